This is an optimization exercise on Yosys and OpenROAD, whose aim is small area, a short achievable clock period and few clock cycles per item, not a production implementation.
At most, simulation tests tie the RTL to the original design; equivalence was not proved.
Order is by start time. A run may have started before the one above it ended, and the first run may already hold edits.
Some runs may be left out. An edit can pass the tests and still lose a function that they never use.
Only the layout flow was run in runs 9, 10, 12 to 19, 27, 34 and 37 to 41; the RTL was not checked for function there.
Power is estimated from default activity; no workload was simulated.

<file path="design/flow/design.v">
package matmul_pkg;
    typedef enum logic [1:0] {
        ST_IDLE  = 2'd0,
        ST_LOAD  = 2'd1,
        ST_DRAIN = 2'd2,
        ST_DONE  = 2'd3
    } state_e;
    localparam int DEF_DATA_WIDTH = 8;
    localparam int DEF_BUS_WIDTH  = 16;
    localparam int DEF_DIM        = 4;
    localparam int SAT_GUARD_BITS = 1;
    function automatic int drain_last(input int dim);
        drain_last = 2 * dim - 2;
    endfunction
endpackage
module pe_sat
#(
    parameter int DATA_WIDTH = matmul_pkg::DEF_DATA_WIDTH,
    parameter int BUS_WIDTH  = matmul_pkg::DEF_BUS_WIDTH
) (
    input  logic                  clk_i,
    input  logic                  rst_i,
    input  logic                  load_i,
    input  logic [BUS_WIDTH-1:0]  init_i,
    input  logic [DATA_WIDTH-1:0] a_i,
    input  logic                  a_valid_i,
    input  logic [DATA_WIDTH-1:0] b_i,
    input  logic                  b_valid_i,
    output logic [DATA_WIDTH-1:0] a_o,
    output logic                  a_valid_o,
    output logic [DATA_WIDTH-1:0] b_o,
    output logic                  b_valid_o,
    output logic [BUS_WIDTH-1:0]  acc_o,
    output logic                  flag_o
);
    localparam int PW = 2 * DATA_WIDTH;
    localparam int SW = BUS_WIDTH + matmul_pkg::SAT_GUARD_BITS;
    logic [BUS_WIDTH-1:0]  acc_q, acc_d;
    logic                  flag_q, flag_d;
    logic [DATA_WIDTH-1:0] a_q, a_d, b_q, b_d;
    logic                  a_valid_q, a_valid_d, b_valid_q, b_valid_d;
    logic signed [PW-1:0] prod;
    logic        [SW-1:0] sum;
    logic                 overflow;
    assign prod     = $signed(a_i) * $signed(b_i);
    assign sum      = {{matmul_pkg::SAT_GUARD_BITS{acc_q[BUS_WIDTH-1]}}, acc_q}
                    + {{(SW-PW){prod[PW-1]}}, prod};
    assign overflow = sum[SW-1] != sum[BUS_WIDTH-1];
    always_comb begin
        acc_d     = acc_q;
        flag_d    = flag_q;
        a_d       = a_i;
        a_valid_d = a_valid_i;
        b_d       = b_i;
        b_valid_d = b_valid_i;
        if (load_i) begin
            acc_d  = init_i;
            flag_d = 1'b0;
        end else if (a_valid_i && b_valid_i) begin
            if (overflow) begin
                acc_d  = sum[SW-1] ? {1'b1, {(BUS_WIDTH-1){1'b0}}}
                                   : {1'b0, {(BUS_WIDTH-1){1'b1}}};
                flag_d = 1'b1;
            end else begin
                acc_d = sum[BUS_WIDTH-1:0];
            end
        end
    end
    always_ff @(posedge clk_i) begin
        if (rst_i) begin
            acc_q     <= '0;
            flag_q    <= 1'b0;
            a_q       <= '0;
            a_valid_q <= 1'b0;
            b_q       <= '0;
            b_valid_q <= 1'b0;
        end else begin
            acc_q     <= acc_d;
            flag_q    <= flag_d;
            a_q       <= a_d;
            a_valid_q <= a_valid_d;
            b_q       <= b_d;
            b_valid_q <= b_valid_d;
        end
    end
    assign a_o       = a_q;
    assign a_valid_o = a_valid_q;
    assign b_o       = b_q;
    assign b_valid_o = b_valid_q;
    assign acc_o     = acc_q;
    assign flag_o    = flag_q;
endmodule
module matmul_engine
#(
    parameter int DATA_WIDTH = matmul_pkg::DEF_DATA_WIDTH,
    parameter int BUS_WIDTH  = matmul_pkg::DEF_BUS_WIDTH,
    parameter int DIM        = matmul_pkg::DEF_DIM
) (
    input  logic                          clk_i,
    input  logic                          rst_i,
    input  logic                          start_i,
    input  logic                          mode_i,
    input  logic [DIM*DATA_WIDTH-1:0]     a_col_i,
    input  logic [DIM*DATA_WIDTH-1:0]     b_row_i,
    input  logic                          op_valid_i,
    output logic                          op_ready_o,
    input  logic [DIM*DIM*BUS_WIDTH-1:0]  c_i,
    output logic [DIM*DIM*BUS_WIDTH-1:0]  m_o,
    output logic [DIM*DIM-1:0]            flags_o,
    output logic                          busy_o,
    output logic                          done_o,
    output logic [$clog2(DIM+1)-1:0]      beat_cnt_o
);
    localparam int CW  = $clog2(DIM + 1);
    localparam int DCW = $clog2(2 * DIM);
    matmul_pkg::state_e          state_q, state_d;
    logic [CW-1:0]   beat_cnt_q, beat_cnt_d;
    logic [DCW-1:0]  drain_cnt_q, drain_cnt_d;
    logic            op_ready_q, op_ready_d;
    logic            busy_q, busy_d;
    logic            done_q, done_d;
    logic start_ok;
    logic accept;
    logic [DATA_WIDTH-1:0] a_h [DIM][DIM];
    logic                  av_h [DIM][DIM];
    logic [DATA_WIDTH-1:0] b_v [DIM][DIM];
    logic                  bv_v [DIM][DIM];
    logic [DATA_WIDTH:0]   a_sink_unused [DIM];
    logic [DATA_WIDTH:0]   b_sink_unused [DIM];
    assign start_ok = start_i && ((state_q == matmul_pkg::ST_IDLE) || (state_q == matmul_pkg::ST_DONE));
    assign accept   = op_valid_i && op_ready_q;
    always_comb begin
        state_d     = state_q;
        beat_cnt_d  = beat_cnt_q;
        drain_cnt_d = drain_cnt_q;
        case (state_q)
            matmul_pkg::ST_IDLE, matmul_pkg::ST_DONE: begin
                state_d = matmul_pkg::ST_IDLE;
                if (start_ok) begin
                    state_d    = matmul_pkg::ST_LOAD;
                    beat_cnt_d = '0;
                end
            end
            matmul_pkg::ST_LOAD: begin
                if (accept) begin
                    beat_cnt_d = beat_cnt_q + CW'(1);
                    if (beat_cnt_q == CW'(DIM - 1)) begin
                        state_d     = matmul_pkg::ST_DRAIN;
                        drain_cnt_d = '0;
                    end
                end
            end
            matmul_pkg::ST_DRAIN: begin
                if (drain_cnt_q == DCW'(matmul_pkg::drain_last(DIM))) begin
                    state_d = matmul_pkg::ST_DONE;
                end else begin
                    drain_cnt_d = drain_cnt_q + DCW'(1);
                end
            end
            default: state_d = matmul_pkg::ST_IDLE;
        endcase
        op_ready_d = (state_d == matmul_pkg::ST_LOAD);
        busy_d     = (state_d == matmul_pkg::ST_LOAD) || (state_d == matmul_pkg::ST_DRAIN);
        done_d     = (state_d == matmul_pkg::ST_DONE);
    end
    always_ff @(posedge clk_i) begin
        if (rst_i) begin
            state_q     <= matmul_pkg::ST_IDLE;
            beat_cnt_q  <= '0;
            drain_cnt_q <= '0;
            op_ready_q  <= 1'b0;
            busy_q      <= 1'b0;
            done_q      <= 1'b0;
        end else begin
            state_q     <= state_d;
            beat_cnt_q  <= beat_cnt_d;
            drain_cnt_q <= drain_cnt_d;
            op_ready_q  <= op_ready_d;
            busy_q      <= busy_d;
            done_q      <= done_d;
        end
    end
    assign op_ready_o = op_ready_q;
    assign busy_o     = busy_q;
    assign done_o     = done_q;
    assign beat_cnt_o = beat_cnt_q;
    for (genvar i = 0; i < DIM; i++) begin : g_skew
        if (i == 0) begin : g_direct
            assign a_h[0][0]  = a_col_i[DATA_WIDTH-1:0];
            assign av_h[0][0] = accept;
            assign b_v[0][0]  = b_row_i[DATA_WIDTH-1:0];
            assign bv_v[0][0] = accept;
        end else begin : g_delay
            logic [DATA_WIDTH:0] a_sk_q [i];
            logic [DATA_WIDTH:0] a_sk_d [i];
            logic [DATA_WIDTH:0] b_sk_q [i];
            logic [DATA_WIDTH:0] b_sk_d [i];
            always_comb begin
                a_sk_d[0] = {accept, a_col_i[i*DATA_WIDTH +: DATA_WIDTH]};
                b_sk_d[0] = {accept, b_row_i[i*DATA_WIDTH +: DATA_WIDTH]};
                for (int s = 1; s < i; s++) begin
                    a_sk_d[s] = a_sk_q[s-1];
                    b_sk_d[s] = b_sk_q[s-1];
                end
            end
            always_ff @(posedge clk_i) begin
                if (rst_i) begin
                    for (int s = 0; s < i; s++) begin
                        a_sk_q[s] <= '0;
                        b_sk_q[s] <= '0;
                    end
                end else begin
                    for (int s = 0; s < i; s++) begin
                        a_sk_q[s] <= a_sk_d[s];
                        b_sk_q[s] <= b_sk_d[s];
                    end
                end
            end
            assign a_h[i][0]  = a_sk_q[i-1][DATA_WIDTH-1:0];
            assign av_h[i][0] = a_sk_q[i-1][DATA_WIDTH];
            assign b_v[0][i]  = b_sk_q[i-1][DATA_WIDTH-1:0];
            assign bv_v[0][i] = b_sk_q[i-1][DATA_WIDTH];
        end
    end
    for (genvar i = 0; i < DIM; i++) begin : g_row
        for (genvar j = 0; j < DIM; j++) begin : g_col
            logic [DATA_WIDTH-1:0] a_fwd, b_fwd;
            logic                  a_fwd_v, b_fwd_v;
            pe_sat #(
                .DATA_WIDTH (DATA_WIDTH),
                .BUS_WIDTH  (BUS_WIDTH)
            ) u_pe (
                .clk_i     (clk_i),
                .rst_i     (rst_i),
                .load_i    (start_ok),
                .init_i    (mode_i ? c_i[(i*DIM+j)*BUS_WIDTH +: BUS_WIDTH] : '0),
                .a_i       (a_h[i][j]),
                .a_valid_i (av_h[i][j]),
                .b_i       (b_v[i][j]),
                .b_valid_i (bv_v[i][j]),
                .a_o       (a_fwd),
                .a_valid_o (a_fwd_v),
                .b_o       (b_fwd),
                .b_valid_o (b_fwd_v),
                .acc_o     (m_o[(i*DIM+j)*BUS_WIDTH +: BUS_WIDTH]),
                .flag_o    (flags_o[i*DIM+j])
            );
            if (j < DIM - 1) begin : g_pass_a
                assign a_h[i][j+1]  = a_fwd;
                assign av_h[i][j+1] = a_fwd_v;
            end else begin : g_sink_a
                assign a_sink_unused[i] = {a_fwd_v, a_fwd};
            end
            if (i < DIM - 1) begin : g_pass_b
                assign b_v[i+1][j]  = b_fwd;
                assign bv_v[i+1][j] = b_fwd_v;
            end else begin : g_sink_b
                assign b_sink_unused[j] = {b_fwd_v, b_fwd};
            end
        end
    end
endmodule
</file>
<file path="design/flow/run.sh">
#!/bin/bash
# synth_recipe.tcl (not shown) runs the flow's synth.tcl, then flattens the netlist and writes it again
# the make line also repeats each setting of config.mk as NAME=value (left out here)
make -C /OpenROAD-flow-scripts/flow DESIGN_CONFIG=/design/flow/config.mk WORK_HOME=/design/flow/orfs CLKGATE_MAP_FILE= SYNTH_SCRIPT=/design/flow/synth_recipe.tcl finish
</file>
<file path="design/flow/config.mk">
export PLATFORM = sky130hd
export DESIGN_NAME = matmul_engine
export DESIGN_NICKNAME = matmul_engine
export VERILOG_FILES = /design/flow/design.v
export SDC_FILE = /design/flow/constraint.sdc
export NUM_CORES = 4
export LEC_CHECK = 0
export CAP_MARGIN = 20
export CORE_MARGIN = 2
export CORE_UTILIZATION = 40
export SLEW_MARGIN = 20
</file>
<file path="design/flow/constraint.sdc">
create_clock -name core_clock -period 7.0 [get_ports {clk_i}]
set_input_delay 1.4000 -clock core_clock [delete_from_list [all_inputs] [get_ports {clk_i}]]
set_output_delay 1.4000 -clock core_clock [all_outputs]
set_load 0.01 [all_outputs]
</file>
==> results.yml, run 1 <==
outcome:
  outcome: "no timing/DRC/antenna violations"
timing:
  fin_setup_tns_ns: 0
  max_freq_mhz: 155.7
  skew_ns: 0.02093
  final_hold_viol_count: 0
  period_share_pct: 91.76
  max_slew_margin_pct: 26.98
  min_period_ns: 6.423
  finalSetupViolations: 0
  worst_slew_pin_slew_ns: 1.091
  fin_ws_ns: 0.5766
  slew_viol_final: 0
  rsz0062_at_grt: "false"
place:
  dp.cells: 10270
  preCtsSetupSlack_ns: 0.007453
  dpl.hpwl_mm: 182.8
  placed_area_mm2: 0.07917
  port_buffers: 602
  gp_congestion: 0.9054
route:
  drtIter0Drc: 2805
  viasPerCell: 5.170
  drt-total-wl_mm: 219.6
  ant_nets: 0
  num_vias: 53880
  drc: 0
  dr.pass1.iters: 5
  wl_per_cell_um: 21.07
clock_network:
  root_buffer: "clkbuf_16"
  clock_path_buffers: 3
  clkSinkCount: 577
  path_clk_slew_ns: 0.06
  worst_skew_pair.late_latency_ns: 0.69
  cts-buffers-inserted: 77
  cts_tree: "built"
  hold_buffers: 0
  htree_levels: 3
  cts_setup_buffers: 0
  cts_resized: 0
yosys:
  synth_cell_types: 88
  yosysMostFrequentCell: "inv_1"
  netlist_instances: 7482
  synth.area.top_cells: "fa_1, dfxtp_1, ha_1, inv_1, and2_1"
  avgSynthCellArea_um2: 9.414
  yosysWarningCount: 38
  ys.flop_type: "dfxtp_1"
  synth_area_mm2: 0.07043
  synth_edf_count: 0
  synth_seq_cells: 577
  synth_top_area_cell: "fa_1"
  ys_top_cells_by_count: "inv_1, fa_1, nand2_1"
  netlist.area_leader.share_pct: 34.56
  synth-seq-area-share_pct: 16.40
  synth_nets: 9656
  async_flop_share_pct: 0
finish:
  layout.cells.non_filler: 10420
  final_core_util_pct: 46.66
  multiInputGateArea_mm2: 0.05306
  layout.nets: 10180
  design_area_mm2: 0.08191
  nFillCells: 16680
  drive_gt1_share_pct: 3.606
  area_growth_pct: 16.29
  seqCellArea_mm2: 0.01155
power_and_ir_drop:
  power.density_mw_per_mm2: 186.9
  vdd_drop_max_v: 0.0004260
  power_leakage_nw: 39.67
die:
  die_w_um: 423.6
  dieArea_mm2: 0.1795
  initial_utilization_pct: 40.12
  core-area_mm2: 0.1755
  rows: 154
  pin_count: 603
  dieHeight_um: 423.6
setup_path:
  crit_arrival_ns: 7.01
  end_kind: "flip-flop"
  r2r-end: "g_row[1].g_col[1].u_pe.acc_q[13]"
  startpoint_type: "flip-flop"
  r2r_cells: 17
  cp.required_ns: 7.58
  rrSetupSlack_ns: 0.58
  reg2reg_from: "g_row[0].g_col[1].u_pe.b_q[0]"
  critPathKind: "reg2reg"
  critPathMaxFanout: 9
worst_hold_path:
  hold_start: "g_skew[2].g_delay.a_sk_q[0][6]"
  hold-path-endpoint: "g_skew[2].g_delay.a_sk_q[1][6]"
  hold_depth: 1
  hp-class: "reg2reg"
global_route:
  grt_pass1_vias: 57560
  grt_usage_pct: 24.72
  grt_antenna_before_repair: 17
  overflow: 0
  grt_max_degree: 90
  grt_pass1_wl_mm: 341.2
flow_run:
  cap_violations: 0
critical path, stage by stage (launching register included):
cell,delay [ns]
dfxtp_1,0.57
and2_1,0.22
inv_1,0.09
fa_1,0.52
inv_1,0.07
fa_1,0.49
fa_1,0.58
fa_1,0.43
fa_1,0.45
ha_1,0.35
nand3_1,0.10
o2111ai_1,0.28
or3b_2,0.52
nand2_1,0.09
xor2_1,0.40
o2111ai_1,0.58
buf_4,0.39
a211oi_1,0.19
state kept, by name, summed over array words and instances, names as in the netlist:
name,cells
beat_cnt_q,3
busy_q,1
done_q,1
drain_cnt_q,3
g_row.g_col.u_pe.a_q,96
g_row.g_col.u_pe.a_valid_q,2
g_row.g_col.u_pe.acc_q,256
g_row.g_col.u_pe.b_q,96
g_row.g_col.u_pe.b_valid_q,1
g_row.g_col.u_pe.flag_q,16
g_skew.g_delay.a_sk_q,51
g_skew.g_delay.b_sk_q,48
op_ready_q,1
state_q,2
routing by layer:
metal | vias up | routed length [µm] | global-route usage [%]
li1 | 24890 | - | -
met1 | 27250 | 89270 | 30.48
met2 | 1342 | 108000 | 42.22
met3 | 390 | 9403 | 2.982
met4 | 2 | 12910 | 13.23
met5 | - | 13 | 0
metrics by stage:
step           hold WS, ns  power (mW)
2_1_floorplan       0.4138       8.595
3_3_place_gp        0.4206       10.97
3_5_place_dp        0.4220       11.04
4_1_cts             0.4351       15.46
5_1_grt             0.4563       16.43
6_report            0.4310       15.31
worst max path at each step:
stage	end	from	slack, ns
after floorplan	g_row[0].g_col[0].u_pe.acc_q[10]	b_row_i[0]	0.26
after global routing	g_row[1].g_col[0].u_pe.acc_q[1]	g_row[0].g_col[0].u_pe.b_q[0]	0.07
after detailed placement	g_row[0].g_col[0].u_pe.acc_q[5]	a_col_i[7]	0.007
after global placement	g_row[0].g_col[0].u_pe.acc_q[5]	a_col_i[7]	0.06
after CTS	g_row[1].g_col[2].u_pe.acc_q[7]	g_row[0].g_col[2].u_pe.b_q[0]	0.58
final	g_row[1].g_col[1].u_pe.acc_q[13]	g_row[0].g_col[1].u_pe.b_q[0]	0.58
cells by family after synthesis:
logic type,count (synthesis),synth area share (%)
simple gates,2217,15.61
fa+ha+maj,1853,45.86
buf+inv,1539,8.328
compound gates,1000,10.06
flops,577,16.40
xor+xnor,287,3.580
mux,9,0.1510
power by group:
group          leakage (nW)  switching, mW  internal, mW
sequential             4.74          0.452          3.55
clock                  1.33           1.74          2.56
combinational          33.6           3.92          3.07
cells in the final DEF, fill, tap and decap left out, drive strengths merged, types with 23 or more instances in the layout:
cell | netlist | routed
o21bai | 46 | 46
nor3 | 63 | 63
a221oi | 28 | 28
a21o | 49 | 49
fa | 1216 | 1216
nor2 | 398 | 398
a21oi | 177 | 177
a31oi | 34 | 34
clkinv | 17 | 36
ha | 633 | 633
xor2 | 78 | 78
nand2 | 703 | 703
o211ai | 63 | 63
clkdlybuf4s50 | 0 | 601
nand3 | 86 | 86
dfxtp | 577 | 577
a22oi | 54 | 54
and2 | 530 | 530
nor2b | 296 | 296
o21ai | 172 | 172
o21a | 23 | 23
buf | 49 | 105
a311oi | 144 | 144
clkbuf | 208 | 93
a2111oi | 23 | 23
xnor2 | 209 | 209
a211oi | 73 | 73
inv | 1265 | 1278
nand2b | 43 | 43
cell type report:
type                    count  area share [%]
diodes                     10         0.03055
inverters                1282           5.875
well taps                2340           3.574
clock inverters            47          0.7073
clock buffers              93           2.601
multi-input cells        5366           64.78
flip-flops and latches    577           14.10
repair buffers            706           8.331
Testbench counts, summed over its fixed seeds: cycles 19,208, items 1,600.
==> inputs of run 2 (changes only) <==
==> design/flow/design.v (replaced) <==
package matmul_pkg;
    localparam int DEF_DATA_WIDTH = 8;
    localparam int DEF_BUS_WIDTH  = 16;
    localparam int DEF_DIM        = 4;
endpackage
module pe_sat
#(
    parameter int DATA_WIDTH = matmul_pkg::DEF_DATA_WIDTH,
    parameter int BUS_WIDTH  = matmul_pkg::DEF_BUS_WIDTH
) (
    input  logic                  clk_i,
    input  logic                  clr_i,     
    input  logic                  load_i,    
    input  logic [BUS_WIDTH-1:0]  init_i,
    input  logic [DATA_WIDTH-1:0] a_i,       
    input  logic [DATA_WIDTH-1:0] b_i,
    output logic [BUS_WIDTH-1:0]  acc_o,
    output logic                  flag_o
);
    localparam int SW = BUS_WIDTH + 1;
    logic [BUS_WIDTH-1:0] acc_q, acc_d, base;
    logic                 flag_q, flag_d;
    logic signed [SW-1:0] sum;
    logic                 overflow;
    always_comb begin
        if (clr_i)       base = '0;
        else if (load_i) base = init_i;
        else             base = acc_q;
    end
    assign sum      = $signed({base[BUS_WIDTH-1], base}) + $signed(a_i) * $signed(b_i);
    assign overflow = sum[SW-1] != sum[BUS_WIDTH-1];
    always_comb begin
        if (overflow) acc_d = sum[SW-1] ? {1'b1, {(BUS_WIDTH-1){1'b0}}}
                                        : {1'b0, {(BUS_WIDTH-1){1'b1}}};
        else          acc_d = sum[BUS_WIDTH-1:0];
        flag_d = !(clr_i || load_i) && (flag_q || overflow);
    end
    always_ff @(posedge clk_i) begin
        acc_q  <= acc_d;
        flag_q <= flag_d;
    end
    assign acc_o  = acc_q;
    assign flag_o = flag_q;
endmodule
module matmul_engine
#(
    parameter int DATA_WIDTH = matmul_pkg::DEF_DATA_WIDTH,
    parameter int BUS_WIDTH  = matmul_pkg::DEF_BUS_WIDTH,
    parameter int DIM        = matmul_pkg::DEF_DIM
) (
    input  logic                          clk_i,
    input  logic                          rst_i,
    input  logic                          start_i,
    input  logic                          mode_i,
    input  logic [DIM*DATA_WIDTH-1:0]     a_col_i,
    input  logic [DIM*DATA_WIDTH-1:0]     b_row_i,
    input  logic                          op_valid_i,
    output logic                          op_ready_o,
    input  logic [DIM*DIM*BUS_WIDTH-1:0]  c_i,
    output logic [DIM*DIM*BUS_WIDTH-1:0]  m_o,
    output logic [DIM*DIM-1:0]            flags_o,
    output logic                          busy_o,
    output logic                          done_o,
    output logic [$clog2(DIM+1)-1:0]      beat_cnt_o
);
    localparam int CW = $clog2(DIM + 1);
    logic          busy_q, done_q;
    logic [CW-1:0] beat_cnt_q;
    logic          start_ok, accept, last;
    assign start_ok = start_i && !busy_q && !rst_i;
    assign accept   = op_valid_i && busy_q && !rst_i;
    assign last     = (beat_cnt_q == CW'(DIM - 1));
    always_ff @(posedge clk_i) begin
        if (rst_i) begin
            busy_q     <= 1'b0;
            done_q     <= 1'b0;
            beat_cnt_q <= '0;
        end else begin
            done_q <= accept && last;
            if (start_ok) begin
                busy_q     <= 1'b1;
                beat_cnt_q <= '0;
            end else if (accept) begin
                beat_cnt_q <= beat_cnt_q + CW'(1);
                if (last) busy_q <= 1'b0;
            end
        end
    end
    assign op_ready_o = busy_q;
    assign busy_o     = busy_q;
    assign done_o     = done_q;
    assign beat_cnt_o = beat_cnt_q;
    logic [DATA_WIDTH-1:0] a_g [DIM];
    logic [DATA_WIDTH-1:0] b_g [DIM];
    for (genvar i = 0; i < DIM; i++) begin : g_gate
        assign a_g[i] = accept ? a_col_i[i*DATA_WIDTH +: DATA_WIDTH] : '0;
        assign b_g[i] = b_row_i[i*DATA_WIDTH +: DATA_WIDTH];
    end
    for (genvar i = 0; i < DIM; i++) begin : g_row
        for (genvar j = 0; j < DIM; j++) begin : g_col
            pe_sat #(
                .DATA_WIDTH (DATA_WIDTH),
                .BUS_WIDTH  (BUS_WIDTH)
            ) u_pe (
                .clk_i  (clk_i),
                .clr_i  (rst_i),
                .load_i (start_ok),
                .init_i (mode_i ? c_i[(i*DIM+j)*BUS_WIDTH +: BUS_WIDTH] : '0),
                .a_i    (a_g[i]),
                .b_i    (b_g[j]),
                .acc_o  (m_o[(i*DIM+j)*BUS_WIDTH +: BUS_WIDTH]),
                .flag_o (flags_o[i*DIM+j])
            );
        end
    end
endmodule
==> run 2 against run 1 <==
Sequential power decreased by 17%. Maximum frequency decreased by 6.4%. Still clean. Total power increased by 40%. Hold slack improved by 0.035 ns. Critical path type is now in2reg. Cell area decreased by 4.0%. Final cell count decreased by 4.2%. Flip-flop and latch count decreased by 300. Wire length decreased by 2.7%. Via count decreased by 4.8%.
==> results.yml, run 2 <==
place:
  port_buffers: 602
  dpl.hpwl_mm: 178.0
  dp.cells: 9850
  gp_congestion: 0.9403
  preCtsSetupSlack_ns: -0.8867
yosys:
  avgSynthCellArea_um2: 9.140
  synth_area_mm2: 0.06018
  ys_top_cells_by_count: "inv_1, fa_1, ha_1"
  synth_nets: 8751
  synth_seq_cells: 277
  synth_edf_count: 0
  yosysMostFrequentCell: "inv_1"
  yosysWarningCount: 6
  synth-seq-area-share_pct: 9.215
  synth_top_area_cell: "fa_1"
  netlist.area_leader.share_pct: 40.45
  netlist_instances: 6584
  ys.flop_type: "dfxtp_1"
  synth_cell_types: 44
  synth.area.top_cells: "fa_1, ha_1, dfxtp_1, inv_1, and3_1"
  async_flop_share_pct: 0
global_route:
  grt_antenna_before_repair: 21
  grt_pass1_wl_mm: 322.5
  grt_pass1_vias: 54530
  grt_max_degree: 39
  grt_usage_pct: 27.73
  overflow: 0
power_and_ir_drop:
  p_switching_mw: 9.676
  power_switching_share_pct: 45.16
  pwr-share-seq_pct: 15.4
  intPower_mw: 11.75
  power_leakage_nw: 41.91
  p_comb_share_pct: 73.4
  clockPowerShare_pct: 11.2
  power.density_mw_per_mm2: 272.5
  vdd_drop_max_v: 0.0002166
route:
  drtIter0Drc: 2968
  dr.pass1.iters: 7
  ant_nets: 0
  drt-total-wl_mm: 213.7
  viasPerCell: 5.138
  wl_per_cell_um: 21.41
  num_vias: 51290
  drc: 0
clock_network:
  root_buffer: "clkbuf_16"
  htree_levels: 2
  cts-buffers-inserted: 42
  worst_skew_pair.late_latency_ns: 0.65
  path_clk_slew_ns: 0.05
  clkSinkCount: 277
  hold_buffers: 0
  cts_tree: "built"
  clock_path_buffers: 3
finish:
  layout.nets: 10090
  layout.cells.non_filler: 9982
  final_common_cell: "inv_1"
  largest_register: "g_row.g_col.u_pe.acc_q"
  final_core_util_pct: 52.57
  largest_register_ffs: 256
  mostFrequentLayoutCells: "inv_1, fa_1, buf_4"
  drive_gt1_share_pct: 17.05
  largest_registers: "g_row.g_col.u_pe.acc_q (256), g_row.g_col.u_pe.flag_q (16), beat_cnt_q (3)"
  area_growth_pct: 30.68
timing:
  slew_viol_final: 0
  worst_slew_pin_slew_ns: 0.9071
  max_freq_mhz: 145.7
  final_hold_viol_count: 0
  min_period_ns: 6.865
  rsz0062_at_grt: "true"
  skew_ns: 0.03080
  whs_ns: 0.4657
  max_slew_margin_pct: 39.53
  finalSetupViolations: 0
  fin_ws_ns: 0.1345
  period_share_pct: 98.08
die:
  dieHeight_um: 391.9
  initial_utilization_pct: 40.23
  rows: 142
  pin_count: 603
  dieArea_mm2: 0.1536
  core-area_mm2: 0.1496
  die_w_um: 391.9
setup_path:
  critPathMaxFanout: 7
  startpoint_type: "input pin"
  cp_slowest_cell: "fa_1"
  cp_common_cell: "buf_4"
  critPathMaxStageDelay_ns: 0.57
  cp.required_ns: 7.53
  crit_arrival_ns: 7.40
  end_kind: "flip-flop"
  critPathKind: "in2reg"
worst_hold_path:
  hp-class: "reg2reg"
outcome:
  outcome: "no timing/DRC/antenna violations"
flow_run:
  cap_violations: 0
==> run 2: cell types whose count changed after synthesis, moves of 32 or more <==
cell / delta
and2_1: -499
and3_1: +493
dfxtp_1: -300
nor2b_1: -278
nand2_1: -153
a311oi_1: -142
clkbuf_1: +122
a22o_1: +93
a21oi_1: +59
nand3_1: -53
o211ai_1: -46
nor3_1: -43
a22oi_1: +36
a31oi_1: -32
==> run 2: critical path, delay by kind of cell <==
family                   cells  cell delay [ns]
buffers and inverters       13             2.04
XOR/XNOR                     1             0.18
adder cells (fa/ha/maj)      6             2.54
AO/OA/AOI/OAI                5             0.90
AND/OR/NAND/NOR              4             0.31
==> run 2: through the flow <==
step           instance area (µm²)  setup TNS [ns]  power (mW)
5_1_grt                      78630          -1.551       23.25
3_5_place_dp                 75690         -156.61       18.12
4_1_cts                      77330               0       20.81
3_3_place_gp                 75690         -137.06       17.98
2_1_floorplan                60300         -0.4856       11.27
6_report                     78640               0       21.43
==> run 2: power groups by stage <==
| stage | Sequential [mW] | Combinational [mW] | Clock [mW] |
|---|---|---|---|
| floorplan | 3.26 | 8.00 | 0 |
| global placement | 3.34 | 14.6 | 0 |
| detailed placement | 3.30 | 14.8 | 0 |
| CTS | 3.29 | 15.1 | 2.44 |
| global route | 3.35 | 17.4 | 2.49 |
| finish | 3.31 | 15.7 | 2.39 |
==> run 2: metal layers <==
metal / up-vias / track usage, % / routed length (µm)
li1: 23400 / - / -
met1: 25830 / 36.86 / 89870
met2: 1706 / 45.56 / 98910
met3: 334 / 4.803 / 16050
met4: 25 / 9.231 / 8451
met5: - / 1.308 / 427
==> run 2: what timing repair did <==
action	CTS	global route
setup buffers	7	35
pin swaps	8	60
cloned	1	6
gates resized for setup	13	237
endpoints found under the setup margin	78	260
==> run 2: final timing paths <==
kind                            startpoint                         endpoint  cells after the start  slack [ns]
min reg2reg  g_row[1].g_col[3].u_pe.flag_q    g_row[1].g_col[3].u_pe.flag_q                      1        0.47
min          g_row[1].g_col[3].u_pe.flag_q    g_row[1].g_col[3].u_pe.flag_q                      1        0.47
max reg2reg                         busy_q  g_row[2].g_col[2].u_pe.acc_q[2]                     28        0.74
max                                start_i  g_row[2].g_col[2].u_pe.acc_q[2]                     29        0.13
==> run 2: layout make-up <==
cell class                 count  area, µm²
multi-input combinational   4640      49080
inverter                    1285       4823
sequential                   277       5545
fill                       13850      70960
timing repair buffer        1680      15150
tap                         2016       2522
antenna                        8      20.02
clock buffer                  52       1170
clock inverter                24      330.3
==> run 2: logic make-up (layout without fill, tap and decap cells) <==
kind of cell | Yosys count | count (layout) | synth area share (%)
AO/OA/AOI/OAI | 906 | 906 | 9.733
XOR/XNOR | 266 | 266 | 3.903
adder cells (fa/ha/maj) | 1875 | 1875 | 54.02
buffers and inverters | 1668 | 3041 | 10.58
flip-flops | 277 | 277 | 9.215
multiplexers | 1 | 1 | 0.01663
other | 0 | 8 | 0
AND/OR/NAND/NOR | 1591 | 1592 | 12.54
Testbench counts for the RTL of run 2, summed over its fixed seeds: cycles 8,008, items 1,600.
==> inputs of run 3 (changes only) <==
--- a/design/flow/design.v
+++ b/design/flow/design.v
@@ -6,6 +6,6 @@
 module pe_sat
 #(
-    parameter int DATA_WIDTH = matmul_pkg::DEF_DATA_WIDTH,
-    parameter int BUS_WIDTH  = matmul_pkg::DEF_BUS_WIDTH
+    parameter int DATA_WIDTH = 8,
+    parameter int BUS_WIDTH  = 16
 ) (
     input  logic                  clk_i,
@@ -13,33 +13,184 @@
     input  logic                  load_i,    
     input  logic [BUS_WIDTH-1:0]  init_i,
-    input  logic [DATA_WIDTH-1:0] a_i,       
-    input  logic [DATA_WIDTH-1:0] b_i,
+    input  logic [3:0]            bo_one,    
+    input  logic [3:0]            bo_two,
+    input  logic [3:0]            bo_neg,
+    input  logic [DATA_WIDTH-1:0] a_i,
     output logic [BUS_WIDTH-1:0]  acc_o,
     output logic                  flag_o
 );
-    localparam int SW = BUS_WIDTH + 1;
-    logic [BUS_WIDTH-1:0] acc_q, acc_d, base;
-    logic                 flag_q, flag_d;
-    logic signed [SW-1:0] sum;
-    logic                 overflow;
+    logic [16:0] s_q, c_q, s_d, c_d;
+    logic [16:0] sum;
+    logic        overflow, flag_q, flag_d;
+    logic [15:0] res, base;
+    logic pp1, pp2, pp3, pp4, pp5, pp6, pp7, pp8, pp9, pp10, pp11, pp12, pp13, pp14, pp15, pp16, pp17, pp18, pp19, pp20, pp21, pp22, pp23, pp24, pp25, pp26, pp27, pp28, pp29, pp30, pp31, pp32, pp33, pp34, pp35, pp36, pp37, pp38, pp39, pp40, hs41, hc42, hs43, hc44, fs45, fc46, hs47, hc48, fs49, fc50, hs51, hc52, fs53, fc54, fs55, fc56, hs57, hc58, fs59, fc60, fs61, fc62, hs63, hc64, fs65, fc66, fs67, fc68, fs69, fc70, hs71, hc72, fs73, fc74, fs75, fc76, fs77, fc78, hs79, hc80, fs81, fc82, fs83, fc84, fs85, fc86, fs87, fc88, fs89, fc90, fs91, fc92, fs93, fc94, hs95, hc96, fs97, fc98, fs99, fc100, fs101, fc102, fs103, fc104, fs105, fc106, hs107, hc108, fs109, fc110, fs111, fc112, fs113, fc114, hs115, hc116, fs117, fc118;
+    assign sum      = s_q + c_q;
+    assign overflow = sum[16] != sum[15];
+    assign res      = overflow ? {sum[16], {15{!sum[16]}}} : sum[15:0];
+    assign acc_o    = res;
+    assign flag_o   = flag_q || overflow;
     always_comb begin
         if (clr_i)       base = '0;
         else if (load_i) base = init_i;
-        else             base = acc_q;
-    end
-    assign sum      = $signed({base[BUS_WIDTH-1], base}) + $signed(a_i) * $signed(b_i);
-    assign overflow = sum[SW-1] != sum[BUS_WIDTH-1];
-    always_comb begin
-        if (overflow) acc_d = sum[SW-1] ? {1'b1, {(BUS_WIDTH-1){1'b0}}}
-                                        : {1'b0, {(BUS_WIDTH-1){1'b1}}};
-        else          acc_d = sum[BUS_WIDTH-1:0];
-        flag_d = !(clr_i || load_i) && (flag_q || overflow);
-    end
+        else             base = res;
+    end
+    assign flag_d = !(clr_i || load_i) && (flag_q || overflow);
+    assign pp1 = ((bo_one[0] & a_i[0]) | (bo_two[0] & 1'b0)) ^ bo_neg[0];
+    assign pp2 = ((bo_one[0] & a_i[1]) | (bo_two[0] & a_i[0])) ^ bo_neg[0];
+    assign pp3 = ((bo_one[0] & a_i[2]) | (bo_two[0] & a_i[1])) ^ bo_neg[0];
+    assign pp4 = ((bo_one[0] & a_i[3]) | (bo_two[0] & a_i[2])) ^ bo_neg[0];
+    assign pp5 = ((bo_one[0] & a_i[4]) | (bo_two[0] & a_i[3])) ^ bo_neg[0];
+    assign pp6 = ((bo_one[0] & a_i[5]) | (bo_two[0] & a_i[4])) ^ bo_neg[0];
+    assign pp7 = ((bo_one[0] & a_i[6]) | (bo_two[0] & a_i[5])) ^ bo_neg[0];
+    assign pp8 = ((bo_one[0] & a_i[7]) | (bo_two[0] & a_i[6])) ^ bo_neg[0];
+    assign pp9 = ((bo_one[0] & a_i[7]) | (bo_two[0] & a_i[7])) ^ bo_neg[0];
+    assign pp10 = ~pp9;
+    assign pp11 = ((bo_one[1] & a_i[0]) | (bo_two[1] & 1'b0)) ^ bo_neg[1];
+    assign pp12 = ((bo_one[1] & a_i[1]) | (bo_two[1] & a_i[0])) ^ bo_neg[1];
+    assign pp13 = ((bo_one[1] & a_i[2]) | (bo_two[1] & a_i[1])) ^ bo_neg[1];
+    assign pp14 = ((bo_one[1] & a_i[3]) | (bo_two[1] & a_i[2])) ^ bo_neg[1];
+    assign pp15 = ((bo_one[1] & a_i[4]) | (bo_two[1] & a_i[3])) ^ bo_neg[1];
+    assign pp16 = ((bo_one[1] & a_i[5]) | (bo_two[1] & a_i[4])) ^ bo_neg[1];
+    assign pp17 = ((bo_one[1] & a_i[6]) | (bo_two[1] & a_i[5])) ^ bo_neg[1];
+    assign pp18 = ((bo_one[1] & a_i[7]) | (bo_two[1] & a_i[6])) ^ bo_neg[1];
+    assign pp19 = ((bo_one[1] & a_i[7]) | (bo_two[1] & a_i[7])) ^ bo_neg[1];
+    assign pp20 = ~pp19;
+    assign pp21 = ((bo_one[2] & a_i[0]) | (bo_two[2] & 1'b0)) ^ bo_neg[2];
+    assign pp22 = ((bo_one[2] & a_i[1]) | (bo_two[2] & a_i[0])) ^ bo_neg[2];
+    assign pp23 = ((bo_one[2] & a_i[2]) | (bo_two[2] & a_i[1])) ^ bo_neg[2];
+    assign pp24 = ((bo_one[2] & a_i[3]) | (bo_two[2] & a_i[2])) ^ bo_neg[2];
+    assign pp25 = ((bo_one[2] & a_i[4]) | (bo_two[2] & a_i[3])) ^ bo_neg[2];
+    assign pp26 = ((bo_one[2] & a_i[5]) | (bo_two[2] & a_i[4])) ^ bo_neg[2];
+    assign pp27 = ((bo_one[2] & a_i[6]) | (bo_two[2] & a_i[5])) ^ bo_neg[2];
+    assign pp28 = ((bo_one[2] & a_i[7]) | (bo_two[2] & a_i[6])) ^ bo_neg[2];
+    assign pp29 = ((bo_one[2] & a_i[7]) | (bo_two[2] & a_i[7])) ^ bo_neg[2];
+    assign pp30 = ~pp29;
+    assign pp31 = ((bo_one[3] & a_i[0]) | (bo_two[3] & 1'b0)) ^ bo_neg[3];
+    assign pp32 = ((bo_one[3] & a_i[1]) | (bo_two[3] & a_i[0])) ^ bo_neg[3];
+    assign pp33 = ((bo_one[3] & a_i[2]) | (bo_two[3] & a_i[1])) ^ bo_neg[3];
+    assign pp34 = ((bo_one[3] & a_i[3]) | (bo_two[3] & a_i[2])) ^ bo_neg[3];
+    assign pp35 = ((bo_one[3] & a_i[4]) | (bo_two[3] & a_i[3])) ^ bo_neg[3];
+    assign pp36 = ((bo_one[3] & a_i[5]) | (bo_two[3] & a_i[4])) ^ bo_neg[3];
+    assign pp37 = ((bo_one[3] & a_i[6]) | (bo_two[3] & a_i[5])) ^ bo_neg[3];
+    assign pp38 = ((bo_one[3] & a_i[7]) | (bo_two[3] & a_i[6])) ^ bo_neg[3];
+    assign pp39 = ((bo_one[3] & a_i[7]) | (bo_two[3] & a_i[7])) ^ bo_neg[3];
+    assign pp40 = ~pp39;
+    assign hs41 = bo_neg[0] ^ base[0];
+    assign hc42 = bo_neg[0] & base[0];
+    assign hs43 = base[1] ^ hc42;
+    assign hc44 = base[1] & hc42;
+    assign fs45 = bo_neg[1] ^ base[2] ^ pp3;
+    assign fc46 = (bo_neg[1] & base[2]) | (bo_neg[1] & pp3) | (base[2] & pp3);
+    assign hs47 = pp11 ^ hc44;
+    assign hc48 = pp11 & hc44;
+    assign fs49 = base[3] ^ pp4 ^ pp12;
+    assign fc50 = (base[3] & pp4) | (base[3] & pp12) | (pp4 & pp12);
+    assign hs51 = hc48 ^ fc46;
+    assign hc52 = hc48 & fc46;
+    assign fs53 = bo_neg[2] ^ base[4] ^ pp5;
+    assign fc54 = (bo_neg[2] & base[4]) | (bo_neg[2] & pp5) | (base[4] & pp5);
+    assign fs55 = pp13 ^ pp21 ^ fc50;
+    assign fc56 = (pp13 & pp21) | (pp13 & fc50) | (pp21 & fc50);
+    assign hs57 = fs53 ^ hc52;
+    assign hc58 = fs53 & hc52;
+    assign fs59 = base[5] ^ pp6 ^ pp14;
+    assign fc60 = (base[5] & pp6) | (base[5] & pp14) | (pp6 & pp14);
+    assign fs61 = pp22 ^ fc54 ^ fs59;
+    assign fc62 = (pp22 & fc54) | (pp22 & fs59) | (fc54 & fs59);
+    assign hs63 = fc56 ^ hc58;
+    assign hc64 = fc56 & hc58;
+    assign fs65 = bo_neg[3] ^ base[6] ^ pp7;
+    assign fc66 = (bo_neg[3] & base[6]) | (bo_neg[3] & pp7) | (base[6] & pp7);
+    assign fs67 = pp15 ^ pp23 ^ pp31;
+    assign fc68 = (pp15 & pp23) | (pp15 & pp31) | (pp23 & pp31);
+    assign fs69 = fc60 ^ fs65 ^ fs67;
+    assign fc70 = (fc60 & fs65) | (fc60 & fs67) | (fs65 & fs67);
+    assign hs71 = fc62 ^ fs69;
+    assign hc72 = fc62 & fs69;
+    assign fs73 = base[7] ^ pp8 ^ pp16;
+    assign fc74 = (base[7] & pp8) | (base[7] & pp16) | (pp8 & pp16);
+    assign fs75 = pp24 ^ pp32 ^ fc66;
+    assign fc76 = (pp24 & pp32) | (pp24 & fc66) | (pp32 & fc66);
+    assign fs77 = fc68 ^ fs73 ^ fc70;
+    assign fc78 = (fc68 & fs73) | (fc68 & fc70) | (fs73 & fc70);
+    assign hs79 = fs75 ^ hc72;
+    assign hc80 = fs75 & hc72;
+    assign fs81 = ~(base[8] ^ pp10);
+    assign fc82 = base[8] | pp10;
+    assign fs83 = pp17 ^ pp25 ^ pp33;
+    assign fc84 = (pp17 & pp25) | (pp17 & pp33) | (pp25 & pp33);
+    assign fs85 = fc74 ^ fs81 ^ fs83;
+    assign fc86 = (fc74 & fs81) | (fc74 & fs83) | (fs81 & fs83);
+    assign fs87 = fc76 ^ fs85 ^ fc78;
+    assign fc88 = (fc76 & fs85) | (fc76 & fc78) | (fs85 & fc78);
+    assign fs89 = ~(base[9] ^ pp18);
+    assign fc90 = base[9] | pp18;
+    assign fs91 = pp26 ^ pp34 ^ fc82;
+    assign fc92 = (pp26 & pp34) | (pp26 & fc82) | (pp34 & fc82);
+    assign fs93 = fc84 ^ fs89 ^ fc86;
+    assign fc94 = (fc84 & fs89) | (fc84 & fc86) | (fs89 & fc86);
+    assign hs95 = fs91 ^ fs93;
+    assign hc96 = fs91 & fs93;
+    assign fs97 = base[10] ^ pp20 ^ pp27;
+    assign fc98 = (base[10] & pp20) | (base[10] & pp27) | (pp20 & pp27);
+    assign fs99 = pp35 ^ fc90 ^ fs97;
+    assign fc100 = (pp35 & fc90) | (pp35 & fs97) | (fc90 & fs97);
+    assign fs101 = fc92 ^ fs99 ^ fc94;
+    assign fc102 = (fc92 & fs99) | (fc92 & fc94) | (fs99 & fc94);
+    assign fs103 = ~(base[11] ^ pp28);
+    assign fc104 = base[11] | pp28;
+    assign fs105 = pp36 ^ fc98 ^ fs103;
+    assign fc106 = (pp36 & fc98) | (pp36 & fs103) | (fc98 & fs103);
+    assign hs107 = fc100 ^ fs105;
+    assign hc108 = fc100 & fs105;
+    assign fs109 = base[12] ^ pp30 ^ pp37;
+    assign fc110 = (base[12] & pp30) | (base[12] & pp37) | (pp30 & pp37);
+    assign fs111 = fc104 ^ fs109 ^ fc106;
+    assign fc112 = (fc104 & fs109) | (fc104 & fc106) | (fs109 & fc106);
+    assign fs113 = ~(base[13] ^ pp38);
+    assign fc114 = base[13] | pp38;
+    assign hs115 = fc110 ^ fs113;
+    assign hc116 = fc110 & fs113;
+    assign fs117 = base[14] ^ pp40 ^ fc114;
+    assign fc118 = (base[14] & pp40) | (base[14] & fc114) | (pp40 & fc114);
+    assign s_d[0] = pp1;
+    assign c_d[0] = hs41;
+    assign s_d[1] = pp2;
+    assign c_d[1] = hs43;
+    assign s_d[2] = fs45;
+    assign c_d[2] = hs47;
+    assign s_d[3] = fs49;
+    assign c_d[3] = hs51;
+    assign s_d[4] = fs55;
+    assign c_d[4] = hs57;
+    assign s_d[5] = fs61;
+    assign c_d[5] = hs63;
+    assign s_d[6] = hc64;
+    assign c_d[6] = hs71;
+    assign s_d[7] = fs77;
+    assign c_d[7] = hs79;
+    assign s_d[8] = hc80;
+    assign c_d[8] = fs87;
+    assign s_d[9] = fc88;
+    assign c_d[9] = hs95;
+    assign s_d[10] = hc96;
+    assign c_d[10] = fs101;
+    assign s_d[11] = fc102;
+    assign c_d[11] = hs107;
+    assign s_d[12] = hc108;
+    assign c_d[12] = fs111;
+    assign s_d[13] = fc112;
+    assign c_d[13] = hs115;
+    assign s_d[14] = hc116;
+    assign c_d[14] = fs117;
+    assign s_d[15] = ~base[15];
+    assign c_d[15] = fc118;
+    assign s_d[16] = 1'b1;
+    assign c_d[16] = 1'b0;
     always_ff @(posedge clk_i) begin
-        acc_q  <= acc_d;
+        s_q    <= s_d;
+        c_q    <= c_d;
         flag_q <= flag_d;
     end
-    assign acc_o  = acc_q;
-    assign flag_o = flag_q;
 endmodule
 module matmul_engine
@@ -91,9 +242,19 @@
     assign done_o     = done_q;
     assign beat_cnt_o = beat_cnt_q;
-    logic [DATA_WIDTH-1:0] a_g [DIM];
-    logic [DATA_WIDTH-1:0] b_g [DIM];
-    for (genvar i = 0; i < DIM; i++) begin : g_gate
-        assign a_g[i] = accept ? a_col_i[i*DATA_WIDTH +: DATA_WIDTH] : '0;
-        assign b_g[i] = b_row_i[i*DATA_WIDTH +: DATA_WIDTH];
+    logic [3:0] bo_one [DIM];
+    logic [3:0] bo_two [DIM];
+    logic [3:0] bo_neg [DIM];
+    for (genvar j = 0; j < DIM; j++) begin : g_booth
+        logic [DATA_WIDTH:0] bx;
+        assign bx = {b_row_i[j*DATA_WIDTH +: DATA_WIDTH], 1'b0};
+        for (genvar k = 0; k < 4; k++) begin : g_digit
+            logic hi, mid, lo;
+            assign lo  = bx[2*k];
+            assign mid = bx[2*k+1];
+            assign hi  = bx[2*k+2];
+            assign bo_one[j][k] = accept && (mid ^ lo);
+            assign bo_two[j][k] = accept && ((hi && !mid && !lo) || (!hi && mid && lo));
+            assign bo_neg[j][k] = accept && hi;
+        end
     end
     for (genvar i = 0; i < DIM; i++) begin : g_row
@@ -107,6 +268,8 @@
                 .load_i (start_ok),
                 .init_i (mode_i ? c_i[(i*DIM+j)*BUS_WIDTH +: BUS_WIDTH] : '0),
-                .a_i    (a_g[i]),
-                .b_i    (b_g[j]),
+                .bo_one (bo_one[j]),
+                .bo_two (bo_two[j]),
+                .bo_neg (bo_neg[j]),
+                .a_i    (a_col_i[i*DATA_WIDTH +: DATA_WIDTH]),
                 .acc_o  (m_o[(i*DIM+j)*BUS_WIDTH +: BUS_WIDTH]),
                 .flag_o (flags_o[i*DIM+j])
==> run 3 against run 2 <==
Largest cell class unchanged. Clock skew is 0.015 ns lower. Total power is 43% higher. Non-clock buffer count is 950 lower. Worst setup slack better by 0.90 ns. Synthesized cell count is 10% lower.
==> results.yml, run 3 <==
outcome:
  outcome: "no timing/DRC/antenna violations"
route:
  ant_nets: 0
  viasPerCell: 5.555
  drt-total-wl_mm: 180.9
  wl_per_cell_um: 22.41
  num_vias: 44830
  drc: 0
  dr.pass1.iters: 6
  drtIter0Drc: 3328
global_route:
  grt_pass1_vias: 44410
  grt_pass1_wl_mm: 270.3
  grt_max_degree: 67
  grt_usage_pct: 26.51
  overflow: 0
  grt_antenna_before_repair: 27
finish:
  area_growth_pct: 18.58
  final_core_util_pct: 47.74
  drive_gt1_share_pct: 6.708
  final_common_cell: "clkdlybuf4s50_1"
  layout.nets: 7492
  largest_registers: "g_row.g_col.u_pe.c_q (256), g_row.g_col.u_pe.s_q (256), g_row.g_col.u_pe.flag_q (16)"
  mostFrequentLayoutCells: "clkdlybuf4s50_1, dfxtp_1, ha_1"
yosys:
  synth_edf_count: 0
  yosysMostFrequentCell: "dfxtp_1"
  synth-seq-area-share_pct: 20.47
  synth_area_mm2: 0.05212
  netlist.area_leader.share_pct: 20.47
  async_flop_share_pct: 0
  ys_top_cells_by_count: "dfxtp_1, ha_1, inv_1"
  ys.flop_type: "dfxtp_1"
  avgSynthCellArea_um2: 8.814
  yosysWarningCount: 8
  synth_seq_cells: 533
  netlist_instances: 5914
  synth_top_area_cell: "dfxtp_1"
  synth.area.top_cells: "dfxtp_1, fa_1, ha_1, xnor2_1, a22oi_1"
  synth_cell_types: 97
  synth_nets: 7137
flow_run:
  cap_violations: 0
timing:
  min_period_ns: 5.964
  period_share_pct: 85.21
  fin_setup_tns_ns: 0
  max_slew_margin_pct: 23.55
  finalSetupViolations: 0
  rsz0062_at_grt: "false"
  slew_viol_final: 0
  worst_slew_pin_slew_ns: 1.144
  max_freq_mhz: 167.7
  final_hold_viol_count: 0
  skew_ns: 0.01579
clock_network:
  clock_path_buffers: 3
  clkSinkCount: 533
  cts_resized: 0
  cts_tree: "built"
  hold_buffers: 0
  worst_skew_pair.late_latency_ns: 0.65
  root_buffer: "clkbuf_16"
  cts_setup_buffers: 0
  cts-buffers-inserted: 67
  htree_levels: 3
  path_clk_slew_ns: 0.06
power_and_ir_drop:
  power_leakage_nw: 26.94
  vdd_drop_max_v: 0.0005086
  power.density_mw_per_mm2: 494.2
die:
  die_w_um: 365.0
  core-area_mm2: 0.1295
  dieHeight_um: 365.0
  rows: 132
  dieArea_mm2: 0.1332
  pin_count: 603
  initial_utilization_pct: 40.25
setup_path:
  end_kind: "output port"
  critPathMaxFanout: 12
  critPathKind: "reg2out"
  startpoint_type: "flip-flop"
  crit_arrival_ns: 4.56
  cp.required_ns: 5.60
worst_hold_path:
  hp-class: "reg2reg"
place:
  dpl.hpwl_mm: 140.0
  port_buffers: 602
  gp_congestion: 0.9313
==> run 3: final cells by class <==
class                      instances  area [µm²]
fill                           12480       67670
clock inverter                    27       349.1
tap                             1742        2180
clock buffer                      94        1981
sequential                       533       10670
multi-input combinational       4483       38020
inverter                         454        1704
antenna                            8       20.02
timing repair buffer             730        6884
==> run 3: critical path, cell delays in order, from the launching register on <==
cell	delay, ns
dfxtp_1	0.31
ha_1	0.20
fa_1	0.22
a21o_1	0.16
and3_1	0.19
o22ai_2	0.12
o211a_1	0.22
nor2b_1	0.75
inv_1	0.34
a21oi_2	0.44
nor2_1	0.15
nor2_1	0.21
clkdlybuf4s50_1	0.59
==> run 3: worst paths after layout <==
check                                                endpoint  slack (ns)                          start  cells after the start
worst min register to register  g_row[2].g_col[2].u_pe.flag_q        0.46  g_row[2].g_col[2].u_pe.flag_q                      2
worst max register to register  g_row[0].g_col[3].u_pe.c_q[8]        1.59  g_row[0].g_col[3].u_pe.s_q[1]                     14
worst max-delay path                                  m_o[20]        1.04  g_row[0].g_col[1].u_pe.c_q[0]                     12
worst min-delay path            g_row[2].g_col[2].u_pe.flag_q        0.46  g_row[2].g_col[2].u_pe.flag_q                      2
==> run 3: cells by family (layout without fill, tap and decap cells) <==
| family | after synthesis | after routing | synth area share, % |
|---|---|---|---|
| flip-flops | 533 | 533 | 20.47 |
| AO/OA/AOI/OAI | 1538 | 1538 | 20.15 |
| adder cells (fa/ha/maj) | 992 | 992 | 29.13 |
| other | 0 | 8 | 0 |
| buffers and inverters | 898 | 1305 | 6.858 |
| multiplexers | 131 | 131 | 2.556 |
| XOR/XNOR | 626 | 626 | 10.67 |
| AND/OR/NAND/NOR | 1196 | 1196 | 10.16 |
==> run 3: metrics by stage <==
step	instances	setup slack [ns]	hold slack, ns	power, mW	area [µm²]
final	8071	1.036	0.4598	30.55	61810
after global routing	8067	0.8068	0.4943	33.05	61800
after CTS	8062	0.9544	0.4569	30.73	61780
after detailed placement	7941	0.8765	0.4481	26.78	59450
after global placement	7941	0.9463	0.4433	26.63	59450
after floorplan	5914	2.347	0.4313	17.98	52120
==> run 3: where the power goes <==
part | total (mW) | internal, mW | switching, mW
Clock | 3.71 | 2.21 | 1.50
Sequential | 4.47 | 4.10 | 0.367
Combinational | 22.4 | 10.2 | 12.1
Total | 30.5 | 16.5 | 14.0
==> run 3: layer usage <==
metal / routed length (µm) / GRT usage (%)
met3: 12780 / 4.751
met1: 75830 / 34.00
met2: 84360 / 43.98
met4: 7672 / 10.74
met5: 203 / 0
Testbench counts for the RTL of run 3, summed over its fixed seeds: cycles 8,008, items 1,600.
==> inputs of run 4 (changes only) <==
--- a/design/flow/config.mk
+++ b/design/flow/config.mk
@@ -9,3 +9,4 @@
 export CORE_MARGIN = 2
 export CORE_UTILIZATION = 40
+export SETUP_SLACK_MARGIN = 2.5
 export SLEW_MARGIN = 20
==> run 4 against run 3 <==
Global-route usage increased by 1.9 points. Synthesized area unchanged. Final cell count grew 7.2%. Critical endpoint is now m_o[132]. Largest cell class unchanged.
==> results.yml, run 4 <==
outcome:
  outcome: "no timing/DRC/antenna violations"
setup_path:
  startpoint_type: "flip-flop"
  crit_arrival_ns: 3.44
  rrSetupSlack_ns: 2.27
  critPathMaxFanout: 5
  cp.required_ns: 5.60
  critPathKind: "reg2out"
  r2r-end: "g_row[1].g_col[1].u_pe.c_q[8]"
  reg2reg_from: "g_row[1].g_col[1].u_pe.s_q[0]"
  end_kind: "output port"
  r2r_cells: 19
timing:
  skew_ns: 0.02030
  min_period_ns: 4.842
  rsz0062_at_grt: "true"
  slew_viol_final: 0
  period_share_pct: 69.17
  final_hold_viol_count: 0
  max_slew_margin_pct: 20.54
  worst_slew_pin_slew_ns: 1.190
  finalSetupViolations: 0
  fin_setup_tns_ns: 0
  max_freq_mhz: 206.5
global_route:
  grt_antenna_before_repair: 28
  overflow: 0
  grt_max_degree: 59
  grt_pass1_vias: 48460
  grt_pass1_wl_mm: 291.1
  grt_usage_pct: 28.44
worst_hold_path:
  hold_depth: 2
  hold-path-endpoint: "g_row[2].g_col[2].u_pe.flag_q"
  hp-class: "reg2reg"
  hold_start: "g_row[2].g_col[2].u_pe.flag_q"
route:
  dr.pass1.iters: 8
  wl_per_cell_um: 23.31
  top_layer_used: "met5"
  drt-total-wl_mm: 201.6
  wl_met2_mm: 95.13
  drc: 0
  ant_nets: 0
  num_vias: 48670
  viasPerCell: 5.627
  wl_met1_mm: 80.49
  dr_wl_met3_mm: 14.52
  drtIter0Drc: 3886
die:
  dieHeight_um: 365.0
  dieArea_mm2: 0.1332
  rows: 132
  initial_utilization_pct: 40.25
  pin_count: 603
  die_w_um: 365.0
  core-area_mm2: 0.1295
finish:
  largest_registers: "g_row.g_col.u_pe.c_q (256), g_row.g_col.u_pe.s_q (256), g_row.g_col.u_pe.flag_q (16)"
  drive_gt1_share_pct: 30.43
  layout.nets: 8073
  area_growth_pct: 38.39
  final_common_cell: "dfxtp_1"
  mostFrequentLayoutCells: "dfxtp_1, buf_4, xnor2_1"
flow_run:
  cap_violations: 0
clock_network:
  clock_path_buffers: 3
  path_clk_slew_ns: 0.06
  clkSinkCount: 533
  hold_buffers: 0
  cts-buffers-inserted: 69
  root_buffer: "clkbuf_16"
  worst_skew_pair.late_latency_ns: 0.65
  cts_tree: "built"
  htree_levels: 3
place:
  port_buffers: 602
  gp_congestion: 0.8968
  dpl.hpwl_mm: 139.3
yosys:
  yosysWarningCount: 8
  async_flop_share_pct: 0
  yosysMostFrequentCell: "dfxtp_1"
  synth_seq_cells: 533
  ys_top_cells_by_count: "dfxtp_1, ha_1, inv_1"
  synth_cell_types: 97
  netlist.area_leader.share_pct: 20.47
  ys.flop_type: "dfxtp_1"
  synth_nets: 7137
  synth_edf_count: 0
  synth_top_area_cell: "dfxtp_1"
  synth.area.top_cells: "dfxtp_1, fa_1, ha_1, xnor2_1, a22oi_1"
  synth-seq-area-share_pct: 20.47
  avgSynthCellArea_um2: 8.814
  synth_area_mm2: 0.05212
  netlist_instances: 5914
run 4: cell counts after synthesis:
Identical to the previous run, type by type.
run 4: worst max-delay path: stages (launching register included):
cell and delay (ns):
dfxtp_4 0.36, ha_4 0.25, a211oi_4 0.29, o311ai_4 0.15
o21ai_2 0.22, a311oi_4 0.14, a221o_2 0.44, xor2_4 0.33
buf_6 0.19, buf_4 0.11, a21oi_2 0.06, nor2_1 0.11
buf_2 0.15
run 4: final cells by class:
type	instances	area, µm²
Clock buffer	94	2036
Fill cell	11190	57350
Tap cell	1742	2180
Timing Repair Buffer	1289	11580
Sequential cell	533	10800
Inverter	454	1739
Clock inverter	25	249.0
Multi-Input combinational cell	4503	43520
Antenna cell	9	22.52
run 4: logic make-up after synthesis:
logic type	count (synthesis)	synth area share (%)
and+or+nand+nor	1196	10.16
DFF	533	20.47
buffers and inverters	898	6.858
AOI/OAI and AO/OA	1538	20.15
adders and majority gates	992	29.13
xor gates and xnor gates	626	10.67
muxes	131	2.556
run 4: routing by layer:
layer	GRT usage, %	up-vias
met2	47.37	2040
met1	35.22	23760
met5	0	-
li1	-	22320
met3	5.176	516
met4	14.31	32
run 4: timing repair:
item	4_1_cts	5_1_grt
pin swaps	337	431
resized for setup	1846	781
gates cloned	24	2
setup endpoints to repair	551	410
setup buffers	361	186
run 4: how the worst max path moves through the flow:
stage | startpoint | end | slack [ns]
global route | g_row[2].g_col[0].u_pe.c_q[1] | m_o[132] | 2.06
global placement | rst_i | g_row[2].g_col[2].u_pe.c_q[10] | 1.04
detailed placement | rst_i | g_row[0].g_col[2].u_pe.c_q[10] | 0.94
CTS | g_row[1].g_col[1].u_pe.s_q[0] | flags_o[5] | 2.17
floorplan | rst_i | g_row[0].g_col[0].u_pe.c_q[10] | 2.49
finish | g_row[2].g_col[0].u_pe.c_q[1] | m_o[132] | 2.16
run 4: metrics by stage:
| stage | cells | hold WS, ns | setup WS, ns | instance area [µm²] | utilization [%] |
|---|---|---|---|---|---|
| global placement | 7948 | 0.4404 | 1.039 | 59480 | 45.94 |
| global route | 8649 | 0.4910 | 2.057 | 72130 | 55.71 |
| finish | 8649 | 0.4588 | 2.158 | 72130 | 55.71 |
| detailed placement | 7948 | 0.4432 | 0.9358 | 59480 | 45.94 |
| floorplan | 5914 | 0.4313 | 2.491 | 52170 | - |
| CTS | 8452 | 0.4516 | 2.172 | 67770 | 52.34 |
Power of run 4 is not shown: the default activity estimate is doubtful for this run.
==> inputs of run 5 (changes only) <==
--- a/design/flow/config.mk
+++ b/design/flow/config.mk
@@ -9,4 +9,4 @@
 export CORE_MARGIN = 2
 export CORE_UTILIZATION = 40
-export SETUP_SLACK_MARGIN = 2.5
+export SETUP_SLACK_MARGIN = 1.5
 export SLEW_MARGIN = 20
==> run 5 against run 4 <==
Non-clock buffer count shrank 522. Die area is the same. Register-to-register slack lost 0.43 ns. Utilization shrank 7.4 points. Sequential share of layout area grew 2.1 points. Worst setup slack lost 0.57 ns. Synthesized cell count is the same. Via count shrank 7.3%. Critical path depth shrank 2. Global-route usage shrank 1.9 points. Clock skew shrank 0.0034 ns. Critical path type unchanged. Highest routed layer unchanged.
==> results.yml, run 5 <==
power_and_ir_drop:
  clockPowerShare_pct: 11.8
  pwr-share-seq_pct: 14.2
  power_switching_share_pct: 45.66
  intPower_mw: 17.06
  vdd_drop_max_v: 0.0005082
  power_leakage_nw: 27.23
  p_comb_share_pct: 73.9
  p_switching_mw: 14.33
  power.density_mw_per_mm2: 502.2
route:
  dr.pass1.iters: 6
  viasPerCell: 5.562
  wl_met1_mm: 76.42
  wl_per_cell_um: 22.48
  drt-total-wl_mm: 182.3
  top_layer_used: "met5"
  wl_met2_mm: 85.36
  num_vias: 45120
  dr_wl_met3_mm: 12.58
  ant_nets: 0
  drc: 0
  drtIter0Drc: 3258
die:
  die_w_um: 365.0
  dieArea_mm2: 0.1332
  rows: 132
  dieHeight_um: 365.0
  core-area_mm2: 0.1295
  initial_utilization_pct: 40.25
  pin_count: 603
timing:
  finalSetupViolations: 0
  skew_ns: 0.01690
  slew_viol_final: 0
  rsz0062_at_grt: "true"
  whs_ns: 0.4607
  final_hold_viol_count: 0
  period_share_pct: 77.29
  fin_setup_tns_ns: 0
  fin_ws_ns: 1.590
  max_slew_margin_pct: 25.48
  max_freq_mhz: 184.8
  worst_slew_pin_slew_ns: 1.116
  min_period_ns: 5.410
yosys:
  netlist_instances: 5914
  ys.flop_type: "dfxtp_1"
  synth.area.top_cells: "dfxtp_1, fa_1, ha_1, xnor2_1, a22oi_1"
  ys_top_cells_by_count: "dfxtp_1, ha_1, inv_1"
  synth_area_mm2: 0.05212
  synth_cell_types: 97
  synth_top_area_cell: "dfxtp_1"
  netlist.area_leader.share_pct: 20.47
  avgSynthCellArea_um2: 8.814
  yosysWarningCount: 8
  synth-seq-area-share_pct: 20.47
  yosysMostFrequentCell: "dfxtp_1"
  synth_seq_cells: 533
  synth_nets: 7137
  async_flop_share_pct: 0
  synth_edf_count: 0
clock_network:
  clock_path_buffers: 3
  worst_skew_pair.late_latency_ns: 0.65
  root_buffer: "clkbuf_16"
  htree_levels: 3
  cts-buffers-inserted: 67
  hold_buffers: 0
  cts_tree: "built"
  clkSinkCount: 533
  path_clk_slew_ns: 0.06
finish:
  largest_registers: "g_row.g_col.u_pe.c_q (256), g_row.g_col.u_pe.s_q (256), g_row.g_col.u_pe.flag_q (16)"
  layout.nets: 7534
  drive_gt1_share_pct: 8.047
  seqCellArea_mm2: 0.01067
  nFillCells: 12420
  multiInputGateArea_mm2: 0.03840
  area_growth_pct: 19.92
  design_area_mm2: 0.06251
  final_common_cell: "clkdlybuf4s50_1"
  final_core_util_pct: 48.27
  mostFrequentLayoutCells: "clkdlybuf4s50_1, dfxtp_1, ha_1"
worst_hold_path:
  hold-path-endpoint: "g_row[2].g_col[2].u_pe.flag_q"
  hold_depth: 2
  hold_start: "g_row[2].g_col[2].u_pe.flag_q"
  hp-class: "reg2reg"
outcome:
  outcome: "no timing/DRC/antenna violations"
setup_path:
  critPathMaxStageDelay_ns: 0.62
  path_cells: "ha_1 -> fa_1 -> a21oi_1 -> o21a_1 -> o211ai_1 -> nand2_1 -> a311oi_4 -> nand2_1 -> a21oi_1 -> clkdlybuf4s50_1"
  cp.required_ns: 5.60
  path_delay_family: "compound AO/OA/AOI/OAI gates"
  critPathKind: "reg2out"
  crit_arrival_ns: 4.01
  end_kind: "output port"
  r2r_cells: 16
  startpoint_type: "flip-flop"
  critPathMaxFanout: 7
  reg2reg_from: "g_row[2].g_col[0].u_pe.c_q[0]"
  path_buf_inv: 1
  r2r-end: "g_row[2].g_col[0].u_pe.c_q[8]"
  cp_slowest_cell: "clkdlybuf4s50_1"
  rrSetupSlack_ns: 1.84
place:
  dpl.hpwl_mm: 140.0
  port_buffers: 602
  placed_area_mm2: 0.05945
  preCtsSetupSlack_ns: 0.8765
  gp_congestion: 0.9313
global_route:
  overflow: 0
  grt_usage_pct: 26.57
  grt_max_degree: 67
  grt_pass1_vias: 44510
  grt_pass1_wl_mm: 271.0
  grt_antenna_before_repair: 27
flow_run:
  cap_violations: 0
-- run 5: cell counts after synthesis --
Identical to the previous run, type by type.
-- run 5: how the worst max path moves through the flow --
stage	from	to	slack (ns)	cells after the start
floorplan	rst_i	g_row[0].g_col[0].u_pe.c_q[10]	2.35	15
global placement	rst_i	g_row[2].g_col[1].u_pe.c_q[10]	0.95	15
detailed placement	rst_i	g_row[1].g_col[1].u_pe.c_q[8]	0.88	13
CTS	g_row[0].g_col[3].u_pe.c_q[1]	m_o[54]	1.50	9
global route	g_row[2].g_col[0].u_pe.s_q[1]	m_o[128]	1.47	11
finish	g_row[3].g_col[2].u_pe.s_q[0]	m_o[236]	1.59	10
-- run 5: power by group through the flow --
stage / clock (mW) / sequential (mW) / combinational [mW]
global placement: 0 / 4.54 / 22.1
global route: 3.92 / 4.56 / 25.4
CTS: 3.80 / 4.48 / 22.6
floorplan: 0 / 4.39 / 13.6
finish: 3.71 / 4.47 / 23.2
detailed placement: 0 / 4.53 / 22.2
-- run 5: worst register-to-register path: stages (launching register included) --
cell and delay [ns]:
dfxtp_1 0.30, ha_1 0.23, fa_1 0.43, a21oi_2 0.20, o211a_1 0.18, o21ai_1 0.13
a31oi_2 0.29, nand2b_1 0.16, buf_4 0.17, a31o_2 0.34, o21ai_2 0.48, a2bb2oi_1 0.49
fa_1 0.54, fa_1 0.40, inv_1 0.08, fa_1 0.20, fa_1 0.40
-- run 5: logic make-up after synthesis --
kind of cell / count (synthesis) / synth area share, %
XOR/XNOR: 626 / 10.67
AND/OR/NAND/NOR: 1196 / 10.16
multiplexers: 131 / 2.556
AO/OA/AOI/OAI: 1538 / 20.15
flip-flops: 533 / 20.47
buffers and inverters: 898 / 6.858
adder cells (fa/ha/maj): 992 / 29.13
-- run 5: per-stage QoR --
step | instances | power (mW)
finish | 8112 | 31.39
global route | 8109 | 33.92
CTS | 8066 | 30.92
detailed placement | 7941 | 26.78
global placement | 7941 | 26.63
floorplan | 5914 | 17.98
-- run 5: layout make-up --
class / instances / share of cell area [%]
well taps: 1742 / 3.487
inverters: 454 / 2.726
repair buffers: 767 / 11.52
flip-flops and latches: 533 / 17.07
multi-input cells: 4488 / 61.44
diodes: 7 / 0.02802
clock buffers: 94 / 3.169
clock inverters: 27 / 0.5585
-- run 5: layer usage --
metal,track usage [%],up-vias
met1,34.08,21820
met2,44.14,1700
met5,0,-
met4,10.68,32
met3,4.732,344
li1,-,21220
-- run 5: what timing repair did --
item / CTS / global route
pin swaps: 2 / 10
setup buffers: 2 / 36
resized for setup: 27 / 47
hold endpoints to repair: 0 / 0
cloned: 2 / 3
setup endpoints to repair: 65 / 174
==> inputs of run 6 (changes only) <==
--- a/design/flow/config.mk
+++ b/design/flow/config.mk
@@ -9,4 +9,4 @@
 export CORE_MARGIN = 2
 export CORE_UTILIZATION = 40
-export SETUP_SLACK_MARGIN = 1.5
+export SETUP_SLACK_MARGIN = 2.0
 export SLEW_MARGIN = 20
==> run 6 against run 5 <==
Sequential power barely moved. Clock power barely moved. Synthesized area did not move. Sequential share of layout area fell by 0.58 points. Maximum frequency rose by 8.7%. Total power rose by 3.5%. Combinational power rose by 5%. Wire length rose by 2.8%. Clock-buffer cell count did not move. Non-clock buffer count rose by 112. Synthesized cell count did not move.
==> results.yml, run 6 <==
clock_network:
  cts-buffers-inserted: 67
  worst_skew_pair.late_latency_ns: 0.65
  htree_levels: 3
  clkSinkCount: 533
  clock_path_buffers: 3
  cts_tree: "built"
  root_buffer: "clkbuf_16"
  path_clk_slew_ns: 0.06
yosys:
  async_flop_share_pct: 0
  synth.area.top_cells: "dfxtp_1, fa_1, ha_1, xnor2_1, a22oi_1"
  netlist_instances: 5914
  synth_seq_cells: 533
  synth_nets: 7137
  synth_area_mm2: 0.05212
  ys_top_cells_by_count: "dfxtp_1, ha_1, inv_1"
  avgSynthCellArea_um2: 8.814
  synth-seq-area-share_pct: 20.47
  synth_cell_types: 97
  synth_edf_count: 0
  yosysWarningCount: 8
  yosysMostFrequentCell: "dfxtp_1"
  netlist.area_leader.share_pct: 20.47
  synth_top_area_cell: "dfxtp_1"
  ys.flop_type: "dfxtp_1"
power_and_ir_drop:
  power.density_mw_per_mm2: 501.8
  p_comb_share_pct: 74.7
  power_leakage_nw: 29.33
  clockPowerShare_pct: 11.5
  pwr-share-seq_pct: 13.8
  p_switching_mw: 15.17
  power_switching_share_pct: 46.71
  vdd_drop_max_v: 0.0004522
  intPower_mw: 17.31
die:
  initial_utilization_pct: 40.25
  dieArea_mm2: 0.1332
  pin_count: 603
  core-area_mm2: 0.1295
  die_w_um: 365.0
  dieHeight_um: 365.0
  rows: 132
setup_path:
  critPathMaxFanout: 5
  critPathMaxStageDelay_ns: 0.48
  path_cells: "ha_2 -> fa_2 -> a21oi_2 -> o21bai_1 -> or4_4 -> nand4_1 -> buf_4 -> a31oi_4 -> maj3_2 -> clkdlybuf4s50_1"
  cp.required_ns: 5.60
  path_buf_inv: 2
  reg2reg_from: "g_row[2].g_col[0].u_pe.c_q[2]"
  cp_slowest_cell: "clkdlybuf4s50_1"
  end_kind: "output port"
  critPathKind: "reg2out"
  setup.worst_path.start: "g_row[1].g_col[1].u_pe.c_q[0]"
  startpoint_type: "flip-flop"
  path_delay_family: "adder cells"
  crit_arrival_ns: 3.58
place:
  port_buffers: 602
  gp_congestion: 0.9313
  dpl.hpwl_mm: 140.0
  preCtsSetupSlack_ns: 0.8765
timing:
  final_hold_viol_count: 0
  max_freq_mhz: 200.9
  fin_ws_ns: 2.021
  whs_ns: 0.4653
  min_period_ns: 4.979
  period_share_pct: 71.12
  max_slew_margin_pct: 28.91
  worst_slew_pin_slew_ns: 1.064
  fin_setup_tns_ns: 0
  slew_viol_final: 0
  finalSetupViolations: 0
  rsz0062_at_grt: "true"
  skew_ns: 0.01794
global_route:
  grt_pass1_wl_mm: 277.7
  grt.met1_usage_pct: 34.72
  grt_max_degree: 67
  grt_usage_pct: 27.25
  top_usage_layer: "met2"
  overflow: 0
  grtUsageMet3_pct: 4.717
  grt_antenna_before_repair: 25
  grt_pass1_vias: 45650
  use_met2_pct: 45.47
route:
  ant_nets: 0
  viasPerCell: 5.585
  wl_per_cell_um: 22.75
  drt-total-wl_mm: 187.4
  drtIter0Drc: 3274
  dr.pass1.iters: 6
  drc: 0
  num_vias: 46010
finish:
  seqCellArea_mm2: 0.01068
  multiInputGateArea_mm2: 0.03962
  area_growth_pct: 24.17
  final_common_cell: "dfxtp_1"
  mostFrequentLayoutCells: "dfxtp_1, ha_1, inv_1"
  drive_gt1_share_pct: 12.13
  nFillCells: 12260
  largest_registers: "g_row.g_col.u_pe.c_q (256), g_row.g_col.u_pe.s_q (256), g_row.g_col.u_pe.flag_q (16)"
  layout.nets: 7657
worst_hold_path:
  hold_start: "g_row[2].g_col[2].u_pe.flag_q"
  hp-class: "reg2reg"
flow_run:
  cap_violations: 0
outcome:
  outcome: "no timing/DRC/antenna violations"
==> run 6: cell counts after synthesis <==
No cell type changed its count.
==> run 6: routing by layer <==
layer,up-vias,wire length [µm],share of wire [%]
met2,1748,87770,47
li1,21500,-,-
met4,26,8685,4.6
met5,-,160,0.085
met3,364,12810,6.8
met1,22370,77950,42
==> run 6: stage by stage <==
stage	std cells	total power, mW	instance area [µm²]	util, %
global placement	7941	26.63	59450	45.92
finish	8237	32.48	64720	49.98
global route	8233	35.01	64710	49.97
CTS	8166	31.85	63550	49.08
detailed placement	7941	26.78	59450	45.92
floorplan	5914	17.98	52120	-
==> run 6: final timing paths <==
check / end / slack [ns] / cells past startpoint
max: m_o[89] / 2.02 / 10
min: g_row[2].g_col[2].u_pe.flag_q / 0.47 / 2
max reg2reg: g_row[2].g_col[0].u_pe.c_q[8] / 2.15 / 16
min reg2reg: g_row[2].g_col[2].u_pe.flag_q / 0.47 / 2
==> run 6: cells by family after synthesis <==
family                   count (synthesis)  share of synthesized area [%]
multiplexers                           131                          2.556
AO/OA/AOI/OAI                         1538                          20.15
flip-flops                             533                          20.47
buffers and inverters                  898                          6.858
XOR/XNOR                               626                          10.67
adder cells (fa/ha/maj)                992                          29.13
AND/OR/NAND/NOR                       1196                          10.16
==> run 6: power by group through the flow <==
stage	sequential, mW	clock [mW]	combinational (mW)
6_report	4.49	3.72	24.3
4_1_cts	4.49	3.80	23.6
3_5_place_dp	4.53	0	22.2
5_1_grt	4.57	3.92	26.5
2_1_floorplan	4.39	0	13.6
3_3_place_gp	4.54	0	22.1
==> run 6: what timing repair did <==
action,4_1_cts,5_1_grt
gates resized for setup,350,199
gates cloned,11,6
setup buffers,93,56
hold buffers,0,0
endpoints found under the setup margin,375,290
pin swaps,70,80
==> run 6: worst reg2reg max path, stage by stage, from the launching register on <==
cell	delay, ns
dfxtp_1	0.30
ha_1	0.38
nor2_1	0.21
o311ai_2	0.15
o21ai_2	0.21
a311oi_4	0.15
a221o_2	0.44
buf_4	0.19
xor2_4	0.18
buf_12	0.17
o21ai_4	0.30
a2bb2oi_1	0.43
fa_1	0.53
fa_1	0.40
inv_1	0.08
fa_1	0.20
fa_1	0.41
==> run 6: layout make-up <==
cell class	instances	area share (%)
clock buffer	94	3.060
inverter	454	2.645
sequential	533	16.49
clock inverter	27	0.5394
multi-input combinational	4499	61.22
antenna	9	0.03480
tap	1742	3.368
timing repair buffer	879	12.64
==> inputs of run 7 (changes only) <==
==> design/flow/flow/run.sh (new file) <==
#!/bin/bash
# The standard layout, with plain buf_1 cells as the input and output port
# buffers (every port still gets its own buffer). The make output goes to
# standard.log; ORFS's per-step logs stay under orfs/logs/.
set -euo pipefail
export BUFFER_PORTS_ARGS="-buffer_cell sky130_fd_sc_hd__buf_1"
bash standard.sh > standard.log 2>&1
==> design/flow/standard.sh (new file) <==
#!/bin/bash
# synth_recipe.tcl (not shown) runs the flow's synth.tcl, then flattens the netlist and writes it again
# the make line also repeats each setting of config.mk as NAME=value (left out here)
make -C /OpenROAD-flow-scripts/flow DESIGN_CONFIG=/design/flow/config.mk WORK_HOME=/design/flow/orfs CLKGATE_MAP_FILE= SYNTH_SCRIPT=/design/flow/synth_recipe.tcl "${@:-finish}"
--- a/design/flow/config.mk
+++ b/design/flow/config.mk
@@ -9,4 +9,4 @@
 export CORE_MARGIN = 2
 export CORE_UTILIZATION = 40
-export SETUP_SLACK_MARGIN = 2.0
+export SETUP_SLACK_MARGIN = 1.5
 export SLEW_MARGIN = 20
removed: design/flow/run.sh
==> run 7 against run 6 <==
Highest routed layer unchanged. Critical endpoint is now m_o[24]. Sequential power hardly changed. Global-route usage decreased by 1.1 points. Flip-flop and latch count stayed put. Synthesized cell count unchanged.
==> results.yml, run 7 <==
outcome:
  outcome: "no timing/DRC/antenna violations"
setup_path:
  startpoint_type: "flip-flop"
  crit_arrival_ns: 3.90
  end_kind: "output port"
  cp.required_ns: 5.60
  critPathKind: "reg2out"
  critPathMaxFanout: 12
yosys:
  synth_cell_types: 97
  synth_simple_gate_area_share_pct: 10.16
  synth_comb_area_leader: "adder cells"
  synth_edf_count: 0
  synth_compound_area_share_pct: 20.15
  synth-seq-area-share_pct: 20.47
  synth_xor_area_share_pct: 10.67
  async_flop_share_pct: 0
  synth_adder_area_share_pct: 29.13
  netlist_instances: 5914
  netlist.area_leader.share_pct: 20.47
  synth.area.top_cells: "dfxtp_1, fa_1, ha_1, xnor2_1, a22oi_1"
  synth_nets: 7137
  synth_area_mm2: 0.05212
  synth_seq_cells: 533
  synthMuxAreaShare_pct: 2.556
  ys_top_cells_by_count: "dfxtp_1, ha_1, inv_1"
  yosysWarningCount: 8
  avgSynthCellArea_um2: 8.814
  synth_top_area_cell: "dfxtp_1"
  yosysMostFrequentCell: "dfxtp_1"
  ys.flop_type: "dfxtp_1"
timing:
  worst_slew_pin_slew_ns: 1.094
  final_hold_viol_count: 0
  period_share_pct: 75.74
  rsz0062_at_grt: "false"
  skew_ns: 0.02620
  slew_viol_final: 0
  finalSetupViolations: 0
  max_slew_margin_pct: 27.08
  min_period_ns: 5.302
  fin_setup_tns_ns: 0
  max_freq_mhz: 188.6
finish:
  mostFrequentLayoutCells: "buf_1, dfxtp_1, ha_1"
  largest_registers: "g_row.g_col.u_pe.c_q (256), g_row.g_col.u_pe.s_q (256), g_row.g_col.u_pe.flag_q (16)"
  layout.nets: 7497
  multiInputGateArea_mm2: 0.03808
  seqCellArea_mm2: 0.01067
  nFillCells: 12900
  area_growth_pct: 11.99
  final_core_util_pct: 45.08
  final_common_cell: "buf_1"
  drive_gt1_share_pct: 6.875
global_route:
  grt_usage_pct: 26.15
  overflow: 0
  grt_pass1_wl_mm: 264.5
  grt.met1_usage_pct: 34.07
  grt_antenna_before_repair: 22
  grt_pass1_vias: 43470
  use_met2_pct: 42.97
  grt_max_degree: 78
  grtUsageMet3_pct: 4.439
  top_usage_layer: "met2"
die:
  dieArea_mm2: 0.1332
  initial_utilization_pct: 40.25
  die_w_um: 365.0
  pin_count: 603
  rows: 132
  dieHeight_um: 365.0
  core-area_mm2: 0.1295
flow_run:
  cap_violations: 0
power_and_ir_drop:
  clockPowerShare_pct: 13.6
  intPower_mw: 13.39
  pwr-share-seq_pct: 16.4
  power_switching_share_pct: 51.02
  power_leakage_nw: 25.48
  vdd_drop_max_v: 0.0004950
  p_switching_mw: 13.95
  power.density_mw_per_mm2: 468.3
  p_comb_share_pct: 70.0
clock_network:
  root_buffer: "clkbuf_16"
  clkSinkCount: 533
  cts-buffers-inserted: 71
  hold_buffers: 0
  cts_tree: "built"
  clock_path_buffers: 3
  path_clk_slew_ns: 0.06
  htree_levels: 3
  worst_skew_pair.late_latency_ns: 0.67
  cts_setup_buffers: 0
  cts_resized: 0
worst_hold_path:
  hp-class: "reg2reg"
place:
  port_buffers: 602
  gp_congestion: 0.9249
  dpl.hpwl_mm: 138.9
route:
  dr.pass1.iters: 6
  drtIter0Drc: 3853
  ant_nets: 0
  drt-total-wl_mm: 180.1
  num_vias: 45100
  viasPerCell: 5.582
  drc: 0
  wl_per_cell_um: 22.29
run 7: cell counts after synthesis:
No cell type changed its count.
run 7: kinds of logic (layout without fill, tap and decap cells):
| logic type | after synthesis | after routing |
|---|---|---|
| DFF | 533 | 533 |
| muxes | 131 | 131 |
| AOI/OAI and AO/OA | 1538 | 1538 |
| xor gates and xnor gates | 626 | 628 |
| other | 0 | 11 |
| buffers and inverters | 898 | 1309 |
| adders and majority gates | 992 | 992 |
| and+or+nand+nor | 1196 | 1196 |
run 7: critical path, stage by stage (launching register included):
cell,delay [ns]
dfxtp_1,0.31
ha_1,0.20
fa_1,0.22
a21o_1,0.16
and3_1,0.20
o22ai_2,0.12
o211a_1,0.24
nor2b_2,0.52
inv_1,0.28
a21oi_2,0.40
nor2_1,0.13
nor2_1,0.25
buf_1,0.22
run 7: worst paths after layout:
path | slack [ns] | startpoint | cells past startpoint | endpoint
worst max-delay path | 1.70 | g_row[0].g_col[1].u_pe.c_q[0] | 12 | m_o[24]
worst min-delay path | 0.46 | g_row[2].g_col[2].u_pe.flag_q | 2 | g_row[2].g_col[2].u_pe.flag_q
worst max register to register | 1.76 | g_row[0].g_col[1].u_pe.c_q[1] | 14 | g_row[0].g_col[1].u_pe.c_q[8]
worst min register to register | 0.46 | g_row[2].g_col[2].u_pe.flag_q | 2 | g_row[2].g_col[2].u_pe.flag_q
run 7: metrics by stage:
stage | instances | power, mW | area (µm²) | worst slack [ns] | hold slack [ns]
final | 8080 | 27.33 | 58370 | 1.698 | 0.4591
after global routing | 8076 | 29.74 | 58360 | 1.506 | 0.4881
after CTS | 8067 | 27.35 | 58270 | 1.504 | 0.4577
after detailed placement | 7941 | 23.43 | 55910 | 1.250 | 0.4484
after global placement | 7941 | 23.20 | 55910 | 1.345 | 0.4424
after floorplan | 5914 | 17.98 | 52120 | 2.347 | 0.4313
run 7: final cells by class:
| cell class | instances | share of cell area (%) |
|---|---|---|
| Antenna cell | 11 | 0.04716 |
| Clock inverter | 31 | 0.5401 |
| Clock buffer | 95 | 3.498 |
| Sequential cell | 533 | 18.28 |
| Inverter | 454 | 2.919 |
| Tap cell | 1742 | 3.734 |
| Timing Repair Buffer | 729 | 5.740 |
| Multi-Input combinational cell | 4485 | 65.24 |
run 7: per-layer routing:
layer | share of wire (%) | wire length (µm)
met4 | 4.2 | 7549
met2 | 47 | 83850
met5 | 0.056 | 100
met1 | 42 | 75540
met3 | 7.2 | 13030
run 7: power by group through the flow:
stage                     clock, mW  sequential, mW  combinational (mW)
final                          3.72            4.49                19.1
after global routing           3.94            4.56                21.2
after CTS                      3.82            4.49                19.0
after detailed placement          0            4.54                18.9
after global placement            0            4.54                18.7
after floorplan                   0            4.39                13.6
==> inputs of run 8 (changes only) <==
--- a/design/flow/config.mk
+++ b/design/flow/config.mk
@@ -9,4 +9,4 @@
 export CORE_MARGIN = 2
 export CORE_UTILIZATION = 40
-export SETUP_SLACK_MARGIN = 1.5
+export SETUP_SLACK_MARGIN = 2.0
 export SLEW_MARGIN = 20
==> run 8 against run 7 <==
Critical path type is now in2reg. Global-route usage rose by 0.18 points. Highest routed layer unchanged. Synthesized cell count did not move. Clock-buffer cell count did not move. Sequential share of layout area fell by 0.30 points. Utilization rose by 0.77 points. Synthesized area did not move. Via count rose by 1.1%.
==> results.yml, run 8 <==
global_route:
  grt_pass1_vias: 43830
  grt_pass1_wl_mm: 266.4
  grt_antenna_before_repair: 22
  grt_max_degree: 78
  overflow: 0
  grt_usage_pct: 26.33
yosys:
  yosysWarningCount: 8
  netlist.area_leader.share_pct: 20.47
  synth_area_mm2: 0.05212
  avgSynthCellArea_um2: 8.814
  synth.area.top_cells: "dfxtp_1, fa_1, ha_1, xnor2_1, a22oi_1"
  synth-seq-area-share_pct: 20.47
  synth_nets: 7137
  synth_cell_types: 97
  ys.flop_type: "dfxtp_1"
  netlist_instances: 5914
  yosysMostFrequentCell: "dfxtp_1"
  ys_top_cells_by_count: "dfxtp_1, ha_1, inv_1"
  async_flop_share_pct: 0
  synth_edf_count: 0
  synth_seq_cells: 533
  synth_top_area_cell: "dfxtp_1"
setup_path:
  r2r_cells: 15
  end_kind: "flip-flop"
  r2r-end: "g_row[3].g_col[1].u_pe.c_q[8]"
  startpoint_type: "input pin"
  rrSetupSlack_ns: 2.12
  critPathKind: "in2reg"
  crit_arrival_ns: 5.49
  reg2reg_from: "g_row[3].g_col[1].u_pe.c_q[0]"
  cp.required_ns: 7.54
  critPathMaxFanout: 30
worst_hold_path:
  hold-path-endpoint: "g_row[2].g_col[2].u_pe.flag_q"
  hp-class: "reg2reg"
  hold_start: "g_row[2].g_col[2].u_pe.flag_q"
  hold_depth: 2
power_and_ir_drop:
  power.density_mw_per_mm2: 478.0
  vdd_drop_max_v: 0.0005264
  power_mw: 28.38
  power_leakage_nw: 25.87
clock_network:
  cts-buffers-inserted: 71
  path_clk_slew_ns: 0.06
  cts_tree: "built"
  clkSinkCount: 533
  root_buffer: "clkbuf_16"
  clock_path_buffers: 3
  worst_skew_pair.late_latency_ns: 0.67
  htree_levels: 3
route:
  drt-total-wl_mm: 182.7
  num_vias: 45610
  drc: 0
  ant_nets: 0
  drtIter0Drc: 3590
  viasPerCell: 5.611
  wl_per_cell_um: 22.48
  dr.pass1.iters: 6
flow_run:
  cap_violations: 0
place:
  gp_congestion: 0.9249
  dpl.hpwl_mm: 138.9
  port_buffers: 602
die:
  pin_count: 603
  dieHeight_um: 365.0
  dieArea_mm2: 0.1332
  die_w_um: 365.0
  core-area_mm2: 0.1295
  initial_utilization_pct: 40.25
  rows: 132
timing:
  max_freq_mhz: 201.9
  finalSetupViolations: 0
  skew_ns: 0.02274
  worst_slew_pin_slew_ns: 1.270
  final_hold_viol_count: 0
  slew_viol_final: 0
  rsz0062_at_grt: "true"
  fin_setup_tns_ns: 0
  max_slew_margin_pct: 15.25
  period_share_pct: 70.76
  min_period_ns: 4.953
outcome:
  outcome: "no timing/DRC/antenna violations"
finish:
  drive_gt1_share_pct: 8.771
  largest_registers: "g_row.g_col.u_pe.c_q (256), g_row.g_col.u_pe.s_q (256), g_row.g_col.u_pe.flag_q (16)"
  final_common_cell: "buf_1"
  mostFrequentLayoutCells: "buf_1, dfxtp_1, ha_1"
  area_growth_pct: 13.89
  nFillCells: 12810
  layout.nets: 7543
  final_core_util_pct: 45.85
[run 8: changes by cell type in the layout (fill, tap and decap cells not counted), sizes merged]
cell	change
clkbuf	+2
o221a	+1
buf	+38
a21oi	+1
mux2i	+1
diode	+2
nand3	+1
a31o	+1
nor2	+1
[run 8: worst max-delay path: stages]
cell	delay [ns]
buf_1	0.17
inv_1	0.30
and3_4	0.62
nand2_2	0.69
mux2_2	0.55
fa_1	0.57
fa_1	0.17
inv_1	0.06
fa_1	0.45
fa_1	0.47
[run 8: worst max path at each step]
stage	start	endpoint	cells after the start	slack, ns
after floorplan	rst_i	g_row[0].g_col[0].u_pe.c_q[10]	15	2.35
after global placement	rst_i	g_row[1].g_col[2].u_pe.c_q[10]	15	1.34
after detailed placement	rst_i	g_row[3].g_col[2].u_pe.c_q[10]	15	1.25
after CTS	g_row[0].g_col[1].u_pe.c_q[1]	m_o[21]	9	2.01
after global routing	rst_i	g_row[0].g_col[2].u_pe.c_q[8]	10	1.93
final	rst_i	g_row[1].g_col[2].u_pe.c_q[8]	10	2.05
[run 8: what timing repair did]
| action | 4_1_cts | 5_1_grt |
|---|---|---|
| setup buffers | 14 | 26 |
| setup endpoints to repair | 170 | 231 |
| pin swaps | 10 | 22 |
| hold buffers | 0 | 0 |
| gates cloned | 6 | 2 |
| gates resized for setup | 62 | 82 |
[run 8: layer usage]
| metal | GRT usage (%) | wire, µm | vias up |
|---|---|---|---|
| met5 | 0 | 101 | - |
| met4 | 10.78 | 7933 | 16 |
| met3 | 4.561 | 12680 | 336 |
| met2 | 43.32 | 85040 | 1794 |
| met1 | 34.14 | 76960 | 22220 |
| li1 | - | - | 21250 |
[run 8: cell type report]
class	count	area (µm²)	share of cell area, %
multi-input combinational	4491	38720	65.22
inverter	454	1704	2.871
timing repair buffer	769	3704	6.239
clock inverter	31	315.3	0.5311
sequential	533	10670	17.98
clock buffer	95	2042	3.440
tap	1742	2180	3.671
antenna	13	32.53	0.05480
[run 8: logic make-up after synthesis]
group,Yosys count,share of synthesized area (%)
AO/OA/AOI/OAI,1538,20.15
multiplexers,131,2.556
adder cells (fa/ha/maj),992,29.13
buffers and inverters,898,6.858
flip-flops,533,20.47
AND/OR/NAND/NOR,1196,10.16
XOR/XNOR,626,10.67
[run 8: power by group]
part / internal, mW / total [mW] / switching [mW]
clock network: 2.21 / 3.73 / 1.52
registers: 4.10 / 4.49 / 0.385
logic: 7.65 / 20.2 / 12.5
[run 8: through the flow]
stage / cell area [µm²] / worst slack, ns / cells / hold slack (ns)
2_1_floorplan: 52120 / 2.347 / 5914 / 0.4313
3_3_place_gp: 55910 / 1.345 / 7941 / 0.4424
3_5_place_dp: 55910 / 1.250 / 7941 / 0.4484
4_1_cts: 58700 / 2.005 / 8087 / 0.4577
5_1_grt: 59350 / 1.931 / 8122 / 0.4881
6_report: 59370 / 2.047 / 8128 / 0.4563
==> inputs of run 9 (changes only) <==
--- a/design/flow/design.v
+++ b/design/flow/design.v
@@ -255,5 +255,5 @@
             assign bo_one[j][k] = accept && (mid ^ lo);
             assign bo_two[j][k] = accept && ((hi && !mid && !lo) || (!hi && mid && lo));
-            assign bo_neg[j][k] = accept && hi;
+            assign bo_neg[j][k] = hi;
         end
     end
==> run 9 against run 8 <==
Clock skew is 0.012 ns higher. Utilization increased by 0.85 points. Sequential share of layout area fell by 0.11 points. Non-clock buffer count grew 38.
==> results.yml, run 9 <==
outcome:
  outcome: "no timing/DRC/antenna violations"
global_route:
  overflow: 0
  grt_pass1_wl_mm: 271.4
  grt_usage_pct: 26.83
  grt_max_degree: 77
  grt_antenna_before_repair: 23
  grt_pass1_vias: 44470
route:
  num_vias: 45310
  drc: 0
  dr.pass1.iters: 7
  wl_per_cell_um: 22.94
  drtIter0Drc: 3812
  viasPerCell: 5.674
  drt-total-wl_mm: 183.2
  ant_nets: 0
setup_path:
  cp.required_ns: 5.60
  path_delay_family: "simple AND/OR/NAND/NOR gates"
  critPathKind: "reg2out"
  r2r_cells: 19
  cp_common_cell: "buf_6"
  path_buf_inv: 3
  rrSetupSlack_ns: 2.18
  path_cells: "ha_4 -> fa_2 -> a211oi_2 -> o21bai_1 -> or4_4 -> a211oi_4 -> o31ai_2 -> buf_6 -> buf_4 -> and2_4 -> or3_4 -> buf_6"
  critPathMaxStageDelay_ns: 0.47
  cp.depth: 12
  critPathMaxFanout: 4
  reg2reg_from: "g_row[2].g_col[1].u_pe.s_q[0]"
  startpoint_type: "flip-flop"
  cp_slowest_cell: "or4_4"
  setup.worst_path.start: "g_row[2].g_col[1].u_pe.s_q[0]"
  end_kind: "output port"
  crit_arrival_ns: 3.59
yosys:
  synth_nets: 6979
  netlist_instances: 5756
  synth_adder_area_share_pct: 29.17
  synth_edf_count: 0
  async_flop_share_pct: 0
  ys.flop_type: "dfxtp_1"
  synth_xor_area_share_pct: 10.87
  synth_area_mm2: 0.05173
  synth-seq-area-share_pct: 20.63
  synth_comb_area_leader: "adder cells"
  yosysWarningCount: 8
  yosysMostFrequentCell: "dfxtp_1"
  avgSynthCellArea_um2: 8.987
  synthMuxAreaShare_pct: 2.307
  synth_seq_cells: 533
  synth_cell_types: 91
  ys_top_cells_by_count: "dfxtp_1, ha_1, a22oi_1"
  netlist.area_leader.share_pct: 20.63
  synth_compound_area_share_pct: 22.63
  synth_simple_gate_area_share_pct: 7.703
  synth.area.top_cells: "dfxtp_1, fa_1, ha_1, xnor2_1, a22oi_1"
  synth_top_area_cell: "dfxtp_1"
die:
  dieArea_mm2: 0.1322
  core-area_mm2: 0.1280
  rows: 131
  die_w_um: 363.6
  dieHeight_um: 363.6
  pin_count: 603
  initial_utilization_pct: 40.41
finish:
  layout.nets: 7417
  area_growth_pct: 15.55
  layout.cells.non_filler: 7985
  drive_gt1_share_pct: 10.73
  final_core_util_pct: 46.69
  final_common_cell: "buf_1"
  largest_registers: "g_row.g_col.u_pe.c_q (256), g_row.g_col.u_pe.s_q (256), g_row.g_col.u_pe.flag_q (16)"
  design_area_mm2: 0.05977
  mostFrequentLayoutCells: "buf_1, dfxtp_1, ha_1"
flow_run:
  cap_violations: 0
clock_network:
  worst_skew_pair.late_latency_ns: 0.67
  path_clk_slew_ns: 0.06
  clock_path_buffers: 3
  cts_tree: "built"
  root_buffer: "clkbuf_16"
  clkSinkCount: 533
  cts-buffers-inserted: 70
  hold_buffers: 0
  htree_levels: 3
place:
  port_buffers: 602
  dp.cells: 7753
  dpl.hpwl_mm: 140.7
  placed_area_mm2: 0.05549
  gp_congestion: 0.9129
timing:
  rsz0062_at_grt: "true"
  period_share_pct: 71.25
  final_hold_viol_count: 0
  finalSetupViolations: 0
  max_freq_mhz: 200.5
  min_period_ns: 4.988
  fin_setup_tns_ns: 0
  slew_viol_final: 0
  max_slew_margin_pct: 28.26
  worst_slew_pin_slew_ns: 1.076
  skew_ns: 0.03452
worst_hold_path:
  hp-class: "reg2reg"
  hold_start: "g_row[3].g_col[0].u_pe.flag_q"
  hold_depth: 1
run 9: logic make-up (layout without fill, tap and decap cells):
| group | Yosys count | in the layout |
|---|---|---|
| AOI/OAI and AO/OA | 1709 | 1711 |
| adders and majority gates | 983 | 983 |
| buffers and inverters | 898 | 1387 |
| and+or+nand+nor | 875 | 878 |
| xor gates and xnor gates | 642 | 642 |
| DFF | 533 | 533 |
| muxes | 116 | 117 |
| other | 0 | 5 |
run 9: final timing paths:
kind,to
worst max-delay path,flags_o[9]
worst max register to register,g_row[2].g_col[1].u_pe.c_q[8]
worst min-delay path,g_row[3].g_col[0].u_pe.flag_q
worst min register to register,g_row[3].g_col[0].u_pe.flag_q
run 9: per-stage QoR:
step,setup WS [ns],hold slack (ns)
3_3_place_gp,1.457,0.4549
5_1_grt,1.910,0.4946
3_5_place_dp,1.369,0.4655
4_1_cts,1.882,0.4776
6_report,2.012,0.4753
2_1_floorplan,2.098,0.4449
run 9: area by class of cell:
cell class,instances,area (µm²)
clock inverter,42,485.5
timing repair buffer,807,4103
fill,12400,68240
inverter,451,1693
tap,1729,2163
multi-input combinational,4331,38690
sequential,533,10680
clock buffer,87,1948
antenna,5,12.51
run 9: what timing repair did:
item,in CTS,in global routing
pin swaps,43,54
cloned,2,5
setup buffers,44,47
setup endpoints to repair,277,318
resized for setup,162,131
run 9: routing by layer:
metal | global-route usage, % | part of all wire (%) | up-vias
li1 | - | - | 21090
met1 | 36.35 | 44 | 22110
met2 | 42.21 | 45 | 1769
met3 | 5.290 | 7.7 | 316
met4 | 10.02 | 3.9 | 30
met5 | 0 | 0.11 | -
run 9: worst reg2reg max path: cells and delay by family, from the launching register on:
family	cells	cell delay, ns
compound gates	5	1.02
fa+ha+maj	6	1.96
buf+inv	5	0.64
flops	1	0.33
simple gates	3	0.77
Power of run 9 is not shown: the default activity estimate is doubtful for this run.
--- run 10: outline of the changes from run 9 ---
design/flow/design.v: 279 -> 363 lines; modules unchanged: 1
  pe_sat: edited, 190 -> 274 lines, shown in part
==> module pe_sat, changes in run 10, first 10 of 264 lines <==
@@ -20,5 +20,89 @@
     logic [15:0] res, base;
     logic pp1, pp2, pp3, pp4, pp5, pp6, pp7, pp8, pp9, pp10, pp11, pp12, pp13, pp14, pp15, pp16, pp17, pp18, pp19, pp20, pp21, pp22, pp23, pp24, pp25, pp26, pp27, pp28, pp29, pp30, pp31, pp32, pp33, pp34, pp35, pp36, pp37, pp38, pp39, pp40, hs41, hc42, hs43, hc44, fs45, fc46, hs47, hc48, fs49, fc50, hs51, hc52, fs53, fc54, fs55, fc56, hs57, hc58, fs59, fc60, fs61, fc62, hs63, hc64, fs65, fc66, fs67, fc68, fs69, fc70, hs71, hc72, fs73, fc74, fs75, fc76, fs77, fc78, hs79, hc80, fs81, fc82, fs83, fc84, fs85, fc86, fs87, fc88, fs89, fc90, fs91, fc92, fs93, fc94, hs95, hc96, fs97, fc98, fs99, fc100, fs101, fc102, fs103, fc104, fs105, fc106, hs107, hc108, fs109, fc110, fs111, fc112, fs113, fc114, hs115, hc116, fs117, fc118;
-    assign sum      = s_q + c_q;
+    logic xg1, xp1, xg2, xp2, xg3, xp3, xg4, xp4, xg5, xp5, xg6, xp6, xg7, xp7, xg8, xp8, xg9, xp9, xg10, xp10, xg11, xp11, xg12, xp12, xg13, xp13, xg14, xp14, xg15, xp15, xg16, xp16, xg17, xp17, xg18, xp18, xg19, xp19, xg20, xp20, xg21, xp21, xg22, xp22, xg23, xp23, xg24, xp24, xg25, xp25, xg26, xp26, xg27, xp27, xg28, xp28, xg29, xp29, xg30, xp30, xg31, xp31, xg32, xp32;
+    logic [16:0] cg, cp;
+    assign cg = s_q & c_q;
+    assign cp = s_q ^ c_q;
+    assign xg1 = cg[1] | (cp[1] & cg[0]);
+    assign xp1 = cp[1] & cp[0];
==> run 10 against run 9 <==
Utilization decreased by 0.54 points. Flip-flop and latch count unchanged. Register-to-register slack improved by 0.33 ns. Worst setup slack improved by 0.057 ns. Synthesized cell count decreased by 2.9%. Critical path depth decreased by 1. First-iteration DRC count decreased by 4.3%. Critical path type unchanged.
==> results.yml, run 10 <==
route:
  ant_nets: 0
  viasPerCell: 5.586
  drc: 0
  drtIter0Drc: 3647
  drt-total-wl_mm: 170.8
  wl_per_cell_um: 22.24
  dr.pass1.iters: 6
  num_vias: 42920
yosys:
  ys_top_cells_by_count: "inv_1, dfxtp_1, a22oi_1"
  avgSynthCellArea_um2: 8.985
  synth-seq-area-share_pct: 21.25
  synth_edf_count: 0
  netlist_instances: 5588
  synth_nets: 6827
  synth_cell_types: 94
  synth_seq_cells: 533
  async_flop_share_pct: 0
  synth_area_mm2: 0.05021
  netlist.area_leader.share_pct: 21.25
  ys.flop_type: "dfxtp_1"
  synth_top_area_cell: "dfxtp_1"
  synth.area.top_cells: "dfxtp_1, fa_1, ha_1, xnor2_1, a22oi_1"
  yosysMostFrequentCell: "inv_1"
  yosysWarningCount: 8
timing:
  min_period_ns: 4.930
  final_hold_viol_count: 0
  rsz0062_at_grt: "true"
  fin_ws_ns: 2.070
  finalSetupViolations: 0
  slew_viol_final: 0
  max_freq_mhz: 202.8
  period_share_pct: 70.43
  whs_ns: 0.4701
  fin_setup_tns_ns: 0
  worst_slew_pin_slew_ns: 1.210
  skew_ns: 0.02639
  max_slew_margin_pct: 19.32
die:
  core-area_mm2: 0.1241
  pin_count: 603
  die_w_um: 358.3
  dieHeight_um: 358.3
  rows: 129
  dieArea_mm2: 0.1284
  initial_utilization_pct: 40.45
clock_network:
  cts_tree: "built"
  worst_skew_pair.late_latency_ns: 0.66
  clock_path_buffers: 3
  path_clk_slew_ns: 0.06
  htree_levels: 3
  root_buffer: "clkbuf_16"
  cts-buffers-inserted: 70
  hold_buffers: 0
  clkSinkCount: 533
finish:
  layout.cells.non_filler: 7683
  nFillCells: 12050
  drive_gt1_share_pct: 8.734
  largest_registers: "g_row.g_col.u_pe.c_q (256), g_row.g_col.u_pe.s_q (256), g_row.g_col.u_pe.flag_q (16)"
  final_common_cell: "inv_1"
  mostFrequentLayoutCells: "inv_1, buf_1, dfxtp_1"
  layout.nets: 7220
  area_growth_pct: 14.10
global_route:
  grt_max_degree: 97
  grt_antenna_before_repair: 35
  overflow: 0
  grt_usage_pct: 25.83
  grt_pass1_vias: 41630
  grt_pass1_wl_mm: 252.3
place:
  gp_congestion: 0.8950
  dpl.hpwl_mm: 130.5
  dp.cells: 7495
  preCtsSetupSlack_ns: 1.306
  port_buffers: 602
setup_path:
  cp_slowest_cell: "fa_2"
  reg2reg_from: "g_row[0].g_col[1].u_pe.c_q[0]"
  critPathMaxFanout: 5
  cp.required_ns: 5.60
  r2r_cells: 15
  startpoint_type: "flip-flop"
  r2r-end: "g_row[0].g_col[1].u_pe.c_q[7]"
  rrSetupSlack_ns: 2.51
  critPathKind: "reg2out"
  end_kind: "output port"
  critPathMaxStageDelay_ns: 0.39
  path_cells: "ha_2 -> fa_2 -> a21o_1 -> a311o_1 -> a22o_1 -> a31o_4 -> o211a_4 -> nor3_4 -> o221ai_2 -> and2_1 -> buf_2"
  crit_arrival_ns: 3.53
worst_hold_path:
  hp-class: "reg2reg"
  hold_depth: 1
  hold_start: "g_row[1].g_col[1].u_pe.flag_q"
  hold-path-endpoint: "g_row[1].g_col[1].u_pe.flag_q"
outcome:
  outcome: "no timing/DRC/antenna violations"
flow_run:
  cap_violations: 0
==> run 10: cell count changes after synthesis, moves of 29 or more <==
cell / previous run / this run
nand2_1: 277 / 317
a211oi_1: 45 / 16
clkbuf_1: 359 / 327
xor2_1: 228 / 178
a2bb2oi_1: 63 / 26
fa_1: 400 / 432
a22oi_1: 448 / 490
a21oi_1: 285 / 231
maj3_1: 85 / 1
inv_1: 446 / 586
a21o_1: 108 / 56
==> run 10: cell families (layout without fill, tap and decap cells) <==
logic type / Yosys count / after routing / synth area share [%]
compound gates: 1512 / 1513 / 20.54
buf+inv: 1017 / 1458 / 7.825
simple gates: 873 / 874 / 7.855
flops: 533 / 533 / 21.25
other cells: 0 / 12 / 0
fa+ha+maj: 915 / 915 / 29.25
mux: 125 / 128 / 2.579
xor+xnor: 613 / 613 / 10.69
==> run 10: layout make-up <==
| cell class | instances | area, µm² | share of cell area [%] |
|---|---|---|---|
| clock inverters | 25 | 367.9 | 0.6421 |
| diodes | 12 | 30.03 | 0.05242 |
| repair buffers | 739 | 3465 | 6.047 |
| inverters | 594 | 2230 | 3.892 |
| clock buffers | 100 | 2090 | 3.647 |
| flip-flops and latches | 533 | 10670 | 18.62 |
| well taps | 1637 | 2048 | 3.575 |
| multi-input cells | 4043 | 36390 | 63.52 |
==> run 10: worst max-delay path by stage <==
stage	from	to	slack (ns)
floorplan	rst_i	g_row[0].g_col[3].u_pe.c_q[8]	1.98
global placement	b_row_i[17]	g_row[0].g_col[2].u_pe.c_q[8]	1.32
detailed placement	rst_i	g_row[1].g_col[0].u_pe.c_q[8]	1.31
CTS	g_row[3].g_col[3].u_pe.c_q[0]	m_o[248]	2.01
global route	g_row[3].g_col[3].u_pe.c_q[0]	m_o[254]	1.96
finish	g_row[3].g_col[3].u_pe.c_q[0]	m_o[253]	2.07
==> run 10: repair_timing <==
action                     4_1_cts  5_1_grt
pin swaps                       23       38
gates resized for setup         73       84
gates cloned                     2        3
setup buffers                   25       21
setup endpoints to repair      169      176
==> run 10: through the flow <==
step,cell area [µm²],util [%]
after CTS,56760,45.73
final,57290,46.16
after global placement,53770,43.32
after global routing,57280,46.15
after floorplan,50230,-
after detailed placement,53770,43.32
==> run 10: critical path: cells and delay by family (launching register included) <==
family / cells / cell delay (ns)
AOI/OAI and AO/OA: 6 / 1.41
adders and majority gates: 2 / 0.58
and+or+nand+nor: 2 / 0.44
DFF: 1 / 0.31
buffers and inverters: 1 / 0.13
==> run 10: metal layers <==
metal	wire, µm	GRT usage (%)
met2	78650	41.50
met4	5826	9.473
met1	73470	34.50
met5	264	0
met3	12630	4.868
Power of run 10 is not shown: the default activity estimate is doubtful for this run.
==> inputs of run 11 (changes only) <==
==> design/flow/design.v (replaced) <==
package matmul_pkg;
    localparam int DEF_DATA_WIDTH = 8;
    localparam int DEF_BUS_WIDTH  = 16;
    localparam int DEF_DIM        = 4;
endpackage
module pe_sat
#(
    parameter int DATA_WIDTH = 8,
    parameter int BUS_WIDTH  = 16
) (
    input  logic                  clk_i,
    input  logic                  clr_i,     
    input  logic                  load_i,    
    input  logic [BUS_WIDTH-1:0]  init_i,
    input  logic [3:0]            bo_one,    
    input  logic [3:0]            bo_two,
    input  logic [3:0]            bo_neg,
    input  logic [DATA_WIDTH-1:0] a_i,
    output logic [BUS_WIDTH-1:0]  acc_o,
    output logic                  flag_o
);
    logic [16:0] s_q, c_q, s_d, c_d;
    logic [16:0] sum;
    logic        overflow, flag_q, flag_d;
    logic [15:0] res, base;
    logic pp1, pp2, pp3, pp4, pp5, pp6, pp7, pp8, pp9, pp10, pp11, pp12, pp13, pp14, pp15, pp16, pp17, pp18, pp19, pp20, pp21, pp22, pp23, pp24, pp25, pp26, pp27, pp28, pp29, pp30, pp31, pp32, pp33, pp34, pp35, pp36, pp37, pp38, pp39, pp40, fs41, fc42, fs43, fc44, fs45, fc46, fs47, fc48, fs49, fc50, hs51, hc52, fs53, fc54, fs55, fc56, fs57, fc58, fs59, fc60, fs61, fc62, hs63, hc64, fs65, fc66, fs67, fc68, fs69, fc70, hs71, hc72, fs73, fc74, fs75, fc76, fs77, fc78, hs79, hc80, fs81, fc82, fs83, fc84, fs85, fc86, fs87, fc88, fs89, fc90, fs91, fc92, fs93, fc94, hs95, hc96, fs97, fc98, fs99, fc100, fs101, fc102, fs103, fc104, fs105, fc106, hs107, hc108, fs109, fc110, fs111, fc112, fs113, fc114, hs115, hc116, fs117, fc118;
    assign sum      = s_q + c_q;
    assign overflow = sum[16] != sum[15];
    assign res      = overflow ? {sum[16], {15{!sum[16]}}} : sum[15:0];
    assign acc_o    = res;
    assign flag_o   = flag_q || overflow;
    always_comb begin
        if (clr_i)       base = '0;
        else if (load_i) base = init_i;
        else             base = res;
    end
    assign flag_d = !(clr_i || load_i) && (flag_q || overflow);
    assign pp1 = ((bo_one[0] & a_i[0]) | (bo_two[0] & 1'b0)) ^ bo_neg[0];
    assign pp2 = ((bo_one[0] & a_i[1]) | (bo_two[0] & a_i[0])) ^ bo_neg[0];
    assign pp3 = ((bo_one[0] & a_i[2]) | (bo_two[0] & a_i[1])) ^ bo_neg[0];
    assign pp4 = ((bo_one[0] & a_i[3]) | (bo_two[0] & a_i[2])) ^ bo_neg[0];
    assign pp5 = ((bo_one[0] & a_i[4]) | (bo_two[0] & a_i[3])) ^ bo_neg[0];
    assign pp6 = ((bo_one[0] & a_i[5]) | (bo_two[0] & a_i[4])) ^ bo_neg[0];
    assign pp7 = ((bo_one[0] & a_i[6]) | (bo_two[0] & a_i[5])) ^ bo_neg[0];
    assign pp8 = ((bo_one[0] & a_i[7]) | (bo_two[0] & a_i[6])) ^ bo_neg[0];
    assign pp9 = ((bo_one[0] & a_i[7]) | (bo_two[0] & a_i[7])) ^ bo_neg[0];
    assign pp10 = ~pp9;
    assign pp11 = ((bo_one[1] & a_i[0]) | (bo_two[1] & 1'b0)) ^ bo_neg[1];
    assign pp12 = ((bo_one[1] & a_i[1]) | (bo_two[1] & a_i[0])) ^ bo_neg[1];
    assign pp13 = ((bo_one[1] & a_i[2]) | (bo_two[1] & a_i[1])) ^ bo_neg[1];
    assign pp14 = ((bo_one[1] & a_i[3]) | (bo_two[1] & a_i[2])) ^ bo_neg[1];
    assign pp15 = ((bo_one[1] & a_i[4]) | (bo_two[1] & a_i[3])) ^ bo_neg[1];
    assign pp16 = ((bo_one[1] & a_i[5]) | (bo_two[1] & a_i[4])) ^ bo_neg[1];
    assign pp17 = ((bo_one[1] & a_i[6]) | (bo_two[1] & a_i[5])) ^ bo_neg[1];
    assign pp18 = ((bo_one[1] & a_i[7]) | (bo_two[1] & a_i[6])) ^ bo_neg[1];
    assign pp19 = ((bo_one[1] & a_i[7]) | (bo_two[1] & a_i[7])) ^ bo_neg[1];
    assign pp20 = ~pp19;
    assign pp21 = ((bo_one[2] & a_i[0]) | (bo_two[2] & 1'b0)) ^ bo_neg[2];
    assign pp22 = ((bo_one[2] & a_i[1]) | (bo_two[2] & a_i[0])) ^ bo_neg[2];
    assign pp23 = ((bo_one[2] & a_i[2]) | (bo_two[2] & a_i[1])) ^ bo_neg[2];
    assign pp24 = ((bo_one[2] & a_i[3]) | (bo_two[2] & a_i[2])) ^ bo_neg[2];
    assign pp25 = ((bo_one[2] & a_i[4]) | (bo_two[2] & a_i[3])) ^ bo_neg[2];
    assign pp26 = ((bo_one[2] & a_i[5]) | (bo_two[2] & a_i[4])) ^ bo_neg[2];
    assign pp27 = ((bo_one[2] & a_i[6]) | (bo_two[2] & a_i[5])) ^ bo_neg[2];
    assign pp28 = ((bo_one[2] & a_i[7]) | (bo_two[2] & a_i[6])) ^ bo_neg[2];
    assign pp29 = ((bo_one[2] & a_i[7]) | (bo_two[2] & a_i[7])) ^ bo_neg[2];
    assign pp30 = ~pp29;
    assign pp31 = ((bo_one[3] & a_i[0]) | (bo_two[3] & 1'b0)) ^ bo_neg[3];
    assign pp32 = ((bo_one[3] & a_i[1]) | (bo_two[3] & a_i[0])) ^ bo_neg[3];
    assign pp33 = ((bo_one[3] & a_i[2]) | (bo_two[3] & a_i[1])) ^ bo_neg[3];
    assign pp34 = ((bo_one[3] & a_i[3]) | (bo_two[3] & a_i[2])) ^ bo_neg[3];
    assign pp35 = ((bo_one[3] & a_i[4]) | (bo_two[3] & a_i[3])) ^ bo_neg[3];
    assign pp36 = ((bo_one[3] & a_i[5]) | (bo_two[3] & a_i[4])) ^ bo_neg[3];
    assign pp37 = ((bo_one[3] & a_i[6]) | (bo_two[3] & a_i[5])) ^ bo_neg[3];
    assign pp38 = ((bo_one[3] & a_i[7]) | (bo_two[3] & a_i[6])) ^ bo_neg[3];
    assign pp39 = ((bo_one[3] & a_i[7]) | (bo_two[3] & a_i[7])) ^ bo_neg[3];
    assign pp40 = ~pp39;
    assign fs41 = bo_neg[0] ^ base[0] ^ pp1;
    assign fc42 = (bo_neg[0] & base[0]) | (bo_neg[0] & pp1) | (base[0] & pp1);
    assign fs43 = base[1] ^ pp2 ^ fc42;
    assign fc44 = (base[1] & pp2) | (base[1] & fc42) | (pp2 & fc42);
    assign fs45 = bo_neg[1] ^ base[2] ^ pp3;
    assign fc46 = (bo_neg[1] & base[2]) | (bo_neg[1] & pp3) | (base[2] & pp3);
    assign fs47 = pp11 ^ fs45 ^ fc44;
    assign fc48 = (pp11 & fs45) | (pp11 & fc44) | (fs45 & fc44);
    assign fs49 = base[3] ^ pp4 ^ pp12;
    assign fc50 = (base[3] & pp4) | (base[3] & pp12) | (pp4 & pp12);
    assign hs51 = fc46 ^ fs49;
    assign hc52 = fc46 & fs49;
    assign fs53 = bo_neg[2] ^ base[4] ^ pp5;
    assign fc54 = (bo_neg[2] & base[4]) | (bo_neg[2] & pp5) | (base[4] & pp5);
    assign fs55 = pp13 ^ pp21 ^ fc50;
    assign fc56 = (pp13 & pp21) | (pp13 & fc50) | (pp21 & fc50);
    assign fs57 = fs53 ^ hc52 ^ fs55;
    assign fc58 = (fs53 & hc52) | (fs53 & fs55) | (hc52 & fs55);
    assign fs59 = base[5] ^ pp6 ^ pp14;
    assign fc60 = (base[5] & pp6) | (base[5] & pp14) | (pp6 & pp14);
    assign fs61 = pp22 ^ fc54 ^ fs59;
    assign fc62 = (pp22 & fc54) | (pp22 & fs59) | (fc54 & fs59);
    assign hs63 = fc56 ^ fs61;
    assign hc64 = fc56 & fs61;
    assign fs65 = bo_neg[3] ^ base[6] ^ pp7;
    assign fc66 = (bo_neg[3] & base[6]) | (bo_neg[3] & pp7) | (base[6] & pp7);
    assign fs67 = pp15 ^ pp23 ^ pp31;
    assign fc68 = (pp15 & pp23) | (pp15 & pp31) | (pp23 & pp31);
    assign fs69 = fc60 ^ fs65 ^ fs67;
    assign fc70 = (fc60 & fs65) | (fc60 & fs67) | (fs65 & fs67);
    assign hs71 = fc62 ^ fs69;
    assign hc72 = fc62 & fs69;
    assign fs73 = base[7] ^ pp8 ^ pp16;
    assign fc74 = (base[7] & pp8) | (base[7] & pp16) | (pp8 & pp16);
    assign fs75 = pp24 ^ pp32 ^ fc66;
    assign fc76 = (pp24 & pp32) | (pp24 & fc66) | (pp32 & fc66);
    assign fs77 = fc68 ^ fs73 ^ fc70;
    assign fc78 = (fc68 & fs73) | (fc68 & fc70) | (fs73 & fc70);
    assign hs79 = fs75 ^ hc72;
    assign hc80 = fs75 & hc72;
    assign fs81 = ~(base[8] ^ pp10);
    assign fc82 = base[8] | pp10;
    assign fs83 = pp17 ^ pp25 ^ pp33;
    assign fc84 = (pp17 & pp25) | (pp17 & pp33) | (pp25 & pp33);
    assign fs85 = fc74 ^ fs81 ^ fs83;
    assign fc86 = (fc74 & fs81) | (fc74 & fs83) | (fs81 & fs83);
    assign fs87 = fc76 ^ fs85 ^ fc78;
    assign fc88 = (fc76 & fs85) | (fc76 & fc78) | (fs85 & fc78);
    assign fs89 = ~(base[9] ^ pp18);
    assign fc90 = base[9] | pp18;
    assign fs91 = pp26 ^ pp34 ^ fc82;
    assign fc92 = (pp26 & pp34) | (pp26 & fc82) | (pp34 & fc82);
    assign fs93 = fc84 ^ fs89 ^ fc86;
    assign fc94 = (fc84 & fs89) | (fc84 & fc86) | (fs89 & fc86);
    assign hs95 = fs91 ^ fs93;
    assign hc96 = fs91 & fs93;
    assign fs97 = base[10] ^ pp20 ^ pp27;
    assign fc98 = (base[10] & pp20) | (base[10] & pp27) | (pp20 & pp27);
    assign fs99 = pp35 ^ fc90 ^ fs97;
    assign fc100 = (pp35 & fc90) | (pp35 & fs97) | (fc90 & fs97);
    assign fs101 = fc92 ^ fs99 ^ fc94;
    assign fc102 = (fc92 & fs99) | (fc92 & fc94) | (fs99 & fc94);
    assign fs103 = ~(base[11] ^ pp28);
    assign fc104 = base[11] | pp28;
    assign fs105 = pp36 ^ fc98 ^ fs103;
    assign fc106 = (pp36 & fc98) | (pp36 & fs103) | (fc98 & fs103);
    assign hs107 = fc100 ^ fs105;
    assign hc108 = fc100 & fs105;
    assign fs109 = base[12] ^ pp30 ^ pp37;
    assign fc110 = (base[12] & pp30) | (base[12] & pp37) | (pp30 & pp37);
    assign fs111 = fc104 ^ fs109 ^ fc106;
    assign fc112 = (fc104 & fs109) | (fc104 & fc106) | (fs109 & fc106);
    assign fs113 = ~(base[13] ^ pp38);
    assign fc114 = base[13] | pp38;
    assign hs115 = fc110 ^ fs113;
    assign hc116 = fc110 & fs113;
    assign fs117 = base[14] ^ pp40 ^ fc114;
    assign fc118 = (base[14] & pp40) | (base[14] & fc114) | (pp40 & fc114);
    assign s_d[0] = fs41;
    assign c_d[0] = 1'b0;
    assign s_d[1] = fs43;
    assign c_d[1] = 1'b0;
    assign s_d[2] = fs47;
    assign c_d[2] = 1'b0;
    assign s_d[3] = fc48;
    assign c_d[3] = hs51;
    assign s_d[4] = fs57;
    assign c_d[4] = 1'b0;
    assign s_d[5] = fc58;
    assign c_d[5] = hs63;
    assign s_d[6] = hc64;
    assign c_d[6] = hs71;
    assign s_d[7] = fs77;
    assign c_d[7] = hs79;
    assign s_d[8] = hc80;
    assign c_d[8] = fs87;
    assign s_d[9] = fc88;
    assign c_d[9] = hs95;
    assign s_d[10] = hc96;
    assign c_d[10] = fs101;
    assign s_d[11] = fc102;
    assign c_d[11] = hs107;
    assign s_d[12] = hc108;
    assign c_d[12] = fs111;
    assign s_d[13] = fc112;
    assign c_d[13] = hs115;
    assign s_d[14] = hc116;
    assign c_d[14] = fs117;
    assign s_d[15] = ~base[15];
    assign c_d[15] = fc118;
    assign s_d[16] = 1'b1;
    assign c_d[16] = 1'b0;
    always_ff @(posedge clk_i) begin
        s_q    <= s_d;
        c_q    <= c_d;
        flag_q <= flag_d;
    end
endmodule
module matmul_engine
#(
    parameter int DATA_WIDTH = matmul_pkg::DEF_DATA_WIDTH,
    parameter int BUS_WIDTH  = matmul_pkg::DEF_BUS_WIDTH,
    parameter int DIM        = matmul_pkg::DEF_DIM
) (
    input  logic                          clk_i,
    input  logic                          rst_i,
    input  logic                          start_i,
    input  logic                          mode_i,
    input  logic [DIM*DATA_WIDTH-1:0]     a_col_i,
    input  logic [DIM*DATA_WIDTH-1:0]     b_row_i,
    input  logic                          op_valid_i,
    output logic                          op_ready_o,
    input  logic [DIM*DIM*BUS_WIDTH-1:0]  c_i,
    output logic [DIM*DIM*BUS_WIDTH-1:0]  m_o,
    output logic [DIM*DIM-1:0]            flags_o,
    output logic                          busy_o,
    output logic                          done_o,
    output logic [$clog2(DIM+1)-1:0]      beat_cnt_o
);
    localparam int CW = $clog2(DIM + 1);
    logic          busy_q, done_q;
    logic [CW-1:0] beat_cnt_q;
    logic          start_ok, accept, last;
    assign start_ok = start_i && !busy_q && !rst_i;
    assign accept   = op_valid_i && busy_q && !rst_i;
    assign last     = (beat_cnt_q == CW'(DIM - 1));
    always_ff @(posedge clk_i) begin
        if (rst_i) begin
            busy_q     <= 1'b0;
            done_q     <= 1'b0;
            beat_cnt_q <= '0;
        end else begin
            done_q <= accept && last;
            if (start_ok) begin
                busy_q     <= 1'b1;
                beat_cnt_q <= '0;
            end else if (accept) begin
                beat_cnt_q <= beat_cnt_q + CW'(1);
                if (last) busy_q <= 1'b0;
            end
        end
    end
    assign op_ready_o = busy_q;
    assign busy_o     = busy_q;
    assign done_o     = done_q;
    assign beat_cnt_o = beat_cnt_q;
    logic [3:0] bo_one [DIM];
    logic [3:0] bo_two [DIM];
    logic [3:0] bo_neg [DIM];
    for (genvar j = 0; j < DIM; j++) begin : g_booth
        logic [DATA_WIDTH:0] bx;
        assign bx = {b_row_i[j*DATA_WIDTH +: DATA_WIDTH], 1'b0};
        for (genvar k = 0; k < 4; k++) begin : g_digit
            logic hi, mid, lo;
            assign lo  = bx[2*k];
            assign mid = bx[2*k+1];
            assign hi  = bx[2*k+2];
            assign bo_one[j][k] = accept && (mid ^ lo);
            assign bo_two[j][k] = accept && ((hi && !mid && !lo) || (!hi && mid && lo));
            assign bo_neg[j][k] = hi;
        end
    end
    for (genvar i = 0; i < DIM; i++) begin : g_row
        for (genvar j = 0; j < DIM; j++) begin : g_col
            pe_sat #(
                .DATA_WIDTH (DATA_WIDTH),
                .BUS_WIDTH  (BUS_WIDTH)
            ) u_pe (
                .clk_i  (clk_i),
                .clr_i  (rst_i),
                .load_i (start_ok),
                .init_i (mode_i ? c_i[(i*DIM+j)*BUS_WIDTH +: BUS_WIDTH] : '0),
                .bo_one (bo_one[j]),
                .bo_two (bo_two[j]),
                .bo_neg (bo_neg[j]),
                .a_i    (a_col_i[i*DATA_WIDTH +: DATA_WIDTH]),
                .acc_o  (m_o[(i*DIM+j)*BUS_WIDTH +: BUS_WIDTH]),
                .flag_o (flags_o[i*DIM+j])
            );
        end
    end
endmodule
==> run 11 against run 10 <==
Still clean on timing, DRC and antenna. Sequential share of layout area shrank 1.3 points. Register-to-register slack lost 0.29 ns. Clock skew grew 0.0049 ns. Maximum frequency increased by 0.90%. Utilization is 0.47 points lower. Clock-buffer cell count is 14 lower. Via count is 3.3% lower. Synthesized cell count is 4.5% lower. Non-clock buffer count is 17 lower. Cell area decreased by 5.6%. Final cell count fell by 4.3%. Hold slack hardly changed. Critical endpoint is now m_o[94].
==> results.yml, run 11 <==
die:
  core-area_mm2: 0.1184
  dieArea_mm2: 0.1225
  die_w_um: 350.0
  dieHeight_um: 350.0
  pin_count: 603
  rows: 126
  initial_utilization_pct: 40.43
setup_path:
  r2r-end: "g_row[3].g_col[2].u_pe.c_q[8]"
  cp.required_ns: 5.60
  critPathMaxFanout: 11
  rrSetupSlack_ns: 2.22
  end_kind: "output port"
  startpoint_type: "flip-flop"
  reg2reg_from: "g_row[3].g_col[2].u_pe.c_q[5]"
  crit_arrival_ns: 3.49
  r2r_cells: 15
  critPathKind: "reg2out"
place:
  gp_congestion: 0.9159
  port_buffers: 602
  dpl.hpwl_mm: 126.9
  preCtsSetupSlack_ns: 0.8386
global_route:
  overflow: 0
  grt_max_degree: 68
  grt_pass1_vias: 40230
  grt_pass1_wl_mm: 247.7
  grt_antenna_before_repair: 14
  grt_usage_pct: 26.39
yosys:
  synth_seq_cells: 469
  yosysMostFrequentCell: "xnor2_1"
  yosysWarningCount: 8
  synth-seq-area-share_pct: 19.61
  ys.flop_type: "dfxtp_1"
  avgSynthCellArea_um2: 8.967
  synth_nets: 6482
  synth_edf_count: 0
  async_flop_share_pct: 0
  synth_cell_types: 91
  synth_area_mm2: 0.04787
  synth_top_area_cell: "dfxtp_1"
  synth.area.top_cells: "dfxtp_1, fa_1, xnor2_1, ha_1, a22oi_1"
  ys_top_cells_by_count: "xnor2_1, inv_1, a22oi_1"
  netlist_instances: 5339
  netlist.area_leader.share_pct: 19.61
timing:
  worst_slew_pin_slew_ns: 1.062
  max_slew_margin_pct: 29.04
  max_freq_mhz: 204.6
  final_hold_viol_count: 0
  fin_ws_ns: 2.114
  finalSetupViolations: 0
  rsz0062_at_grt: "false"
  skew_ns: 0.03130
  period_share_pct: 69.81
  slew_viol_final: 0
  fin_setup_tns_ns: 0
  min_period_ns: 4.887
finish:
  multiInputGateArea_mm2: 0.03510
  final_common_cell: "buf_1"
  largest_register_ffs: 256
  largest_registers: "g_row.g_col.u_pe.s_q (256), g_row.g_col.u_pe.c_q (192), g_row.g_col.u_pe.flag_q (16)"
  drive_gt1_share_pct: 7.436
  seqCellArea_mm2: 0.009389
  largest_register: "g_row.g_col.u_pe.s_q"
  area_growth_pct: 13.00
  mostFrequentLayoutCells: "buf_1, xnor2_1, inv_1"
  final_core_util_pct: 45.69
  nFillCells: 11640
  layout.nets: 6839
worst_hold_path:
  hp-class: "reg2reg"
  hold_start: "g_row[3].g_col[3].u_pe.flag_q"
  hold-path-endpoint: "g_row[3].g_col[3].u_pe.flag_q"
  hold_depth: 2
route:
  ant_nets: 0
  viasPerCell: 5.643
  dr.pass1.iters: 6
  drt-total-wl_mm: 166.8
  num_vias: 41480
  drtIter0Drc: 3874
  wl_per_cell_um: 22.70
  drc: 0
clock_network:
  clkSinkCount: 469
  path_clk_slew_ns: 0.06
  htree_levels: 2
  worst_skew_pair.late_latency_ns: 0.69
  cts-buffers-inserted: 61
  hold_buffers: 0
  cts_tree: "built"
  root_buffer: "clkbuf_16"
  clock_path_buffers: 3
outcome:
  outcome: "no timing/DRC/antenna violations"
flow_run:
  cap_violations: 0
[run 11: changes by cell type after synthesis, sizes merged, moves of 64 or more]
| cell | previous run | this run |
|---|---|---|
| nand2 | 318 | 184 |
| xor2 | 178 | 49 |
| xnor2 | 435 | 554 |
| ha | 482 | 386 |
| nor2 | 288 | 363 |
| o21ai | 376 | 301 |
| maj3 | 1 | 66 |
| dfxtp | 533 | 469 |
[run 11: area by class of cell]
cell class | instances | share of cell area (%)
Multi-Input combinational cell | 3893 | 64.88
Sequential cell | 469 | 17.36
Timing Repair Buffer | 722 | 6.180
Inverter | 549 | 3.819
Tap cell | 1600 | 3.701
Clock buffer | 86 | 3.296
Clock inverter | 23 | 0.7216
Antenna cell | 9 | 0.04163
[run 11: metal layers]
| metal | vias up | wire (µm) | global-route usage (%) |
|---|---|---|---|
| met5 | - | 52 | 0 |
| met4 | 8 | 5938 | 9.333 |
| met3 | 277 | 13540 | 4.933 |
| met2 | 1778 | 75040 | 41.54 |
| met1 | 20300 | 72270 | 36.08 |
| li1 | 19120 | - | - |
[run 11: logic make-up after synthesis]
| group | Yosys count | share of synthesized area [%] |
|---|---|---|
| AND/OR/NAND/NOR | 771 | 7.164 |
| buffers and inverters | 978 | 7.945 |
| XOR/XNOR | 603 | 11.09 |
| flip-flops | 469 | 19.61 |
| adder cells (fa/ha/maj) | 884 | 29.53 |
| multiplexers | 137 | 2.930 |
| AO/OA/AOI/OAI | 1497 | 21.72 |
[run 11: metrics by stage]
step           hold WS (ns)  cell area [µm²]  std cells
2_1_floorplan        0.4449            47870       5339
3_3_place_gp         0.4574            51420       7218
3_5_place_dp         0.4623            51430       7218
4_1_cts              0.4735            53790       7332
5_1_grt              0.4803            54090       7349
6_report             0.4704            54100       7351
[run 11: how the worst max path moves through the flow]
stage | startpoint | endpoint | slack [ns] | cells after the start
finish | g_row[1].g_col[1].u_pe.c_q[3] | m_o[94] | 2.11 | 11
global route | g_row[1].g_col[1].u_pe.c_q[5] | flags_o[5] | 1.99 | 9
CTS | g_row[2].g_col[2].u_pe.c_q[9] | m_o[171] | 1.99 | 8
detailed placement | rst_i | g_row[2].g_col[3].u_pe.c_q[10] | 0.84 | 12
global placement | rst_i | g_row[0].g_col[3].u_pe.c_q[10] | 0.91 | 12
floorplan | rst_i | g_row[2].g_col[3].u_pe.c_q[8] | 2.17 | 13
[run 11: worst max-delay path, cell delays in order (launching register included)]
cell	delay (ns)
dfxtp_1	0.30
ha_1	0.25
ha_1	0.25
a211oi_2	0.27
o21ai_1	0.12
a31oi_2	0.28
o31ai_1	0.11
xor2_1	0.16
buf_4	0.22
nand2_1	0.15
a21oi_1	0.47
buf_1	0.20
[run 11: repair_timing]
action / CTS / global route
setup buffers: 5 / 9
setup endpoints to repair: 188 / 164
resized for setup: 26 / 43
pin swaps: 1 / 8
gates cloned: 0 / 1
Testbench counts for the RTL of run 11, summed over its fixed seeds: cycles 8,008, items 1,600.
Power of run 11 is not shown: the default activity estimate is doubtful for this run.
==> inputs of run 12 (changes only) <==
--- a/design/flow/design.v
+++ b/design/flow/design.v
@@ -24,5 +24,5 @@
     logic        overflow, flag_q, flag_d;
     logic [15:0] res, base;
-    logic pp1, pp2, pp3, pp4, pp5, pp6, pp7, pp8, pp9, pp10, pp11, pp12, pp13, pp14, pp15, pp16, pp17, pp18, pp19, pp20, pp21, pp22, pp23, pp24, pp25, pp26, pp27, pp28, pp29, pp30, pp31, pp32, pp33, pp34, pp35, pp36, pp37, pp38, pp39, pp40, fs41, fc42, fs43, fc44, fs45, fc46, fs47, fc48, fs49, fc50, hs51, hc52, fs53, fc54, fs55, fc56, fs57, fc58, fs59, fc60, fs61, fc62, hs63, hc64, fs65, fc66, fs67, fc68, fs69, fc70, hs71, hc72, fs73, fc74, fs75, fc76, fs77, fc78, hs79, hc80, fs81, fc82, fs83, fc84, fs85, fc86, fs87, fc88, fs89, fc90, fs91, fc92, fs93, fc94, hs95, hc96, fs97, fc98, fs99, fc100, fs101, fc102, fs103, fc104, fs105, fc106, hs107, hc108, fs109, fc110, fs111, fc112, fs113, fc114, hs115, hc116, fs117, fc118;
+    logic pp1, pp2, pp3, pp4, pp5, pp6, pp7, pp8, pp9, pp10, pp11, pp12, pp13, pp14, pp15, pp16, pp17, pp18, pp19, pp20, pp21, pp22, pp23, pp24, pp25, pp26, pp27, pp28, pp29, pp30, pp31, pp32, pp33, pp34, pp35, pp36, pp37, pp38, pp39, pp40, fs41, fc42, fs43, fc44, fs45, fc46, fs47, fc48, fs49, fc50, fs51, fc52, fs53, fc54, fs55, fc56, hs57, hc58, fs59, fc60, fs61, fc62, fs63, fc64, fs65, fc66, fs67, fc68, fs69, fc70, fs71, fc72, fs73, fc74, fs75, fc76, fs77, fc78, hs79, hc80, fs81, fc82, fs83, fc84, fs85, fc86, fs87, fc88, fs89, fc90, fs91, fc92, fs93, fc94, hs95, hc96, fs97, fc98, fs99, fc100, fs101, fc102, fs103, fc104, fs105, fc106, hs107, hc108, fs109, fc110, fs111, fc112, fs113, fc114, fs115, fc116, fs117, fc118;
     assign sum      = s_q + c_q;
     assign overflow = sum[16] != sum[15];
@@ -86,18 +86,18 @@
     assign fs49 = base[3] ^ pp4 ^ pp12;
     assign fc50 = (base[3] & pp4) | (base[3] & pp12) | (pp4 & pp12);
-    assign hs51 = fc46 ^ fs49;
-    assign hc52 = fc46 & fs49;
+    assign fs51 = fc46 ^ fs49 ^ fc48;
+    assign fc52 = (fc46 & fs49) | (fc46 & fc48) | (fs49 & fc48);
     assign fs53 = bo_neg[2] ^ base[4] ^ pp5;
     assign fc54 = (bo_neg[2] & base[4]) | (bo_neg[2] & pp5) | (base[4] & pp5);
     assign fs55 = pp13 ^ pp21 ^ fc50;
     assign fc56 = (pp13 & pp21) | (pp13 & fc50) | (pp21 & fc50);
-    assign fs57 = fs53 ^ hc52 ^ fs55;
-    assign fc58 = (fs53 & hc52) | (fs53 & fs55) | (hc52 & fs55);
+    assign hs57 = fs53 ^ fs55;
+    assign hc58 = fs53 & fs55;
     assign fs59 = base[5] ^ pp6 ^ pp14;
     assign fc60 = (base[5] & pp6) | (base[5] & pp14) | (pp6 & pp14);
     assign fs61 = pp22 ^ fc54 ^ fs59;
     assign fc62 = (pp22 & fc54) | (pp22 & fs59) | (fc54 & fs59);
-    assign hs63 = fc56 ^ fs61;
-    assign hc64 = fc56 & fs61;
+    assign fs63 = fc56 ^ fs61 ^ hc58;
+    assign fc64 = (fc56 & fs61) | (fc56 & hc58) | (fs61 & hc58);
     assign fs65 = bo_neg[3] ^ base[6] ^ pp7;
     assign fc66 = (bo_neg[3] & base[6]) | (bo_neg[3] & pp7) | (base[6] & pp7);
@@ -106,6 +106,6 @@
     assign fs69 = fc60 ^ fs65 ^ fs67;
     assign fc70 = (fc60 & fs65) | (fc60 & fs67) | (fs65 & fs67);
-    assign hs71 = fc62 ^ fs69;
-    assign hc72 = fc62 & fs69;
+    assign fs71 = fc62 ^ fs69 ^ fc64;
+    assign fc72 = (fc62 & fs69) | (fc62 & fc64) | (fs69 & fc64);
     assign fs73 = base[7] ^ pp8 ^ pp16;
     assign fc74 = (base[7] & pp8) | (base[7] & pp16) | (pp8 & pp16);
@@ -114,6 +114,6 @@
     assign fs77 = fc68 ^ fs73 ^ fc70;
     assign fc78 = (fc68 & fs73) | (fc68 & fc70) | (fs73 & fc70);
-    assign hs79 = fs75 ^ hc72;
-    assign hc80 = fs75 & hc72;
+    assign hs79 = fs75 ^ fs77;
+    assign hc80 = fs75 & fs77;
     assign fs81 = ~(base[8] ^ pp10);
     assign fc82 = base[8] | pp10;
@@ -150,6 +150,6 @@
     assign fs113 = ~(base[13] ^ pp38);
     assign fc114 = base[13] | pp38;
-    assign hs115 = fc110 ^ fs113;
-    assign hc116 = fc110 & fs113;
+    assign fs115 = fc110 ^ fs113 ^ fc112;
+    assign fc116 = (fc110 & fs113) | (fc110 & fc112) | (fs113 & fc112);
     assign fs117 = base[14] ^ pp40 ^ fc114;
     assign fc118 = (base[14] & pp40) | (base[14] & fc114) | (pp40 & fc114);
@@ -160,13 +160,13 @@
     assign s_d[2] = fs47;
     assign c_d[2] = 1'b0;
-    assign s_d[3] = fc48;
-    assign c_d[3] = hs51;
-    assign s_d[4] = fs57;
-    assign c_d[4] = 1'b0;
-    assign s_d[5] = fc58;
-    assign c_d[5] = hs63;
-    assign s_d[6] = hc64;
-    assign c_d[6] = hs71;
-    assign s_d[7] = fs77;
+    assign s_d[3] = fs51;
+    assign c_d[3] = 1'b0;
+    assign s_d[4] = fc52;
+    assign c_d[4] = hs57;
+    assign s_d[5] = fs63;
+    assign c_d[5] = 1'b0;
+    assign s_d[6] = fs71;
+    assign c_d[6] = 1'b0;
+    assign s_d[7] = fc72;
     assign c_d[7] = hs79;
     assign s_d[8] = hc80;
@@ -180,7 +180,7 @@
     assign s_d[12] = hc108;
     assign c_d[12] = fs111;
-    assign s_d[13] = fc112;
-    assign c_d[13] = hs115;
-    assign s_d[14] = hc116;
+    assign s_d[13] = fs115;
+    assign c_d[13] = 1'b0;
+    assign s_d[14] = fc116;
     assign c_d[14] = fs117;
     assign s_d[15] = ~base[15];
==> run 12 against run 11 <==
Non-clock buffer count grew 37. Clock skew shrank 0.0094 ns. Global-route usage grew 1.5 points. First-iteration DRC count shrank 12%. Cell area shrank 2.1%. Via count grew 0.75%. Flip-flop and latch count shrank 48. Worst setup slack lost 0.063 ns. Synthesized cell count grew 0.62%. Highest routed layer unchanged.
==> results.yml, run 12 <==
outcome:
  outcome: "no timing/DRC/antenna violations"
timing:
  rsz0062_at_grt: "true"
  period_share_pct: 70.71
  final_hold_viol_count: 0
  skew_ns: 0.02191
  max_freq_mhz: 202.0
  fin_setup_tns_ns: 0
  worst_slew_pin_slew_ns: 1.101
  finalSetupViolations: 0
  min_period_ns: 4.950
  slew_viol_final: 0
  max_slew_margin_pct: 26.60
yosys:
  synth_adder_area_share_pct: 28.57
  ys_top_cells_by_count: "inv_1, fa_1, a22oi_1"
  yosysMostFrequentCell: "inv_1"
  synth_compound_area_share_pct: 22.33
  synth-seq-area-share_pct: 18.01
  synth_edf_count: 0
  netlist.area_leader.share_pct: 20.54
  yosysWarningCount: 8
  synth_area_mm2: 0.04679
  synth_xor_area_share_pct: 10.54
  synth.area.top_cells: "fa_1, dfxtp_1, xnor2_1, ha_1, a22oi_1"
  synth_simple_gate_area_share_pct: 9.114
  synth_comb_area_leader: "adder cells"
  synth_top_area_cell: "fa_1"
  netlist_instances: 5372
  synth_cell_types: 99
  async_flop_share_pct: 0
  synth_nets: 6467
  ys.flop_type: "dfxtp_1"
  synth_seq_cells: 421
  avgSynthCellArea_um2: 8.709
  synthMuxAreaShare_pct: 2.645
worst_hold_path:
  hp-class: "reg2reg"
  hold_start: "g_row[0].g_col[1].u_pe.flag_q"
route:
  drt-total-wl_mm: 174.5
  drtIter0Drc: 3391
  dr.pass1.iters: 8
  ant_nets: 0
  drc: 0
  num_vias: 41790
  wl_per_cell_um: 23.83
  viasPerCell: 5.706
finish:
  largest_registers: "g_row.g_col.u_pe.s_q (256), g_row.g_col.u_pe.c_q (144), g_row.g_col.u_pe.flag_q (16)"
  largest_register: "g_row.g_col.u_pe.s_q"
  mostFrequentLayoutCells: "inv_1, buf_1, fa_1"
  area_growth_pct: 13.18
  drive_gt1_share_pct: 8.381
  largest_register_ffs: 256
  final_common_cell: "inv_1"
  nFillCells: 11480
  layout.nets: 6851
global_route:
  grt_max_degree: 61
  grt_pass1_vias: 42020
  grt_usage_pct: 27.93
  grt_antenna_before_repair: 17
  grt_pass1_wl_mm: 256.3
  overflow: 0
die:
  die_w_um: 346.0
  pin_count: 603
  rows: 125
  initial_utilization_pct: 40.32
  dieArea_mm2: 0.1197
  core-area_mm2: 0.1160
  dieHeight_um: 346.0
setup_path:
  critPathMaxFanout: 54
  end_kind: "flip-flop"
  reg2reg_from: "g_row[2].g_col[2].u_pe.c_q[7]"
  critPathKind: "in2reg"
  cp.required_ns: 7.53
  startpoint_type: "input pin"
  crit_arrival_ns: 5.48
  setup.worst_path.start: "rst_i"
clock_network:
  htree_levels: 2
  cts_tree: "built"
  cts-buffers-inserted: 56
  root_buffer: "clkbuf_16"
  clock_path_buffers: 3
  path_clk_slew_ns: 0.06
  clkSinkCount: 421
  worst_skew_pair.late_latency_ns: 0.66
flow_run:
  cap_violations: 0
place:
  dpl.hpwl_mm: 130.2
  port_buffers: 602
  gp_congestion: 0.9241
-- run 12: cell count changes after synthesis, moves of 41 or more --
cell       previous run  this run
a221oi_1             62        21
a22oi_1             503       455
a2bb2oi_1            25        94
dfxtp_1             469       421
fa_1                432       480
ha_1                386       290
inv_1               538       601
maj3_1               66        13
nand2_1             184       270
xnor2_1             552       446
xor2_1               47       117
-- run 12: what timing repair did --
action / 4_1_cts / 5_1_grt
setup buffers: 10 / 19
endpoints found under the setup margin: 35 / 152
gates resized for setup: 13 / 46
hold endpoints to repair: 0 / 0
cloned: 3 / 6
hold buffers: 0 / 0
pin swaps: 3 / 13
-- run 12: cells by family (layout without fill, tap and decap cells) --
group | count (synthesis) | in the layout
buf+inv | 1052 | 1470
xor+xnor | 563 | 563
simple gates | 957 | 964
mux | 119 | 119
other cells | 0 | 2
compound gates | 1477 | 1479
flops | 421 | 421
fa+ha+maj | 783 | 783
-- run 12: metal layers --
| layer | vias to the layer above | part of all wire (%) | global-route usage, % |
|---|---|---|---|
| met5 | - | 0.10 | 0 |
| li1 | 19050 | - | - |
| met4 | 28 | 5.1 | 12.99 |
| met3 | 431 | 7.6 | 5.704 |
| met2 | 1726 | 48 | 48.03 |
| met1 | 20560 | 39 | 33.37 |
-- run 12: path summary, 6_finish.rpt --
kind / endpoint / slack [ns] / depth (start not counted)
worst max-delay path: g_row[2].g_col[0].u_pe.s_q[6] / 2.05 / 16
worst min-delay path: g_row[0].g_col[1].u_pe.flag_q / 0.51 / 2
worst max register to register: g_row[2].g_col[2].u_pe.s_q[6] / 2.13 / 17
worst min register to register: g_row[0].g_col[1].u_pe.flag_q / 0.51 / 2
-- run 12: metrics by stage --
stage / utilization, % / hold WS, ns / setup slack, ns / cells / instance area (µm²)
2_1_floorplan: - / 0.4796 / 2.015 / 5372 / 46790
3_3_place_gp: 43.45 / 0.4925 / 1.201 / 7184 / 50420
3_5_place_dp: 43.45 / 0.5030 / 1.212 / 7184 / 50420
4_1_cts: 45.27 / 0.5176 / 1.968 / 7298 / 52530
5_1_grt: 45.63 / 0.5446 / 1.895 / 7324 / 52950
6_report: 45.63 / 0.5140 / 2.050 / 7325 / 52950
-- run 12: final cells by class --
class | count | area (µm²) | share of cell area [%]
Sequential cell | 421 | 8428 | 15.92
Multi-Input combinational cell | 3908 | 34750 | 65.63
Clock buffer | 75 | 1595 | 3.013
Tap cell | 1524 | 1907 | 3.601
Clock inverter | 26 | 366.6 | 0.6923
Antenna cell | 2 | 5.005 | 0.009452
Inverter | 610 | 2290 | 4.324
Timing Repair Buffer | 759 | 3610 | 6.817
-- run 12: worst max-delay path, cell delays in order --
cell,delay [ns]
clkbuf_2,0.13
buf_4,0.39
nor3b_4,0.12
nor2_4,0.40
buf_12,0.29
nand2_1,0.24
o21ai_1,0.42
fa_1,0.26
inv_1,0.06
fa_1,0.46
inv_1,0.07
ha_1,0.13
inv_1,0.05
fa_1,0.41
inv_1,0.09
fa_1,0.38
Power of run 12 is not shown: the default activity estimate is doubtful for this run.
==> inputs of run 13 (changes only) <==
--- a/design/flow/config.mk
+++ b/design/flow/config.mk
@@ -8,5 +8,6 @@
 export CAP_MARGIN = 20
 export CORE_MARGIN = 2
-export CORE_UTILIZATION = 40
+export CORE_UTILIZATION = 55
+export PLACE_DENSITY = 0.7
 export SETUP_SLACK_MARGIN = 2.0
 export SLEW_MARGIN = 20
==> run 13 against run 12 <==
Largest cell class unchanged. Maximum frequency shrank 0.91%. Sequential share of layout area grew 0.24 points. Non-clock buffer count shrank 12. Flip-flop and latch count is the same. Utilization grew 17 points. Wire length shrank 7.6%. First-iteration DRC count grew 9.4%. Hold slack gained 0.0055 ns. Worst setup slack lost 0.045 ns.
==> results.yml, run 13 <==
yosys:
  synth_nets: 6467
  ys_top_cells_by_count: "inv_1, fa_1, a22oi_1"
  yosysWarningCount: 8
  yosysMostFrequentCell: "inv_1"
  synth_seq_cells: 421
  netlist_instances: 5372
  async_flop_share_pct: 0
  ys.flop_type: "dfxtp_1"
  synth-seq-area-share_pct: 18.01
  netlist.area_leader.share_pct: 20.54
  synth.area.top_cells: "fa_1, dfxtp_1, xnor2_1, ha_1, a22oi_1"
  synth_cell_types: 99
  synth_edf_count: 0
  synth_area_mm2: 0.04679
  synth_top_area_cell: "fa_1"
  avgSynthCellArea_um2: 8.709
finish:
  design_area_mm2: 0.05216
  largest_registers: "g_row.g_col.u_pe.s_q (256), g_row.g_col.u_pe.c_q (144), g_row.g_col.u_pe.flag_q (16)"
  largest_register_ffs: 256
  area_growth_pct: 11.48
  largest_register: "g_row.g_col.u_pe.s_q"
  drive_gt1_share_pct: 7.803
  mostFrequentLayoutCells: "inv_1, buf_1, fa_1"
  layout.nets: 6832
  final_common_cell: "inv_1"
setup_path:
  cp.required_ns: 7.49
  critPathKind: "in2reg"
  critPathMaxFanout: 69
  startpoint_type: "input pin"
  crit_arrival_ns: 5.49
  end_kind: "flip-flop"
place:
  dpl.hpwl_mm: 121.5
  gp_congestion: 0.9586
  port_buffers: 602
  placed_area_mm2: 0.04986
timing:
  slew_viol_final: 0
  finalSetupViolations: 0
  fin_setup_tns_ns: 0
  final_hold_viol_count: 0
  skew_ns: 0.01593
  max_slew_margin_pct: 19.35
  whs_ns: 0.5195
  period_share_pct: 71.36
  rsz0062_at_grt: "true"
  max_freq_mhz: 200.2
  min_period_ns: 4.995
  worst_slew_pin_slew_ns: 1.210
route:
  wl_per_cell_um: 23.32
  dr.pass1.iters: 6
  viasPerCell: 6.084
  num_vias: 42100
  ant_nets: 0
  drt-total-wl_mm: 161.4
  drc: 0
  drtIter0Drc: 3710
flow_run:
  cap_violations: 0
global_route:
  overflow: 0
  grt_max_degree: 70
  grt_pass1_wl_mm: 242.1
  grt_antenna_before_repair: 10
  grt_usage_pct: 35.96
  grt_pass1_vias: 41900
die:
  pin_count: 603
  core-area_mm2: 0.08395
  dieArea_mm2: 0.08742
  dieHeight_um: 295.7
  die_w_um: 295.7
  initial_utilization_pct: 55.73
  rows: 106
worst_hold_path:
  hp-class: "reg2reg"
clock_network:
  cts_tree: "built"
  path_clk_slew_ns: 0.06
  htree_levels: 2
  hold_buffers: 0
  cts-buffers-inserted: 53
  root_buffer: "clkbuf_16"
  clkSinkCount: 421
  clock_path_buffers: 3
  worst_skew_pair.late_latency_ns: 0.63
outcome:
  outcome: "no timing/DRC/antenna violations"
==> run 13: changes by cell type in the layout (fill, tap and decap cells not counted), sizes merged, moves of 2 or more <==
cell,change
diode,+3
and2,-2
bufinv,-2
and3,-2
clkbuf,-12
==> run 13: stage by stage <==
| stage | worst slack, ns | instances | util, % |
|---|---|---|---|
| after CTS | 1.871 | 6898 | 61.70 |
| after global placement | 1.432 | 6795 | 59.39 |
| final | 2.005 | 6919 | 62.13 |
| after global routing | 1.866 | 6914 | 62.12 |
| after detailed placement | 1.424 | 6795 | 59.39 |
| after floorplan | 2.015 | 5372 | - |
==> run 13: timing repair <==
item	4_1_cts	5_1_grt
setup endpoints to repair	35	146
pin swaps	1	7
gates cloned	0	5
setup buffers	5	11
resized for setup	12	46
==> run 13: area by class of cell <==
type | count | area [µm²]
antenna | 5 | 12.51
sequential | 421 | 8428
tap | 1134 | 1419
inverter | 610 | 2292
fill | 7461 | 31790
clock inverter | 24 | 300.3
clock buffer | 74 | 1558
timing repair buffer | 747 | 3480
multi-input combinational | 3904 | 34670
==> run 13: routing by layer <==
metal / up-vias / global-route usage (%) / wire [µm]
met1: 20560 / 44.21 / 61160
met4: 16 / 20.45 / 10090
met2: 2008 / 59.50 / 76380
met5: - / 0 / 92
met3: 487 / 6.483 / 13650
li1: 19030 / - / -
==> run 13: kinds of logic (layout without fill, tap and decap cells) <==
family          count (synthesis)  in the layout  synth area share, %
buf+inv                      1052           1455                8.785
fa+ha+maj                     783            783                28.57
xor+xnor                      563            563                10.54
other cells                     0              5                    0
simple gates                  957            960                9.114
flops                         421            421                18.01
compound gates               1477           1479                22.33
mux                           119            119                2.645
==> run 13: critical path, stage by stage <==
cell and delay [ns]:
clkbuf_2 0.09, inv_1 0.31, and3_4 0.80, nand2_1 0.48, mux2i_1 0.26, a22oi_1 0.20
fa_1 0.54, fa_1 0.51, fa_1 0.40, inv_1 0.09, fa_1 0.38
==> run 13: path summary, 6_finish.rpt <==
kind,startpoint,end,slack (ns),cells after the start
setup / recovery,rst_i,g_row[3].g_col[2].u_pe.s_q[6],2.00,11
setup reg to reg,g_row[3].g_col[0].u_pe.c_q[4],g_row[3].g_col[0].u_pe.s_q[6],2.12,18
hold / removal,beat_cnt_q[2],beat_cnt_q[2],0.52,2
hold reg to reg,beat_cnt_q[2],beat_cnt_q[2],0.52,2
Power of run 13 is not shown: the default activity estimate is doubtful for this run.
==> inputs of run 14 (changes only) <==
--- a/design/flow/design.v
+++ b/design/flow/design.v
@@ -24,5 +24,5 @@
     logic        overflow, flag_q, flag_d;
     logic [15:0] res, base;
-    logic pp1, pp2, pp3, pp4, pp5, pp6, pp7, pp8, pp9, pp10, pp11, pp12, pp13, pp14, pp15, pp16, pp17, pp18, pp19, pp20, pp21, pp22, pp23, pp24, pp25, pp26, pp27, pp28, pp29, pp30, pp31, pp32, pp33, pp34, pp35, pp36, pp37, pp38, pp39, pp40, fs41, fc42, fs43, fc44, fs45, fc46, fs47, fc48, fs49, fc50, fs51, fc52, fs53, fc54, fs55, fc56, hs57, hc58, fs59, fc60, fs61, fc62, fs63, fc64, fs65, fc66, fs67, fc68, fs69, fc70, fs71, fc72, fs73, fc74, fs75, fc76, fs77, fc78, hs79, hc80, fs81, fc82, fs83, fc84, fs85, fc86, fs87, fc88, fs89, fc90, fs91, fc92, fs93, fc94, hs95, hc96, fs97, fc98, fs99, fc100, fs101, fc102, fs103, fc104, fs105, fc106, hs107, hc108, fs109, fc110, fs111, fc112, fs113, fc114, fs115, fc116, fs117, fc118;
+    logic pp1, pp2, pp3, pp4, pp5, pp6, pp7, pp8, pp9, pp10, pp11, pp12, pp13, pp14, pp15, pp16, pp17, pp18, pp19, pp20, pp21, pp22, pp23, pp24, pp25, pp26, pp27, pp28, pp29, pp30, pp31, pp32, pp33, pp34, pp35, pp36, pp37, pp38, pp39, pp40, hs41, hc42, hs43, hc44, fs45, fc46, hs47, hc48, fs49, fc50, hs51, hc52, fs53, fc54, fs55, fc56, fs57, fc58, hs59, hc60, fs61, fc62, hs63, hc64, hs65, hc66, hs67, hc68, fs69, fc70, fs71, fc72, fs73, fc74, fs75, fc76, fs77, fc78, fs79, fc80, fs81, fc82, fs83, fc84, fs85, fc86, hs87, hc88, fs89, fc90, fs91, fc92, fs93, fc94, fs95, fc96, fs97, fc98, fs99, fc100, fs101, fc102, fs103, fc104, fs105, fc106, fs107, fc108, fs109, fc110, fs111, fc112, fs113, fc114, fs115, fc116, fs117, fc118;
     assign sum      = s_q + c_q;
     assign overflow = sum[16] != sum[15];
@@ -76,110 +76,110 @@
     assign pp39 = ((bo_one[3] & a_i[7]) | (bo_two[3] & a_i[7])) ^ bo_neg[3];
     assign pp40 = ~pp39;
-    assign fs41 = bo_neg[0] ^ base[0] ^ pp1;
-    assign fc42 = (bo_neg[0] & base[0]) | (bo_neg[0] & pp1) | (base[0] & pp1);
-    assign fs43 = base[1] ^ pp2 ^ fc42;
-    assign fc44 = (base[1] & pp2) | (base[1] & fc42) | (pp2 & fc42);
-    assign fs45 = bo_neg[1] ^ base[2] ^ pp3;
-    assign fc46 = (bo_neg[1] & base[2]) | (bo_neg[1] & pp3) | (base[2] & pp3);
-    assign fs47 = pp11 ^ fs45 ^ fc44;
-    assign fc48 = (pp11 & fs45) | (pp11 & fc44) | (fs45 & fc44);
-    assign fs49 = base[3] ^ pp4 ^ pp12;
-    assign fc50 = (base[3] & pp4) | (base[3] & pp12) | (pp4 & pp12);
-    assign fs51 = fc46 ^ fs49 ^ fc48;
-    assign fc52 = (fc46 & fs49) | (fc46 & fc48) | (fs49 & fc48);
-    assign fs53 = bo_neg[2] ^ base[4] ^ pp5;
-    assign fc54 = (bo_neg[2] & base[4]) | (bo_neg[2] & pp5) | (base[4] & pp5);
-    assign fs55 = pp13 ^ pp21 ^ fc50;
-    assign fc56 = (pp13 & pp21) | (pp13 & fc50) | (pp21 & fc50);
-    assign hs57 = fs53 ^ fs55;
-    assign hc58 = fs53 & fs55;
-    assign fs59 = base[5] ^ pp6 ^ pp14;
-    assign fc60 = (base[5] & pp6) | (base[5] & pp14) | (pp6 & pp14);
-    assign fs61 = pp22 ^ fc54 ^ fs59;
-    assign fc62 = (pp22 & fc54) | (pp22 & fs59) | (fc54 & fs59);
-    assign fs63 = fc56 ^ fs61 ^ hc58;
-    assign fc64 = (fc56 & fs61) | (fc56 & hc58) | (fs61 & hc58);
-    assign fs65 = bo_neg[3] ^ base[6] ^ pp7;
-    assign fc66 = (bo_neg[3] & base[6]) | (bo_neg[3] & pp7) | (base[6] & pp7);
-    assign fs67 = pp15 ^ pp23 ^ pp31;
-    assign fc68 = (pp15 & pp23) | (pp15 & pp31) | (pp23 & pp31);
-    assign fs69 = fc60 ^ fs65 ^ fs67;
-    assign fc70 = (fc60 & fs65) | (fc60 & fs67) | (fs65 & fs67);
-    assign fs71 = fc62 ^ fs69 ^ fc64;
-    assign fc72 = (fc62 & fs69) | (fc62 & fc64) | (fs69 & fc64);
-    assign fs73 = base[7] ^ pp8 ^ pp16;
-    assign fc74 = (base[7] & pp8) | (base[7] & pp16) | (pp8 & pp16);
-    assign fs75 = pp24 ^ pp32 ^ fc66;
-    assign fc76 = (pp24 & pp32) | (pp24 & fc66) | (pp32 & fc66);
-    assign fs77 = fc68 ^ fs73 ^ fc70;
-    assign fc78 = (fc68 & fs73) | (fc68 & fc70) | (fs73 & fc70);
-    assign hs79 = fs75 ^ fs77;
-    assign hc80 = fs75 & fs77;
-    assign fs81 = ~(base[8] ^ pp10);
-    assign fc82 = base[8] | pp10;
-    assign fs83 = pp17 ^ pp25 ^ pp33;
-    assign fc84 = (pp17 & pp25) | (pp17 & pp33) | (pp25 & pp33);
-    assign fs85 = fc74 ^ fs81 ^ fs83;
-    assign fc86 = (fc74 & fs81) | (fc74 & fs83) | (fs81 & fs83);
-    assign fs87 = fc76 ^ fs85 ^ fc78;
-    assign fc88 = (fc76 & fs85) | (fc76 & fc78) | (fs85 & fc78);
-    assign fs89 = ~(base[9] ^ pp18);
-    assign fc90 = base[9] | pp18;
-    assign fs91 = pp26 ^ pp34 ^ fc82;
-    assign fc92 = (pp26 & pp34) | (pp26 & fc82) | (pp34 & fc82);
-    assign fs93 = fc84 ^ fs89 ^ fc86;
-    assign fc94 = (fc84 & fs89) | (fc84 & fc86) | (fs89 & fc86);
-    assign hs95 = fs91 ^ fs93;
-    assign hc96 = fs91 & fs93;
-    assign fs97 = base[10] ^ pp20 ^ pp27;
-    assign fc98 = (base[10] & pp20) | (base[10] & pp27) | (pp20 & pp27);
-    assign fs99 = pp35 ^ fc90 ^ fs97;
-    assign fc100 = (pp35 & fc90) | (pp35 & fs97) | (fc90 & fs97);
-    assign fs101 = fc92 ^ fs99 ^ fc94;
-    assign fc102 = (fc92 & fs99) | (fc92 & fc94) | (fs99 & fc94);
-    assign fs103 = ~(base[11] ^ pp28);
-    assign fc104 = base[11] | pp28;
-    assign fs105 = pp36 ^ fc98 ^ fs103;
-    assign fc106 = (pp36 & fc98) | (pp36 & fs103) | (fc98 & fs103);
-    assign hs107 = fc100 ^ fs105;
-    assign hc108 = fc100 & fs105;
-    assign fs109 = base[12] ^ pp30 ^ pp37;
-    assign fc110 = (base[12] & pp30) | (base[12] & pp37) | (pp30 & pp37);
-    assign fs111 = fc104 ^ fs109 ^ fc106;
-    assign fc112 = (fc104 & fs109) | (fc104 & fc106) | (fs109 & fc106);
-    assign fs113 = ~(base[13] ^ pp38);
-    assign fc114 = base[13] | pp38;
-    assign fs115 = fc110 ^ fs113 ^ fc112;
-    assign fc116 = (fc110 & fs113) | (fc110 & fc112) | (fs113 & fc112);
-    assign fs117 = base[14] ^ pp40 ^ fc114;
-    assign fc118 = (base[14] & pp40) | (base[14] & fc114) | (pp40 & fc114);
-    assign s_d[0] = fs41;
+    assign hs41 = bo_neg[2] ^ base[4];
+    assign hc42 = bo_neg[2] & base[4];
+    assign hs43 = base[5] ^ pp6;
+    assign hc44 = base[5] & pp6;
+    assign fs45 = bo_neg[3] ^ base[6] ^ pp7;
+    assign fc46 = (bo_neg[3] & base[6]) | (bo_neg[3] & pp7) | (base[6] & pp7);
+    assign hs47 = pp15 ^ pp23;
+    assign hc48 = pp15 & pp23;
+    assign fs49 = base[7] ^ pp8 ^ pp16;
+    assign fc50 = (base[7] & pp8) | (base[7] & pp16) | (pp8 & pp16);
+    assign hs51 = pp24 ^ pp32;
+    assign hc52 = pp24 & pp32;
+    assign fs53 = ~(base[8] ^ pp10);
+    assign fc54 = base[8] | pp10;
+    assign fs55 = pp17 ^ pp25 ^ pp33;
+    assign fc56 = (pp17 & pp25) | (pp17 & pp33) | (pp25 & pp33);
+    assign fs57 = ~(base[9] ^ pp18);
+    assign fc58 = base[9] | pp18;
+    assign hs59 = pp26 ^ pp34;
+    assign hc60 = pp26 & pp34;
+    assign fs61 = base[10] ^ pp20 ^ pp27;
+    assign fc62 = (base[10] & pp20) | (base[10] & pp27) | (pp20 & pp27);
+    assign hs63 = ~base[11];
+    assign hc64 = base[11];
+    assign hs65 = bo_neg[1] ^ base[2];
+    assign hc66 = bo_neg[1] & base[2];
+    assign hs67 = base[3] ^ pp4;
+    assign hc68 = base[3] & pp4;
+    assign fs69 = hs41 ^ pp5 ^ pp13;
+    assign fc70 = (hs41 & pp5) | (hs41 & pp13) | (pp5 & pp13);
+    assign fs71 = hc42 ^ pp14 ^ pp22;
+    assign fc72 = (hc42 & pp14) | (hc42 & pp22) | (pp14 & pp22);
+    assign fs73 = pp31 ^ hc44 ^ hs47;
+    assign fc74 = (pp31 & hc44) | (pp31 & hs47) | (hc44 & hs47);
+    assign fs75 = hc48 ^ hs51 ^ fc46;
+    assign fc76 = (hc48 & hs51) | (hc48 & fc46) | (hs51 & fc46);
+    assign fs77 = hc52 ^ fc50 ^ fs53;
+    assign fc78 = (hc52 & fc50) | (hc52 & fs53) | (fc50 & fs53);
+    assign fs79 = hs59 ^ fc54 ^ fc56;
+    assign fc80 = (hs59 & fc54) | (hs59 & fc56) | (fc54 & fc56);
+    assign fs81 = pp35 ^ hc60 ^ fc58;
+    assign fc82 = (pp35 & hc60) | (pp35 & fc58) | (hc60 & fc58);
+    assign fs83 = hs63 ^ pp28 ^ pp36;
+    assign fc84 = (hs63 & pp28) | (hs63 & pp36) | (pp28 & pp36);
+    assign fs85 = base[12] ^ hc64 ^ pp30;
+    assign fc86 = (base[12] & hc64) | (base[12] & pp30) | (hc64 & pp30);
+    assign hs87 = ~base[13];
+    assign hc88 = base[13];
+    assign fs89 = bo_neg[0] ^ base[0] ^ pp1;
+    assign fc90 = (bo_neg[0] & base[0]) | (bo_neg[0] & pp1) | (base[0] & pp1);
+    assign fs91 = base[1] ^ pp2 ^ fc90;
+    assign fc92 = (base[1] & pp2) | (base[1] & fc90) | (pp2 & fc90);
+    assign fs93 = hs65 ^ pp3 ^ pp11;
+    assign fc94 = (hs65 & pp3) | (hs65 & pp11) | (pp3 & pp11);
+    assign fs95 = hc66 ^ pp12 ^ hs67;
+    assign fc96 = (hc66 & pp12) | (hc66 & hs67) | (pp12 & hs67);
+    assign fs97 = pp21 ^ hc68 ^ fs69;
+    assign fc98 = (pp21 & hc68) | (pp21 & fs69) | (hc68 & fs69);
+    assign fs99 = hs43 ^ fc70 ^ fs71;
+    assign fc100 = (hs43 & fc70) | (hs43 & fs71) | (fc70 & fs71);
+    assign fs101 = fc72 ^ fs45 ^ fs73;
+    assign fc102 = (fc72 & fs45) | (fc72 & fs73) | (fs45 & fs73);
+    assign fs103 = fs49 ^ fc74 ^ fs75;
+    assign fc104 = (fs49 & fc74) | (fs49 & fs75) | (fc74 & fs75);
+    assign fs105 = fs55 ^ fc76 ^ fs77;
+    assign fc106 = (fs55 & fc76) | (fs55 & fs77) | (fc76 & fs77);
+    assign fs107 = fs57 ^ fc78 ^ fs79;
+    assign fc108 = (fs57 & fc78) | (fs57 & fs79) | (fc78 & fs79);
+    assign fs109 = fs61 ^ fc80 ^ fs81;
+    assign fc110 = (fs61 & fc80) | (fs61 & fs81) | (fc80 & fs81);
+    assign fs111 = fc62 ^ fs83 ^ fc82;
+    assign fc112 = (fc62 & fs83) | (fc62 & fc82) | (fs83 & fc82);
+    assign fs113 = pp37 ^ fc84 ^ fs85;
+    assign fc114 = (pp37 & fc84) | (pp37 & fs85) | (fc84 & fs85);
+    assign fs115 = hs87 ^ pp38 ^ fc86;
+    assign fc116 = (hs87 & pp38) | (hs87 & fc86) | (pp38 & fc86);
+    assign fs117 = base[14] ^ hc88 ^ pp40;
+    assign fc118 = (base[14] & hc88) | (base[14] & pp40) | (hc88 & pp40);
+    assign s_d[0] = fs89;
     assign c_d[0] = 1'b0;
-    assign s_d[1] = fs43;
+    assign s_d[1] = fs91;
     assign c_d[1] = 1'b0;
-    assign s_d[2] = fs47;
-    assign c_d[2] = 1'b0;
-    assign s_d[3] = fs51;
-    assign c_d[3] = 1'b0;
-    assign s_d[4] = fc52;
-    assign c_d[4] = hs57;
-    assign s_d[5] = fs63;
-    assign c_d[5] = 1'b0;
-    assign s_d[6] = fs71;
-    assign c_d[6] = 1'b0;
-    assign s_d[7] = fc72;
-    assign c_d[7] = hs79;
-    assign s_d[8] = hc80;
-    assign c_d[8] = fs87;
-    assign s_d[9] = fc88;
-    assign c_d[9] = hs95;
-    assign s_d[10] = hc96;
-    assign c_d[10] = fs101;
-    assign s_d[11] = fc102;
-    assign c_d[11] = hs107;
-    assign s_d[12] = hc108;
-    assign c_d[12] = fs111;
-    assign s_d[13] = fs115;
-    assign c_d[13] = 1'b0;
+    assign s_d[2] = fc92;
+    assign c_d[2] = fs93;
+    assign s_d[3] = fc94;
+    assign c_d[3] = fs95;
+    assign s_d[4] = fc96;
+    assign c_d[4] = fs97;
+    assign s_d[5] = fc98;
+    assign c_d[5] = fs99;
+    assign s_d[6] = fc100;
+    assign c_d[6] = fs101;
+    assign s_d[7] = fc102;
+    assign c_d[7] = fs103;
+    assign s_d[8] = fc104;
+    assign c_d[8] = fs105;
+    assign s_d[9] = fc106;
+    assign c_d[9] = fs107;
+    assign s_d[10] = fc108;
+    assign c_d[10] = fs109;
+    assign s_d[11] = fc110;
+    assign c_d[11] = fs111;
+    assign s_d[12] = fc112;
+    assign c_d[12] = fs113;
+    assign s_d[13] = fc114;
+    assign c_d[13] = fs115;
     assign s_d[14] = fc116;
     assign c_d[14] = fs117;
--- a/design/flow/config.mk
+++ b/design/flow/config.mk
@@ -8,6 +8,5 @@
 export CAP_MARGIN = 20
 export CORE_MARGIN = 2
-export CORE_UTILIZATION = 55
-export PLACE_DENSITY = 0.7
+export CORE_UTILIZATION = 40
 export SETUP_SLACK_MARGIN = 2.0
 export SLEW_MARGIN = 20
==> run 14 against run 13 <==
Utilization decreased by 16 points. Die area increased by 43%. Wire length increased by 8.0%. Non-clock buffer count increased by 22. Hold slack got worse by 0.043 ns. Synthesized cell count increased by 3.3%. Register-to-register slack improved by 0.33 ns. Critical path depth increased by 1. Flip-flop and latch count increased by 80. Synthesized area increased by 4.3%. Maximum frequency increased by 1.6%. Via count increased by 1.7%. Critical endpoint is now m_o[69]. Highest routed layer unchanged.
==> results.yml, run 14 <==
die:
  dieArea_mm2: 0.1248
  initial_utilization_pct: 40.18
  rows: 128
  core-area_mm2: 0.1214
  dieHeight_um: 353.2
  pin_count: 603
  die_w_um: 353.2
yosys:
  synth_edf_count: 0
  avgSynthCellArea_um2: 8.794
  synth_top_area_cell: "dfxtp_1"
  synth-seq-area-share_pct: 20.56
  synth.area.top_cells: "dfxtp_1, fa_1, ha_1, xnor2_1, a22oi_1"
  synth_cell_types: 80
  netlist.area_leader.share_pct: 20.56
  netlist_instances: 5547
  ys_top_cells_by_count: "dfxtp_1, inv_1, a22oi_1"
  synth_seq_cells: 501
  yosysMostFrequentCell: "dfxtp_1"
  synth_area_mm2: 0.04878
  async_flop_share_pct: 0
  synth_nets: 6690
  yosysWarningCount: 8
  ys.flop_type: "dfxtp_1"
setup_path:
  end_kind: "output port"
  critPathKind: "reg2out"
  startpoint_type: "flip-flop"
  critPathMaxFanout: 6
  crit_arrival_ns: 3.52
  cp.required_ns: 5.60
route:
  viasPerCell: 5.609
  drtIter0Drc: 3614
  drc: 0
  dr.pass1.iters: 6
  wl_per_cell_um: 22.84
  drt-total-wl_mm: 174.3
  num_vias: 42810
  ant_nets: 0
finish:
  seqCellArea_mm2: 0.01004
  largest_register: "g_row.g_col.u_pe.s_q"
  drive_gt1_share_pct: 9.748
  largest_register_ffs: 256
  nFillCells: 11930
  mostFrequentLayoutCells: "buf_1, dfxtp_1, inv_1"
  largest_registers: "g_row.g_col.u_pe.s_q (256), g_row.g_col.u_pe.c_q (224), g_row.g_col.u_pe.flag_q (16)"
  layout.nets: 7094
  final_common_cell: "buf_1"
  area_growth_pct: 15.38
  multiInputGateArea_mm2: 0.03636
timing:
  fin_setup_tns_ns: 0
  skew_ns: 0.02888
  fin_ws_ns: 2.082
  slew_viol_final: 0
  whs_ns: 0.4760
  period_share_pct: 70.26
  worst_slew_pin_slew_ns: 1.171
  min_period_ns: 4.918
  finalSetupViolations: 0
  max_freq_mhz: 203.3
  rsz0062_at_grt: "true"
  max_slew_margin_pct: 21.94
  final_hold_viol_count: 0
clock_network:
  hold_buffers: 0
  clkSinkCount: 501
  root_buffer: "clkbuf_16"
  clock_path_buffers: 3
  path_clk_slew_ns: 0.06
  htree_levels: 3
  worst_skew_pair.late_latency_ns: 0.66
  cts_tree: "built"
  cts-buffers-inserted: 67
global_route:
  grt_usage_pct: 27.18
  grt_pass1_wl_mm: 261.0
  grt_max_degree: 119
  grt_pass1_vias: 42180
  overflow: 0
  grt_antenna_before_repair: 15
flow_run:
  cap_violations: 0
worst_hold_path:
  hp-class: "reg2reg"
outcome:
  outcome: "no timing/DRC/antenna violations"
place:
  gp_congestion: 0.8960
  preCtsSetupSlack_ns: 1.734
  port_buffers: 602
  dpl.hpwl_mm: 128.0
==> run 14: worst paths after layout <==
kind / from / end / slack, ns / depth (start not counted)
min reg2reg: g_row[2].g_col[0].u_pe.flag_q / g_row[2].g_col[0].u_pe.flag_q / 0.48 / 2
max reg2reg: g_row[1].g_col[2].u_pe.c_q[8] / g_row[1].g_col[2].u_pe.c_q[4] / 2.45 / 13
max: g_row[1].g_col[0].u_pe.c_q[3] / m_o[69] / 2.08 / 12
min: g_row[2].g_col[0].u_pe.flag_q / g_row[2].g_col[0].u_pe.flag_q / 0.48 / 2
==> run 14: final cells by class <==
cell class              count  area share [%]
repair buffers            769           6.743
inverters                 471           3.141
diodes                      7         0.03112
clock inverters            28          0.5669
well taps                1625           3.613
multi-input cells        4141           64.61
flip-flops and latches    501           17.83
clock buffers              91           3.464
==> run 14: per-stage QoR <==
stage	cell area, µm²	util (%)	cells
after floorplan	48780	-	5547
after global placement	52380	43.15	7442
after detailed placement	52390	43.15	7442
after CTS	55410	45.64	7592
after global routing	56270	46.35	7629
final	56280	46.36	7633
==> run 14: what timing repair did <==
item / 4_1_cts / 5_1_grt
gates resized for setup: 119 / 134
pin swaps: 29 / 47
setup buffers: 28 / 31
endpoints found under the setup margin: 228 / 178
gates cloned: 3 / 3
==> run 14: cells by family after synthesis <==
kind of cell	after synthesis	synth area share, %
compound gates	1628	22.36
xor+xnor	618	11.10
fa+ha+maj	848	28.49
buf+inv	910	7.157
flops	501	20.56
mux	84	1.780
simple gates	958	8.549
==> run 14: critical path, cell delays in order (launching register included) <==
cell      delay, ns
dfxtp_4        0.35
ha_4           0.24
a211oi_4       0.25
nor3_2         0.06
or4_4          0.49
a221o_1        0.39
a21oi_4        0.21
xnor2_4        0.20
nand2_4        0.11
buf_8          0.16
buf_6          0.12
o31ai_4        0.07
buf_2          0.20
==> run 14: metal layers <==
metal  track usage (%)  vias up  share of wire [%]  routed length [µm]
li1                  -    19860                  -                   -
met1             36.35    20990                 43               74380
met2             44.32     1700                 47               81770
met3             5.039      255                7.3               12800
met4             8.604        8                3.1                5342
met5                 0        -              0.030                  52
Power of run 14 is not shown: the default activity estimate is doubtful for this run.
==> inputs of run 15 (changes only) <==
==> design/flow/design.v: back to that of run 12 <==
--- a/design/flow/config.mk
+++ b/design/flow/config.mk
@@ -9,4 +9,4 @@
 export CORE_MARGIN = 2
 export CORE_UTILIZATION = 40
-export SETUP_SLACK_MARGIN = 2.0
+export SETUP_SLACK_MARGIN = 2.3
 export SLEW_MARGIN = 20
==> run 15 against run 14 <==
Synthesized area decreased by 4.1%. Sequential share of layout area shrank 2.5 points. Via count fell by 0.27%. Critical path type is now in2reg. Die area shrank 4.0%. First-iteration DRC count decreased by 1.3%. Cell area fell by 2.2%. Synthesized cell count shrank 3.2%. Global-route usage grew 1.6 points. Worst setup slack better by 0.24 ns. Flip-flop and latch count down 80.
==> results.yml, run 15 <==
setup_path:
  reg2reg_from: "g_row[2].g_col[1].u_pe.c_q[10]"
  crit_arrival_ns: 5.22
  end_kind: "flip-flop"
  cp.required_ns: 7.54
  r2r_cells: 17
  critPathKind: "in2reg"
  rrSetupSlack_ns: 2.40
  r2r-end: "g_row[2].g_col[1].u_pe.s_q[6]"
  critPathMaxFanout: 38
  startpoint_type: "input pin"
place:
  gp_congestion: 0.9064
  port_buffers: 602
  dpl.hpwl_mm: 130.7
  preCtsSetupSlack_ns: 1.008
timing:
  max_freq_mhz: 213.6
  min_period_ns: 4.682
  slew_viol_final: 0
  worst_slew_pin_slew_ns: 1.114
  skew_ns: 0.01868
  rsz0062_at_grt: "true"
  period_share_pct: 66.88
  fin_ws_ns: 2.318
  max_slew_margin_pct: 25.72
  fin_setup_tns_ns: 0
  finalSetupViolations: 0
  final_hold_viol_count: 0
clock_network:
  cts-buffers-inserted: 55
  worst_skew_pair.late_latency_ns: 0.66
  cts_tree: "built"
  htree_levels: 2
  path_clk_slew_ns: 0.06
  clkSinkCount: 421
  root_buffer: "clkbuf_16"
  clock_path_buffers: 3
global_route:
  grt_pass1_wl_mm: 262.2
  grt_antenna_before_repair: 21
  grt_usage_pct: 28.78
  grt_max_degree: 66
  overflow: 0
  grt_pass1_vias: 41990
finish:
  final_common_cell: "inv_1"
  largest_register: "g_row.g_col.u_pe.s_q"
  layout.nets: 6966
  largest_register_ffs: 256
  area_growth_pct: 17.63
  largest_registers: "g_row.g_col.u_pe.s_q (256), g_row.g_col.u_pe.c_q (144), g_row.g_col.u_pe.flag_q (16)"
  drive_gt1_share_pct: 12.61
  mostFrequentLayoutCells: "inv_1, buf_1, fa_1"
die:
  initial_utilization_pct: 40.32
  core-area_mm2: 0.1160
  pin_count: 603
  rows: 125
  dieArea_mm2: 0.1197
  die_w_um: 346.0
  dieHeight_um: 346.0
yosys:
  yosysMostFrequentCell: "inv_1"
  ys_top_cells_by_count: "inv_1, fa_1, a22oi_1"
  async_flop_share_pct: 0
  netlist.area_leader.share_pct: 20.54
  synth_nets: 6467
  netlist_instances: 5372
  synth-seq-area-share_pct: 18.01
  avgSynthCellArea_um2: 8.709
  synth_cell_types: 99
  synth.area.top_cells: "fa_1, dfxtp_1, xnor2_1, ha_1, a22oi_1"
  synth_seq_cells: 421
  ys.flop_type: "dfxtp_1"
  synth_edf_count: 0
  synth_area_mm2: 0.04679
  yosysWarningCount: 8
  synth_top_area_cell: "fa_1"
flow_run:
  cap_violations: 0
route:
  drt-total-wl_mm: 180.5
  ant_nets: 0
  wl_per_cell_um: 24.24
  num_vias: 42700
  drc: 0
  drtIter0Drc: 3566
  viasPerCell: 5.734
  dr.pass1.iters: 6
worst_hold_path:
  hp-class: "reg2reg"
  hold_start: "g_row[0].g_col[1].u_pe.flag_q"
  hold-path-endpoint: "g_row[0].g_col[1].u_pe.flag_q"
  hold_depth: 2
outcome:
  outcome: "no timing/DRC/antenna violations"
-- run 15: cell type report --
type / instances / area (µm²)
fillers: 11380 / 61010
diodes: 5 / 12.51
clock inverters: 29 / 371.6
repair buffers: 859 / 4541
well taps: 1524 / 1907
inverters: 610 / 2298
clock buffers: 74 / 1598
multi-input cells: 3924 / 35870
flip-flops and latches: 421 / 8434
-- run 15: logic make-up (layout without fill, tap and decap cells) --
kind of cell               after synthesis  after routing  share of synthesized area, %
xor gates and xnor gates               563            563                         10.54
AOI/OAI and AO/OA                     1477           1486                         22.33
DFF                                    421            421                         18.01
other                                    0              5                             0
muxes                                  119            120                         2.645
and+or+nand+nor                        957            972                         9.114
buffers and inverters                 1052           1572                         8.785
adders and majority gates              783            783                         28.57
-- run 15: worst max-delay path, stage by stage --
cell and delay (ns):
buf_1 0.46, nor2b_4 0.25, buf_4 0.57, a21oi_1 0.19
nor3_1 0.35, fa_1 0.25, inv_1 0.06, fa_1 0.48
inv_1 0.08, ha_1 0.16, inv_1 0.06, fa_1 0.40
inv_1 0.08, fa_1 0.38
-- run 15: per-stage QoR --
stage | area (µm²) | utilization [%] | hold WS (ns) | std cells
CTS | 53540 | 46.14 | 0.5191 | 7369
floorplan | 46950 | - | 0.4796 | 5372
global placement | 50430 | 43.46 | 0.4915 | 7188
detailed placement | 50430 | 43.46 | 0.5050 | 7188
global route | 55020 | 47.41 | 0.5424 | 7441
finish | 55040 | 47.42 | 0.5161 | 7446
-- run 15: metal layers --
layer,part of all wire [%],wire length (µm),GRT usage (%),up-vias
li1,-,-,-,19320
met1,39,70040,35.21,21050
met2,48,86520,48.52,1847
met3,7.7,13980,5.640,455
met4,5.4,9709,13.82,34
met5,0.13,239,0,-
-- run 15: worst max path at each step --
| stage | from | endpoint | slack [ns] | cells past startpoint |
|---|---|---|---|---|
| finish | mode_i | g_row[0].g_col[3].u_pe.s_q[6] | 2.32 | 14 |
| global route | g_row[2].g_col[1].u_pe.c_q[10] | g_row[2].g_col[1].u_pe.s_q[6] | 2.21 | 17 |
| CTS | g_row[3].g_col[0].u_pe.c_q[4] | g_row[3].g_col[0].u_pe.s_q[6] | 2.27 | 18 |
| detailed placement | rst_i | g_row[1].g_col[1].u_pe.s_q[6] | 1.01 | 16 |
| global placement | rst_i | g_row[0].g_col[1].u_pe.s_q[6] | 1.07 | 16 |
| floorplan | rst_i | g_row[1].g_col[2].u_pe.c_q[8] | 2.25 | 16 |
-- run 15: what timing repair did --
| item | in CTS | in global routing |
|---|---|---|
| pin swaps | 37 | 72 |
| setup buffers | 63 | 59 |
| gates cloned | 15 | 13 |
| resized for setup | 107 | 188 |
| setup endpoints to repair | 375 | 347 |
| hold buffers | 0 | 0 |
Power of run 15 is not shown: the default activity estimate is doubtful for this run.
==> inputs of run 16 (changes only) <==
--- a/design/flow/config.mk
+++ b/design/flow/config.mk
@@ -9,4 +9,4 @@
 export CORE_MARGIN = 2
 export CORE_UTILIZATION = 40
-export SETUP_SLACK_MARGIN = 2.3
+export SETUP_SLACK_MARGIN = 1.7
 export SLEW_MARGIN = 20
==> run 16 against run 15 <==
Critical path type unchanged. Critical path depth rose by 2. Flip-flop and latch count did not move. Utilization fell by 2.3 points. Global-route usage fell by 1.1 points. Still clean. Final cell count fell by 2.1%. Clock-buffer cell count rose by 1. Sequential share of layout area rose by 0.75 points. Highest routed layer unchanged. Register-to-register slack got worse by 0.56 ns. Wire length fell by 5.4%.
==> results.yml, run 16 <==
worst_hold_path:
  hold_depth: 2
  hp-class: "reg2reg"
setup_path:
  end_kind: "flip-flop"
  startpoint_type: "input pin"
  critPathMaxStageDelay_ns: 0.60
  critPathKind: "in2reg"
  path_cells: "clkbuf_2 -> buf_4 -> nor3b_2 -> nor2_4 -> buf_12 -> nand2_1 -> o21ai_0 -> fa_1 -> inv_1 -> fa_1 -> inv_1 -> ha_1 -> inv_1 -> fa_1 -> inv_1 -> fa_1"
  critPathMaxFanout: 54
  r2r_cells: 17
  cp.required_ns: 7.53
  crit_arrival_ns: 5.74
  cp_slowest_cell: "o21ai_0"
clock_network:
  hold_buffers: 0
  htree_levels: 2
  clkSinkCount: 421
  cts-buffers-inserted: 56
  root_buffer: "clkbuf_16"
  cts_tree: "built"
  path_clk_slew_ns: 0.06
  clock_path_buffers: 3
  worst_skew_pair.late_latency_ns: 0.66
die:
  pin_count: 603
  die_w_um: 346.0
  rows: 125
  initial_utilization_pct: 40.32
  dieArea_mm2: 0.1197
  core-area_mm2: 0.1160
  dieHeight_um: 346.0
timing:
  max_slew_margin_pct: 24.37
  fin_setup_tns_ns: 0
  slew_viol_final: 0
  finalSetupViolations: 0
  min_period_ns: 5.215
  period_share_pct: 74.50
  final_hold_viol_count: 0
  rsz0062_at_grt: "false"
  worst_slew_pin_slew_ns: 1.120
  max_freq_mhz: 191.8
  skew_ns: 0.02669
finish:
  largest_register_ffs: 256
  area_growth_pct: 12.02
  mostFrequentLayoutCells: "inv_1, buf_1, fa_1"
  layout.nets: 6814
  final_common_cell: "inv_1"
  drive_gt1_share_pct: 7.220
  nFillCells: 11510
  largest_register: "g_row.g_col.u_pe.s_q"
  largest_registers: "g_row.g_col.u_pe.s_q (256), g_row.g_col.u_pe.c_q (144), g_row.g_col.u_pe.flag_q (16)"
route:
  ant_nets: 0
  drt-total-wl_mm: 170.8
  drc: 0
  num_vias: 41350
  wl_per_cell_um: 23.43
  drtIter0Drc: 3391
  viasPerCell: 5.673
  dr.pass1.iters: 6
yosys:
  synth_area_mm2: 0.04679
  ys.flop_type: "dfxtp_1"
  synth_cell_types: 99
  avgSynthCellArea_um2: 8.709
  ys_top_cells_by_count: "inv_1, fa_1, a22oi_1"
  synth.area.top_cells: "fa_1, dfxtp_1, xnor2_1, ha_1, a22oi_1"
  synth_seq_cells: 421
  synth_top_area_cell: "fa_1"
  netlist.area_leader.share_pct: 20.54
  synth_edf_count: 0
  async_flop_share_pct: 0
  netlist_instances: 5372
  yosysMostFrequentCell: "inv_1"
  synth-seq-area-share_pct: 18.01
  synth_nets: 6467
  yosysWarningCount: 8
place:
  dpl.hpwl_mm: 130.2
  gp_congestion: 0.9241
  port_buffers: 602
global_route:
  overflow: 0
  grt_usage_pct: 27.69
  grt_max_degree: 61
  grt_antenna_before_repair: 17
  grt_pass1_wl_mm: 254.5
  grt_pass1_vias: 41880
outcome:
  outcome: "no timing/DRC/antenna violations"
flow_run:
  cap_violations: 0
run 16: path summary, 6_finish.rpt:
check                                  endpoint                     startpoint  slack [ns]
setup / recovery  g_row[2].g_col[0].u_pe.s_q[6]                          rst_i        1.79
hold / removal    g_row[0].g_col[1].u_pe.flag_q  g_row[0].g_col[1].u_pe.flag_q        0.51
setup reg to reg  g_row[2].g_col[0].u_pe.s_q[6]  g_row[2].g_col[0].u_pe.c_q[7]        1.84
hold reg to reg   g_row[0].g_col[1].u_pe.flag_q  g_row[0].g_col[1].u_pe.flag_q        0.51
run 16: per-layer routing:
layer | vias up | share of wire, % | track usage, %
met5 | - | 0.10 | 0
met4 | 28 | 4.9 | 13.07
met3 | 379 | 7.7 | 5.694
met2 | 1664 | 49 | 47.61
met1 | 20320 | 39 | 33.01
li1 | 18960 | - | -
run 16: what timing repair did:
action                                  4_1_cts  5_1_grt
gates resized for setup                       0        7
setup buffers                                 0        1
endpoints found under the setup margin        0        9
run 16: worst max-delay path: cells and delay by family:
family          cells  cell delay (ns)
compound gates      1             0.60
fa+ha+maj           5             1.68
simple gates        3             0.79
buf+inv             7             1.07
run 16: layout make-up:
type                            instances  area (µm²)  area share, %
Antenna cell                            3       7.507        0.01432
Clock buffer                           75        1595          3.044
Clock inverter                         26       366.6         0.6995
Inverter                              610        2290          4.369
Multi-Input combinational cell       3899       34460          65.74
Sequential cell                       421        8428          16.08
Tap cell                             1524        1907          3.638
Timing Repair Buffer                  731        3362          6.414
run 16: kinds of logic after synthesis:
family | Yosys count | synth area share (%)
AO/OA/AOI/OAI | 1477 | 22.33
XOR/XNOR | 563 | 10.54
adder cells (fa/ha/maj) | 783 | 28.57
buffers and inverters | 1052 | 8.785
flip-flops | 421 | 18.01
multiplexers | 119 | 2.645
AND/OR/NAND/NOR | 957 | 9.114
run 16: stage by stage:
step / cell area (µm²) / util (%) / instances / hold WS [ns] / setup slack, ns
floorplan: 46790 / - / 5372 / 0.4796 / 2.015
global placement: 50420 / 43.45 / 7184 / 0.4925 / 1.201
detailed placement: 50420 / 43.45 / 7184 / 0.5030 / 1.212
CTS: 52380 / 45.14 / 7285 / 0.5176 / 1.813
global route: 52410 / 45.16 / 7287 / 0.5446 / 1.707
finish: 52410 / 45.16 / 7289 / 0.5147 / 1.785
Power of run 16 is not shown: the default activity estimate is doubtful for this run.
==> inputs of run 17 (changes only) <==
--- a/design/flow/config.mk
+++ b/design/flow/config.mk
@@ -9,4 +9,4 @@
 export CORE_MARGIN = 2
 export CORE_UTILIZATION = 40
-export SETUP_SLACK_MARGIN = 1.7
+export SETUP_SLACK_MARGIN = 2.6
 export SLEW_MARGIN = 20
==> run 17 against run 16 <==
Still clean. Flip-flop and latch count unchanged. Worst setup slack improved by 0.58 ns. Hold slack got worse by 0.0037 ns. Wire length increased by 14%. First-iteration DRC count increased by 11%. Die area unchanged. Clock skew increased by 0.0086 ns. Final cell count increased by 5.4%. Utilization increased by 7.9 points. Maximum frequency increased by 12%. Critical path depth decreased by 6. Clock-buffer cell count decreased by 4. Critical endpoint is now m_o[238].
==> results.yml, run 17 <==
place:
  port_buffers: 602
  gp_congestion: 0.9135
  placed_area_mm2: 0.05069
  dpl.hpwl_mm: 132.3
setup_path:
  r2r_cells: 13
  startpoint_type: "flip-flop"
  critPathKind: "reg2out"
  cp.required_ns: 5.60
  reg2reg_from: "g_row[2].g_col[1].u_pe.c_q[10]"
  rrSetupSlack_ns: 2.41
  critPathMaxFanout: 5
  end_kind: "output port"
  crit_arrival_ns: 3.24
  r2r-end: "g_row[2].g_col[1].u_pe.s_q[6]"
yosys:
  synth.area.top_cells: "fa_1, dfxtp_1, xnor2_1, ha_1, a22oi_1"
  yosysMostFrequentCell: "inv_1"
  synth_cell_types: 99
  synth_nets: 6467
  synth_seq_cells: 421
  avgSynthCellArea_um2: 8.709
  netlist.area_leader.share_pct: 20.54
  synth_area_mm2: 0.04679
  yosysWarningCount: 8
  ys.flop_type: "dfxtp_1"
  async_flop_share_pct: 0
  synth-seq-area-share_pct: 18.01
  synth_top_area_cell: "fa_1"
  ys_top_cells_by_count: "inv_1, fa_1, a22oi_1"
  netlist_instances: 5372
  synth_edf_count: 0
finish:
  largest_register: "g_row.g_col.u_pe.s_q"
  largest_register_ffs: 256
  mostFrequentLayoutCells: "inv_1, a22oi_1, xnor2_1"
  layout.nets: 7204
  largest_registers: "g_row.g_col.u_pe.s_q (256), g_row.g_col.u_pe.c_q (144), g_row.g_col.u_pe.flag_q (16)"
  design_area_mm2: 0.06155
  drive_gt1_share_pct: 28.47
  final_common_cell: "inv_1"
  area_growth_pct: 31.56
  nFillCells: 10590
die:
  rows: 125
  die_w_um: 346.0
  core-area_mm2: 0.1160
  dieHeight_um: 346.0
  pin_count: 603
  initial_utilization_pct: 40.32
  dieArea_mm2: 0.1197
worst_hold_path:
  hp-class: "reg2reg"
  hold-path-endpoint: "beat_cnt_q[2]"
  hold_start: "beat_cnt_q[2]"
  hold_depth: 2
global_route:
  grtUsageMet3_pct: 5.640
  use_met2_pct: 51.11
  grt.met1_usage_pct: 38.08
  grt_usage_pct: 30.89
  grt_pass1_vias: 44800
  overflow: 0
  grt_pass1_wl_mm: 281.4
  top_usage_layer: "met2"
  grt_antenna_before_repair: 21
  grt_max_degree: 66
timing:
  period_share_pct: 66.27
  fin_setup_tns_ns: 0
  max_slew_margin_pct: 30.68
  slew_viol_final: 0
  rsz0062_at_grt: "true"
  max_freq_mhz: 215.6
  skew_ns: 0.03532
  final_hold_viol_count: 0
  finalSetupViolations: 0
  min_period_ns: 4.639
  worst_slew_pin_slew_ns: 1.040
route:
  dr.pass1.iters: 8
  viasPerCell: 5.837
  num_vias: 44850
  wl_per_cell_um: 25.38
  drc: 0
  drt-total-wl_mm: 195.0
  drtIter0Drc: 3777
  ant_nets: 0
clock_network:
  cts-buffers-inserted: 54
  worst_skew_pair.late_latency_ns: 0.68
  cts_tree: "built"
  clkSinkCount: 421
  clock_path_buffers: 3
  path_clk_slew_ns: 0.07
  htree_levels: 2
  root_buffer: "clkbuf_16"
flow_run:
  cap_violations: 0
outcome:
  outcome: "no timing/DRC/antenna violations"
[run 17: worst max-delay path by stage]
stage                                         end  cells after the start                          start
CTS                                      m_o[180]                     10  g_row[2].g_col[3].u_pe.s_q[7]
detailed placement  g_row[3].g_col[2].u_pe.s_q[6]                     11                          rst_i
global placement    g_row[2].g_col[0].u_pe.s_q[6]                     16                          rst_i
floorplan           g_row[1].g_col[2].u_pe.s_q[6]                     13                          rst_i
finish                                   m_o[238]                     10  g_row[3].g_col[2].u_pe.s_q[9]
global route                             m_o[163]                     11  g_row[2].g_col[2].u_pe.c_q[7]
[run 17: final cells by class]
cell class	count	area, µm²	share of cell area, %
multi-input combinational	3929	39310	63.85
sequential	421	8496	13.80
timing repair buffer	1092	7607	12.36
inverter	610	2308	3.750
tap	1524	1907	3.098
clock buffer	71	1505	2.445
clock inverter	29	405.4	0.6586
antenna	6	15.01	0.02439
timing repair inverter	1	5.005	0.008131
[run 17: repair_timing]
| action | CTS | global route |
|---|---|---|
| endpoints found under the hold margin | 0 | 0 |
| hold buffers | 0 | 0 |
| setup buffers | 237 | 129 |
| resized for setup | 676 | 697 |
| cloned | 35 | 5 |
| pin swaps | 211 | 286 |
| endpoints found under the setup margin | 515 | 417 |
[run 17: cells by family after synthesis]
logic type,after synthesis,synth area share (%)
xor+xnor,563,10.54
simple gates,957,9.114
compound gates,1477,22.33
mux,119,2.645
flops,421,18.01
buf+inv,1052,8.785
fa+ha+maj,783,28.57
[run 17: critical path, stage by stage, from the launching register on]
cell and delay (ns):
dfxtp_4 0.37, ha_4 0.21, a21o_1 0.19, a2111oi_4 0.46
a211oi_4 0.17, or3_4 0.44, mux2i_4 0.26, buf_4 0.17
buf_6 0.11, a21oi_2 0.04, buf_2 0.14
[run 17: layer usage]
metal  vias up  part of all wire (%)
met2      2214                    47
met5         -                 0.082
met1     22190                    39
li1      19820                     -
met4        24                   6.7
met3       600                   7.8
[run 17: metrics by stage]
step | hold slack, ns | util, % | cells | setup slack [ns]
finish | 0.5109 | 53.04 | 7683 | 2.361
global route | 0.5459 | 53.04 | 7683 | 2.295
CTS | 0.5105 | 49.84 | 7543 | 2.293
detailed placement | 0.5023 | 43.68 | 7171 | 1.254
global placement | 0.4844 | 43.68 | 7171 | 1.301
floorplan | 0.4796 | - | 5372 | 2.572
Power of run 17 is not shown: the default activity estimate is doubtful for this run.
==> inputs of run 18 (changes only) <==
--- a/design/flow/design.v
+++ b/design/flow/design.v
@@ -24,5 +24,5 @@
     logic        overflow, flag_q, flag_d;
     logic [15:0] res, base;
-    logic pp1, pp2, pp3, pp4, pp5, pp6, pp7, pp8, pp9, pp10, pp11, pp12, pp13, pp14, pp15, pp16, pp17, pp18, pp19, pp20, pp21, pp22, pp23, pp24, pp25, pp26, pp27, pp28, pp29, pp30, pp31, pp32, pp33, pp34, pp35, pp36, pp37, pp38, pp39, pp40, fs41, fc42, fs43, fc44, fs45, fc46, fs47, fc48, fs49, fc50, fs51, fc52, fs53, fc54, fs55, fc56, hs57, hc58, fs59, fc60, fs61, fc62, fs63, fc64, fs65, fc66, fs67, fc68, fs69, fc70, fs71, fc72, fs73, fc74, fs75, fc76, fs77, fc78, hs79, hc80, fs81, fc82, fs83, fc84, fs85, fc86, fs87, fc88, fs89, fc90, fs91, fc92, fs93, fc94, hs95, hc96, fs97, fc98, fs99, fc100, fs101, fc102, fs103, fc104, fs105, fc106, hs107, hc108, fs109, fc110, fs111, fc112, fs113, fc114, fs115, fc116, fs117, fc118;
+    logic pp1, pp2, pp3, pp4, pp5, pp6, pp7, pp8, pp9, pp10, pp11, pp12, pp13, pp14, pp15, pp16, pp17, pp18, pp19, pp20, pp21, pp22, pp23, pp24, pp25, pp26, pp27, pp28, pp29, pp30, pp31, pp32, pp33, pp34, pp35, pp36, pp37, pp38, pp39, pp40, fs41, fc42, fs43, fc44, fs45, fc46, hs47, hc48, fs49, fc50, fs51, fc52, fs53, fc54, fs55, fc56, fs57, fc58, fs59, fc60, fs61, fc62, hs63, hc64, fs65, fc66, fs67, fc68, fs69, fc70, fs71, fc72, fs73, fc74, fs75, fc76, fs77, fc78, hs79, hc80, fs81, fc82, fs83, fc84, fs85, fc86, fs87, fc88, fs89, fc90, fs91, fc92, fs93, fc94, hs95, hc96, fs97, fc98, fs99, fc100, fs101, fc102, fs103, fc104, fs105, fc106, hs107, hc108, fs109, fc110, fs111, fc112, fs113, fc114, hs115, hc116, fs117, fc118;
     assign sum      = s_q + c_q;
     assign overflow = sum[16] != sum[15];
@@ -76,94 +76,94 @@
     assign pp39 = ((bo_one[3] & a_i[7]) | (bo_two[3] & a_i[7])) ^ bo_neg[3];
     assign pp40 = ~pp39;
-    assign fs41 = bo_neg[0] ^ base[0] ^ pp1;
-    assign fc42 = (bo_neg[0] & base[0]) | (bo_neg[0] & pp1) | (base[0] & pp1);
-    assign fs43 = base[1] ^ pp2 ^ fc42;
-    assign fc44 = (base[1] & pp2) | (base[1] & fc42) | (pp2 & fc42);
-    assign fs45 = bo_neg[1] ^ base[2] ^ pp3;
-    assign fc46 = (bo_neg[1] & base[2]) | (bo_neg[1] & pp3) | (base[2] & pp3);
-    assign fs47 = pp11 ^ fs45 ^ fc44;
-    assign fc48 = (pp11 & fs45) | (pp11 & fc44) | (fs45 & fc44);
-    assign fs49 = base[3] ^ pp4 ^ pp12;
-    assign fc50 = (base[3] & pp4) | (base[3] & pp12) | (pp4 & pp12);
-    assign fs51 = fc46 ^ fs49 ^ fc48;
-    assign fc52 = (fc46 & fs49) | (fc46 & fc48) | (fs49 & fc48);
-    assign fs53 = bo_neg[2] ^ base[4] ^ pp5;
-    assign fc54 = (bo_neg[2] & base[4]) | (bo_neg[2] & pp5) | (base[4] & pp5);
-    assign fs55 = pp13 ^ pp21 ^ fc50;
-    assign fc56 = (pp13 & pp21) | (pp13 & fc50) | (pp21 & fc50);
-    assign hs57 = fs53 ^ fs55;
-    assign hc58 = fs53 & fs55;
-    assign fs59 = base[5] ^ pp6 ^ pp14;
-    assign fc60 = (base[5] & pp6) | (base[5] & pp14) | (pp6 & pp14);
-    assign fs61 = pp22 ^ fc54 ^ fs59;
-    assign fc62 = (pp22 & fc54) | (pp22 & fs59) | (fc54 & fs59);
-    assign fs63 = fc56 ^ fs61 ^ hc58;
-    assign fc64 = (fc56 & fs61) | (fc56 & hc58) | (fs61 & hc58);
-    assign fs65 = bo_neg[3] ^ base[6] ^ pp7;
-    assign fc66 = (bo_neg[3] & base[6]) | (bo_neg[3] & pp7) | (base[6] & pp7);
-    assign fs67 = pp15 ^ pp23 ^ pp31;
-    assign fc68 = (pp15 & pp23) | (pp15 & pp31) | (pp23 & pp31);
-    assign fs69 = fc60 ^ fs65 ^ fs67;
-    assign fc70 = (fc60 & fs65) | (fc60 & fs67) | (fs65 & fs67);
-    assign fs71 = fc62 ^ fs69 ^ fc64;
-    assign fc72 = (fc62 & fs69) | (fc62 & fc64) | (fs69 & fc64);
-    assign fs73 = base[7] ^ pp8 ^ pp16;
-    assign fc74 = (base[7] & pp8) | (base[7] & pp16) | (pp8 & pp16);
-    assign fs75 = pp24 ^ pp32 ^ fc66;
-    assign fc76 = (pp24 & pp32) | (pp24 & fc66) | (pp32 & fc66);
-    assign fs77 = fc68 ^ fs73 ^ fc70;
-    assign fc78 = (fc68 & fs73) | (fc68 & fc70) | (fs73 & fc70);
-    assign hs79 = fs75 ^ fs77;
-    assign hc80 = fs75 & fs77;
-    assign fs81 = ~(base[8] ^ pp10);
-    assign fc82 = base[8] | pp10;
-    assign fs83 = pp17 ^ pp25 ^ pp33;
-    assign fc84 = (pp17 & pp25) | (pp17 & pp33) | (pp25 & pp33);
-    assign fs85 = fc74 ^ fs81 ^ fs83;
-    assign fc86 = (fc74 & fs81) | (fc74 & fs83) | (fs81 & fs83);
-    assign fs87 = fc76 ^ fs85 ^ fc78;
-    assign fc88 = (fc76 & fs85) | (fc76 & fc78) | (fs85 & fc78);
-    assign fs89 = ~(base[9] ^ pp18);
-    assign fc90 = base[9] | pp18;
-    assign fs91 = pp26 ^ pp34 ^ fc82;
-    assign fc92 = (pp26 & pp34) | (pp26 & fc82) | (pp34 & fc82);
-    assign fs93 = fc84 ^ fs89 ^ fc86;
-    assign fc94 = (fc84 & fs89) | (fc84 & fc86) | (fs89 & fc86);
-    assign hs95 = fs91 ^ fs93;
-    assign hc96 = fs91 & fs93;
-    assign fs97 = base[10] ^ pp20 ^ pp27;
-    assign fc98 = (base[10] & pp20) | (base[10] & pp27) | (pp20 & pp27);
-    assign fs99 = pp35 ^ fc90 ^ fs97;
-    assign fc100 = (pp35 & fc90) | (pp35 & fs97) | (fc90 & fs97);
+    assign fs41 = bo_neg[0] ^ pp1 ^ base[0];
+    assign fc42 = (bo_neg[0] & pp1) | (bo_neg[0] & base[0]) | (pp1 & base[0]);
+    assign fs43 = pp2 ^ base[1] ^ fc42;
+    assign fc44 = (pp2 & base[1]) | (pp2 & fc42) | (base[1] & fc42);
+    assign fs45 = bo_neg[1] ^ pp3 ^ pp11;
+    assign fc46 = (bo_neg[1] & pp3) | (bo_neg[1] & pp11) | (pp3 & pp11);
+    assign hs47 = fs45 ^ base[2];
+    assign hc48 = fs45 & base[2];
+    assign fs49 = pp4 ^ pp12 ^ fc46;
+    assign fc50 = (pp4 & pp12) | (pp4 & fc46) | (pp12 & fc46);
+    assign fs51 = base[3] ^ fs49 ^ hc48;
+    assign fc52 = (base[3] & fs49) | (base[3] & hc48) | (fs49 & hc48);
+    assign fs53 = bo_neg[2] ^ pp5 ^ pp13;
+    assign fc54 = (bo_neg[2] & pp5) | (bo_neg[2] & pp13) | (pp5 & pp13);
+    assign fs55 = pp21 ^ fs53 ^ base[4];
+    assign fc56 = (pp21 & fs53) | (pp21 & base[4]) | (fs53 & base[4]);
+    assign fs57 = fc50 ^ fs55 ^ fc52;
+    assign fc58 = (fc50 & fs55) | (fc50 & fc52) | (fs55 & fc52);
+    assign fs59 = pp6 ^ pp14 ^ pp22;
+    assign fc60 = (pp6 & pp14) | (pp6 & pp22) | (pp14 & pp22);
+    assign fs61 = fc54 ^ fs59 ^ base[5];
+    assign fc62 = (fc54 & fs59) | (fc54 & base[5]) | (fs59 & base[5]);
+    assign hs63 = fc56 ^ fs61;
+    assign hc64 = fc56 & fs61;
+    assign fs65 = bo_neg[3] ^ pp7 ^ pp15;
+    assign fc66 = (bo_neg[3] & pp7) | (bo_neg[3] & pp15) | (pp7 & pp15);
+    assign fs67 = pp23 ^ pp31 ^ fc60;
+    assign fc68 = (pp23 & pp31) | (pp23 & fc60) | (pp31 & fc60);
+    assign fs69 = fs65 ^ base[6] ^ fs67;
+    assign fc70 = (fs65 & base[6]) | (fs65 & fs67) | (base[6] & fs67);
+    assign fs71 = fc62 ^ fs69 ^ hc64;
+    assign fc72 = (fc62 & fs69) | (fc62 & hc64) | (fs69 & hc64);
+    assign fs73 = pp8 ^ pp16 ^ pp24;
+    assign fc74 = (pp8 & pp16) | (pp8 & pp24) | (pp16 & pp24);
+    assign fs75 = pp32 ^ fc66 ^ fs73;
+    assign fc76 = (pp32 & fc66) | (pp32 & fs73) | (fc66 & fs73);
+    assign fs77 = base[7] ^ fc68 ^ fs75;
+    assign fc78 = (base[7] & fc68) | (base[7] & fs75) | (fc68 & fs75);
+    assign hs79 = fc70 ^ fs77;
+    assign hc80 = fc70 & fs77;
+    assign fs81 = ~(pp10 ^ pp17);
+    assign fc82 = pp10 | pp17;
+    assign fs83 = pp25 ^ pp33 ^ fc74;
+    assign fc84 = (pp25 & pp33) | (pp25 & fc74) | (pp33 & fc74);
+    assign fs85 = fs81 ^ base[8] ^ fc76;
+    assign fc86 = (fs81 & base[8]) | (fs81 & fc76) | (base[8] & fc76);
+    assign fs87 = fs83 ^ fc78 ^ fs85;
+    assign fc88 = (fs83 & fc78) | (fs83 & fs85) | (fc78 & fs85);
+    assign fs89 = ~(pp18 ^ pp26);
+    assign fc90 = pp18 | pp26;
+    assign fs91 = pp34 ^ fc82 ^ fs89;
+    assign fc92 = (pp34 & fc82) | (pp34 & fs89) | (fc82 & fs89);
+    assign fs93 = base[9] ^ fc84 ^ fs91;
+    assign fc94 = (base[9] & fc84) | (base[9] & fs91) | (fc84 & fs91);
+    assign hs95 = fc86 ^ fs93;
+    assign hc96 = fc86 & fs93;
+    assign fs97 = pp20 ^ pp27 ^ pp35;
+    assign fc98 = (pp20 & pp27) | (pp20 & pp35) | (pp27 & pp35);
+    assign fs99 = fc90 ^ fs97 ^ base[10];
+    assign fc100 = (fc90 & fs97) | (fc90 & base[10]) | (fs97 & base[10]);
     assign fs101 = fc92 ^ fs99 ^ fc94;
     assign fc102 = (fc92 & fs99) | (fc92 & fc94) | (fs99 & fc94);
-    assign fs103 = ~(base[11] ^ pp28);
-    assign fc104 = base[11] | pp28;
-    assign fs105 = pp36 ^ fc98 ^ fs103;
-    assign fc106 = (pp36 & fc98) | (pp36 & fs103) | (fc98 & fs103);
+    assign fs103 = ~(pp28 ^ pp36);
+    assign fc104 = pp28 | pp36;
+    assign fs105 = fc98 ^ fs103 ^ base[11];
+    assign fc106 = (fc98 & fs103) | (fc98 & base[11]) | (fs103 & base[11]);
     assign hs107 = fc100 ^ fs105;
     assign hc108 = fc100 & fs105;
-    assign fs109 = base[12] ^ pp30 ^ pp37;
-    assign fc110 = (base[12] & pp30) | (base[12] & pp37) | (pp30 & pp37);
-    assign fs111 = fc104 ^ fs109 ^ fc106;
-    assign fc112 = (fc104 & fs109) | (fc104 & fc106) | (fs109 & fc106);
-    assign fs113 = ~(base[13] ^ pp38);
-    assign fc114 = base[13] | pp38;
-    assign fs115 = fc110 ^ fs113 ^ fc112;
-    assign fc116 = (fc110 & fs113) | (fc110 & fc112) | (fs113 & fc112);
-    assign fs117 = base[14] ^ pp40 ^ fc114;
-    assign fc118 = (base[14] & pp40) | (base[14] & fc114) | (pp40 & fc114);
+    assign fs109 = pp30 ^ pp37 ^ fc104;
+    assign fc110 = (pp30 & pp37) | (pp30 & fc104) | (pp37 & fc104);
+    assign fs111 = base[12] ^ fs109 ^ fc106;
+    assign fc112 = (base[12] & fs109) | (base[12] & fc106) | (fs109 & fc106);
+    assign fs113 = ~(pp38 ^ base[13]);
+    assign fc114 = pp38 | base[13];
+    assign hs115 = fc110 ^ fs113;
+    assign hc116 = fc110 & fs113;
+    assign fs117 = pp40 ^ base[14] ^ fc114;
+    assign fc118 = (pp40 & base[14]) | (pp40 & fc114) | (base[14] & fc114);
     assign s_d[0] = fs41;
     assign c_d[0] = 1'b0;
     assign s_d[1] = fs43;
     assign c_d[1] = 1'b0;
-    assign s_d[2] = fs47;
-    assign c_d[2] = 1'b0;
+    assign s_d[2] = fc44;
+    assign c_d[2] = hs47;
     assign s_d[3] = fs51;
     assign c_d[3] = 1'b0;
-    assign s_d[4] = fc52;
-    assign c_d[4] = hs57;
-    assign s_d[5] = fs63;
-    assign c_d[5] = 1'b0;
+    assign s_d[4] = fs57;
+    assign c_d[4] = 1'b0;
+    assign s_d[5] = fc58;
+    assign c_d[5] = hs63;
     assign s_d[6] = fs71;
     assign c_d[6] = 1'b0;
@@ -180,7 +180,7 @@
     assign s_d[12] = hc108;
     assign c_d[12] = fs111;
-    assign s_d[13] = fs115;
-    assign c_d[13] = 1'b0;
-    assign s_d[14] = fc116;
+    assign s_d[13] = fc112;
+    assign c_d[13] = hs115;
+    assign s_d[14] = hc116;
     assign c_d[14] = fs117;
     assign s_d[15] = ~base[15];
--- a/design/flow/config.mk
+++ b/design/flow/config.mk
@@ -9,4 +9,4 @@
 export CORE_MARGIN = 2
 export CORE_UTILIZATION = 40
-export SETUP_SLACK_MARGIN = 2.6
+export SETUP_SLACK_MARGIN = 2.3
 export SLEW_MARGIN = 20
==> run 18 against run 17 <==
Final cell count decreased by 0.23%. First-iteration DRC count decreased by 2.0%. Flip-flop and latch count increased by 32. Wire length decreased by 11%. Critical path depth unchanged. Hold slack improved by 0.0020 ns. Critical endpoint is now flags_o[8]. Die area increased by 1.7%.
==> results.yml, run 18 <==
outcome:
  outcome: "no timing/DRC/antenna violations"
setup_path:
  rrSetupSlack_ns: 2.63
  critPathMaxFanout: 9
  path_buf_inv: 1
  path_cells: "ha_1 -> ha_2 -> a311o_1 -> nand3_1 -> a21oi_1 -> o31a_1 -> o21a_1 -> a31o_4 -> or3_1 -> buf_1"
  cp_slowest_cell: "o31a_1"
  cp.required_ns: 5.60
  critPathKind: "reg2out"
  crit_arrival_ns: 3.25
  critPathMaxStageDelay_ns: 0.35
  startpoint_type: "flip-flop"
  end_kind: "output port"
  path_delay_family: "compound AO/OA/AOI/OAI gates"
place:
  gp_congestion: 0.8903
  port_buffers: 602
  dpl.hpwl_mm: 124.2
die:
  rows: 126
  pin_count: 603
  initial_utilization_pct: 40.31
  die_w_um: 348.9
  core-area_mm2: 0.1181
  dieHeight_um: 348.9
  dieArea_mm2: 0.1218
global_route:
  grt_antenna_before_repair: 22
  grt_max_degree: 78
  grt_usage_pct: 27.39
  grt_pass1_vias: 42240
  grt_pass1_wl_mm: 254.9
  overflow: 0
timing:
  rsz0062_at_grt: "true"
  fin_setup_tns_ns: 0
  min_period_ns: 4.653
  slew_viol_final: 0
  finalSetupViolations: 0
  period_share_pct: 66.47
  worst_slew_pin_slew_ns: 1.161
  final_hold_viol_count: 0
  skew_ns: 0.03174
  max_slew_margin_pct: 22.61
  max_freq_mhz: 214.9
worst_hold_path:
  hp-class: "reg2reg"
yosys:
  async_flop_share_pct: 0
  ys_top_cells_by_count: "inv_1, a22oi_1, dfxtp_1"
  synth_nets: 6650
  synth_edf_count: 0
  synth_top_area_cell: "dfxtp_1"
  ys.flop_type: "dfxtp_1"
  synth-seq-area-share_pct: 19.05
  synth.area.top_cells: "dfxtp_1, fa_1, ha_1, a22oi_1, xnor2_1"
  yosysWarningCount: 8
  yosysMostFrequentCell: "inv_1"
  netlist.area_leader.share_pct: 19.05
  synth_seq_cells: 453
  avgSynthCellArea_um2: 8.593
  netlist_instances: 5539
  synth_cell_types: 93
  synth_area_mm2: 0.04759
finish:
  mostFrequentLayoutCells: "inv_1, buf_1, a22oi_1"
  largest_registers: "g_row.g_col.u_pe.s_q (256), g_row.g_col.u_pe.c_q (176), g_row.g_col.u_pe.flag_q (16)"
  drive_gt1_share_pct: 12.83
  area_growth_pct: 19.17
  final_common_cell: "inv_1"
  largest_register: "g_row.g_col.u_pe.s_q"
  largest_register_ffs: 256
  layout.nets: 7181
route:
  top_layer_used: "met5"
  drtIter0Drc: 3703
  wl_per_cell_um: 22.67
  ant_nets: 0
  viasPerCell: 5.652
  dr.pass1.iters: 6
  num_vias: 43320
  drc: 0
  dr_wl_met3_mm: 13.41
  drt-total-wl_mm: 173.7
  wl_met2_mm: 81.19
  wl_met1_mm: 71.70
clock_network:
  root_buffer: "clkbuf_16"
  path_clk_slew_ns: 0.06
  hold_buffers: 0
  cts_tree: "built"
  clkSinkCount: 453
  cts-buffers-inserted: 58
  htree_levels: 2
  clock_path_buffers: 3
  worst_skew_pair.late_latency_ns: 0.68
flow_run:
  cap_violations: 0
==> run 18: cell types whose count changed in the layout (fill, tap and decap cells not counted), moves of 112 or more <==
cell	before	now
xor2_1	115	255
buf_1	374	539
nor2_1	203	356
ha_1	205	317
o21ai_0	225	368
buf_6	152	14
buf_4	347	231
==> run 18: worst register-to-register path, delay by kind of cell, from the launching register on <==
family / cells / cell delay [ns]
multiplexers: 1 / 0.15
buffers and inverters: 1 / 0.04
adder cells (fa/ha/maj): 5 / 1.73
flip-flops: 1 / 0.35
AO/OA/AOI/OAI: 4 / 1.02
AND/OR/NAND/NOR: 2 / 0.96
==> run 18: stage by stage <==
step / instances / utilization (%) / setup WS (ns) / hold slack [ns] / instance area (µm²)
final: 7665 / 48.03 / 2.347 / 0.5129 / 56720
after global routing: 7661 / 48.03 / 2.220 / 0.5659 / 56710
after CTS: 7560 / 46.67 / 2.275 / 0.5121 / 55110
after detailed placement: 7329 / 43.33 / 1.006 / 0.5012 / 51160
after global placement: 7328 / 43.32 / 1.110 / 0.4935 / 51150
after floorplan: 5539 / - / 2.295 / 0.4798 / 48240
==> run 18: repair_timing <==
action,4_1_cts,5_1_grt
pin swaps,50,72
setup buffers,99,83
gates cloned,23,12
gates resized for setup,150,169
setup endpoints to repair,413,309
==> run 18: path summary, 6_finish.rpt <==
path	from	endpoint	cells past startpoint
worst max register to register	g_row[1].g_col[2].u_pe.s_q[2]	g_row[1].g_col[2].u_pe.s_q[6]	13
worst min-delay path	g_row[1].g_col[2].u_pe.flag_q	g_row[1].g_col[2].u_pe.flag_q	2
worst min register to register	g_row[1].g_col[2].u_pe.flag_q	g_row[1].g_col[2].u_pe.flag_q	2
worst max-delay path	g_row[2].g_col[0].u_pe.c_q[2]	flags_o[8]	10
==> run 18: per-layer routing <==
| layer | track usage [%] | vias to the layer above |
|---|---|---|
| met2 | 45.04 | 1852 |
| met3 | 4.444 | 333 |
| met4 | 10.57 | 20 |
| met5 | 0 | - |
| li1 | - | 20000 |
| met1 | 35.95 | 21120 |
==> run 18: logic make-up (layout without fill, tap and decap cells) <==
group                      count (synthesis)  after routing  share of synthesized area [%]
AOI/OAI and AO/OA                       1534           1542                          21.58
buffers and inverters                   1026           1575                          8.299
and+or+nand+nor                          986           1006                          9.264
adders and majority gates                842            842                          28.65
xor gates and xnor gates                 609            610                          11.24
DFF                                      453            453                          19.05
muxes                                     89             91                          1.909
other                                      0             10                              0
==> run 18: final cells by class <==
| cell class | count | area (µm²) |
|---|---|---|
| fillers | 11440 | 61360 |
| clock inverters | 34 | 480.5 |
| repair buffers | 877 | 4828 |
| inverters | 589 | 2213 |
| well taps | 1536 | 1922 |
| multi-input cells | 4091 | 36580 |
| clock buffers | 75 | 1597 |
| diodes | 10 | 25.02 |
| flip-flops and latches | 453 | 9076 |
Power of run 18 is not shown: the default activity estimate is doubtful for this run.
==> inputs of run 19 (changes only) <==
--- a/design/flow/design.v
+++ b/design/flow/design.v
@@ -24,5 +24,5 @@
     logic        overflow, flag_q, flag_d;
     logic [15:0] res, base;
-    logic pp1, pp2, pp3, pp4, pp5, pp6, pp7, pp8, pp9, pp10, pp11, pp12, pp13, pp14, pp15, pp16, pp17, pp18, pp19, pp20, pp21, pp22, pp23, pp24, pp25, pp26, pp27, pp28, pp29, pp30, pp31, pp32, pp33, pp34, pp35, pp36, pp37, pp38, pp39, pp40, fs41, fc42, fs43, fc44, fs45, fc46, hs47, hc48, fs49, fc50, fs51, fc52, fs53, fc54, fs55, fc56, fs57, fc58, fs59, fc60, fs61, fc62, hs63, hc64, fs65, fc66, fs67, fc68, fs69, fc70, fs71, fc72, fs73, fc74, fs75, fc76, fs77, fc78, hs79, hc80, fs81, fc82, fs83, fc84, fs85, fc86, fs87, fc88, fs89, fc90, fs91, fc92, fs93, fc94, hs95, hc96, fs97, fc98, fs99, fc100, fs101, fc102, fs103, fc104, fs105, fc106, hs107, hc108, fs109, fc110, fs111, fc112, fs113, fc114, hs115, hc116, fs117, fc118;
+    logic pp1, pp2, pp3, pp4, pp5, pp6, pp7, pp8, pp9, pp10, pp11, pp12, pp13, pp14, pp15, pp16, pp17, pp18, pp19, pp20, pp21, pp22, pp23, pp24, pp25, pp26, pp27, pp28, pp29, pp30, pp31, pp32, pp33, pp34, pp35, pp36, pp37, pp38, pp39, pp40, fs41, fc42, fs43, fc44, fs45, fc46, fs47, fc48, fs49, fc50, fs51, fc52, fs53, fc54, fs55, fc56, hs57, hc58, fs59, fc60, fs61, fc62, fs63, fc64, fs65, fc66, fs67, fc68, fs69, fc70, fs71, fc72, fs73, fc74, fs75, fc76, fs77, fc78, hs79, hc80, fs81, fc82, fs83, fc84, fs85, fc86, fs87, fc88, fs89, fc90, fs91, fc92, fs93, fc94, hs95, hc96, fs97, fc98, fs99, fc100, fs101, fc102, fs103, fc104, fs105, fc106, hs107, hc108, fs109, fc110, fs111, fc112, fs113, fc114, fs115, fc116, fs117, fc118;
     assign sum      = s_q + c_q;
     assign overflow = sum[16] != sum[15];
@@ -82,74 +82,74 @@
     assign fs45 = bo_neg[1] ^ pp3 ^ pp11;
     assign fc46 = (bo_neg[1] & pp3) | (bo_neg[1] & pp11) | (pp3 & pp11);
-    assign hs47 = fs45 ^ base[2];
-    assign hc48 = fs45 & base[2];
-    assign fs49 = pp4 ^ pp12 ^ fc46;
-    assign fc50 = (pp4 & pp12) | (pp4 & fc46) | (pp12 & fc46);
-    assign fs51 = base[3] ^ fs49 ^ hc48;
-    assign fc52 = (base[3] & fs49) | (base[3] & hc48) | (fs49 & hc48);
+    assign fs47 = base[2] ^ fs45 ^ fc44;
+    assign fc48 = (base[2] & fs45) | (base[2] & fc44) | (fs45 & fc44);
+    assign fs49 = pp4 ^ pp12 ^ base[3];
+    assign fc50 = (pp4 & pp12) | (pp4 & base[3]) | (pp12 & base[3]);
+    assign fs51 = fc46 ^ fs49 ^ fc48;
+    assign fc52 = (fc46 & fs49) | (fc46 & fc48) | (fs49 & fc48);
     assign fs53 = bo_neg[2] ^ pp5 ^ pp13;
     assign fc54 = (bo_neg[2] & pp5) | (bo_neg[2] & pp13) | (pp5 & pp13);
-    assign fs55 = pp21 ^ fs53 ^ base[4];
-    assign fc56 = (pp21 & fs53) | (pp21 & base[4]) | (fs53 & base[4]);
-    assign fs57 = fc50 ^ fs55 ^ fc52;
-    assign fc58 = (fc50 & fs55) | (fc50 & fc52) | (fs55 & fc52);
+    assign fs55 = pp21 ^ base[4] ^ fs53;
+    assign fc56 = (pp21 & base[4]) | (pp21 & fs53) | (base[4] & fs53);
+    assign hs57 = fc50 ^ fs55;
+    assign hc58 = fc50 & fs55;
     assign fs59 = pp6 ^ pp14 ^ pp22;
     assign fc60 = (pp6 & pp14) | (pp6 & pp22) | (pp14 & pp22);
-    assign fs61 = fc54 ^ fs59 ^ base[5];
-    assign fc62 = (fc54 & fs59) | (fc54 & base[5]) | (fs59 & base[5]);
-    assign hs63 = fc56 ^ fs61;
-    assign hc64 = fc56 & fs61;
+    assign fs61 = base[5] ^ fc54 ^ fs59;
+    assign fc62 = (base[5] & fc54) | (base[5] & fs59) | (fc54 & fs59);
+    assign fs63 = fc56 ^ fs61 ^ hc58;
+    assign fc64 = (fc56 & fs61) | (fc56 & hc58) | (fs61 & hc58);
     assign fs65 = bo_neg[3] ^ pp7 ^ pp15;
     assign fc66 = (bo_neg[3] & pp7) | (bo_neg[3] & pp15) | (pp7 & pp15);
-    assign fs67 = pp23 ^ pp31 ^ fc60;
-    assign fc68 = (pp23 & pp31) | (pp23 & fc60) | (pp31 & fc60);
-    assign fs69 = fs65 ^ base[6] ^ fs67;
-    assign fc70 = (fs65 & base[6]) | (fs65 & fs67) | (base[6] & fs67);
-    assign fs71 = fc62 ^ fs69 ^ hc64;
-    assign fc72 = (fc62 & fs69) | (fc62 & hc64) | (fs69 & hc64);
+    assign fs67 = pp23 ^ pp31 ^ base[6];
+    assign fc68 = (pp23 & pp31) | (pp23 & base[6]) | (pp31 & base[6]);
+    assign fs69 = fc60 ^ fs65 ^ fs67;
+    assign fc70 = (fc60 & fs65) | (fc60 & fs67) | (fs65 & fs67);
+    assign fs71 = fc62 ^ fs69 ^ fc64;
+    assign fc72 = (fc62 & fs69) | (fc62 & fc64) | (fs69 & fc64);
     assign fs73 = pp8 ^ pp16 ^ pp24;
     assign fc74 = (pp8 & pp16) | (pp8 & pp24) | (pp16 & pp24);
-    assign fs75 = pp32 ^ fc66 ^ fs73;
-    assign fc76 = (pp32 & fc66) | (pp32 & fs73) | (fc66 & fs73);
-    assign fs77 = base[7] ^ fc68 ^ fs75;
-    assign fc78 = (base[7] & fc68) | (base[7] & fs75) | (fc68 & fs75);
+    assign fs75 = pp32 ^ base[7] ^ fc66;
+    assign fc76 = (pp32 & base[7]) | (pp32 & fc66) | (base[7] & fc66);
+    assign fs77 = fs73 ^ fc68 ^ fs75;
+    assign fc78 = (fs73 & fc68) | (fs73 & fs75) | (fc68 & fs75);
     assign hs79 = fc70 ^ fs77;
     assign hc80 = fc70 & fs77;
     assign fs81 = ~(pp10 ^ pp17);
     assign fc82 = pp10 | pp17;
-    assign fs83 = pp25 ^ pp33 ^ fc74;
-    assign fc84 = (pp25 & pp33) | (pp25 & fc74) | (pp33 & fc74);
-    assign fs85 = fs81 ^ base[8] ^ fc76;
-    assign fc86 = (fs81 & base[8]) | (fs81 & fc76) | (base[8] & fc76);
-    assign fs87 = fs83 ^ fc78 ^ fs85;
-    assign fc88 = (fs83 & fc78) | (fs83 & fs85) | (fc78 & fs85);
+    assign fs83 = pp25 ^ pp33 ^ base[8];
+    assign fc84 = (pp25 & pp33) | (pp25 & base[8]) | (pp33 & base[8]);
+    assign fs85 = fc74 ^ fs81 ^ fs83;
+    assign fc86 = (fc74 & fs81) | (fc74 & fs83) | (fs81 & fs83);
+    assign fs87 = fc76 ^ fs85 ^ fc78;
+    assign fc88 = (fc76 & fs85) | (fc76 & fc78) | (fs85 & fc78);
     assign fs89 = ~(pp18 ^ pp26);
     assign fc90 = pp18 | pp26;
-    assign fs91 = pp34 ^ fc82 ^ fs89;
-    assign fc92 = (pp34 & fc82) | (pp34 & fs89) | (fc82 & fs89);
-    assign fs93 = base[9] ^ fc84 ^ fs91;
-    assign fc94 = (base[9] & fc84) | (base[9] & fs91) | (fc84 & fs91);
+    assign fs91 = pp34 ^ base[9] ^ fc82;
+    assign fc92 = (pp34 & base[9]) | (pp34 & fc82) | (base[9] & fc82);
+    assign fs93 = fs89 ^ fc84 ^ fs91;
+    assign fc94 = (fs89 & fc84) | (fs89 & fs91) | (fc84 & fs91);
     assign hs95 = fc86 ^ fs93;
     assign hc96 = fc86 & fs93;
     assign fs97 = pp20 ^ pp27 ^ pp35;
     assign fc98 = (pp20 & pp27) | (pp20 & pp35) | (pp27 & pp35);
-    assign fs99 = fc90 ^ fs97 ^ base[10];
-    assign fc100 = (fc90 & fs97) | (fc90 & base[10]) | (fs97 & base[10]);
+    assign fs99 = base[10] ^ fc90 ^ fs97;
+    assign fc100 = (base[10] & fc90) | (base[10] & fs97) | (fc90 & fs97);
     assign fs101 = fc92 ^ fs99 ^ fc94;
     assign fc102 = (fc92 & fs99) | (fc92 & fc94) | (fs99 & fc94);
     assign fs103 = ~(pp28 ^ pp36);
     assign fc104 = pp28 | pp36;
-    assign fs105 = fc98 ^ fs103 ^ base[11];
-    assign fc106 = (fc98 & fs103) | (fc98 & base[11]) | (fs103 & base[11]);
+    assign fs105 = base[11] ^ fc98 ^ fs103;
+    assign fc106 = (base[11] & fc98) | (base[11] & fs103) | (fc98 & fs103);
     assign hs107 = fc100 ^ fs105;
     assign hc108 = fc100 & fs105;
-    assign fs109 = pp30 ^ pp37 ^ fc104;
-    assign fc110 = (pp30 & pp37) | (pp30 & fc104) | (pp37 & fc104);
-    assign fs111 = base[12] ^ fs109 ^ fc106;
-    assign fc112 = (base[12] & fs109) | (base[12] & fc106) | (fs109 & fc106);
+    assign fs109 = pp30 ^ pp37 ^ base[12];
+    assign fc110 = (pp30 & pp37) | (pp30 & base[12]) | (pp37 & base[12]);
+    assign fs111 = fc104 ^ fs109 ^ fc106;
+    assign fc112 = (fc104 & fs109) | (fc104 & fc106) | (fs109 & fc106);
     assign fs113 = ~(pp38 ^ base[13]);
     assign fc114 = pp38 | base[13];
-    assign hs115 = fc110 ^ fs113;
-    assign hc116 = fc110 & fs113;
+    assign fs115 = fc110 ^ fs113 ^ fc112;
+    assign fc116 = (fc110 & fs113) | (fc110 & fc112) | (fs113 & fc112);
     assign fs117 = pp40 ^ base[14] ^ fc114;
     assign fc118 = (pp40 & base[14]) | (pp40 & fc114) | (base[14] & fc114);
@@ -158,12 +158,12 @@
     assign s_d[1] = fs43;
     assign c_d[1] = 1'b0;
-    assign s_d[2] = fc44;
-    assign c_d[2] = hs47;
+    assign s_d[2] = fs47;
+    assign c_d[2] = 1'b0;
     assign s_d[3] = fs51;
     assign c_d[3] = 1'b0;
-    assign s_d[4] = fs57;
-    assign c_d[4] = 1'b0;
-    assign s_d[5] = fc58;
-    assign c_d[5] = hs63;
+    assign s_d[4] = fc52;
+    assign c_d[4] = hs57;
+    assign s_d[5] = fs63;
+    assign c_d[5] = 1'b0;
     assign s_d[6] = fs71;
     assign c_d[6] = 1'b0;
@@ -180,7 +180,7 @@
     assign s_d[12] = hc108;
     assign c_d[12] = fs111;
-    assign s_d[13] = fc112;
-    assign c_d[13] = hs115;
-    assign s_d[14] = hc116;
+    assign s_d[13] = fs115;
+    assign c_d[13] = 1'b0;
+    assign s_d[14] = fc116;
     assign c_d[14] = fs117;
     assign s_d[15] = ~base[15];
==> run 19 against run 18 <==
Still clean. Final cell count fell by 6.7%. Wire length is 3.3% lower. Via count decreased by 6.6%. Sequential share of layout area decreased by 0.20 points. Largest cell class unchanged.
==> results.yml, run 19 <==
yosys:
  synth_simple_gate_area_share_pct: 8.387
  synth_area_mm2: 0.04570
  synth_adder_area_share_pct: 29.10
  ys.flop_type: "dfxtp_1"
  synth_compound_area_share_pct: 22.07
  ys_top_cells_by_count: "inv_1, a22oi_1, fa_1"
  synthMuxAreaShare_pct: 2.834
  synth_cell_types: 89
  synth_edf_count: 0
  netlist.area_leader.share_pct: 20.33
  synth.area.top_cells: "fa_1, dfxtp_1, a22oi_1, ha_1, xnor2_1"
  synth_xor_area_share_pct: 11.21
  synth_top_area_cell: "fa_1"
  avgSynthCellArea_um2: 8.875
  netlist_instances: 5149
  yosysWarningCount: 8
  synth_seq_cells: 421
  synth-seq-area-share_pct: 18.44
  synth_comb_area_leader: "adder cells"
  async_flop_share_pct: 0
  synth_nets: 6228
  yosysMostFrequentCell: "inv_1"
place:
  dpl.hpwl_mm: 124.2
  preCtsSetupSlack_ns: 1.102
  port_buffers: 602
  gp_congestion: 0.8798
die:
  dieHeight_um: 342.0
  core-area_mm2: 0.1130
  die_w_um: 342.0
  pin_count: 603
  dieArea_mm2: 0.1170
  initial_utilization_pct: 40.45
  rows: 123
finish:
  area_growth_pct: 16.73
  drive_gt1_share_pct: 11.27
  largest_registers: "g_row.g_col.u_pe.s_q (256), g_row.g_col.u_pe.c_q (144), g_row.g_col.u_pe.flag_q (16)"
  nFillCells: 11020
  layout.nets: 6679
  largest_register: "g_row.g_col.u_pe.s_q"
  largest_register_ffs: 256
  mostFrequentLayoutCells: "buf_1, inv_1, a22oi_1"
  final_common_cell: "buf_1"
route:
  wl_per_cell_um: 23.50
  dr.pass1.iters: 6
  drc: 0
  viasPerCell: 5.659
  ant_nets: 0
  drtIter0Drc: 3027
  drt-total-wl_mm: 168.1
  num_vias: 40480
timing:
  rsz0062_at_grt: "true"
  min_period_ns: 4.701
  max_slew_margin_pct: 29.55
  finalSetupViolations: 0
  max_freq_mhz: 212.7
  slew_viol_final: 0
  final_hold_viol_count: 0
  fin_setup_tns_ns: 0
  skew_ns: 0.03170
  fin_ws_ns: 2.299
  period_share_pct: 67.16
  worst_slew_pin_slew_ns: 1.057
worst_hold_path:
  hp-class: "reg2reg"
clock_network:
  path_clk_slew_ns: 0.06
  root_buffer: "clkbuf_16"
  cts_tree: "built"
  cts-buffers-inserted: 55
  htree_levels: 2
  worst_skew_pair.late_latency_ns: 0.67
  clock_path_buffers: 3
  hold_buffers: 0
  clkSinkCount: 421
global_route:
  overflow: 0
  grt_antenna_before_repair: 35
  grt_pass1_vias: 39760
  grt_pass1_wl_mm: 245.2
  grt_usage_pct: 27.67
  grt_max_degree: 76
setup_path:
  crit_arrival_ns: 5.23
  cp_slowest_cell: "fa_1"
  cp.required_ns: 7.53
  critPathMaxFanout: 21
  critPathMaxStageDelay_ns: 0.50
  path_cells: "buf_2 -> nand2b_4 -> buf_4 -> nor2_2 -> buf_4 -> buf_4 -> nand2_1 -> mux2i_1 -> a22oi_1 -> fa_1 -> fa_1 -> inv_1 -> fa_1"
  critPathKind: "in2reg"
  end_kind: "flip-flop"
  startpoint_type: "input pin"
flow_run:
  cap_violations: 0
outcome:
  outcome: "no timing/DRC/antenna violations"
-- run 19: area by class of cell --
type / instances / area, µm² / share of cell area, %
Timing Repair Buffer: 801 / 4250 / 7.968
Sequential cell: 421 / 8428 / 15.80
Clock inverter: 27 / 310.3 / 0.5817
Antenna cell: 10 / 25.02 / 0.04691
Tap cell: 1500 / 1877 / 3.519
Clock buffer: 73 / 1556 / 2.918
Inverter: 521 / 1956 / 3.666
Multi-Input combinational cell: 3800 / 34940 / 65.50
-- run 19: critical path: cells and delay by family --
kind	cells	cell delay (ns)
buf+inv	5	0.90
mux	1	0.34
fa+ha+maj	3	1.32
compound gates	1	0.21
simple gates	3	1.04
-- run 19: stage by stage --
stage	util [%]	instance area [µm²]	std cells	hold slack [ns]
after floorplan	-	46120	5149	0.4313
after global placement	43.81	49490	6949	0.4425
after detailed placement	43.81	49490	6949	0.4452
after CTS	46.11	52090	7087	0.4548
after global routing	47.21	53330	7148	0.4997
final	47.22	53340	7153	0.4516
-- run 19: layer usage --
metal / vias up / global-route usage, % / share of wire, %
met2: 1590 / 45.95 / 47
met4: 42 / 10.12 / 4.2
met3: 320 / 6.391 / 9.2
li1: 18590 / - / -
met1: 19940 / 35.03 / 40
met5: - / 0 / 0.17
-- run 19: cells by family (layout without fill, tap and decap cells) --
kind of cell               count (synthesis)  after routing
AOI/OAI and AO/OA                       1440           1441
xor gates and xnor gates                 584            584
adders and majority gates                792            792
buffers and inverters                    941           1422
DFF                                      421            421
muxes                                    126            126
other                                      0             10
and+or+nand+nor                          845            857
-- run 19: worst paths after layout --
path	from	endpoint	slack [ns]	cells after the start
worst max-delay path	rst_i	g_row[2].g_col[3].u_pe.s_q[3]	2.30	13
worst min-delay path	g_row[1].g_col[2].u_pe.flag_q	g_row[1].g_col[2].u_pe.flag_q	0.45	2
worst max register to register	g_row[3].g_col[1].u_pe.c_q[7]	g_row[3].g_col[1].u_pe.s_q[6]	2.60	15
worst min register to register	g_row[1].g_col[2].u_pe.flag_q	g_row[1].g_col[2].u_pe.flag_q	0.45	2
-- run 19: what timing repair did --
action                     in CTS  in global routing
gates resized for setup        80                128
pin swaps                      17                 43
setup buffers                  30                 50
hold endpoints to repair        0                  0
setup endpoints to repair     316                264
cloned                          8                  6
Power of run 19 is not shown: the default activity estimate is doubtful for this run.
==> inputs of run 20 (changes only) <==
--- a/design/flow/design.v
+++ b/design/flow/design.v
@@ -24,5 +24,5 @@
     logic        overflow, flag_q, flag_d;
     logic [15:0] res, base;
-    logic pp1, pp2, pp3, pp4, pp5, pp6, pp7, pp8, pp9, pp10, pp11, pp12, pp13, pp14, pp15, pp16, pp17, pp18, pp19, pp20, pp21, pp22, pp23, pp24, pp25, pp26, pp27, pp28, pp29, pp30, pp31, pp32, pp33, pp34, pp35, pp36, pp37, pp38, pp39, pp40, fs41, fc42, fs43, fc44, fs45, fc46, fs47, fc48, fs49, fc50, fs51, fc52, fs53, fc54, fs55, fc56, hs57, hc58, fs59, fc60, fs61, fc62, fs63, fc64, fs65, fc66, fs67, fc68, fs69, fc70, fs71, fc72, fs73, fc74, fs75, fc76, fs77, fc78, hs79, hc80, fs81, fc82, fs83, fc84, fs85, fc86, fs87, fc88, fs89, fc90, fs91, fc92, fs93, fc94, hs95, hc96, fs97, fc98, fs99, fc100, fs101, fc102, fs103, fc104, fs105, fc106, hs107, hc108, fs109, fc110, fs111, fc112, fs113, fc114, fs115, fc116, fs117, fc118;
+    logic pp1, pp2, pp3, pp4, pp5, pp6, pp7, pp8, pp9, pp10, pp11, pp12, pp13, pp14, pp15, pp16, pp17, pp18, pp19, pp20, pp21, pp22, pp23, pp24, pp25, pp26, pp27, pp28, pp29, pp30, pp31, pp32, pp33, pp34, pp35, pp36, pp37, pp38, pp39, pp40, fs41, fc42, fs43, fc44, fs45, fc46, fs47, fc48, fs49, fc50, hs51, hc52, fs53, fc54, fs55, fc56, fs57, fc58, fs59, fc60, fs61, fc62, fs63, fc64, fs65, fc66, fs67, fc68, fs69, fc70, hs71, hc72, fs73, fc74, fs75, fc76, fs77, fc78, fs79, fc80, fs81, fc82, fs83, fc84, fs85, fc86, fs87, fc88, fs89, fc90, fs91, fc92, fs93, fc94, hs95, hc96, fs97, fc98, fs99, fc100, fs101, fc102, fs103, fc104, fs105, fc106, hs107, hc108, fs109, fc110, fs111, fc112, fs113, fc114, fs115, fc116, fs117, fc118;
     assign sum      = s_q + c_q;
     assign overflow = sum[16] != sum[15];
@@ -86,18 +86,18 @@
     assign fs49 = pp4 ^ pp12 ^ base[3];
     assign fc50 = (pp4 & pp12) | (pp4 & base[3]) | (pp12 & base[3]);
-    assign fs51 = fc46 ^ fs49 ^ fc48;
-    assign fc52 = (fc46 & fs49) | (fc46 & fc48) | (fs49 & fc48);
+    assign hs51 = fc46 ^ fs49;
+    assign hc52 = fc46 & fs49;
     assign fs53 = bo_neg[2] ^ pp5 ^ pp13;
     assign fc54 = (bo_neg[2] & pp5) | (bo_neg[2] & pp13) | (pp5 & pp13);
     assign fs55 = pp21 ^ base[4] ^ fs53;
     assign fc56 = (pp21 & base[4]) | (pp21 & fs53) | (base[4] & fs53);
-    assign hs57 = fc50 ^ fs55;
-    assign hc58 = fc50 & fs55;
+    assign fs57 = fc50 ^ fs55 ^ hc52;
+    assign fc58 = (fc50 & fs55) | (fc50 & hc52) | (fs55 & hc52);
     assign fs59 = pp6 ^ pp14 ^ pp22;
     assign fc60 = (pp6 & pp14) | (pp6 & pp22) | (pp14 & pp22);
     assign fs61 = base[5] ^ fc54 ^ fs59;
     assign fc62 = (base[5] & fc54) | (base[5] & fs59) | (fc54 & fs59);
-    assign fs63 = fc56 ^ fs61 ^ hc58;
-    assign fc64 = (fc56 & fs61) | (fc56 & hc58) | (fs61 & hc58);
+    assign fs63 = fc56 ^ fs61 ^ fc58;
+    assign fc64 = (fc56 & fs61) | (fc56 & fc58) | (fs61 & fc58);
     assign fs65 = bo_neg[3] ^ pp7 ^ pp15;
     assign fc66 = (bo_neg[3] & pp7) | (bo_neg[3] & pp15) | (pp7 & pp15);
@@ -106,6 +106,6 @@
     assign fs69 = fc60 ^ fs65 ^ fs67;
     assign fc70 = (fc60 & fs65) | (fc60 & fs67) | (fs65 & fs67);
-    assign fs71 = fc62 ^ fs69 ^ fc64;
-    assign fc72 = (fc62 & fs69) | (fc62 & fc64) | (fs69 & fc64);
+    assign hs71 = fc62 ^ fs69;
+    assign hc72 = fc62 & fs69;
     assign fs73 = pp8 ^ pp16 ^ pp24;
     assign fc74 = (pp8 & pp16) | (pp8 & pp24) | (pp16 & pp24);
@@ -114,6 +114,6 @@
     assign fs77 = fs73 ^ fc68 ^ fs75;
     assign fc78 = (fs73 & fc68) | (fs73 & fs75) | (fc68 & fs75);
-    assign hs79 = fc70 ^ fs77;
-    assign hc80 = fc70 & fs77;
+    assign fs79 = fc70 ^ fs77 ^ hc72;
+    assign fc80 = (fc70 & fs77) | (fc70 & hc72) | (fs77 & hc72);
     assign fs81 = ~(pp10 ^ pp17);
     assign fc82 = pp10 | pp17;
@@ -160,15 +160,15 @@
     assign s_d[2] = fs47;
     assign c_d[2] = 1'b0;
-    assign s_d[3] = fs51;
-    assign c_d[3] = 1'b0;
-    assign s_d[4] = fc52;
-    assign c_d[4] = hs57;
+    assign s_d[3] = fc48;
+    assign c_d[3] = hs51;
+    assign s_d[4] = fs57;
+    assign c_d[4] = 1'b0;
     assign s_d[5] = fs63;
     assign c_d[5] = 1'b0;
-    assign s_d[6] = fs71;
-    assign c_d[6] = 1'b0;
-    assign s_d[7] = fc72;
-    assign c_d[7] = hs79;
-    assign s_d[8] = hc80;
+    assign s_d[6] = fc64;
+    assign c_d[6] = hs71;
+    assign s_d[7] = fs79;
+    assign c_d[7] = 1'b0;
+    assign s_d[8] = fc80;
     assign c_d[8] = fs87;
     assign s_d[9] = fc88;
--- a/design/flow/config.mk
+++ b/design/flow/config.mk
@@ -9,4 +9,4 @@
 export CORE_MARGIN = 2
 export CORE_UTILIZATION = 40
-export SETUP_SLACK_MARGIN = 2.3
+export SETUP_SLACK_MARGIN = 2.5
 export SLEW_MARGIN = 20
==> run 20 against run 19 <==
Still clean. Global-route usage rose by 0.95 points. Maximum frequency rose by 3.6%. Cell area rose by 6.8%. Via count rose by 4.3%. Non-clock buffer count rose by 131. Utilization rose by 2.5 points. Wire length rose by 5.3%. Sequential share of layout area fell by 0.95 points.
==> results.yml, run 20 <==
outcome:
  outcome: "no timing/DRC/antenna violations"
route:
  drc: 0
  drt-total-wl_mm: 176.9
  ant_nets: 0
  wl_per_cell_um: 23.69
  dr.pass1.iters: 5
  num_vias: 42210
  viasPerCell: 5.651
  drtIter0Drc: 2881
yosys:
  synth.area.top_cells: "fa_1, dfxtp_1, ha_1, a22oi_1, xnor2_1"
  netlist_instances: 5316
  ys.flop_type: "dfxtp_1"
  netlist.area_leader.share_pct: 20.02
  synth_edf_count: 0
  synth_seq_cells: 421
  ys_top_cells_by_count: "inv_1, fa_1, a22oi_1"
  async_flop_share_pct: 0
  synth_area_mm2: 0.04640
  yosysMostFrequentCell: "inv_1"
  avgSynthCellArea_um2: 8.728
  synth_cell_types: 96
  synth_top_area_cell: "fa_1"
  synth_nets: 6395
  synth-seq-area-share_pct: 18.17
  yosysWarningCount: 8
finish:
  largest_registers: "g_row.g_col.u_pe.s_q (256), g_row.g_col.u_pe.c_q (144), g_row.g_col.u_pe.flag_q (16)"
  drive_gt1_share_pct: 17.73
  largest_register: "g_row.g_col.u_pe.s_q"
  largest_register_ffs: 256
  mostFrequentLayoutCells: "inv_1, buf_1, a22oi_1"
  final_common_cell: "inv_1"
  layout.nets: 6981
  area_growth_pct: 22.74
  final_core_util_pct: 49.67
global_route:
  top_usage_layer: "met2"
  grt_pass1_vias: 41770
  overflow: 0
  grt_usage_pct: 28.62
  grt_pass1_wl_mm: 256.7
  grt_antenna_before_repair: 26
  grt.met1_usage_pct: 35.45
  grt_max_degree: 57
  use_met2_pct: 48.11
  grtUsageMet3_pct: 6.690
setup_path:
  critPathMaxFanout: 7
  startpoint_type: "flip-flop"
  path_delay_family: "compound AO/OA/AOI/OAI gates"
  critPathKind: "reg2out"
  cp_common_cell: "buf_6"
  path_cells: "ha_4 -> a21o_1 -> a221oi_4 -> a21oi_2 -> or2_4 -> o31ai_4 -> buf_6 -> buf_6 -> nor2_4 -> nor2_4 -> buf_6"
  cp.required_ns: 5.60
  cp_slowest_cell: "dfxtp_2"
  end_kind: "output port"
  crit_arrival_ns: 3.14
  critPathMaxStageDelay_ns: 0.34
  path_buf_inv: 3
  rrSetupSlack_ns: 2.55
  r2r_cells: 16
  r2r-end: "g_row[2].g_col[1].u_pe.s_q[7]"
  reg2reg_from: "g_row[2].g_col[1].u_pe.c_q[3]"
timing:
  period_share_pct: 64.80
  max_freq_mhz: 220.5
  rsz0062_at_grt: "true"
  max_slew_margin_pct: 19.25
  skew_ns: 0.05191
  fin_setup_tns_ns: 0
  finalSetupViolations: 0
  min_period_ns: 4.536
  final_hold_viol_count: 0
  worst_slew_pin_slew_ns: 1.211
  slew_viol_final: 0
clock_network:
  clock_path_buffers: 3
  htree_levels: 2
  path_clk_slew_ns: 0.08
  worst_skew_pair.late_latency_ns: 0.68
  root_buffer: "clkbuf_16"
  cts_tree: "built"
  cts-buffers-inserted: 55
  clkSinkCount: 421
place:
  gp_congestion: 0.9031
  dpl.hpwl_mm: 125.5
  port_buffers: 602
worst_hold_path:
  hold-path-endpoint: "g_row[2].g_col[2].u_pe.flag_q"
  hold_start: "g_row[2].g_col[2].u_pe.flag_q"
  hold_depth: 1
  hp-class: "reg2reg"
flow_run:
  cap_violations: 0
die:
  rows: 124
  dieHeight_um: 344.6
  core-area_mm2: 0.1147
  pin_count: 603
  die_w_um: 344.6
  dieArea_mm2: 0.1187
  initial_utilization_pct: 40.47
[run 20: cell count changes after synthesis, sizes merged, moves of 25 or more]
| cell | previous run | this run |
|---|---|---|
| nor2 | 242 | 395 |
| a21o | 82 | 26 |
| inv | 521 | 576 |
| xnor2 | 293 | 348 |
| a22oi | 508 | 458 |
| nand2 | 330 | 280 |
| xor2 | 291 | 241 |
| a2bb2oi | 27 | 69 |
| buf | 73 | 110 |
| o21bai | 7 | 41 |
| a31o | 12 | 37 |
| clkbuf | 347 | 322 |
[run 20: area by class of cell]
type                       instances  area (µm²)
timing repair buffer             932        5609
antenna                           11       27.53
tap                             1512        1892
sequential                       421        8456
multi-input combinational       3916       36690
clock inverter                    31       555.5
inverter                         576        2165
clock buffer                      70        1555
fill                           10840       57710
[run 20: timing repair]
action,in CTS,in global routing
setup endpoints to repair,439,307
setup buffers,133,85
gates cloned,25,10
hold buffers,0,0
pin swaps,80,115
resized for setup,266,335
[run 20: worst max path at each step]
stage / startpoint / to / slack (ns) / depth (start not counted)
after floorplan: rst_i / g_row[2].g_col[3].u_pe.s_q[7] / 2.35 / 13
after global placement: rst_i / g_row[2].g_col[2].u_pe.s_q[13] / 1.32 / 12
after detailed placement: rst_i / g_row[3].g_col[1].u_pe.c_q[10] / 1.19 / 10
after CTS: g_row[2].g_col[2].u_pe.s_q[9] / m_o[167] / 2.35 / 10
after global routing: g_row[2].g_col[2].u_pe.c_q[9] / m_o[168] / 2.35 / 11
final: g_row[2].g_col[2].u_pe.s_q[9] / m_o[168] / 2.46 / 11
[run 20: per-layer routing]
metal  up-vias  wire length (µm)
met5         -               198
met4        30              7826
met3       352             14310
met2      1624             84250
met1     20910             70350
li1      19300                 -
[run 20: per-stage QoR]
step                cells  area (µm²)  setup slack, ns  hold slack [ns]
CTS                  7363       54740            2.347           0.4734
floorplan            5316       46790            2.352           0.4329
finish               7469       56950            2.464           0.4720
global placement     7104       50040            1.324           0.4407
global route         7465       56940            2.354           0.4828
detailed placement   7104       50040            1.188           0.4569
[run 20: cell families after synthesis]
family	count (synthesis)	synth area share (%)
AO/OA/AOI/OAI	1408	21.30
XOR/XNOR	589	11.12
adder cells (fa/ha/maj)	783	28.47
buffers and inverters	1008	8.473
flip-flops	421	18.17
multiplexers	139	3.090
AND/OR/NAND/NOR	968	9.379
[run 20: worst reg2reg max path, stage by stage (launching register included)]
cell	delay (ns)
dfxtp_2	0.33
ha_4	0.17
ha_4	0.16
a31o_4	0.22
a221o_1	0.37
and3_4	0.21
a211o_4	0.39
buf_12	0.15
nor2_4	0.19
o21ai_2	0.09
a22o_4	0.25
fa_1	0.49
inv_1	0.06
fa_1	0.53
inv_1	0.04
ha_2	0.18
fa_2	0.55
Testbench counts for the RTL of run 20, summed over its fixed seeds: cycles 8,008, items 1,600.
Power of run 20 is not shown: the default activity estimate is doubtful for this run.
==> inputs of run 21 (changes only) <==
--- a/design/flow/config.mk
+++ b/design/flow/config.mk
@@ -9,4 +9,4 @@
 export CORE_MARGIN = 2
 export CORE_UTILIZATION = 40
-export SETUP_SLACK_MARGIN = 2.5
+export SETUP_SLACK_MARGIN = 2.3
 export SLEW_MARGIN = 20
==> run 21 against run 20 <==
Still clean on timing, DRC and antenna. Hold slack worse by 0.013 ns. Critical path depth decreased by 2. Non-clock buffer count shrank 128. Via count down 2.4%. Maximum frequency decreased by 3.3%. Synthesized cell count stayed put. Final cell count fell by 2.0%. Cell area is 6.1% lower. Wire length decreased by 3.7%. Sequential share of layout area grew 0.92 points. Critical path type unchanged. Highest routed layer unchanged.
==> results.yml, run 21 <==
outcome:
  outcome: "no timing/DRC/antenna violations"
clock_network:
  path_clk_slew_ns: 0.06
  hold_buffers: 0
  clkSinkCount: 421
  root_buffer: "clkbuf_16"
  cts-buffers-inserted: 53
  worst_skew_pair.late_latency_ns: 0.67
  clock_path_buffers: 3
  cts_tree: "built"
  htree_levels: 2
die:
  core-area_mm2: 0.1147
  pin_count: 603
  initial_utilization_pct: 40.47
  die_w_um: 344.6
  rows: 124
  dieArea_mm2: 0.1187
  dieHeight_um: 344.6
timing:
  whs_ns: 0.4589
  skew_ns: 0.03561
  period_share_pct: 67.03
  fin_ws_ns: 2.308
  final_hold_viol_count: 0
  rsz0062_at_grt: "true"
  slew_viol_final: 0
  max_freq_mhz: 213.1
  max_slew_margin_pct: 25.44
  min_period_ns: 4.692
  worst_slew_pin_slew_ns: 1.117
  finalSetupViolations: 0
  fin_setup_tns_ns: 0
route:
  viasPerCell: 5.629
  wl_met2_mm: 75.77
  drt-total-wl_mm: 170.3
  drc: 0
  wl_met1_mm: 76.02
  wl_per_cell_um: 23.28
  dr.pass1.iters: 5
  top_layer_used: "met5"
  drtIter0Drc: 3223
  ant_nets: 0
  dr_wl_met3_mm: 13.16
  num_vias: 41180
yosys:
  netlist_instances: 5316
  synth_seq_cells: 421
  synth_compound_area_share_pct: 21.30
  yosysMostFrequentCell: "inv_1"
  synth_xor_area_share_pct: 11.12
  synth-seq-area-share_pct: 18.17
  yosysWarningCount: 8
  synth_adder_area_share_pct: 28.47
  synth_comb_area_leader: "adder cells"
  ys.flop_type: "dfxtp_1"
  ys_top_cells_by_count: "inv_1, fa_1, a22oi_1"
  synth.area.top_cells: "fa_1, dfxtp_1, ha_1, a22oi_1, xnor2_1"
  async_flop_share_pct: 0
  synth_nets: 6395
  netlist.area_leader.share_pct: 20.02
  synth_cell_types: 96
  synth_edf_count: 0
  synth_top_area_cell: "fa_1"
  synthMuxAreaShare_pct: 3.090
  synth_area_mm2: 0.04640
  synth_simple_gate_area_share_pct: 9.379
  avgSynthCellArea_um2: 8.728
finish:
  drive_gt1_share_pct: 10.90
  seqCellArea_mm2: 0.008428
  layout.nets: 6832
  multiInputGateArea_mm2: 0.03500
  largest_register: "g_row.g_col.u_pe.s_q"
  largest_registers: "g_row.g_col.u_pe.s_q (256), g_row.g_col.u_pe.c_q (144), g_row.g_col.u_pe.flag_q (16)"
  largest_register_ffs: 256
  nFillCells: 11210
  area_growth_pct: 15.24
  final_common_cell: "inv_1"
  mostFrequentLayoutCells: "inv_1, buf_1, a22oi_1"
global_route:
  overflow: 0
  grt_pass1_wl_mm: 249.1
  grt_max_degree: 111
  grt_usage_pct: 27.71
  grt_antenna_before_repair: 19
  grt_pass1_vias: 39880
setup_path:
  critPathMaxFanout: 6
  end_kind: "output port"
  cp.required_ns: 5.60
  critPathKind: "reg2out"
  startpoint_type: "flip-flop"
  r2r_cells: 14
  crit_arrival_ns: 3.29
place:
  dpl.hpwl_mm: 128.9
  gp_congestion: 0.9171
  preCtsSetupSlack_ns: 1.277
  port_buffers: 602
worst_hold_path:
  hp-class: "reg2reg"
  hold_depth: 1
flow_run:
  cap_violations: 0
[run 21: cell types whose count changed in the layout (fill, tap and decap cells not counted), sizes merged, moves of 4 or more]
| cell | change |
|---|---|
| buf | -110 |
| clkbuf | -20 |
| nor2 | -7 |
| bufinv | -6 |
| clkinv | +5 |
| diode | -5 |
| or2 | -4 |
[run 21: stage by stage]
stage | instances | cell area, µm² | utilization (%)
5_1_grt | 7314 | 53460 | 46.63
3_3_place_gp | 7112 | 49920 | 43.54
4_1_cts | 7249 | 52500 | 45.79
2_1_floorplan | 5316 | 46630 | -
3_5_place_dp | 7112 | 49930 | 43.55
6_report | 7316 | 53470 | 46.63
[run 21: what timing repair did]
action,4_1_cts,5_1_grt
pin swaps,20,31
setup buffers,31,56
setup endpoints to repair,276,221
gates resized for setup,75,110
gates cloned,6,5
[run 21: worst max-delay path, cell delays in order, from the launching register on]
cell,delay (ns)
dfxtp_1,0.30
ha_1,0.22
ha_2,0.20
a31o_4,0.25
a221o_1,0.37
and3_1,0.23
a211o_4,0.40
clkbuf_2,0.17
maj3_2,0.36
buf_1,0.14
[run 21: worst paths after layout]
kind                                                      end  slack (ns)                           start
worst min register to register  g_row[2].g_col[2].u_pe.flag_q        0.46   g_row[2].g_col[2].u_pe.flag_q
worst max-delay path                                 m_o[148]        2.31   g_row[2].g_col[1].u_pe.c_q[3]
worst min-delay path            g_row[2].g_col[2].u_pe.flag_q        0.46   g_row[2].g_col[2].u_pe.flag_q
worst max register to register  g_row[2].g_col[2].u_pe.s_q[7]        2.40  g_row[2].g_col[2].u_pe.c_q[11]
[run 21: cell type report]
type                            instances  share of cell area, %
Sequential cell                       421                  15.76
Clock buffer                           68                  2.773
Clock inverter                         32                 0.8120
Timing Repair Buffer                  804                  7.589
Multi-Input combinational cell       3897                  65.45
Antenna cell                            6                0.02808
Tap cell                             1512                  3.538
Inverter                              576                  4.044
[run 21: cells by family after synthesis]
logic type               count (synthesis)
flip-flops                             421
buffers and inverters                 1008
AND/OR/NAND/NOR                        968
adder cells (fa/ha/maj)                783
XOR/XNOR                               589
multiplexers                           139
AO/OA/AOI/OAI                         1408
[run 21: layer usage]
layer / up-vias / global-route usage (%)
met1: 20290 / 39.29
met5: - / 0
li1: 18970 / -
met4: 24 / 8.288
met3: 228 / 4.678
met2: 1677 / 43.12
Power of run 21 is not shown: the default activity estimate is doubtful for this run.
==> inputs of run 22 (changes only) <==
--- a/design/flow/config.mk
+++ b/design/flow/config.mk
@@ -6,7 +6,7 @@
 export NUM_CORES = 4
 export LEC_CHECK = 0
-export CAP_MARGIN = 20
+export CAP_MARGIN = 0
 export CORE_MARGIN = 2
 export CORE_UTILIZATION = 40
 export SETUP_SLACK_MARGIN = 2.3
-export SLEW_MARGIN = 20
+export SLEW_MARGIN = 0
==> run 22 against run 21 <==
Non-clock buffer count down 23. First-iteration DRC count rose by 6.9%. Maximum frequency up 1.3%. Register-to-register slack better by 0.04 ns. Clock-buffer cell count rose by 1. Still clean. Critical path type unchanged. Hold slack better by 0.0023 ns.
==> results.yml, run 22 <==
outcome:
  outcome: "no timing/DRC/antenna violations"
timing:
  skew_ns: 0.04120
  max_freq_mhz: 216.0
  fin_setup_tns_ns: 0
  max_slew_margin_pct: 19.44
  slew_viol_final: 0
  rsz0062_at_grt: "true"
  final_hold_viol_count: 0
  period_share_pct: 66.15
  min_period_ns: 4.630
  worst_slew_pin_slew_ns: 1.207
  finalSetupViolations: 0
yosys:
  netlist.area_leader.share_pct: 20.02
  synth-seq-area-share_pct: 18.17
  async_flop_share_pct: 0
  ys.flop_type: "dfxtp_1"
  ys_top_cells_by_count: "inv_1, fa_1, a22oi_1"
  synth_nets: 6395
  yosysWarningCount: 8
  netlist_instances: 5316
  synth_area_mm2: 0.04640
  synth_edf_count: 0
  synth_top_area_cell: "fa_1"
  yosysMostFrequentCell: "inv_1"
  avgSynthCellArea_um2: 8.728
  synth_seq_cells: 421
  synth.area.top_cells: "fa_1, dfxtp_1, ha_1, a22oi_1, xnor2_1"
  synth_cell_types: 96
setup_path:
  critPathKind: "reg2out"
  end_kind: "output port"
  cp.required_ns: 5.60
  startpoint_type: "flip-flop"
  rrSetupSlack_ns: 2.44
  endpoint: "m_o[30]"
  critPathMaxFanout: 4
  reg2reg_from: "g_row[2].g_col[2].u_pe.c_q[9]"
  r2r-end: "g_row[2].g_col[2].u_pe.s_q[7]"
  setup.worst_path.start: "g_row[0].g_col[1].u_pe.c_q[6]"
  crit_arrival_ns: 3.23
  r2r_cells: 14
finish:
  largest_register_ffs: 256
  final_common_cell: "inv_1"
  nFillCells: 11300
  layout.nets: 6810
  seqCellArea_mm2: 0.008431
  mostFrequentLayoutCells: "inv_1, buf_1, a22oi_1"
  largest_registers: "g_row.g_col.u_pe.s_q (256), g_row.g_col.u_pe.c_q (144), g_row.g_col.u_pe.flag_q (16)"
  drive_gt1_share_pct: 10.70
  area_growth_pct: 15.13
  multiInputGateArea_mm2: 0.03510
  largest_register: "g_row.g_col.u_pe.s_q"
die:
  core-area_mm2: 0.1147
  dieHeight_um: 344.6
  die_w_um: 344.6
  rows: 124
  dieArea_mm2: 0.1187
  pin_count: 603
  initial_utilization_pct: 40.47
clock_network:
  worst_skew_pair.late_latency_ns: 0.67
  htree_levels: 2
  cts_tree: "built"
  clock_path_buffers: 3
  clkSinkCount: 421
  path_clk_slew_ns: 0.06
  hold_buffers: 0
  root_buffer: "clkbuf_16"
  cts-buffers-inserted: 53
global_route:
  grt_usage_pct: 27.80
  grt_pass1_wl_mm: 249.4
  grt_max_degree: 111
  grt_antenna_before_repair: 19
  overflow: 0
  grt_pass1_vias: 39900
place:
  gp_congestion: 0.9171
  dpl.hpwl_mm: 128.9
  port_buffers: 602
route:
  wl_met1_mm: 74.45
  top_layer_used: "met5"
  ant_nets: 0
  dr_wl_met3_mm: 15.04
  num_vias: 41240
  drc: 0
  drtIter0Drc: 3444
  dr.pass1.iters: 7
  wl_per_cell_um: 23.48
  viasPerCell: 5.653
  wl_met2_mm: 76.15
  drt-total-wl_mm: 171.3
flow_run:
  cap_violations: 0
worst_hold_path:
  hp-class: "reg2reg"
## run 22: changes by cell type in the layout (fill, tap and decap cells not counted), sizes merged
cell / before / now
a211o: 5 / 6
buf: 750 / 726
bufinv: 8 / 10
clkbuf: 122 / 124
clkinv: 13 / 11
clkinvlp: 6 / 8
diode: 6 / 8
inv: 581 / 577
mux2i: 109 / 108
nor2: 403 / 404
## run 22: worst min-delay path by stage
stage	start	to	slack (ns)	cells past startpoint
after detailed placement	g_row[2].g_col[2].u_pe.flag_q	g_row[2].g_col[2].u_pe.flag_q	0.45	1
after global routing	g_row[2].g_col[2].u_pe.flag_q	g_row[2].g_col[2].u_pe.flag_q	0.48	1
final	g_row[2].g_col[2].u_pe.flag_q	g_row[2].g_col[2].u_pe.flag_q	0.46	1
after global placement	g_row[2].g_col[2].u_pe.flag_q	g_row[2].g_col[2].u_pe.flag_q	0.44	1
after CTS	g_row[2].g_col[2].u_pe.flag_q	g_row[2].g_col[2].u_pe.flag_q	0.46	1
after floorplan	g_row[2].g_col[2].u_pe.flag_q	g_row[2].g_col[2].u_pe.flag_q	0.43	1
## run 22: routing by layer
layer / GRT usage [%] / vias up
li1: - / 18910
met2: 43.04 / 1695
met4: 8.714 / 20
met3: 5.849 / 253
met5: 0 / -
met1: 38.71 / 20360
## run 22: cell families after synthesis
family | Yosys count | share of synthesized area [%]
AO/OA/AOI/OAI | 1408 | 21.30
buffers and inverters | 1008 | 8.473
AND/OR/NAND/NOR | 968 | 9.379
adder cells (fa/ha/maj) | 783 | 28.47
XOR/XNOR | 589 | 11.12
flip-flops | 421 | 18.17
multiplexers | 139 | 3.090
## run 22: layout make-up
type                            instances  share of cell area, %
Sequential cell                       421                  15.78
Inverter                              576                  4.048
Clock inverter                         30                 0.8644
Tap cell                             1512                  3.542
Multi-Input combinational cell       3898                  65.71
Antenna cell                            8                0.03748
Clock buffer                           69                  2.708
Timing Repair Buffer                  781                  7.306
## run 22: critical path, stage by stage, from the launching register on
cell      delay (ns)
dfxtp_1         0.30
ha_1            0.33
a41o_1          0.32
a221oi_4        0.33
o21bai_1        0.20
o211ai_1        0.15
o41ai_2         0.15
or3b_2          0.52
nor2b_1         0.15
buf_1           0.13
## run 22: what timing repair did
action,CTS,global route
setup buffers,30,34
cloned,6,6
endpoints found under the hold margin,0,0
pin swaps,21,33
gates resized for setup,89,122
endpoints found under the setup margin,283,245
## run 22: metrics by stage
step	util [%]	cells	hold slack, ns	instance area (µm²)	worst slack [ns]
after floorplan	-	5316	0.4329	46630	2.278
after global placement	43.54	7112	0.4388	49920	1.306
after detailed placement	43.54	7112	0.4476	49920	1.234
after CTS	45.84	7247	0.4617	52560	2.282
after global routing	46.58	7292	0.4791	53410	2.258
final	46.59	7295	0.4612	53420	2.370
Power of run 22 is not shown: the default activity estimate is doubtful for this run.
==> inputs of run 23 (changes only) <==
--- a/design/flow/config.mk
+++ b/design/flow/config.mk
@@ -6,7 +6,8 @@
 export NUM_CORES = 4
 export LEC_CHECK = 0
-export CAP_MARGIN = 0
+export CAP_MARGIN = 20
 export CORE_MARGIN = 2
 export CORE_UTILIZATION = 40
 export SETUP_SLACK_MARGIN = 2.3
-export SLEW_MARGIN = 0
+export SLEW_MARGIN = 20
+export TNS_END_PERCENT = 10
==> run 23 against run 22 <==
Wire length barely moved. Hold slack hardly changed. Utilization is 0.27 points lower.
==> results.yml, run 23 <==
timing:
  worst_slew_pin_slew_ns: 1.069
  rsz0062_at_grt: "true"
  skew_ns: 0.02161
  fin_setup_tns_ns: 0
  max_freq_mhz: 212.5
  min_period_ns: 4.706
  slew_viol_final: 0
  max_slew_margin_pct: 28.75
  period_share_pct: 67.23
  finalSetupViolations: 0
  whs_ns: 0.4616
  final_hold_viol_count: 0
finish:
  nFillCells: 11310
  largest_register_ffs: 256
  multiInputGateArea_mm2: 0.03484
  mostFrequentLayoutCells: "inv_1, buf_1, a22oi_1"
  final_common_cell: "inv_1"
  seqCellArea_mm2: 0.008428
  area_growth_pct: 14.46
  largest_register: "g_row.g_col.u_pe.s_q"
  largest_registers: "g_row.g_col.u_pe.s_q (256), g_row.g_col.u_pe.c_q (144), g_row.g_col.u_pe.flag_q (16)"
  layout.nets: 6809
  drive_gt1_share_pct: 9.846
die:
  core-area_mm2: 0.1147
  dieHeight_um: 344.6
  die_w_um: 344.6
  dieArea_mm2: 0.1187
  initial_utilization_pct: 40.47
  rows: 124
  pin_count: 603
setup_path:
  critPathMaxFanout: 9
  crit_arrival_ns: 3.31
  end_kind: "output port"
  cp.required_ns: 5.60
  startpoint_type: "flip-flop"
  critPathKind: "reg2out"
clock_network:
  cts-buffers-inserted: 54
  worst_skew_pair.late_latency_ns: 0.65
  clkSinkCount: 421
  clock_path_buffers: 3
  cts_tree: "built"
  path_clk_slew_ns: 0.06
  htree_levels: 2
  hold_buffers: 0
  root_buffer: "clkbuf_16"
place:
  dpl.hpwl_mm: 127.3
  gp_congestion: 0.8917
  port_buffers: 602
yosys:
  synth_area_mm2: 0.04640
  ys.flop_type: "dfxtp_1"
  yosysWarningCount: 8
  synth.area.top_cells: "fa_1, dfxtp_1, ha_1, a22oi_1, xnor2_1"
  netlist.area_leader.share_pct: 20.02
  synth_nets: 6395
  ys_top_cells_by_count: "inv_1, fa_1, a22oi_1"
  synth_seq_cells: 421
  async_flop_share_pct: 0
  synth_cell_types: 96
  synth_edf_count: 0
  netlist_instances: 5316
  synth-seq-area-share_pct: 18.17
  avgSynthCellArea_um2: 8.728
  yosysMostFrequentCell: "inv_1"
  synth_top_area_cell: "fa_1"
flow_run:
  cap_violations: 0
route:
  drtIter0Drc: 3071
  drt-total-wl_mm: 171.2
  ant_nets: 0
  num_vias: 41110
  dr.pass1.iters: 6
  viasPerCell: 5.640
  drc: 0
  wl_per_cell_um: 23.48
global_route:
  grt_pass1_vias: 39820
  grt_usage_pct: 27.59
  grt_antenna_before_repair: 30
  overflow: 0
  grt_pass1_wl_mm: 248.4
  grt_max_degree: 87
outcome:
  outcome: "no timing/DRC/antenna violations"
worst_hold_path:
  hp-class: "reg2reg"
==> run 23: cell type report <==
cell class | count | share of cell area, %
multi-input combinational | 3899 | 65.60
sequential | 421 | 15.87
timing repair buffer | 778 | 7.504
inverter | 576 | 4.071
tap | 1512 | 3.562
clock buffer | 75 | 2.940
clock inverter | 20 | 0.4147
antenna | 9 | 0.04241
==> run 23: cells by family after synthesis <==
| kind of cell | count (synthesis) | synth area share (%) |
|---|---|---|
| AO/OA/AOI/OAI | 1408 | 21.30 |
| XOR/XNOR | 589 | 11.12 |
| adder cells (fa/ha/maj) | 783 | 28.47 |
| buffers and inverters | 1008 | 8.473 |
| flip-flops | 421 | 18.17 |
| multiplexers | 139 | 3.090 |
| AND/OR/NAND/NOR | 968 | 9.379 |
==> run 23: worst max-delay path, stage by stage (launching register included) <==
cell,delay [ns]
dfxtp_1,0.31
ha_1,0.24
ha_1,0.23
a31oi_2,0.25
nor3_1,0.12
or3_1,0.38
o311ai_4,0.30
buf_4,0.22
nor2_4,0.06
o21ai_0,0.36
buf_1,0.19
==> run 23: final timing paths <==
check / start / to / slack, ns / cells after the start
setup / recovery: g_row[0].g_col[3].u_pe.c_q[3] / m_o[59] / 2.29 / 10
hold / removal: g_row[2].g_col[2].u_pe.flag_q / g_row[2].g_col[2].u_pe.flag_q / 0.46 / 1
setup reg to reg: g_row[1].g_col[0].u_pe.c_q[8] / g_row[1].g_col[0].u_pe.s_q[7] / 2.38 / 14
hold reg to reg: g_row[2].g_col[2].u_pe.flag_q / g_row[2].g_col[2].u_pe.flag_q / 0.46 / 1
==> run 23: per-layer routing <==
layer,routed length [µm],global-route usage (%),part of all wire [%],up-vias
met1,74280,37.98,43,20220
met4,5494,8.034,3.2,36
met3,14020,5.656,8.2,283
met5,228,0,0.13,-
met2,77160,43.62,45,1675
li1,-,-,-,18900
==> run 23: metrics by stage <==
step	std cells	cell area [µm²]	worst slack, ns	util (%)
after CTS	7207	51950	2.103	45.31
after global routing	7287	53100	2.172	46.31
final	7290	53110	2.294	46.32
after global placement	7102	49900	1.314	43.52
after detailed placement	7102	49910	1.243	43.53
after floorplan	5316	46630	2.262	-
==> run 23: what timing repair did <==
item	4_1_cts	5_1_grt
resized for setup	37	111
gates cloned	4	10
pin swaps	9	30
setup buffers	6	64
endpoints found under the setup margin	286	365
Power of run 23 is not shown: the default activity estimate is doubtful for this run.
==> inputs of run 24 (changes only) <==
--- a/design/flow/config.mk
+++ b/design/flow/config.mk
@@ -9,5 +9,5 @@
 export CORE_MARGIN = 2
 export CORE_UTILIZATION = 40
-export SETUP_SLACK_MARGIN = 2.3
+export SETUP_SLACK_MARGIN = 2.6
 export SLEW_MARGIN = 20
 export TNS_END_PERCENT = 10
==> run 24 against run 23 <==
Non-clock buffer count increased by 172. Flip-flop and latch count unchanged. Worst setup slack better by 0.12 ns. Critical path type unchanged. Largest cell class unchanged. Highest routed layer unchanged.
==> results.yml, run 24 <==
clock_network:
  clkSinkCount: 421
  root_buffer: "clkbuf_16"
  path_clk_slew_ns: 0.06
  htree_levels: 2
  clock_path_buffers: 3
  cts_tree: "built"
  worst_skew_pair.late_latency_ns: 0.68
  cts-buffers-inserted: 56
yosys:
  synth_top_area_cell: "fa_1"
  async_flop_share_pct: 0
  synth-seq-area-share_pct: 18.17
  ys.flop_type: "dfxtp_1"
  yosysMostFrequentCell: "inv_1"
  netlist.area_leader.share_pct: 20.02
  yosysWarningCount: 8
  synth_cell_types: 96
  synth_area_mm2: 0.04640
  synth.area.top_cells: "fa_1, dfxtp_1, ha_1, a22oi_1, xnor2_1"
  synth_seq_cells: 421
  synth_nets: 6395
  ys_top_cells_by_count: "inv_1, fa_1, a22oi_1"
  avgSynthCellArea_um2: 8.728
  synth_edf_count: 0
  netlist_instances: 5316
outcome:
  outcome: "no timing/DRC/antenna violations"
flow_run:
  cap_violations: 0
finish:
  mostFrequentLayoutCells: "inv_1, buf_1, a22oi_1"
  largest_registers: "g_row.g_col.u_pe.s_q (256), g_row.g_col.u_pe.c_q (144), g_row.g_col.u_pe.flag_q (16)"
  layout.nets: 6999
  drive_gt1_share_pct: 17.99
  multiInputGateArea_mm2: 0.03676
  nFillCells: 10880
  largest_register: "g_row.g_col.u_pe.s_q"
  final_core_util_pct: 49.95
  area_growth_pct: 23.44
  design_area_mm2: 0.05727
  final_common_cell: "inv_1"
  largest_register_ffs: 256
  seqCellArea_mm2: 0.008463
route:
  drtIter0Drc: 3262
  ant_nets: 0
  drc: 0
  wl_per_cell_um: 24.24
  dr.pass1.iters: 8
  viasPerCell: 5.691
  num_vias: 42610
  drt-total-wl_mm: 181.5
worst_hold_path:
  hold_depth: 1
  hp-class: "reg2reg"
setup_path:
  r2r-end: "g_row[3].g_col[0].u_pe.s_q[7]"
  startpoint_type: "flip-flop"
  critPathKind: "reg2out"
  crit_arrival_ns: 3.18
  r2r_cells: 15
  end_kind: "output port"
  critPathMaxFanout: 8
  cp.required_ns: 5.60
  rrSetupSlack_ns: 2.57
  setup.worst_path.start: "g_row[2].g_col[2].u_pe.s_q[11]"
  reg2reg_from: "g_row[3].g_col[0].u_pe.c_q[3]"
  endpoint: "m_o[167]"
timing:
  worst_slew_pin_slew_ns: 1.123
  period_share_pct: 65.48
  max_slew_margin_pct: 25.13
  slew_viol_final: 0
  min_period_ns: 4.584
  rsz0062_at_grt: "true"
  whs_ns: 0.4607
  fin_setup_tns_ns: 0
  finalSetupViolations: 0
  skew_ns: 0.03973
  max_freq_mhz: 218.2
  final_hold_viol_count: 0
global_route:
  overflow: 0
  grt_usage_pct: 29.26
  grt_max_degree: 62
  grt_antenna_before_repair: 22
  grt_pass1_vias: 42140
  grt_pass1_wl_mm: 261.6
place:
  placed_area_mm2: 0.04993
  gp_congestion: 0.9628
  port_buffers: 602
  dpl.hpwl_mm: 128.6
die:
  initial_utilization_pct: 40.47
  pin_count: 603
  die_w_um: 344.6
  dieHeight_um: 344.6
  core-area_mm2: 0.1147
  dieArea_mm2: 0.1187
  rows: 124
==> run 24: cell counts after synthesis <==
No cell type changed its count.
==> run 24: metal layers <==
layer	track usage, %	routed length (µm)	vias to the layer above
met5	0	137	-
met4	15.14	9991	24
met3	5.530	13740	414
met2	47.68	84740	1811
met1	36.89	72890	21030
li1	-	-	19340
==> run 24: cell families after synthesis <==
family / share of synthesized area, %
fa+ha+maj: 28.47
xor+xnor: 11.12
compound gates: 21.30
mux: 3.090
flops: 18.17
buf+inv: 8.473
simple gates: 9.379
==> run 24: cell type report <==
class | count | area share (%)
tap | 1512 | 3.303
antenna | 11 | 0.04806
timing repair buffer | 950 | 10.42
multi-input combinational | 3915 | 64.18
clock inverter | 31 | 0.8017
sequential | 421 | 14.78
clock buffer | 72 | 2.694
inverter | 576 | 3.782
==> run 24: worst min path at each step <==
| stage | startpoint | to |
|---|---|---|
| after floorplan | g_row[2].g_col[2].u_pe.flag_q | g_row[2].g_col[2].u_pe.flag_q |
| after global placement | g_row[2].g_col[2].u_pe.flag_q | g_row[2].g_col[2].u_pe.flag_q |
| after detailed placement | g_row[2].g_col[2].u_pe.flag_q | g_row[2].g_col[2].u_pe.flag_q |
| after CTS | g_row[2].g_col[2].u_pe.flag_q | g_row[2].g_col[2].u_pe.flag_q |
| after global routing | g_row[2].g_col[2].u_pe.flag_q | g_row[2].g_col[2].u_pe.flag_q |
| final | g_row[2].g_col[2].u_pe.flag_q | g_row[2].g_col[2].u_pe.flag_q |
==> run 24: stage by stage <==
stage          instances  setup WS [ns]
3_3_place_gp        7097          1.163
3_5_place_dp        7097          1.106
5_1_grt             7481          2.373
4_1_cts             7341          2.416
2_1_floorplan       5316          2.352
6_report            7488          2.416
==> run 24: worst max-delay path: stages, from the launching register on <==
cell,delay [ns]
dfxtp_2,0.33
ha_4,0.26
and2_4,0.18
a221oi_4,0.35
a21oi_4,0.13
or2_4,0.29
o31ai_4,0.29
buf_6,0.21
buf_6,0.12
a21oi_4,0.04
nor2_4,0.16
buf_6,0.13
==> run 24: timing repair <==
action / 4_1_cts / 5_1_grt
setup endpoints to repair: 474 / 416
hold buffers: 0 / 0
setup buffers: 118 / 123
pin swaps: 99 / 140
cloned: 23 / 13
gates resized for setup: 326 / 299
Power of run 24 is not shown: the default activity estimate is doubtful for this run.
==> inputs of run 25 (changes only) <==
--- a/design/flow/config.mk
+++ b/design/flow/config.mk
@@ -9,5 +9,5 @@
 export CORE_MARGIN = 2
 export CORE_UTILIZATION = 40
-export SETUP_SLACK_MARGIN = 2.6
+export GPL_ROUTABILITY_DRIVEN = 0
+export SETUP_SLACK_MARGIN = 2.3
 export SLEW_MARGIN = 20
-export TNS_END_PERCENT = 10
==> run 25 against run 24 <==
Cell area decreased by 6.3%. Synthesized cell count unchanged. Register-to-register slack lost 0.15 ns. Flip-flop and latch count stayed put. Largest cell class unchanged.
==> results.yml, run 25 <==
timing:
  rsz0062_at_grt: "true"
  slew_viol_final: 0
  worst_slew_pin_slew_ns: 1.095
  skew_ns: 0.05393
  max_slew_margin_pct: 26.98
  final_hold_viol_count: 0
  fin_setup_tns_ns: 0
  min_period_ns: 4.645
  whs_ns: 0.4587
  finalSetupViolations: 0
  max_freq_mhz: 215.3
  period_share_pct: 66.36
route:
  num_vias: 41080
  drtIter0Drc: 3389
  viasPerCell: 5.603
  drc: 0
  wl_per_cell_um: 23.14
  dr.pass1.iters: 6
  ant_nets: 0
  drt-total-wl_mm: 169.7
yosys:
  yosysMostFrequentCell: "inv_1"
  synth.area.top_cells: "fa_1, dfxtp_1, ha_1, a22oi_1, xnor2_1"
  synth-seq-area-share_pct: 18.17
  netlist.area_leader.share_pct: 20.02
  async_flop_share_pct: 0
  synth_top_area_cell: "fa_1"
  synth_area_mm2: 0.04640
  synth_seq_cells: 421
  avgSynthCellArea_um2: 8.728
  ys.flop_type: "dfxtp_1"
  synth_edf_count: 0
  synth_nets: 6395
  ys_top_cells_by_count: "inv_1, fa_1, a22oi_1"
  netlist_instances: 5316
  yosysWarningCount: 8
  synth_cell_types: 96
clock_network:
  clkSinkCount: 421
  worst_skew_pair.late_latency_ns: 0.68
  cts_tree: "built"
  clock_path_buffers: 3
  cts-buffers-inserted: 54
  path_clk_slew_ns: 0.06
  root_buffer: "clkbuf_16"
  hold_buffers: 0
  htree_levels: 2
global_route:
  grt_pass1_wl_mm: 246.6
  overflow: 0
  grt_max_degree: 76
  grt_usage_pct: 27.40
  grt_antenna_before_repair: 20
  grt_pass1_vias: 39790
setup_path:
  rrSetupSlack_ns: 2.42
  critPathKind: "reg2out"
  crit_arrival_ns: 3.24
  end_kind: "output port"
  cp.required_ns: 5.60
  critPathMaxFanout: 6
  startpoint_type: "flip-flop"
finish:
  layout.cells.non_filler: 7332
  layout.nets: 6844
  multiInputGateArea_mm2: 0.03505
  largest_registers: "g_row.g_col.u_pe.s_q (256), g_row.g_col.u_pe.c_q (144), g_row.g_col.u_pe.flag_q (16)"
  final_common_cell: "inv_1"
  area_growth_pct: 15.71
  drive_gt1_share_pct: 11.31
  largest_register: "g_row.g_col.u_pe.s_q"
  largest_register_ffs: 256
  mostFrequentLayoutCells: "inv_1, buf_1, a22oi_1"
  seqCellArea_mm2: 0.008428
  nFillCells: 11170
die:
  dieArea_mm2: 0.1187
  initial_utilization_pct: 40.47
  die_w_um: 344.6
  rows: 124
  pin_count: 603
  dieHeight_um: 344.6
  core-area_mm2: 0.1147
worst_hold_path:
  hp-class: "reg2reg"
outcome:
  outcome: "no timing/DRC/antenna violations"
place:
  dpl.hpwl_mm: 127.6
  dp.cells: 7107
  port_buffers: 602
flow_run:
  cap_violations: 0
run 25: changes by cell type in the layout (fill, tap and decap cells not counted), moves of 25 or more:
cell,delta
buf_1,+45
buf_12,-36
buf_2,-27
buf_4,-77
buf_6,-35
dfxtp_1,+26
dfxtp_2,-25
ha_1,+54
ha_4,-44
nor2_1,+39
nor2_4,-36
run 25: cell type report:
class | instances | share of cell area [%]
Tap cell | 1512 | 3.524
Inverter | 576 | 4.027
Multi-Input combinational cell | 3901 | 65.28
Clock buffer | 67 | 2.776
Timing Repair Buffer | 811 | 7.672
Clock inverter | 35 | 0.9788
Sequential cell | 421 | 15.70
Antenna cell | 9 | 0.04195
run 25: logic make-up after synthesis:
logic type	count (synthesis)	share of synthesized area, %
flops	421	18.17
buf+inv	1008	8.473
compound gates	1408	21.30
xor+xnor	589	11.12
mux	139	3.090
fa+ha+maj	783	28.47
simple gates	968	9.379
run 25: timing repair:
| action | CTS | global route |
|---|---|---|
| setup buffers | 24 | 73 |
| resized for setup | 81 | 122 |
| pin swaps | 22 | 38 |
| gates cloned | 6 | 11 |
| setup endpoints to repair | 267 | 220 |
run 25: through the flow:
step / utilization, % / setup slack [ns] / instance area, µm²
3_5_place_dp: 43.55 / 1.236 / 49930
6_report: 46.83 / 2.355 / 53690
3_3_place_gp: 43.54 / 1.303 / 49920
2_1_floorplan: - / 2.278 / 46630
5_1_grt: 46.81 / 2.234 / 53680
4_1_cts: 45.82 / 2.200 / 52540
run 25: metal layers:
layer	GRT usage (%)	share of wire, %	vias to the layer above
met5	0	0.081	-
met4	8.025	3.0	22
met3	5.041	8.0	257
met2	43.34	45	1700
met1	38.06	44	20100
li1	-	-	19010
run 25: path summary, 6_finish.rpt:
| path | depth (start not counted) | endpoint | from |
|---|---|---|---|
| max | 10 | m_o[152] | g_row[2].g_col[1].u_pe.c_q[3] |
| min | 1 | g_row[2].g_col[2].u_pe.flag_q | g_row[2].g_col[2].u_pe.flag_q |
| max reg2reg | 14 | g_row[0].g_col[3].u_pe.s_q[7] | g_row[0].g_col[3].u_pe.c_q[6] |
| min reg2reg | 1 | g_row[2].g_col[2].u_pe.flag_q | g_row[2].g_col[2].u_pe.flag_q |
run 25: critical path: stages (launching register included):
cell	delay [ns]
dfxtp_1	0.30
ha_1	0.23
ha_2	0.21
a31o_4	0.25
a221o_1	0.39
and3_4	0.23
a211o_4	0.40
nor2_4	0.18
buf_12	0.13
o21ai_1	0.09
buf_1	0.14
Power of run 25 is not shown: the default activity estimate is doubtful for this run.
==> inputs of run 26 (changes only) <==
--- a/design/flow/config.mk
+++ b/design/flow/config.mk
@@ -9,5 +9,4 @@
 export CORE_MARGIN = 2
 export CORE_UTILIZATION = 40
-export GPL_ROUTABILITY_DRIVEN = 0
-export SETUP_SLACK_MARGIN = 2.3
+export SETUP_SLACK_MARGIN = 2.2
 export SLEW_MARGIN = 20
==> run 26 against run 25 <==
Still clean. Global-route usage rose by 0.20 points. Via count fell by 0.53%. Synthesized area did not move. Sequential share of layout area rose by 0.17 points. Clock skew fell by 0.013 ns. Clock-buffer cell count fell by 6. Register-to-register slack got worse by 0.05 ns. Hold slack barely moved. Cell area fell by 1.1%. Maximum frequency fell by 1.4%. Critical path type unchanged.
==> results.yml, run 26 <==
clock_network:
  cts_tree: "built"
  worst_skew_pair.late_latency_ns: 0.70
  root_buffer: "clkbuf_16"
  clock_path_buffers: 3
  path_clk_slew_ns: 0.06
  cts-buffers-inserted: 56
  clkSinkCount: 421
  htree_levels: 2
route:
  viasPerCell: 5.605
  dr.pass1.iters: 6
  drtIter0Drc: 3003
  ant_nets: 0
  drt-total-wl_mm: 169.4
  drc: 0
  wl_per_cell_um: 23.24
  num_vias: 40870
die:
  rows: 124
  initial_utilization_pct: 40.47
  core-area_mm2: 0.1147
  pin_count: 603
  dieHeight_um: 344.6
  dieArea_mm2: 0.1187
  die_w_um: 344.6
finish:
  mostFrequentLayoutCells: "inv_1, buf_1, a22oi_1"
  largest_register_ffs: 256
  largest_register: "g_row.g_col.u_pe.s_q"
  final_common_cell: "inv_1"
  drive_gt1_share_pct: 9.742
  area_growth_pct: 14.48
  layout.nets: 6804
  final_core_util_pct: 46.33
  largest_registers: "g_row.g_col.u_pe.s_q (256), g_row.g_col.u_pe.c_q (144), g_row.g_col.u_pe.flag_q (16)"
setup_path:
  startpoint_type: "flip-flop"
  critPathMaxFanout: 6
  path_buf_inv: 1
  critPathKind: "reg2out"
  path_delay_family: "simple AND/OR/NAND/NOR gates"
  cp_slowest_cell: "nor4bb_1"
  cp.required_ns: 5.60
  critPathMaxStageDelay_ns: 0.92
  path_cells: "ha_1 -> a211oi_2 -> o21bai_1 -> a31o_2 -> o2111ai_1 -> nor4bb_1 -> buf_1"
  crit_arrival_ns: 3.31
  end_kind: "output port"
timing:
  slew_viol_final: 0
  skew_ns: 0.04052
  max_slew_margin_pct: 27.43
  final_hold_viol_count: 0
  worst_slew_pin_slew_ns: 1.089
  whs_ns: 0.4588
  max_freq_mhz: 212.2
  min_period_ns: 4.713
  period_share_pct: 67.33
  rsz0062_at_grt: "true"
  fin_setup_tns_ns: 0
  finalSetupViolations: 0
yosys:
  netlist_instances: 5316
  synth.area.top_cells: "fa_1, dfxtp_1, ha_1, a22oi_1, xnor2_1"
  synth-seq-area-share_pct: 18.17
  ys.flop_type: "dfxtp_1"
  synth_area_mm2: 0.04640
  synth_cell_types: 96
  synth_top_area_cell: "fa_1"
  yosysWarningCount: 8
  synth_nets: 6395
  yosysMostFrequentCell: "inv_1"
  async_flop_share_pct: 0
  ys_top_cells_by_count: "inv_1, fa_1, a22oi_1"
  synth_seq_cells: 421
  avgSynthCellArea_um2: 8.728
  synth_edf_count: 0
  netlist.area_leader.share_pct: 20.02
global_route:
  grt_pass1_vias: 39930
  grt_pass1_wl_mm: 248.3
  grt_max_degree: 62
  grt_antenna_before_repair: 23
  overflow: 0
  grt_usage_pct: 27.60
place:
  dpl.hpwl_mm: 126.8
  gp_congestion: 0.9048
  port_buffers: 602
flow_run:
  cap_violations: 0
worst_hold_path:
  hp-class: "reg2reg"
outcome:
  outcome: "no timing/DRC/antenna violations"
-- run 26: repair_timing --
item	CTS	global route
hold buffers	0	0
pin swaps	12	19
setup endpoints to repair	252	230
endpoints found under the hold margin	0	0
gates cloned	3	5
gates resized for setup	57	76
setup buffers	17	39
-- run 26: worst reg2reg max path, cell delays in order (launching register included) --
cell,delay [ns]
dfxtp_1,0.30
ha_1,0.23
ha_1,0.22
a31o_2,0.28
a221oi_4,0.31
o21ai_1,0.18
and2_1,0.23
o22ai_4,0.37
or2_4,0.34
o211ai_1,0.16
fa_1,0.58
inv_1,0.07
fa_1,0.53
inv_1,0.04
ha_1,0.21
fa_1,0.52
-- run 26: stage by stage --
step | instance area [µm²] | instances | worst slack, ns
finish | 53120 | 7291 | 2.287
global route | 53110 | 7287 | 2.126
CTS | 52410 | 7237 | 2.184
detailed placement | 49950 | 7115 | 1.088
global placement | 49950 | 7115 | 1.146
floorplan | 46550 | 5316 | 2.196
-- run 26: kinds of logic (layout without fill, tap and decap cells) --
family                     Yosys count  after routing  synth area share (%)
AOI/OAI and AO/OA                 1408           1409                 21.30
xor gates and xnor gates           589            589                 11.12
adders and majority gates          783            783                 28.47
buffers and inverters             1008           1453                 8.473
DFF                                421            421                 18.17
muxes                              139            139                 3.090
other                                0             10                     0
and+or+nand+nor                    968            975                 9.379
-- run 26: cell type report --
class | count | area (µm²)
Fill cell | 11240 | 61540
Multi-Input combinational cell | 3895 | 34750
Sequential cell | 421 | 8428
Timing Repair Buffer | 775 | 3844
Inverter | 576 | 2162
Tap cell | 1512 | 1892
Clock buffer | 61 | 1430
Clock inverter | 41 | 590.6
Antenna cell | 10 | 25.02
-- run 26: per-layer routing --
| layer | GRT usage (%) | up-vias | wire (µm) |
|---|---|---|---|
| li1 | - | 18890 | - |
| met1 | 37.40 | 20160 | 72590 |
| met2 | 43.54 | 1488 | 76610 |
| met3 | 5.261 | 302 | 13340 |
| met4 | 10.50 | 26 | 6703 |
| met5 | 0 | - | 172 |
-- run 26: worst paths after layout --
path | depth (start not counted) | slack [ns] | start | endpoint
min reg2reg | 1 | 0.46 | g_row[2].g_col[2].u_pe.flag_q | g_row[2].g_col[2].u_pe.flag_q
min | 1 | 0.46 | g_row[2].g_col[2].u_pe.flag_q | g_row[2].g_col[2].u_pe.flag_q
max reg2reg | 15 | 2.37 | g_row[3].g_col[0].u_pe.c_q[3] | g_row[3].g_col[0].u_pe.s_q[7]
max | 7 | 2.29 | g_row[1].g_col[0].u_pe.c_q[8] | m_o[64]
Power of run 26 is not shown: the default activity estimate is doubtful for this run.
==> inputs of run 27 (changes only) <==
==> design/flow/design.v: back to that of run 12 <==
==> design/flow/flow/run.sh (replaced) <==
#!/bin/bash
# The standard layout with two changes to how it is made:
# - plain buf_1 cells as the input and output port buffers (every port still
#   gets its own buffer);
# - yosys synth without its internal "abc -fast" pre-mapping (-noabc), so
#   that the adder extraction sees the full-adder tree as written. Registers
#   and their names are the same as in the standard synthesis.
# The make output goes to standard.log; ORFS's per-step logs stay under
# orfs/logs/.
set -euo pipefail
export BUFFER_PORTS_ARGS="-buffer_cell sky130_fd_sc_hd__buf_1"
export SYNTH_ARGS="-noabc"
bash standard.sh > standard.log 2>&1
--- a/design/flow/config.mk
+++ b/design/flow/config.mk
@@ -9,4 +9,4 @@
 export CORE_MARGIN = 2
 export CORE_UTILIZATION = 40
-export SETUP_SLACK_MARGIN = 2.2
+export SETUP_SLACK_MARGIN = 2.3
 export SLEW_MARGIN = 20
==> run 27 against run 26 <==
Critical path depth up 3. Worst setup slack better by 0.077 ns. Utilization grew 1.0 points. Clock skew decreased by 0.022 ns. Largest cell class unchanged.
==> results.yml, run 27 <==
global_route:
  overflow: 0
  grt_pass1_wl_mm: 243.1
  grt_usage_pct: 27.09
  grt_pass1_vias: 39760
  grt_max_degree: 116
  grt_antenna_before_repair: 11
yosys:
  ys_top_cells_by_count: "fa_1, dfxtp_1, xnor2_1"
  synth.area.top_cells: "fa_1, dfxtp_1, ha_1, xnor2_1, a22oi_1"
  ys.flop_type: "dfxtp_1"
  synth_edf_count: 0
  synth_nets: 6027
  netlist_instances: 4900
  synth_seq_cells: 421
  avgSynthCellArea_um2: 9.289
  synth-seq-area-share_pct: 18.52
  synth_top_area_cell: "fa_1"
  netlist.area_leader.share_pct: 21.82
  async_flop_share_pct: 0
  yosysMostFrequentCell: "fa_1"
  synth_cell_types: 95
  yosysWarningCount: 8
  synth_area_mm2: 0.04551
clock_network:
  cts-buffers-inserted: 54
  clkSinkCount: 421
  path_clk_slew_ns: 0.06
  cts_tree: "built"
  hold_buffers: 0
  worst_skew_pair.late_latency_ns: 0.67
  htree_levels: 2
  root_buffer: "clkbuf_16"
  clock_path_buffers: 3
finish:
  seqCellArea_mm2: 0.008431
  final_common_cell: "buf_1"
  multiInputGateArea_mm2: 0.03514
  drive_gt1_share_pct: 11.67
  layout.nets: 6532
  largest_register: "g_row.g_col.u_pe.s_q"
  mostFrequentLayoutCells: "buf_1, fa_1, dfxtp_1"
  largest_register_ffs: 256
  area_growth_pct: 17.16
  final_core_util_pct: 47.34
  largest_registers: "g_row.g_col.u_pe.s_q (256), g_row.g_col.u_pe.c_q (144), g_row.g_col.u_pe.flag_q (16)"
  nFillCells: 10970
timing:
  slew_viol_final: 0
  worst_slew_pin_slew_ns: 1.149
  final_hold_viol_count: 0
  max_slew_margin_pct: 23.38
  max_freq_mhz: 215.7
  min_period_ns: 4.636
  rsz0062_at_grt: "true"
  skew_ns: 0.01891
  finalSetupViolations: 0
  fin_setup_tns_ns: 0
  period_share_pct: 66.22
setup_path:
  path_buf_inv: 3
  critPathMaxFanout: 11
  path_delay_family: "compound AO/OA/AOI/OAI gates"
  startpoint_type: "flip-flop"
  cp.depth: 10
  crit_arrival_ns: 3.24
  r2r_cells: 14
  cp_slowest_cell: "o21ai_0"
  critPathKind: "reg2out"
  cp.required_ns: 5.60
  critPathMaxStageDelay_ns: 0.43
  path_cells: "ha_1 -> a41o_1 -> nand4_1 -> a21boi_1 -> o41ai_4 -> buf_4 -> mux2i_2 -> buf_4 -> o21ai_0 -> buf_1"
  end_kind: "output port"
  cp_common_cell: "buf_4"
route:
  num_vias: 39920
  wl_per_cell_um: 23.43
  drc: 0
  drtIter0Drc: 3265
  viasPerCell: 5.741
  dr.pass1.iters: 6
  ant_nets: 0
  drt-total-wl_mm: 162.9
die:
  rows: 123
  core-area_mm2: 0.1127
  pin_count: 603
  dieArea_mm2: 0.1165
  initial_utilization_pct: 40.40
  die_w_um: 341.3
  dieHeight_um: 341.3
place:
  dpl.hpwl_mm: 116.4
  gp_congestion: 0.9035
  port_buffers: 602
worst_hold_path:
  hp-class: "reg2reg"
  hold_depth: 2
flow_run:
  cap_violations: 0
outcome:
  outcome: "no timing/DRC/antenna violations"
run 27: layout make-up:
type,count,area share (%)
multi-input combinational,3718,65.90
sequential,421,15.81
timing repair buffer,837,8.501
tap,1500,3.520
clock buffer,65,2.745
inverter,373,2.626
clock inverter,34,0.8752
antenna,5,0.02346
run 27: path summary, 6_finish.rpt:
| check | slack [ns] | from | to |
|---|---|---|---|
| max | 2.36 | g_row[1].g_col[0].u_pe.c_q[7] | m_o[72] |
| min | 0.51 | g_row[3].g_col[2].u_pe.flag_q | g_row[3].g_col[2].u_pe.flag_q |
| max reg2reg | 2.38 | g_row[2].g_col[0].u_pe.c_q[9] | g_row[2].g_col[0].u_pe.s_q[6] |
| min reg2reg | 0.51 | g_row[3].g_col[2].u_pe.flag_q | g_row[3].g_col[2].u_pe.flag_q |
run 27: cells by family after synthesis:
kind of cell	count (synthesis)	synth area share [%]
buf+inv	784	6.732
xor+xnor	582	11.20
fa+ha+maj	802	30.23
compound gates	1406	22.14
flops	421	18.52
simple gates	766	7.992
mux	139	3.192
run 27: repair_timing:
action | in CTS | in global routing
setup buffers | 60 | 65
endpoints found under the setup margin | 272 | 202
cloned | 23 | 3
pin swaps | 31 | 44
resized for setup | 68 | 122
run 27: worst min-delay path, stage by stage (launching register included):
cell     delay, ns
dfxtp_1       0.31
nor2_1        0.05
a21oi_1       0.12
run 27: routing by layer:
| layer | global-route usage (%) | share of wire [%] |
|---|---|---|
| met3 | 4.167 | 7.3 |
| met2 | 44.50 | 47 |
| met5 | 0 | 0.064 |
| met4 | 9.811 | 3.6 |
| met1 | 36.08 | 42 |
run 27: through the flow:
step | setup WS (ns) | cell area, µm² | cells | hold WS, ns
4_1_cts | 2.282 | 52200 | 6880 | 0.5137
5_1_grt | 2.255 | 53310 | 6949 | 0.5275
2_1_floorplan | 2.298 | 45890 | 4900 | 0.4795
3_3_place_gp | 1.214 | 49210 | 6698 | 0.4883
6_report | 2.364 | 53320 | 6953 | 0.5067
3_5_place_dp | 1.141 | 49210 | 6698 | 0.5016
Power of run 27 is not shown: the default activity estimate is doubtful for this run.
==> inputs of run 28 (changes only) <==
==> design/flow/design.v: back to that of run 20 <==
==> run 28 against run 27 <==
Synthesized cell count barely moved. Via count fell by 3.8%. Critical path depth fell by 1. Non-clock buffer count fell by 68. Utilization fell by 0.83 points. Clock-buffer cell count rose by 13. Hold slack got worse by 0.018 ns. First-iteration DRC count fell by 22%. Synthesized area fell by 0.51%. Critical path type is now in2reg. Largest cell class unchanged.
==> results.yml, run 28 <==
timing:
  rsz0062_at_grt: "true"
  skew_ns: 0.01871
  whs_ns: 0.4892
  slew_viol_final: 0
  final_hold_viol_count: 0
  max_slew_margin_pct: 28.05
  min_period_ns: 4.611
  fin_setup_tns_ns: 0
  max_freq_mhz: 216.9
  worst_slew_pin_slew_ns: 1.079
  finalSetupViolations: 0
  period_share_pct: 65.87
die:
  pin_count: 603
  rows: 123
  core-area_mm2: 0.1123
  initial_utilization_pct: 40.31
  die_w_um: 340.5
  dieHeight_um: 340.5
  dieArea_mm2: 0.1159
finish:
  layout.nets: 6472
  largest_register_ffs: 256
  largest_registers: "g_row.g_col.u_pe.s_q (256), g_row.g_col.u_pe.c_q (144), g_row.g_col.u_pe.flag_q (16)"
  largest_register: "g_row.g_col.u_pe.s_q"
  area_growth_pct: 15.38
  mostFrequentLayoutCells: "buf_1, fa_1, inv_1"
  final_common_cell: "buf_1"
  drive_gt1_share_pct: 9.864
setup_path:
  critPathKind: "in2reg"
  critPathMaxFanout: 45
  end_kind: "flip-flop"
  startpoint_type: "input pin"
  cp.required_ns: 7.53
  crit_arrival_ns: 5.14
  rrSetupSlack_ns: 2.54
yosys:
  synth-seq-area-share_pct: 18.61
  avgSynthCellArea_um2: 9.245
  synth.area.top_cells: "fa_1, dfxtp_1, ha_1, xnor2_1, a22oi_1"
  synth_nets: 6041
  async_flop_share_pct: 0
  synth_top_area_cell: "fa_1"
  netlist.area_leader.share_pct: 21.93
  synth_edf_count: 0
  yosysWarningCount: 8
  synth_seq_cells: 421
  ys_top_cells_by_count: "fa_1, inv_1, dfxtp_1"
  ys.flop_type: "dfxtp_1"
  netlist_instances: 4898
  yosysMostFrequentCell: "fa_1"
  synth_area_mm2: 0.04528
  synth_cell_types: 97
route:
  num_vias: 38390
  ant_nets: 0
  wl_per_cell_um: 22.53
  viasPerCell: 5.581
  drtIter0Drc: 2558
  drc: 0
  drt-total-wl_mm: 154.9
  dr.pass1.iters: 5
place:
  gp_congestion: 0.9056
  port_buffers: 602
  dpl.hpwl_mm: 113.6
flow_run:
  cap_violations: 0
clock_network:
  htree_levels: 2
  clkSinkCount: 421
  cts-buffers-inserted: 54
  path_clk_slew_ns: 0.06
  worst_skew_pair.late_latency_ns: 0.65
  cts_tree: "built"
  clock_path_buffers: 3
  root_buffer: "clkbuf_16"
outcome:
  outcome: "no timing/DRC/antenna violations"
global_route:
  grt_pass1_wl_mm: 234.5
  grt_antenna_before_repair: 13
  grt_max_degree: 152
  grt_usage_pct: 26.12
  grt_pass1_vias: 38310
  overflow: 0
worst_hold_path:
  hp-class: "reg2reg"
## run 28: changes by cell type after synthesis, moves of 25 or more
cell      before  now
a22o_1       121  225
a221o_1       99   13
nor2_1       125  211
nand2_1      322  253
xnor2_1      416  358
xor2_1       166  223
inv_1        373  427
nor3_1        56   22
a221oi_1      35    6
a22oi_1      378  403
## run 28: worst max-delay path, cell delays in order
cell and delay [ns]:
clkbuf_4 0.41, buf_4 0.58, nor2_1 0.27, mux2_2 0.33, a22o_1 0.20, fa_2 0.35, fa_1 0.52, fa_1 0.54
fa_1 0.48
## run 28: path summary, 6_finish.rpt
kind,startpoint,endpoint,cells after the start
max,b_row_i[17],g_row[0].g_col[2].u_pe.s_q[7],9
max reg2reg,g_row[3].g_col[1].u_pe.c_q[3],g_row[3].g_col[1].u_pe.s_q[5],13
min reg2reg,g_row[1].g_col[1].u_pe.flag_q,g_row[1].g_col[1].u_pe.flag_q,2
min,g_row[1].g_col[1].u_pe.flag_q,g_row[1].g_col[1].u_pe.flag_q,2
## run 28: layer usage
metal,GRT usage (%),routed length (µm),vias to the layer above
met3,4.178,11080,208
li1,-,-,17820
met5,0,69,-
met4,6.929,4045,10
met1,36.47,68650,18930
met2,41.94,71090,1417
## run 28: logic make-up after synthesis
| group | after synthesis | share of synthesized area, % |
|---|---|---|
| AO/OA/AOI/OAI | 1404 | 21.76 |
| XOR/XNOR | 582 | 11.27 |
| adder cells (fa/ha/maj) | 840 | 31.31 |
| buffers and inverters | 833 | 7.151 |
| flip-flops | 421 | 18.61 |
| multiplexers | 120 | 2.744 |
| AND/OR/NAND/NOR | 698 | 7.148 |
## run 28: final cells by class
type / count / area (µm²)
fill: 10990 / 60100
multi-input combinational: 3656 / 34530
sequential: 421 / 8428
timing repair buffer: 769 / 3887
tap: 1500 / 1877
inverter: 427 / 1603
clock buffer: 78 / 1595
clock inverter: 22 / 315.3
antenna: 5 / 12.51
## run 28: what timing repair did
item,in CTS,in global routing
cloned,12,0
pin swaps,21,24
gates resized for setup,85,90
hold buffers,0,0
endpoints found under the setup margin,243,281
setup buffers,41,40
## run 28: per-stage QoR
step | setup WS [ns] | area, µm² | utilization [%] | cells
floorplan | 2.276 | 45600 | - | 4898
global placement | 1.318 | 48820 | 43.45 | 6680
detailed placement | 1.287 | 48830 | 43.46 | 6680
CTS | 2.258 | 51540 | 45.88 | 6833
global route | 2.249 | 52240 | 46.50 | 6876
finish | 2.389 | 52250 | 46.51 | 6878
Testbench counts for the RTL of run 28, summed over its fixed seeds: cycles 8,008, items 1,600.
Power of run 28 is not shown: the default activity estimate is doubtful for this run.
==> inputs of run 29 (changes only) <==
--- a/design/flow/config.mk
+++ b/design/flow/config.mk
@@ -9,4 +9,4 @@
 export CORE_MARGIN = 2
 export CORE_UTILIZATION = 40
-export SETUP_SLACK_MARGIN = 2.3
+export SETUP_SLACK_MARGIN = 2.5
 export SLEW_MARGIN = 20
==> run 29 against run 28 <==
Register-to-register slack improved by 0.08 ns. Utilization up 2.2 points. Global-route usage grew 0.55 points. Cell area up 4.8%. Synthesized area stayed put. Final cell count grew 1.5%. Synthesized cell count stayed put. Worst setup slack better by 0.12 ns. Hold slack got worse by 0.015 ns. Clock skew is 0.0098 ns higher. Critical endpoint is now g_row[0].g_col[0].u_pe.s_q[7].
==> results.yml, run 29 <==
clock_network:
  htree_levels: 2
  clock_path_buffers: 3
  clkSinkCount: 421
  path_clk_slew_ns: 0.06
  hold_buffers: 0
  root_buffer: "clkbuf_16"
  cts-buffers-inserted: 53
  worst_skew_pair.late_latency_ns: 0.67
  cts_tree: "built"
yosys:
  yosysMostFrequentCell: "fa_1"
  synth-seq-area-share_pct: 18.61
  async_flop_share_pct: 0
  synth_seq_cells: 421
  netlist.area_leader.share_pct: 21.93
  yosysWarningCount: 8
  synth_adder_area_share_pct: 31.31
  netlist_instances: 4898
  synth_cell_types: 97
  synth_comb_area_leader: "adder cells"
  synth_compound_area_share_pct: 21.76
  synth_nets: 6041
  synth_top_area_cell: "fa_1"
  synth_edf_count: 0
  synth_xor_area_share_pct: 11.27
  ys.flop_type: "dfxtp_1"
  ys_top_cells_by_count: "fa_1, inv_1, dfxtp_1"
  synthMuxAreaShare_pct: 2.744
  avgSynthCellArea_um2: 9.245
  synth_simple_gate_area_share_pct: 7.148
  synth_area_mm2: 0.04528
  synth.area.top_cells: "fa_1, dfxtp_1, ha_1, xnor2_1, a22oi_1"
route:
  wl_per_cell_um: 23.32
  drc: 0
  ant_nets: 0
  dr.pass1.iters: 6
  num_vias: 39520
  viasPerCell: 5.661
  drt-total-wl_mm: 162.8
  drtIter0Drc: 3086
finish:
  layout.cells.non_filler: 6981
  nFillCells: 10720
  largest_registers: "g_row.g_col.u_pe.s_q (256), g_row.g_col.u_pe.c_q (144), g_row.g_col.u_pe.flag_q (16)"
  mostFrequentLayoutCells: "buf_1, fa_1, inv_1"
  largest_register: "g_row.g_col.u_pe.s_q"
  layout.nets: 6574
  drive_gt1_share_pct: 15.74
  largest_register_ffs: 256
  final_common_cell: "buf_1"
  area_growth_pct: 20.96
  final_core_util_pct: 48.75
timing:
  final_hold_viol_count: 0
  fin_setup_tns_ns: 0
  finalSetupViolations: 0
  max_freq_mhz: 222.9
  worst_slew_pin_slew_ns: 1.076
  rsz0062_at_grt: "true"
  period_share_pct: 64.10
  min_period_ns: 4.487
  fin_ws_ns: 2.513
  slew_viol_final: 0
  max_slew_margin_pct: 28.26
  skew_ns: 0.02850
die:
  pin_count: 603
  dieArea_mm2: 0.1159
  rows: 123
  core-area_mm2: 0.1123
  dieHeight_um: 340.5
  initial_utilization_pct: 40.31
  die_w_um: 340.5
global_route:
  grt_max_degree: 122
  overflow: 0
  grt_usage_pct: 26.67
  grt_pass1_vias: 38930
  grt_antenna_before_repair: 9
  grt_pass1_wl_mm: 238.4
setup_path:
  reg2reg_from: "g_row[0].g_col[0].u_pe.c_q[6]"
  setup.worst_path.start: "rst_i"
  critPathKind: "in2reg"
  critPathMaxFanout: 54
  crit_arrival_ns: 5.02
  startpoint_type: "input pin"
  end_kind: "flip-flop"
  cp.required_ns: 7.54
worst_hold_path:
  hold_start: "g_row[1].g_col[1].u_pe.flag_q"
  hp-class: "reg2reg"
flow_run:
  cap_violations: 0
place:
  preCtsSetupSlack_ns: 1.216
  gp_congestion: 0.8904
  dp.cells: 6679
  port_buffers: 602
  dpl.hpwl_mm: 113.8
outcome:
  outcome: "no timing/DRC/antenna violations"
## run 29: what timing repair did
item                                    in CTS  in global routing
gates cloned                                21                 10
hold endpoints to repair                     0                  0
pin swaps                                   61                 73
endpoints found under the setup margin     418                327
setup buffers                              105                 61
gates resized for setup                    279                269
## run 29: worst max-delay path, stage by stage
cell and delay (ns):
clkdlybuf4s15_2 0.38, buf_4 0.30, nor4bb_4 0.34, buf_4 0.19, buf_12 0.21, a22o_1 0.38
fa_1 0.50, fa_1 0.50, ha_1 0.23, fa_1 0.44
## run 29: final cells by class
class / instances / area [µm²] / share of cell area, %
multi-input combinational: 3670 / 36010 / 65.74
sequential: 421 / 8439 / 15.41
timing repair buffer: 858 / 4930 / 9.000
tap: 1500 / 1877 / 3.426
inverter: 427 / 1603 / 2.926
clock buffer: 70 / 1513 / 2.762
clock inverter: 30 / 392.9 / 0.7173
antenna: 5 / 12.51 / 0.02284
## run 29: cells by family (layout without fill, tap and decap cells)
logic type	count (synthesis)	count (layout)
buf+inv	833	1385
xor+xnor	582	582
simple gates	698	707
flops	421	421
mux	120	123
fa+ha+maj	840	840
compound gates	1404	1418
other cells	0	5
## run 29: path summary, 6_finish.rpt
check | cells past startpoint | slack [ns] | to
hold reg to reg | 2 | 0.47 | g_row[1].g_col[1].u_pe.flag_q
setup reg to reg | 14 | 2.62 | g_row[0].g_col[0].u_pe.s_q[7]
setup / recovery | 10 | 2.51 | g_row[0].g_col[0].u_pe.s_q[7]
hold / removal | 2 | 0.47 | g_row[1].g_col[1].u_pe.flag_q
## run 29: metrics by stage
stage / area (µm²) / hold slack, ns
4_1_cts: 52990 / 0.4730
6_report: 54770 / 0.4745
3_5_place_dp: 48830 / 0.4655
2_1_floorplan: 45800 / 0.4449
3_3_place_gp: 48830 / 0.4574
5_1_grt: 54770 / 0.4886
## run 29: layer usage
layer	part of all wire, %	wire length [µm]	global-route usage, %	vias to the layer above
met1	44	70880	36.70	19630
met2	47	76300	43.22	1583
met3	6.8	11030	4.200	229
met5	0.030	49	0	-
li1	-	-	-	18070
met4	2.8	4548	7.700	8
Power of run 29 is not shown: the default activity estimate is doubtful for this run.
==> inputs of run 30 (changes only) <==
--- a/design/flow/config.mk
+++ b/design/flow/config.mk
@@ -6,7 +6,8 @@
 export NUM_CORES = 4
 export LEC_CHECK = 0
+export ABC_AREA = 1
 export CAP_MARGIN = 20
 export CORE_MARGIN = 2
 export CORE_UTILIZATION = 40
-export SETUP_SLACK_MARGIN = 2.5
+export SETUP_SLACK_MARGIN = 2.3
 export SLEW_MARGIN = 20
==> run 30 against run 29 <==
Register-to-register slack improved by 0.12 ns. Final cell count rose by 13%. Critical path depth rose by 2. Flip-flop and latch count did not move. Cell area fell by 5.5%. Worst setup slack got worse by 0.22 ns. Hold slack barely moved. Critical path type unchanged. Critical endpoint is now g_row[2].g_col[0].u_pe.s_q[13].
==> results.yml, run 30 <==
outcome:
  outcome: "no timing/DRC/antenna violations"
clock_network:
  worst_skew_pair.late_latency_ns: 0.65
  path_clk_slew_ns: 0.06
  root_buffer: "clkbuf_16"
  clock_path_buffers: 3
  cts-buffers-inserted: 53
  hold_buffers: 0
  htree_levels: 2
  clkSinkCount: 421
  cts_tree: "built"
route:
  drt-total-wl_mm: 162.9
  wl_per_cell_um: 20.58
  drtIter0Drc: 2820
  ant_nets: 0
  num_vias: 41050
  viasPerCell: 5.188
  drc: 0
  dr.pass1.iters: 8
timing:
  period_share_pct: 67.17
  fin_setup_tns_ns: 0
  rsz0062_at_grt: "true"
  final_hold_viol_count: 0
  skew_ns: 0.03057
  max_slew_margin_pct: 26.83
  max_freq_mhz: 212.7
  min_period_ns: 4.702
  finalSetupViolations: 0
  worst_slew_pin_slew_ns: 1.098
  slew_viol_final: 0
yosys:
  async_flop_share_pct: 0
  yosysWarningCount: 8
  ys.flop_type: "dfxtp_1"
  yosysMostFrequentCell: "nand2_1"
  netlist.area_leader.share_pct: 21.40
  synth_edf_count: 0
  synth_top_area_cell: "fa_1"
  synth-seq-area-share_pct: 18.16
  synth_seq_cells: 421
  synth_nets: 7092
  avgSynthCellArea_um2: 7.801
  synth_area_mm2: 0.04641
  synth_cell_types: 41
  netlist_instances: 5949
  synth.area.top_cells: "fa_1, dfxtp_1, nand2_1, xor2_1, ha_1"
  ys_top_cells_by_count: "nand2_1, inv_1, xor2_1"
die:
  dieHeight_um: 344.6
  core-area_mm2: 0.1147
  die_w_um: 344.6
  initial_utilization_pct: 40.48
  pin_count: 603
  rows: 124
  dieArea_mm2: 0.1188
setup_path:
  end_kind: "flip-flop"
  r2r_cells: 11
  cp.required_ns: 7.54
  critPathKind: "in2reg"
  crit_arrival_ns: 5.24
  startpoint_type: "input pin"
  rrSetupSlack_ns: 2.74
  critPathMaxFanout: 23
flow_run:
  cap_violations: 0
global_route:
  grt_usage_pct: 27.10
  grt_max_degree: 93
  grt_antenna_before_repair: 20
  grt_pass1_wl_mm: 243.7
  grt_pass1_vias: 40310
  overflow: 0
finish:
  layout.nets: 7494
  nFillCells: 11620
  seqCellArea_mm2: 0.008428
  largest_register_ffs: 256
  area_growth_pct: 11.48
  multiInputGateArea_mm2: 0.03395
  largest_register: "g_row.g_col.u_pe.s_q"
  mostFrequentLayoutCells: "nand2_1, xor2_1, inv_1"
  final_common_cell: "nand2_1"
  largest_registers: "g_row.g_col.u_pe.s_q (256), g_row.g_col.u_pe.c_q (144), g_row.g_col.u_pe.flag_q (16)"
  drive_gt1_share_pct: 5.602
worst_hold_path:
  hold_depth: 2
  hp-class: "reg2reg"
place:
  gp_congestion: 0.9012
  port_buffers: 602
  dpl.hpwl_mm: 124.4
-- run 30: metal layers --
layer,share of wire [%],routed length (µm),GRT usage [%]
met1,44,71810,37.21
met2,45,73820,43.24
met3,7.3,11910,4.551
met4,3.2,5275,9.094
met5,0.045,74,0
-- run 30: final timing paths --
check,start,endpoint
worst max-delay path,b_row_i[7],g_row[2].g_col[0].u_pe.s_q[13]
worst min-delay path,g_row[2].g_col[3].u_pe.flag_q,g_row[2].g_col[3].u_pe.flag_q
worst max register to register,busy_q,g_row[1].g_col[0].u_pe.s_q[5]
worst min register to register,g_row[2].g_col[3].u_pe.flag_q,g_row[2].g_col[3].u_pe.flag_q
-- run 30: per-stage QoR --
step                      hold WS, ns  cell area [µm²]  setup WS, ns  utilization, %  cells
after CTS                      0.4738            51640         2.314           45.04   7901
after global routing           0.5029            51730         2.252           45.12   7910
after global placement         0.4505            49750         1.150           43.39   7797
after detailed placement       0.4564            49760         1.150           43.40   7797
final                          0.4747            51740         2.298           45.12   7913
after floorplan                0.4345            46410         2.498               -   5949
-- run 30: logic make-up after synthesis --
logic type | after synthesis | share of synthesized area [%]
buffers and inverters | 1012 | 8.970
AO/OA/AOI/OAI | 712 | 10.25
adder cells (fa/ha/maj) | 818 | 30.08
AND/OR/NAND/NOR | 2330 | 20.16
flip-flops | 421 | 18.16
XOR/XNOR | 656 | 12.38
-- run 30: final cells by class --
type                       instances  area share, %
inverter                         646          4.728
tap                             1512          3.657
timing repair buffer             712          6.261
multi-input combinational       4517          65.63
antenna                           10        0.04837
clock inverter                    20         0.4111
clock buffer                      75          2.977
sequential                       421          16.29
-- run 30: worst max-delay path: stages --
cell and delay (ns):
clkbuf_2 0.53, o2111ai_2 0.71, buf_4 0.43, o22ai_1 0.13
xor2_1 0.20, fa_1 0.51, fa_1 0.42, inv_1 0.09
fa_1 0.18, inv_1 0.06, fa_1 0.49, inv_1 0.04
-- run 30: timing repair --
item | 4_1_cts | 5_1_grt
endpoints found under the setup margin | 155 | 63
cloned | 1 | 0
gates resized for setup | 4 | 19
setup buffers | 8 | 2
pin swaps | 2 | 0
Power of run 30 is not shown: the default activity estimate is doubtful for this run.
==> inputs of run 31 (changes only) <==
--- a/design/flow/config.mk
+++ b/design/flow/config.mk
@@ -6,8 +6,8 @@
 export NUM_CORES = 4
 export LEC_CHECK = 0
-export ABC_AREA = 1
 export CAP_MARGIN = 20
 export CORE_MARGIN = 2
 export CORE_UTILIZATION = 40
+export CTS_BUF_LIST = sky130_fd_sc_hd__clkbuf_8
 export SETUP_SLACK_MARGIN = 2.3
 export SLEW_MARGIN = 20
==> run 31 against run 30 <==
Still clean on timing, DRC and antenna. Clock skew is 0.016 ns higher. First-iteration DRC count is 3.6% lower. Sequential share of layout area is 0.29 points lower. Wire length is 4.0% lower. Worst setup slack better by 0.093 ns. Final cell count is 12% lower. Register-to-register slack worse by 0.29 ns. Flip-flop and latch count stayed put. Hold slack better by 0.017 ns. Cell area is 1.8% higher. Utilization is 1.8 points higher. Critical endpoint is now flags_o[8].
==> results.yml, run 31 <==
yosys:
  synth_edf_count: 0
  synth.area.top_cells: "fa_1, dfxtp_1, ha_1, xnor2_1, a22oi_1"
  async_flop_share_pct: 0
  yosysWarningCount: 8
  netlist_instances: 4898
  avgSynthCellArea_um2: 9.245
  synth_seq_cells: 421
  synth_top_area_cell: "fa_1"
  synth_area_mm2: 0.04528
  synth-seq-area-share_pct: 18.61
  netlist.area_leader.share_pct: 21.93
  ys_top_cells_by_count: "fa_1, inv_1, dfxtp_1"
  ys.flop_type: "dfxtp_1"
  synth_cell_types: 97
  yosysMostFrequentCell: "fa_1"
  synth_nets: 6041
route:
  drtIter0Drc: 2718
  wl_per_cell_um: 22.56
  dr.pass1.iters: 6
  drc: 0
  drt-total-wl_mm: 156.4
  ant_nets: 0
  num_vias: 38760
  viasPerCell: 5.592
finish:
  final_common_cell: "buf_1"
  drive_gt1_share_pct: 11.74
  largest_register_ffs: 256
  largest_register: "g_row.g_col.u_pe.s_q"
  nFillCells: 10990
  area_growth_pct: 16.34
  largest_registers: "g_row.g_col.u_pe.s_q (256), g_row.g_col.u_pe.c_q (144), g_row.g_col.u_pe.flag_q (16)"
  mostFrequentLayoutCells: "buf_1, fa_1, inv_1"
  layout.nets: 6497
clock_network:
  cts_tree: "built"
  cts-buffers-inserted: 85
  clkSinkCount: 421
  clock_path_buffers: 3
  htree_levels: 3
  hold_buffers: 0
  root_buffer: "clkbuf_8"
  worst_skew_pair.late_latency_ns: 0.75
  path_clk_slew_ns: 0.07
global_route:
  grt_max_degree: 152
  grt_pass1_wl_mm: 230.7
  overflow: 0
  grt_antenna_before_repair: 12
  grt_usage_pct: 25.61
  grt_pass1_vias: 38260
timing:
  finalSetupViolations: 0
  fin_ws_ns: 2.391
  slew_viol_final: 0
  rsz0062_at_grt: "true"
  whs_ns: 0.4918
  max_slew_margin_pct: 26.43
  max_freq_mhz: 217.0
  final_hold_viol_count: 0
  fin_setup_tns_ns: 0
  period_share_pct: 65.84
  skew_ns: 0.04666
  worst_slew_pin_slew_ns: 1.104
  min_period_ns: 4.609
setup_path:
  critPathKind: "reg2out"
  path_delay_family: "compound AO/OA/AOI/OAI gates"
  path_buf_inv: 1
  cp.required_ns: 5.60
  end_kind: "output port"
  path_cells: "ha_1 -> a21o_1 -> a31o_2 -> o41ai_4 -> xnor2_2 -> and2_4 -> or3_1 -> buf_1"
  reg2reg_from: "g_row[0].g_col[0].u_pe.c_q[9]"
  rrSetupSlack_ns: 2.45
  critPathMaxStageDelay_ns: 0.39
  r2r_cells: 16
  startpoint_type: "flip-flop"
  r2r-end: "g_row[0].g_col[0].u_pe.s_q[7]"
  critPathMaxFanout: 8
  crit_arrival_ns: 3.21
  cp_slowest_cell: "or3_1"
die:
  dieArea_mm2: 0.1159
  dieHeight_um: 340.5
  rows: 123
  initial_utilization_pct: 40.31
  core-area_mm2: 0.1123
  die_w_um: 340.5
  pin_count: 603
place:
  dpl.hpwl_mm: 113.6
  gp_congestion: 0.9056
  preCtsSetupSlack_ns: 1.287
  port_buffers: 602
worst_hold_path:
  hold-path-endpoint: "g_row[1].g_col[1].u_pe.flag_q"
  hold_start: "g_row[1].g_col[1].u_pe.flag_q"
  hp-class: "reg2reg"
  hold_depth: 2
outcome:
  outcome: "no timing/DRC/antenna violations"
flow_run:
  cap_violations: 0
## run 31: cell count changes after synthesis, moves of 105 or more
cell,change
nand3_1,-115
a22o_1,+225
o21ai_0,+300
o22ai_1,-392
a22oi_1,+403
buf_2,-105
clkbuf_1,+171
inv_1,-209
xnor2_1,+327
nand2_1,-1557
xor2_1,-402
## run 31: tightest hold or removal path: cells and delay by family, from the launching register on
| kind | cells | cell delay, ns |
|---|---|---|
| DFF | 1 | 0.30 |
| buffers and inverters | 1 | 0.06 |
| AOI/OAI and AO/OA | 1 | 0.07 |
## run 31: worst max-delay path by stage
stage	from	end	slack, ns	depth (start not counted)
5_1_grt	g_row[3].g_col[0].u_pe.c_q[3]	m_o[205]	2.24	9
3_3_place_gp	b_row_i[3]	g_row[1].g_col[0].u_pe.s_q[7]	1.32	9
3_5_place_dp	b_row_i[3]	g_row[1].g_col[0].u_pe.s_q[5]	1.29	9
6_report	g_row[2].g_col[0].u_pe.s_q[11]	flags_o[8]	2.39	8
2_1_floorplan	rst_i	g_row[0].g_col[0].u_pe.s_q[7]	2.28	11
4_1_cts	rst_i	g_row[3].g_col[1].u_pe.s_q[7]	2.20	9
## run 31: timing repair
action,CTS,global route
pin swaps,26,38
setup buffers,25,44
endpoints found under the setup margin,255,336
gates resized for setup,141,133
gates cloned,3,15
## run 31: cell type report
| type | instances | area (µm²) | share of cell area (%) |
|---|---|---|---|
| Multi-Input combinational cell | 3660 | 34870 | 66.19 |
| Sequential cell | 421 | 8428 | 16.00 |
| Timing Repair Buffer | 759 | 3869 | 7.344 |
| Tap cell | 1500 | 1877 | 3.563 |
| Inverter | 427 | 1603 | 3.042 |
| Clock buffer | 105 | 1445 | 2.743 |
| Clock inverter | 52 | 573.1 | 1.088 |
| Antenna cell | 7 | 17.52 | 0.03325 |
## run 31: per-stage QoR
stage,cell area (µm²),cells,utilization (%)
after floorplan,45600,4898,-
after global placement,48820,6680,43.45
after detailed placement,48830,6680,43.46
after CTS,51610,6865,45.94
after global routing,52670,6928,46.89
final,52680,6931,46.89
## run 31: logic make-up after synthesis
family	count (synthesis)	share of synthesized area, %
muxes	120	2.744
xor gates and xnor gates	582	11.27
DFF	421	18.61
adders and majority gates	840	31.31
buffers and inverters	833	7.151
AOI/OAI and AO/OA	1404	21.76
and+or+nand+nor	698	7.148
## run 31: routing by layer
metal	part of all wire, %	vias up	global-route usage, %
met5	0.028	-	0
met4	2.6	6	7.700
met3	7.3	223	4.334
met2	46	1495	40.90
met1	44	19130	35.44
li1	-	17900	-
Power of run 31 is not shown: the default activity estimate is doubtful for this run.
==> inputs of run 32 (changes only) <==
--- a/design/flow/config.mk
+++ b/design/flow/config.mk
@@ -6,8 +6,8 @@
 export NUM_CORES = 4
 export LEC_CHECK = 0
+export ABC_AREA = 1
 export CAP_MARGIN = 20
 export CORE_MARGIN = 2
 export CORE_UTILIZATION = 40
-export CTS_BUF_LIST = sky130_fd_sc_hd__clkbuf_8
-export SETUP_SLACK_MARGIN = 2.3
+export SETUP_SLACK_MARGIN = 2.5
 export SLEW_MARGIN = 20
==> run 32 against run 31 <==
Wire length is 5.7% higher. Highest routed layer unchanged. Flip-flop and latch count stayed put. Critical path depth is 5 higher.
==> results.yml, run 32 <==
timing:
  fin_setup_tns_ns: 0
  max_freq_mhz: 225.3
  fin_ws_ns: 2.562
  final_hold_viol_count: 0
  period_share_pct: 63.39
  rsz0062_at_grt: "true"
  min_period_ns: 4.438
  slew_viol_final: 0
  skew_ns: 0.03790
  worst_slew_pin_slew_ns: 1.103
  max_slew_margin_pct: 26.41
  finalSetupViolations: 0
setup_path:
  crit_arrival_ns: 4.97
  r2r-end: "g_row[0].g_col[1].u_pe.s_q[7]"
  rrSetupSlack_ns: 2.91
  end_kind: "flip-flop"
  critPathKind: "in2reg"
  r2r_cells: 12
  startpoint_type: "input pin"
  cp.required_ns: 7.53
  critPathMaxFanout: 20
  reg2reg_from: "busy_q"
finish:
  largest_registers: "g_row.g_col.u_pe.s_q (256), g_row.g_col.u_pe.c_q (144), g_row.g_col.u_pe.flag_q (16)"
  drive_gt1_share_pct: 6.313
  area_growth_pct: 12.24
  largest_register_ffs: 256
  layout.nets: 7497
  nFillCells: 11670
  final_common_cell: "nand2_1"
  seqCellArea_mm2: 0.008428
  largest_register: "g_row.g_col.u_pe.s_q"
  mostFrequentLayoutCells: "nand2_1, xor2_1, inv_1"
  multiInputGateArea_mm2: 0.03413
place:
  gp_congestion: 0.9094
  dpl.hpwl_mm: 123.8
  preCtsSetupSlack_ns: 1.034
  port_buffers: 602
worst_hold_path:
  hold_start: "g_row[0].g_col[1].u_pe.flag_q"
  hp-class: "reg2reg"
  hold-path-endpoint: "g_row[0].g_col[1].u_pe.flag_q"
  hold_depth: 2
yosys:
  synth_nets: 7092
  avgSynthCellArea_um2: 7.801
  synth_seq_cells: 421
  ys.flop_type: "dfxtp_1"
  synth_cell_types: 41
  async_flop_share_pct: 0
  synth_area_mm2: 0.04641
  synth_top_area_cell: "fa_1"
  yosysMostFrequentCell: "nand2_1"
  yosysWarningCount: 8
  synth.area.top_cells: "fa_1, dfxtp_1, nand2_1, xor2_1, ha_1"
  synth-seq-area-share_pct: 18.16
  synth_edf_count: 0
  ys_top_cells_by_count: "nand2_1, inv_1, xor2_1"
  netlist.area_leader.share_pct: 21.40
  netlist_instances: 5949
outcome:
  outcome: "no timing/DRC/antenna violations"
clock_network:
  worst_skew_pair.late_latency_ns: 0.68
  cts_tree: "built"
  cts-buffers-inserted: 54
  clkSinkCount: 421
  clock_path_buffers: 3
  path_clk_slew_ns: 0.06
  htree_levels: 2
  hold_buffers: 0
  root_buffer: "clkbuf_16"
route:
  drtIter0Drc: 3280
  dr_wl_met3_mm: 13.85
  num_vias: 41270
  ant_nets: 0
  dr.pass1.iters: 6
  drt-total-wl_mm: 165.3
  wl_met1_mm: 71.10
  viasPerCell: 5.210
  drc: 0
  wl_met2_mm: 73.58
  top_layer_used: "met5"
  wl_per_cell_um: 20.86
die:
  pin_count: 603
  dieHeight_um: 344.6
  core-area_mm2: 0.1147
  rows: 124
  initial_utilization_pct: 40.48
  dieArea_mm2: 0.1188
  die_w_um: 344.6
global_route:
  grt_usage_pct: 26.96
  grt_max_degree: 94
  grt_pass1_vias: 40200
  grt_antenna_before_repair: 20
  grt_pass1_wl_mm: 243.0
  overflow: 0
flow_run:
  cap_violations: 0
==> run 32: changes by cell type after synthesis, sizes merged, moves of 58 or more <==
| cell | previous run | this run |
|---|---|---|
| nand2 | 253 | 1828 |
| o22ai | 7 | 449 |
| a22oi | 403 | 0 |
| xor2 | 223 | 625 |
| xnor2 | 359 | 31 |
| o21ai | 372 | 60 |
| a22o | 225 | 0 |
| inv | 427 | 646 |
| clkbuf | 315 | 142 |
| buf | 91 | 224 |
| nand3 | 51 | 184 |
| mux2i | 87 | 0 |
| a21boi | 4 | 62 |
==> run 32: final cells by class <==
type,count,share of cell area [%]
Timing Repair inverter,3,0.04083
Timing Repair Buffer,710,6.260
Multi-Input combinational cell,4518,65.51
Sequential cell,421,16.18
Antenna cell,9,0.04324
Inverter,646,4.763
Clock buffer,75,3.002
Clock inverter,27,0.5645
Tap cell,1512,3.632
==> run 32: logic make-up after synthesis <==
family / count (synthesis) / synth area share (%)
AOI/OAI and AO/OA: 712 / 10.25
xor gates and xnor gates: 656 / 12.38
adders and majority gates: 818 / 30.08
buffers and inverters: 1012 / 8.970
DFF: 421 / 18.16
and+or+nand+nor: 2330 / 20.16
==> run 32: metal layers <==
layer  global-route usage, %  vias to the layer above
met5                       0                        -
met3                   5.376                      278
met4                   10.50                       20
li1                        -                    19590
met2                   42.49                     1650
met1                   36.35                    19730
==> run 32: worst max path at each step <==
stage	from	to	slack (ns)	depth (start not counted)
final	op_valid_i	g_row[0].g_col[1].u_pe.s_q[7]	2.56	13
after global routing	op_valid_i	g_row[2].g_col[1].u_pe.s_q[5]	2.43	13
after CTS	op_valid_i	g_row[2].g_col[1].u_pe.s_q[5]	2.46	13
after detailed placement	rst_i	g_row[0].g_col[2].u_pe.s_q[5]	1.03	9
after global placement	rst_i	g_row[2].g_col[2].u_pe.s_q[5]	1.18	9
after floorplan	b_row_i[1]	g_row[0].g_col[0].u_pe.s_q[7]	2.50	12
==> run 32: what timing repair did <==
item | in CTS | in global routing
pin swaps | 2 | 5
endpoints found under the setup margin | 252 | 136
gates cloned | 1 | 5
setup buffers | 18 | 5
gates resized for setup | 24 | 53
==> run 32: worst max-delay path: stages <==
cell and delay [ns]:
buf_1 0.13, nand2_4 0.14, nor2_8 0.15, buf_12 0.19, buf_4 0.22, nand2_2 0.26, buf_4 0.30, o22ai_1 0.19
xor2_1 0.26, fa_1 0.50, fa_1 0.52, ha_1 0.24, fa_1 0.44
==> run 32: per-stage QoR <==
| step | instance area, µm² | hold WS, ns | instances | utilization [%] |
|---|---|---|---|---|
| after floorplan | 46410 | 0.4345 | 5949 | - |
| after global placement | 49610 | 0.4507 | 7781 | 43.27 |
| after detailed placement | 49610 | 0.4591 | 7781 | 43.27 |
| after CTS | 51740 | 0.4768 | 7902 | 45.12 |
| after global routing | 52080 | 0.5252 | 7917 | 45.42 |
| final | 52090 | 0.4776 | 7921 | 45.43 |
Power of run 32 is not shown: the default activity estimate is doubtful for this run.
==> inputs of run 33 (changes only) <==
--- a/design/flow/config.mk
+++ b/design/flow/config.mk
@@ -10,4 +10,4 @@
 export CORE_MARGIN = 2
 export CORE_UTILIZATION = 40
-export SETUP_SLACK_MARGIN = 2.5
+export SETUP_SLACK_MARGIN = 2.7
 export SLEW_MARGIN = 20
==> run 33 against run 32 <==
Critical path depth down 3. Register-to-register slack worse by 0.03 ns. Still clean. Synthesized cell count unchanged. Synthesized area unchanged.
==> results.yml, run 33 <==
yosys:
  synth_edf_count: 0
  synth_area_mm2: 0.04641
  yosysWarningCount: 8
  ys.flop_type: "dfxtp_1"
  yosysMostFrequentCell: "nand2_1"
  synth_top_area_cell: "fa_1"
  netlist.area_leader.share_pct: 21.40
  synth_nets: 7092
  async_flop_share_pct: 0
  synth.area.top_cells: "fa_1, dfxtp_1, nand2_1, xor2_1, ha_1"
  synth_cell_types: 41
  synth-seq-area-share_pct: 18.16
  netlist_instances: 5949
  ys_top_cells_by_count: "nand2_1, inv_1, xor2_1"
  avgSynthCellArea_um2: 7.801
  synth_seq_cells: 421
setup_path:
  path_buf_inv: 2
  cp_common_cell: "nand2_1"
  critPathMaxStageDelay_ns: 0.35
  startpoint_type: "flip-flop"
  cp_slowest_cell: "ha_1"
  cp.required_ns: 5.60
  path_cells: "ha_1 -> a21oi_1 -> nand2_1 -> nand2_1 -> nand3_1 -> nor2_4 -> inv_2 -> nand2_4 -> nand2_1 -> buf_1"
  path_delay_family: "simple AND/OR/NAND/NOR gates"
  end_kind: "output port"
  crit_arrival_ns: 2.88
  critPathKind: "reg2out"
  critPathMaxFanout: 16
global_route:
  grt.met1_usage_pct: 36.61
  overflow: 0
  top_usage_layer: "met2"
  grt_pass1_vias: 40580
  use_met2_pct: 41.72
  grt_antenna_before_repair: 20
  grtUsageMet3_pct: 7.146
  grt_max_degree: 123
  grt_pass1_wl_mm: 244.9
  grt_usage_pct: 27.14
outcome:
  outcome: "no timing/DRC/antenna violations"
timing:
  fin_setup_tns_ns: 0
  skew_ns: 0.02147
  rsz0062_at_grt: "true"
  fin_ws_ns: 2.721
  slew_viol_final: 0
  period_share_pct: 61.13
  min_period_ns: 4.279
  max_freq_mhz: 233.7
  max_slew_margin_pct: 30.27
  finalSetupViolations: 0
  final_hold_viol_count: 0
  worst_slew_pin_slew_ns: 1.046
finish:
  layout.nets: 7536
  largest_registers: "g_row.g_col.u_pe.s_q (256), g_row.g_col.u_pe.c_q (144), g_row.g_col.u_pe.flag_q (16)"
  largest_register_ffs: 256
  layout.cells.non_filler: 7962
  area_growth_pct: 14.60
  drive_gt1_share_pct: 8.170
  final_common_cell: "nand2_1"
  mostFrequentLayoutCells: "nand2_1, xor2_1, inv_1"
  nFillCells: 11700
  largest_register: "g_row.g_col.u_pe.s_q"
clock_network:
  htree_levels: 2
  clock_path_buffers: 3
  cts_tree: "built"
  worst_skew_pair.late_latency_ns: 0.68
  clkSinkCount: 421
  root_buffer: "clkbuf_16"
  cts-buffers-inserted: 56
  path_clk_slew_ns: 0.06
  hold_buffers: 0
route:
  ant_nets: 0
  drtIter0Drc: 2778
  num_vias: 41330
  viasPerCell: 5.190
  wl_per_cell_um: 20.82
  dr.pass1.iters: 6
  drc: 0
  drt-total-wl_mm: 165.7
worst_hold_path:
  hp-class: "reg2reg"
flow_run:
  cap_violations: 0
die:
  dieHeight_um: 344.6
  dieArea_mm2: 0.1188
  core-area_mm2: 0.1147
  rows: 124
  die_w_um: 344.6
  initial_utilization_pct: 40.48
  pin_count: 603
place:
  gp_congestion: 0.8873
  port_buffers: 602
  preCtsSetupSlack_ns: 1.137
  dpl.hpwl_mm: 124.8
  dp.cells: 7781
==> run 33: cell types whose count changed in the layout (fill, tap and decap cells not counted), moves of 9 or more <==
cell	delta
buf_1	-13
nand3_4	+11
buf_4	+23
a21oi_1	-10
clkbuf_2	+9
fa_1	-32
a21oi_2	+11
inv_2	-10
fa_2	+32
nand2_1	-18
==> run 33: stage by stage <==
step | util [%] | hold WS, ns | area [µm²]
floorplan | - | 0.4345 | 46630
global route | 46.38 | 0.4924 | 53180
detailed placement | 43.37 | 0.4579 | 49730
CTS | 45.58 | 0.4729 | 52260
global placement | 43.35 | 0.4505 | 49710
finish | 46.39 | 0.4775 | 53190
==> run 33: layout make-up <==
cell class              instances  area (µm²)  area share [%]
diodes                         12       30.03         0.05646
clock buffers                  78        1614           3.035
flip-flops and latches        421        8428           15.85
multi-input cells            4520       34650           65.14
repair buffers                746        3675           6.909
inverters                     646        2486           4.674
clock inverters                25       397.9          0.7481
repair inverters                2       16.27         0.03058
well taps                    1512        1892           3.557
==> run 33: path summary, 6_finish.rpt <==
path / from / endpoint / slack [ns] / cells past startpoint
min reg2reg: g_row[0].g_col[1].u_pe.flag_q / g_row[0].g_col[1].u_pe.flag_q / 0.48 / 2
max: g_row[0].g_col[2].u_pe.c_q[11] / m_o[38] / 2.72 / 10
min: g_row[0].g_col[1].u_pe.flag_q / g_row[0].g_col[1].u_pe.flag_q / 0.48 / 2
max reg2reg: g_row[0].g_col[2].u_pe.c_q[11] / g_row[0].g_col[2].u_pe.s_q[7] / 2.88 / 15
==> run 33: metal layers <==
metal | up-vias | routed length, µm
met1 | 19770 | 72200
met5 | - | 62
met4 | 10 | 5464
met3 | 264 | 15470
li1 | 19690 | -
met2 | 1592 | 72550
==> run 33: repair_timing <==
item | 4_1_cts | 5_1_grt
gates cloned | 2 | 6
resized for setup | 76 | 137
endpoints found under the hold margin | 0 | 0
pin swaps | 6 | 15
endpoints found under the setup margin | 304 | 258
setup buffers | 14 | 43
==> run 33: worst min-delay path, cell delays in order (launching register included) <==
cell and delay, ns:
dfxtp_1 0.32, o21ai_0 0.08, inv_1 0.05
==> run 33: cell families after synthesis <==
logic type | Yosys count | share of synthesized area [%]
AOI/OAI and AO/OA | 712 | 10.25
buffers and inverters | 1012 | 8.970
xor gates and xnor gates | 656 | 12.38
DFF | 421 | 18.16
adders and majority gates | 818 | 30.08
and+or+nand+nor | 2330 | 20.16
Power of run 33 is not shown: the default activity estimate is doubtful for this run.
==> inputs of run 34 (changes only) <==
==> design/flow/design.v: back to that of run 12 <==
==> run 34 against run 33 <==
Final cell count decreased by 1.5%. Clock skew increased by 0.0087 ns. Global-route usage increased by 0.43 points. Via count decreased by 0.86%. Register-to-register slack got worse by 0.11 ns. Non-clock buffer count increased by 46. Sequential share of layout area decreased by 0.13 points. Maximum frequency decreased by 1.3%. Clock-buffer cell count decreased by 2. Critical path type is now in2reg. Highest routed layer unchanged.
==> results.yml, run 34 <==
timing:
  worst_slew_pin_slew_ns: 1.074
  fin_setup_tns_ns: 0
  rsz0062_at_grt: "true"
  slew_viol_final: 0
  max_freq_mhz: 230.5
  min_period_ns: 4.338
  skew_ns: 0.03020
  finalSetupViolations: 0
  final_hold_viol_count: 0
  period_share_pct: 61.97
  fin_ws_ns: 2.662
  max_slew_margin_pct: 28.33
global_route:
  grt_pass1_wl_mm: 245.7
  grt_max_degree: 86
  grt_antenna_before_repair: 17
  overflow: 0
  grt_pass1_vias: 40660
  grt_usage_pct: 27.57
yosys:
  synth-seq-area-share_pct: 18.47
  netlist_instances: 5778
  synth_xor_area_share_pct: 12.82
  synth_cell_types: 35
  synth_simple_gate_area_share_pct: 18.74
  synth_area_mm2: 0.04562
  synth_edf_count: 0
  synth_top_area_cell: "fa_1"
  synth.area.top_cells: "fa_1, dfxtp_1, nand2_1, xor2_1, ha_1"
  synth_adder_area_share_pct: 30.16
  yosysWarningCount: 8
  ys_top_cells_by_count: "nand2_1, xor2_1, inv_1"
  synth_compound_area_share_pct: 10.95
  netlist.area_leader.share_pct: 21.77
  ys.flop_type: "dfxtp_1"
  synth_seq_cells: 421
  synth_nets: 6905
  synth_comb_area_leader: "adder cells"
  synthMuxAreaShare_pct: 0
  avgSynthCellArea_um2: 7.896
  async_flop_share_pct: 0
  yosysMostFrequentCell: "nand2_1"
finish:
  largest_register: "g_row.g_col.u_pe.s_q"
  largest_registers: "g_row.g_col.u_pe.s_q (256), g_row.g_col.u_pe.c_q (144), g_row.g_col.u_pe.flag_q (16)"
  final_core_util_pct: 47.54
  nFillCells: 11320
  largest_register_ffs: 256
  drive_gt1_share_pct: 10.70
  area_growth_pct: 17.55
  final_common_cell: "nand2_1"
  multiInputGateArea_mm2: 0.03479
  design_area_mm2: 0.05363
  layout.nets: 7418
  mostFrequentLayoutCells: "nand2_1, xor2_1, inv_1"
  seqCellArea_mm2: 0.008428
place:
  preCtsSetupSlack_ns: 1.305
  placed_area_mm2: 0.04958
  dpl.hpwl_mm: 125.4
  gp_congestion: 0.9188
  port_buffers: 602
die:
  dieArea_mm2: 0.1168
  pin_count: 603
  die_w_um: 341.7
  core-area_mm2: 0.1128
  dieHeight_um: 341.7
  initial_utilization_pct: 40.44
  rows: 123
clock_network:
  path_clk_slew_ns: 0.06
  clkSinkCount: 421
  cts_tree: "built"
  root_buffer: "clkbuf_16"
  clock_path_buffers: 3
  cts-buffers-inserted: 56
  htree_levels: 2
  hold_buffers: 0
  worst_skew_pair.late_latency_ns: 0.66
worst_hold_path:
  hp-class: "reg2reg"
  hold_depth: 3
flow_run:
  cap_violations: 0
setup_path:
  startpoint_type: "input pin"
  cp_common_cell: "fa_2"
  critPathMaxFanout: 9
  crit_arrival_ns: 4.85
  path_cells: "clkbuf_2 -> nand2_8 -> nor2_8 -> buf_4 -> buf_12 -> nand2_2 -> inv_1 -> nand2_1 -> ha_1 -> inv_1 -> fa_2 -> fa_2 -> fa_2 -> fa_1"
  path_delay_family: "adder cells"
  critPathMaxStageDelay_ns: 0.47
  critPathKind: "in2reg"
  cp.required_ns: 7.51
  end_kind: "flip-flop"
  cp_slowest_cell: "fa_1"
  r2r_cells: 17
  path_buf_inv: 5
  cp.depth: 14
route:
  viasPerCell: 5.225
  ant_nets: 0
  wl_per_cell_um: 21.43
  drt-total-wl_mm: 168.0
  num_vias: 40970
  drtIter0Drc: 2663
  drc: 0
  dr.pass1.iters: 5
outcome:
  outcome: "no timing/DRC/antenna violations"
==> run 34: changes by cell type after synthesis, sizes merged, moves of 9 or more <==
cell	before	now
nand2	1828	1694
a21oi	83	138
nand3	184	147
a21boi	62	85
o21ai	60	37
o21bai	6	29
inv	646	628
ha	322	306
nand4	35	19
nand3b	15	29
nor2	254	240
o21a	24	10
clkbuf	142	130
xor2	625	634
==> run 34: cells by family (layout without fill, tap and decap cells) <==
family | Yosys count | count (layout)
AND/OR/NAND/NOR | 2142 | 2148
buffers and inverters | 984 | 1530
adder cells (fa/ha/maj) | 802 | 802
AO/OA/AOI/OAI | 761 | 767
XOR/XNOR | 668 | 668
flip-flops | 421 | 421
other | 0 | 5
==> run 34: final cells by class <==
class	instances	area share, %
clock inverters	27	0.5669
well taps	1500	3.500
flip-flops and latches	421	15.72
inverters	628	4.512
repair inverters	7	0.09566
diodes	5	0.02333
repair buffers	792	7.758
multi-input cells	4385	64.87
clock buffers	76	2.958
==> run 34: metal layers <==
metal,routed length (µm),GRT usage (%),up-vias
met4,6381,9.866,10
li1,-,-,19330
met5,52,0,-
met2,80590,47.06,1557
met3,11770,4.411,299
met1,69230,35.14,19780
==> run 34: timing repair <==
action	CTS	global route
endpoints found under the hold margin	0	0
gates resized for setup	89	148
endpoints found under the setup margin	378	247
pin swaps	13	24
cloned	10	11
setup buffers	26	68
==> run 34: worst paths after layout <==
kind	start	to	slack [ns]
setup / recovery	op_valid_i	g_row[2].g_col[0].u_pe.s_q[3]	2.66
hold / removal	g_row[3].g_col[2].u_pe.flag_q	g_row[3].g_col[2].u_pe.flag_q	0.51
setup reg to reg	g_row[1].g_col[1].u_pe.c_q[4]	g_row[1].g_col[1].u_pe.s_q[6]	2.77
hold reg to reg	g_row[3].g_col[2].u_pe.flag_q	g_row[3].g_col[2].u_pe.flag_q	0.51
==> run 34: stage by stage <==
stage               std cells  hold slack [ns]
detailed placement       7617           0.5046
floorplan                5778           0.4801
finish                   7841           0.5140
global route             7838           0.5468
global placement         7617           0.4929
CTS                      7756           0.5195
==> run 34: worst register-to-register path, stage by stage, from the launching register on <==
cell and delay [ns]:
dfxtp_1 0.31, ha_1 0.23, ha_1 0.22, nand3_1 0.09
nand2_1 0.11, inv_1 0.11, nor2_1 0.08, nor2_4 0.25
nand3_4 0.19, buf_4 0.19, nand2_1 0.05, nand2_1 0.14
nand2_1 0.10, nand2_1 0.18, fa_1 0.46, fa_1 0.53
fa_2 0.41, fa_1 0.47
Power of run 34 is not shown: the default activity estimate is doubtful for this run.
==> inputs of run 35 (changes only) <==
==> design/flow/design.v: back to that of run 20 <==
--- a/design/flow/config.mk
+++ b/design/flow/config.mk
@@ -10,4 +10,4 @@
 export CORE_MARGIN = 2
 export CORE_UTILIZATION = 40
-export SETUP_SLACK_MARGIN = 2.7
+export SETUP_SLACK_MARGIN = 2.9
 export SLEW_MARGIN = 20
==> run 35 against run 34 <==
Still clean. Worst setup slack gained 0.23 ns. Wire length grew 2.0%. Synthesized cell count grew 3.0%. Via count grew 2.9%. Hold slack lost 0.038 ns. Synthesized area grew 1.7%. Final cell count grew 2.3%. Non-clock buffer count grew 4. Sequential share of layout area shrank 0.60 points. Clock skew shrank 0.0043 ns. First-iteration DRC count grew 20%. Maximum frequency grew 5.6%.
==> results.yml, run 35 <==
outcome:
  outcome: "no timing/DRC/antenna violations"
setup_path:
  critPathMaxFanout: 32
  critPathKind: "in2reg"
  startpoint_type: "input pin"
  end_kind: "flip-flop"
  cp.required_ns: 7.54
  crit_arrival_ns: 4.64
route:
  drc: 0
  drtIter0Drc: 3190
  wl_per_cell_um: 21.37
  drt-total-wl_mm: 171.4
  num_vias: 42140
  ant_nets: 0
  viasPerCell: 5.252
  dr.pass1.iters: 6
clock_network:
  htree_levels: 2
  clock_path_buffers: 3
  root_buffer: "clkbuf_16"
  cts-buffers-inserted: 55
  worst_skew_pair.late_latency_ns: 0.67
  cts_tree: "built"
  path_clk_slew_ns: 0.06
  clkSinkCount: 421
yosys:
  async_flop_share_pct: 0
  netlist.area_leader.share_pct: 21.40
  synth_area_mm2: 0.04641
  synth_nets: 7092
  avgSynthCellArea_um2: 7.801
  yosysWarningCount: 8
  synth-seq-area-share_pct: 18.16
  ys.flop_type: "dfxtp_1"
  synth_top_area_cell: "fa_1"
  synth_cell_types: 41
  netlist_instances: 5949
  synth.area.top_cells: "fa_1, dfxtp_1, nand2_1, xor2_1, ha_1"
  synth_edf_count: 0
  ys_top_cells_by_count: "nand2_1, inv_1, xor2_1"
  synth_seq_cells: 421
  yosysMostFrequentCell: "nand2_1"
finish:
  largest_register_ffs: 256
  area_growth_pct: 20.31
  layout.nets: 7603
  largest_register: "g_row.g_col.u_pe.s_q"
  final_common_cell: "nand2_1"
  drive_gt1_share_pct: 14.73
  mostFrequentLayoutCells: "nand2_1, xor2_1, inv_1"
  largest_registers: "g_row.g_col.u_pe.s_q (256), g_row.g_col.u_pe.c_q (144), g_row.g_col.u_pe.flag_q (16)"
global_route:
  grt_max_degree: 94
  grt_usage_pct: 27.66
  grt_antenna_before_repair: 16
  grt_pass1_wl_mm: 248.1
  overflow: 0
  grt_pass1_vias: 40920
timing:
  period_share_pct: 58.67
  min_period_ns: 4.107
  final_hold_viol_count: 0
  slew_viol_final: 0
  skew_ns: 0.02587
  worst_slew_pin_slew_ns: 1.051
  rsz0062_at_grt: "true"
  max_freq_mhz: 243.5
  fin_ws_ns: 2.893
  fin_setup_tns_ns: 0
  finalSetupViolations: 0
  max_slew_margin_pct: 29.95
place:
  gp_congestion: 0.9082
  port_buffers: 602
  dpl.hpwl_mm: 122.4
  preCtsSetupSlack_ns: 1.318
flow_run:
  cap_violations: 0
die:
  pin_count: 603
  die_w_um: 344.6
  core-area_mm2: 0.1147
  initial_utilization_pct: 40.48
  dieArea_mm2: 0.1188
  dieHeight_um: 344.6
  rows: 124
worst_hold_path:
  hp-class: "reg2reg"
==> run 35: cell count changes after synthesis, moves of 16 or more <==
cell | previous run | this run
a21oi_1 | 138 | 79
ha_1 | 306 | 322
o21ai_0 | 33 | 51
inv_1 | 615 | 636
a21boi_0 | 85 | 62
nand2_1 | 1679 | 1810
o21bai_1 | 29 | 6
nand4_1 | 19 | 35
nand3_1 | 131 | 166
==> run 35: worst max-delay path: stages <==
cell	delay, ns
buf_1	0.13
inv_2	0.76
o22ai_1	0.23
xor2_1	0.21
fa_2	0.38
fa_1	0.57
fa_2	0.45
fa_1	0.49
==> run 35: layout make-up <==
cell class | count | area (µm²)
fillers | 11390 | 58820
multi-input cells | 4535 | 36510
flip-flops and latches | 421 | 8442
clock inverters | 23 | 271.5
inverters | 646 | 2555
diodes | 8 | 20.02
clock buffers | 78 | 1584
well taps | 1512 | 1892
repair buffers | 796 | 4526
repair inverters | 5 | 40.04
==> run 35: path summary, 6_finish.rpt <==
path,startpoint,to,slack [ns],depth (start not counted)
worst min-delay path,g_row[2].g_col[3].u_pe.flag_q,g_row[2].g_col[3].u_pe.flag_q,0.48,2
worst min register to register,g_row[2].g_col[3].u_pe.flag_q,g_row[2].g_col[3].u_pe.flag_q,0.48,2
worst max register to register,busy_q,g_row[1].g_col[0].u_pe.s_q[7],3.13,12
worst max-delay path,a_col_i[22],g_row[2].g_col[0].u_pe.s_q[7],2.89,8
==> run 35: per-layer routing <==
metal  part of all wire, %  GRT usage (%)
met5                 0.041              0
met4                   4.0          10.28
met3                   7.9          5.497
met2                    45          43.94
met1                    43          37.21
==> run 35: cell families (layout without fill, tap and decap cells) <==
family          Yosys count  in the layout  synth area share (%)
simple gates           2330           2347                 20.16
xor+xnor                656            656                 12.38
compound gates          712            714                 10.25
flops                   421            421                 18.16
fa+ha+maj               818            818                 30.08
other cells               0              8                     0
buf+inv                1012           1548                 8.970
==> run 35: metrics by stage <==
step                      area, µm²  hold WS, ns  std cells  util (%)
after global routing          55820       0.4913       8019     48.69
after detailed placement      50050       0.4614       7771     43.66
after global placement        50020       0.4495       7769     43.63
after CTS                     53490       0.4764       7943     46.65
final                         55830       0.4762       8024     48.70
after floorplan               47180       0.4345       5949         -
==> run 35: repair_timing <==
action	CTS	global route
endpoints found under the setup margin	510	395
pin swaps	28	88
cloned	14	17
resized for setup	206	422
hold buffers	0	0
setup buffers	57	55
Testbench counts for the RTL of run 35, summed over its fixed seeds: cycles 8,008, items 1,600.
Power of run 35 is not shown: the default activity estimate is doubtful for this run.
==> inputs of run 36 (changes only) <==
--- a/design/flow/config.mk
+++ b/design/flow/config.mk
@@ -10,4 +10,4 @@
 export CORE_MARGIN = 2
 export CORE_UTILIZATION = 40
-export SETUP_SLACK_MARGIN = 2.9
+export SETUP_SLACK_MARGIN = 2.6
 export SLEW_MARGIN = 20
==> run 36 against run 35 <==
Hold slack improved by 0.0019 ns. Synthesized cell count unchanged. Die area unchanged. Clock-buffer cell count decreased by 7. Critical path depth increased by 4. Final cell count decreased by 0.96%. Cell area decreased by 5.5%. Wire length decreased by 3.4%. Largest cell class unchanged. Highest routed layer unchanged.
==> results.yml, run 36 <==
outcome:
  outcome: "no timing/DRC/antenna violations"
yosys:
  synth_edf_count: 0
  async_flop_share_pct: 0
  synth_nets: 7092
  synth_seq_cells: 421
  synth_cell_types: 41
  yosysMostFrequentCell: "nand2_1"
  ys_top_cells_by_count: "nand2_1, inv_1, xor2_1"
  synth-seq-area-share_pct: 18.16
  synth_area_mm2: 0.04641
  avgSynthCellArea_um2: 7.801
  yosysWarningCount: 8
  synth.area.top_cells: "fa_1, dfxtp_1, nand2_1, xor2_1, ha_1"
  netlist_instances: 5949
  ys.flop_type: "dfxtp_1"
  netlist.area_leader.share_pct: 21.40
  synth_top_area_cell: "fa_1"
timing:
  finalSetupViolations: 0
  skew_ns: 0.02581
  slew_viol_final: 0
  fin_setup_tns_ns: 0
  worst_slew_pin_slew_ns: 1.140
  whs_ns: 0.4781
  rsz0062_at_grt: "true"
  period_share_pct: 61.00
  final_hold_viol_count: 0
  min_period_ns: 4.270
  max_freq_mhz: 234.2
  max_slew_margin_pct: 23.89
finish:
  largest_registers: "g_row.g_col.u_pe.s_q (256), g_row.g_col.u_pe.c_q (144), g_row.g_col.u_pe.flag_q (16)"
  layout.nets: 7522
  largest_register_ffs: 256
  area_growth_pct: 13.73
  largest_register: "g_row.g_col.u_pe.s_q"
  layout.cells.non_filler: 7947
  final_core_util_pct: 46.04
  nFillCells: 11720
  mostFrequentLayoutCells: "nand2_1, xor2_1, inv_1"
  drive_gt1_share_pct: 7.237
  final_common_cell: "nand2_1"
setup_path:
  setup.worst_path.start: "op_valid_i"
  r2r_cells: 16
  end_kind: "flip-flop"
  critPathMaxFanout: 6
  path_cells: "buf_1 -> nand2_4 -> nor2_4 -> buf_4 -> o2111ai_4 -> buf_4 -> o22ai_1 -> xor2_1 -> fa_1 -> fa_1 -> fa_1 -> fa_1"
  cp.required_ns: 7.53
  critPathMaxStageDelay_ns: 0.49
  crit_arrival_ns: 4.80
  startpoint_type: "input pin"
  critPathKind: "in2reg"
  reg2reg_from: "g_row[3].g_col[0].u_pe.s_q[3]"
  cp_slowest_cell: "fa_1"
  cp_common_cell: "fa_1"
die:
  die_w_um: 344.6
  dieArea_mm2: 0.1188
  pin_count: 603
  rows: 124
  dieHeight_um: 344.6
  initial_utilization_pct: 40.48
  core-area_mm2: 0.1147
global_route:
  grt_pass1_vias: 40770
  grt_antenna_before_repair: 16
  grt_pass1_wl_mm: 246.5
  use_met2_pct: 42.83
  grtUsageMet3_pct: 5.244
  grt.met1_usage_pct: 37.35
  top_usage_layer: "met2"
  grt_max_degree: 98
  grt_usage_pct: 27.43
  overflow: 0
place:
  port_buffers: 602
  dpl.hpwl_mm: 126.3
  gp_congestion: 0.9054
  dp.cells: 7789
worst_hold_path:
  hp-class: "reg2reg"
  hold_start: "g_row[0].g_col[1].u_pe.flag_q"
  hold_depth: 2
route:
  drt-total-wl_mm: 165.6
  drtIter0Drc: 3018
  drc: 0
  viasPerCell: 5.180
  dr.pass1.iters: 6
  num_vias: 41170
  ant_nets: 0
  wl_per_cell_um: 20.84
clock_network:
  clkSinkCount: 421
  clock_path_buffers: 3
  htree_levels: 2
  path_clk_slew_ns: 0.06
  root_buffer: "clkbuf_16"
  cts_tree: "built"
  worst_skew_pair.late_latency_ns: 0.67
  cts-buffers-inserted: 55
  hold_buffers: 0
flow_run:
  cap_violations: 0
run 36: cell counts after synthesis:
No cell type changed its count.
run 36: per-stage QoR:
step / cell area, µm² / worst slack, ns
finish: 52780 / 2.730
global route: 52770 / 2.568
CTS: 52310 / 2.566
detailed placement: 49740 / 1.237
global placement: 49740 / 1.323
floorplan: 46500 / 2.553
run 36: path summary, 6_finish.rpt:
path                                    endpoint  slack (ns)
setup / recovery   g_row[3].g_col[1].u_pe.s_q[5]        2.73
hold / removal     g_row[0].g_col[1].u_pe.flag_q        0.48
setup reg to reg  g_row[3].g_col[0].u_pe.s_q[13]        2.85
hold reg to reg    g_row[0].g_col[1].u_pe.flag_q        0.48
run 36: layout make-up:
| type | count | area [µm²] | area share [%] |
|---|---|---|---|
| flip-flops and latches | 421 | 8428 | 15.97 |
| inverters | 646 | 2476 | 4.691 |
| multi-input cells | 4519 | 34370 | 65.12 |
| repair inverters | 2 | 16.27 | 0.03082 |
| clock buffers | 71 | 1567 | 2.968 |
| diodes | 10 | 25.02 | 0.04741 |
| clock inverters | 32 | 516.7 | 0.9790 |
| repair buffers | 734 | 3490 | 6.611 |
| well taps | 1512 | 1892 | 3.584 |
run 36: critical path: cells and delay by family:
family	cells	cell delay, ns
and+or+nand+nor	2	0.33
buffers and inverters	3	0.53
xor gates and xnor gates	1	0.28
adders and majority gates	4	1.88
AOI/OAI and AO/OA	2	0.36
run 36: layer usage:
metal | part of all wire (%) | up-vias | wire length, µm
li1 | - | 19660 | -
met1 | 44 | 19600 | 72980
met2 | 44 | 1635 | 73160
met3 | 7.7 | 260 | 12770
met4 | 4.0 | 12 | 6659
met5 | 0.042 | - | 69
run 36: kinds of logic after synthesis:
kind of cell    Yosys count  share of synthesized area (%)
compound gates          712                          10.25
flops                   421                          18.16
simple gates           2330                          20.16
xor+xnor                656                          12.38
fa+ha+maj               818                          30.08
buf+inv                1012                          8.970
run 36: timing repair:
action	in CTS	in global routing
setup endpoints to repair	279	193
hold endpoints to repair	0	0
cloned	3	2
setup buffers	16	24
resized for setup	64	74
pin swaps	4	4
Power of run 36 is not shown: the default activity estimate is doubtful for this run.
==> inputs of run 37 (changes only) <==
==> design/flow/design.v: back to that of run 18 <==
==> run 37 against run 36 <==
Still clean on timing, DRC and antenna. Maximum frequency fell by 3.4%. First-iteration DRC count rose by 15%. Final cell count rose by 3.7%. Clock-buffer cell count rose by 8. Via count rose by 5.3%. Wire length rose by 5.5%. Synthesized area rose by 2.9%. Critical path depth fell by 1. Critical endpoint is now g_row[0].g_col[2].u_pe.c_q[8]. Largest cell class unchanged.
==> results.yml, run 37 <==
outcome:
  outcome: "no timing/DRC/antenna violations"
finish:
  layout.nets: 7825
  final_common_cell: "nand2_1"
  final_core_util_pct: 46.86
  mostFrequentLayoutCells: "nand2_1, xor2_1, buf_1"
  largest_register: "g_row.g_col.u_pe.s_q"
  largest_registers: "g_row.g_col.u_pe.s_q (256), g_row.g_col.u_pe.c_q (176), g_row.g_col.u_pe.flag_q (16)"
  drive_gt1_share_pct: 8.791
  nFillCells: 12040
  design_area_mm2: 0.05541
  largest_register_ffs: 256
  area_growth_pct: 16.03
place:
  port_buffers: 602
  placed_area_mm2: 0.05141
  dpl.hpwl_mm: 136.6
  gp_congestion: 0.9283
die:
  rows: 126
  core-area_mm2: 0.1182
  dieArea_mm2: 0.1222
  initial_utilization_pct: 40.39
  dieHeight_um: 349.5
  die_w_um: 349.5
  pin_count: 603
yosys:
  netlist_instances: 6161
  ys.flop_type: "dfxtp_1"
  synth_cell_types: 42
  async_flop_share_pct: 0
  synth_top_area_cell: "fa_1"
  synth_nets: 7336
  avgSynthCellArea_um2: 7.751
  synth_adder_area_share_pct: 29.56
  synth_xor_area_share_pct: 12.80
  synth_simple_gate_area_share_pct: 20.02
  synth_compound_area_share_pct: 10.40
  synth.area.top_cells: "fa_1, dfxtp_1, nand2_1, xor2_1, ha_1"
  synthMuxAreaShare_pct: 0
  synth_edf_count: 0
  synth-seq-area-share_pct: 18.99
  synth_seq_cells: 453
  ys_top_cells_by_count: "nand2_1, xor2_1, inv_1"
  synth_comb_area_leader: "adder cells"
  yosysWarningCount: 8
  netlist.area_leader.share_pct: 19.45
  synth_area_mm2: 0.04776
  yosysMostFrequentCell: "nand2_1"
timing:
  skew_ns: 0.02538
  final_hold_viol_count: 0
  fin_setup_tns_ns: 0
  max_slew_margin_pct: 18.80
  worst_slew_pin_slew_ns: 1.217
  min_period_ns: 4.421
  period_share_pct: 63.16
  finalSetupViolations: 0
  rsz0062_at_grt: "true"
  slew_viol_final: 0
  max_freq_mhz: 226.2
clock_network:
  worst_skew_pair.late_latency_ns: 0.67
  root_buffer: "clkbuf_16"
  htree_levels: 2
  clock_path_buffers: 3
  path_clk_slew_ns: 0.06
  cts-buffers-inserted: 59
  clkSinkCount: 453
  hold_buffers: 0
  cts_tree: "built"
route:
  drtIter0Drc: 3482
  ant_nets: 0
  num_vias: 43350
  drt-total-wl_mm: 174.8
  viasPerCell: 5.258
  wl_per_cell_um: 21.20
  dr.pass1.iters: 5
  drc: 0
global_route:
  grt_pass1_vias: 42430
  grt_antenna_before_repair: 19
  grt_max_degree: 139
  grt_usage_pct: 27.64
  grt_pass1_wl_mm: 255.4
  overflow: 0
setup_path:
  cp_slowest_cell: "clkinvlp_4"
  end_kind: "flip-flop"
  path_cells: "buf_1 -> clkinvlp_4 -> buf_4 -> o22ai_1 -> xor2_1 -> fa_1 -> fa_1 -> inv_1 -> fa_1 -> inv_1 -> fa_1"
  critPathMaxStageDelay_ns: 0.61
  path_delay_family: "adder cells"
  cp_common_cell: "fa_1"
  path_buf_inv: 5
  cp.required_ns: 7.53
  crit_arrival_ns: 4.95
  startpoint_type: "input pin"
  critPathMaxFanout: 25
  critPathKind: "in2reg"
worst_hold_path:
  hp-class: "reg2reg"
flow_run:
  cap_violations: 0
## run 37: changes by cell type in the layout (fill, tap and decap cells not counted), sizes merged, moves of 14 or more
cell	change
a21oi	+52
buf	+52
dfxtp	+32
fa	-32
ha	+64
inv	-39
nand2	+112
nand3	-51
nand4	-17
nor2	+81
o21a	-23
o21ai	-14
o21bai	+20
xor2	+42
## run 37: worst reg2reg max path: stages (launching register included)
cell	delay [ns]
dfxtp_1	0.48
nand2_2	0.14
nor2_4	0.12
buf_12	0.16
buf_16	0.17
buf_16	0.16
buf_12	0.13
nand2_8	0.14
o22ai_2	0.23
xor2_1	0.27
fa_1	0.48
fa_1	0.55
fa_1	0.45
fa_1	0.44
## run 37: routing by layer
layer | routed length [µm] | vias up | track usage, % | part of all wire, %
li1 | - | 20480 | - | -
met1 | 69500 | 20730 | 34.34 | 40
met2 | 84500 | 1725 | 47.36 | 48
met3 | 12930 | 393 | 4.561 | 7.4
met4 | 7744 | 16 | 11.64 | 4.4
met5 | 109 | - | 0 | 0.062
## run 37: final timing paths
check	start	end	slack (ns)	cells past startpoint
worst max register to register	busy_q	g_row[2].g_col[0].u_pe.c_q[8]	2.96	13
worst min-delay path	g_row[1].g_col[2].u_pe.flag_q	g_row[1].g_col[2].u_pe.flag_q	0.45	2
worst max-delay path	a_col_i[5]	g_row[0].g_col[2].u_pe.c_q[8]	2.58	11
worst min register to register	g_row[1].g_col[2].u_pe.flag_q	g_row[1].g_col[2].u_pe.flag_q	0.45	2
## run 37: logic make-up after synthesis
| group | Yosys count |
|---|---|
| adders and majority gates | 850 |
| DFF | 453 |
| and+or+nand+nor | 2446 |
| AOI/OAI and AO/OA | 746 |
| buffers and inverters | 968 |
| xor gates and xnor gates | 698 |
## run 37: per-stage QoR
stage                     setup slack [ns]  std cells  hold WS (ns)
after floorplan                      2.534       6161        0.4337
after global placement               1.069       8042        0.4450
after detailed placement            0.9872       8042        0.4470
after CTS                            2.576       8176        0.4562
after global routing                 2.461       8238        0.4779
final                                2.579       8244        0.4539
## run 37: cell type report
cell class                      count  area (µm²)  share of cell area (%)
Antenna cell                        8       20.02                 0.03613
Clock buffer                       79        1712                   3.089
Clock inverter                     32       295.3                  0.5329
Inverter                          607        2352                   4.245
Multi-Input combinational cell   4745       35910                   64.80
Sequential cell                   453        9069                   16.37
Tap cell                         1536        1922                   3.468
Timing Repair Buffer              783        4129                   7.452
Timing Repair inverter              1       5.005                0.009032
## run 37: timing repair
action	CTS	global route
setup buffers	19	51
cloned	4	8
pin swaps	6	30
resized for setup	81	154
endpoints found under the setup margin	337	263
Power of run 37 is not shown: the default activity estimate is doubtful for this run.
==> inputs of run 38 (changes only) <==
--- a/design/flow/design.v
+++ b/design/flow/design.v
@@ -24,5 +24,5 @@
     logic        overflow, flag_q, flag_d;
     logic [15:0] res, base;
-    logic pp1, pp2, pp3, pp4, pp5, pp6, pp7, pp8, pp9, pp10, pp11, pp12, pp13, pp14, pp15, pp16, pp17, pp18, pp19, pp20, pp21, pp22, pp23, pp24, pp25, pp26, pp27, pp28, pp29, pp30, pp31, pp32, pp33, pp34, pp35, pp36, pp37, pp38, pp39, pp40, fs41, fc42, fs43, fc44, fs45, fc46, hs47, hc48, fs49, fc50, fs51, fc52, fs53, fc54, fs55, fc56, fs57, fc58, fs59, fc60, fs61, fc62, hs63, hc64, fs65, fc66, fs67, fc68, fs69, fc70, fs71, fc72, fs73, fc74, fs75, fc76, fs77, fc78, hs79, hc80, fs81, fc82, fs83, fc84, fs85, fc86, fs87, fc88, fs89, fc90, fs91, fc92, fs93, fc94, hs95, hc96, fs97, fc98, fs99, fc100, fs101, fc102, fs103, fc104, fs105, fc106, hs107, hc108, fs109, fc110, fs111, fc112, fs113, fc114, hs115, hc116, fs117, fc118;
+    logic pp1, pp2, pp3, pp4, pp5, pp6, pp7, pp8, pp9, pp10, pp11, pp12, pp13, pp14, pp15, pp16, pp17, pp18, pp19, pp20, pp21, pp22, pp23, pp24, pp25, pp26, pp27, pp28, pp29, pp30, pp31, pp32, pp33, pp34, pp35, pp36, pp37, pp38, pp39, pp40, fs41, fc42, fs43, fc44, fs45, fc46, fs47, fc48, fs49, fc50, hs51, hc52, fs53, fc54, fs55, fc56, fs57, fc58, fs59, fc60, fs61, fc62, fs63, fc64, fs65, fc66, fs67, fc68, fs69, fc70, hs71, hc72, fs73, fc74, fs75, fc76, fs77, fc78, fs79, fc80, fs81, fc82, fs83, fc84, fs85, fc86, fs87, fc88, fs89, fc90, fs91, fc92, fs93, fc94, hs95, hc96, fs97, fc98, fs99, fc100, fs101, fc102, fs103, fc104, fs105, fc106, hs107, hc108, fs109, fc110, fs111, fc112, fs113, fc114, fs115, fc116, fs117, fc118;
     assign sum      = s_q + c_q;
     assign overflow = sum[16] != sum[15];
@@ -30,9 +30,13 @@
     assign acc_o    = res;
     assign flag_o   = flag_q || overflow;
-    always_comb begin
-        if (clr_i)       base = '0;
-        else if (load_i) base = init_i;
-        else             base = res;
-    end
+    logic keep, take_sat, take_sum;
+    logic [15:0] sat_val;
+    assign keep     = !(clr_i || load_i);
+    assign take_sat = keep && overflow;
+    assign take_sum = keep && !overflow;
+    assign sat_val  = {sum[16], {15{!sum[16]}}};
+    assign base     = ({16{load_i && !clr_i}} & init_i)
+                    | ({16{take_sat}} & sat_val)
+                    | ({16{take_sum}} & sum[15:0]);
     assign flag_d = !(clr_i || load_i) && (flag_q || overflow);
     assign pp1 = ((bo_one[0] & a_i[0]) | (bo_two[0] & 1'b0)) ^ bo_neg[0];
@@ -82,74 +86,74 @@
     assign fs45 = bo_neg[1] ^ pp3 ^ pp11;
     assign fc46 = (bo_neg[1] & pp3) | (bo_neg[1] & pp11) | (pp3 & pp11);
-    assign hs47 = fs45 ^ base[2];
-    assign hc48 = fs45 & base[2];
-    assign fs49 = pp4 ^ pp12 ^ fc46;
-    assign fc50 = (pp4 & pp12) | (pp4 & fc46) | (pp12 & fc46);
-    assign fs51 = base[3] ^ fs49 ^ hc48;
-    assign fc52 = (base[3] & fs49) | (base[3] & hc48) | (fs49 & hc48);
+    assign fs47 = base[2] ^ fs45 ^ fc44;
+    assign fc48 = (base[2] & fs45) | (base[2] & fc44) | (fs45 & fc44);
+    assign fs49 = pp4 ^ pp12 ^ base[3];
+    assign fc50 = (pp4 & pp12) | (pp4 & base[3]) | (pp12 & base[3]);
+    assign hs51 = fc46 ^ fs49;
+    assign hc52 = fc46 & fs49;
     assign fs53 = bo_neg[2] ^ pp5 ^ pp13;
     assign fc54 = (bo_neg[2] & pp5) | (bo_neg[2] & pp13) | (pp5 & pp13);
-    assign fs55 = pp21 ^ fs53 ^ base[4];
-    assign fc56 = (pp21 & fs53) | (pp21 & base[4]) | (fs53 & base[4]);
-    assign fs57 = fc50 ^ fs55 ^ fc52;
-    assign fc58 = (fc50 & fs55) | (fc50 & fc52) | (fs55 & fc52);
+    assign fs55 = pp21 ^ base[4] ^ fs53;
+    assign fc56 = (pp21 & base[4]) | (pp21 & fs53) | (base[4] & fs53);
+    assign fs57 = fc50 ^ fs55 ^ hc52;
+    assign fc58 = (fc50 & fs55) | (fc50 & hc52) | (fs55 & hc52);
     assign fs59 = pp6 ^ pp14 ^ pp22;
     assign fc60 = (pp6 & pp14) | (pp6 & pp22) | (pp14 & pp22);
-    assign fs61 = fc54 ^ fs59 ^ base[5];
-    assign fc62 = (fc54 & fs59) | (fc54 & base[5]) | (fs59 & base[5]);
-    assign hs63 = fc56 ^ fs61;
-    assign hc64 = fc56 & fs61;
+    assign fs61 = base[5] ^ fc54 ^ fs59;
+    assign fc62 = (base[5] & fc54) | (base[5] & fs59) | (fc54 & fs59);
+    assign fs63 = fc56 ^ fs61 ^ fc58;
+    assign fc64 = (fc56 & fs61) | (fc56 & fc58) | (fs61 & fc58);
     assign fs65 = bo_neg[3] ^ pp7 ^ pp15;
     assign fc66 = (bo_neg[3] & pp7) | (bo_neg[3] & pp15) | (pp7 & pp15);
-    assign fs67 = pp23 ^ pp31 ^ fc60;
-    assign fc68 = (pp23 & pp31) | (pp23 & fc60) | (pp31 & fc60);
-    assign fs69 = fs65 ^ base[6] ^ fs67;
-    assign fc70 = (fs65 & base[6]) | (fs65 & fs67) | (base[6] & fs67);
-    assign fs71 = fc62 ^ fs69 ^ hc64;
-    assign fc72 = (fc62 & fs69) | (fc62 & hc64) | (fs69 & hc64);
+    assign fs67 = pp23 ^ pp31 ^ base[6];
+    assign fc68 = (pp23 & pp31) | (pp23 & base[6]) | (pp31 & base[6]);
+    assign fs69 = fc60 ^ fs65 ^ fs67;
+    assign fc70 = (fc60 & fs65) | (fc60 & fs67) | (fs65 & fs67);
+    assign hs71 = fc62 ^ fs69;
+    assign hc72 = fc62 & fs69;
     assign fs73 = pp8 ^ pp16 ^ pp24;
     assign fc74 = (pp8 & pp16) | (pp8 & pp24) | (pp16 & pp24);
-    assign fs75 = pp32 ^ fc66 ^ fs73;
-    assign fc76 = (pp32 & fc66) | (pp32 & fs73) | (fc66 & fs73);
-    assign fs77 = base[7] ^ fc68 ^ fs75;
-    assign fc78 = (base[7] & fc68) | (base[7] & fs75) | (fc68 & fs75);
-    assign hs79 = fc70 ^ fs77;
-    assign hc80 = fc70 & fs77;
+    assign fs75 = pp32 ^ base[7] ^ fc66;
+    assign fc76 = (pp32 & base[7]) | (pp32 & fc66) | (base[7] & fc66);
+    assign fs77 = fs73 ^ fc68 ^ fs75;
+    assign fc78 = (fs73 & fc68) | (fs73 & fs75) | (fc68 & fs75);
+    assign fs79 = fc70 ^ fs77 ^ hc72;
+    assign fc80 = (fc70 & fs77) | (fc70 & hc72) | (fs77 & hc72);
     assign fs81 = ~(pp10 ^ pp17);
     assign fc82 = pp10 | pp17;
-    assign fs83 = pp25 ^ pp33 ^ fc74;
-    assign fc84 = (pp25 & pp33) | (pp25 & fc74) | (pp33 & fc74);
-    assign fs85 = fs81 ^ base[8] ^ fc76;
-    assign fc86 = (fs81 & base[8]) | (fs81 & fc76) | (base[8] & fc76);
-    assign fs87 = fs83 ^ fc78 ^ fs85;
-    assign fc88 = (fs83 & fc78) | (fs83 & fs85) | (fc78 & fs85);
+    assign fs83 = pp25 ^ pp33 ^ base[8];
+    assign fc84 = (pp25 & pp33) | (pp25 & base[8]) | (pp33 & base[8]);
+    assign fs85 = fc74 ^ fs81 ^ fs83;
+    assign fc86 = (fc74 & fs81) | (fc74 & fs83) | (fs81 & fs83);
+    assign fs87 = fc76 ^ fs85 ^ fc78;
+    assign fc88 = (fc76 & fs85) | (fc76 & fc78) | (fs85 & fc78);
     assign fs89 = ~(pp18 ^ pp26);
     assign fc90 = pp18 | pp26;
-    assign fs91 = pp34 ^ fc82 ^ fs89;
-    assign fc92 = (pp34 & fc82) | (pp34 & fs89) | (fc82 & fs89);
-    assign fs93 = base[9] ^ fc84 ^ fs91;
-    assign fc94 = (base[9] & fc84) | (base[9] & fs91) | (fc84 & fs91);
+    assign fs91 = pp34 ^ base[9] ^ fc82;
+    assign fc92 = (pp34 & base[9]) | (pp34 & fc82) | (base[9] & fc82);
+    assign fs93 = fs89 ^ fc84 ^ fs91;
+    assign fc94 = (fs89 & fc84) | (fs89 & fs91) | (fc84 & fs91);
     assign hs95 = fc86 ^ fs93;
     assign hc96 = fc86 & fs93;
     assign fs97 = pp20 ^ pp27 ^ pp35;
     assign fc98 = (pp20 & pp27) | (pp20 & pp35) | (pp27 & pp35);
-    assign fs99 = fc90 ^ fs97 ^ base[10];
-    assign fc100 = (fc90 & fs97) | (fc90 & base[10]) | (fs97 & base[10]);
+    assign fs99 = base[10] ^ fc90 ^ fs97;
+    assign fc100 = (base[10] & fc90) | (base[10] & fs97) | (fc90 & fs97);
     assign fs101 = fc92 ^ fs99 ^ fc94;
     assign fc102 = (fc92 & fs99) | (fc92 & fc94) | (fs99 & fc94);
     assign fs103 = ~(pp28 ^ pp36);
     assign fc104 = pp28 | pp36;
-    assign fs105 = fc98 ^ fs103 ^ base[11];
-    assign fc106 = (fc98 & fs103) | (fc98 & base[11]) | (fs103 & base[11]);
+    assign fs105 = base[11] ^ fc98 ^ fs103;
+    assign fc106 = (base[11] & fc98) | (base[11] & fs103) | (fc98 & fs103);
     assign hs107 = fc100 ^ fs105;
     assign hc108 = fc100 & fs105;
-    assign fs109 = pp30 ^ pp37 ^ fc104;
-    assign fc110 = (pp30 & pp37) | (pp30 & fc104) | (pp37 & fc104);
-    assign fs111 = base[12] ^ fs109 ^ fc106;
-    assign fc112 = (base[12] & fs109) | (base[12] & fc106) | (fs109 & fc106);
+    assign fs109 = pp30 ^ pp37 ^ base[12];
+    assign fc110 = (pp30 & pp37) | (pp30 & base[12]) | (pp37 & base[12]);
+    assign fs111 = fc104 ^ fs109 ^ fc106;
+    assign fc112 = (fc104 & fs109) | (fc104 & fc106) | (fs109 & fc106);
     assign fs113 = ~(pp38 ^ base[13]);
     assign fc114 = pp38 | base[13];
-    assign hs115 = fc110 ^ fs113;
-    assign hc116 = fc110 & fs113;
+    assign fs115 = fc110 ^ fs113 ^ fc112;
+    assign fc116 = (fc110 & fs113) | (fc110 & fc112) | (fs113 & fc112);
     assign fs117 = pp40 ^ base[14] ^ fc114;
     assign fc118 = (pp40 & base[14]) | (pp40 & fc114) | (base[14] & fc114);
@@ -158,17 +162,17 @@
     assign s_d[1] = fs43;
     assign c_d[1] = 1'b0;
-    assign s_d[2] = fc44;
-    assign c_d[2] = hs47;
-    assign s_d[3] = fs51;
-    assign c_d[3] = 1'b0;
+    assign s_d[2] = fs47;
+    assign c_d[2] = 1'b0;
+    assign s_d[3] = fc48;
+    assign c_d[3] = hs51;
     assign s_d[4] = fs57;
     assign c_d[4] = 1'b0;
-    assign s_d[5] = fc58;
-    assign c_d[5] = hs63;
-    assign s_d[6] = fs71;
-    assign c_d[6] = 1'b0;
-    assign s_d[7] = fc72;
-    assign c_d[7] = hs79;
-    assign s_d[8] = hc80;
+    assign s_d[5] = fs63;
+    assign c_d[5] = 1'b0;
+    assign s_d[6] = fc64;
+    assign c_d[6] = hs71;
+    assign s_d[7] = fs79;
+    assign c_d[7] = 1'b0;
+    assign s_d[8] = fc80;
     assign c_d[8] = fs87;
     assign s_d[9] = fc88;
@@ -180,7 +184,7 @@
     assign s_d[12] = hc108;
     assign c_d[12] = fs111;
-    assign s_d[13] = fc112;
-    assign c_d[13] = hs115;
-    assign s_d[14] = hc116;
+    assign s_d[13] = fs115;
+    assign c_d[13] = 1'b0;
+    assign s_d[14] = fc116;
     assign c_d[14] = fs117;
     assign s_d[15] = ~base[15];
==> run 38 against run 37 <==
Sequential share of layout area fell by 0.65 points. Flip-flop and latch count fell by 32. Synthesized area fell by 1.3%. Wire length fell by 0.82%. Global-route usage rose by 0.47 points. Synthesized cell count rose by 0.18%. Non-clock buffer count fell by 30. Final cell count fell by 0.68%. Critical endpoint is now g_row[0].g_col[3].u_pe.s_q[13]. Highest routed layer unchanged.
==> results.yml, run 38 <==
outcome:
  outcome: "no timing/DRC/antenna violations"
route:
  drtIter0Drc: 3514
  ant_nets: 0
  drt-total-wl_mm: 173.4
  wl_per_cell_um: 21.17
  num_vias: 42820
  viasPerCell: 5.229
  dr.pass1.iters: 6
  drc: 0
yosys:
  synth_edf_count: 0
  synth_cell_types: 38
  synth_nets: 7315
  synth_top_area_cell: "fa_1"
  async_flop_share_pct: 0
  ys_top_cells_by_count: "nand2_1, inv_1, xor2_1"
  synth.area.top_cells: "fa_1, dfxtp_1, nand2_1, xor2_1, ha_1"
  synth_area_mm2: 0.04713
  yosysWarningCount: 8
  avgSynthCellArea_um2: 7.636
  ys.flop_type: "dfxtp_1"
  synth-seq-area-share_pct: 17.88
  netlist_instances: 6172
  yosysMostFrequentCell: "nand2_1"
  netlist.area_leader.share_pct: 21.07
  synth_seq_cells: 421
finish:
  largest_register_ffs: 256
  design_area_mm2: 0.05364
  drive_gt1_share_pct: 6.981
  final_common_cell: "nand2_1"
  seqCellArea_mm2: 0.008429
  largest_registers: "g_row.g_col.u_pe.s_q (256), g_row.g_col.u_pe.c_q (144), g_row.g_col.u_pe.flag_q (16)"
  largest_register: "g_row.g_col.u_pe.s_q"
  multiInputGateArea_mm2: 0.03477
  area_growth_pct: 13.81
  layout.nets: 7761
  nFillCells: 11840
  mostFrequentLayoutCells: "nand2_1, inv_1, xor2_1"
place:
  gp_congestion: 0.9163
  preCtsSetupSlack_ns: 1.106
  placed_area_mm2: 0.05059
  dpl.hpwl_mm: 131.7
  port_buffers: 602
global_route:
  grt_pass1_wl_mm: 259.2
  grt_usage_pct: 28.12
  overflow: 0
  grtUsageMet3_pct: 5.411
  grt_antenna_before_repair: 19
  grt_max_degree: 103
  grt_pass1_vias: 42160
  top_usage_layer: "met2"
  use_met2_pct: 44.39
  grt.met1_usage_pct: 37.49
clock_network:
  hold_buffers: 0
  clock_path_buffers: 3
  path_clk_slew_ns: 0.06
  cts_tree: "built"
  cts-buffers-inserted: 53
  root_buffer: "clkbuf_16"
  clkSinkCount: 421
  htree_levels: 2
  worst_skew_pair.late_latency_ns: 0.65
setup_path:
  startpoint_type: "input pin"
  crit_arrival_ns: 4.88
  cp.required_ns: 7.55
  cp_slowest_cell: "fa_1"
  critPathMaxStageDelay_ns: 0.52
  path_delay_family: "adder cells"
  cp.depth: 13
  cp_common_cell: "fa_1"
  critPathKind: "in2reg"
  path_cells: "clkbuf_2 -> xor2_1 -> nand2_1 -> buf_4 -> o22ai_2 -> xor2_1 -> fa_1 -> fa_1 -> inv_1 -> fa_1 -> inv_1 -> fa_1 -> inv_1"
  critPathMaxFanout: 25
  end_kind: "flip-flop"
  r2r_cells: 11
  path_buf_inv: 5
timing:
  period_share_pct: 61.92
  max_freq_mhz: 230.7
  fin_ws_ns: 2.666
  final_hold_viol_count: 0
  worst_slew_pin_slew_ns: 1.131
  max_slew_margin_pct: 24.53
  rsz0062_at_grt: "true"
  skew_ns: 0.02031
  slew_viol_final: 0
  fin_setup_tns_ns: 0
  min_period_ns: 4.334
  finalSetupViolations: 0
die:
  core-area_mm2: 0.1165
  rows: 125
  dieHeight_um: 347.3
  initial_utilization_pct: 40.45
  die_w_um: 347.3
  dieArea_mm2: 0.1206
  pin_count: 603
worst_hold_path:
  hold_depth: 2
  hp-class: "reg2reg"
flow_run:
  cap_violations: 0
run 38: path summary, 6_finish.rpt:
path | slack, ns | startpoint | to
min | 0.47 | g_row[0].g_col[2].u_pe.flag_q | g_row[0].g_col[2].u_pe.flag_q
max reg2reg | 2.91 | busy_q | g_row[0].g_col[1].u_pe.s_q[7]
min reg2reg | 0.47 | g_row[0].g_col[2].u_pe.flag_q | g_row[0].g_col[2].u_pe.flag_q
max | 2.67 | b_row_i[29] | g_row[0].g_col[3].u_pe.s_q[13]
run 38: final cells by class:
type	count	share of cell area [%]
Clock buffer	73	2.911
Antenna cell	3	0.01400
Clock inverter	25	0.6018
Timing Repair inverter	3	0.04432
Timing Repair Buffer	753	7.080
Tap cell	1524	3.555
Inverter	733	5.263
Sequential cell	421	15.72
Multi-Input combinational cell	4653	64.82
run 38: per-stage QoR:
step	utilization [%]	hold WS, ns	cells
4_1_cts	45.46	0.4688	8155
2_1_floorplan	-	0.4337	6172
5_1_grt	46.03	0.4946	8187
6_report	46.03	0.4690	8188
3_5_place_dp	43.42	0.4494	8036
3_3_place_gp	43.39	0.4475	8035
run 38: kinds of logic (layout without fill, tap and decap cells):
logic type,count (synthesis),after routing,synth area share (%)
buffers and inverters,1101,1587,9.544
AND/OR/NAND/NOR,2443,2444,20.83
other,0,3,0
adder cells (fa/ha/maj),818,818,29.62
XOR/XNOR,656,656,12.19
flip-flops,421,421,17.88
AO/OA/AOI/OAI,733,735,9.934
run 38: routing by layer:
| layer | up-vias | share of wire, % |
|---|---|---|
| li1 | 20310 | - |
| met1 | 20390 | 42 |
| met2 | 1772 | 44 |
| met3 | 320 | 8.5 |
| met4 | 22 | 4.8 |
| met5 | - | 0.16 |
run 38: worst min-delay path: cells and delay by family, from the launching register on:
kind,cells,cell delay (ns)
AO/OA/AOI/OAI,1,0.08
buffers and inverters,1,0.05
flip-flops,1,0.31
run 38: timing repair:
item	in CTS	in global routing
endpoints found under the setup margin	300	187
gates cloned	4	2
setup buffers	17	28
pin swaps	6	9
resized for setup	58	78
Power of run 38 is not shown: the default activity estimate is doubtful for this run.
==> inputs of run 39 (changes only) <==
==> design/flow/design.v: back to that of run 19 <==
==> run 39 against run 38 <==
Still clean on timing, DRC and antenna. Register-to-register slack better by 0.05 ns. Utilization is 0.51 points higher. Critical path depth stayed put. Clock skew is 0.0018 ns higher. Die area is 3.7% lower. Synthesized area is 3.7% lower. Non-clock buffer count is 15 lower. Wire length is 4.9% lower. Synthesized cell count is 5.2% lower. Worst setup slack better by 0.0014 ns. Maximum frequency hardly changed. Critical endpoint is now g_row[2].g_col[0].u_pe.c_q[10].
==> results.yml, run 39 <==
finish:
  largest_register_ffs: 256
  mostFrequentLayoutCells: "nand2_1, inv_1, xor2_1"
  largest_registers: "g_row.g_col.u_pe.s_q (256), g_row.g_col.u_pe.c_q (144), g_row.g_col.u_pe.flag_q (16)"
  final_common_cell: "nand2_1"
  layout.nets: 7439
  area_growth_pct: 15.38
  drive_gt1_share_pct: 7.647
  nFillCells: 11370
  largest_register: "g_row.g_col.u_pe.s_q"
  design_area_mm2: 0.05236
worst_hold_path:
  hold-path-endpoint: "g_row[1].g_col[2].u_pe.flag_q"
  hold_start: "g_row[1].g_col[2].u_pe.flag_q"
  hp-class: "reg2reg"
  hold_depth: 3
yosys:
  synth_seq_cells: 421
  synth_area_mm2: 0.04538
  yosysMostFrequentCell: "nand2_1"
  synth_nets: 6997
  ys.flop_type: "dfxtp_1"
  synth-seq-area-share_pct: 18.57
  yosysWarningCount: 8
  ys_top_cells_by_count: "nand2_1, inv_1, xor2_1"
  synth.area.top_cells: "fa_1, dfxtp_1, nand2_1, xor2_1, ha_1"
  netlist_instances: 5854
  synth_cell_types: 37
  avgSynthCellArea_um2: 7.752
  async_flop_share_pct: 0
  synth_edf_count: 0
  synth_top_area_cell: "fa_1"
  netlist.area_leader.share_pct: 21.88
setup_path:
  path_cells: "buf_1 -> clkinvlp_4 -> buf_4 -> o22ai_1 -> nor2_1 -> a21oi_1 -> ha_1 -> inv_1 -> fa_1 -> inv_1 -> fa_1 -> inv_1 -> fa_1"
  end_kind: "flip-flop"
  critPathMaxStageDelay_ns: 0.56
  r2r-end: "g_row[3].g_col[1].u_pe.s_q[6]"
  r2r_cells: 15
  critPathMaxFanout: 18
  crit_arrival_ns: 4.87
  critPathKind: "in2reg"
  reg2reg_from: "g_row[3].g_col[1].u_pe.s_q[4]"
  cp_slowest_cell: "clkinvlp_4"
  rrSetupSlack_ns: 2.96
  startpoint_type: "input pin"
  cp.required_ns: 7.54
route:
  num_vias: 40490
  viasPerCell: 5.157
  drt-total-wl_mm: 164.8
  wl_per_cell_um: 20.99
  drtIter0Drc: 2863
  dr.pass1.iters: 8
  drc: 0
  ant_nets: 0
clock_network:
  path_clk_slew_ns: 0.07
  cts-buffers-inserted: 56
  root_buffer: "clkbuf_16"
  clkSinkCount: 421
  worst_skew_pair.late_latency_ns: 0.68
  htree_levels: 2
  cts_tree: "built"
  clock_path_buffers: 3
place:
  dpl.hpwl_mm: 125.9
  placed_area_mm2: 0.04940
  port_buffers: 602
  preCtsSetupSlack_ns: 1.184
  gp_congestion: 0.9123
timing:
  max_slew_margin_pct: 27.11
  whs_ns: 0.5094
  max_freq_mhz: 230.8
  min_period_ns: 4.333
  period_share_pct: 61.90
  rsz0062_at_grt: "true"
  fin_ws_ns: 2.667
  slew_viol_final: 0
  fin_setup_tns_ns: 0
  final_hold_viol_count: 0
  worst_slew_pin_slew_ns: 1.093
  skew_ns: 0.02207
  finalSetupViolations: 0
flow_run:
  cap_violations: 0
die:
  rows: 123
  initial_utilization_pct: 40.34
  dieArea_mm2: 0.1162
  core-area_mm2: 0.1125
  die_w_um: 340.8
  pin_count: 603
  dieHeight_um: 340.8
global_route:
  grt_usage_pct: 27.69
  grt_max_degree: 123
  grt_pass1_vias: 40150
  grt_antenna_before_repair: 21
  grt_pass1_wl_mm: 244.6
  overflow: 0
outcome:
  outcome: "no timing/DRC/antenna violations"
-- run 39: changes by cell type in the layout (fill, tap and decap cells not counted), moves of 19 or more --
cell and change:
nor2_1 -118, o22ai_1 +25, a21boi_0 +43, o21ai_0 -72, nand4_1 -19, fa_1 -65
nand3_1 -59, o21bai_1 +24, nand2_1 -29, fa_2 +65, o22ai_2 -25, inv_1 -52
-- run 39: cell type report --
type | instances | area, µm² | area share (%)
tap | 1500 | 1877 | 3.585
timing repair buffer | 738 | 3516 | 6.715
antenna | 9 | 22.52 | 0.04301
clock buffer | 69 | 1520 | 2.904
inverter | 671 | 2589 | 4.944
sequential | 421 | 8428 | 16.10
multi-input combinational | 4406 | 33900 | 64.74
timing repair inverter | 2 | 15.01 | 0.02868
clock inverter | 35 | 495.5 | 0.9463
-- run 39: cell families after synthesis --
| logic type | Yosys count | synth area share (%) |
|---|---|---|
| compound gates | 712 | 9.691 |
| xor+xnor | 652 | 12.58 |
| fa+ha+maj | 818 | 30.76 |
| buf+inv | 1031 | 9.135 |
| flops | 421 | 18.57 |
| simple gates | 2220 | 19.26 |
-- run 39: metrics by stage --
stage,instances,util (%)
detailed placement,7708,43.91
finish,7851,46.54
global placement,7707,43.89
floorplan,5854,-
global route,7846,46.53
CTS,7825,46.04
-- run 39: routing by layer --
metal / global-route usage, % / wire length (µm) / vias up
met5: 0 / 102 / -
met4: 9.471 / 5595 / 16
met3: 5.899 / 12880 / 263
met2: 44.68 / 75660 / 1406
met1: 36.75 / 70550 / 19480
li1: - / - / 19320
-- run 39: worst max-delay path by stage --
stage                                             start  cells after the start                              to
after CTS                 g_row[0].g_col[1].u_pe.c_q[4]                     11                         m_o[29]
after detailed placement                     op_valid_i                     15  g_row[3].g_col[0].u_pe.s_q[13]
after floorplan                              op_valid_i                     13   g_row[0].g_col[2].u_pe.s_q[6]
final                                       a_col_i[22]                     13  g_row[2].g_col[0].u_pe.c_q[10]
after global placement                       op_valid_i                     15  g_row[0].g_col[0].u_pe.s_q[13]
after global routing      g_row[3].g_col[1].u_pe.s_q[4]                     11                        m_o[218]
-- run 39: what timing repair did --
item | CTS | global route
gates cloned | 4 | 3
hold buffers | 0 | 0
gates resized for setup | 52 | 86
pin swaps | 5 | 4
setup buffers | 9 | 14
setup endpoints to repair | 395 | 292
-- run 39: worst max-delay path: cells and delay by family --
family | cells | cell delay (ns)
AOI/OAI and AO/OA | 2 | 0.43
adders and majority gates | 4 | 1.52
buffers and inverters | 6 | 1.43
and+or+nand+nor | 1 | 0.07
Power of run 39 is not shown: the default activity estimate is doubtful for this run.
==> inputs of run 40 (changes only) <==
--- a/design/flow/design.v
+++ b/design/flow/design.v
@@ -24,5 +24,5 @@
     logic        overflow, flag_q, flag_d;
     logic [15:0] res, base;
-    logic pp1, pp2, pp3, pp4, pp5, pp6, pp7, pp8, pp9, pp10, pp11, pp12, pp13, pp14, pp15, pp16, pp17, pp18, pp19, pp20, pp21, pp22, pp23, pp24, pp25, pp26, pp27, pp28, pp29, pp30, pp31, pp32, pp33, pp34, pp35, pp36, pp37, pp38, pp39, pp40, fs41, fc42, fs43, fc44, fs45, fc46, fs47, fc48, fs49, fc50, fs51, fc52, fs53, fc54, fs55, fc56, hs57, hc58, fs59, fc60, fs61, fc62, fs63, fc64, fs65, fc66, fs67, fc68, fs69, fc70, fs71, fc72, fs73, fc74, fs75, fc76, fs77, fc78, hs79, hc80, fs81, fc82, fs83, fc84, fs85, fc86, fs87, fc88, fs89, fc90, fs91, fc92, fs93, fc94, hs95, hc96, fs97, fc98, fs99, fc100, fs101, fc102, fs103, fc104, fs105, fc106, hs107, hc108, fs109, fc110, fs111, fc112, fs113, fc114, fs115, fc116, fs117, fc118;
+    logic pp1, pp2, pp3, pp4, pp5, pp6, pp7, pp8, pp9, pp10, pp11, pp12, pp13, pp14, pp15, pp16, pp17, pp18, pp19, pp20, pp21, pp22, pp23, pp24, pp25, pp26, pp27, pp28, pp29, pp30, pp31, pp32, pp33, pp34, pp35, pp36, pp37, pp38, pp39, pp40, hs41, hc42, hs43, hc44, fs45, fc46, hs47, hc48, fs49, fc50, hs51, hc52, fs53, fc54, fs55, fc56, fs57, fc58, hs59, hc60, fs61, fc62, hs63, hc64, hs65, hc66, hs67, hc68, fs69, fc70, fs71, fc72, fs73, fc74, fs75, fc76, fs77, fc78, fs79, fc80, fs81, fc82, fs83, fc84, fs85, fc86, hs87, hc88, fs89, fc90, fs91, fc92, fs93, fc94, fs95, fc96, fs97, fc98, fs99, fc100, fs101, fc102, fs103, fc104, fs105, fc106, fs107, fc108, fs109, fc110, fs111, fc112, fs113, fc114, fs115, fc116, fs117, fc118;
     assign sum      = s_q + c_q;
     assign overflow = sum[16] != sum[15];
@@ -76,110 +76,110 @@
     assign pp39 = ((bo_one[3] & a_i[7]) | (bo_two[3] & a_i[7])) ^ bo_neg[3];
     assign pp40 = ~pp39;
-    assign fs41 = bo_neg[0] ^ pp1 ^ base[0];
-    assign fc42 = (bo_neg[0] & pp1) | (bo_neg[0] & base[0]) | (pp1 & base[0]);
-    assign fs43 = pp2 ^ base[1] ^ fc42;
-    assign fc44 = (pp2 & base[1]) | (pp2 & fc42) | (base[1] & fc42);
-    assign fs45 = bo_neg[1] ^ pp3 ^ pp11;
-    assign fc46 = (bo_neg[1] & pp3) | (bo_neg[1] & pp11) | (pp3 & pp11);
-    assign fs47 = base[2] ^ fs45 ^ fc44;
-    assign fc48 = (base[2] & fs45) | (base[2] & fc44) | (fs45 & fc44);
-    assign fs49 = pp4 ^ pp12 ^ base[3];
-    assign fc50 = (pp4 & pp12) | (pp4 & base[3]) | (pp12 & base[3]);
-    assign fs51 = fc46 ^ fs49 ^ fc48;
-    assign fc52 = (fc46 & fs49) | (fc46 & fc48) | (fs49 & fc48);
-    assign fs53 = bo_neg[2] ^ pp5 ^ pp13;
-    assign fc54 = (bo_neg[2] & pp5) | (bo_neg[2] & pp13) | (pp5 & pp13);
-    assign fs55 = pp21 ^ base[4] ^ fs53;
-    assign fc56 = (pp21 & base[4]) | (pp21 & fs53) | (base[4] & fs53);
-    assign hs57 = fc50 ^ fs55;
-    assign hc58 = fc50 & fs55;
-    assign fs59 = pp6 ^ pp14 ^ pp22;
-    assign fc60 = (pp6 & pp14) | (pp6 & pp22) | (pp14 & pp22);
-    assign fs61 = base[5] ^ fc54 ^ fs59;
-    assign fc62 = (base[5] & fc54) | (base[5] & fs59) | (fc54 & fs59);
-    assign fs63 = fc56 ^ fs61 ^ hc58;
-    assign fc64 = (fc56 & fs61) | (fc56 & hc58) | (fs61 & hc58);
-    assign fs65 = bo_neg[3] ^ pp7 ^ pp15;
-    assign fc66 = (bo_neg[3] & pp7) | (bo_neg[3] & pp15) | (pp7 & pp15);
-    assign fs67 = pp23 ^ pp31 ^ base[6];
-    assign fc68 = (pp23 & pp31) | (pp23 & base[6]) | (pp31 & base[6]);
-    assign fs69 = fc60 ^ fs65 ^ fs67;
-    assign fc70 = (fc60 & fs65) | (fc60 & fs67) | (fs65 & fs67);
-    assign fs71 = fc62 ^ fs69 ^ fc64;
-    assign fc72 = (fc62 & fs69) | (fc62 & fc64) | (fs69 & fc64);
-    assign fs73 = pp8 ^ pp16 ^ pp24;
-    assign fc74 = (pp8 & pp16) | (pp8 & pp24) | (pp16 & pp24);
-    assign fs75 = pp32 ^ base[7] ^ fc66;
-    assign fc76 = (pp32 & base[7]) | (pp32 & fc66) | (base[7] & fc66);
-    assign fs77 = fs73 ^ fc68 ^ fs75;
-    assign fc78 = (fs73 & fc68) | (fs73 & fs75) | (fc68 & fs75);
-    assign hs79 = fc70 ^ fs77;
-    assign hc80 = fc70 & fs77;
-    assign fs81 = ~(pp10 ^ pp17);
-    assign fc82 = pp10 | pp17;
-    assign fs83 = pp25 ^ pp33 ^ base[8];
-    assign fc84 = (pp25 & pp33) | (pp25 & base[8]) | (pp33 & base[8]);
-    assign fs85 = fc74 ^ fs81 ^ fs83;
-    assign fc86 = (fc74 & fs81) | (fc74 & fs83) | (fs81 & fs83);
-    assign fs87 = fc76 ^ fs85 ^ fc78;
-    assign fc88 = (fc76 & fs85) | (fc76 & fc78) | (fs85 & fc78);
-    assign fs89 = ~(pp18 ^ pp26);
-    assign fc90 = pp18 | pp26;
-    assign fs91 = pp34 ^ base[9] ^ fc82;
-    assign fc92 = (pp34 & base[9]) | (pp34 & fc82) | (base[9] & fc82);
-    assign fs93 = fs89 ^ fc84 ^ fs91;
-    assign fc94 = (fs89 & fc84) | (fs89 & fs91) | (fc84 & fs91);
-    assign hs95 = fc86 ^ fs93;
-    assign hc96 = fc86 & fs93;
-    assign fs97 = pp20 ^ pp27 ^ pp35;
-    assign fc98 = (pp20 & pp27) | (pp20 & pp35) | (pp27 & pp35);
-    assign fs99 = base[10] ^ fc90 ^ fs97;
-    assign fc100 = (base[10] & fc90) | (base[10] & fs97) | (fc90 & fs97);
-    assign fs101 = fc92 ^ fs99 ^ fc94;
-    assign fc102 = (fc92 & fs99) | (fc92 & fc94) | (fs99 & fc94);
-    assign fs103 = ~(pp28 ^ pp36);
-    assign fc104 = pp28 | pp36;
-    assign fs105 = base[11] ^ fc98 ^ fs103;
-    assign fc106 = (base[11] & fc98) | (base[11] & fs103) | (fc98 & fs103);
-    assign hs107 = fc100 ^ fs105;
-    assign hc108 = fc100 & fs105;
-    assign fs109 = pp30 ^ pp37 ^ base[12];
-    assign fc110 = (pp30 & pp37) | (pp30 & base[12]) | (pp37 & base[12]);
-    assign fs111 = fc104 ^ fs109 ^ fc106;
-    assign fc112 = (fc104 & fs109) | (fc104 & fc106) | (fs109 & fc106);
-    assign fs113 = ~(pp38 ^ base[13]);
-    assign fc114 = pp38 | base[13];
-    assign fs115 = fc110 ^ fs113 ^ fc112;
-    assign fc116 = (fc110 & fs113) | (fc110 & fc112) | (fs113 & fc112);
-    assign fs117 = pp40 ^ base[14] ^ fc114;
-    assign fc118 = (pp40 & base[14]) | (pp40 & fc114) | (base[14] & fc114);
-    assign s_d[0] = fs41;
+    assign hs41 = bo_neg[2] ^ pp5;
+    assign hc42 = bo_neg[2] & pp5;
+    assign hs43 = pp6 ^ pp14;
+    assign hc44 = pp6 & pp14;
+    assign fs45 = bo_neg[3] ^ pp7 ^ pp15;
+    assign fc46 = (bo_neg[3] & pp7) | (bo_neg[3] & pp15) | (pp7 & pp15);
+    assign hs47 = pp23 ^ pp31;
+    assign hc48 = pp23 & pp31;
+    assign fs49 = pp8 ^ pp16 ^ pp24;
+    assign fc50 = (pp8 & pp16) | (pp8 & pp24) | (pp16 & pp24);
+    assign hs51 = pp32 ^ base[7];
+    assign hc52 = pp32 & base[7];
+    assign fs53 = ~(pp10 ^ pp17);
+    assign fc54 = pp10 | pp17;
+    assign fs55 = pp25 ^ pp33 ^ base[8];
+    assign fc56 = (pp25 & pp33) | (pp25 & base[8]) | (pp33 & base[8]);
+    assign fs57 = ~(pp18 ^ pp26);
+    assign fc58 = pp18 | pp26;
+    assign hs59 = pp34 ^ base[9];
+    assign hc60 = pp34 & base[9];
+    assign fs61 = pp20 ^ pp27 ^ pp35;
+    assign fc62 = (pp20 & pp27) | (pp20 & pp35) | (pp27 & pp35);
+    assign hs63 = ~pp28;
+    assign hc64 = pp28;
+    assign hs65 = bo_neg[1] ^ pp3;
+    assign hc66 = bo_neg[1] & pp3;
+    assign hs67 = pp4 ^ pp12;
+    assign hc68 = pp4 & pp12;
+    assign fs69 = pp13 ^ pp21 ^ hs41;
+    assign fc70 = (pp13 & pp21) | (pp13 & hs41) | (pp21 & hs41);
+    assign fs71 = pp22 ^ hc42 ^ hs43;
+    assign fc72 = (pp22 & hc42) | (pp22 & hs43) | (hc42 & hs43);
+    assign fs73 = hc44 ^ hs47 ^ base[6];
+    assign fc74 = (hc44 & hs47) | (hc44 & base[6]) | (hs47 & base[6]);
+    assign fs75 = hc48 ^ fc46 ^ fs49;
+    assign fc76 = (hc48 & fc46) | (hc48 & fs49) | (fc46 & fs49);
+    assign fs77 = fc50 ^ fs53 ^ hc52;
+    assign fc78 = (fc50 & fs53) | (fc50 & hc52) | (fs53 & hc52);
+    assign fs79 = fc54 ^ fs57 ^ hs59;
+    assign fc80 = (fc54 & fs57) | (fc54 & hs59) | (fs57 & hs59);
+    assign fs81 = base[10] ^ fc58 ^ fs61;
+    assign fc82 = (base[10] & fc58) | (base[10] & fs61) | (fc58 & fs61);
+    assign fs83 = pp36 ^ hs63 ^ base[11];
+    assign fc84 = (pp36 & hs63) | (pp36 & base[11]) | (hs63 & base[11]);
+    assign fs85 = pp30 ^ pp37 ^ hc64;
+    assign fc86 = (pp30 & pp37) | (pp30 & hc64) | (pp37 & hc64);
+    assign hs87 = ~pp38;
+    assign hc88 = pp38;
+    assign fs89 = bo_neg[0] ^ pp1 ^ base[0];
+    assign fc90 = (bo_neg[0] & pp1) | (bo_neg[0] & base[0]) | (pp1 & base[0]);
+    assign fs91 = pp2 ^ base[1] ^ fc90;
+    assign fc92 = (pp2 & base[1]) | (pp2 & fc90) | (base[1] & fc90);
+    assign fs93 = pp11 ^ hs65 ^ base[2];
+    assign fc94 = (pp11 & hs65) | (pp11 & base[2]) | (hs65 & base[2]);
+    assign fs95 = hc66 ^ hs67 ^ base[3];
+    assign fc96 = (hc66 & hs67) | (hc66 & base[3]) | (hs67 & base[3]);
+    assign fs97 = hc68 ^ base[4] ^ fc96;
+    assign fc98 = (hc68 & base[4]) | (hc68 & fc96) | (base[4] & fc96);
+    assign fs99 = base[5] ^ fc70 ^ fs71;
+    assign fc100 = (base[5] & fc70) | (base[5] & fs71) | (fc70 & fs71);
+    assign fs101 = fs45 ^ fc72 ^ fs73;
+    assign fc102 = (fs45 & fc72) | (fs45 & fs73) | (fc72 & fs73);
+    assign fs103 = hs51 ^ fc74 ^ fs75;
+    assign fc104 = (hs51 & fc74) | (hs51 & fs75) | (fc74 & fs75);
+    assign fs105 = fs55 ^ fc76 ^ fs77;
+    assign fc106 = (fs55 & fc76) | (fs55 & fs77) | (fc76 & fs77);
+    assign fs107 = fc56 ^ fc78 ^ fs79;
+    assign fc108 = (fc56 & fc78) | (fc56 & fs79) | (fc78 & fs79);
+    assign fs109 = hc60 ^ fs81 ^ fc80;
+    assign fc110 = (hc60 & fs81) | (hc60 & fc80) | (fs81 & fc80);
+    assign fs111 = fc62 ^ fs83 ^ fc82;
+    assign fc112 = (fc62 & fs83) | (fc62 & fc82) | (fs83 & fc82);
+    assign fs113 = base[12] ^ fs85 ^ fc84;
+    assign fc114 = (base[12] & fs85) | (base[12] & fc84) | (fs85 & fc84);
+    assign fs115 = hs87 ^ base[13] ^ fc86;
+    assign fc116 = (hs87 & base[13]) | (hs87 & fc86) | (base[13] & fc86);
+    assign fs117 = pp40 ^ hc88 ^ base[14];
+    assign fc118 = (pp40 & hc88) | (pp40 & base[14]) | (hc88 & base[14]);
+    assign s_d[0] = fs89;
     assign c_d[0] = 1'b0;
-    assign s_d[1] = fs43;
+    assign s_d[1] = fs91;
     assign c_d[1] = 1'b0;
-    assign s_d[2] = fs47;
-    assign c_d[2] = 1'b0;
-    assign s_d[3] = fs51;
-    assign c_d[3] = 1'b0;
-    assign s_d[4] = fc52;
-    assign c_d[4] = hs57;
-    assign s_d[5] = fs63;
-    assign c_d[5] = 1'b0;
-    assign s_d[6] = fs71;
-    assign c_d[6] = 1'b0;
-    assign s_d[7] = fc72;
-    assign c_d[7] = hs79;
-    assign s_d[8] = hc80;
-    assign c_d[8] = fs87;
-    assign s_d[9] = fc88;
-    assign c_d[9] = hs95;
-    assign s_d[10] = hc96;
-    assign c_d[10] = fs101;
-    assign s_d[11] = fc102;
-    assign c_d[11] = hs107;
-    assign s_d[12] = hc108;
-    assign c_d[12] = fs111;
-    assign s_d[13] = fs115;
-    assign c_d[13] = 1'b0;
+    assign s_d[2] = fc92;
+    assign c_d[2] = fs93;
+    assign s_d[3] = fc94;
+    assign c_d[3] = fs95;
+    assign s_d[4] = fs69;
+    assign c_d[4] = fs97;
+    assign s_d[5] = fc98;
+    assign c_d[5] = fs99;
+    assign s_d[6] = fc100;
+    assign c_d[6] = fs101;
+    assign s_d[7] = fc102;
+    assign c_d[7] = fs103;
+    assign s_d[8] = fc104;
+    assign c_d[8] = fs105;
+    assign s_d[9] = fc106;
+    assign c_d[9] = fs107;
+    assign s_d[10] = fc108;
+    assign c_d[10] = fs109;
+    assign s_d[11] = fc110;
+    assign c_d[11] = fs111;
+    assign s_d[12] = fc112;
+    assign c_d[12] = fs113;
+    assign s_d[13] = fc114;
+    assign c_d[13] = fs115;
     assign s_d[14] = fc116;
     assign c_d[14] = fs117;
==> run 40 against run 39 <==
Highest routed layer unchanged. Hold slack worse by 0.014 ns. Critical path type unchanged. Clock-buffer cell count up 25. Largest cell class unchanged. Non-clock buffer count up 3. Still clean on timing, DRC and antenna.
==> results.yml, run 40 <==
die:
  pin_count: 603
  core-area_mm2: 0.1256
  rows: 130
  dieArea_mm2: 0.1293
  initial_utilization_pct: 40.26
  dieHeight_um: 359.5
  die_w_um: 359.5
yosys:
  async_flop_share_pct: 0
  netlist.area_leader.share_pct: 19.84
  yosysMostFrequentCell: "nand2_1"
  synth.area.top_cells: "dfxtp_1, fa_1, nand2_1, xor2_1, ha_1"
  netlist_instances: 6470
  ys.flop_type: "dfxtp_1"
  synthMuxAreaShare_pct: 0
  synth_xor_area_share_pct: 12.13
  synth_top_area_cell: "dfxtp_1"
  ys_top_cells_by_count: "nand2_1, inv_1, xor2_1"
  synth_cell_types: 46
  synth_seq_cells: 501
  synth_simple_gate_area_share_pct: 20.69
  synth_nets: 7645
  synth-seq-area-share_pct: 19.84
  yosysWarningCount: 8
  avgSynthCellArea_um2: 7.814
  synth_comb_area_leader: "adder cells"
  synth_adder_area_share_pct: 27.93
  synth_edf_count: 0
  synth_compound_area_share_pct: 10.57
  synth_area_mm2: 0.05056
setup_path:
  cp.required_ns: 7.52
  end_kind: "flip-flop"
  startpoint_type: "input pin"
  r2r-end: "g_row[2].g_col[1].u_pe.c_q[8]"
  rrSetupSlack_ns: 3.00
  critPathKind: "in2reg"
  reg2reg_from: "busy_q"
  r2r_cells: 12
  critPathMaxFanout: 9
  crit_arrival_ns: 4.89
route:
  dr.pass1.iters: 6
  viasPerCell: 5.226
  drtIter0Drc: 3524
  wl_per_cell_um: 20.90
  drt-total-wl_mm: 180.5
  drc: 0
  num_vias: 45140
  ant_nets: 0
global_route:
  grt_pass1_wl_mm: 270.3
  grt_usage_pct: 27.18
  grt_max_degree: 115
  grt_antenna_before_repair: 21
  grt_pass1_vias: 44820
  overflow: 0
place:
  port_buffers: 602
  dpl.hpwl_mm: 135.9
  gp_congestion: 0.9064
  dp.cells: 8443
finish:
  drive_gt1_share_pct: 8.237
  largest_register_ffs: 256
  nFillCells: 12810
  largest_register: "g_row.g_col.u_pe.s_q"
  mostFrequentLayoutCells: "nand2_1, inv_1, xor2_1"
  area_growth_pct: 13.76
  largest_registers: "g_row.g_col.u_pe.s_q (256), g_row.g_col.u_pe.c_q (224), g_row.g_col.u_pe.flag_q (16)"
  final_common_cell: "nand2_1"
  layout.nets: 8106
  layout.cells.non_filler: 8636
  multiInputGateArea_mm2: 0.03678
  final_core_util_pct: 45.80
  seqCellArea_mm2: 0.01003
worst_hold_path:
  hold-path-endpoint: "beat_cnt_q[2]"
  hp-class: "reg2reg"
  hold_depth: 2
  hold_start: "beat_cnt_q[2]"
timing:
  finalSetupViolations: 0
  min_period_ns: 4.376
  final_hold_viol_count: 0
  fin_setup_tns_ns: 0
  slew_viol_final: 0
  max_slew_margin_pct: 24.99
  skew_ns: 0.02058
  period_share_pct: 62.51
  rsz0062_at_grt: "true"
  max_freq_mhz: 228.5
  worst_slew_pin_slew_ns: 1.125
clock_network:
  worst_skew_pair.late_latency_ns: 0.65
  htree_levels: 3
  root_buffer: "clkbuf_16"
  clock_path_buffers: 3
  cts-buffers-inserted: 66
  clkSinkCount: 501
  path_clk_slew_ns: 0.06
  hold_buffers: 0
  cts_tree: "built"
outcome:
  outcome: "no timing/DRC/antenna violations"
flow_run:
  cap_violations: 0
-- run 40: cell count changes in the layout (fill, tap and decap cells not counted), sizes merged, moves of 47 or more --
cell | before | now
nor2 | 212 | 411
a21oi | 134 | 215
dfxtp | 421 | 501
ha | 322 | 386
nand3 | 147 | 194
-- run 40: worst max path at each step --
stage | from | endpoint | slack, ns
final | rst_i | g_row[2].g_col[1].u_pe.c_q[8] | 2.62
after CTS | g_row[1].g_col[0].u_pe.c_q[2] | m_o[77] | 2.55
after global routing | g_row[0].g_col[1].u_pe.c_q[2] | m_o[29] | 2.54
after detailed placement | rst_i | g_row[3].g_col[0].u_pe.c_q[10] | 1.41
after floorplan | b_row_i[29] | g_row[0].g_col[3].u_pe.c_q[10] | 2.78
after global placement | rst_i | g_row[3].g_col[0].u_pe.c_q[10] | 1.50
-- run 40: layer usage --
| metal | wire length [µm] | vias to the layer above | GRT usage (%) | part of all wire [%] |
|---|---|---|---|---|
| met5 | 94 | - | 0 | 0.052 |
| met4 | 6695 | 14 | 9.499 | 3.7 |
| met3 | 13200 | 279 | 4.593 | 7.3 |
| met2 | 80510 | 1673 | 43.36 | 45 |
| met1 | 80020 | 21680 | 37.07 | 44 |
| li1 | - | 21490 | - | - |
-- run 40: stage by stage --
stage | setup slack [ns] | hold WS (ns) | cell area, µm²
finish | 2.624 | 0.4957 | 57510
global route | 2.538 | 0.5271 | 57510
CTS | 2.554 | 0.4938 | 56680
detailed placement | 1.412 | 0.4847 | 53880
global placement | 1.504 | 0.4783 | 53880
floorplan | 2.776 | 0.4862 | 50560
-- run 40: cell type report --
cell class | instances | area share [%]
Multi-Input combinational cell | 4904 | 63.96
Sequential cell | 501 | 17.44
Timing Repair Buffer | 741 | 6.081
Inverter | 717 | 4.778
Tap cell | 1650 | 3.590
Clock buffer | 94 | 3.444
Clock inverter | 24 | 0.6897
Antenna cell | 5 | 0.02176
-- run 40: cell families (layout without fill, tap and decap cells) --
family / Yosys count / count (layout)
other cells: 0 / 5
flops: 501 / 501
simple gates: 2543 / 2550
compound gates: 802 / 804
buf+inv: 1074 / 1576
xor+xnor: 700 / 700
fa+ha+maj: 850 / 850
-- run 40: worst max-delay path, cell delays in order --
cell,delay (ns)
buf_1,0.31
nor2_4,0.07
buf_12,0.17
buf_12,0.15
buf_4,0.21
inv_1,0.66
nor2_1,0.30
a21oi_1,0.25
ha_1,0.27
fa_1,0.56
inv_1,0.06
fa_1,0.47
-- run 40: timing repair --
| item | CTS | global route |
|---|---|---|
| setup buffers | 21 | 40 |
| resized for setup | 45 | 104 |
| cloned | 2 | 7 |
| setup endpoints to repair | 331 | 302 |
| pin swaps | 9 | 24 |
Power of run 40 is not shown: the default activity estimate is doubtful for this run.
==> inputs of run 41 (changes only) <==
--- a/design/flow/design.v
+++ b/design/flow/design.v
@@ -24,5 +24,5 @@
     logic        overflow, flag_q, flag_d;
     logic [15:0] res, base;
-    logic pp1, pp2, pp3, pp4, pp5, pp6, pp7, pp8, pp9, pp10, pp11, pp12, pp13, pp14, pp15, pp16, pp17, pp18, pp19, pp20, pp21, pp22, pp23, pp24, pp25, pp26, pp27, pp28, pp29, pp30, pp31, pp32, pp33, pp34, pp35, pp36, pp37, pp38, pp39, pp40, hs41, hc42, hs43, hc44, fs45, fc46, hs47, hc48, fs49, fc50, hs51, hc52, fs53, fc54, fs55, fc56, fs57, fc58, hs59, hc60, fs61, fc62, hs63, hc64, hs65, hc66, hs67, hc68, fs69, fc70, fs71, fc72, fs73, fc74, fs75, fc76, fs77, fc78, fs79, fc80, fs81, fc82, fs83, fc84, fs85, fc86, hs87, hc88, fs89, fc90, fs91, fc92, fs93, fc94, fs95, fc96, fs97, fc98, fs99, fc100, fs101, fc102, fs103, fc104, fs105, fc106, fs107, fc108, fs109, fc110, fs111, fc112, fs113, fc114, fs115, fc116, fs117, fc118;
+    logic pp1, pp2, pp3, pp4, pp5, pp6, pp7, pp8, pp9, pp10, pp11, pp12, pp13, pp14, pp15, pp16, pp17, pp18, pp19, pp20, pp21, pp22, pp23, pp24, pp25, pp26, pp27, pp28, pp29, pp30, pp31, pp32, pp33, pp34, pp35, pp36, pp37, pp38, pp39, pp40, hs41, hc42, hs43, hc44, fs45, fc46, hs47, hc48, fs49, fc50, hs51, hc52, fs53, fc54, fs55, fc56, fs57, fc58, hs59, hc60, fs61, fc62, hs63, hc64, hs65, hc66, hs67, hc68, fs69, fc70, fs71, fc72, fs73, fc74, fs75, fc76, fs77, fc78, fs79, fc80, fs81, fc82, fs83, fc84, fs85, fc86, hs87, hc88, hs89, hc90, hs91, hc92, fs93, fc94, fs95, fc96, fs97, fc98, fs99, fc100, fs101, fc102, fs103, fc104, fs105, fc106, fs107, fc108, fs109, fc110, fs111, fc112, fs113, fc114, fs115, fc116, fs117, fc118;
     assign sum      = s_q + c_q;
     assign overflow = sum[16] != sum[15];
@@ -124,14 +124,14 @@
     assign hs87 = ~pp38;
     assign hc88 = pp38;
-    assign fs89 = bo_neg[0] ^ pp1 ^ base[0];
-    assign fc90 = (bo_neg[0] & pp1) | (bo_neg[0] & base[0]) | (pp1 & base[0]);
-    assign fs91 = pp2 ^ base[1] ^ fc90;
-    assign fc92 = (pp2 & base[1]) | (pp2 & fc90) | (base[1] & fc90);
+    assign hs89 = bo_neg[0] ^ pp1;
+    assign hc90 = bo_neg[0] & pp1;
+    assign hs91 = pp2 ^ base[1];
+    assign hc92 = pp2 & base[1];
     assign fs93 = pp11 ^ hs65 ^ base[2];
     assign fc94 = (pp11 & hs65) | (pp11 & base[2]) | (hs65 & base[2]);
     assign fs95 = hc66 ^ hs67 ^ base[3];
     assign fc96 = (hc66 & hs67) | (hc66 & base[3]) | (hs67 & base[3]);
-    assign fs97 = hc68 ^ base[4] ^ fc96;
-    assign fc98 = (hc68 & base[4]) | (hc68 & fc96) | (base[4] & fc96);
+    assign fs97 = hc68 ^ base[4] ^ fs69;
+    assign fc98 = (hc68 & base[4]) | (hc68 & fs69) | (base[4] & fs69);
     assign fs99 = base[5] ^ fc70 ^ fs71;
     assign fc100 = (base[5] & fc70) | (base[5] & fs71) | (fc70 & fs71);
@@ -154,13 +154,13 @@
     assign fs117 = pp40 ^ hc88 ^ base[14];
     assign fc118 = (pp40 & hc88) | (pp40 & base[14]) | (hc88 & base[14]);
-    assign s_d[0] = fs89;
-    assign c_d[0] = 1'b0;
-    assign s_d[1] = fs91;
-    assign c_d[1] = 1'b0;
-    assign s_d[2] = fc92;
+    assign s_d[0] = hs89;
+    assign c_d[0] = base[0];
+    assign s_d[1] = hc90;
+    assign c_d[1] = hs91;
+    assign s_d[2] = hc92;
     assign c_d[2] = fs93;
     assign s_d[3] = fc94;
     assign c_d[3] = fs95;
-    assign s_d[4] = fs69;
+    assign s_d[4] = fc96;
     assign c_d[4] = fs97;
     assign s_d[5] = fc98;
@@ -184,6 +184,6 @@
     assign s_d[14] = fc116;
     assign c_d[14] = fs117;
-    assign s_d[15] = ~base[15];
-    assign c_d[15] = fc118;
+    assign s_d[15] = fc118;
+    assign c_d[15] = ~base[15];
     assign s_d[16] = 1'b1;
     assign c_d[16] = 1'b0;
==> run 41 against run 40 <==
Still clean. Via count up 8.6%. Critical path depth down 3. Cell area up 7.3%. Sequential share of layout area down 0.15 points. Worst setup slack better by 0.0012 ns. Hold slack better by 0.010 ns. First-iteration DRC count up 0.60%. Utilization up 0.63 points. Synthesized area up 5.7%. Clock-buffer cell count up 5. Flip-flop and latch count up 32. Clock skew up 0.0038 ns. Critical path type unchanged. Critical endpoint is now g_row[2].g_col[1].u_pe.c_q[7]. Highest routed layer unchanged.
==> results.yml, run 41 <==
finish:
  final_common_cell: "nand2_1"
  seqCellArea_mm2: 0.01067
  multiInputGateArea_mm2: 0.03900
  largest_registers: "g_row.g_col.u_pe.c_q (256), g_row.g_col.u_pe.s_q (256), g_row.g_col.u_pe.flag_q (16)"
  nFillCells: 13480
  drive_gt1_share_pct: 9.523
  area_growth_pct: 15.51
  layout.nets: 8797
  mostFrequentLayoutCells: "nand2_1, inv_1, xor2_1"
timing:
  worst_slew_pin_slew_ns: 1.232
  max_freq_mhz: 228.6
  final_hold_viol_count: 0
  max_slew_margin_pct: 17.90
  slew_viol_final: 0
  min_period_ns: 4.375
  period_share_pct: 62.49
  rsz0062_at_grt: "true"
  fin_setup_tns_ns: 0
  finalSetupViolations: 0
  skew_ns: 0.02441
yosys:
  synth_area_mm2: 0.05344
  synth_comb_area_leader: "adder cells"
  synth_seq_cells: 533
  yosysMostFrequentCell: "nand2_1"
  ys.flop_type: "dfxtp_1"
  synth_top_area_cell: "dfxtp_1"
  synth_adder_area_share_pct: 26.72
  synthMuxAreaShare_pct: 0
  synth_cell_types: 45
  yosysWarningCount: 8
  avgSynthCellArea_um2: 7.554
  netlist_instances: 7074
  synth-seq-area-share_pct: 19.97
  synth_edf_count: 0
  synth_compound_area_share_pct: 9.930
  synth_nets: 8281
  synth_xor_area_share_pct: 11.23
  synth_simple_gate_area_share_pct: 22.95
  netlist.area_leader.share_pct: 19.97
  async_flop_share_pct: 0
  synth.area.top_cells: "dfxtp_1, fa_1, nand2_1, xor2_1, ha_1"
  ys_top_cells_by_count: "nand2_1, inv_1, xor2_1"
setup_path:
  rrSetupSlack_ns: 2.98
  cp.depth: 9
  critPathMaxStageDelay_ns: 0.52
  critPathMaxFanout: 28
  endpoint: "g_row[2].g_col[1].u_pe.c_q[7]"
  path_cells: "clkdlybuf4s15_2 -> nor2_8 -> buf_12 -> nand2_2 -> o22ai_1 -> xor2_1 -> fa_1 -> fa_1 -> fa_1"
  path_delay_family: "adder cells"
  cp.required_ns: 7.54
  cp_common_cell: "fa_1"
  reg2reg_from: "busy_q"
  r2r_cells: 9
  crit_arrival_ns: 4.92
  path_buf_inv: 2
  end_kind: "flip-flop"
  cp_slowest_cell: "fa_1"
  startpoint_type: "input pin"
  critPathKind: "in2reg"
  setup.worst_path.start: "rst_i"
  r2r-end: "g_row[2].g_col[1].u_pe.c_q[7]"
global_route:
  grt_pass1_wl_mm: 288.0
  grt_usage_pct: 27.63
  use_met2_pct: 45.94
  grtUsageMet3_pct: 5.378
  grt_antenna_before_repair: 13
  top_usage_layer: "met2"
  overflow: 0
  grt_max_degree: 123
  grt.met1_usage_pct: 35.51
  grt_pass1_vias: 48170
clock_network:
  cts_tree: "built"
  cts-buffers-inserted: 72
  path_clk_slew_ns: 0.06
  clkSinkCount: 533
  root_buffer: "clkbuf_16"
  clock_path_buffers: 3
  htree_levels: 3
  worst_skew_pair.late_latency_ns: 0.69
route:
  drc: 0
  dr.pass1.iters: 6
  ant_nets: 0
  drt-total-wl_mm: 194.0
  drtIter0Drc: 3545
  wl_per_cell_um: 20.59
  viasPerCell: 5.200
  num_vias: 49000
die:
  pin_count: 603
  die_w_um: 369.5
  dieArea_mm2: 0.1365
  rows: 134
  initial_utilization_pct: 40.19
  core-area_mm2: 0.1330
  dieHeight_um: 369.5
place:
  port_buffers: 602
  gp_congestion: 0.9249
  dpl.hpwl_mm: 147.5
worst_hold_path:
  hp-class: "reg2reg"
flow_run:
  cap_violations: 0
outcome:
  outcome: "no timing/DRC/antenna violations"
[run 41: layout make-up]
cell class | count | share of cell area (%)
Inverter | 848 | 5.244
Antenna cell | 11 | 0.04459
Multi-Input combinational cell | 5347 | 63.17
Sequential cell | 533 | 17.29
Clock inverter | 30 | 0.7601
Tap cell | 1768 | 3.584
Timing Repair inverter | 2 | 0.01824
Clock buffer | 99 | 3.450
Timing Repair Buffer | 786 | 6.438
[run 41: cell families (layout without fill, tap and decap cells)]
group	count (synthesis)	in the layout
other	0	11
adders and majority gates	882	882
and+or+nand+nor	2967	2977
xor gates and xnor gates	685	685
AOI/OAI and AO/OA	801	803
buffers and inverters	1206	1765
DFF	533	533
[run 41: worst min path at each step]
stage | from | to | depth (start not counted)
after floorplan | g_row[0].g_col[3].u_pe.flag_q | g_row[0].g_col[3].u_pe.flag_q | 3
after global placement | beat_cnt_q[2] | beat_cnt_q[2] | 2
after detailed placement | beat_cnt_q[2] | beat_cnt_q[2] | 2
after CTS | beat_cnt_q[2] | beat_cnt_q[2] | 2
after global routing | beat_cnt_q[2] | beat_cnt_q[2] | 2
final | beat_cnt_q[2] | beat_cnt_q[2] | 2
[run 41: metal layers]
layer	wire length, µm	up-vias
met5	61	-
met4	7177	10
met3	14190	323
met2	91070	1767
met1	81530	23460
li1	-	23440
[run 41: metrics by stage]
step / utilization (%) / hold slack [ns] / cells / worst slack, ns / cell area (µm²)
after floorplan: - / 0.4862 / 7074 / 2.774 / 53440
after global placement: 42.98 / 0.4847 / 9181 / 1.517 / 57140
after detailed placement: 42.98 / 0.4863 / 9181 / 1.466 / 57140
after CTS: 45.51 / 0.4995 / 9348 / 2.567 / 60500
after global routing: 46.41 / 0.5323 / 9416 / 2.547 / 61710
final: 46.43 / 0.5060 / 9424 / 2.625 / 61730
[run 41: what timing repair did]
| item | in CTS | in global routing |
|---|---|---|
| gates resized for setup | 94 | 164 |
| hold endpoints to repair | 0 | 0 |
| setup buffers | 34 | 54 |
| endpoints found under the setup margin | 330 | 322 |
| cloned | 4 | 11 |
| hold buffers | 0 | 0 |
| pin swaps | 20 | 43 |
[run 41: tightest hold or removal path, stage by stage (launching register included)]
cell,delay [ns]
dfxtp_1,0.33
inv_1,0.07
a21oi_1,0.06
Power of run 41 is not shown: the default activity estimate is doubtful for this run.
==> inputs of run 42 (changes only) <==
==> design/flow/design.v: back to that of run 20 <==
--- a/design/flow/config.mk
+++ b/design/flow/config.mk
@@ -12,2 +12,3 @@
 export SETUP_SLACK_MARGIN = 2.6
 export SLEW_MARGIN = 20
+export TNS_END_PERCENT = 50
==> run 42 against run 41 <==
Synthesized cell count is 16% lower. Sequential share of layout area is 1.3 points lower. Largest cell class unchanged. Synthesized area is 13% lower. Still clean on timing, DRC and antenna. Hold slack worse by 0.015 ns.
==> results.yml, run 42 <==
outcome:
  outcome: "no timing/DRC/antenna violations"
clock_network:
  clock_path_buffers: 3
  hold_buffers: 0
  cts_tree: "built"
  path_clk_slew_ns: 0.06
  cts-buffers-inserted: 55
  worst_skew_pair.late_latency_ns: 0.67
  root_buffer: "clkbuf_16"
  htree_levels: 2
  clkSinkCount: 421
place:
  gp_congestion: 0.8951
  port_buffers: 602
  dpl.hpwl_mm: 125.8
  placed_area_mm2: 0.04978
yosys:
  synth_xor_area_share_pct: 12.38
  synth_cell_types: 41
  synth_comb_area_leader: "adder cells"
  synth_seq_cells: 421
  synth_nets: 7092
  synth_adder_area_share_pct: 30.08
  synth_compound_area_share_pct: 10.25
  synthMuxAreaShare_pct: 0
  synth_top_area_cell: "fa_1"
  synth.area.top_cells: "fa_1, dfxtp_1, nand2_1, xor2_1, ha_1"
  synth_simple_gate_area_share_pct: 20.16
  ys.flop_type: "dfxtp_1"
  ys_top_cells_by_count: "nand2_1, inv_1, xor2_1"
  synth-seq-area-share_pct: 18.16
  yosysMostFrequentCell: "nand2_1"
  async_flop_share_pct: 0
  netlist_instances: 5949
  synth_edf_count: 0
  synth_area_mm2: 0.04641
  netlist.area_leader.share_pct: 21.40
  yosysWarningCount: 8
  avgSynthCellArea_um2: 7.801
timing:
  slew_viol_final: 0
  whs_ns: 0.4915
  min_period_ns: 4.355
  skew_ns: 0.01332
  rsz0062_at_grt: "true"
  max_slew_margin_pct: 27.58
  finalSetupViolations: 0
  fin_setup_tns_ns: 0
  final_hold_viol_count: 0
  period_share_pct: 62.21
  max_freq_mhz: 229.6
  worst_slew_pin_slew_ns: 1.085
die:
  core-area_mm2: 0.1147
  dieArea_mm2: 0.1188
  initial_utilization_pct: 40.48
  dieHeight_um: 344.6
  die_w_um: 344.6
  rows: 124
  pin_count: 603
setup_path:
  end_kind: "flip-flop"
  path_delay_family: "adder cells"
  rrSetupSlack_ns: 2.91
  critPathMaxStageDelay_ns: 0.65
  cp_common_cell: "fa_1"
  path_cells: "buf_1 -> inv_1 -> buf_4 -> o22ai_1 -> xor2_1 -> fa_1 -> fa_1 -> fa_1 -> fa_1"
  startpoint_type: "input pin"
  critPathKind: "in2reg"
  crit_arrival_ns: 4.90
  critPathMaxFanout: 17
  path_buf_inv: 3
  cp.required_ns: 7.54
  cp_slowest_cell: "inv_1"
global_route:
  overflow: 0
  grt_max_degree: 83
  grt_antenna_before_repair: 26
  grt_usage_pct: 27.17
  grt_pass1_wl_mm: 244.5
  grt_pass1_vias: 40880
route:
  drc: 0
  dr.pass1.iters: 7
  num_vias: 41420
  wl_per_cell_um: 20.83
  drtIter0Drc: 2998
  drt-total-wl_mm: 166.0
  viasPerCell: 5.197
  ant_nets: 0
finish:
  largest_register_ffs: 256
  design_area_mm2: 0.05285
  area_growth_pct: 13.87
  drive_gt1_share_pct: 7.523
  largest_registers: "g_row.g_col.u_pe.s_q (256), g_row.g_col.u_pe.c_q (144), g_row.g_col.u_pe.flag_q (16)"
  largest_register: "g_row.g_col.u_pe.s_q"
  final_common_cell: "nand2_1"
  mostFrequentLayoutCells: "nand2_1, xor2_1, inv_1"
  nFillCells: 11630
  layout.nets: 7545
flow_run:
  cap_violations: 0
worst_hold_path:
  hp-class: "reg2reg"
run 42: repair_timing:
item                       4_1_cts  5_1_grt
setup buffers                   19       35
setup endpoints to repair      252      171
gates resized for setup         45      104
pin swaps                        3       14
cloned                           4        5
run 42: layer usage:
layer	share of wire (%)	wire [µm]	vias to the layer above	track usage (%)
met5	0.071	118	-	0
met4	3.1	5075	20	7.672
met3	8.7	14400	272	6.201
met2	46	77010	1585	44.66
met1	42	69360	19850	35.71
li1	-	-	19690	-
run 42: area by class of cell:
cell class                 count  area, µm²  area share [%]
antenna                       10      25.02         0.04735
multi-input combinational   4522      34370           65.03
inverter                     646       2504           4.737
tap                         1512       1892           3.580
timing repair buffer         754       3692           6.987
clock inverter                24      310.3          0.5871
clock buffer                  78       1615           3.056
sequential                   421       8429           15.95
timing repair inverter         2      12.51         0.02368
run 42: cell families after synthesis:
| family | after synthesis |
|---|---|
| xor+xnor | 656 |
| compound gates | 712 |
| fa+ha+maj | 818 |
| buf+inv | 1012 |
| flops | 421 |
| simple gates | 2330 |
run 42: worst min-delay path: stages, from the launching register on:
cell and delay [ns]:
dfxtp_1 0.33, o21ai_0 0.09, inv_1 0.05
run 42: final timing paths:
check / from / cells after the start / to
worst min register to register: g_row[2].g_col[3].u_pe.flag_q / 2 / g_row[2].g_col[3].u_pe.flag_q
worst max-delay path: a_col_i[12] / 9 / g_row[1].g_col[1].u_pe.s_q[7]
worst max register to register: g_row[0].g_col[1].u_pe.s_q[6] / 18 / g_row[0].g_col[1].u_pe.c_q[8]
worst min-delay path: g_row[2].g_col[3].u_pe.flag_q / 2 / g_row[2].g_col[3].u_pe.flag_q
run 42: through the flow:
step           std cells  utilization, %  setup slack, ns
5_1_grt             7965           46.08            2.532
6_report            7969           46.09            2.645
3_5_place_dp        7794           43.41            1.219
3_3_place_gp        7794           43.41            1.259
2_1_floorplan       5949               -            2.553
4_1_cts             7919           45.45            2.503
Testbench counts for the RTL of run 42, summed over its fixed seeds: cycles 8,008, items 1,600.
Power of run 42 is not shown: the default activity estimate is doubtful for this run.
==> inputs of run 43 (changes only) <==
--- a/design/flow/config.mk
+++ b/design/flow/config.mk
@@ -9,6 +9,5 @@
 export CAP_MARGIN = 20
 export CORE_MARGIN = 2
-export CORE_UTILIZATION = 40
+export CORE_UTILIZATION = 30
 export SETUP_SLACK_MARGIN = 2.6
 export SLEW_MARGIN = 20
-export TNS_END_PERCENT = 50
==> run 43 against run 42 <==
First-iteration DRC count is 11% higher. Global-route usage is 5.2 points lower. Final cell count is 6.4% higher. Hold slack worse by 0.011 ns. Maximum frequency is 0.78% higher. Die area is 33% higher. Register-to-register slack worse by 0.13 ns. Sequential share of layout area is 0.15 points lower. Highest routed layer unchanged. Clock skew is 0.0037 ns higher. Via count is 0.23% higher. Largest cell class unchanged. Cell area is 0.93% higher.
==> results.yml, run 43 <==
timing:
  min_period_ns: 4.321
  skew_ns: 0.01698
  finalSetupViolations: 0
  slew_viol_final: 0
  fin_setup_tns_ns: 0
  rsz0062_at_grt: "true"
  worst_slew_pin_slew_ns: 1.169
  final_hold_viol_count: 0
  max_freq_mhz: 231.4
  max_slew_margin_pct: 22.00
  fin_ws_ns: 2.679
  period_share_pct: 61.73
setup_path:
  end_kind: "flip-flop"
  critPathMaxStageDelay_ns: 0.53
  rrSetupSlack_ns: 2.78
  crit_arrival_ns: 4.87
  path_cells: "clkbuf_2 -> buf_6 -> nand2_1 -> o2111ai_4 -> buf_4 -> o22ai_1 -> xor2_1 -> fa_1 -> fa_1 -> fa_1 -> fa_1"
  critPathMaxFanout: 32
  startpoint_type: "input pin"
  path_buf_inv: 3
  path_delay_family: "adder cells"
  r2r-end: "g_row[3].g_col[0].u_pe.s_q[13]"
  reg2reg_from: "g_row[3].g_col[0].u_pe.s_q[11]"
  r2r_cells: 18
  cp_slowest_cell: "fa_1"
  critPathKind: "in2reg"
  cp_common_cell: "fa_1"
  cp.required_ns: 7.55
yosys:
  yosysMostFrequentCell: "nand2_1"
  synth_seq_cells: 421
  synth_top_area_cell: "fa_1"
  ys.flop_type: "dfxtp_1"
  synth_simple_gate_area_share_pct: 20.16
  yosysWarningCount: 8
  synth_xor_area_share_pct: 12.38
  avgSynthCellArea_um2: 7.801
  synth_compound_area_share_pct: 10.25
  synth-seq-area-share_pct: 18.16
  synth_area_mm2: 0.04641
  synth_nets: 7092
  async_flop_share_pct: 0
  synth_comb_area_leader: "adder cells"
  synth_adder_area_share_pct: 30.08
  netlist_instances: 5949
  synthMuxAreaShare_pct: 0
  synth.area.top_cells: "fa_1, dfxtp_1, nand2_1, xor2_1, ha_1"
  synth_cell_types: 41
  synth_edf_count: 0
  ys_top_cells_by_count: "nand2_1, inv_1, xor2_1"
  netlist.area_leader.share_pct: 21.40
finish:
  largest_register: "g_row.g_col.u_pe.s_q"
  final_common_cell: "nand2_1"
  layout.nets: 7517
  largest_register_ffs: 256
  seqCellArea_mm2: 0.008429
  mostFrequentLayoutCells: "nand2_1, xor2_1, inv_1"
  nFillCells: 16420
  area_growth_pct: 14.94
  largest_registers: "g_row.g_col.u_pe.s_q (256), g_row.g_col.u_pe.c_q (144), g_row.g_col.u_pe.flag_q (16)"
  final_core_util_pct: 34.67
  drive_gt1_share_pct: 7.146
  multiInputGateArea_mm2: 0.03430
die:
  pin_count: 603
  rows: 144
  initial_utilization_pct: 30.16
  dieHeight_um: 397.3
  dieArea_mm2: 0.1579
  die_w_um: 397.3
  core-area_mm2: 0.1539
clock_network:
  clock_path_buffers: 3
  path_clk_slew_ns: 0.07
  cts_tree: "built"
  htree_levels: 2
  cts-buffers-inserted: 59
  root_buffer: "clkbuf_16"
  hold_buffers: 0
  worst_skew_pair.late_latency_ns: 0.67
  clkSinkCount: 421
worst_hold_path:
  hp-class: "reg2reg"
  hold-path-endpoint: "g_row[2].g_col[3].u_pe.flag_q"
  hold_depth: 2
  hold_start: "g_row[2].g_col[3].u_pe.flag_q"
route:
  dr.pass1.iters: 6
  drt-total-wl_mm: 179.0
  drc: 0
  ant_nets: 0
  viasPerCell: 4.898
  num_vias: 41510
  drtIter0Drc: 3336
  wl_per_cell_um: 21.12
global_route:
  grt_pass1_vias: 40860
  grt_max_degree: 100
  grt_pass1_wl_mm: 260.1
  grt_usage_pct: 21.95
  overflow: 0
  grt_antenna_before_repair: 29
place:
  port_buffers: 602
  dpl.hpwl_mm: 139.0
  preCtsSetupSlack_ns: 0.9953
  gp_congestion: 0.8954
flow_run:
  cap_violations: 0
outcome:
  outcome: "no timing/DRC/antenna violations"
==> run 43: cell counts after synthesis <==
Identical to the previous run, type by type.
==> run 43: worst register-to-register path, delay by kind of cell (launching register included) <==
kind	cells	cell delay [ns]
fa+ha+maj	4	1.53
buf+inv	4	0.26
flops	1	0.32
compound gates	1	0.91
simple gates	9	1.14
==> run 43: cells by family after synthesis <==
logic type	count (synthesis)
and+or+nand+nor	2330
DFF	421
AOI/OAI and AO/OA	712
buffers and inverters	1012
adders and majority gates	818
xor gates and xnor gates	656
==> run 43: worst max path at each step <==
stage / startpoint / to / slack (ns) / cells after the start
global route: g_row[1].g_col[3].u_pe.c_q[10] / m_o[118] / 2.57 / 13
finish: b_row_i[3] / g_row[3].g_col[0].u_pe.s_q[5] / 2.68 / 11
detailed placement: op_valid_i / g_row[3].g_col[0].u_pe.s_q[5] / 1.0 / 11
CTS: b_row_i[3] / g_row[3].g_col[0].u_pe.s_q[5] / 2.53 / 11
global placement: op_valid_i / g_row[2].g_col[0].u_pe.s_q[7] / 1.09 / 11
floorplan: op_valid_i / g_row[1].g_col[3].u_pe.s_q[5] / 2.55 / 11
==> run 43: layer usage <==
metal | track usage, % | part of all wire, % | vias up | routed length (µm)
li1 | - | - | 19630 | -
met1 | 29.08 | 43 | 19910 | 77590
met2 | 33.73 | 44 | 1674 | 78510
met3 | 5.599 | 8.5 | 275 | 15190
met4 | 9.389 | 4.2 | 24 | 7490
met5 | 0 | 0.11 | - | 193
==> run 43: what timing repair did <==
action                     4_1_cts  5_1_grt
gates resized for setup         50       87
hold endpoints to repair         0        0
setup buffers                   18       11
gates cloned                     0        2
setup endpoints to repair      288      196
pin swaps                        3        6
==> run 43: metrics by stage <==
step	hold WS (ns)	instance area, µm²	cells
finish	0.4804	53340	8476
global route	0.4955	53330	8470
CTS	0.4827	52880	8452
detailed placement	0.4643	50430	8324
global placement	0.4499	50420	8323
floorplan	0.4345	46500	5949
==> run 43: final cells by class <==
type	instances	share of cell area [%]
Clock inverter	31	0.7131
Timing Repair Buffer	728	6.493
Tap cell	2044	4.795
Antenna cell	9	0.04222
Clock buffer	79	3.176
Inverter	646	4.654
Timing Repair inverter	1	0.01642
Sequential cell	421	15.80
Multi-Input combinational cell	4517	64.31
Power of run 43 is not shown: the default activity estimate is doubtful for this run.

afterwards: timing with drivers on the ports:
The flow's constraints put no driver on any port. The routed layouts listed below were extracted and timed again, unchanged, in two steps. Step 1 assumes that a clkbuf_16 drives the clock port and a buf_2 every other input. Step 2 adds t to the input delays and takes it off the output delays; t is the mean of the earliest and latest rising clock arrival at the registers after step 1. Input paths then give back, and output paths get back, about the clock's delay inside the block. Three values: ideal, step 1, step 2; two values: the first two.
run	t, ns	setup slack, ns	worst setup path after step 2	clock arrival spread, ns	worst register clock-pin slew, ns
run 1	0.766	0.577 / 0.577 / -0.018	input to register	0.022 / 0.022	0.07 / 0.07
run 2	0.719	0.135 / 0.193 / -0.526	input to register	0.037 / 0.038	0.07 / 0.07
run 3	0.717	1.036 / 0.962 / 0.836	input to register	0.028 / 0.028	0.07 / 0.07
run 4	0.711	2.158 / 2.084 / 1.893	input to register	0.025 / 0.026	0.07 / 0.07
run 5	0.716	1.590 / 1.516 / 0.957	input to register	0.025 / 0.025	0.07 / 0.07
run 6	0.716	2.021 / 1.947 / 1.420	input to register	0.029 / 0.029	0.07 / 0.07
run 7	0.733	1.698 / 1.624 / 1.233	input to register	0.027 / 0.028	0.06 / 0.06
run 8	0.733	2.047 / 2.036 / 1.365	input to register	0.024 / 0.024	0.06 / 0.06
run 9	0.723	2.012 / 1.938 / 1.472	input to register	0.047 / 0.046	0.07 / 0.07
run 10	0.716	2.070 / 1.995 / 1.405	input to register	0.033 / 0.032	0.07 / 0.07
run 11	0.740	2.114 / 2.043 / 1.493	input to register	0.034 / 0.034	0.07 / 0.07
run 12	0.724	2.050 / 2.019 / 1.295	input to register	0.025 / 0.024	0.07 / 0.07
run 13	0.687	2.005 / 1.975 / 1.288	input to register	0.022 / 0.022	0.07 / 0.07
run 14	0.712	2.082 / 2.008 / 1.585	input to register	0.037 / 0.037	0.06 / 0.06
run 15	0.726	2.318 / 2.259 / 1.636	input to register	0.025 / 0.025	0.07 / 0.07
run 16	0.724	1.785 / 1.733 / 1.030	input to register	0.031 / 0.031	0.07 / 0.07
run 17	0.739	2.361 / 2.286 / 1.830	input to register	0.036 / 0.036	0.07 / 0.07
run 18	0.738	2.347 / 2.272 / 1.630	input to register	0.044 / 0.043	0.06 / 0.06
run 19	0.721	2.299 / 2.311 / 1.633	input to register	0.034 / 0.034	0.07 / 0.07
run 20	0.727	2.464 / 2.390 / 1.797	input to register	0.060 / 0.060	0.08 / 0.08
run 21	0.718	2.308 / 2.237 / 1.736	input to register	0.041 / 0.041	0.08 / 0.08
run 22	0.722	2.370 / 2.298 / 1.686	input to register	0.045 / 0.045	0.08 / 0.08
run 23	0.707	2.294 / 2.225 / 1.674	input to register	0.025 / 0.026	0.06 / 0.06
run 24	0.744	2.416 / 2.341 / 1.857	input to register	0.046 / 0.047	0.07 / 0.07
run 25	0.725	2.355 / 2.286 / 1.712	input to register	0.059 / 0.058	0.07 / 0.07
run 26	0.743	2.287 / 2.218 / 1.592	input to register	0.050 / 0.050	0.07 / 0.07
run 27	0.728	2.364 / 2.290 / 1.707	input to register	0.027 / 0.027	0.07 / 0.07
run 28	0.708	2.389 / 2.331 / 1.715	input to register	0.021 / 0.021	0.07 / 0.07
run 29	0.726	2.513 / 2.453 / 1.842	input to register	0.033 / 0.033	0.07 / 0.07
run 30	0.703	2.298 / 2.324 / 1.621	input to register	0.031 / 0.032	0.07 / 0.07
run 31	0.802	2.391 / 2.317 / 1.657	input to register	0.047 / 0.046	0.07 / 0.07
run 32	0.728	2.562 / 2.605 / 1.877	input to register	0.041 / 0.042	0.07 / 0.07
run 33	0.736	2.721 / 2.647 / 2.022	input to register	0.029 / 0.029	0.07 / 0.07
run 34	0.714	2.662 / 2.665 / 1.951	input to register	0.033 / 0.034	0.07 / 0.07
run 35	0.730	2.893 / 2.877 / 2.212	input to register	0.028 / 0.027	0.07 / 0.07
run 36	0.730	2.730 / 2.664 / 1.998	input to register	0.031 / 0.031	0.07 / 0.07
run 37	0.742	2.579 / 2.630 / 1.888	input to register	0.031 / 0.031	0.07 / 0.07
run 38	0.716	2.666 / 2.622 / 1.953	input to register	0.022 / 0.022	0.07 / 0.07
run 39	0.737	2.667 / 2.632 / 1.945	input to register	0.025 / 0.026	0.07 / 0.07
run 40	0.710	2.624 / 2.595 / 1.965	input to register	0.025 / 0.024	0.07 / 0.07
run 41	0.752	2.625 / 2.631 / 1.920	input to register	0.033 / 0.033	0.07 / 0.07
run 42	0.733	2.645 / 2.633 / 1.962	input to register	0.023 / 0.022	0.06 / 0.06
run 43	0.732	2.679 / 2.651 / 1.919	input to register	0.026 / 0.026	0.07 / 0.07
With both steps, setup timing fails in run 1 and run 2, where it was met with ideal ports. For run 43, which loses most, drivers alone change the setup slack by -0.028 ns; drivers and shift together by -0.760 ns.
